This design comes from an exercise in tuning for small area on the open sky130 flow, not from production work.
At most, simulation tests tie the RTL to the original design; equivalence was not proved.
Runs are listed by start time; runs that overlapped did not see each other's results, and the first one shown may already differ from the original design.
Not every run is shown, and edits may drop behaviour that the tests do not exercise.
The RTL of runs 4 to 6, 11 and 12 was laid out without a check of its function.
No activity file was given, so power comes from the tool's default toggle rates.

--- flow/run.sh ---
#!/bin/bash
# synth_recipe.tcl (not shown) runs the flow's synth.tcl, then flattens the netlist and writes it again
# the make line also repeats each setting of config.mk as NAME=value (left out here)
make -C /OpenROAD-flow-scripts/flow DESIGN_CONFIG=/design/flow/config.mk WORK_HOME=/design/flow/orfs CLKGATE_MAP_FILE= SYNTH_SCRIPT=/design/flow/synth_recipe.tcl finish
--- flow/config.mk ---
export PLATFORM = sky130hd
export DESIGN_NAME = midi_synth_top
export DESIGN_NICKNAME = midi_synth_top
export VERILOG_FILES = /design/flow/design.v
export SDC_FILE = /design/flow/constraint.sdc
export NUM_CORES = 4
export LEC_CHECK = 0
export CAP_MARGIN = 20
export CORE_MARGIN = 2
export CORE_UTILIZATION = 40
export SLEW_MARGIN = 20
--- flow/constraint.sdc ---
create_clock -name core_clock -period 12.0 [get_ports {clk}]
set_input_delay 2.4000 -clock core_clock [delete_from_list [all_inputs] [get_ports {clk}]]
set_output_delay 2.4000 -clock core_clock [all_outputs]
set_load 0.01 [all_outputs]
--- flow/design.v ---
package midi_synth_pkg;
    localparam logic [1:0] ENV_OFF     = 2'd0;
    localparam logic [1:0] ENV_ATTACK  = 2'd1;
    localparam logic [1:0] ENV_HOLD    = 2'd2;
    localparam logic [1:0] ENV_RELEASE = 2'd3;
    localparam logic [6:0] NOTE_MIN = 7'd29;
    localparam logic [6:0] NOTE_MAX = 7'd91;
    localparam logic [7:0] SUS_MIN = 8'd64;
    localparam logic [7:0] MIN_GAIN = 8'd0;
    localparam logic [7:0] MAX_GAIN = 8'd128;
    localparam logic [6:0] SUSTAIN_CC = 7'd64;
endpackage
import midi_synth_pkg::*;
module midi_byte_parser (
    input  logic       clk,
    input  logic       reset,
    input  logic [7:0] midi_byte,
    input  logic       midi_valid,
    output logic       note_event,    
    output logic [5:0] ev_idx,        
    output logic       ev_on,         
    output logic       pedal          
);
    logic [1:0] st;
    logic [1:0] st_new;
    logic       have_first;
    logic [6:0] first_byte;
    logic       data_byte;
    logic       pair_done;
    logic [5:0] idx;
    logic       pedal_ev1, pedal_ev2, pedal_val;
    assign data_byte = midi_valid && !midi_byte[7] && (st != 2'd0);
    assign pair_done = data_byte && have_first;
    always_comb begin
        case (midi_byte)
            8'h80:   st_new = 2'd1;
            8'h90:   st_new = 2'd2;
            8'hB0:   st_new = 2'd3;
            default: st_new = 2'd0;
        endcase
    end
    always_comb begin
        idx = 6'(first_byte - NOTE_MIN + 7'd1);
        if (first_byte < NOTE_MIN || first_byte > NOTE_MAX) idx = 6'd0;
    end
    always_ff @(posedge clk) begin
        if (reset) begin
            st         <= 2'd0;
            have_first <= 1'b0;
            note_event <= 1'b0;
            pedal_ev1  <= 1'b0;
            pedal_ev2  <= 1'b0;
            pedal      <= 1'b0;
        end else begin
            note_event <= pair_done && (st != 2'd3) && (idx != 6'd0);
            pedal_ev1  <= pair_done && (st == 2'd3) && (first_byte == SUSTAIN_CC);
            pedal_ev2  <= pedal_ev1;
            if (pedal_ev2) pedal <= pedal_val;
            if (midi_valid && midi_byte[7] && midi_byte < 8'hF8) begin
                st         <= st_new;
                have_first <= 1'b0;
            end else if (data_byte) begin
                have_first <= !have_first;
            end
        end
    end
    always_ff @(posedge clk) begin
        if (data_byte && !have_first) first_byte <= midi_byte[6:0];
        if (pair_done) begin
            ev_idx    <= idx;
            ev_on     <= (st == 2'd2) && (midi_byte[6:0] != 7'd0);
            pedal_val <= midi_byte[6];
        end
    end
endmodule
module voice_allocator #(
    parameter int NUM_VOICES = 4
) (
    input  logic                       clk,
    input  logic                       reset,
    input  logic                       note_event,
    input  logic [5:0]                 ev_idx,
    input  logic                       ev_on,
    input  logic [NUM_VOICES-1:0]      voice_on,
    input  logic [NUM_VOICES-1:0][5:0] voice_note,
    output logic [NUM_VOICES-1:0]      update_voice
);
    logic [NUM_VOICES-1:0] target;
    logic                  found;
    always_comb begin
        target = '0;
        found  = 1'b0;
        for (int v = 0; v < NUM_VOICES; v++) begin
            if (!found && !voice_on[v] && !update_voice[v]) begin
                target[v] = ev_on;
                found     = 1'b1;
            end
        end
        for (int v = 0; v < NUM_VOICES; v++) begin
            if (!ev_on && voice_on[v] && (voice_note[v] == ev_idx)) target[v] = 1'b1;
        end
        if (!note_event) target = '0;
    end
    always_ff @(posedge clk) begin
        if (reset) update_voice <= '0;
        else       update_voice <= target;
    end
endmodule
import midi_synth_pkg::*;
module harmonic_dynamics #(
    parameter int ATTACK_TIME  = 75,
    parameter int SUSTAIN_TIME = 1400,
    parameter int REL_TIME     = 150
) (
    input  logic        clk,
    input  logic        reset,
    input  logic        key_down,        
    input  logic        key_up,          
    input  logic [5:0]  ev_idx,
    input  logic        generate_next,   
    input  logic        pedal,
    input  logic [15:0] sustain,         
    input  logic        zero_crossing,   
    output logic        voice_on,
    output logic [5:0]  note,
    output logic [7:0]  gain
);
    logic [1:0]  state;
    logic [15:0] count;
    logic        reach_sus;
    logic        due;
    logic        step;
    assign voice_on  = (state != ENV_OFF);
    assign reach_sus = (count >= sustain);
    always_comb begin
        case (state)
            ENV_ATTACK:  due = (count >= 16'(ATTACK_TIME));
            ENV_HOLD:    due = reach_sus;
            default:     due = pedal ? reach_sus : (count >= 16'(REL_TIME));
        endcase
    end
    assign step = !generate_next && due && zero_crossing;
    always_ff @(posedge clk) begin
        if (reset) begin
            state <= ENV_OFF;
            gain  <= MIN_GAIN;
        end else begin
            case (state)
                ENV_OFF: begin
                    if (key_down) state <= ENV_ATTACK;
                end
                ENV_ATTACK: begin
                    if (step) begin
                        if (gain == MAX_GAIN) state <= ENV_HOLD;
                        else                  gain  <= gain + 8'd1;
                    end
                end
                ENV_HOLD: begin
                    if (key_up) state <= ENV_RELEASE;
                    else if (step && gain != MIN_GAIN) gain <= gain - 8'd1;
                end
                default: begin
                    if (gain == MIN_GAIN) state <= ENV_OFF;
                    else if (step)        gain  <= gain - 8'd1;
                end
            endcase
        end
    end
    always_ff @(posedge clk) begin
        if (state == ENV_OFF || (state == ENV_HOLD && key_up)) begin
            count <= '0;
        end else if (generate_next) begin
            count <= count + 16'd1;
        end else if (step) begin
            count <= '0;
        end
        if (state == ENV_OFF) note <= key_down ? ev_idx : 6'd0;
    end
endmodule
import midi_synth_pkg::*;
module voice_oscillator #(
    parameter int NUM_VOICES = 4
) (
    input  logic                       clk,
    input  logic                       started,      
    input  logic                       tick,         
    input  logic                       wpass,        
    input  logic [1:0]                 slot,         
    input  logic [NUM_VOICES-1:0][5:0] voice_note,
    output logic [15:0]                head_sample,  
    output logic [NUM_VOICES-1:0]      zero_crossing
);
    function automatic [23:0] semitone_inc(input logic [3:0] semitone);
        case (semitone)
            4'd0:    semitone_inc = 24'd15257;
            4'd1:    semitone_inc = 24'd16164;
            4'd2:    semitone_inc = 24'd17125;
            4'd3:    semitone_inc = 24'd18143;
            4'd4:    semitone_inc = 24'd19222;
            4'd5:    semitone_inc = 24'd20365;
            4'd6:    semitone_inc = 24'd21576;
            4'd7:    semitone_inc = 24'd22859;
            4'd8:    semitone_inc = 24'd24218;
            4'd9:    semitone_inc = 24'd25658;
            4'd10:   semitone_inc = 24'd27184;
            default: semitone_inc = 24'd28800;
        endcase
    endfunction
    logic [3:0][23:0] ring;
    logic [5:0]       n1, n2, n3;     
    logic [5:0]       note;
    logic [5:0]       offset;
    logic [23:0]      inc;
    logic [23:0]      sum;
    logic             carry_next;
    logic [NUM_VOICES-1:0] zc_next;
    always_ff @(posedge clk) begin
        n3 <= voice_note[3];
        n2 <= tick ? voice_note[2] : n3;
        n1 <= tick ? voice_note[1] : n2;
    end
    assign note   = (slot == 2'd0) ? voice_note[0] : n1;
    assign offset = note - 6'd1;
    assign inc    = wpass ? (semitone_inc(4'(offset % 6'd12)) << (offset / 6'd12)) : 24'd0;
    assign sum    = ring[0] + inc;
    assign carry_next = ({1'b0, sum[22:0]} + inc) >= 24'h800000;
    always_ff @(posedge clk) begin
        ring[2:0] <= ring[3:1];
        if (!started || (wpass && note == 6'd0)) ring[3] <= '0;
        else                                     ring[3] <= sum;
    end
    for (genvar v = 0; v < NUM_VOICES; v++) begin : g_zc
        always_ff @(posedge clk) begin
            if (!started) zc_next[v] <= 1'b0;
            else if (wpass && slot == 2'(v)) zc_next[v] <= (note != 6'd0) && carry_next;
            if (tick) zero_crossing[v] <= zc_next[v];
        end
    end
    assign head_sample = {~ring[0][23], ring[0][22:8]};
endmodule
module voice_mixer #(
    parameter int NUM_VOICES    = 4,
    parameter int SAMPLE_DIVIDE = 1024
) (
    input  logic                        clk,
    input  logic                        reset,
    input  logic signed [15:0]          head_sample,
    input  logic [NUM_VOICES-1:0][7:0]  voice_gain,
    output logic                        started,
    output logic                        tick,
    output logic                        wpass,
    output logic [1:0]                  slot,
    output logic signed [15:0]          mix_sample,
    output logic                        mix_valid
);
    localparam int DIV_W = $clog2(SAMPLE_DIVIDE);
    logic [DIV_W-1:0]   div_count;
    logic [7:0]         ga, gb;        
    logic [7:0]         g;
    logic signed [17:0] acc;
    logic signed [23:0] prod;
    logic signed [24:0] sum;
    logic signed [17:0] nxt;
    always_ff @(posedge clk) begin
        if (reset) begin
            div_count <= '0;
            started   <= 1'b0;
        end else begin
            if (div_count == DIV_W'(SAMPLE_DIVIDE - 1)) begin
                div_count <= '0;
                started   <= 1'b1;
            end else begin
                div_count <= div_count + 1'b1;
            end
        end
    end
    assign tick  = started && (div_count == '0);
    assign wpass = started && (div_count < DIV_W'(NUM_VOICES));
    assign slot  = div_count[1:0];
    always_ff @(posedge clk) begin
        gb <= voice_gain[3];
        ga <= (slot == 2'd1) ? voice_gain[2] : gb;
    end
    assign g = (slot == 2'd0) ? voice_gain[0] : (slot == 2'd1) ? voice_gain[1] : ga;
    assign prod = head_sample * $signed({1'b0, g});
    assign sum  = ((slot == 2'd0) ? 25'sd0 : (25'(acc) <<< 7)) + 25'(prod);
    assign nxt = 18'(sum >>> 7);
    always_ff @(posedge clk) begin
        if (slot == 2'd3) begin
            if (nxt > 18'sd32767)       acc <= 18'sd32767;
            else if (nxt < -18'sd32768) acc <= -18'sd32768;
            else                        acc <= nxt;
        end else begin
            acc <= nxt;
        end
    end
    always_ff @(posedge clk) begin
        if (reset) mix_valid <= 1'b0;
        else       mix_valid <= wpass && (slot == 2'd3);
    end
    assign mix_sample = acc[15:0];
endmodule
import midi_synth_pkg::*;
module midi_synth_top #(
    parameter int NUM_VOICES    = 4,
    parameter int ATTACK_TIME   = 4,
    parameter int SUSTAIN_TIME  = 40,
    parameter int REL_TIME      = 8,
    parameter int SAMPLE_DIVIDE = 16
) (
    input  logic                        clk,
    input  logic                        reset,
    input  logic [7:0]                  midi_byte,
    input  logic                        midi_valid,
    input  logic [15:0]                 sustain_inc,
    output logic signed [15:0]          mix_sample,
    output logic                        mix_valid,
    output logic [NUM_VOICES-1:0]       voice_on,
    output logic [NUM_VOICES-1:0][7:0]  voice_gain
);
    logic                       note_event;
    logic [5:0]                 ev_idx;
    logic                       ev_on;
    logic                       pedal;
    logic [NUM_VOICES-1:0]      update_voice;
    logic [NUM_VOICES-1:0][5:0] voice_note;
    logic [NUM_VOICES-1:0]      zero_crossing;
    logic [15:0]                sustain;
    logic [15:0]                head_sample;
    logic                       started, tick, wpass;
    logic [1:0]                 slot;
    assign sustain = 16'(SUSTAIN_TIME) + sustain_inc;
    midi_byte_parser parser_i (
        .clk, .reset, .midi_byte, .midi_valid, .note_event, .ev_idx, .ev_on, .pedal
    );
    voice_allocator #(.NUM_VOICES(NUM_VOICES)) allocator_i (
        .clk, .reset, .note_event, .ev_idx, .ev_on, .voice_on, .voice_note, .update_voice
    );
    for (genvar v = 0; v < NUM_VOICES; v++) begin : g_voice
        harmonic_dynamics #(
            .ATTACK_TIME(ATTACK_TIME), .SUSTAIN_TIME(SUSTAIN_TIME), .REL_TIME(REL_TIME)
        ) envelope_i (
            .clk, .reset,
            .key_down(update_voice[v] && ev_on), .key_up(update_voice[v] && !ev_on),
            .ev_idx, .generate_next(tick), .pedal, .sustain,
            .zero_crossing(zero_crossing[v]),
            .voice_on(voice_on[v]), .note(voice_note[v]), .gain(voice_gain[v])
        );
    end
    voice_oscillator #(.NUM_VOICES(NUM_VOICES)) osc_i (
        .clk, .started, .tick, .wpass, .slot, .voice_note, .head_sample, .zero_crossing
    );
    voice_mixer #(.NUM_VOICES(NUM_VOICES), .SAMPLE_DIVIDE(SAMPLE_DIVIDE)) mixer_i (
        .clk, .reset, .head_sample, .voice_gain, .started, .tick, .wpass, .slot,
        .mix_sample, .mix_valid
    );
endmodule
==> results of run 1 <==
[worst paths after layout]
check                                     startpoint                to  slack [ns]
worst min register to register        osc_i.ring[28]     osc_i.ring[4]        0.31
worst max-delay path            mixer_i.div_count[0]  osc_i.zc_next[3]        1.82
worst max register to register  mixer_i.div_count[0]  osc_i.zc_next[3]        1.82
worst min-delay path                  osc_i.ring[28]     osc_i.ring[4]        0.31
[cells by family (layout without fill, tap and decap cells)]
logic type / count (synthesis) / count (layout)
compound gates: 595 / 595
xor+xnor: 129 / 129
fa+ha+maj: 335 / 335
buf+inv: 310 / 374
flops: 316 / 316
mux: 68 / 68
simple gates: 874 / 874
[worst max-delay path, delay by kind of cell (launching register included)]
family | cells | cell delay [ns]
buffers and inverters | 3 | 0.46
adder cells (fa/ha/maj) | 6 | 1.65
AO/OA/AOI/OAI | 18 | 4.36
multiplexers | 2 | 0.85
XOR/XNOR | 2 | 0.60
flip-flops | 1 | 0.35
AND/OR/NAND/NOR | 11 | 1.75
[power groups by stage]
stage / clock network [W] / logic (W) / registers [W]
2_1_floorplan: 0 / 0.00296 / 0.00119
3_3_place_gp: 0 / 0.00401 / 0.00120
3_5_place_dp: 0 / 0.00402 / 0.00120
4_1_cts: 0.00122 / 0.00403 / 0.00118
5_1_grt: 0.00127 / 0.00452 / 0.00119
6_report: 0.00120 / 0.00414 / 0.00118
[per-stage QoR]
step	utilization, %	instance area (sq um)	hold WS, ns	total power, W	instances
3_3_place_gp	43.15	24420	0.3098	0.005209	3379
4_1_cts	45.45	25730	0.3064	0.006440	3447
3_5_place_dp	43.15	24420	0.3121	0.005225	3379
2_1_floorplan	-	23010	0.3096	0.004145	2627
5_1_grt	45.47	25740	0.3264	0.006971	3447
6_report	45.47	25740	0.3126	0.006517	3447
[layout make-up]
type / count / share of cell area, %
inverters: 206 / 3.004
clock inverters: 12 / 0.5639
well taps: 756 / 3.675
repair buffers: 100 / 3.665
multi-input cells: 2001 / 58.33
flip-flops and latches: 316 / 26.25
clock buffers: 56 / 4.511
[layer usage]
layer | vias up | global-route usage (%) | wire [um]
met4 | 0 | 7.604 | 2181
met3 | 115 | 3.305 | 2691
met5 | - | 0 | 0
met2 | 400 | 34.33 | 28290
li1 | 9220 | - | -
met1 | 9087 | 27.19 | 28270
[cell usage in the layout (no fill, tap or decap), types with 19 or more instances in the layout]
cell and count:
mux2i_1 47, nand3_1 73, fa_1 104, a21oi_1 152
clkdlybuf4s50_1 78, and2_1 20, and3_1 55, o21a_1 24
nor2b_1 109, edfxtp_1 43, buf_4 21, a21o_1 78
nor3_1 62, o21ai_0 140, xnor2_1 75, a31oi_1 41
ha_1 228, dfxtp_1 273, xor2_1 51, clkbuf_16 40
mux2_2 19, nor2_1 236, inv_1 201, nand2_1 195
[sequential cells by signal, indices dropped and copies added (netlist names), 2 cells and up]
name                      flops
mixer_i.gb                    8
osc_i.zc_next                 4
g_voice.envelope_i.count     64
osc_i.n3                      6
g_voice.envelope_i.gain      32
mixer_i.acc                  18
mixer_i.div_count             4
g_voice.envelope_i.state      8
parser_i.first_byte           7
g_voice.envelope_i.note      24
osc_i.n2                      6
allocator_i.update_voice      4
osc_i.zero_crossing           4
osc_i.n1                      6
osc_i.ring                   96
parser_i.st                   2
parser_i.ev_idx               6
mixer_i.ga                    8
==> out/qor.yml, run 1 <==
status:
  status: "complete, no violations"
timing:
  timing.final.crit_share_pct: 84.82
  layout_min_cycle_time_ns: 10.18
  fmax_mhz: 98.25
  fin_skew_ns: 0.01726
  tns_ns: 0
  tightest_slew_ns: 0.9410
  setup_violations: 0
  slew_headroom_pct: 36.85
  hold_violations: 0
  maxSlewViolCount: 0
  rsz0062_at_grt: "false"
  setup_ws_ns: 1.821
yosys:
  syn-cell-area_sq_um: 23010
  yosysSeqAreaShare_pct: 29.36
  synth_area_per_cell_sq_um: 8.760
  synthMuxAreaShare_pct: 3.088
  synth_common_cells: "dfxtp_1 (273), nor2_1 (236), ha_1 (229), inv_1 (201), nand2_1 (196)"
  ys_ff_latch: 316
  synth-adder-area-share_pct: 21.59
  async_flop_share_pct: 0
  synth_xor_area_share_pct: 5.056
  yosys.cell_types.count: 91
  ys.flop_type: "dfxtp_1"
  yosys-top-cells-area: "dfxtp_1 (24%), ha_1 (12%), fa_1 (9.0%), edfxtp_1 (5.6%), nor2_1 (3.8%)"
  yosys_warnings: 5
  synth-simple-area-share_pct: 18.63
  synth_compound_area_share_pct: 16.81
  syn-instance-count: 2627
  yosysTopAreaCell: "dfxtp_1"
  synth_comb_area_leader: "adder cells"
  synth_top_area_share_pct: 23.75
  synth_fp_nets: 2987
  synth_edf_count: 43
  synth.most_common_cell: "dfxtp_1"
routing:
  totalWireLength_um: 61430
  via_per_inst: 5.460
  wl_per_cell_um: 17.82
  dr.pass1.iters: 5
  num_vias: 18822
  drt_iter0_markers: 1183
  postRouteAntennaNets: 0
  drc: 0
layout:
  num_antenna_cells: 0
  layout.nets: 3023
  drive_gt1_share_pct: 5.648
  seqCellArea_sq_um: 6756
  syn_to_final_growth_pct: 11.85
  nFillCells: 5526
  multi_input_area_sq_um: 15010
power_and_ir_drop:
  clock_power_share_pct: 18.3
  intPower_w: 0.003298
  combPwrFrac_pct: 63.5
  switching_share_pct: 49.40
  seqPwrFrac_pct: 18.1
  switchingPower_w: 0.003220
  cellLeakagePower_nw: 11.50
  ir_drop_uv: 389.0
  powerDensity_nw_per_um2: 253.2
global_routing:
  grt_use_total_pct: 20.73
  grt_max_degree: 83
  grt_pass1_wl_um: 100100
  grt_pass1_vias: 18854
  antenna_found_initial: 0
  gr-total-overflow: 0
critical_path:
  worstPathArrival_ns: 10.59
  cp-end-kind: "flop"
  path_max_fanout: 30
  max_stage_delay_ns: 0.82
  ff2ff_path_depth: 42
  slowest_stage: "o41ai_1"
  critical_path_class: "flop to flop"
  worstPathRequired_ns: 12.41
  cp-start-kind: "flop"
clock_tree:
  cts.sinks: 316
  cts_buffers: 38
  cts_resized: 0
  clockBufferDepth: 3
  root_buffer: "clkbuf_16"
  htree_levels: 2
  clk_pin_slew_ns: 0.06
  postCtsSetupRepairBufs: 0
  cts_tree: "built"
  ctsHoldBuffers: 0
  insertion_delay_ns: 0.55
placement:
  io_buffers: 79
  dp_slack_ns: 1.871
  place_hpwl_um: 46980
  gp_congestion: 0.8838
die:
  rows: 87
  die_width_um: 243.9
  initial_utilization_pct: 40.66
  die-area_sq_um: 59470
  ios: 80
  die-height_um: 243.9
  core_region_area_sq_um: 56600
flow_run:
  cap_violations: 0
worst_hold_path:
  hold_class: "flop to flop"
  hold_depth: 0
==> run 2: changes to the inputs <==
--- a/flow/design.v
+++ b/flow/design.v
@@ -27,7 +27,8 @@
     logic [6:0] first_byte;
     logic       data_byte;
     logic       pair_done;
-    logic [5:0] idx;
+    logic [6:0] idx7;
+    logic       playable;
     logic       pedal_ev1, pedal_ev2, pedal_val;
     assign data_byte = midi_valid && !midi_byte[7] && (st != 2'd0);
     assign pair_done = data_byte && have_first;
@@ -40,9 +41,14 @@
         endcase
     end
     always_comb begin
-        idx = 6'(first_byte - NOTE_MIN + 7'd1);
-        if (first_byte < NOTE_MIN || first_byte > NOTE_MAX) idx = 6'd0;
+        logic c;
+        c = 1'b0;
+        for (int i = 0; i < 7; i++) begin
+            idx7[i] = first_byte[i] ^ 1'(7'd100 >> i) ^ c;
+            c = (first_byte[i] & 1'(7'd100 >> i)) | (c & (first_byte[i] ^ 1'(7'd100 >> i)));
+        end
     end
+    assign playable = !idx7[6] && (idx7[5:0] != 6'd0);
     always_ff @(posedge clk) begin
         if (reset) begin
             st         <= 2'd0;
@@ -52,11 +58,11 @@
             pedal_ev2  <= 1'b0;
             pedal      <= 1'b0;
         end else begin
-            note_event <= pair_done && (st != 2'd3) && (idx != 6'd0);
+            note_event <= pair_done && (st != 2'd3) && playable;
             pedal_ev1  <= pair_done && (st == 2'd3) && (first_byte == SUSTAIN_CC);
             pedal_ev2  <= pedal_ev1;
             if (pedal_ev2) pedal <= pedal_val;
-            if (midi_valid && midi_byte[7] && midi_byte < 8'hF8) begin
+            if (midi_valid && midi_byte[7] && (midi_byte[6:3] != 4'hF)) begin
                 st         <= st_new;
                 have_first <= 1'b0;
             end else if (data_byte) begin
@@ -67,7 +73,7 @@
     always_ff @(posedge clk) begin
         if (data_byte && !have_first) first_byte <= midi_byte[6:0];
         if (pair_done) begin
-            ev_idx    <= idx;
+            ev_idx    <= idx7[5:0];
             ev_on     <= (st == 2'd2) && (midi_byte[6:0] != 7'd0);
             pedal_val <= midi_byte[6];
         end
@@ -119,7 +125,7 @@
     input  logic [5:0]  ev_idx,
     input  logic        generate_next,   
     input  logic        pedal,
-    input  logic [15:0] sustain,         
+    input  logic [15:0] sustain_n,       
     input  logic        zero_crossing,   
     output logic        voice_on,
     output logic [5:0]  note,
@@ -127,19 +133,47 @@
 );
     logic [1:0]  state;
     logic [15:0] count;
+    logic [15:0] count_inc;
     logic        reach_sus;
     logic        due;
     logic        step;
-    assign voice_on  = (state != ENV_OFF);
-    assign reach_sus = (count >= sustain);
+    logic        up;
+    logic [7:0]  gain_step;
+    function automatic logic ge_const(input logic [15:0] x, input logic [15:0] k);
+        logic g;
+        g = 1'b1;
+        for (int i = 0; i < 16; i++) g = k[i] ? (x[i] & g) : (x[i] | g);
+        ge_const = g;
+    endfunction
+    assign voice_on = (state != ENV_OFF);
+    always_comb begin
+        logic c, g;
+        c = 1'b1;
+        g = 1'b1;
+        for (int i = 0; i < 16; i++) begin
+            count_inc[i] = count[i] ^ c;
+            c = count[i] & c;
+            g = (count[i] & sustain_n[i]) | (g & (count[i] | sustain_n[i]));
+        end
+        reach_sus = g;
+    end
     always_comb begin
         case (state)
-            ENV_ATTACK:  due = (count >= 16'(ATTACK_TIME));
+            ENV_ATTACK:  due = ge_const(count, 16'(ATTACK_TIME));
             ENV_HOLD:    due = reach_sus;
-            default:     due = pedal ? reach_sus : (count >= 16'(REL_TIME));
+            default:     due = pedal ? reach_sus : ge_const(count, 16'(REL_TIME));
         endcase
     end
     assign step = !generate_next && due && zero_crossing;
+    assign up = (state == ENV_ATTACK);
+    always_comb begin
+        logic t;
+        t = 1'b1;
+        for (int i = 0; i < 8; i++) begin
+            gain_step[i] = gain[i] ^ t;
+            t = t & (gain[i] ~^ up);
+        end
+    end
     always_ff @(posedge clk) begin
         if (reset) begin
             state <= ENV_OFF;
@@ -152,16 +186,16 @@
                 ENV_ATTACK: begin
                     if (step) begin
                         if (gain == MAX_GAIN) state <= ENV_HOLD;
-                        else                  gain  <= gain + 8'd1;
+                        else                  gain  <= gain_step;
                     end
                 end
                 ENV_HOLD: begin
                     if (key_up) state <= ENV_RELEASE;
-                    else if (step && gain != MIN_GAIN) gain <= gain - 8'd1;
+                    else if (step && gain != MIN_GAIN) gain <= gain_step;
                 end
                 default: begin
                     if (gain == MIN_GAIN) state <= ENV_OFF;
-                    else if (step)        gain  <= gain - 8'd1;
+                    else if (step)        gain  <= gain_step;
                 end
             endcase
         end
@@ -170,7 +204,7 @@
         if (state == ENV_OFF || (state == ENV_HOLD && key_up)) begin
             count <= '0;
         end else if (generate_next) begin
-            count <= count + 16'd1;
+            count <= count_inc;
         end else if (step) begin
             count <= '0;
         end
@@ -187,30 +221,81 @@
     input  logic                       wpass,        
     input  logic [1:0]                 slot,         
     input  logic [NUM_VOICES-1:0][5:0] voice_note,
-    output logic [15:0]                head_sample,  
+    output logic [15:0]                head_phase,   
     output logic [NUM_VOICES-1:0]      zero_crossing
 );
-    function automatic [23:0] semitone_inc(input logic [3:0] semitone);
-        case (semitone)
-            4'd0:    semitone_inc = 24'd15257;
-            4'd1:    semitone_inc = 24'd16164;
-            4'd2:    semitone_inc = 24'd17125;
-            4'd3:    semitone_inc = 24'd18143;
-            4'd4:    semitone_inc = 24'd19222;
-            4'd5:    semitone_inc = 24'd20365;
-            4'd6:    semitone_inc = 24'd21576;
-            4'd7:    semitone_inc = 24'd22859;
-            4'd8:    semitone_inc = 24'd24218;
-            4'd9:    semitone_inc = 24'd25658;
-            4'd10:   semitone_inc = 24'd27184;
-            default: semitone_inc = 24'd28800;
+    function automatic [19:0] note_inc(input logic [5:0] idx);
+        case (idx)
+            6'd1: note_inc = 20'd15257;
+            6'd2: note_inc = 20'd16164;
+            6'd3: note_inc = 20'd17125;
+            6'd4: note_inc = 20'd18143;
+            6'd5: note_inc = 20'd19222;
+            6'd6: note_inc = 20'd20365;
+            6'd7: note_inc = 20'd21576;
+            6'd8: note_inc = 20'd22859;
+            6'd9: note_inc = 20'd24218;
+            6'd10: note_inc = 20'd25658;
+            6'd11: note_inc = 20'd27184;
+            6'd12: note_inc = 20'd28800;
+            6'd13: note_inc = 20'd30514;
+            6'd14: note_inc = 20'd32328;
+            6'd15: note_inc = 20'd34250;
+            6'd16: note_inc = 20'd36286;
+            6'd17: note_inc = 20'd38444;
+            6'd18: note_inc = 20'd40730;
+            6'd19: note_inc = 20'd43152;
+            6'd20: note_inc = 20'd45718;
+            6'd21: note_inc = 20'd48436;
+            6'd22: note_inc = 20'd51316;
+            6'd23: note_inc = 20'd54368;
+            6'd24: note_inc = 20'd57600;
+            6'd25: note_inc = 20'd61028;
+            6'd26: note_inc = 20'd64656;
+            6'd27: note_inc = 20'd68500;
+            6'd28: note_inc = 20'd72572;
+            6'd29: note_inc = 20'd76888;
+            6'd30: note_inc = 20'd81460;
+            6'd31: note_inc = 20'd86304;
+            6'd32: note_inc = 20'd91436;
+            6'd33: note_inc = 20'd96872;
+            6'd34: note_inc = 20'd102632;
+            6'd35: note_inc = 20'd108736;
+            6'd36: note_inc = 20'd115200;
+            6'd37: note_inc = 20'd122056;
+            6'd38: note_inc = 20'd129312;
+            6'd39: note_inc = 20'd137000;
+            6'd40: note_inc = 20'd145144;
+            6'd41: note_inc = 20'd153776;
+            6'd42: note_inc = 20'd162920;
+            6'd43: note_inc = 20'd172608;
+            6'd44: note_inc = 20'd182872;
+            6'd45: note_inc = 20'd193744;
+            6'd46: note_inc = 20'd205264;
+            6'd47: note_inc = 20'd217472;
+            6'd48: note_inc = 20'd230400;
+            6'd49: note_inc = 20'd244112;
+            6'd50: note_inc = 20'd258624;
+            6'd51: note_inc = 20'd274000;
+            6'd52: note_inc = 20'd290288;
+            6'd53: note_inc = 20'd307552;
+            6'd54: note_inc = 20'd325840;
+            6'd55: note_inc = 20'd345216;
+            6'd56: note_inc = 20'd365744;
+            6'd57: note_inc = 20'd387488;
+            6'd58: note_inc = 20'd410528;
+            6'd59: note_inc = 20'd434944;
+            6'd60: note_inc = 20'd460800;
+            6'd61: note_inc = 20'd488224;
+            6'd62: note_inc = 20'd517248;
+            6'd63: note_inc = 20'd548000;
+            default: note_inc = 20'd0;
         endcase
     endfunction
     logic [3:0][23:0] ring;
     logic [5:0]       n1, n2, n3;     
     logic [5:0]       note;
-    logic [5:0]       offset;
-    logic [23:0]      inc;
+    logic [19:0]      inc;
     logic [23:0]      sum;
     logic             carry_next;
     logic [NUM_VOICES-1:0] zc_next;
@@ -219,11 +304,25 @@
         n2 <= tick ? voice_note[2] : n3;
         n1 <= tick ? voice_note[1] : n2;
     end
-    assign note   = (slot == 2'd0) ? voice_note[0] : n1;
-    assign offset = note - 6'd1;
-    assign inc    = wpass ? (semitone_inc(4'(offset % 6'd12)) << (offset / 6'd12)) : 24'd0;
-    assign sum    = ring[0] + inc;
-    assign carry_next = ({1'b0, sum[22:0]} + inc) >= 24'h800000;
+    assign note = (slot == 2'd0) ? voice_note[0] : n1;
+    assign inc  = wpass ? note_inc(note) : 20'd0;
+    always_comb begin
+        logic c, k;
+        c = 1'b0;
+        k = 1'b0;
+        for (int i = 0; i < 24; i++) begin
+            if (i < 20) begin
+                sum[i] = ring[0][i] ^ inc[i] ^ c;
+                c = (ring[0][i] & inc[i]) | (c & (ring[0][i] ^ inc[i]));
+                k = (sum[i] & inc[i]) | (k & (sum[i] ^ inc[i]));
+            end else begin
+                sum[i] = ring[0][i] ^ c;
+                c = ring[0][i] & c;
+                if (i < 23) k = k & sum[i];
+            end
+        end
+        carry_next = k;
+    end
     always_ff @(posedge clk) begin
         ring[2:0] <= ring[3:1];
         if (!started || (wpass && note == 6'd0)) ring[3] <= '0;
@@ -236,7 +335,7 @@
             if (tick) zero_crossing[v] <= zc_next[v];
         end
     end
-    assign head_sample = {~ring[0][23], ring[0][22:8]};
+    assign head_phase = ring[0][23:8];
 endmodule
 module voice_mixer #(
     parameter int NUM_VOICES    = 4,
@@ -244,7 +343,7 @@
 ) (
     input  logic                        clk,
     input  logic                        reset,
-    input  logic signed [15:0]          head_sample,
+    input  logic [15:0]                 head_phase,
     input  logic [NUM_VOICES-1:0][7:0]  voice_gain,
     output logic                        started,
     output logic                        tick,
@@ -254,13 +353,21 @@
     output logic                        mix_valid
 );
     localparam int DIV_W = $clog2(SAMPLE_DIVIDE);
-    logic [DIV_W-1:0]   div_count;
-    logic [7:0]         ga, gb;        
-    logic [7:0]         g;
-    logic signed [17:0] acc;
-    logic signed [23:0] prod;
-    logic signed [24:0] sum;
-    logic signed [17:0] nxt;
+    logic [DIV_W-1:0] div_count;
+    logic [DIV_W-1:0] div_inc;
+    logic [7:0]       ga, gb;        
+    logic [7:0]       g;
+    logic [17:0]      acc;
+    logic [17:0]      a;
+    logic [17:0]      nxt;
+    always_comb begin
+        logic c;
+        c = 1'b1;
+        for (int i = 0; i < DIV_W; i++) begin
+            div_inc[i] = div_count[i] ^ c;
+            c = div_count[i] & c;
+        end
+    end
     always_ff @(posedge clk) begin
         if (reset) begin
             div_count <= '0;
@@ -270,29 +377,24 @@
                 div_count <= '0;
                 started   <= 1'b1;
             end else begin
-                div_count <= div_count + 1'b1;
+                div_count <= div_inc;
             end
         end
     end
     assign tick  = started && (div_count == '0);
-    assign wpass = started && (div_count < DIV_W'(NUM_VOICES));
+    assign wpass = started && (div_count[DIV_W-1:2] == '0);
     assign slot  = div_count[1:0];
     always_ff @(posedge clk) begin
         gb <= voice_gain[3];
         ga <= (slot == 2'd1) ? voice_gain[2] : gb;
     end
     assign g = (slot == 2'd0) ? voice_gain[0] : (slot == 2'd1) ? voice_gain[1] : ga;
-    assign prod = head_sample * $signed({1'b0, g});
-    assign sum  = ((slot == 2'd0) ? 25'sd0 : (25'(acc) <<< 7)) + 25'(prod);
-    assign nxt = 18'(sum >>> 7);
-    always_ff @(posedge clk) begin
-        if (slot == 2'd3) begin
-            if (nxt > 18'sd32767)       acc <= 18'sd32767;
-            else if (nxt < -18'sd32768) acc <= -18'sd32768;
-            else                        acc <= nxt;
-        end else begin
-            acc <= nxt;
-        end
+    assign a = (slot == 2'd0) ? 18'd1024 : acc;
+    mixer_mac mac_i (.u(head_phase), .g, .a, .nxt);
+    always_ff @(posedge clk) begin
+        if (slot == 2'd3 && nxt[17] && !(nxt[16] && nxt[15]))      acc <= 18'h38000;
+        else if (slot == 2'd3 && !nxt[17] && (nxt[16] || nxt[15])) acc <= 18'h07fff;
+        else                                                        acc <= nxt;
     end
     always_ff @(posedge clk) begin
         if (reset) mix_valid <= 1'b0;
@@ -300,6 +402,510 @@
     end
     assign mix_sample = acc[15:0];
 endmodule
+module mixer_mac (
+    input  logic [15:0] u,
+    input  logic [7:0]  g,
+    input  logic [17:0] a,
+    output logic [17:0] nxt
+);
+    logic mac_1;
+    logic mac_2;
+    assign mac_1 = (u[6] & g[0]) ^ (u[5] & g[1]);
+    assign mac_2 = (u[6] & g[0]) & (u[5] & g[1]);
+    logic mac_3;
+    logic mac_4;
+    assign mac_3 = (u[7] & g[0]) ^ (u[6] & g[1]) ^ (u[5] & g[2]);
+    assign mac_4 = ((u[7] & g[0]) & (u[6] & g[1])) | ((u[7] & g[0]) & (u[5] & g[2])) | ((u[6] & g[1]) & (u[5] & g[2]));
+    logic mac_5;
+    logic mac_6;
+    assign mac_5 = (u[4] & g[3]) ^ (u[3] & g[4]);
+    assign mac_6 = (u[4] & g[3]) & (u[3] & g[4]);
+    logic mac_7;
+    logic mac_8;
+    assign mac_7 = (u[8] & g[0]) ^ (u[7] & g[1]) ^ (u[6] & g[2]);
+    assign mac_8 = ((u[8] & g[0]) & (u[7] & g[1])) | ((u[8] & g[0]) & (u[6] & g[2])) | ((u[7] & g[1]) & (u[6] & g[2]));
+    logic mac_9;
+    logic mac_10;
+    assign mac_9 = (u[5] & g[3]) ^ (u[4] & g[4]) ^ (u[3] & g[5]);
+    assign mac_10 = ((u[5] & g[3]) & (u[4] & g[4])) | ((u[5] & g[3]) & (u[3] & g[5])) | ((u[4] & g[4]) & (u[3] & g[5]));
+    logic mac_11;
+    logic mac_12;
+    assign mac_11 = (u[9] & g[0]) ^ (u[8] & g[1]) ^ (u[7] & g[2]);
+    assign mac_12 = ((u[9] & g[0]) & (u[8] & g[1])) | ((u[9] & g[0]) & (u[7] & g[2])) | ((u[8] & g[1]) & (u[7] & g[2]));
+    logic mac_13;
+    logic mac_14;
+    assign mac_13 = (u[6] & g[3]) ^ (u[5] & g[4]) ^ (u[4] & g[5]);
+    assign mac_14 = ((u[6] & g[3]) & (u[5] & g[4])) | ((u[6] & g[3]) & (u[4] & g[5])) | ((u[5] & g[4]) & (u[4] & g[5]));
+    logic mac_15;
+    logic mac_16;
+    assign mac_15 = (u[10] & g[0]) ^ (u[9] & g[1]) ^ (u[8] & g[2]);
+    assign mac_16 = ((u[10] & g[0]) & (u[9] & g[1])) | ((u[10] & g[0]) & (u[8] & g[2])) | ((u[9] & g[1]) & (u[8] & g[2]));
+    logic mac_17;
+    logic mac_18;
+    assign mac_17 = (u[7] & g[3]) ^ (u[6] & g[4]) ^ (u[5] & g[5]);
+    assign mac_18 = ((u[7] & g[3]) & (u[6] & g[4])) | ((u[7] & g[3]) & (u[5] & g[5])) | ((u[6] & g[4]) & (u[5] & g[5]));
+    logic mac_19;
+    logic mac_20;
+    assign mac_19 = (u[11] & g[0]) ^ (u[10] & g[1]) ^ (u[9] & g[2]);
+    assign mac_20 = ((u[11] & g[0]) & (u[10] & g[1])) | ((u[11] & g[0]) & (u[9] & g[2])) | ((u[10] & g[1]) & (u[9] & g[2]));
+    logic mac_21;
+    logic mac_22;
+    assign mac_21 = (u[8] & g[3]) ^ (u[7] & g[4]) ^ (u[6] & g[5]);
+    assign mac_22 = ((u[8] & g[3]) & (u[7] & g[4])) | ((u[8] & g[3]) & (u[6] & g[5])) | ((u[7] & g[4]) & (u[6] & g[5]));
+    logic mac_23;
+    logic mac_24;
+    assign mac_23 = (u[12] & g[0]) ^ (u[11] & g[1]) ^ (u[10] & g[2]);
+    assign mac_24 = ((u[12] & g[0]) & (u[11] & g[1])) | ((u[12] & g[0]) & (u[10] & g[2])) | ((u[11] & g[1]) & (u[10] & g[2]));
+    logic mac_25;
+    logic mac_26;
+    assign mac_25 = (u[9] & g[3]) ^ (u[8] & g[4]) ^ (u[7] & g[5]);
+    assign mac_26 = ((u[9] & g[3]) & (u[8] & g[4])) | ((u[9] & g[3]) & (u[7] & g[5])) | ((u[8] & g[4]) & (u[7] & g[5]));
+    logic mac_27;
+    logic mac_28;
+    assign mac_27 = (u[13] & g[0]) ^ (u[12] & g[1]) ^ (u[11] & g[2]);
+    assign mac_28 = ((u[13] & g[0]) & (u[12] & g[1])) | ((u[13] & g[0]) & (u[11] & g[2])) | ((u[12] & g[1]) & (u[11] & g[2]));
+    logic mac_29;
+    logic mac_30;
+    assign mac_29 = (u[10] & g[3]) ^ (u[9] & g[4]) ^ (u[8] & g[5]);
+    assign mac_30 = ((u[10] & g[3]) & (u[9] & g[4])) | ((u[10] & g[3]) & (u[8] & g[5])) | ((u[9] & g[4]) & (u[8] & g[5]));
+    logic mac_31;
+    logic mac_32;
+    assign mac_31 = (u[14] & g[0]) ^ (u[13] & g[1]) ^ (u[12] & g[2]);
+    assign mac_32 = ((u[14] & g[0]) & (u[13] & g[1])) | ((u[14] & g[0]) & (u[12] & g[2])) | ((u[13] & g[1]) & (u[12] & g[2]));
+    logic mac_33;
+    logic mac_34;
+    assign mac_33 = (u[11] & g[3]) ^ (u[10] & g[4]) ^ (u[9] & g[5]);
+    assign mac_34 = ((u[11] & g[3]) & (u[10] & g[4])) | ((u[11] & g[3]) & (u[9] & g[5])) | ((u[10] & g[4]) & (u[9] & g[5]));
+    logic mac_35;
+    logic mac_36;
+    assign mac_35 = (u[15] & g[0]) ^ (u[14] & g[1]) ^ (u[13] & g[2]);
+    assign mac_36 = ((u[15] & g[0]) & (u[14] & g[1])) | ((u[15] & g[0]) & (u[13] & g[2])) | ((u[14] & g[1]) & (u[13] & g[2]));
+    logic mac_37;
+    logic mac_38;
+    assign mac_37 = (u[12] & g[3]) ^ (u[11] & g[4]) ^ (u[10] & g[5]);
+    assign mac_38 = ((u[12] & g[3]) & (u[11] & g[4])) | ((u[12] & g[3]) & (u[10] & g[5])) | ((u[11] & g[4]) & (u[10] & g[5]));
+    logic mac_39;
+    logic mac_40;
+    assign mac_39 = ((u[9] & g[6]) | (u[8] & g[7])) ^ a[8];
+    assign mac_40 = ((u[9] & g[6]) | (u[8] & g[7])) & a[8];
+    logic mac_41;
+    logic mac_42;
+    assign mac_41 = (u[15] & g[1]) ^ (u[14] & g[2]) ^ (u[13] & g[3]);
+    assign mac_42 = ((u[15] & g[1]) & (u[14] & g[2])) | ((u[15] & g[1]) & (u[13] & g[3])) | ((u[14] & g[2]) & (u[13] & g[3]));
+    logic mac_43;
+    logic mac_44;
+    assign mac_43 = (u[12] & g[4]) ^ (u[11] & g[5]) ^ ((u[10] & g[6]) | (u[9] & g[7]));
+    assign mac_44 = ((u[12] & g[4]) & (u[11] & g[5])) | ((u[12] & g[4]) & ((u[10] & g[6]) | (u[9] & g[7]))) | ((u[11] & g[5]) & ((u[10] & g[6]) | (u[9] & g[7])));
+    logic mac_45;
+    logic mac_46;
+    assign mac_45 = a[9] ^ (~g[1]);
+    assign mac_46 = a[9] & (~g[1]);
+    logic mac_47;
+    logic mac_48;
+    assign mac_47 = (u[15] & g[2]) ^ (u[14] & g[3]) ^ (u[13] & g[4]);
+    assign mac_48 = ((u[15] & g[2]) & (u[14] & g[3])) | ((u[15] & g[2]) & (u[13] & g[4])) | ((u[14] & g[3]) & (u[13] & g[4]));
+    logic mac_49;
+    logic mac_50;
+    assign mac_49 = (u[12] & g[5]) ^ ((u[11] & g[6]) | (u[10] & g[7])) ^ a[10];
+    assign mac_50 = ((u[12] & g[5]) & ((u[11] & g[6]) | (u[10] & g[7]))) | ((u[12] & g[5]) & a[10]) | (((u[11] & g[6]) | (u[10] & g[7])) & a[10]);
+    logic mac_51;
+    logic mac_52;
+    assign mac_51 = (u[15] & g[3]) ^ (u[14] & g[4]) ^ (u[13] & g[5]);
+    assign mac_52 = ((u[15] & g[3]) & (u[14] & g[4])) | ((u[15] & g[3]) & (u[13] & g[5])) | ((u[14] & g[4]) & (u[13] & g[5]));
+    logic mac_53;
+    logic mac_54;
+    assign mac_53 = (u[4] & g[0]) ^ (u[3] & g[1]);
+    assign mac_54 = (u[4] & g[0]) & (u[3] & g[1]);
+    logic mac_55;
+    logic mac_56;
+    assign mac_55 = (u[5] & g[0]) ^ (u[4] & g[1]) ^ (u[3] & g[2]);
+    assign mac_56 = ((u[5] & g[0]) & (u[4] & g[1])) | ((u[5] & g[0]) & (u[3] & g[2])) | ((u[4] & g[1]) & (u[3] & g[2]));
+    logic mac_57;
+    logic mac_58;
+    assign mac_57 = (u[2] & g[3]) ^ (u[1] & g[4]);
+    assign mac_58 = (u[2] & g[3]) & (u[1] & g[4]);
+    logic mac_59;
+    logic mac_60;
+    assign mac_59 = mac_1 ^ (u[4] & g[2]) ^ (u[3] & g[3]);
+    assign mac_60 = (mac_1 & (u[4] & g[2])) | (mac_1 & (u[3] & g[3])) | ((u[4] & g[2]) & (u[3] & g[3]));
+    logic mac_61;
+    logic mac_62;
+    assign mac_61 = (u[2] & g[4]) ^ (u[1] & g[5]) ^ ((u[0] & g[6]));
+    assign mac_62 = ((u[2] & g[4]) & (u[1] & g[5])) | ((u[2] & g[4]) & ((u[0] & g[6]))) | ((u[1] & g[5]) & ((u[0] & g[6])));
+    logic mac_63;
+    logic mac_64;
+    assign mac_63 = mac_2 ^ mac_3 ^ mac_5;
+    assign mac_64 = (mac_2 & mac_3) | (mac_2 & mac_5) | (mac_3 & mac_5);
+    logic mac_65;
+    logic mac_66;
+    assign mac_65 = (u[2] & g[5]) ^ ((u[1] & g[6]) | (u[0] & g[7])) ^ a[0];
+    assign mac_66 = ((u[2] & g[5]) & ((u[1] & g[6]) | (u[0] & g[7]))) | ((u[2] & g[5]) & a[0]) | (((u[1] & g[6]) | (u[0] & g[7])) & a[0]);
+    logic mac_67;
+    logic mac_68;
+    assign mac_67 = mac_4 ^ mac_6 ^ mac_7;
+    assign mac_68 = (mac_4 & mac_6) | (mac_4 & mac_7) | (mac_6 & mac_7);
+    logic mac_69;
+    logic mac_70;
+    assign mac_69 = mac_9 ^ ((u[2] & g[6]) | (u[1] & g[7])) ^ a[1];
+    assign mac_70 = (mac_9 & ((u[2] & g[6]) | (u[1] & g[7]))) | (mac_9 & a[1]) | (((u[2] & g[6]) | (u[1] & g[7])) & a[1]);
+    logic mac_71;
+    logic mac_72;
+    assign mac_71 = mac_8 ^ mac_10 ^ mac_11;
+    assign mac_72 = (mac_8 & mac_10) | (mac_8 & mac_11) | (mac_10 & mac_11);
+    logic mac_73;
+    logic mac_74;
+    assign mac_73 = mac_13 ^ ((u[3] & g[6]) | (u[2] & g[7])) ^ a[2];
+    assign mac_74 = (mac_13 & ((u[3] & g[6]) | (u[2] & g[7]))) | (mac_13 & a[2]) | (((u[3] & g[6]) | (u[2] & g[7])) & a[2]);
+    logic mac_75;
+    logic mac_76;
+    assign mac_75 = mac_12 ^ mac_14 ^ mac_15;
+    assign mac_76 = (mac_12 & mac_14) | (mac_12 & mac_15) | (mac_14 & mac_15);
+    logic mac_77;
+    logic mac_78;
+    assign mac_77 = mac_17 ^ ((u[4] & g[6]) | (u[3] & g[7])) ^ a[3];
+    assign mac_78 = (mac_17 & ((u[4] & g[6]) | (u[3] & g[7]))) | (mac_17 & a[3]) | (((u[4] & g[6]) | (u[3] & g[7])) & a[3]);
+    logic mac_79;
+    logic mac_80;
+    assign mac_79 = mac_16 ^ mac_18 ^ mac_19;
+    assign mac_80 = (mac_16 & mac_18) | (mac_16 & mac_19) | (mac_18 & mac_19);
+    logic mac_81;
+    logic mac_82;
+    assign mac_81 = mac_21 ^ ((u[5] & g[6]) | (u[4] & g[7])) ^ a[4];
+    assign mac_82 = (mac_21 & ((u[5] & g[6]) | (u[4] & g[7]))) | (mac_21 & a[4]) | (((u[5] & g[6]) | (u[4] & g[7])) & a[4]);
+    logic mac_83;
+    logic mac_84;
+    assign mac_83 = mac_20 ^ mac_22 ^ mac_23;
+    assign mac_84 = (mac_20 & mac_22) | (mac_20 & mac_23) | (mac_22 & mac_23);
+    logic mac_85;
+    logic mac_86;
+    assign mac_85 = mac_25 ^ ((u[6] & g[6]) | (u[5] & g[7])) ^ a[5];
+    assign mac_86 = (mac_25 & ((u[6] & g[6]) | (u[5] & g[7]))) | (mac_25 & a[5]) | (((u[6] & g[6]) | (u[5] & g[7])) & a[5]);
+    logic mac_87;
+    logic mac_88;
+    assign mac_87 = mac_24 ^ mac_26 ^ mac_27;
+    assign mac_88 = (mac_24 & mac_26) | (mac_24 & mac_27) | (mac_26 & mac_27);
+    logic mac_89;
+    logic mac_90;
+    assign mac_89 = mac_29 ^ ((u[7] & g[6]) | (u[6] & g[7])) ^ a[6];
+    assign mac_90 = (mac_29 & ((u[7] & g[6]) | (u[6] & g[7]))) | (mac_29 & a[6]) | (((u[7] & g[6]) | (u[6] & g[7])) & a[6]);
+    logic mac_91;
+    logic mac_92;
+    assign mac_91 = mac_28 ^ mac_30 ^ mac_31;
+    assign mac_92 = (mac_28 & mac_30) | (mac_28 & mac_31) | (mac_30 & mac_31);
+    logic mac_93;
+    logic mac_94;
+    assign mac_93 = mac_33 ^ ((u[8] & g[6]) | (u[7] & g[7])) ^ a[7];
+    assign mac_94 = (mac_33 & ((u[8] & g[6]) | (u[7] & g[7]))) | (mac_33 & a[7]) | (((u[8] & g[6]) | (u[7] & g[7])) & a[7]);
+    logic mac_95;
+    logic mac_96;
+    assign mac_95 = mac_32 ^ mac_34 ^ mac_35;
+    assign mac_96 = (mac_32 & mac_34) | (mac_32 & mac_35) | (mac_34 & mac_35);
+    logic mac_97;
+    logic mac_98;
+    assign mac_97 = mac_37 ^ mac_39 ^ (~g[0]);
+    assign mac_98 = (mac_37 & mac_39) | (mac_37 & (~g[0])) | (mac_39 & (~g[0]));
+    logic mac_99;
+    logic mac_100;
+    assign mac_99 = mac_36 ^ mac_38 ^ mac_40;
+    assign mac_100 = (mac_36 & mac_38) | (mac_36 & mac_40) | (mac_38 & mac_40);
+    logic mac_101;
+    logic mac_102;
+    assign mac_101 = mac_41 ^ mac_43 ^ mac_45;
+    assign mac_102 = (mac_41 & mac_43) | (mac_41 & mac_45) | (mac_43 & mac_45);
+    logic mac_103;
+    logic mac_104;
+    assign mac_103 = mac_42 ^ mac_44 ^ mac_46;
+    assign mac_104 = (mac_42 & mac_44) | (mac_42 & mac_46) | (mac_44 & mac_46);
+    logic mac_105;
+    logic mac_106;
+    assign mac_105 = mac_47 ^ mac_49 ^ (~g[2]);
+    assign mac_106 = (mac_47 & mac_49) | (mac_47 & (~g[2])) | (mac_49 & (~g[2]));
+    logic mac_107;
+    logic mac_108;
+    assign mac_107 = mac_48 ^ mac_50 ^ mac_51;
+    assign mac_108 = (mac_48 & mac_50) | (mac_48 & mac_51) | (mac_50 & mac_51);
+    logic mac_109;
+    logic mac_110;
+    assign mac_109 = ((u[12] & g[6]) | (u[11] & g[7])) ^ a[11] ^ (~g[3]);
+    assign mac_110 = (((u[12] & g[6]) | (u[11] & g[7])) & a[11]) | (((u[12] & g[6]) | (u[11] & g[7])) & (~g[3])) | (a[11] & (~g[3]));
+    logic mac_111;
+    logic mac_112;
+    assign mac_111 = mac_52 ^ (u[15] & g[4]) ^ (u[14] & g[5]);
+    assign mac_112 = (mac_52 & (u[15] & g[4])) | (mac_52 & (u[14] & g[5])) | ((u[15] & g[4]) & (u[14] & g[5]));
+    logic mac_113;
+    logic mac_114;
+    assign mac_113 = ((u[13] & g[6]) | (u[12] & g[7])) ^ a[12] ^ (~g[4]);
+    assign mac_114 = (((u[13] & g[6]) | (u[12] & g[7])) & a[12]) | (((u[13] & g[6]) | (u[12] & g[7])) & (~g[4])) | (a[12] & (~g[4]));
+    logic mac_115;
+    logic mac_116;
+    assign mac_115 = (u[15] & g[5]) ^ ((u[14] & g[6]) | (u[13] & g[7])) ^ a[13];
+    assign mac_116 = ((u[15] & g[5]) & ((u[14] & g[6]) | (u[13] & g[7]))) | ((u[15] & g[5]) & a[13]) | (((u[14] & g[6]) | (u[13] & g[7])) & a[13]);
+    logic mac_117;
+    logic mac_118;
+    assign mac_117 = (u[3] & g[0]) ^ (u[2] & g[1]);
+    assign mac_118 = (u[3] & g[0]) & (u[2] & g[1]);
+    logic mac_119;
+    logic mac_120;
+    assign mac_119 = mac_53 ^ (u[2] & g[2]) ^ (u[1] & g[3]);
+    assign mac_120 = (mac_53 & (u[2] & g[2])) | (mac_53 & (u[1] & g[3])) | ((u[2] & g[2]) & (u[1] & g[3]));
+    logic mac_121;
+    logic mac_122;
+    assign mac_121 = mac_54 ^ mac_55 ^ mac_57;
+    assign mac_122 = (mac_54 & mac_55) | (mac_54 & mac_57) | (mac_55 & mac_57);
+    logic mac_123;
+    logic mac_124;
+    assign mac_123 = mac_56 ^ mac_58 ^ mac_59;
+    assign mac_124 = (mac_56 & mac_58) | (mac_56 & mac_59) | (mac_58 & mac_59);
+    logic mac_125;
+    logic mac_126;
+    assign mac_125 = mac_60 ^ mac_62 ^ mac_63;
+    assign mac_126 = (mac_60 & mac_62) | (mac_60 & mac_63) | (mac_62 & mac_63);
+    logic mac_127;
+    logic mac_128;
+    assign mac_127 = mac_64 ^ mac_66 ^ mac_67;
+    assign mac_128 = (mac_64 & mac_66) | (mac_64 & mac_67) | (mac_66 & mac_67);
+    logic mac_129;
+    logic mac_130;
+    assign mac_129 = mac_68 ^ mac_70 ^ mac_71;
+    assign mac_130 = (mac_68 & mac_70) | (mac_68 & mac_71) | (mac_70 & mac_71);
+    logic mac_131;
+    logic mac_132;
+    assign mac_131 = mac_72 ^ mac_74 ^ mac_75;
+    assign mac_132 = (mac_72 & mac_74) | (mac_72 & mac_75) | (mac_74 & mac_75);
+    logic mac_133;
+    logic mac_134;
+    assign mac_133 = mac_76 ^ mac_78 ^ mac_79;
+    assign mac_134 = (mac_76 & mac_78) | (mac_76 & mac_79) | (mac_78 & mac_79);
+    logic mac_135;
+    logic mac_136;
+    assign mac_135 = mac_80 ^ mac_82 ^ mac_83;
+    assign mac_136 = (mac_80 & mac_82) | (mac_80 & mac_83) | (mac_82 & mac_83);
+    logic mac_137;
+    logic mac_138;
+    assign mac_137 = mac_84 ^ mac_86 ^ mac_87;
+    assign mac_138 = (mac_84 & mac_86) | (mac_84 & mac_87) | (mac_86 & mac_87);
+    logic mac_139;
+    logic mac_140;
+    assign mac_139 = mac_88 ^ mac_90 ^ mac_91;
+    assign mac_140 = (mac_88 & mac_90) | (mac_88 & mac_91) | (mac_90 & mac_91);
+    logic mac_141;
+    logic mac_142;
+    assign mac_141 = mac_92 ^ mac_94 ^ mac_95;
+    assign mac_142 = (mac_92 & mac_94) | (mac_92 & mac_95) | (mac_94 & mac_95);
+    logic mac_143;
+    logic mac_144;
+    assign mac_143 = mac_96 ^ mac_98 ^ mac_99;
+    assign mac_144 = (mac_96 & mac_98) | (mac_96 & mac_99) | (mac_98 & mac_99);
+    logic mac_145;
+    logic mac_146;
+    assign mac_145 = mac_100 ^ mac_102 ^ mac_103;
+    assign mac_146 = (mac_100 & mac_102) | (mac_100 & mac_103) | (mac_102 & mac_103);
+    logic mac_147;
+    logic mac_148;
+    assign mac_147 = mac_104 ^ mac_106 ^ mac_107;
+    assign mac_148 = (mac_104 & mac_106) | (mac_104 & mac_107) | (mac_106 & mac_107);
+    logic mac_149;
+    logic mac_150;
+    assign mac_149 = mac_108 ^ mac_110 ^ mac_111;
+    assign mac_150 = (mac_108 & mac_110) | (mac_108 & mac_111) | (mac_110 & mac_111);
+    logic mac_151;
+    logic mac_152;
+    assign mac_151 = mac_112 ^ mac_114 ^ mac_115;
+    assign mac_152 = (mac_112 & mac_114) | (mac_112 & mac_115) | (mac_114 & mac_115);
+    logic mac_153;
+    logic mac_154;
+    assign mac_153 = mac_116 ^ ((u[15] & g[6]) | (u[14] & g[7])) ^ a[14];
+    assign mac_154 = (mac_116 & ((u[15] & g[6]) | (u[14] & g[7]))) | (mac_116 & a[14]) | (((u[15] & g[6]) | (u[14] & g[7])) & a[14]);
+    logic mac_155;
+    logic mac_156;
+    assign mac_155 = ((u[15] & g[7])) ^ a[15];
+    assign mac_156 = ((u[15] & g[7])) & a[15];
+    logic mac_157;
+    logic mac_158;
+    assign mac_157 = (u[2] & g[0]) ^ (u[1] & g[1]);
+    assign mac_158 = (u[2] & g[0]) & (u[1] & g[1]);
+    logic mac_159;
+    logic mac_160;
+    assign mac_159 = mac_117 ^ (u[1] & g[2]) ^ (u[0] & g[3]);
+    assign mac_160 = (mac_117 & (u[1] & g[2])) | (mac_117 & (u[0] & g[3])) | ((u[1] & g[2]) & (u[0] & g[3]));
+    logic mac_161;
+    logic mac_162;
+    assign mac_161 = mac_118 ^ mac_119 ^ (u[0] & g[4]);
+    assign mac_162 = (mac_118 & mac_119) | (mac_118 & (u[0] & g[4])) | (mac_119 & (u[0] & g[4]));
+    logic mac_163;
+    logic mac_164;
+    assign mac_163 = mac_120 ^ mac_121 ^ (u[0] & g[5]);
+    assign mac_164 = (mac_120 & mac_121) | (mac_120 & (u[0] & g[5])) | (mac_121 & (u[0] & g[5]));
+    logic mac_165;
+    logic mac_166;
+    assign mac_165 = mac_122 ^ mac_123 ^ mac_61;
+    assign mac_166 = (mac_122 & mac_123) | (mac_122 & mac_61) | (mac_123 & mac_61);
+    logic mac_167;
+    logic mac_168;
+    assign mac_167 = mac_124 ^ mac_125 ^ mac_65;
+    assign mac_168 = (mac_124 & mac_125) | (mac_124 & mac_65) | (mac_125 & mac_65);
+    logic mac_169;
+    logic mac_170;
+    assign mac_169 = mac_126 ^ mac_127 ^ mac_69;
+    assign mac_170 = (mac_126 & mac_127) | (mac_126 & mac_69) | (mac_127 & mac_69);
+    logic mac_171;
+    logic mac_172;
+    assign mac_171 = mac_128 ^ mac_129 ^ mac_73;
+    assign mac_172 = (mac_128 & mac_129) | (mac_128 & mac_73) | (mac_129 & mac_73);
+    logic mac_173;
+    logic mac_174;
+    assign mac_173 = mac_130 ^ mac_131 ^ mac_77;
+    assign mac_174 = (mac_130 & mac_131) | (mac_130 & mac_77) | (mac_131 & mac_77);
+    logic mac_175;
+    logic mac_176;
+    assign mac_175 = mac_132 ^ mac_133 ^ mac_81;
+    assign mac_176 = (mac_132 & mac_133) | (mac_132 & mac_81) | (mac_133 & mac_81);
+    logic mac_177;
+    logic mac_178;
+    assign mac_177 = mac_134 ^ mac_135 ^ mac_85;
+    assign mac_178 = (mac_134 & mac_135) | (mac_134 & mac_85) | (mac_135 & mac_85);
+    logic mac_179;
+    logic mac_180;
+    assign mac_179 = mac_136 ^ mac_137 ^ mac_89;
+    assign mac_180 = (mac_136 & mac_137) | (mac_136 & mac_89) | (mac_137 & mac_89);
+    logic mac_181;
+    logic mac_182;
+    assign mac_181 = mac_138 ^ mac_139 ^ mac_93;
+    assign mac_182 = (mac_138 & mac_139) | (mac_138 & mac_93) | (mac_139 & mac_93);
+    logic mac_183;
+    logic mac_184;
+    assign mac_183 = mac_140 ^ mac_141 ^ mac_97;
+    assign mac_184 = (mac_140 & mac_141) | (mac_140 & mac_97) | (mac_141 & mac_97);
+    logic mac_185;
+    logic mac_186;
+    assign mac_185 = mac_142 ^ mac_143 ^ mac_101;
+    assign mac_186 = (mac_142 & mac_143) | (mac_142 & mac_101) | (mac_143 & mac_101);
+    logic mac_187;
+    logic mac_188;
+    assign mac_187 = mac_144 ^ mac_145 ^ mac_105;
+    assign mac_188 = (mac_144 & mac_145) | (mac_144 & mac_105) | (mac_145 & mac_105);
+    logic mac_189;
+    logic mac_190;
+    assign mac_189 = mac_146 ^ mac_147 ^ mac_109;
+    assign mac_190 = (mac_146 & mac_147) | (mac_146 & mac_109) | (mac_147 & mac_109);
+    logic mac_191;
+    logic mac_192;
+    assign mac_191 = mac_148 ^ mac_149 ^ mac_113;
+    assign mac_192 = (mac_148 & mac_149) | (mac_148 & mac_113) | (mac_149 & mac_113);
+    logic mac_193;
+    logic mac_194;
+    assign mac_193 = mac_150 ^ mac_151 ^ (~g[5]);
+    assign mac_194 = (mac_150 & mac_151) | (mac_150 & (~g[5])) | (mac_151 & (~g[5]));
+    logic mac_195;
+    logic mac_196;
+    assign mac_195 = mac_152 ^ mac_153 ^ (~g[6]);
+    assign mac_196 = (mac_152 & mac_153) | (mac_152 & (~g[6])) | (mac_153 & (~g[6]));
+    logic mac_197;
+    logic mac_198;
+    assign mac_197 = mac_154 ^ mac_155 ^ (~g[7]);
+    assign mac_198 = (mac_154 & mac_155) | (mac_154 & (~g[7])) | (mac_155 & (~g[7]));
+    logic mac_199;
+    logic mac_200;
+    assign mac_199 = mac_156 ^ a[16];
+    assign mac_200 = mac_156 & a[16];
+    logic mac_201;
+    logic mac_202;
+    assign mac_201 = (u[1] & g[0]) ^ (u[0] & g[1]);
+    assign mac_202 = (u[1] & g[0]) & (u[0] & g[1]);
+    logic mac_203;
+    logic mac_204;
+    assign mac_203 = mac_157 ^ (u[0] & g[2]) ^ mac_202;
+    assign mac_204 = (mac_157 & (u[0] & g[2])) | (mac_157 & mac_202) | ((u[0] & g[2]) & mac_202);
+    logic mac_205;
+    logic mac_206;
+    assign mac_205 = mac_158 ^ mac_159 ^ mac_204;
+    assign mac_206 = (mac_158 & mac_159) | (mac_158 & mac_204) | (mac_159 & mac_204);
+    logic mac_207;
+    logic mac_208;
+    assign mac_207 = mac_160 ^ mac_161 ^ mac_206;
+    assign mac_208 = (mac_160 & mac_161) | (mac_160 & mac_206) | (mac_161 & mac_206);
+    logic mac_209;
+    logic mac_210;
+    assign mac_209 = mac_162 ^ mac_163 ^ mac_208;
+    assign mac_210 = (mac_162 & mac_163) | (mac_162 & mac_208) | (mac_163 & mac_208);
+    logic mac_211;
+    logic mac_212;
+    assign mac_211 = mac_164 ^ mac_165 ^ mac_210;
+    assign mac_212 = (mac_164 & mac_165) | (mac_164 & mac_210) | (mac_165 & mac_210);
+    logic mac_213;
+    logic mac_214;
+    assign mac_213 = mac_166 ^ mac_167 ^ mac_212;
+    assign mac_214 = (mac_166 & mac_167) | (mac_166 & mac_212) | (mac_167 & mac_212);
+    logic mac_215;
+    logic mac_216;
+    assign mac_215 = mac_168 ^ mac_169 ^ mac_214;
+    assign mac_216 = (mac_168 & mac_169) | (mac_168 & mac_214) | (mac_169 & mac_214);
+    logic mac_217;
+    logic mac_218;
+    assign mac_217 = mac_170 ^ mac_171 ^ mac_216;
+    assign mac_218 = (mac_170 & mac_171) | (mac_170 & mac_216) | (mac_171 & mac_216);
+    logic mac_219;
+    logic mac_220;
+    assign mac_219 = mac_172 ^ mac_173 ^ mac_218;
+    assign mac_220 = (mac_172 & mac_173) | (mac_172 & mac_218) | (mac_173 & mac_218);
+    logic mac_221;
+    logic mac_222;
+    assign mac_221 = mac_174 ^ mac_175 ^ mac_220;
+    assign mac_222 = (mac_174 & mac_175) | (mac_174 & mac_220) | (mac_175 & mac_220);
+    logic mac_223;
+    logic mac_224;
+    assign mac_223 = mac_176 ^ mac_177 ^ mac_222;
+    assign mac_224 = (mac_176 & mac_177) | (mac_176 & mac_222) | (mac_177 & mac_222);
+    logic mac_225;
+    logic mac_226;
+    assign mac_225 = mac_178 ^ mac_179 ^ mac_224;
+    assign mac_226 = (mac_178 & mac_179) | (mac_178 & mac_224) | (mac_179 & mac_224);
+    logic mac_227;
+    logic mac_228;
+    assign mac_227 = mac_180 ^ mac_181 ^ mac_226;
+    assign mac_228 = (mac_180 & mac_181) | (mac_180 & mac_226) | (mac_181 & mac_226);
+    logic mac_229;
+    logic mac_230;
+    assign mac_229 = mac_182 ^ mac_183 ^ mac_228;
+    assign mac_230 = (mac_182 & mac_183) | (mac_182 & mac_228) | (mac_183 & mac_228);
+    logic mac_231;
+    logic mac_232;
+    assign mac_231 = mac_184 ^ mac_185 ^ mac_230;
+    assign mac_232 = (mac_184 & mac_185) | (mac_184 & mac_230) | (mac_185 & mac_230);
+    logic mac_233;
+    logic mac_234;
+    assign mac_233 = mac_186 ^ mac_187 ^ mac_232;
+    assign mac_234 = (mac_186 & mac_187) | (mac_186 & mac_232) | (mac_187 & mac_232);
+    logic mac_235;
+    logic mac_236;
+    assign mac_235 = mac_188 ^ mac_189 ^ mac_234;
+    assign mac_236 = (mac_188 & mac_189) | (mac_188 & mac_234) | (mac_189 & mac_234);
+    logic mac_237;
+    logic mac_238;
+    assign mac_237 = mac_190 ^ mac_191 ^ mac_236;
+    assign mac_238 = (mac_190 & mac_191) | (mac_190 & mac_236) | (mac_191 & mac_236);
+    logic mac_239;
+    logic mac_240;
+    assign mac_239 = mac_192 ^ mac_193 ^ mac_238;
+    assign mac_240 = (mac_192 & mac_193) | (mac_192 & mac_238) | (mac_193 & mac_238);
+    logic mac_241;
+    logic mac_242;
+    assign mac_241 = mac_194 ^ mac_195 ^ mac_240;
+    assign mac_242 = (mac_194 & mac_195) | (mac_194 & mac_240) | (mac_195 & mac_240);
+    logic mac_243;
+    logic mac_244;
+    assign mac_243 = mac_196 ^ mac_197 ^ mac_242;
+    assign mac_244 = (mac_196 & mac_197) | (mac_196 & mac_242) | (mac_197 & mac_242);
+    logic mac_245;
+    logic mac_246;
+    assign mac_245 = mac_198 ^ mac_199 ^ mac_244;
+    assign mac_246 = (mac_198 & mac_199) | (mac_198 & mac_244) | (mac_199 & mac_244);
+    logic mac_247;
+    logic mac_248;
+    assign mac_247 = mac_200 ^ a[17] ^ mac_246;
+    assign mac_248 = (mac_200 & a[17]) | (mac_200 & mac_246) | (a[17] & mac_246);
+    assign nxt = {mac_247, mac_245, mac_243, mac_241, mac_239, mac_237, mac_235, mac_233, mac_231, mac_229, mac_227, mac_225, mac_223, mac_221, mac_219, mac_217, mac_215, mac_213};
+endmodule
 import midi_synth_pkg::*;
 module midi_synth_top #(
     parameter int NUM_VOICES    = 4,
@@ -325,11 +931,18 @@
     logic [NUM_VOICES-1:0]      update_voice;
     logic [NUM_VOICES-1:0][5:0] voice_note;
     logic [NUM_VOICES-1:0]      zero_crossing;
-    logic [15:0]                sustain;
-    logic [15:0]                head_sample;
+    logic [15:0]                sustain_n;
+    logic [15:0]                head_phase;
     logic                       started, tick, wpass;
     logic [1:0]                 slot;
-    assign sustain = 16'(SUSTAIN_TIME) + sustain_inc;
+    always_comb begin
+        logic c;
+        c = 1'b0;
+        for (int i = 0; i < 16; i++) begin
+            sustain_n[i] = ~(sustain_inc[i] ^ 1'(SUSTAIN_TIME >> i) ^ c);
+            c = (sustain_inc[i] & 1'(SUSTAIN_TIME >> i)) | (c & (sustain_inc[i] ^ 1'(SUSTAIN_TIME >> i)));
+        end
+    end
     midi_byte_parser parser_i (
         .clk, .reset, .midi_byte, .midi_valid, .note_event, .ev_idx, .ev_on, .pedal
     );
@@ -342,16 +955,16 @@
         ) envelope_i (
             .clk, .reset,
             .key_down(update_voice[v] && ev_on), .key_up(update_voice[v] && !ev_on),
-            .ev_idx, .generate_next(tick), .pedal, .sustain,
+            .ev_idx, .generate_next(tick), .pedal, .sustain_n,
             .zero_crossing(zero_crossing[v]),
             .voice_on(voice_on[v]), .note(voice_note[v]), .gain(voice_gain[v])
         );
     end
     voice_oscillator #(.NUM_VOICES(NUM_VOICES)) osc_i (
-        .clk, .started, .tick, .wpass, .slot, .voice_note, .head_sample, .zero_crossing
+        .clk, .started, .tick, .wpass, .slot, .voice_note, .head_phase, .zero_crossing
     );
     voice_mixer #(.NUM_VOICES(NUM_VOICES), .SAMPLE_DIVIDE(SAMPLE_DIVIDE)) mixer_i (
-        .clk, .reset, .head_sample, .voice_gain, .started, .tick, .wpass, .slot,
+        .clk, .reset, .head_phase, .voice_gain, .started, .tick, .wpass, .slot,
         .mix_sample, .mix_valid
     );
 endmodule
==> run 2 against run 1 <==
Critical path depth is 4 lower. Die area is 15% lower. Clock skew up 0.0025 ns. Routed wire length shrank 16%. Maximum frequency is 11% lower. Sequential power about the same. Non-clock buffer count up 17. Combinational power decreased by 83%. Critical path type unchanged. Critical endpoint is now mixer_i.acc[9]. Largest cell class unchanged. Highest routed layer unchanged.
==> out/qor.yml, run 2 <==
layout:
  regMostFlops: "osc_i.ring"
  final_cell_mix: "dfxtp_1 (273), nand2_1 (226), nor2_1 (213)"
  seqCellArea_sq_um: 6756  # unchanged
  reg_top3: "osc_i.ring x96, g_voice.envelope_i.count x64, g_voice.envelope_i.gain x32"
  nFillCells: 4646  # -16%
  drive_gt1_share_pct: 6.616  # +0.97 points
  largest_register_ffs: 96  # unchanged
  num_antenna_cells: 0  # unchanged
  syn_to_final_growth_pct: 12.89
  final_common_cell: "dfxtp_1"
  multi_input_area_sq_um: 11360  # -24%
  layout.nets: 2492  # -18%
yosys:
  synth_fp_nets: 2466  # -17%
  yosys-top-cells-area: "dfxtp_1 (28%), fa_1 (13%), ha_1 (8.4%), edfxtp_1 (6.6%), nand2_1 (4.4%)"
  syn-instance-count: 2182  # -17%
  synth_top_area_share_pct: 28.08  # +4.3 points
  yosys_warnings: 6  # +1
  async_flop_share_pct: 0  # unchanged
  synth_common_cells: "dfxtp_1 (273), nand2_1 (227), nor2_1 (214), inv_1 (210), ha_1 (131)"
  synth_edf_count: 43  # unchanged
  synth_area_per_cell_sq_um: 8.921  # +1.8%
  synth.most_common_cell: "dfxtp_1"
  ys_ff_latch: 316  # unchanged
  yosysTopAreaCell: "dfxtp_1"
  syn-cell-area_sq_um: 19470  # -15%
  yosys.cell_types.count: 83  # -8.8%
  yosysSeqAreaShare_pct: 34.71  # +5.3 points
  ys.flop_type: "dfxtp_1"
routing:
  dr.pass1.iters: 7  # +2
  via_per_inst: 5.366  # -1.7%
  totalWireLength_um: 51670  # -16%
  postRouteAntennaNets: 0  # unchanged
  num_vias: 15304  # -19%
  drc: 0  # unchanged
  drt_iter0_markers: 1104  # -6.7%
  wl_per_cell_um: 18.12  # +1.6%
clock_tree:
  root_buffer: "clkbuf_16"
  cts_tree: "built"
  cts_buffers: 37  # -2.6%
  clockBufferDepth: 3  # unchanged
  cts.sinks: 316  # unchanged
  insertion_delay_ns: 0.55  # about the same
  clk_pin_slew_ns: 0.06  # about the same
  htree_levels: 2  # unchanged
  ctsHoldBuffers: 0  # unchanged
die:
  core_region_area_sq_um: 47850  # -15%
  initial_utilization_pct: 40.69  # about the same
  rows: 80  # -8.0%
  die-height_um: 224.6  # -7.9%
  ios: 80  # unchanged
  die_width_um: 224.6  # -7.9%
  die-area_sq_um: 50450  # -15%
global_routing:
  grt_max_degree: 76  # -8.4%
  antenna_found_initial: 0  # unchanged
  grt_pass1_vias: 14928  # -21%
  gr-total-overflow: 0  # unchanged
  grt_use_total_pct: 20.54  # -0.19 points
  grt_pass1_wl_um: 82100  # -18%
timing:
  maxSlewViolCount: 0  # unchanged
  fin_skew_ns: 0.01975  # +0.002492 ns
  setup_ws_ns: 0.5574  # -1.264 ns
  fmax_mhz: 87.39  # -11%
  slew_headroom_pct: 40.92  # +4.1 points
  timing.final.crit_share_pct: 95.35  # +11 points
  hold_violations: 0  # unchanged
  tightest_slew_ns: 0.8861  # -0.05484 ns
  layout_min_cycle_time_ns: 11.44  # +1.264 ns
  setup_violations: 0  # unchanged
worst_hold_path:
  hold_class: "flop to flop"
power_and_ir_drop:
  powerDensity_nw_per_um2: 135.4  # -47%
  ir_drop_uv: 91.45  # -76%
  cellLeakagePower_nw: 9.117  # -21%
  power_w: 0.002975  # -54%
critical_path:
  crit_top_cell: "fa_1"
  worstPathRequired_ns: 12.43  # +0.02 ns
  crit_family: "adder cells"
  worstPathArrival_ns: 11.87  # +1.28 ns
  cp-start-kind: "flop"
  critical_path_class: "flop to flop"
  crit_buf_inv: 7  # +4
  cp-end-kind: "flop"
  max_stage_delay_ns: 0.54  # -0.28 ns
  path_max_fanout: 11  # -63%
  slowest_stage: "fa_1"
placement:
  io_buffers: 79  # unchanged
  gp_congestion: 0.8649  # -2.1%
  place_hpwl_um: 38890  # -17%
  dp_slack_ns: 0.2290  # -1.642 ns
status:
  status: "complete, no violations"
flow_run:
  cap_violations: 0  # unchanged
run 2: cell count changes in the layout (fill, tap and decap cells not counted), moves of 31 or more:
| cell | change |
|---|---|
| nor2b_1 | -80 |
| xnor2_1 | -42 |
| o21ai_0 | -52 |
| a21o_1 | -70 |
| nand2_1 | +31 |
| a21oi_1 | -39 |
| ha_1 | -99 |
run 2: worst register-to-register path: cells and delay by family (launching register included):
kind	cells	cell delay (ns)
compound gates	3	0.45
xor+xnor	2	0.46
fa+ha+maj	24	8.96
buf+inv	7	0.77
flops	1	0.33
mux	1	0.26
simple gates	1	0.06
run 2: kinds of logic after synthesis:
family / after synthesis / synth area share (%)
and+or+nand+nor: 755 / 18.00
AOI/OAI and AO/OA: 388 / 12.73
buffers and inverters: 344 / 7.141
DFF: 316 / 34.71
adders and majority gates: 274 / 22.28
xor gates and xnor gates: 67 / 3.053
muxes: 38 / 2.082
run 2: per-layer routing:
layer | global-route usage [%] | vias to the layer above | part of all wire [%]
li1 | - | 7418 | -
met1 | 27.26 | 7441 | 45
met2 | 34.72 | 377 | 48
met3 | 3.057 | 68 | 4.4
met4 | 6.067 | 0 | 2.0
met5 | 0 | - | 0
run 2: power breakdown:
group,internal [W],switching (W),leakage [nW]
logic,0.000283,0.000436,5.85
clock network,0.000664,0.000442,0.601
registers,0.00112,0.0000289,2.66
run 2: repair_timing:
action	in CTS	in global routing
setup buffers	0	1
gates resized for setup	0	8
endpoints found under the setup margin	0	19
run 2: worst paths after layout:
check	start	endpoint	slack (ns)	depth (start not counted)
max reg2reg	mixer_i.div_count[1]	mixer_i.acc[9]	0.56	38
min reg2reg	osc_i.ring[87]	osc_i.ring[63]	0.32	0
max	mixer_i.div_count[1]	mixer_i.acc[9]	0.56	38
min	osc_i.ring[87]	osc_i.ring[63]	0.32	0
run 2: area by class of cell:
class / instances / area share, %
Inverter: 214 / 3.655
Clock buffer: 61 / 5.318
Sequential cell: 316 / 30.75
Multi-Input combinational cell: 1522 / 51.71
Timing Repair Buffer: 117 / 4.891
Tap cell: 615 / 3.502
Clock inverter: 7 / 0.1822
run 2: through the flow:
step	instance area (sq um)	hold slack, ns	instances	TNS [ns]	utilization [%]
2_1_floorplan	19470	0.3096	2182	0	-
3_3_place_gp	20720	0.3097	2782	0	43.31
3_5_place_dp	20720	0.3121	2782	0	43.31
4_1_cts	21930	0.3198	2850	0	45.83
5_1_grt	21970	0.3271	2852	-0.001594	45.93
6_report	21970	0.3206	2852	0	45.93
==> run 3: changes to the inputs <==
--- a/flow/config.mk
+++ b/flow/config.mk
@@ -5,7 +5,10 @@
 export SDC_FILE = /design/flow/constraint.sdc
 export NUM_CORES = 4
 export LEC_CHECK = 0
+export ABC_AREA = 1
 export CAP_MARGIN = 20
 export CORE_MARGIN = 2
-export CORE_UTILIZATION = 40
+export CORE_UTILIZATION = 65
+export CTS_BUF_LIST = sky130_fd_sc_hd__clkbuf_4
+export CTS_CLUSTER_SIZE = 20
 export SLEW_MARGIN = 20
==> run 3 against run 2 <==
Count of clock-buffer cells in the layout grew 52. Global-route usage increased by 12 points. Via count is 8.1% higher. Synthesized cell count up 8.6%. Routed wire length fell by 4.5%. Combinational power up 27%. Clock power fell by 19%. Largest cell class unchanged. Largest power group unchanged.
==> out/qor.yml, run 3 <==
layout:
  final_cell_mix: "nand2_1 (464), inv_1 (351), dfxtp_1 (273)"
  seqCellArea_sq_um: 6756  # unchanged
  final_common_cell: "nand2_1"
  layout.nets: 2758  # +11%
  multi_input_area_sq_um: 10720  # -5.7%
  reg_top3: "osc_i.ring x96, g_voice.envelope_i.count x64, g_voice.envelope_i.gain x32"
  nFillCells: 2237  # -52%
  largest_register_ffs: 96  # unchanged
  syn_to_final_growth_pct: 10.69
  regMostFlops: "osc_i.ring"
  drive_gt1_share_pct: 8.100  # +1.5 points
  instances_no_fill: 2922  # +2.5%
global_routing:
  grt_max_degree: 79  # +3.9%
  antenna_found_initial: 1  # +1
  grt_pass1_wl_um: 80340  # -2.1%
  grt_pass1_vias: 16427  # +10%
  gr-total-overflow: 0  # unchanged
  grt_use_total_pct: 32.27  # +12 points
yosys:
  yosys.cell_types.count: 57  # -31%
  synth.most_common_cell: "nand2_1"
  yosys-top-cells-area: "dfxtp_1 (28%), fa_1 (13%), nand2_1 (9.0%), ha_1 (8.5%), inv_1 (6.8%)"
  synth_area_per_cell_sq_um: 8.145  # -8.7%
  ys.flop_type: "dfxtp_1"
  async_flop_share_pct: 0  # unchanged
  syn-cell-area_sq_um: 19300  # -0.83%
  synth_fp_nets: 2654  # +7.6%
  synth_edf_count: 43  # unchanged
  synth_common_cells: "nand2_1 (464), inv_1 (351), dfxtp_1 (273), nor2_1 (219), a21oi_1 (149)"
  yosysSeqAreaShare_pct: 35.00  # +0.29 points
  yosys_warnings: 6  # unchanged
  ys_ff_latch: 316  # unchanged
  yosysTopAreaCell: "dfxtp_1"
  syn-instance-count: 2370  # +8.6%
  synth_top_area_share_pct: 28.31  # +0.23 points
power_and_ir_drop:
  switching_share_pct: 36.31  # +5.8 points
  combPwrFrac_pct: 30.8  # +6.6 points
  cellLeakagePower_nw: 9.454  # +3.7%
  switchingPower_w: 0.001079  # +19%
  clock_power_share_pct: 30.1  # -7.1 points
  ir_drop_uv: 89.01  # -2.7%
  seqPwrFrac_pct: 39.1  # +0.5 points
  intPower_w: 0.001892  # -8.5%
  powerDensity_nw_per_um2: 139.1  # +2.7%
die:
  die-area_sq_um: 31090  # -38%
  rows: 63  # -21%
  die_width_um: 176.3  # -21%
  core_region_area_sq_um: 29400  # -39%
  die-height_um: 176.3  # -21%
  initial_utilization_pct: 65.66  # +25 points
  ios: 80  # unchanged
timing:
  fmax_mhz: 86.97  # -0.49%
  hold_violations: 0  # unchanged
  layout_min_cycle_time_ns: 11.50  # +0.05582 ns
  slew_headroom_pct: 29.05  # -12 points
  fin_skew_ns: 0.06881  # +0.04906 ns
  maxSlewViolCount: 0  # unchanged
  tightest_slew_ns: 1.058  # +0.1718 ns
  timing.final.crit_share_pct: 95.82  # +0.47 points
  tns_ns: 0  # unchanged
  setup_violations: 0  # unchanged
critical_path:
  worstPathRequired_ns: 12.59  # +0.16 ns
  max_stage_delay_ns: 0.53  # about the same
  slowest_stage: "fa_1"
  cp-end-kind: "flop"
  crit_buf_inv: 7  # unchanged
  crit_family: "adder cells"
  crit_top_cell: "fa_1"
  path_depth: 40  # +5.3%
  ff2ff_path_depth: 40  # +5.3%
  cp-start-kind: "flop"
  path_max_fanout: 28  # +17
  critical_path_class: "flop to flop"
  worstPathArrival_ns: 12.09  # +0.22 ns
routing:
  via_per_inst: 5.664  # +5.6%
  num_vias: 16550  # +8.1%
  wl_per_cell_um: 16.88  # -6.8%
  dr.pass1.iters: 6  # -1
  drc: 0  # unchanged
  drt_iter0_markers: 1307  # +18%
  totalWireLength_um: 49330  # -4.5%
  postRouteAntennaNets: 0  # unchanged
clock_tree:
  clockBufferDepth: 3  # unchanged
  cts_buffers: 81  # +120%
  cts.sinks: 316  # unchanged
  htree_levels: 3  # +1
  clk_pin_slew_ns: 0.07  # about the same
  cts_tree: "built"
  ctsHoldBuffers: 0  # unchanged
  insertion_delay_ns: 0.75  # +0.20 ns
  root_buffer: "clkbuf_4"
placement:
  placed_cells: 2780  # -0.072%
  place_hpwl_um: 37110  # -4.6%
  io_buffers: 79  # unchanged
  gp_congestion: 0.9410  # +8.8%
worst_hold_path:
  hold_class: "flop to flop"
  hold_depth: 0  # unchanged
flow_run:
  cap_violations: 0  # unchanged
status:
  status: "complete, no violations"
run 3: cell count changes after synthesis, sizes merged, moves of 23 or more:
cell | previous run | this run
nor2b | 29 | 0
o22ai | 14 | 37
nand2b | 38 | 0
nand3 | 81 | 106
nand4 | 19 | 42
nor3 | 48 | 17
and3 | 28 | 0
nand2 | 227 | 472
a21oi | 115 | 153
clkbuf | 84 | 49
inv | 212 | 377
run 3: timing repair:
| item | in CTS | in global routing |
|---|---|---|
| setup buffers | 0 | 1 |
| endpoints found under the setup margin | 0 | 19 |
| resized for setup | 0 | 11 |
| hold endpoints to repair | 0 | 0 |
run 3: kinds of logic (layout without fill, tap and decap cells):
| logic type | Yosys count | after routing | synth area share (%) |
|---|---|---|---|
| AO/OA/AOI/OAI | 369 | 369 | 11.14 |
| XOR/XNOR | 60 | 60 | 2.722 |
| adder cells (fa/ha/maj) | 257 | 257 | 21.56 |
| buffers and inverters | 467 | 628 | 9.612 |
| flip-flops | 316 | 316 | 35.00 |
| multiplexers | 1 | 1 | 0.05185 |
| other | 0 | 1 | 0 |
| AND/OR/NAND/NOR | 900 | 900 | 19.92 |
run 3: worst register-to-register path: cells and delay by family (launching register included):
family                   cells  cell delay [ns]
buffers and inverters        7             0.57
flip-flops                   1             0.37
adder cells (fa/ha/maj)     22             8.39
XOR/XNOR                     2             0.47
AO/OA/AOI/OAI                4             0.86
AND/OR/NAND/NOR              5             0.74
run 3: final cells by class:
type / count / area share (%)
clock buffers: 113 / 3.970
repair buffers: 102 / 4.526
multi-input cells: 1587 / 50.14
inverters: 386 / 6.821
flip-flops and latches: 316 / 31.62
clock inverters: 27 / 0.6265
well taps: 390 / 2.284
diodes: 1 / 0.01171
run 3: final timing paths:
check                       startpoint             end  slack [ns]
hold / removal          osc_i.ring[69]  osc_i.ring[45]        0.31
setup / recovery  mixer_i.div_count[1]  mixer_i.acc[3]        0.50
hold reg to reg         osc_i.ring[69]  osc_i.ring[45]        0.31
setup reg to reg  mixer_i.div_count[1]  mixer_i.acc[3]        0.50
run 3: metal layers:
layer | GRT usage, % | up-vias | share of wire (%)
met5 | 0 | - | 0
met4 | 14.46 | 0 | 4.2
met3 | 5.254 | 153 | 7.1
met2 | 55.92 | 692 | 49
met1 | 39.69 | 7798 | 39
li1 | - | 7907 | -
run 3: power groups by stage:
| stage | Sequential (W) | Combinational [W] | Clock, W |
|---|---|---|---|
| finish | 0.00116 | 0.000915 | 0.000894 |
| detailed placement | 0.00119 | 0.000898 | 0 |
| global route | 0.00117 | 0.00101 | 0.000964 |
| floorplan | 0.00117 | 0.000656 | 0 |
| global placement | 0.00118 | 0.000886 | 0 |
| CTS | 0.00116 | 0.000901 | 0.000911 |
run 3: through the flow:
step / setup WS, ns / power, W / hold slack [ns] / utilization (%) / instance area [sq um]
after global placement: 0.7283 / 0.002070 / 0.3104 / 69.21 / 20350
after CTS: 0.2567 / 0.002975 / 0.3094 / 72.55 / 21330
final: 0.5016 / 0.002971 / 0.3110 / 72.68 / 21370
after detailed placement: 0.2602 / 0.002084 / 0.3121 / 69.21 / 20350
after global routing: -0.007927 / 0.003139 / 0.3295 / 72.68 / 21370
after floorplan: 0.7141 / 0.001831 / 0.3096 / - / 19300
==> run 4: changes to the inputs <==
==> flow/design.v (replaced) <==
package midi_synth_pkg;
    localparam logic [1:0] ENV_OFF     = 2'd0;
    localparam logic [1:0] ENV_ATTACK  = 2'd1;
    localparam logic [1:0] ENV_HOLD    = 2'd2;
    localparam logic [1:0] ENV_RELEASE = 2'd3;
    localparam logic [6:0] NOTE_MIN = 7'd29;
    localparam logic [6:0] NOTE_MAX = 7'd91;
    localparam logic [7:0] SUS_MIN = 8'd64;
    localparam logic [7:0] MIN_GAIN = 8'd0;
    localparam logic [7:0] MAX_GAIN = 8'd128;
    localparam logic [6:0] SUSTAIN_CC = 7'd64;
endpackage
import midi_synth_pkg::*;
module midi_byte_parser (
    input  logic       clk,
    input  logic       reset,
    input  logic [7:0] midi_byte,
    input  logic       midi_valid,
    output logic       note_event,    
    output logic [5:0] ev_idx,        
    output logic       ev_on,         
    output logic       pedal          
);
    logic [1:0] st;
    logic [1:0] st_new;
    logic       have_first;
    logic [6:0] first_byte;
    logic       data_byte;
    logic       pair_done;
    logic [6:0] idx7;
    logic       playable;
    logic       pedal_ev1, pedal_ev2, pedal_val;
    assign data_byte = midi_valid && !midi_byte[7] && (st != 2'd0);
    assign pair_done = data_byte && have_first;
    always_comb begin
        case (midi_byte)
            8'h80:   st_new = 2'd1;
            8'h90:   st_new = 2'd2;
            8'hB0:   st_new = 2'd3;
            default: st_new = 2'd0;
        endcase
    end
    always_comb begin
        logic c;
        c = 1'b0;
        for (int i = 0; i < 7; i++) begin
            idx7[i] = first_byte[i] ^ 1'(7'd100 >> i) ^ c;
            c = (first_byte[i] & 1'(7'd100 >> i)) | (c & (first_byte[i] ^ 1'(7'd100 >> i)));
        end
    end
    assign playable = !idx7[6] && (idx7[5:0] != 6'd0);
    always_ff @(posedge clk) begin
        if (reset) begin
            st         <= 2'd0;
            have_first <= 1'b0;
            note_event <= 1'b0;
            pedal_ev1  <= 1'b0;
            pedal_ev2  <= 1'b0;
            pedal      <= 1'b0;
        end else begin
            note_event <= pair_done && (st != 2'd3) && playable;
            pedal_ev1  <= pair_done && (st == 2'd3) && (first_byte == SUSTAIN_CC);
            pedal_ev2  <= pedal_ev1;
            if (pedal_ev2) pedal <= pedal_val;
            if (midi_valid && midi_byte[7] && (midi_byte[6:3] != 4'hF)) begin
                st         <= st_new;
                have_first <= 1'b0;
            end else if (data_byte) begin
                have_first <= !have_first;
            end
        end
    end
    always_ff @(posedge clk) begin
        if (data_byte && !have_first) first_byte <= midi_byte[6:0];
        if (pair_done) begin
            ev_idx    <= idx7[5:0];
            ev_on     <= (st == 2'd2) && (midi_byte[6:0] != 7'd0);
            pedal_val <= midi_byte[6];
        end
    end
endmodule
module voice_allocator #(
    parameter int NUM_VOICES = 4
) (
    input  logic                       clk,
    input  logic                       reset,
    input  logic                       note_event,
    input  logic [5:0]                 ev_idx,
    input  logic                       ev_on,
    input  logic [NUM_VOICES-1:0]      voice_on,
    input  logic [NUM_VOICES-1:0][5:0] voice_note,
    output logic [NUM_VOICES-1:0]      update_voice
);
    logic [NUM_VOICES-1:0] target;
    logic                  found;
    always_comb begin
        target = '0;
        found  = 1'b0;
        for (int v = 0; v < NUM_VOICES; v++) begin
            if (!found && !voice_on[v] && !update_voice[v]) begin
                target[v] = ev_on;
                found     = 1'b1;
            end
        end
        for (int v = 0; v < NUM_VOICES; v++) begin
            if (!ev_on && voice_on[v] && (voice_note[v] == ev_idx)) target[v] = 1'b1;
        end
        if (!note_event) target = '0;
    end
    always_ff @(posedge clk) begin
        if (reset) update_voice <= '0;
        else       update_voice <= target;
    end
endmodule
import midi_synth_pkg::*;
module harmonic_dynamics #(
    parameter int ATTACK_TIME  = 75,
    parameter int SUSTAIN_TIME = 1400,
    parameter int REL_TIME     = 150
) (
    input  logic        clk,
    input  logic        reset,
    input  logic        key_down,        
    input  logic        key_up,          
    input  logic [5:0]  ev_idx,
    input  logic        generate_next,   
    input  logic        pedal,
    input  logic [15:0] sustain_n,       
    input  logic        zero_crossing,   
    output logic        voice_on,
    output logic [5:0]  note,
    output logic [7:0]  gain
);
    logic [1:0]  state;
    logic [15:0] count;
    logic [15:0] count_inc;
    logic        reach_sus;
    logic        due;
    logic        step;
    logic        up;
    logic [7:0]  gain_step;
    function automatic logic ge_const(input logic [15:0] x, input logic [15:0] k);
        logic g;
        g = 1'b1;
        for (int i = 0; i < 16; i++) g = k[i] ? (x[i] & g) : (x[i] | g);
        ge_const = g;
    endfunction
    assign voice_on = (state != ENV_OFF);
    always_comb begin
        logic c, g;
        c = 1'b1;
        g = 1'b1;
        for (int i = 0; i < 16; i++) begin
            count_inc[i] = count[i] ^ c;
            c = count[i] & c;
            g = (count[i] & sustain_n[i]) | (g & (count[i] | sustain_n[i]));
        end
        reach_sus = g;
    end
    always_comb begin
        case (state)
            ENV_ATTACK:  due = ge_const(count, 16'(ATTACK_TIME));
            ENV_HOLD:    due = reach_sus;
            default:     due = pedal ? reach_sus : ge_const(count, 16'(REL_TIME));
        endcase
    end
    assign step = !generate_next && due && zero_crossing;
    assign up = (state == ENV_ATTACK);
    always_comb begin
        logic t;
        t = 1'b1;
        for (int i = 0; i < 8; i++) begin
            gain_step[i] = gain[i] ^ t;
            t = t & (gain[i] ~^ up);
        end
    end
    always_ff @(posedge clk) begin
        if (reset) begin
            state <= ENV_OFF;
            gain  <= MIN_GAIN;
        end else begin
            case (state)
                ENV_OFF: begin
                    if (key_down) state <= ENV_ATTACK;
                end
                ENV_ATTACK: begin
                    if (step) begin
                        if (gain == MAX_GAIN) state <= ENV_HOLD;
                        else                  gain  <= gain_step;
                    end
                end
                ENV_HOLD: begin
                    if (key_up) state <= ENV_RELEASE;
                    else if (step && gain != MIN_GAIN) gain <= gain_step;
                end
                default: begin
                    if (gain == MIN_GAIN) state <= ENV_OFF;
                    else if (step)        gain  <= gain_step;
                end
            endcase
        end
    end
    always_ff @(posedge clk) begin
        if (state == ENV_OFF || (state == ENV_HOLD && key_up)) begin
            count <= '0;
        end else if (generate_next) begin
            count <= count_inc;
        end else if (step) begin
            count <= '0;
        end
        if (state == ENV_OFF) note <= key_down ? ev_idx : 6'd0;
    end
endmodule
import midi_synth_pkg::*;
module voice_oscillator #(
    parameter int NUM_VOICES = 4
) (
    input  logic                       clk,
    input  logic                       started,      
    input  logic                       tick,         
    input  logic                       wpass,        
    input  logic [1:0]                 slot,         
    input  logic [NUM_VOICES-1:0][5:0] voice_note,
    output logic [15:0]                head_phase,   
    output logic [NUM_VOICES-1:0]      zero_crossing
);
    function automatic [14:0] semitone_inc(input logic [3:0] semitone);
        case (semitone)
            4'd0:    semitone_inc = 15'd15257;
            4'd1:    semitone_inc = 15'd16164;
            4'd2:    semitone_inc = 15'd17125;
            4'd3:    semitone_inc = 15'd18143;
            4'd4:    semitone_inc = 15'd19222;
            4'd5:    semitone_inc = 15'd20365;
            4'd6:    semitone_inc = 15'd21576;
            4'd7:    semitone_inc = 15'd22859;
            4'd8:    semitone_inc = 15'd24218;
            4'd9:    semitone_inc = 15'd25658;
            4'd10:   semitone_inc = 15'd27184;
            default: semitone_inc = 15'd28800;
        endcase
    endfunction
    function automatic [19:0] note_inc(input logic [5:0] idx);
        logic [3:0]  semi;
        logic [5:0]  oct;      
        logic [14:0] t;
        semi = 4'd0;
        oct  = 6'd0;
        for (int i = 1; i < 64; i++) begin
            if (idx == 6'(i)) begin
                semi = 4'((i - 1) % 12);
                oct  = 6'(1 << ((i - 1) / 12));
            end
        end
        t = semitone_inc(semi);
        note_inc = '0;
        for (int k = 0; k < 6; k++) note_inc = note_inc | ({20{oct[k]}} & (20'(t) << k));
    endfunction
    logic [3:0][24:0] ring;     
    logic [5:0]       n1, n2, n3;     
    logic [5:0]       note;
    logic [19:0]      inc;
    logic [23:0]      sum;
    logic             carry_next;
    always_ff @(posedge clk) begin
        n3 <= voice_note[3];
        n2 <= tick ? voice_note[2] : n3;
        n1 <= tick ? voice_note[1] : n2;
    end
    assign note = (slot == 2'd0) ? voice_note[0] : n1;
    assign inc  = wpass ? note_inc(note) : 20'd0;
    always_comb begin
        logic c, k;
        c = 1'b0;
        k = 1'b0;
        for (int i = 0; i < 24; i++) begin
            if (i < 20) begin
                sum[i] = ring[0][i] ^ inc[i] ^ c;
                c = (ring[0][i] & inc[i]) | (c & (ring[0][i] ^ inc[i]));
                k = (sum[i] & inc[i]) | (k & (sum[i] ^ inc[i]));
            end else begin
                sum[i] = ring[0][i] ^ c;
                c = ring[0][i] & c;
                if (i < 23) k = k & sum[i];
            end
        end
        carry_next = k;
    end
    always_ff @(posedge clk) begin
        ring[2:0] <= ring[3:1];
        if (!started || (wpass && note == 6'd0)) ring[3][23:0] <= '0;
        else                                     ring[3][23:0] <= sum;
        if (!started)   ring[3][24] <= 1'b0;
        else if (wpass) ring[3][24] <= (note != 6'd0) && carry_next;
        else            ring[3][24] <= ring[0][24];
    end
    for (genvar v = 0; v < NUM_VOICES; v++) begin : g_zc
        always_ff @(posedge clk) begin
            if (tick) zero_crossing[v] <= ring[v][24];
        end
    end
    assign head_phase = ring[0][23:8];
endmodule
module voice_mixer #(
    parameter int NUM_VOICES    = 4,
    parameter int SAMPLE_DIVIDE = 1024
) (
    input  logic                        clk,
    input  logic                        reset,
    input  logic [15:0]                 head_phase,
    input  logic [NUM_VOICES-1:0][7:0]  voice_gain,
    output logic                        started,
    output logic                        tick,
    output logic                        wpass,
    output logic [1:0]                  slot,
    output logic signed [15:0]          mix_sample,
    output logic                        mix_valid
);
    localparam int DIV_W = $clog2(SAMPLE_DIVIDE);
    logic [DIV_W-1:0] div_count;
    logic [DIV_W-1:0] div_inc;
    logic [7:0]       ga, gb;        
    logic [7:0]       g;
    logic [17:0]      acc;
    logic [17:0]      a;
    logic [17:0]      nxt;
    always_comb begin
        logic c;
        c = 1'b1;
        for (int i = 0; i < DIV_W; i++) begin
            div_inc[i] = div_count[i] ^ c;
            c = div_count[i] & c;
        end
    end
    always_ff @(posedge clk) begin
        if (reset) begin
            div_count <= '0;
            started   <= 1'b0;
        end else begin
            if (div_count == DIV_W'(SAMPLE_DIVIDE - 1)) begin
                div_count <= '0;
                started   <= 1'b1;
            end else begin
                div_count <= div_inc;
            end
        end
    end
    assign tick  = started && (div_count == '0);
    assign wpass = started && (div_count[DIV_W-1:2] == '0);
    assign slot  = div_count[1:0];
    always_ff @(posedge clk) begin
        gb <= voice_gain[3];
        ga <= (slot == 2'd1) ? voice_gain[2] : gb;
    end
    assign g = (slot == 2'd0) ? voice_gain[0] : (slot == 2'd1) ? voice_gain[1] : ga;
    assign a = (slot == 2'd0) ? 18'd177152 : acc;
    mixer_mac mac_i (.u(head_phase), .g, .a, .nxt);
    always_ff @(posedge clk) begin
        if (slot == 2'd3 && nxt[17] && !(nxt[16] && nxt[15]))      acc <= 18'h38000;
        else if (slot == 2'd3 && !nxt[17] && (nxt[16] || nxt[15])) acc <= 18'h07fff;
        else                                                        acc <= nxt;
    end
    always_ff @(posedge clk) begin
        if (reset) mix_valid <= 1'b0;
        else       mix_valid <= wpass && (slot == 2'd3);
    end
    assign mix_sample = acc[15:0];
endmodule
module mixer_mac (
    input  logic [15:0] u,
    input  logic [7:0]  g,
    input  logic [17:0] a,
    output logic [17:0] nxt
);
    logic bn0, b1_0, b2_0;
    assign bn0 = g[1] & ~(g[0] & 1'b0);
    assign b1_0 = g[0] ^ 1'b0;
    assign b2_0 = (g[1] & ~g[0] & ~1'b0) | (~g[1] & g[0] & 1'b0);
    logic bn1, b1_1, b2_1;
    assign bn1 = g[3] & ~(g[2] & g[1]);
    assign b1_1 = g[2] ^ g[1];
    assign b2_1 = (g[3] & ~g[2] & ~g[1]) | (~g[3] & g[2] & g[1]);
    logic bn2, b1_2, b2_2;
    assign bn2 = g[5] & ~(g[4] & g[3]);
    assign b1_2 = g[4] ^ g[3];
    assign b2_2 = (g[5] & ~g[4] & ~g[3]) | (~g[5] & g[4] & g[3]);
    logic bn3, b1_3, b2_3;
    assign bn3 = 1'b0;
    assign b1_3 = g[6] ^ g[5];
    assign b2_3 = (g[6] & g[5]) | g[7];
    logic mac_1;
    logic mac_2;
    assign mac_1 = (((b1_0 & u[7]) | (b2_0 & u[6])) ^ bn0) ^ (((b1_1 & u[5]) | (b2_1 & u[4])) ^ bn1);
    assign mac_2 = (((b1_0 & u[7]) | (b2_0 & u[6])) ^ bn0) & (((b1_1 & u[5]) | (b2_1 & u[4])) ^ bn1);
    logic mac_3;
    logic mac_4;
    assign mac_3 = (((b1_0 & u[8]) | (b2_0 & u[7])) ^ bn0) ^ (((b1_1 & u[6]) | (b2_1 & u[5])) ^ bn1) ^ (((b1_2 & u[4]) | (b2_2 & u[3])) ^ bn2);
    assign mac_4 = ((((b1_0 & u[8]) | (b2_0 & u[7])) ^ bn0) & (((b1_1 & u[6]) | (b2_1 & u[5])) ^ bn1)) | ((((b1_0 & u[8]) | (b2_0 & u[7])) ^ bn0) & (((b1_2 & u[4]) | (b2_2 & u[3])) ^ bn2)) | ((((b1_1 & u[6]) | (b2_1 & u[5])) ^ bn1) & (((b1_2 & u[4]) | (b2_2 & u[3])) ^ bn2));
    logic mac_5;
    logic mac_6;
    assign mac_5 = (((b1_0 & u[9]) | (b2_0 & u[8])) ^ bn0) ^ (((b1_1 & u[7]) | (b2_1 & u[6])) ^ bn1) ^ (((b1_2 & u[5]) | (b2_2 & u[4])) ^ bn2);
    assign mac_6 = ((((b1_0 & u[9]) | (b2_0 & u[8])) ^ bn0) & (((b1_1 & u[7]) | (b2_1 & u[6])) ^ bn1)) | ((((b1_0 & u[9]) | (b2_0 & u[8])) ^ bn0) & (((b1_2 & u[5]) | (b2_2 & u[4])) ^ bn2)) | ((((b1_1 & u[7]) | (b2_1 & u[6])) ^ bn1) & (((b1_2 & u[5]) | (b2_2 & u[4])) ^ bn2));
    logic mac_7;
    logic mac_8;
    assign mac_7 = (((b1_0 & u[10]) | (b2_0 & u[9])) ^ bn0) ^ (((b1_1 & u[8]) | (b2_1 & u[7])) ^ bn1) ^ (((b1_2 & u[6]) | (b2_2 & u[5])) ^ bn2);
    assign mac_8 = ((((b1_0 & u[10]) | (b2_0 & u[9])) ^ bn0) & (((b1_1 & u[8]) | (b2_1 & u[7])) ^ bn1)) | ((((b1_0 & u[10]) | (b2_0 & u[9])) ^ bn0) & (((b1_2 & u[6]) | (b2_2 & u[5])) ^ bn2)) | ((((b1_1 & u[8]) | (b2_1 & u[7])) ^ bn1) & (((b1_2 & u[6]) | (b2_2 & u[5])) ^ bn2));
    logic mac_9;
    logic mac_10;
    assign mac_9 = (((b1_0 & u[11]) | (b2_0 & u[10])) ^ bn0) ^ (((b1_1 & u[9]) | (b2_1 & u[8])) ^ bn1) ^ (((b1_2 & u[7]) | (b2_2 & u[6])) ^ bn2);
    assign mac_10 = ((((b1_0 & u[11]) | (b2_0 & u[10])) ^ bn0) & (((b1_1 & u[9]) | (b2_1 & u[8])) ^ bn1)) | ((((b1_0 & u[11]) | (b2_0 & u[10])) ^ bn0) & (((b1_2 & u[7]) | (b2_2 & u[6])) ^ bn2)) | ((((b1_1 & u[9]) | (b2_1 & u[8])) ^ bn1) & (((b1_2 & u[7]) | (b2_2 & u[6])) ^ bn2));
    logic mac_11;
    logic mac_12;
    assign mac_11 = (((b1_0 & u[12]) | (b2_0 & u[11])) ^ bn0) ^ (((b1_1 & u[10]) | (b2_1 & u[9])) ^ bn1) ^ (((b1_2 & u[8]) | (b2_2 & u[7])) ^ bn2);
    assign mac_12 = ((((b1_0 & u[12]) | (b2_0 & u[11])) ^ bn0) & (((b1_1 & u[10]) | (b2_1 & u[9])) ^ bn1)) | ((((b1_0 & u[12]) | (b2_0 & u[11])) ^ bn0) & (((b1_2 & u[8]) | (b2_2 & u[7])) ^ bn2)) | ((((b1_1 & u[10]) | (b2_1 & u[9])) ^ bn1) & (((b1_2 & u[8]) | (b2_2 & u[7])) ^ bn2));
    logic mac_13;
    logic mac_14;
    assign mac_13 = (((b1_0 & u[13]) | (b2_0 & u[12])) ^ bn0) ^ (((b1_1 & u[11]) | (b2_1 & u[10])) ^ bn1) ^ (((b1_2 & u[9]) | (b2_2 & u[8])) ^ bn2);
    assign mac_14 = ((((b1_0 & u[13]) | (b2_0 & u[12])) ^ bn0) & (((b1_1 & u[11]) | (b2_1 & u[10])) ^ bn1)) | ((((b1_0 & u[13]) | (b2_0 & u[12])) ^ bn0) & (((b1_2 & u[9]) | (b2_2 & u[8])) ^ bn2)) | ((((b1_1 & u[11]) | (b2_1 & u[10])) ^ bn1) & (((b1_2 & u[9]) | (b2_2 & u[8])) ^ bn2));
    logic mac_15;
    logic mac_16;
    assign mac_15 = (((b1_0 & u[14]) | (b2_0 & u[13])) ^ bn0) ^ (((b1_1 & u[12]) | (b2_1 & u[11])) ^ bn1) ^ (((b1_2 & u[10]) | (b2_2 & u[9])) ^ bn2);
    assign mac_16 = ((((b1_0 & u[14]) | (b2_0 & u[13])) ^ bn0) & (((b1_1 & u[12]) | (b2_1 & u[11])) ^ bn1)) | ((((b1_0 & u[14]) | (b2_0 & u[13])) ^ bn0) & (((b1_2 & u[10]) | (b2_2 & u[9])) ^ bn2)) | ((((b1_1 & u[12]) | (b2_1 & u[11])) ^ bn1) & (((b1_2 & u[10]) | (b2_2 & u[9])) ^ bn2));
    logic mac_17;
    logic mac_18;
    assign mac_17 = (((b1_0 & u[15]) | (b2_0 & u[14])) ^ bn0) ^ (((b1_1 & u[13]) | (b2_1 & u[12])) ^ bn1) ^ (((b1_2 & u[11]) | (b2_2 & u[10])) ^ bn2);
    assign mac_18 = ((((b1_0 & u[15]) | (b2_0 & u[14])) ^ bn0) & (((b1_1 & u[13]) | (b2_1 & u[12])) ^ bn1)) | ((((b1_0 & u[15]) | (b2_0 & u[14])) ^ bn0) & (((b1_2 & u[11]) | (b2_2 & u[10])) ^ bn2)) | ((((b1_1 & u[13]) | (b2_1 & u[12])) ^ bn1) & (((b1_2 & u[11]) | (b2_2 & u[10])) ^ bn2));
    logic mac_19;
    logic mac_20;
    assign mac_19 = ((b1_3 & u[9]) | (b2_3 & u[8])) ^ a[8];
    assign mac_20 = ((b1_3 & u[9]) | (b2_3 & u[8])) & a[8];
    logic mac_21;
    logic mac_22;
    assign mac_21 = (((b2_0 & u[15])) ^ bn0) ^ (((b1_1 & u[14]) | (b2_1 & u[13])) ^ bn1) ^ (((b1_2 & u[12]) | (b2_2 & u[11])) ^ bn2);
    assign mac_22 = ((((b2_0 & u[15])) ^ bn0) & (((b1_1 & u[14]) | (b2_1 & u[13])) ^ bn1)) | ((((b2_0 & u[15])) ^ bn0) & (((b1_2 & u[12]) | (b2_2 & u[11])) ^ bn2)) | ((((b1_1 & u[14]) | (b2_1 & u[13])) ^ bn1) & (((b1_2 & u[12]) | (b2_2 & u[11])) ^ bn2));
    logic mac_23;
    logic mac_24;
    assign mac_23 = ((b1_3 & u[10]) | (b2_3 & u[9])) ^ a[9] ^ (~g[1]);
    assign mac_24 = (((b1_3 & u[10]) | (b2_3 & u[9])) & a[9]) | (((b1_3 & u[10]) | (b2_3 & u[9])) & (~g[1])) | (a[9] & (~g[1]));
    logic mac_25;
    logic mac_26;
    assign mac_25 = ~bn0 ^ (((b1_1 & u[15]) | (b2_1 & u[14])) ^ bn1) ^ (((b1_2 & u[13]) | (b2_2 & u[12])) ^ bn2);
    assign mac_26 = (~bn0 & (((b1_1 & u[15]) | (b2_1 & u[14])) ^ bn1)) | (~bn0 & (((b1_2 & u[13]) | (b2_2 & u[12])) ^ bn2)) | ((((b1_1 & u[15]) | (b2_1 & u[14])) ^ bn1) & (((b1_2 & u[13]) | (b2_2 & u[12])) ^ bn2));
    logic mac_27;
    logic mac_28;
    assign mac_27 = ((b1_3 & u[11]) | (b2_3 & u[10])) ^ a[10] ^ (~g[2]);
    assign mac_28 = (((b1_3 & u[11]) | (b2_3 & u[10])) & a[10]) | (((b1_3 & u[11]) | (b2_3 & u[10])) & (~g[2])) | (a[10] & (~g[2]));
    logic mac_29;
    logic mac_30;
    assign mac_29 = (((b2_1 & u[15])) ^ bn1) ^ (((b1_2 & u[14]) | (b2_2 & u[13])) ^ bn2) ^ ((b1_3 & u[12]) | (b2_3 & u[11]));
    assign mac_30 = ((((b2_1 & u[15])) ^ bn1) & (((b1_2 & u[14]) | (b2_2 & u[13])) ^ bn2)) | ((((b2_1 & u[15])) ^ bn1) & ((b1_3 & u[12]) | (b2_3 & u[11]))) | ((((b1_2 & u[14]) | (b2_2 & u[13])) ^ bn2) & ((b1_3 & u[12]) | (b2_3 & u[11])));
    logic mac_31;
    logic mac_32;
    assign mac_31 = a[11] ^ (~g[3]);
    assign mac_32 = a[11] & (~g[3]);
    logic mac_33;
    logic mac_34;
    assign mac_33 = ~bn1 ^ (((b1_2 & u[15]) | (b2_2 & u[14])) ^ bn2) ^ ((b1_3 & u[13]) | (b2_3 & u[12]));
    assign mac_34 = (~bn1 & (((b1_2 & u[15]) | (b2_2 & u[14])) ^ bn2)) | (~bn1 & ((b1_3 & u[13]) | (b2_3 & u[12]))) | ((((b1_2 & u[15]) | (b2_2 & u[14])) ^ bn2) & ((b1_3 & u[13]) | (b2_3 & u[12])));
    logic mac_35;
    logic mac_36;
    assign mac_35 = a[12] ^ (~g[4]);
    assign mac_36 = a[12] & (~g[4]);
    logic mac_37;
    logic mac_38;
    assign mac_37 = (((b2_2 & u[15])) ^ bn2) ^ ((b1_3 & u[14]) | (b2_3 & u[13])) ^ a[13];
    assign mac_38 = ((((b2_2 & u[15])) ^ bn2) & ((b1_3 & u[14]) | (b2_3 & u[13]))) | ((((b2_2 & u[15])) ^ bn2) & a[13]) | (((b1_3 & u[14]) | (b2_3 & u[13])) & a[13]);
    logic mac_39;
    logic mac_40;
    assign mac_39 = ~bn2 ^ ((b1_3 & u[15]) | (b2_3 & u[14]));
    assign mac_40 = ~bn2 & ((b1_3 & u[15]) | (b2_3 & u[14]));
    logic mac_41;
    logic mac_42;
    assign mac_41 = (((b1_0 & u[4]) | (b2_0 & u[3])) ^ bn0) ^ (((b1_1 & u[2]) | (b2_1 & u[1])) ^ bn1);
    assign mac_42 = (((b1_0 & u[4]) | (b2_0 & u[3])) ^ bn0) & (((b1_1 & u[2]) | (b2_1 & u[1])) ^ bn1);
    logic mac_43;
    logic mac_44;
    assign mac_43 = (((b1_0 & u[5]) | (b2_0 & u[4])) ^ bn0) ^ (((b1_1 & u[3]) | (b2_1 & u[2])) ^ bn1);
    assign mac_44 = (((b1_0 & u[5]) | (b2_0 & u[4])) ^ bn0) & (((b1_1 & u[3]) | (b2_1 & u[2])) ^ bn1);
    logic mac_45;
    logic mac_46;
    assign mac_45 = (((b1_0 & u[6]) | (b2_0 & u[5])) ^ bn0) ^ (((b1_1 & u[4]) | (b2_1 & u[3])) ^ bn1) ^ (((b1_2 & u[2]) | (b2_2 & u[1])) ^ bn2);
    assign mac_46 = ((((b1_0 & u[6]) | (b2_0 & u[5])) ^ bn0) & (((b1_1 & u[4]) | (b2_1 & u[3])) ^ bn1)) | ((((b1_0 & u[6]) | (b2_0 & u[5])) ^ bn0) & (((b1_2 & u[2]) | (b2_2 & u[1])) ^ bn2)) | ((((b1_1 & u[4]) | (b2_1 & u[3])) ^ bn1) & (((b1_2 & u[2]) | (b2_2 & u[1])) ^ bn2));
    logic mac_47;
    logic mac_48;
    assign mac_47 = mac_1 ^ (((b1_2 & u[3]) | (b2_2 & u[2])) ^ bn2) ^ ((b1_3 & u[1]) | (b2_3 & u[0]));
    assign mac_48 = (mac_1 & (((b1_2 & u[3]) | (b2_2 & u[2])) ^ bn2)) | (mac_1 & ((b1_3 & u[1]) | (b2_3 & u[0]))) | ((((b1_2 & u[3]) | (b2_2 & u[2])) ^ bn2) & ((b1_3 & u[1]) | (b2_3 & u[0])));
    logic mac_49;
    logic mac_50;
    assign mac_49 = mac_2 ^ mac_3 ^ ((b1_3 & u[2]) | (b2_3 & u[1]));
    assign mac_50 = (mac_2 & mac_3) | (mac_2 & ((b1_3 & u[2]) | (b2_3 & u[1]))) | (mac_3 & ((b1_3 & u[2]) | (b2_3 & u[1])));
    logic mac_51;
    logic mac_52;
    assign mac_51 = mac_4 ^ mac_5 ^ ((b1_3 & u[3]) | (b2_3 & u[2]));
    assign mac_52 = (mac_4 & mac_5) | (mac_4 & ((b1_3 & u[3]) | (b2_3 & u[2]))) | (mac_5 & ((b1_3 & u[3]) | (b2_3 & u[2])));
    logic mac_53;
    logic mac_54;
    assign mac_53 = mac_6 ^ mac_7 ^ ((b1_3 & u[4]) | (b2_3 & u[3]));
    assign mac_54 = (mac_6 & mac_7) | (mac_6 & ((b1_3 & u[4]) | (b2_3 & u[3]))) | (mac_7 & ((b1_3 & u[4]) | (b2_3 & u[3])));
    logic mac_55;
    logic mac_56;
    assign mac_55 = mac_8 ^ mac_9 ^ ((b1_3 & u[5]) | (b2_3 & u[4]));
    assign mac_56 = (mac_8 & mac_9) | (mac_8 & ((b1_3 & u[5]) | (b2_3 & u[4]))) | (mac_9 & ((b1_3 & u[5]) | (b2_3 & u[4])));
    logic mac_57;
    logic mac_58;
    assign mac_57 = mac_10 ^ mac_11 ^ ((b1_3 & u[6]) | (b2_3 & u[5]));
    assign mac_58 = (mac_10 & mac_11) | (mac_10 & ((b1_3 & u[6]) | (b2_3 & u[5]))) | (mac_11 & ((b1_3 & u[6]) | (b2_3 & u[5])));
    logic mac_59;
    logic mac_60;
    assign mac_59 = mac_12 ^ mac_13 ^ ((b1_3 & u[7]) | (b2_3 & u[6]));
    assign mac_60 = (mac_12 & mac_13) | (mac_12 & ((b1_3 & u[7]) | (b2_3 & u[6]))) | (mac_13 & ((b1_3 & u[7]) | (b2_3 & u[6])));
    logic mac_61;
    logic mac_62;
    assign mac_61 = mac_14 ^ mac_15 ^ ((b1_3 & u[8]) | (b2_3 & u[7]));
    assign mac_62 = (mac_14 & mac_15) | (mac_14 & ((b1_3 & u[8]) | (b2_3 & u[7]))) | (mac_15 & ((b1_3 & u[8]) | (b2_3 & u[7])));
    logic mac_63;
    logic mac_64;
    assign mac_63 = mac_16 ^ mac_17 ^ mac_19;
    assign mac_64 = (mac_16 & mac_17) | (mac_16 & mac_19) | (mac_17 & mac_19);
    logic mac_65;
    logic mac_66;
    assign mac_65 = mac_18 ^ mac_20 ^ mac_21;
    assign mac_66 = (mac_18 & mac_20) | (mac_18 & mac_21) | (mac_20 & mac_21);
    logic mac_67;
    logic mac_68;
    assign mac_67 = mac_22 ^ mac_24 ^ mac_25;
    assign mac_68 = (mac_22 & mac_24) | (mac_22 & mac_25) | (mac_24 & mac_25);
    logic mac_69;
    logic mac_70;
    assign mac_69 = mac_26 ^ mac_28 ^ mac_29;
    assign mac_70 = (mac_26 & mac_28) | (mac_26 & mac_29) | (mac_28 & mac_29);
    logic mac_71;
    logic mac_72;
    assign mac_71 = mac_30 ^ mac_32 ^ mac_33;
    assign mac_72 = (mac_30 & mac_32) | (mac_30 & mac_33) | (mac_32 & mac_33);
    logic mac_73;
    logic mac_74;
    assign mac_73 = mac_34 ^ mac_36 ^ mac_37;
    assign mac_74 = (mac_34 & mac_36) | (mac_34 & mac_37) | (mac_36 & mac_37);
    logic mac_75;
    logic mac_76;
    assign mac_75 = mac_38 ^ mac_39 ^ a[14];
    assign mac_76 = (mac_38 & mac_39) | (mac_38 & a[14]) | (mac_39 & a[14]);
    logic mac_77;
    logic mac_78;
    assign mac_77 = mac_40 ^ ((b2_3 & u[15])) ^ a[15];
    assign mac_78 = (mac_40 & ((b2_3 & u[15]))) | (mac_40 & a[15]) | (((b2_3 & u[15])) & a[15]);
    logic mac_79;
    logic mac_80;
    assign mac_79 = (((b1_0 & u[2]) | (b2_0 & u[1])) ^ bn0) ^ (((b1_1 & u[0])) ^ bn1);
    assign mac_80 = (((b1_0 & u[2]) | (b2_0 & u[1])) ^ bn0) & (((b1_1 & u[0])) ^ bn1);
    logic mac_81;
    logic mac_82;
    assign mac_81 = (((b1_0 & u[3]) | (b2_0 & u[2])) ^ bn0) ^ (((b1_1 & u[1]) | (b2_1 & u[0])) ^ bn1);
    assign mac_82 = (((b1_0 & u[3]) | (b2_0 & u[2])) ^ bn0) & (((b1_1 & u[1]) | (b2_1 & u[0])) ^ bn1);
    logic mac_83;
    logic mac_84;
    assign mac_83 = mac_41 ^ (((b1_2 & u[0])) ^ bn2) ^ bn2;
    assign mac_84 = (mac_41 & (((b1_2 & u[0])) ^ bn2)) | (mac_41 & bn2) | ((((b1_2 & u[0])) ^ bn2) & bn2);
    logic mac_85;
    logic mac_86;
    assign mac_85 = mac_42 ^ mac_43 ^ (((b1_2 & u[1]) | (b2_2 & u[0])) ^ bn2);
    assign mac_86 = (mac_42 & mac_43) | (mac_42 & (((b1_2 & u[1]) | (b2_2 & u[0])) ^ bn2)) | (mac_43 & (((b1_2 & u[1]) | (b2_2 & u[0])) ^ bn2));
    logic mac_87;
    logic mac_88;
    assign mac_87 = mac_44 ^ mac_45 ^ ((b1_3 & u[0]));
    assign mac_88 = (mac_44 & mac_45) | (mac_44 & ((b1_3 & u[0]))) | (mac_45 & ((b1_3 & u[0])));
    logic mac_89;
    logic mac_90;
    assign mac_89 = mac_46 ^ mac_47 ^ a[0];
    assign mac_90 = (mac_46 & mac_47) | (mac_46 & a[0]) | (mac_47 & a[0]);
    logic mac_91;
    logic mac_92;
    assign mac_91 = mac_48 ^ mac_49 ^ a[1];
    assign mac_92 = (mac_48 & mac_49) | (mac_48 & a[1]) | (mac_49 & a[1]);
    logic mac_93;
    logic mac_94;
    assign mac_93 = mac_50 ^ mac_51 ^ a[2];
    assign mac_94 = (mac_50 & mac_51) | (mac_50 & a[2]) | (mac_51 & a[2]);
    logic mac_95;
    logic mac_96;
    assign mac_95 = mac_52 ^ mac_53 ^ a[3];
    assign mac_96 = (mac_52 & mac_53) | (mac_52 & a[3]) | (mac_53 & a[3]);
    logic mac_97;
    logic mac_98;
    assign mac_97 = mac_54 ^ mac_55 ^ a[4];
    assign mac_98 = (mac_54 & mac_55) | (mac_54 & a[4]) | (mac_55 & a[4]);
    logic mac_99;
    logic mac_100;
    assign mac_99 = mac_56 ^ mac_57 ^ a[5];
    assign mac_100 = (mac_56 & mac_57) | (mac_56 & a[5]) | (mac_57 & a[5]);
    logic mac_101;
    logic mac_102;
    assign mac_101 = mac_58 ^ mac_59 ^ a[6];
    assign mac_102 = (mac_58 & mac_59) | (mac_58 & a[6]) | (mac_59 & a[6]);
    logic mac_103;
    logic mac_104;
    assign mac_103 = mac_60 ^ mac_61 ^ a[7];
    assign mac_104 = (mac_60 & mac_61) | (mac_60 & a[7]) | (mac_61 & a[7]);
    logic mac_105;
    logic mac_106;
    assign mac_105 = mac_62 ^ mac_63 ^ (~g[0]);
    assign mac_106 = (mac_62 & mac_63) | (mac_62 & (~g[0])) | (mac_63 & (~g[0]));
    logic mac_107;
    logic mac_108;
    assign mac_107 = mac_64 ^ mac_65 ^ mac_23;
    assign mac_108 = (mac_64 & mac_65) | (mac_64 & mac_23) | (mac_65 & mac_23);
    logic mac_109;
    logic mac_110;
    assign mac_109 = mac_66 ^ mac_67 ^ mac_27;
    assign mac_110 = (mac_66 & mac_67) | (mac_66 & mac_27) | (mac_67 & mac_27);
    logic mac_111;
    logic mac_112;
    assign mac_111 = mac_68 ^ mac_69 ^ mac_31;
    assign mac_112 = (mac_68 & mac_69) | (mac_68 & mac_31) | (mac_69 & mac_31);
    logic mac_113;
    logic mac_114;
    assign mac_113 = mac_70 ^ mac_71 ^ mac_35;
    assign mac_114 = (mac_70 & mac_71) | (mac_70 & mac_35) | (mac_71 & mac_35);
    logic mac_115;
    logic mac_116;
    assign mac_115 = mac_72 ^ mac_73 ^ (~g[5]);
    assign mac_116 = (mac_72 & mac_73) | (mac_72 & (~g[5])) | (mac_73 & (~g[5]));
    logic mac_117;
    logic mac_118;
    assign mac_117 = mac_74 ^ mac_75 ^ (~g[6]);
    assign mac_118 = (mac_74 & mac_75) | (mac_74 & (~g[6])) | (mac_75 & (~g[6]));
    logic mac_119;
    logic mac_120;
    assign mac_119 = mac_76 ^ mac_77 ^ (~g[7]);
    assign mac_120 = (mac_76 & mac_77) | (mac_76 & (~g[7])) | (mac_77 & (~g[7]));
    logic mac_121;
    logic mac_122;
    assign mac_121 = mac_78 ^ a[16];
    assign mac_122 = mac_78 & a[16];
    logic mac_123;
    logic mac_124;
    assign mac_123 = (((b1_0 & u[0])) ^ bn0) ^ bn0;
    assign mac_124 = (((b1_0 & u[0])) ^ bn0) & bn0;
    logic mac_125;
    logic mac_126;
    assign mac_125 = (((b1_0 & u[1]) | (b2_0 & u[0])) ^ bn0) ^ mac_124;
    assign mac_126 = (((b1_0 & u[1]) | (b2_0 & u[0])) ^ bn0) & mac_124;
    logic mac_127;
    logic mac_128;
    assign mac_127 = mac_79 ^ bn1 ^ mac_126;
    assign mac_128 = (mac_79 & bn1) | (mac_79 & mac_126) | (bn1 & mac_126);
    logic mac_129;
    logic mac_130;
    assign mac_129 = mac_80 ^ mac_81 ^ mac_128;
    assign mac_130 = (mac_80 & mac_81) | (mac_80 & mac_128) | (mac_81 & mac_128);
    logic mac_131;
    logic mac_132;
    assign mac_131 = mac_82 ^ mac_83 ^ mac_130;
    assign mac_132 = (mac_82 & mac_83) | (mac_82 & mac_130) | (mac_83 & mac_130);
    logic mac_133;
    logic mac_134;
    assign mac_133 = mac_84 ^ mac_85 ^ mac_132;
    assign mac_134 = (mac_84 & mac_85) | (mac_84 & mac_132) | (mac_85 & mac_132);
    logic mac_135;
    logic mac_136;
    assign mac_135 = mac_86 ^ mac_87 ^ mac_134;
    assign mac_136 = (mac_86 & mac_87) | (mac_86 & mac_134) | (mac_87 & mac_134);
    logic mac_137;
    logic mac_138;
    assign mac_137 = mac_88 ^ mac_89 ^ mac_136;
    assign mac_138 = (mac_88 & mac_89) | (mac_88 & mac_136) | (mac_89 & mac_136);
    logic mac_139;
    logic mac_140;
    assign mac_139 = mac_90 ^ mac_91 ^ mac_138;
    assign mac_140 = (mac_90 & mac_91) | (mac_90 & mac_138) | (mac_91 & mac_138);
    logic mac_141;
    logic mac_142;
    assign mac_141 = mac_92 ^ mac_93 ^ mac_140;
    assign mac_142 = (mac_92 & mac_93) | (mac_92 & mac_140) | (mac_93 & mac_140);
    logic mac_143;
    logic mac_144;
    assign mac_143 = mac_94 ^ mac_95 ^ mac_142;
    assign mac_144 = (mac_94 & mac_95) | (mac_94 & mac_142) | (mac_95 & mac_142);
    logic mac_145;
    logic mac_146;
    assign mac_145 = mac_96 ^ mac_97 ^ mac_144;
    assign mac_146 = (mac_96 & mac_97) | (mac_96 & mac_144) | (mac_97 & mac_144);
    logic mac_147;
    logic mac_148;
    assign mac_147 = mac_98 ^ mac_99 ^ mac_146;
    assign mac_148 = (mac_98 & mac_99) | (mac_98 & mac_146) | (mac_99 & mac_146);
    logic mac_149;
    logic mac_150;
    assign mac_149 = mac_100 ^ mac_101 ^ mac_148;
    assign mac_150 = (mac_100 & mac_101) | (mac_100 & mac_148) | (mac_101 & mac_148);
    logic mac_151;
    logic mac_152;
    assign mac_151 = mac_102 ^ mac_103 ^ mac_150;
    assign mac_152 = (mac_102 & mac_103) | (mac_102 & mac_150) | (mac_103 & mac_150);
    logic mac_153;
    logic mac_154;
    assign mac_153 = mac_104 ^ mac_105 ^ mac_152;
    assign mac_154 = (mac_104 & mac_105) | (mac_104 & mac_152) | (mac_105 & mac_152);
    logic mac_155;
    logic mac_156;
    assign mac_155 = mac_106 ^ mac_107 ^ mac_154;
    assign mac_156 = (mac_106 & mac_107) | (mac_106 & mac_154) | (mac_107 & mac_154);
    logic mac_157;
    logic mac_158;
    assign mac_157 = mac_108 ^ mac_109 ^ mac_156;
    assign mac_158 = (mac_108 & mac_109) | (mac_108 & mac_156) | (mac_109 & mac_156);
    logic mac_159;
    logic mac_160;
    assign mac_159 = mac_110 ^ mac_111 ^ mac_158;
    assign mac_160 = (mac_110 & mac_111) | (mac_110 & mac_158) | (mac_111 & mac_158);
    logic mac_161;
    logic mac_162;
    assign mac_161 = mac_112 ^ mac_113 ^ mac_160;
    assign mac_162 = (mac_112 & mac_113) | (mac_112 & mac_160) | (mac_113 & mac_160);
    logic mac_163;
    logic mac_164;
    assign mac_163 = mac_114 ^ mac_115 ^ mac_162;
    assign mac_164 = (mac_114 & mac_115) | (mac_114 & mac_162) | (mac_115 & mac_162);
    logic mac_165;
    logic mac_166;
    assign mac_165 = mac_116 ^ mac_117 ^ mac_164;
    assign mac_166 = (mac_116 & mac_117) | (mac_116 & mac_164) | (mac_117 & mac_164);
    logic mac_167;
    logic mac_168;
    assign mac_167 = mac_118 ^ mac_119 ^ mac_166;
    assign mac_168 = (mac_118 & mac_119) | (mac_118 & mac_166) | (mac_119 & mac_166);
    logic mac_169;
    logic mac_170;
    assign mac_169 = mac_120 ^ mac_121 ^ mac_168;
    assign mac_170 = (mac_120 & mac_121) | (mac_120 & mac_168) | (mac_121 & mac_168);
    logic mac_171;
    logic mac_172;
    assign mac_171 = mac_122 ^ a[17] ^ mac_170;
    assign mac_172 = (mac_122 & a[17]) | (mac_122 & mac_170) | (a[17] & mac_170);
    assign nxt = {mac_171, mac_169, mac_167, mac_165, mac_163, mac_161, mac_159, mac_157, mac_155, mac_153, mac_151, mac_149, mac_147, mac_145, mac_143, mac_141, mac_139, mac_137};
endmodule
import midi_synth_pkg::*;
module midi_synth_top #(
    parameter int NUM_VOICES    = 4,
    parameter int ATTACK_TIME   = 4,
    parameter int SUSTAIN_TIME  = 40,
    parameter int REL_TIME      = 8,
    parameter int SAMPLE_DIVIDE = 16
) (
    input  logic                        clk,
    input  logic                        reset,
    input  logic [7:0]                  midi_byte,
    input  logic                        midi_valid,
    input  logic [15:0]                 sustain_inc,
    output logic signed [15:0]          mix_sample,
    output logic                        mix_valid,
    output logic [NUM_VOICES-1:0]       voice_on,
    output logic [NUM_VOICES-1:0][7:0]  voice_gain
);
    logic                       note_event;
    logic [5:0]                 ev_idx;
    logic                       ev_on;
    logic                       pedal;
    logic [NUM_VOICES-1:0]      update_voice;
    logic [NUM_VOICES-1:0][5:0] voice_note;
    logic [NUM_VOICES-1:0]      zero_crossing;
    logic [15:0]                sustain_n;
    logic [15:0]                head_phase;
    logic                       started, tick, wpass;
    logic [1:0]                 slot;
    always_comb begin
        logic c;
        c = 1'b0;
        for (int i = 0; i < 16; i++) begin
            sustain_n[i] = ~(sustain_inc[i] ^ 1'(SUSTAIN_TIME >> i) ^ c);
            c = (sustain_inc[i] & 1'(SUSTAIN_TIME >> i)) | (c & (sustain_inc[i] ^ 1'(SUSTAIN_TIME >> i)));
        end
    end
    midi_byte_parser parser_i (
        .clk, .reset, .midi_byte, .midi_valid, .note_event, .ev_idx, .ev_on, .pedal
    );
    voice_allocator #(.NUM_VOICES(NUM_VOICES)) allocator_i (
        .clk, .reset, .note_event, .ev_idx, .ev_on, .voice_on, .voice_note, .update_voice
    );
    for (genvar v = 0; v < NUM_VOICES; v++) begin : g_voice
        harmonic_dynamics #(
            .ATTACK_TIME(ATTACK_TIME), .SUSTAIN_TIME(SUSTAIN_TIME), .REL_TIME(REL_TIME)
        ) envelope_i (
            .clk, .reset,
            .key_down(update_voice[v] && ev_on), .key_up(update_voice[v] && !ev_on),
            .ev_idx, .generate_next(tick), .pedal, .sustain_n,
            .zero_crossing(zero_crossing[v]),
            .voice_on(voice_on[v]), .note(voice_note[v]), .gain(voice_gain[v])
        );
    end
    voice_oscillator #(.NUM_VOICES(NUM_VOICES)) osc_i (
        .clk, .started, .tick, .wpass, .slot, .voice_note, .head_phase, .zero_crossing
    );
    voice_mixer #(.NUM_VOICES(NUM_VOICES), .SAMPLE_DIVIDE(SAMPLE_DIVIDE)) mixer_i (
        .clk, .reset, .head_phase, .voice_gain, .started, .tick, .wpass, .slot,
        .mix_sample, .mix_valid
    );
endmodule
==> run 4 against run 3 <==
Still clean. Clock skew is 0.016 ns lower. Via count is 1.8% higher. Design area is 1.4% higher. First-iteration DRC count is 8.3% lower. Synthesized area is 0.36% lower. Maximum frequency is 0.90% lower. Hold slack worse by 0.00064 ns. Worst setup slack worse by 0.10 ns. Total power is 22% higher. Combinational power is 63% higher. Largest cell class unchanged. Largest power group is now combinational logic.
==> out/qor.yml, run 4 <==
critical_path:
  max_stage_delay_ns: 0.42  # -0.11 ns
  crit_path_start: "mixer_i.div_count[1]"
  rrSetupSlack_ns: 0.40  # -0.10 ns
  crit_path_end: "osc_i.ring[99]"
  crit_top_cell: "fa_1"
  ff2ff_path_depth: 58  # +45%
  worstPathArrival_ns: 12.22  # +0.13 ns
  worstPathRequired_ns: 12.62  # +0.03 ns
  r2r_start: "mixer_i.div_count[1]"
  slowest_stage: "fa_1"
  cp-end-kind: "flop"
  cp-start-kind: "flop"
  critical_path_class: "flop to flop"
  path_max_fanout: 9  # -68%
  r2r_end: "osc_i.ring[99]"
routing:
  drc: 0  # unchanged
  dr.pass1.iters: 6  # unchanged
  via_per_inst: 5.676  # +0.21%
  totalWireLength_um: 47680  # -3.3%
  wl_per_cell_um: 16.07  # -4.8%
  num_vias: 16846  # +1.8%
  drt_iter0_markers: 1198  # -8.3%
  postRouteAntennaNets: 0  # unchanged
placement:
  place_hpwl_um: 34970  # -5.8%
  gp_congestion: 0.9394  # -0.17%
  io_buffers: 79  # unchanged
  dp_slack_ns: -0.1186  # -0.3788 ns
  place_area_sq_um: 20490  # +0.70%
yosys:
  synth_edf_count: 43  # unchanged
  syn-instance-count: 2392  # +0.93%
  async_flop_share_pct: 0  # unchanged
  ys.flop_type: "dfxtp_1"
  synth_top_area_share_pct: 28.41  # +0.10 points
  syn-cell-area_sq_um: 19230  # -0.36%
  yosysTopAreaCell: "dfxtp_1"
  synth_area_per_cell_sq_um: 8.041  # -1.3%
  synth_common_cells: "nand2_1 (490), inv_1 (339), dfxtp_1 (273), nor2_1 (192), a21oi_1 (168)"
  yosys_warnings: 6  # unchanged
  ys_ff_latch: 316  # unchanged
  synth_fp_nets: 2637  # -0.64%
  yosys-top-cells-area: "dfxtp_1 (28%), nand2_1 (9.6%), fa_1 (9.0%), ha_1 (8.6%), edfxtp_1 (6.7%)"
  synth.most_common_cell: "nand2_1"
  yosys.cell_types.count: 62  # +8.8%
  yosysSeqAreaShare_pct: 35.13  # +0.13 points
global_routing:
  gr-total-overflow: 0  # unchanged
  grt_pass1_wl_um: 78230  # -2.6%
  antenna_found_initial: 1  # unchanged
  grt_use_total_pct: 31.01  # -1.3 points
  grt_max_degree: 77  # -2.5%
  grt_pass1_vias: 16647  # +1.3%
timing:
  setup_ws_ns: 0.3972  # -0.1044 ns
  hold_violations: 0  # unchanged
  slew_headroom_pct: 26.62  # -2.4 points
  layout_min_cycle_time_ns: 11.60  # +0.1044 ns
  fin_skew_ns: 0.05280  # -0.01601 ns
  timing.final.crit_share_pct: 96.69  # +0.87 points
  fmax_mhz: 86.19  # -0.90%
  rsz0062_at_grt: "true"
  tightest_slew_ns: 1.101  # +0.04277 ns
  setup_violations: 0  # unchanged
  maxSlewViolCount: 0  # unchanged
power_and_ir_drop:
  combPwrFrac_pct: 41.3  # +10 points
  ir_drop_uv: 137.3  # +54%
  clock_power_share_pct: 26.7  # -3.4 points
  switching_share_pct: 38.95  # +2.6 points
  intPower_w: 0.002209  # +17%
  powerDensity_nw_per_um2: 167.0  # +20%
  switchingPower_w: 0.001409  # +31%
  cellLeakagePower_nw: 9.666  # +2.2%
  seqPwrFrac_pct: 32.0  # -7.1 points
layout:
  syn_to_final_growth_pct: 12.65
  layout.nets: 2766  # +0.29%
  regMostFlops: "osc_i.ring"
  drive_gt1_share_pct: 10.99  # +2.9 points
  reg_top3: "osc_i.ring x100, g_voice.envelope_i.count x64, g_voice.envelope_i.gain x32"
  nFillCells: 2167  # -3.1%
  final_cell_mix: "nand2_1 (487), inv_1 (339), dfxtp_1 (273)"
  largest_register_ffs: 100  # +4.2%
  final_common_cell: "nand2_1"
  fin_area_sq_um: 21670  # +1.4%
flow_run:
  cap_violations: 0  # unchanged
status:
  status: "complete, no violations"
clock_tree:
  cts_tree: "built"
  clk_pin_slew_ns: 0.07  # about the same
  insertion_delay_ns: 0.74  # about the same
  htree_levels: 3  # unchanged
  root_buffer: "clkbuf_4"
  clockBufferDepth: 3  # unchanged
  cts_buffers: 81  # unchanged
  cts.sinks: 316  # unchanged
  ctsHoldBuffers: 0  # unchanged
die:
  die-height_um: 176.0  # -0.18%
  ios: 80  # unchanged
  die-area_sq_um: 30980  # -0.36%
  die_width_um: 176.0  # -0.18%
  initial_utilization_pct: 66.47  # +0.82 points
  core_region_area_sq_um: 28940  # -1.6%
  rows: 62  # -1.6%
worst_hold_path:
  hold_path.startpoint: "osc_i.ring[33]"
  hold_class: "flop to flop"
[run 4: changes by cell type after synthesis, sizes merged, moves of 18 or more]
| cell | change |
|---|---|
| nand3 | -49 |
| xor2 | +47 |
| fa | -40 |
| o21ai | -38 |
| o22ai | +37 |
| nand2 | +23 |
| a21oi | +19 |
| nor2 | -18 |
[run 4: cells by family (layout without fill, tap and decap cells)]
group	Yosys count	count (layout)	synth area share [%]
AOI/OAI and AO/OA	421	421	13.45
xor gates and xnor gates	115	115	5.236
adders and majority gates	221	221	17.69
buffers and inverters	458	649	9.439
DFF	316	316	35.13
other	0	1	0
and+or+nand+nor	861	861	19.05
[run 4: layout make-up]
cell class                      instances  area (sq um)  share of cell area [%]
Tap cell                              384         480.5                   2.217
Multi-Input combinational cell       1618         10770                   49.71
Antenna cell                            1         2.502                 0.01155
Timing Repair Buffer                  129          1170                   5.399
Clock inverter                         23         156.4                  0.7218
Sequential cell                       316          6756                   31.18
Clock buffer                          122         915.9                   4.227
Inverter                              375          1414                   6.525
[run 4: power by group through the flow]
stage | clock network (W) | logic, W | registers, W
floorplan | 0 | 0.00110 | 0.00117
CTS | 0.000987 | 0.00148 | 0.00116
detailed placement | 0 | 0.00147 | 0.00118
global placement | 0 | 0.00144 | 0.00118
finish | 0.000965 | 0.00149 | 0.00116
global route | 0.00104 | 0.00169 | 0.00116
[run 4: worst min-delay path by stage]
stage / slack, ns / cells past startpoint / end
after floorplan: 0.31 / 0 / osc_i.ring[0]
after global placement: 0.31 / 0 / osc_i.ring[66]
after detailed placement: 0.31 / 0 / osc_i.ring[45]
after CTS: 0.32 / 0 / osc_i.ring[30]
after global routing: 0.33 / 0 / osc_i.ring[8]
final: 0.31 / 0 / osc_i.ring[8]
[run 4: timing repair]
action / in CTS / in global routing
endpoints found under the setup margin: 1 / 23
pin swaps: 0 / 6
resized for setup: 5 / 23
setup buffers: 0 / 1
[run 4: critical path, delay by kind of cell, from the launching register on]
family	cells	cell delay [ns]
adder cells (fa/ha/maj)	25	8.14
AND/OR/NAND/NOR	19	1.69
AO/OA/AOI/OAI	5	0.55
flip-flops	1	0.34
buffers and inverters	9	0.73
[run 4: stage by stage]
stage	hold WS, ns	cells	TNS [ns]	utilization (%)	power [W]
detailed placement	0.3121	2821	-0.1186	70.82	0.002647
global placement	0.3102	2821	0	70.82	0.002619
CTS	0.3193	2966	0	74.61	0.003621
floorplan	0.3096	2392	0	-	0.002278
finish	0.3104	2968	0	74.88	0.003619
global route	0.3252	2968	-0.1746	74.88	0.003897
[run 4: routing by layer]
layer  up-vias  wire (um)  track usage, %
met2       656      23850           54.84
met1      7897      19270           37.33
met5         -          0               0
met3       145       2807           4.759
li1       8148          -               -
met4         0       1758           13.84
==> run 5: changes to the inputs <==
--- a/flow/config.mk
+++ b/flow/config.mk
@@ -5,7 +5,6 @@
 export SDC_FILE = /design/flow/constraint.sdc
 export NUM_CORES = 4
 export LEC_CHECK = 0
-export ABC_AREA = 1
 export CAP_MARGIN = 20
 export CORE_MARGIN = 2
 export CORE_UTILIZATION = 65
==> run 5 against run 4 <==
Register-to-register slack improved by 0.10 ns. Largest cell class unchanged. Combinational power fell by 13%. Sequential power barely moved. Non-clock buffer count rose by 20. Clock power fell by 4.7%.
==> out/qor.yml, run 5 <==
layout:
  final_util_pct: 73.84  # -1.0 points
  fin_area_sq_um: 21890  # +1.0%
  instances_no_fill: 2678  # -9.8%
  syn_to_final_growth_pct: 11.67
  final_common_cell: "dfxtp_1"
  layout.nets: 2478  # -10%
  largest_register_ffs: 100  # unchanged
  final_cell_mix: "dfxtp_1 (273), nand2_1 (187), inv_1 (159)"
  regMostFlops: "osc_i.ring"
  drive_gt1_share_pct: 12.69  # +1.7 points
  reg_top3: "osc_i.ring x100, g_voice.envelope_i.count x64, g_voice.envelope_i.gain x32"
routing:
  drt_iter0_markers: 1208  # +0.83%
  wl_per_cell_um: 18.24  # +14%
  via_per_inst: 6.081  # +7.1%
  totalWireLength_um: 48840  # +2.4%
  drc: 0  # unchanged
  num_vias: 16286  # -3.3%
  postRouteAntennaNets: 0  # unchanged
  dr.pass1.iters: 8  # +2
critical_path:
  path_max_fanout: 12  # +3
  slowest_stage: "fa_1"
  worstPathArrival_ns: 12.15  # -0.07 ns
  max_stage_delay_ns: 0.51  # +0.09 ns
  cp-start-kind: "flop"
  crit_top_cell: "fa_1"
  critical_path_class: "flop to flop"
  cp-end-kind: "flop"
  worstPathRequired_ns: 12.65  # +0.03 ns
clock_tree:
  clockBufferDepth: 3  # unchanged
  ctsHoldBuffers: 0  # unchanged
  cts_buffers: 83  # +2.5%
  insertion_delay_ns: 0.77  # +0.03 ns
  root_buffer: "clkbuf_4"
  cts.sinks: 316  # unchanged
  cts_tree: "built"
  clk_pin_slew_ns: 0.07  # about the same
  htree_levels: 3  # unchanged
placement:
  place_hpwl_um: 36380  # +4.0%
  placed_cells: 2535  # -10%
  io_buffers: 79  # unchanged
  place_area_sq_um: 20710  # +1.1%
  gp_congestion: 0.9224  # -1.8%
global_routing:
  grt_pass1_wl_um: 79450  # +1.6%
  gr-total-overflow: 0  # unchanged
  grt_use_total_pct: 31.49  # +0.48 points
  grt_pass1_vias: 16248  # -2.4%
  grt_max_degree: 74  # -3.9%
  antenna_found_initial: 3  # +2
yosys:
  synth.most_common_cell: "dfxtp_1"
  yosysSeqAreaShare_pct: 34.47  # -0.65 points
  yosys-top-cells-area: "dfxtp_1 (28%), fa_1 (8.8%), ha_1 (8.4%), edfxtp_1 (6.6%), nand2_1 (3.6%)"
  synth_edf_count: 43  # unchanged
  async_flop_share_pct: 0  # unchanged
  syn-instance-count: 2144  # -10%
  ys.flop_type: "dfxtp_1"
  ys_ff_latch: 316  # unchanged
  synth_fp_nets: 2389  # -9.4%
  yosys_warnings: 6  # unchanged
  synth_top_area_share_pct: 27.89  # -0.53 points
  syn-cell-area_sq_um: 19600  # +1.9%
  yosysTopAreaCell: "dfxtp_1"
  yosys.cell_types.count: 93  # +50%
  synth_area_per_cell_sq_um: 9.141  # +14%
  synth_common_cells: "dfxtp_1 (273), nand2_1 (190), inv_1 (160), nor2_1 (143), ha_1 (132)"
die:
  die_width_um: 177.6  # +0.92%
  die-height_um: 177.6  # +0.92%
  ios: 80  # unchanged
  rows: 63  # +1.6%
  die-area_sq_um: 31560  # +1.9%
  initial_utilization_pct: 66.13  # -0.35 points
  core_region_area_sq_um: 29640  # +2.4%
timing:
  slew_headroom_pct: 18.37  # -8.2 points
  fmax_mhz: 86.97  # +0.91%
  maxSlewViolCount: 0  # unchanged
  tightest_slew_ns: 1.216  # +0.1150 ns
  setup_violations: 0  # unchanged
  timing.final.crit_share_pct: 95.82  # -0.87 points
  hold_violations: 0  # unchanged
  hold_slack_ns: 0.2857  # -0.02468 ns
  tns_ns: 0  # unchanged
  layout_min_cycle_time_ns: 11.50  # -0.1041 ns
  fin_skew_ns: 0.07000  # +0.01720 ns
power_and_ir_drop:
  cellLeakagePower_nw: 9.420  # -2.5%
  ir_drop_uv: 109.9  # -20%
  powerDensity_nw_per_um2: 155.9  # -6.7%
worst_hold_path:
  hold_class: "flop to flop"
flow_run:
  cap_violations: 0  # unchanged
status:
  status: "complete, no violations"
## run 5: changes by cell type in the layout (fill, tap and decap cells not counted), sizes merged, moves of 24 or more
cell    before  now
a21oi      172  101
and3         0   34
o22ai       74   22
mux2i        0   35
xnor2       32   57
nor2b        0   41
xor2        83   45
inv        366  165
nand2      495  191
nor2       201  144
nand2b       0   26
nand4       41   17
a22oi       19   68
## run 5: cells by family (layout without fill, tap and decap cells)
group / count (synthesis) / in the layout / share of synthesized area (%)
adders and majority gates: 228 / 228 / 17.72
other: 0 / 2 / 0
buffers and inverters: 311 / 453 / 6.678
muxes: 52 / 52 / 2.783
DFF: 316 / 316 / 34.47
and+or+nand+nor: 677 / 677 / 17.27
xor gates and xnor gates: 102 / 102 / 4.558
AOI/OAI and AO/OA: 458 / 458 / 16.52
## run 5: worst max-delay path, delay by kind of cell (launching register included)
family | cells | cell delay (ns)
fa+ha+maj | 22 | 7.80
simple gates | 7 | 1.56
compound gates | 6 | 0.97
buf+inv | 6 | 0.73
flops | 1 | 0.32
## run 5: per-stage QoR
stage | worst slack (ns) | power, W
after global placement | 0.1176 | 0.002437
after global routing | -0.003323 | 0.003603
after CTS | 0.01707 | 0.003377
after floorplan | 0.1884 | 0.002068
after detailed placement | -0.2337 | 0.002442
final | 0.5013 | 0.003412
## run 5: layer usage
metal,up-vias,GRT usage [%],wire (um)
met5,-,0,8
met4,2,14.31,1841
met3,145,5.720,2754
met2,552,55.83,24710
met1,7838,36.94,19520
li1,7749,-,-
## run 5: final cells by class
type / count / area, sq um
multi-input combinational: 1517 / 11690
fill: 2230 / 7752
sequential: 316 / 6756
timing repair buffer: 149 / 1311
clock buffer: 122 / 915.9
inverter: 166 / 628.1
tap: 390 / 488.0
clock inverter: 16 / 95.09
antenna: 2 / 5.005
## run 5: what timing repair did
item / in CTS / in global routing
setup endpoints to repair: 1 / 16
setup buffers: 0 / 3
pin swaps: 2 / 9
gates cloned: 0 / 0
resized for setup: 12 / 24
## run 5: report_power, final
part / total [W] / switching, W / internal [W]
combinational: 0.00130 / 0.000762 / 0.000536
sequential: 0.00119 / 0.0000480 / 0.00115
clock: 0.000920 / 0.000437 / 0.000483
## run 5: worst paths after layout
| path | from | endpoint | slack (ns) | depth (start not counted) |
|---|---|---|---|---|
| worst max register to register | mixer_i.div_count[1] | osc_i.ring[99] | 0.50 | 41 |
| worst min-delay path | osc_i.ring[31] | osc_i.ring[6] | 0.29 | 0 |
| worst max-delay path | mixer_i.div_count[1] | osc_i.ring[99] | 0.50 | 41 |
| worst min register to register | osc_i.ring[31] | osc_i.ring[6] | 0.29 | 0 |
==> run 6: changes to the inputs <==
--- a/flow/config.mk
+++ b/flow/config.mk
@@ -8,6 +8,7 @@
 export CAP_MARGIN = 20
 export CORE_MARGIN = 2
 export CORE_UTILIZATION = 65
-export CTS_BUF_LIST = sky130_fd_sc_hd__clkbuf_4
-export CTS_CLUSTER_SIZE = 20
+export CTS_BUF_LIST = sky130_fd_sc_hd__clkbuf_16
+export CTS_CLUSTER_DIAMETER = 100
+export CTS_CLUSTER_SIZE = 30
 export SLEW_MARGIN = 20
==> run 6 against run 5 <==
Register-to-register slack worse by 0.11 ns. Count of clock-buffer cells in the layout down 107. Via count shrank 2.5%. First-iteration DRC count increased by 17%. Non-clock buffer count rose by 2. Synthesized area did not move. Design area is 2.6% lower. Clock skew shrank 0.032 ns. Worst setup slack got worse by 0.11 ns. Clock power down 35%. Global-route usage is 0.76 points lower. Final cell count decreased by 4.2%. Critical endpoint unchanged. Highest routed layer is now met4.
==> out/qor.yml, run 6 <==
die:
  rows: 63  # unchanged
  die_width_um: 177.6  # unchanged
  die-area_sq_um: 31560  # unchanged
  core_region_area_sq_um: 29640  # unchanged
  die-height_um: 177.6  # unchanged
  initial_utilization_pct: 66.13  # unchanged
  ios: 80  # unchanged
critical_path:
  worstPathArrival_ns: 12.01  # -0.14 ns
  crit_family: "adder cells"
  crit_path_start: "mixer_i.div_count[1]"
  path_depth: 41  # unchanged
  ff2ff_path_depth: 41  # unchanged
  critical_path_class: "flop to flop"
  path_max_fanout: 12  # unchanged
  crit_top_cell: "fa_1"
  slowest_stage: "fa_1"
  cp-start-kind: "flop"
  crit_buf_inv: 6  # unchanged
  r2r_end: "osc_i.ring[99]"
  cp-end-kind: "flop"
  max_stage_delay_ns: 0.51  # about the same
  r2r_start: "mixer_i.div_count[1]"
  rrSetupSlack_ns: 0.39  # -0.11 ns
  worstPathRequired_ns: 12.40  # -0.25 ns
  crit_path_end: "osc_i.ring[99]"
clock_tree:
  root_buffer: "clkbuf_16"
  clk_pin_slew_ns: 0.11  # +0.04 ns
  clockBufferDepth: 3  # unchanged
  insertion_delay_ns: 0.53  # -0.24 ns
  cts.sinks: 316  # unchanged
  cts_buffers: 15  # -82%
  cts_tree: "built"
  htree_levels: 1  # -2
timing:
  fin_skew_ns: 0.03786  # -0.03214 ns
  fmax_mhz: 86.12  # -0.98%
  setup_violations: 0  # unchanged
  timing.final.crit_share_pct: 96.77  # +0.95 points
  hold_violations: 0  # unchanged
  layout_min_cycle_time_ns: 11.61  # +0.1135 ns
  tns_ns: 0  # unchanged
  slew_headroom_pct: 16.81  # -1.6 points
  setup_ws_ns: 0.3878  # -0.1135 ns
  maxSlewViolCount: 0  # unchanged
  tightest_slew_ns: 1.239  # +0.02330 ns
placement:
  gp_congestion: 0.9224  # unchanged
  place_hpwl_um: 36380  # unchanged
  dp_slack_ns: -0.2337  # unchanged
  place_area_sq_um: 20710  # unchanged
  io_buffers: 79  # unchanged
yosys:
  async_flop_share_pct: 0  # unchanged
  yosys.cell_types.count: 93  # unchanged
  synth_fp_nets: 2389  # unchanged
  synth_edf_count: 43  # unchanged
  yosysSeqAreaShare_pct: 34.47  # unchanged
  synth_common_cells: "dfxtp_1 (273), nand2_1 (190), inv_1 (160), nor2_1 (143), ha_1 (132)"
  yosys_warnings: 6  # unchanged
  yosysTopAreaCell: "dfxtp_1"
  synth.most_common_cell: "dfxtp_1"
  synth_area_per_cell_sq_um: 9.141  # unchanged
  yosys-top-cells-area: "dfxtp_1 (28%), fa_1 (8.8%), ha_1 (8.4%), edfxtp_1 (6.6%), nand2_1 (3.6%)"
  synth_top_area_share_pct: 27.89  # unchanged
  syn-cell-area_sq_um: 19600  # unchanged
  ys.flop_type: "dfxtp_1"
  ys_ff_latch: 316  # unchanged
  syn-instance-count: 2144  # unchanged
layout:
  largest_register_ffs: 100  # unchanged
  reg_top3: "osc_i.ring x100, g_voice.envelope_i.count x64, g_voice.envelope_i.gain x32"
  syn_to_final_growth_pct: 8.784
  final_cell_mix: "dfxtp_1 (272), nand2_1 (187), inv_1 (164)"
  nFillCells: 2264  # +1.5%
  fin_area_sq_um: 21320  # -2.6%
  final_common_cell: "dfxtp_1"
  num_antenna_cells: 0  # -2
  regMostFlops: "osc_i.ring"
  drive_gt1_share_pct: 8.322  # -4.4 points
  layout.nets: 2412  # -2.7%
global_routing:
  grt_pass1_wl_um: 78520  # -1.2%
  grt_max_degree: 74  # unchanged
  grt_use_total_pct: 30.73  # -0.76 points
  antenna_found_initial: 0  # -3
  gr-total-overflow: 0  # unchanged
  grt_pass1_vias: 15640  # -3.7%
routing:
  drt_iter0_markers: 1409  # +17%
  drc: 0  # unchanged
  wl_per_cell_um: 18.79  # +3.0%
  totalWireLength_um: 48200  # -1.3%
  postRouteAntennaNets: 0  # unchanged
  num_vias: 15880  # -2.5%
  dr.pass1.iters: 8  # unchanged
  via_per_inst: 6.191  # +1.8%
power_and_ir_drop:
  cellLeakagePower_nw: 9.049  # -3.9%
  ir_drop_uv: 108.2  # -1.6%
  powerDensity_nw_per_um2: 144.4  # -7.4%
worst_hold_path:
  hold_class: "flop to flop"
status:
  status: "complete, no violations"
flow_run:
  cap_violations: 0  # unchanged
[run 6: cell types whose count changed in the layout (fill, tap and decap cells not counted), moves of 3 or more]
cell / previous run / this run
clkinv_1: 12 / 4
clkbuf_16: 0 / 15
clkinv_2: 3 / 0
inv_1: 159 / 164
clkbuf_4: 122 / 0
[run 6: layout make-up]
cell class / instances / area, sq um / share of cell area [%]
well taps: 390 / 488.0 / 2.289
repair buffers: 151 / 1326 / 6.221
clock buffers: 15 / 375.4 / 1.761
clock inverters: 10 / 76.32 / 0.3580
flip-flops and latches: 316 / 6758 / 31.70
multi-input cells: 1517 / 11670 / 54.73
inverters: 166 / 628.1 / 2.946
[run 6: what timing repair did]
item	CTS	global route
pin swaps	1	8
setup buffers	1	4
endpoints found under the setup margin	1	16
hold buffers	0	0
resized for setup	13	19
[run 6: cells by family after synthesis]
| logic type | after synthesis | synth area share, % |
|---|---|---|
| xor+xnor | 102 | 4.558 |
| buf+inv | 311 | 6.678 |
| flops | 316 | 34.47 |
| mux | 52 | 2.783 |
| compound gates | 458 | 16.52 |
| fa+ha+maj | 228 | 17.72 |
| simple gates | 677 | 17.27 |
[run 6: worst min-delay path by stage]
stage	cells past startpoint	endpoint	start	slack, ns
floorplan	0	osc_i.ring[0]	osc_i.ring[25]	0.31
global placement	0	osc_i.ring[19]	osc_i.ring[44]	0.31
detailed placement	0	osc_i.ring[23]	osc_i.ring[48]	0.31
CTS	0	osc_i.ring[17]	osc_i.ring[42]	0.34
global route	0	osc_i.ring[39]	osc_i.ring[64]	0.34
finish	0	osc_i.ring[51]	osc_i.ring[76]	0.34
[run 6: through the flow]
stage | util (%) | hold slack, ns | power [W] | instances
after CTS | 71.58 | 0.3354 | 0.003044 | 2561
after floorplan | - | 0.3096 | 0.002068 | 2144
final | 71.94 | 0.3374 | 0.003079 | 2565
after detailed placement | 69.87 | 0.3121 | 0.002442 | 2535
after global routing | 71.94 | 0.3407 | 0.003245 | 2565
after global placement | 69.87 | 0.3101 | 0.002437 | 2535
[run 6: layer usage]
layer | track usage, % | vias to the layer above | share of wire (%)
met5 | 0 | - | 0
met4 | 9.665 | 0 | 3.2
met3 | 3.106 | 107 | 4.7
met2 | 56.30 | 512 | 51
met1 | 37.82 | 7712 | 41
li1 | - | 7549 | -
[run 6: power breakdown]
group          switching, W  total [W]  leakage, nW  internal (W)
combinational      0.000760    0.00129         6.14      0.000533
clock              0.000352   0.000594        0.239      0.000242
sequential        0.0000475    0.00119         2.67       0.00115
==> run 7: changes to the inputs <==
--- a/flow/design.v
+++ b/flow/design.v
@@ -224,37 +224,73 @@
     output logic [15:0]                head_phase,   
     output logic [NUM_VOICES-1:0]      zero_crossing
 );
-    function automatic [14:0] semitone_inc(input logic [3:0] semitone);
-        case (semitone)
-            4'd0:    semitone_inc = 15'd15257;
-            4'd1:    semitone_inc = 15'd16164;
-            4'd2:    semitone_inc = 15'd17125;
-            4'd3:    semitone_inc = 15'd18143;
-            4'd4:    semitone_inc = 15'd19222;
-            4'd5:    semitone_inc = 15'd20365;
-            4'd6:    semitone_inc = 15'd21576;
-            4'd7:    semitone_inc = 15'd22859;
-            4'd8:    semitone_inc = 15'd24218;
-            4'd9:    semitone_inc = 15'd25658;
-            4'd10:   semitone_inc = 15'd27184;
-            default: semitone_inc = 15'd28800;
-        endcase
-    endfunction
     function automatic [19:0] note_inc(input logic [5:0] idx);
-        logic [3:0]  semi;
-        logic [5:0]  oct;      
-        logic [14:0] t;
-        semi = 4'd0;
-        oct  = 6'd0;
-        for (int i = 1; i < 64; i++) begin
-            if (idx == 6'(i)) begin
-                semi = 4'((i - 1) % 12);
-                oct  = 6'(1 << ((i - 1) / 12));
-            end
-        end
-        t = semitone_inc(semi);
-        note_inc = '0;
-        for (int k = 0; k < 6; k++) note_inc = note_inc | ({20{oct[k]}} & (20'(t) << k));
+        case (idx)
+            6'd1: note_inc = 20'd15257;
+            6'd2: note_inc = 20'd16164;
+            6'd3: note_inc = 20'd17125;
+            6'd4: note_inc = 20'd18143;
+            6'd5: note_inc = 20'd19222;
+            6'd6: note_inc = 20'd20365;
+            6'd7: note_inc = 20'd21576;
+            6'd8: note_inc = 20'd22859;
+            6'd9: note_inc = 20'd24218;
+            6'd10: note_inc = 20'd25658;
+            6'd11: note_inc = 20'd27184;
+            6'd12: note_inc = 20'd28800;
+            6'd13: note_inc = 20'd30514;
+            6'd14: note_inc = 20'd32328;
+            6'd15: note_inc = 20'd34250;
+            6'd16: note_inc = 20'd36286;
+            6'd17: note_inc = 20'd38444;
+            6'd18: note_inc = 20'd40730;
+            6'd19: note_inc = 20'd43152;
+            6'd20: note_inc = 20'd45718;
+            6'd21: note_inc = 20'd48436;
+            6'd22: note_inc = 20'd51316;
+            6'd23: note_inc = 20'd54368;
+            6'd24: note_inc = 20'd57600;
+            6'd25: note_inc = 20'd61028;
+            6'd26: note_inc = 20'd64656;
+            6'd27: note_inc = 20'd68500;
+            6'd28: note_inc = 20'd72572;
+            6'd29: note_inc = 20'd76888;
+            6'd30: note_inc = 20'd81460;
+            6'd31: note_inc = 20'd86304;
+            6'd32: note_inc = 20'd91436;
+            6'd33: note_inc = 20'd96872;
+            6'd34: note_inc = 20'd102632;
+            6'd35: note_inc = 20'd108736;
+            6'd36: note_inc = 20'd115200;
+            6'd37: note_inc = 20'd122056;
+            6'd38: note_inc = 20'd129312;
+            6'd39: note_inc = 20'd137000;
+            6'd40: note_inc = 20'd145144;
+            6'd41: note_inc = 20'd153776;
+            6'd42: note_inc = 20'd162920;
+            6'd43: note_inc = 20'd172608;
+            6'd44: note_inc = 20'd182872;
+            6'd45: note_inc = 20'd193744;
+            6'd46: note_inc = 20'd205264;
+            6'd47: note_inc = 20'd217472;
+            6'd48: note_inc = 20'd230400;
+            6'd49: note_inc = 20'd244112;
+            6'd50: note_inc = 20'd258624;
+            6'd51: note_inc = 20'd274000;
+            6'd52: note_inc = 20'd290288;
+            6'd53: note_inc = 20'd307552;
+            6'd54: note_inc = 20'd325840;
+            6'd55: note_inc = 20'd345216;
+            6'd56: note_inc = 20'd365744;
+            6'd57: note_inc = 20'd387488;
+            6'd58: note_inc = 20'd410528;
+            6'd59: note_inc = 20'd434944;
+            6'd60: note_inc = 20'd460800;
+            6'd61: note_inc = 20'd488224;
+            6'd62: note_inc = 20'd517248;
+            6'd63: note_inc = 20'd548000;
+            default: note_inc = 20'd0;
+        endcase
     endfunction
     logic [3:0][24:0] ring;     
     logic [5:0]       n1, n2, n3;     
@@ -270,21 +306,26 @@
     assign note = (slot == 2'd0) ? voice_note[0] : n1;
     assign inc  = wpass ? note_inc(note) : 20'd0;
     always_comb begin
-        logic c, k;
+        logic c;
         c = 1'b0;
-        k = 1'b0;
         for (int i = 0; i < 24; i++) begin
             if (i < 20) begin
                 sum[i] = ring[0][i] ^ inc[i] ^ c;
                 c = (ring[0][i] & inc[i]) | (c & (ring[0][i] ^ inc[i]));
-                k = (sum[i] & inc[i]) | (k & (sum[i] ^ inc[i]));
             end else begin
                 sum[i] = ring[0][i] ^ c;
                 c = ring[0][i] & c;
-                if (i < 23) k = k & sum[i];
             end
         end
-        carry_next = k;
+    end
+    always_comb begin
+        logic k;
+        k = 1'b0;
+        for (int i = 1; i < 23; i++) begin
+            if (i <= 20) k = (ring[0][i] & inc[i-1]) | (k & (ring[0][i] ^ inc[i-1]));
+            else         k = k & ring[0][i];
+        end
+        carry_next = k & ~(sum[23] ^ ring[0][23]);
     end
     always_ff @(posedge clk) begin
         ring[2:0] <= ring[3:1];
@@ -356,13 +397,16 @@
     assign a = (slot == 2'd0) ? 18'd177152 : acc;
     mixer_mac mac_i (.u(head_phase), .g, .a, .nxt);
     always_ff @(posedge clk) begin
-        if (slot == 2'd3 && nxt[17] && !(nxt[16] && nxt[15]))      acc <= 18'h38000;
-        else if (slot == 2'd3 && !nxt[17] && (nxt[16] || nxt[15])) acc <= 18'h07fff;
-        else                                                        acc <= nxt;
+        if (!wpass && slot == 2'd0) begin
+            if (acc[17] && !(acc[16] && acc[15]))       acc <= 18'h38000;
+            else if (!acc[17] && (acc[16] || acc[15])) acc <= 18'h07fff;
+        end else begin
+            acc <= nxt;
+        end
     end
     always_ff @(posedge clk) begin
         if (reset) mix_valid <= 1'b0;
-        else       mix_valid <= wpass && (slot == 2'd3);
+        else       mix_valid <= started && (div_count == DIV_W'(NUM_VOICES));
     end
     assign mix_sample = acc[15:0];
 endmodule
==> flow/config.mk (replaced) <==
export PLATFORM = sky130hd
export DESIGN_NAME = midi_synth_top
export DESIGN_NICKNAME = midi_synth_top
export VERILOG_FILES = /design/flow/design.v
export SDC_FILE = /design/flow/constraint.sdc
export NUM_CORES = 4
export LEC_CHECK = 0
export ABC_AREA = 1
export CAP_MARGIN = 20
export CORE_MARGIN = 2
export CORE_UTILIZATION = 65
export CTS_BUF_LIST = sky130_fd_sc_hd__clkbuf_4
export CTS_CLUSTER_SIZE = 20
export SLEW_MARGIN = 20
==> run 7 against run 6 <==
Synthesized area fell by 3.9%. Count of clock-buffer cells in the layout is 118 higher. Maximum frequency is 1.9% higher. Sequential power hardly changed. First-iteration DRC count fell by 21%. Register-to-register slack better by 0.21 ns. Largest cell class unchanged. Largest power group is now registers. Sequential cell count unchanged. Via count up 2.4%. Still clean. Die area is 3.8% lower. Worst setup slack better by 0.21 ns.
==> out/qor.yml, run 7 <==
placement:
  placed_cells: 2689  # +6.1%
  dp_slack_ns: 0.3779  # +0.6116 ns
  io_buffers: 79  # unchanged
  place_hpwl_um: 35250  # -3.1%
  gp_congestion: 0.9345  # +1.3%
routing:
  totalWireLength_um: 47890  # -0.65%
  postRouteAntennaNets: 0  # unchanged
  dr.pass1.iters: 6  # -2
  via_per_inst: 5.710  # -7.8%
  drt_iter0_markers: 1109  # -21%
  num_vias: 16255  # +2.4%
  drc: 0  # unchanged
  wl_per_cell_um: 16.82  # -10%
die:
  die-area_sq_um: 30360  # -3.8%
  core_region_area_sq_um: 28630  # -3.4%
  ios: 80  # unchanged
  initial_utilization_pct: 65.81  # -0.32 points
  rows: 62  # -1.6%
  die-height_um: 174.2  # -1.9%
  die_width_um: 174.2  # -1.9%
clock_tree:
  cts.sinks: 316  # unchanged
  clk_pin_slew_ns: 0.07  # -0.04 ns
  ctsHoldBuffers: 0  # unchanged
  root_buffer: "clkbuf_4"
  insertion_delay_ns: 0.80  # +0.27 ns
  postCtsSetupRepairBufs: 0  # -1
  clockBufferDepth: 3  # unchanged
  cts_tree: "built"
  cts_buffers: 84  # +69
  htree_levels: 3  # +2
timing:
  slew_headroom_pct: 33.79  # +17 points
  setup_violations: 0  # unchanged
  tightest_slew_ns: 0.9682  # -0.2708 ns
  hold_violations: 0  # unchanged
  tns_ns: 0  # unchanged
  fmax_mhz: 87.73  # +1.9%
  maxSlewViolCount: 0  # unchanged
  layout_min_cycle_time_ns: 11.40  # -0.2134 ns
  fin_skew_ns: 0.08397  # +0.04611 ns
  setup_ws_ns: 0.6012  # +0.2134 ns
  rsz0062_at_grt: "false"
  timing.final.crit_share_pct: 94.99  # -1.8 points
yosys:
  yosys-top-cells-area: "dfxtp_1 (27%), edfxtp_1 (9.7%), nand2_1 (9.6%), fa_1 (9.1%), ha_1 (8.8%)"
  ys.flop_type: "dfxtp_1"
  yosysSeqAreaShare_pct: 36.82  # +2.4 points
  syn-cell-area_sq_um: 18840  # -3.9%
  synth_top_area_share_pct: 27.10  # -0.78 points
  synth_area_per_cell_sq_um: 8.186  # -10%
  synth.most_common_cell: "nand2_1"
  syn-instance-count: 2301  # +7.3%
  yosys_warnings: 6  # unchanged
  yosys.cell_types.count: 51  # -45%
  synth_fp_nets: 2546  # +6.6%
  yosysTopAreaCell: "dfxtp_1"
  synth_common_cells: "nand2_1 (482), inv_1 (317), dfxtp_1 (255), nor2_1 (170), a21oi_1 (147)"
  ys_ff_latch: 316  # unchanged
  async_flop_share_pct: 0  # unchanged
  synth_edf_count: 61  # +42%
critical_path:
  crit_top_cell: "fa_1"
  cp-end-kind: "flop"
  crit_buf_inv: 4  # -2
  worstPathRequired_ns: 12.51  # +0.11 ns
  path_max_fanout: 15  # +3
  worstPathArrival_ns: 11.90  # -0.11 ns
  crit_family: "adder cells"
  slowest_stage: "fa_1"
  cp-start-kind: "flop"
  critical_path_class: "flop to flop"
  max_stage_delay_ns: 0.51  # about the same
global_routing:
  use_met3_pct: 5.446  # +2.3 points
  busiest_layer: "met2"
  antenna_found_initial: 1  # +1
  met1_usage_pct: 37.84  # about the same
  grt_pass1_wl_um: 77090  # -1.8%
  met2_usage_pct: 53.27  # -3.0 points
  grt_use_total_pct: 31.37  # +0.64 points
  grt_pass1_vias: 15999  # +2.3%
  grt_max_degree: 78  # +5.4%
  gr-total-overflow: 0  # unchanged
status:
  status: "complete, no violations"
layout:
  largest_register_ffs: 100  # unchanged
  drive_gt1_share_pct: 7.961  # -0.36 points
  nFillCells: 2166  # -4.3%
  reg_top3: "osc_i.ring x100, g_voice.envelope_i.count x64, g_voice.envelope_i.gain x32"
  syn_to_final_growth_pct: 11.46
  final_cell_mix: "nand2_1 (482), inv_1 (315), dfxtp_1 (255)"
  regMostFlops: "osc_i.ring"
  final_common_cell: "nand2_1"
  layout.nets: 2637  # +9.3%
  instances_no_fill: 2847  # +11%
flow_run:
  cap_violations: 0  # unchanged
worst_hold_path:
  hold_class: "flop to flop"
power_and_ir_drop:
  cellLeakagePower_nw: 9.172  # +1.4%
  powerDensity_nw_per_um2: 161.0  # +11%
  ir_drop_uv: 91.88  # -15%
==> run 7: cell count changes after synthesis, sizes merged, moves of 40 or more <==
cell,delta
nand2,+300
inv,+156
a22oi,-49
o22ai,+49
a21oi,+48
nor2b,-40
==> run 7: what timing repair did <==
| item | 4_1_cts | 5_1_grt |
|---|---|---|
| gates resized for setup | 0 | 5 |
| endpoints found under the hold margin | 0 | 0 |
| endpoints found under the setup margin | 0 | 2 |
==> run 7: logic make-up after synthesis <==
logic type,after synthesis,synth area share (%)
AOI/OAI and AO/OA,396,12.45
xor gates and xnor gates,109,5.068
adders and majority gates,220,18.01
buffers and inverters,422,8.907
DFF,316,36.83
and+or+nand+nor,838,18.74
==> run 7: worst register-to-register path, delay by kind of cell (launching register included) <==
| family | cells | cell delay (ns) |
|---|---|---|
| fa+ha+maj | 22 | 8.86 |
| simple gates | 2 | 0.21 |
| buf+inv | 4 | 0.69 |
| xor+xnor | 2 | 0.38 |
| compound gates | 4 | 0.67 |
| flops | 1 | 0.38 |
==> run 7: path summary, 6_finish.rpt <==
| path | startpoint | to | slack [ns] | cells after the start |
|---|---|---|---|---|
| hold / removal | osc_i.ring[74] | osc_i.ring[49] | 0.32 | 0 |
| hold reg to reg | osc_i.ring[74] | osc_i.ring[49] | 0.32 | 0 |
| setup reg to reg | mixer_i.div_count[0] | mixer_i.acc[17] | 0.60 | 34 |
| setup / recovery | mixer_i.div_count[0] | mixer_i.acc[17] | 0.60 | 34 |
==> run 7: final cells by class <==
| cell class | instances | area, sq um | share of cell area, % |
|---|---|---|---|
| Sequential cell | 316 | 6937 | 33.04 |
| Clock buffer | 133 | 998.5 | 4.756 |
| Antenna cell | 1 | 2.502 | 0.01192 |
| Multi-Input combinational cell | 1563 | 10240 | 48.80 |
| Timing Repair Buffer | 97 | 925.9 | 4.410 |
| Timing Repair inverter | 1 | 5.005 | 0.02384 |
| Tap cell | 384 | 480.5 | 2.288 |
| Clock inverter | 23 | 158.9 | 0.7569 |
| Inverter | 329 | 1242 | 5.918 |
==> run 7: per-stage QoR <==
stage / hold slack [ns] / util (%) / instance area [sq um] / power [W]
2_1_floorplan: 0.3096 / - / 18840 / 0.002082
3_3_place_gp: 0.3098 / 69.20 / 19810 / 0.002341
3_5_place_dp: 0.3121 / 69.20 / 19810 / 0.002372
4_1_cts: 0.3176 / 73.24 / 20970 / 0.003394
5_1_grt: 0.3244 / 73.35 / 21000 / 0.003604
6_report: 0.3195 / 73.35 / 21000 / 0.003381
==> run 7: per-layer routing <==
| metal | vias to the layer above | routed length, um |
|---|---|---|
| met5 | - | 0 |
| li1 | 7812 | - |
| met1 | 7576 | 18800 |
| met3 | 170 | 3471 |
| met4 | 0 | 2379 |
| met2 | 697 | 23240 |
==> run 7: power breakdown <==
group	switching [W]	internal (W)	leakage (nW)
Combinational	0.000723	0.000433	5.79
Sequential	0.0000349	0.00117	2.70
Clock	0.000468	0.000549	0.687
==> run 8: changes to the inputs <==
==> flow/flow/run.sh (new file) <==
#!/bin/bash
# The standard layout, except that the input and output ports are buffered with the
# smallest buffer cell instead of the one buffer_ports picks by itself.
set -euo pipefail
export BUFFER_PORTS_ARGS="-buffer_cell sky130_fd_sc_hd__buf_1"
bash standard.sh > standard.log 2>&1
==> flow/standard.sh (new file) <==
#!/bin/bash
# synth_recipe.tcl (not shown) runs the flow's synth.tcl, then flattens the netlist and writes it again
# the make line also repeats each setting of config.mk as NAME=value (left out here)
make -C /OpenROAD-flow-scripts/flow DESIGN_CONFIG=/design/flow/config.mk WORK_HOME=/design/flow/orfs CLKGATE_MAP_FILE= SYNTH_SCRIPT=/design/flow/synth_recipe.tcl "${@:-finish}"
removed: flow/run.sh
==> run 8 against run 7 <==
Largest power group unchanged. Final cell count decreased by 0.14%. Die area did not move. Critical endpoint unchanged. Hold slack lost 0.0094 ns. Count of clock-buffer cells in the layout is 19 lower. Still clean on timing, DRC and antenna.
==> out/qor.yml, run 8 <==
status:
  status: "complete, no violations"
timing:
  setup_ws_ns: 0.6695  # +0.06830 ns
  timing.final.crit_share_pct: 94.42  # -0.57 points
  layout_min_cycle_time_ns: 11.33  # -0.06830 ns
  setup_violations: 0  # unchanged
  hold_violations: 0  # unchanged
  fmax_mhz: 88.26  # +0.60%
  rsz0062_at_grt: "false"
  fin_skew_ns: 0.04781  # -0.03616 ns
  maxSlewViolCount: 0  # unchanged
  tightest_slew_ns: 0.8851  # -0.08303 ns
  slew_headroom_pct: 40.85  # +7.1 points
  tns_ns: 0  # unchanged
critical_path:
  slowest_stage: "fa_1"
  worstPathArrival_ns: 11.81  # -0.09 ns
  crit_top_cell: "fa_1"
  path_max_fanout: 15  # unchanged
  max_stage_delay_ns: 0.47  # -0.04 ns
  cp-start-kind: "flop"
  critical_path_class: "flop to flop"
  worstPathRequired_ns: 12.48  # -0.03 ns
  cp-end-kind: "flop"
die:
  rows: 62  # unchanged
  die_width_um: 174.2  # unchanged
  core_region_area_sq_um: 28630  # unchanged
  die-area_sq_um: 30360  # unchanged
  ios: 80  # unchanged
  die-height_um: 174.2  # unchanged
  initial_utilization_pct: 65.81  # unchanged
clock_tree:
  clockBufferDepth: 3  # unchanged
  insertion_delay_ns: 0.74  # -0.06 ns
  cts.sinks: 316  # unchanged
  cts_buffers: 83  # -1.2%
  root_buffer: "clkbuf_4"
  clk_pin_slew_ns: 0.07  # about the same
  htree_levels: 3  # unchanged
  postCtsSetupRepairBufs: 0  # unchanged
  cts_tree: "built"
global_routing:
  grt_use_total_pct: 31.38  # about the same
  gr-total-overflow: 0  # unchanged
  grt_pass1_vias: 15729  # -1.7%
  grt_max_degree: 78  # unchanged
  grt_pass1_wl_um: 76660  # -0.56%
  antenna_found_initial: 1  # unchanged
layout:
  regMostFlops: "osc_i.ring"
  final_common_cell: "nand2_1"
  reg_top3: "osc_i.ring x100, g_voice.envelope_i.count x64, g_voice.envelope_i.gain x32"
  syn_to_final_growth_pct: 8.655
  layout.nets: 2636  # -0.038%
  drive_gt1_share_pct: 7.364  # -0.60 points
  largest_register_ffs: 100  # unchanged
  final_cell_mix: "nand2_1 (481), inv_1 (316), dfxtp_1 (255)"
routing:
  dr.pass1.iters: 6  # unchanged
  num_vias: 16199  # -0.34%
  postRouteAntennaNets: 0  # unchanged
  wl_per_cell_um: 16.78  # -0.25%
  via_per_inst: 5.698  # -0.20%
  drt_iter0_markers: 1226  # +11%
  drc: 0  # unchanged
  totalWireLength_um: 47700  # -0.39%
yosys:
  yosys_warnings: 6  # unchanged
  yosysSeqAreaShare_pct: 36.82  # unchanged
  syn-instance-count: 2301  # unchanged
  synth_fp_nets: 2546  # unchanged
  yosys-top-cells-area: "dfxtp_1 (27%), edfxtp_1 (9.7%), nand2_1 (9.6%), fa_1 (9.1%), ha_1 (8.8%)"
  yosysTopAreaCell: "dfxtp_1"
  ys_ff_latch: 316  # unchanged
  yosys.cell_types.count: 51  # unchanged
  synth_area_per_cell_sq_um: 8.186  # unchanged
  synth_common_cells: "nand2_1 (482), inv_1 (317), dfxtp_1 (255), nor2_1 (170), a21oi_1 (147)"
  synth.most_common_cell: "nand2_1"
  syn-cell-area_sq_um: 18840  # unchanged
  async_flop_share_pct: 0  # unchanged
  ys.flop_type: "dfxtp_1"
  synth_edf_count: 61  # unchanged
  synth_top_area_share_pct: 27.10  # unchanged
placement:
  gp_congestion: 0.9459  # +1.2%
  place_hpwl_um: 35230  # about the same
  io_buffers: 79  # unchanged
  dp_slack_ns: 0.4800  # +0.1021 ns
flow_run:
  cap_violations: 0  # unchanged
worst_hold_path:
  hold_class: "flop to flop"
power_and_ir_drop:
  powerDensity_nw_per_um2: 161.4  # +0.25%
  cellLeakagePower_nw: 8.945  # -2.5%
  power_w: 0.003304  # -2.3%
  ir_drop_uv: 113.7  # +24%
## run 8: cell types whose count changed in the layout (fill, tap and decap cells not counted), moves of 2 or more
cell / before / now
clkdlybuf4s50_1: 79 / 0
buf_1: 0 / 78
clkbuf_4: 133 / 114
clkinv_1: 25 / 37
clkinv_2: 0 / 3
bufinv_16: 2 / 4
## run 8: power breakdown
| part | total (W) | switching, W | internal [W] |
|---|---|---|---|
| clock network | 0.000992 | 0.000460 | 0.000532 |
| logic | 0.00111 | 0.000719 | 0.000386 |
| registers | 0.00121 | 0.0000344 | 0.00117 |
## run 8: through the flow
step	cells	hold slack, ns	util (%)	cell area, sq um
global route	2843	0.3256	71.50	20470
detailed placement	2690	0.3121	67.50	19320
global placement	2690	0.3096	67.50	19320
finish	2843	0.3101	71.50	20470
CTS	2842	0.3117	71.42	20440
floorplan	2301	0.3096	-	18840
## run 8: cells by family (layout without fill, tap and decap cells)
logic type,Yosys count,count (layout),synth area share [%]
buffers and inverters,422,579,8.907
other,0,1,0
adders and majority gates,220,220,18.01
DFF,316,316,36.83
and+or+nand+nor,838,838,18.74
xor gates and xnor gates,109,109,5.068
AOI/OAI and AO/OA,396,396,12.45
## run 8: layout make-up
class / instances / area [sq um]
multi-input cells: 1563 / 10250
well taps: 384 / 480.5
flip-flops and latches: 316 / 6937
inverters: 329 / 1239
repair buffers: 98 / 440.4
diodes: 1 / 2.502
clock inverters: 38 / 265.3
clock buffers: 114 / 855.8
fillers: 2326 / 8158
## run 8: final timing paths
kind,startpoint,end,slack [ns],cells after the start
max,mixer_i.div_count[0],mixer_i.acc[17],0.67,34
min,osc_i.ring[94],osc_i.ring[69],0.31,0
min reg2reg,osc_i.ring[94],osc_i.ring[69],0.31,0
max reg2reg,mixer_i.div_count[0],mixer_i.acc[17],0.67,34
## run 8: repair_timing
item,4_1_cts,5_1_grt
resized for setup,0,5
setup endpoints to repair,0,1
hold buffers,0,0
## run 8: critical path, delay by kind of cell (launching register included)
family                   cells  cell delay, ns
buffers and inverters        3            0.66
AO/OA/AOI/OAI                3            0.37
XOR/XNOR                     2            0.32
AND/OR/NAND/NOR              3            0.36
flip-flops                   1            0.39
adder cells (fa/ha/maj)     23            9.00
## run 8: layer usage
metal | part of all wire [%] | track usage (%) | vias up
met3 | 6.6 | 4.724 | 143
li1 | - | - | 7802
met5 | 0 | 0 | -
met2 | 49 | 53.31 | 640
met4 | 4.5 | 16.70 | 0
met1 | 40 | 38.61 | 7614
==> run 9: changes to the inputs <==
==> flow/run.sh (new file) <==
#!/bin/bash
# synth_recipe.tcl (not shown) runs the flow's synth.tcl, then flattens the netlist and writes it again
# the make line also repeats each setting of config.mk as NAME=value (left out here)
make -C /OpenROAD-flow-scripts/flow DESIGN_CONFIG=/design/flow/config.mk WORK_HOME=/design/flow/orfs CLKGATE_MAP_FILE= SYNTH_SCRIPT=/design/flow/synth_recipe.tcl finish
--- a/flow/config.mk
+++ b/flow/config.mk
@@ -9,6 +9,7 @@
 export CAP_MARGIN = 20
 export CORE_MARGIN = 2
 export CORE_UTILIZATION = 65
-export CTS_BUF_LIST = sky130_fd_sc_hd__clkbuf_4
-export CTS_CLUSTER_SIZE = 20
+export CTS_BUF_LIST = sky130_fd_sc_hd__clkbuf_16
+export CTS_CLUSTER_DIAMETER = 100
+export CTS_CLUSTER_SIZE = 25
 export SLEW_MARGIN = 20
removed: flow/flow/run.sh
removed: flow/standard.sh
==> run 9 against run 8 <==
Global-route usage down 1.0 points. Combinational power up 5%. Worst setup slack worse by 0.12 ns. Critical endpoint unchanged. Non-clock buffer count down 1. Clock power down 37%. Sequential share of layout area up 0.22 points. Count of clock-buffer cells in the layout down 97. Still clean on timing, DRC and antenna.
==> out/qor.yml, run 9 <==
yosys:
  synth_top_area_share_pct: 27.10  # unchanged
  async_flop_share_pct: 0  # unchanged
  synthMuxAreaShare_pct: 0  # unchanged
  synth_compound_area_share_pct: 12.45  # unchanged
  synth_edf_count: 61  # unchanged
  ys_ff_latch: 316  # unchanged
  synth-simple-area-share_pct: 18.74  # unchanged
  synth_xor_area_share_pct: 5.068  # unchanged
  yosysSeqAreaShare_pct: 36.82  # unchanged
  synth_common_cells: "nand2_1 (482), inv_1 (317), dfxtp_1 (255), nor2_1 (170), a21oi_1 (147)"
  syn-instance-count: 2301  # unchanged
  ys.flop_type: "dfxtp_1"
  synth_comb_area_leader: "simple AND/OR/NAND/NOR gates"
  synth.most_common_cell: "nand2_1"
  syn-cell-area_sq_um: 18840  # unchanged
  yosysTopAreaCell: "dfxtp_1"
  synth-adder-area-share_pct: 18.01  # unchanged
  synth_area_per_cell_sq_um: 8.186  # unchanged
  synth_fp_nets: 2546  # unchanged
  yosys_warnings: 6  # unchanged
  yosys.cell_types.count: 51  # unchanged
  yosys-top-cells-area: "dfxtp_1 (27%), edfxtp_1 (9.7%), nand2_1 (9.6%), fa_1 (9.1%), ha_1 (8.8%)"
routing:
  postRouteAntennaNets: 0  # unchanged
  drc: 0  # unchanged
  wl_per_cell_um: 17.23  # +2.7%
  via_per_inst: 5.781  # +1.5%
  drt_iter0_markers: 1168  # -4.7%
  met1_length_um: 18950  # -0.85%
  wl_met3_um: 2744  # -12%
  highest_layer: "met4"
  num_vias: 15707  # -3.0%
  totalWireLength_um: 46810  # -1.9%
  wl_met2_um: 22840  # -2.0%
  dr.pass1.iters: 5  # -1
power_and_ir_drop:
  switchingPower_w: 0.001118  # -7.9%
  power_w: 0.002991  # -9.5%
  cellLeakagePower_nw: 8.746  # -2.2%
  switching_share_pct: 37.37  # +0.63 points
  powerDensity_nw_per_um2: 147.1  # -8.9%
  ir_drop_uv: 109.3  # -3.9%
  combPwrFrac_pct: 38.8  # +5.4 points
  clock_power_share_pct: 20.8  # -9.2 points
  seqPwrFrac_pct: 40.3  # +3.8 points
  intPower_w: 0.001873  # -10%
global_routing:
  gr-total-overflow: 0  # unchanged
  grt_max_degree: 78  # unchanged
  grt_pass1_wl_um: 74930  # -2.3%
  grt_pass1_vias: 15341  # -2.5%
  antenna_found_initial: 0  # -1
  grt_use_total_pct: 30.36  # -1.0 points
critical_path:
  cp-start-kind: "flop"
  critical_path_class: "flop to flop"
  crit_buf_inv: 4  # +1
  crit_family: "adder cells"
  cp-end-kind: "flop"
  max_stage_delay_ns: 0.51  # +0.04 ns
  slowest_stage: "fa_1"
  path_max_fanout: 15  # unchanged
  crit_top_cell: "fa_1"
  worstPathRequired_ns: 12.27  # -0.21 ns
  crit_path_start: "mixer_i.div_count[0]"
  worstPathArrival_ns: 11.72  # -0.09 ns
  r2r_start: "mixer_i.div_count[0]"
layout:
  num_antenna_cells: 0  # -1
  nFillCells: 2226  # -4.3%
  drive_gt1_share_pct: 3.300  # -4.1 points
  reg_top3: "osc_i.ring x100, g_voice.envelope_i.count x64, g_voice.envelope_i.gain x32"
  fin_area_sq_um: 20330  # -0.65%
  layout.nets: 2570  # -2.5%
  largest_register_ffs: 100  # unchanged
  regMostFlops: "osc_i.ring"
  final_cell_mix: "nand2_1 (482), inv_1 (320), dfxtp_1 (255)"
  syn_to_final_growth_pct: 7.944
  final_util_pct: 71.03  # -0.47 points
  final_common_cell: "nand2_1"
clock_tree:
  postCtsSetupRepairBufs: 0  # unchanged
  htree_levels: 1  # -2
  clockBufferDepth: 3  # unchanged
  cts_tree: "built"
  cts.sinks: 316  # unchanged
  clk_pin_slew_ns: 0.10  # +0.03 ns
  cts_resized: 0  # unchanged
  insertion_delay_ns: 0.54  # -0.20 ns
  root_buffer: "clkbuf_16"
  cts_buffers: 17  # -80%
  ctsHoldBuffers: 0  # unchanged
worst_hold_path:
  hold_path.startpoint: "osc_i.ring[46]"
  hold_class: "flop to flop"
placement:
  io_buffers: 79  # unchanged
  gp_congestion: 0.9345  # -1.2%
  place_area_sq_um: 19810  # +2.5%
  place_hpwl_um: 35250  # about the same
status:
  status: "complete, no violations"
timing:
  setup_violations: 0  # unchanged
  tns_ns: 0  # unchanged
  fmax_mhz: 87.34  # -1.0%
  layout_min_cycle_time_ns: 11.45  # +0.1195 ns
  tightest_slew_ns: 0.9385  # +0.05331 ns
  rsz0062_at_grt: "false"
  hold_violations: 0  # unchanged
  fin_skew_ns: 0.03915  # -0.008655 ns
  timing.final.crit_share_pct: 95.42  # +1.0 points
  maxSlewViolCount: 0  # unchanged
  slew_headroom_pct: 35.82  # -5.0 points
die:
  core_region_area_sq_um: 28630  # unchanged
  rows: 62  # unchanged
  ios: 80  # unchanged
  die-height_um: 174.2  # unchanged
  die-area_sq_um: 30360  # unchanged
  initial_utilization_pct: 65.81  # unchanged
  die_width_um: 174.2  # unchanged
flow_run:
  cap_violations: 0  # unchanged
## run 9: stage by stage
stage | hold WS [ns] | setup WS, ns | std cells
3_3_place_gp | 0.3098 | 0.6250 | 2689
3_5_place_dp | 0.3121 | 0.3779 | 2689
2_1_floorplan | 0.3096 | 0.1484 | 2301
5_1_grt | 0.3161 | 0.08282 | 2717
4_1_cts | 0.3175 | 0.3464 | 2716
6_report | 0.3142 | 0.5500 | 2717
## run 9: cells by family after synthesis
logic type | after synthesis
AND/OR/NAND/NOR | 838
buffers and inverters | 422
AO/OA/AOI/OAI | 396
flip-flops | 316
adder cells (fa/ha/maj) | 220
XOR/XNOR | 109
## run 9: routing by layer
layer | up-vias | global-route usage [%]
met5 | - | 0
met4 | 0 | 13.90
met3 | 140 | 3.150
met2 | 580 | 52.99
met1 | 7401 | 37.96
li1 | 7586 | -
## run 9: area by class of cell
class | instances | area, sq um | share of cell area, %
repair inverters | 1 | 5.005 | 0.02461
repair buffers | 97 | 925.9 | 4.554
flip-flops and latches | 316 | 6937 | 34.11
multi-input cells | 1563 | 10240 | 50.38
clock buffers | 17 | 425.4 | 2.092
well taps | 384 | 480.5 | 2.363
clock inverters | 10 | 72.57 | 0.3569
inverters | 329 | 1242 | 6.110
## run 9: power by group through the flow
stage               logic [W]  clock network, W  registers (W)
CTS                   0.00115          0.000636        0.00121
floorplan            0.000864                 0        0.00122
finish                0.00116          0.000623        0.00121
global placement      0.00111                 0        0.00123
global route          0.00131          0.000668        0.00121
detailed placement    0.00114                 0        0.00123
## run 9: path summary, 6_finish.rpt
kind / cells after the start / endpoint / slack, ns
setup reg to reg: 34 / mixer_i.acc[17] / 0.55
hold reg to reg: 0 / osc_i.ring[21] / 0.31
hold / removal: 0 / osc_i.ring[21] / 0.31
setup / recovery: 34 / mixer_i.acc[17] / 0.55
==> run 10: changes to the inputs <==
==> flow/flow/run.sh (new file) <==
#!/bin/bash
# The standard layout, except that the input and output ports are buffered with the
# smallest buffer cell instead of the one buffer_ports picks by itself.
set -euo pipefail
export BUFFER_PORTS_ARGS="-buffer_cell sky130_fd_sc_hd__buf_1"
bash standard.sh > standard.log 2>&1
==> flow/standard.sh (new file) <==
#!/bin/bash
# synth_recipe.tcl (not shown) runs the flow's synth.tcl, then flattens the netlist and writes it again
# the make line also repeats each setting of config.mk as NAME=value (left out here)
make -C /OpenROAD-flow-scripts/flow DESIGN_CONFIG=/design/flow/config.mk WORK_HOME=/design/flow/orfs CLKGATE_MAP_FILE= SYNTH_SCRIPT=/design/flow/synth_recipe.tcl "${@:-finish}"
removed: flow/run.sh
==> run 10 against run 9 <==
Clock skew fell by 0.0089 ns. Worst setup slack better by 0.051 ns. Global-route usage fell by 0.076 points. Die area unchanged. Combinational power decreased by 4%. Clock power grew 4.3%. Synthesized cell count unchanged. Sequential power about the same. First-iteration DRC count shrank 6.2%. Register-to-register slack better by 0.05 ns. Count of clock-buffer cells in the layout unchanged. Core utilization decreased by 1.6 points. Largest cell class unchanged.
==> out/qor.yml, run 10 <==
die:
  die-area_sq_um: 30360  # unchanged
  die_width_um: 174.2  # unchanged
  die-height_um: 174.2  # unchanged
  rows: 62  # unchanged
  ios: 80  # unchanged
  core_region_area_sq_um: 28630  # unchanged
  initial_utilization_pct: 65.81  # unchanged
placement:
  place_hpwl_um: 35230  # about the same
  io_buffers: 79  # unchanged
  gp_congestion: 0.9459  # +1.2%
routing:
  drc: 0  # unchanged
  drt_iter0_markers: 1096  # -6.2%
  wl_per_cell_um: 17.19  # -0.24%
  postRouteAntennaNets: 0  # unchanged
  totalWireLength_um: 46710  # -0.21%
  via_per_inst: 5.777  # about the same
  num_vias: 15702  # -0.032%
  dr.pass1.iters: 7  # +2
power_and_ir_drop:
  ir_drop_uv: 120.2  # +10%
  powerDensity_nw_per_um2: 149.2  # +1.4%
  power_w: 0.002964  # -0.88%
  cellLeakagePower_nw: 8.582  # -1.9%
layout:
  final_common_cell: "nand2_1"
  reg_top3: "osc_i.ring x100, g_voice.envelope_i.count x64, g_voice.envelope_i.gain x32"
  largest_register_ffs: 100  # unchanged
  syn_to_final_growth_pct: 5.487
  drive_gt1_share_pct: 3.342  # +0.041 points
  regMostFlops: "osc_i.ring"
  final_util_pct: 69.42  # -1.6 points
  final_cell_mix: "nand2_1 (481), inv_1 (323), dfxtp_1 (255)"
  layout.nets: 2570  # unchanged
  num_antenna_cells: 0  # unchanged
critical_path:
  slowest_stage: "fa_1"
  r2r_start: "mixer_i.div_count[1]"
  worstPathRequired_ns: 12.29  # +0.02 ns
  cp-start-kind: "flop"
  crit_path_start: "mixer_i.div_count[1]"
  path_max_fanout: 15  # unchanged
  rrSetupSlack_ns: 0.60  # +0.05 ns
  max_stage_delay_ns: 0.47  # -0.04 ns
  critical_path_class: "flop to flop"
  cp-end-kind: "flop"
  crit_top_cell: "fa_1"
  worstPathArrival_ns: 11.69  # -0.03 ns
clock_tree:
  htree_levels: 1  # unchanged
  cts_tree: "built"
  root_buffer: "clkbuf_16"
  cts_buffers: 17  # unchanged
  cts_resized: 0  # unchanged
  insertion_delay_ns: 0.53  # about the same
  clk_pin_slew_ns: 0.10  # about the same
  postCtsSetupRepairBufs: 0  # unchanged
  clockBufferDepth: 3  # unchanged
  ctsHoldBuffers: 0  # unchanged
  cts.sinks: 316  # unchanged
yosys:
  ys_ff_latch: 316  # unchanged
  synth_fp_nets: 2546  # unchanged
  synth_common_cells: "nand2_1 (482), inv_1 (317), dfxtp_1 (255), nor2_1 (170), a21oi_1 (147)"
  yosys.cell_types.count: 51  # unchanged
  yosysSeqAreaShare_pct: 36.82  # unchanged
  async_flop_share_pct: 0  # unchanged
  synth_area_per_cell_sq_um: 8.186  # unchanged
  yosysTopAreaCell: "dfxtp_1"
  syn-instance-count: 2301  # unchanged
  synth_top_area_share_pct: 27.10  # unchanged
  synth.most_common_cell: "nand2_1"
  syn-cell-area_sq_um: 18840  # unchanged
  synth_edf_count: 61  # unchanged
  ys.flop_type: "dfxtp_1"
  yosys_warnings: 6  # unchanged
  yosys-top-cells-area: "dfxtp_1 (27%), edfxtp_1 (9.7%), nand2_1 (9.6%), fa_1 (9.1%), ha_1 (8.8%)"
timing:
  hold_violations: 0  # unchanged
  rsz0062_at_grt: "false"
  fmax_mhz: 87.73  # +0.45%
  setup_violations: 0  # unchanged
  slew_headroom_pct: 41.10  # +5.3 points
  fin_skew_ns: 0.03028  # -0.008875 ns
  layout_min_cycle_time_ns: 11.40  # -0.05136 ns
  timing.final.crit_share_pct: 94.99  # -0.43 points
  tns_ns: 0  # unchanged
  tightest_slew_ns: 0.8613  # -0.07720 ns
  maxSlewViolCount: 0  # unchanged
status:
  status: "complete, no violations"
global_routing:
  grt_max_degree: 78  # unchanged
  grt_pass1_vias: 15079  # -1.7%
  grt_use_total_pct: 30.28  # -0.076 points
  antenna_found_initial: 0  # unchanged
  gr-total-overflow: 0  # unchanged
  grt_pass1_wl_um: 74890  # about the same
flow_run:
  cap_violations: 0  # unchanged
worst_hold_path:
  hold_path.startpoint: "osc_i.ring[46]"
  hold_class: "flop to flop"
==> run 10: cell counts after synthesis <==
No cell type changed its count.
==> run 10: per-layer routing <==
layer	part of all wire (%)	vias to the layer above	track usage (%)	routed length, um
li1	-	7586	-	-
met1	41	7406	38.16	19100
met2	49	594	53.59	23030
met3	5.8	116	2.975	2714
met4	4.0	0	11.87	1865
met5	0	-	0	0
==> run 10: through the flow <==
| step | instances | setup WS (ns) | hold slack, ns | area, sq um |
|---|---|---|---|---|
| 4_1_cts | 2718 | 0.4453 | 0.3221 | 19850 |
| 6_report | 2718 | 0.6013 | 0.3246 | 19870 |
| 5_1_grt | 2718 | 0.007796 | 0.3242 | 19870 |
| 2_1_floorplan | 2301 | 0.1484 | 0.3096 | 18840 |
| 3_5_place_dp | 2690 | 0.4800 | 0.3121 | 19320 |
| 3_3_place_gp | 2690 | 0.7313 | 0.3096 | 19320 |
==> run 10: report_power, final <==
group	switching (W)	leakage [nW]	internal (W)
logic	0.000722	5.60	0.000387
registers	0.0000346	2.70	0.00117
clock network	0.000360	0.282	0.000289
==> run 10: critical path, delay by kind of cell (launching register included) <==
kind                     cells  cell delay (ns)
XOR/XNOR                     2             0.32
AND/OR/NAND/NOR              2             0.17
buffers and inverters        3             0.68
AO/OA/AOI/OAI                3             0.66
flip-flops                   1             0.36
adder cells (fa/ha/maj)     23             8.96
==> run 10: cells by family (layout without fill, tap and decap cells) <==
kind of cell,count (synthesis),in the layout,share of synthesized area [%]
compound gates,396,396,12.45
xor+xnor,109,109,5.068
fa+ha+maj,220,220,18.01
buf+inv,422,455,8.907
flops,316,316,36.83
simple gates,838,838,18.74
==> run 10: final cells by class <==
| type | instances | area, sq um |
|---|---|---|
| Inverter | 329 | 1239 |
| Timing Repair Buffer | 98 | 440.4 |
| Multi-Input combinational cell | 1563 | 10250 |
| Clock buffer | 17 | 425.4 |
| Sequential cell | 316 | 6937 |
| Fill cell | 2380 | 8755 |
| Tap cell | 384 | 480.5 |
| Clock inverter | 11 | 101.3 |
==> run 10: final timing paths <==
path / endpoint / cells past startpoint
max: mixer_i.acc[17] / 33
min reg2reg: osc_i.ring[21] / 0
min: osc_i.ring[21] / 0
max reg2reg: mixer_i.acc[17] / 33
==> run 11: changes to the inputs <==
--- a/flow/design.v
+++ b/flow/design.v
@@ -72,8 +72,8 @@
     end
     always_ff @(posedge clk) begin
         if (data_byte && !have_first) first_byte <= midi_byte[6:0];
+        ev_idx <= idx7[5:0];
         if (pair_done) begin
-            ev_idx    <= idx7[5:0];
             ev_on     <= (st == 2'd2) && (midi_byte[6:0] != 7'd0);
             pedal_val <= midi_byte[6];
         end
@@ -396,19 +396,16 @@
     assign g = (slot == 2'd0) ? voice_gain[0] : (slot == 2'd1) ? voice_gain[1] : ga;
     assign a = (slot == 2'd0) ? 18'd177152 : acc;
     mixer_mac mac_i (.u(head_phase), .g, .a, .nxt);
-    always_ff @(posedge clk) begin
-        if (!wpass && slot == 2'd0) begin
-            if (acc[17] && !(acc[16] && acc[15]))       acc <= 18'h38000;
-            else if (!acc[17] && (acc[16] || acc[15])) acc <= 18'h07fff;
-        end else begin
-            acc <= nxt;
-        end
-    end
+    always_ff @(posedge clk) acc <= nxt;
     always_ff @(posedge clk) begin
         if (reset) mix_valid <= 1'b0;
-        else       mix_valid <= started && (div_count == DIV_W'(NUM_VOICES));
+        else       mix_valid <= wpass && (slot == 2'd3);
+    end
+    always_comb begin
+        if (acc[17] && !(acc[16] && acc[15]))       mix_sample = 16'h8000;
+        else if (!acc[17] && (acc[16] || acc[15])) mix_sample = 16'h7fff;
+        else                                        mix_sample = acc[15:0];
     end
-    assign mix_sample = acc[15:0];
 endmodule
 module mixer_mac (
     input  logic [15:0] u,
==> flow/flow/run.sh (replaced) <==
#!/bin/bash
# The standard layout with two changes: the input and output ports are buffered with the
# smallest buffer cell instead of the one buffer_ports picks by itself, and clock tree synthesis
# adds no dummy loads.
set -euo pipefail
export BUFFER_PORTS_ARGS="-buffer_cell sky130_fd_sc_hd__buf_1"
export CTS_ARGS="-sink_clustering_enable -repair_clock_nets -sink_clustering_size 25 -sink_clustering_max_diameter 100 -buf_list sky130_fd_sc_hd__clkbuf_16 -dont_use_dummy_load"
bash standard.sh > standard.log 2>&1
--- a/flow/config.mk
+++ b/flow/config.mk
@@ -9,7 +9,4 @@
 export CAP_MARGIN = 20
 export CORE_MARGIN = 2
 export CORE_UTILIZATION = 65
-export CTS_BUF_LIST = sky130_fd_sc_hd__clkbuf_16
-export CTS_CLUSTER_DIAMETER = 100
-export CTS_CLUSTER_SIZE = 25
 export SLEW_MARGIN = 20
==> run 11 against run 10 <==
Count of clock-buffer cells in the layout unchanged. Sequential share of layout area is 0.46 points lower. Total power up 7.1%. Design area fell by 2.2%. Non-clock buffer count grew 1. Global-route usage increased by 0.69 points. Largest cell class unchanged.
==> out/qor.yml, run 11 <==
placement:
  dp_slack_ns: 0.5879  # +0.1079 ns
  place_area_sq_um: 19000  # -1.7%
  io_buffers: 79  # unchanged
  gp_congestion: 0.9265  # -2.1%
  placed_cells: 2650  # -1.5%
  place_hpwl_um: 34640  # -1.7%
critical_path:
  critical_path_class: "flop to flop"
  cp-end-kind: "flop"
  slowest_stage: "fa_1"
  ff2ff_path_depth: 36  # +9.1%
  crit_top_cell: "fa_1"
  worstPathRequired_ns: 12.44  # +0.15 ns
  worstPathArrival_ns: 11.88  # +0.19 ns
  path_max_fanout: 25  # +10
  max_stage_delay_ns: 0.51  # +0.04 ns
  cp-start-kind: "flop"
yosys:
  synth_common_cells: "nand2_1 (420), inv_1 (304), dfxtp_1 (279), nor2_1 (165), a21oi_1 (157)"
  syn-instance-count: 2244  # -2.5%
  synth_top_area_share_pct: 30.40  # +3.3 points
  ys.flop_type: "dfxtp_1"
  synth.most_common_cell: "nand2_1"
  synth_edf_count: 37  # -39%
  yosysTopAreaCell: "dfxtp_1"
  synth_fp_nets: 2489  # -2.2%
  yosys-top-cells-area: "dfxtp_1 (30%), fa_1 (9.4%), ha_1 (9.0%), nand2_1 (8.6%), inv_1 (6.2%)"
  async_flop_share_pct: 0  # unchanged
  ys_ff_latch: 316  # unchanged
  yosys.cell_types.count: 57  # +12%
  syn-cell-area_sq_um: 18370  # -2.5%
  yosys_warnings: 6  # unchanged
  synth_area_per_cell_sq_um: 8.187  # about the same
  yosysSeqAreaShare_pct: 36.45  # -0.37 points
timing:
  fmax_mhz: 87.39  # -0.39%
  layout_min_cycle_time_ns: 11.44  # +0.04478 ns
  slew_headroom_pct: 28.54  # -13 points
  fin_skew_ns: 0.08154  # +0.05127 ns
  rsz0062_at_grt: "false"
  timing.final.crit_share_pct: 95.36  # +0.37 points
  setup_violations: 0  # unchanged
  maxSlewViolCount: 0  # unchanged
  setup_ws_ns: 0.5566  # -0.04478 ns
  tns_ns: 0  # unchanged
  hold_violations: 0  # unchanged
  hold_slack_ns: 0.2768  # -0.04787 ns
  tightest_slew_ns: 1.064  # +0.2025 ns
global_routing:
  grt_pass1_vias: 14649  # -2.9%
  grt_pass1_wl_um: 73150  # -2.3%
  antenna_found_initial: 0  # unchanged
  grt_use_total_pct: 30.97  # +0.69 points
  gr-total-overflow: 0  # unchanged
  grt_max_degree: 77  # -1.3%
clock_tree:
  ctsHoldBuffers: 0  # unchanged
  cts_buffers: 17  # unchanged
  cts.sinks: 316  # unchanged
  cts_tree: "built"
  clockBufferDepth: 3  # unchanged
  root_buffer: "clkbuf_16"
  htree_levels: 1  # unchanged
  clk_pin_slew_ns: 0.10  # about the same
  insertion_delay_ns: 0.53  # about the same
routing:
  drt_iter0_markers: 1319  # +20%
  dr.pass1.iters: 6  # -1
  drc: 0  # unchanged
  wl_met2_um: 22970  # -0.25%
  totalWireLength_um: 45910  # -1.7%
  via_per_inst: 5.771  # about the same
  wl_per_cell_um: 17.21  # +0.16%
  met1_length_um: 18740  # -1.9%
  wl_met3_um: 2743  # +1.1%
  postRouteAntennaNets: 0  # unchanged
  num_vias: 15392  # -2.0%
  highest_layer: "met4"
layout:
  final_common_cell: "nand2_1"
  seqCellArea_sq_um: 6696  # -3.5%
  nFillCells: 2223  # -6.6%
  syn_to_final_growth_pct: 5.796
  multi_input_area_sq_um: 10160  # -0.82%
  largest_register_ffs: 100  # unchanged
  drive_gt1_share_pct: 3.888  # +0.55 points
  final_cell_mix: "nand2_1 (420), inv_1 (303), dfxtp_1 (279)"
  num_antenna_cells: 0  # unchanged
  layout.nets: 2536  # -1.3%
  instances_no_fill: 2667  # -1.9%
  regMostFlops: "osc_i.ring"
  fin_area_sq_um: 19440  # -2.2%
  reg_top3: "osc_i.ring x100, g_voice.envelope_i.count x64, g_voice.envelope_i.gain x32"
power_and_ir_drop:
  switchingPower_w: 0.001292  # +16%
  intPower_w: 0.001882  # +1.9%
  ir_drop_uv: 108.3  # -9.9%
  clock_power_share_pct: 18.4  # -3.5 points
  seqPwrFrac_pct: 38.8  # -1.9 points
  cellLeakagePower_nw: 8.473  # -1.3%
  switching_share_pct: 40.72  # +3.0 points
  powerDensity_nw_per_um2: 163.3  # +9.5%
  combPwrFrac_pct: 42.8  # +5.4 points
die:
  ios: 80  # unchanged
  die-height_um: 172.1  # -1.2%
  initial_utilization_pct: 66.13  # +0.32 points
  die-area_sq_um: 29620  # -2.4%
  die_width_um: 172.1  # -1.2%
  rows: 61  # -1.6%
  core_region_area_sq_um: 27780  # -2.9%
flow_run:
  cap_violations: 0  # unchanged
worst_hold_path:
  hold_class: "flop to flop"
  hold_depth: 0  # unchanged
status:
  status: "complete, no violations"
-- run 11: cell count changes in the layout (fill, tap and decap cells not counted), moves of 7 or more --
| cell | before | now |
|---|---|---|
| a21oi_1 | 147 | 157 |
| dfxtp_1 | 255 | 279 |
| edfxtp_1 | 61 | 37 |
| inv_1 | 323 | 303 |
| inv_2 | 3 | 14 |
| nand2_1 | 481 | 420 |
| nand3_1 | 77 | 92 |
| nand3b_1 | 9 | 2 |
| o21ai_0 | 77 | 68 |
| o21ai_1 | 7 | 30 |
| xor2_1 | 83 | 73 |
-- run 11: logic make-up after synthesis --
family	Yosys count	share of synthesized area, %
AOI/OAI and AO/OA	425	13.73
buffers and inverters	398	8.316
adders and majority gates	218	18.36
muxes	1	0.05449
DFF	316	36.45
xor gates and xnor gates	103	4.910
and+or+nand+nor	783	18.18
-- run 11: routing by layer --
layer / GRT usage, % / up-vias
li1: - / 7483
met1: 38.38 / 7269
met2: 55.63 / 551
met3: 4.372 / 89
met4: 9.974 / 0
met5: 0 / -
-- run 11: repair_timing --
item | CTS | global route
resized for setup | 0 | 3
setup endpoints to repair | 0 | 3
setup buffers | 0 | 0
-- run 11: critical path: cells and delay by family, from the launching register on --
kind / cells / cell delay (ns)
buffers and inverters: 6 / 1.05
AOI/OAI and AO/OA: 5 / 0.84
adders and majority gates: 21 / 8.34
DFF: 1 / 0.39
and+or+nand+nor: 1 / 0.16
xor gates and xnor gates: 3 / 0.54
-- run 11: power by group through the flow --
stage / clock network [W] / registers [W] / logic (W)
6_report: 0.000583 / 0.00123 / 0.00136
5_1_grt: 0.000624 / 0.00124 / 0.00154
4_1_cts: 0.000591 / 0.00123 / 0.00135
3_5_place_dp: 0 / 0.00126 / 0.00134
3_3_place_gp: 0 / 0.00125 / 0.00132
2_1_floorplan: 0 / 0.00124 / 0.00100
-- run 11: final cells by class --
cell class / instances / share of cell area [%]
multi-input combinational: 1530 / 52.29
sequential: 316 / 34.45
inverter: 327 / 6.335
tap: 378 / 2.433
timing repair buffer: 99 / 2.298
clock buffer: 17 / 2.189
-- run 11: metrics by stage --
| step | util, % | power (W) |
|---|---|---|
| 4_1_cts | 69.92 | 0.003174 |
| 6_report | 69.96 | 0.003174 |
| 3_3_place_gp | 68.39 | 0.002571 |
| 5_1_grt | 69.96 | 0.003407 |
| 3_5_place_dp | 68.39 | 0.002600 |
| 2_1_floorplan | - | 0.002240 |
-- run 11: path summary, 6_finish.rpt --
| check | from | end | slack, ns |
|---|---|---|---|
| worst max register to register | mixer_i.div_count[0] | mixer_i.acc[17] | 0.56 |
| worst min-delay path | osc_i.ring[45] | osc_i.ring[20] | 0.28 |
| worst min register to register | osc_i.ring[45] | osc_i.ring[20] | 0.28 |
| worst max-delay path | mixer_i.div_count[0] | mixer_i.acc[17] | 0.56 |
==> run 12: changes to the inputs <==
--- a/flow/config.mk
+++ b/flow/config.mk
@@ -9,4 +9,5 @@
 export CAP_MARGIN = 20
 export CORE_MARGIN = 2
 export CORE_UTILIZATION = 65
+export GPL_TIMING_DRIVEN = 0
 export SLEW_MARGIN = 20
==> run 12 against run 11 <==
Still clean on timing, DRC and antenna. Count of clock-buffer cells in the layout did not move. Sequential power barely moved. Clock skew fell by 0.0068 ns. Register-to-register slack got worse by 0.02 ns. Combinational power barely moved. Total power rose by 0.94%. Maximum frequency fell by 0.17%. Critical path type unchanged.
==> out/qor.yml, run 12 <==
power_and_ir_drop:
  power_w: 0.003204  # +0.94%
  ir_drop_uv: 133.7  # +23%
  powerDensity_nw_per_um2: 163.2  # about the same
  cellLeakagePower_nw: 8.533  # +0.72%
routing:
  num_vias: 15810  # +2.7%
  drc: 0  # unchanged
  postRouteAntennaNets: 0  # unchanged
  wl_met2_um: 22730  # -1.0%
  totalWireLength_um: 47210  # +2.8%
  dr.pass1.iters: 8  # +2
  wl_per_cell_um: 17.36  # +0.87%
  wl_met3_um: 3070  # +12%
  met1_length_um: 18900  # +0.83%
  drt_iter0_markers: 1506  # +14%
  highest_layer: "met4"
  via_per_inst: 5.815  # +0.75%
clock_tree:
  htree_levels: 1  # unchanged
  cts.sinks: 316  # unchanged
  clockBufferDepth: 3  # unchanged
  cts_tree: "built"
  root_buffer: "clkbuf_16"
  insertion_delay_ns: 0.53  # about the same
  ctsHoldBuffers: 0  # unchanged
  cts_buffers: 17  # unchanged
  clk_pin_slew_ns: 0.10  # about the same
critical_path:
  worstPathRequired_ns: 12.41  # -0.03 ns
  path_max_fanout: 10  # -60%
  crit_buf_inv: 9  # +3
  cp-start-kind: "flop"
  slowest_stage: "nor2_1"
  critical_path_class: "flop to flop"
  max_stage_delay_ns: 0.52  # about the same
  worstPathArrival_ns: 11.87  # about the same
  cp-end-kind: "flop"
  ff2ff_path_depth: 36  # unchanged
  path_depth: 36  # unchanged
  crit_top_cell: "fa_1"
  crit_family: "adder cells"
global_routing:
  grt_use_total_pct: 31.93  # +0.97 points
  grt_max_degree: 26  # -66%
  antenna_found_initial: 0  # unchanged
  grt_pass1_wl_um: 75000  # +2.5%
  gr-total-overflow: 0  # unchanged
  grt_pass1_vias: 15407  # +5.2%
timing:
  layout_min_cycle_time_ns: 11.46  # +0.02001 ns
  timing.final.crit_share_pct: 95.53  # +0.17 points
  tightest_slew_ns: 0.9811  # -0.08266 ns
  slew_headroom_pct: 33.90  # +5.4 points
  maxSlewViolCount: 0  # unchanged
  setup_violations: 0  # unchanged
  fin_skew_ns: 0.07475  # -0.006790 ns
  hold_violations: 0  # unchanged
  fmax_mhz: 87.23  # -0.17%
layout:
  syn_to_final_growth_pct: 6.852
  final_common_cell: "nand2_1"
  regMostFlops: "osc_i.ring"
  reg_top3: "osc_i.ring x100, g_voice.envelope_i.count x64, g_voice.envelope_i.gain x32"
  drive_gt1_share_pct: 3.930  # +0.042 points
  fin_area_sq_um: 19630  # +1.0%
  final_cell_mix: "nand2_1 (420), inv_1 (303), dfxtp_1 (279)"
  nFillCells: 2281  # +2.6%
  instances_no_fill: 2719  # +1.9%
  num_antenna_cells: 0  # unchanged
  layout.nets: 2588  # +2.1%
  largest_register_ffs: 100  # unchanged
worst_hold_path:
  hold_class: "flop to flop"
  hold_depth: 0  # unchanged
die:
  rows: 61  # unchanged
  die_width_um: 172.1  # unchanged
  ios: 80  # unchanged
  die-area_sq_um: 29620  # unchanged
  die-height_um: 172.1  # unchanged
  initial_utilization_pct: 66.13  # unchanged
  core_region_area_sq_um: 27780  # unchanged
yosys:
  synth_area_per_cell_sq_um: 8.187  # unchanged
  ys.flop_type: "dfxtp_1"
  yosysSeqAreaShare_pct: 36.45  # unchanged
  async_flop_share_pct: 0  # unchanged
  synth_top_area_share_pct: 30.40  # unchanged
  yosys.cell_types.count: 57  # unchanged
  syn-instance-count: 2244  # unchanged
  synth_edf_count: 37  # unchanged
  yosys_warnings: 6  # unchanged
  ys_ff_latch: 316  # unchanged
  yosys-top-cells-area: "dfxtp_1 (30%), fa_1 (9.4%), ha_1 (9.0%), nand2_1 (8.6%), inv_1 (6.2%)"
  syn-cell-area_sq_um: 18370  # unchanged
  yosysTopAreaCell: "dfxtp_1"
  synth_common_cells: "nand2_1 (420), inv_1 (304), dfxtp_1 (279), nor2_1 (165), a21oi_1 (157)"
  synth.most_common_cell: "nand2_1"
  synth_fp_nets: 2489  # unchanged
placement:
  place_hpwl_um: 36530  # +5.5%
  gp_congestion: 0.9664  # +4.3%
  placed_cells: 2701  # +1.9%
  place_area_sq_um: 19140  # +0.74%
  io_buffers: 79  # unchanged
flow_run:
  cap_violations: 0  # unchanged
status:
  status: "complete, no violations"
==> run 12: cell counts after synthesis <==
No cell type changed its count.
==> run 12: worst paths after layout <==
check        slack, ns                  from              end
max reg2reg       0.54  mixer_i.div_count[0]  mixer_i.acc[17]
min reg2reg       0.26        osc_i.ring[75]   osc_i.ring[50]
min               0.26        osc_i.ring[75]   osc_i.ring[50]
max               0.54  mixer_i.div_count[0]  mixer_i.acc[17]
==> run 12: layer usage <==
metal  up-vias  global-route usage (%)
li1       7600                       -
met1      7376                   38.72
met2       683                   55.79
met3       151                   3.960
met4         0                   16.59
met5         -                       0
==> run 12: stage by stage <==
stage	hold slack (ns)	utilization (%)	worst slack [ns]	setup TNS, ns
final	0.2634	70.66	0.5366	0
after global routing	0.2647	70.66	-0.0004245	-0.0004245
after CTS	0.2611	70.46	0.008226	0
after detailed placement	0.3121	68.90	-0.7094	-1.088
after global placement	0.3098	68.90	-0.4573	-0.5701
after floorplan	0.3096	-	0.5911	0
==> run 12: final cells by class <==
type / instances / area, sq um / area share [%]
buffer: 68 / 306.5 / 1.562
clock buffer: 17 / 425.4 / 2.167
inverter: 327 / 1231 / 6.272
multi-input combinational: 1530 / 10170 / 51.81
sequential: 316 / 6696 / 34.11
tap: 378 / 473.0 / 2.409
timing repair buffer: 83 / 326.6 / 1.664
==> run 12: cells by family (layout without fill, tap and decap cells) <==
logic type / count (synthesis) / after routing / synth area share (%)
compound gates: 425 / 425 / 13.73
xor+xnor: 103 / 103 / 4.910
fa+ha+maj: 218 / 218 / 18.36
buf+inv: 398 / 495 / 8.316
flops: 316 / 316 / 36.45
mux: 1 / 1 / 0.05449
simple gates: 783 / 783 / 18.18
==> run 12: where the power goes <==
group | switching [W] | total (W) | internal (W)
Combinational | 0.000921 | 0.00138 | 0.000462
Clock | 0.000334 | 0.000589 | 0.000254
Sequential | 0.0000528 | 0.00123 | 0.00118
Total | 0.00131 | 0.00320 | 0.00190
==> run 12: timing repair <==
item                                    CTS  global route
endpoints found under the setup margin    4             6
gates resized for setup                   8            18
setup buffers                             0             4
==> run 13: changes to the inputs <==
--- a/flow/design.v
+++ b/flow/design.v
@@ -138,6 +138,7 @@
     logic        due;
     logic        step;
     logic        up;
+    logic        gain_en;
     logic [7:0]  gain_step;
     function automatic logic ge_const(input logic [15:0] x, input logic [15:0] k);
         logic g;
@@ -148,7 +149,7 @@
     assign voice_on = (state != ENV_OFF);
     always_comb begin
         logic c, g;
-        c = 1'b1;
+        c = generate_next;
         g = 1'b1;
         for (int i = 0; i < 16; i++) begin
             count_inc[i] = count[i] ^ c;
@@ -166,9 +167,11 @@
     end
     assign step = !generate_next && due && zero_crossing;
     assign up = (state == ENV_ATTACK);
+    assign gain_en = step && (up ? !gain[7] : (gain != MIN_GAIN))
+                     && !(state == ENV_HOLD && key_up);
     always_comb begin
         logic t;
-        t = 1'b1;
+        t = gain_en;
         for (int i = 0; i < 8; i++) begin
             gain_step[i] = gain[i] ^ t;
             t = t & (gain[i] ~^ up);
@@ -179,35 +182,18 @@
             state <= ENV_OFF;
             gain  <= MIN_GAIN;
         end else begin
+            gain <= gain_step;
             case (state)
-                ENV_OFF: begin
-                    if (key_down) state <= ENV_ATTACK;
-                end
-                ENV_ATTACK: begin
-                    if (step) begin
-                        if (gain == MAX_GAIN) state <= ENV_HOLD;
-                        else                  gain  <= gain_step;
-                    end
-                end
-                ENV_HOLD: begin
-                    if (key_up) state <= ENV_RELEASE;
-                    else if (step && gain != MIN_GAIN) gain <= gain_step;
-                end
-                default: begin
-                    if (gain == MIN_GAIN) state <= ENV_OFF;
-                    else if (step)        gain  <= gain_step;
-                end
+                ENV_OFF:     if (key_down) state <= ENV_ATTACK;
+                ENV_ATTACK:  if (step && gain[7]) state <= ENV_HOLD;
+                ENV_HOLD:    if (key_up) state <= ENV_RELEASE;
+                default:     if (gain == MIN_GAIN) state <= ENV_OFF;
             endcase
         end
     end
     always_ff @(posedge clk) begin
-        if (state == ENV_OFF || (state == ENV_HOLD && key_up)) begin
-            count <= '0;
-        end else if (generate_next) begin
-            count <= count_inc;
-        end else if (step) begin
-            count <= '0;
-        end
+        if (state == ENV_OFF || (state == ENV_HOLD && key_up) || step) count <= '0;
+        else                                                            count <= count_inc;
         if (state == ENV_OFF) note <= key_down ? ev_idx : 6'd0;
     end
 endmodule
--- a/flow/config.mk
+++ b/flow/config.mk
@@ -9,5 +9,4 @@
 export CAP_MARGIN = 20
 export CORE_MARGIN = 2
 export CORE_UTILIZATION = 65
-export GPL_TIMING_DRIVEN = 0
 export SLEW_MARGIN = 20
==> run 13 against run 12 <==
Synthesized cell count fell by 2.5%. Synthesized area down 3.2%. Still clean. Largest cell class unchanged. Sequential cell count unchanged. First-iteration DRC count shrank 27%. Clock skew increased by 0.018 ns. Sequential share of layout area rose by 1.5 points. Non-clock buffer count shrank 56. Design area fell by 4.1%. Combinational power increased by 6%. Critical endpoint unchanged. Largest power group unchanged. Routed wire length decreased by 12%.
==> out/qor.yml, run 13 <==
yosys:
  synth_comb_area_leader: "adder cells"
  yosys.cell_types.count: 50  # -12%
  yosysSeqAreaShare_pct: 37.65  # +1.2 points
  synth_edf_count: 37  # unchanged
  synth_xor_area_share_pct: 3.250  # -1.7 points
  ys_ff_latch: 316  # unchanged
  yosys_warnings: 6  # unchanged
  synth_common_cells: "inv_1 (424), nand2_1 (355), dfxtp_1 (279), nor2_1 (218), ha_1 (136)"
  syn-instance-count: 2189  # -2.5%
  synthMuxAreaShare_pct: 0  # -0.054 points
  ys.flop_type: "dfxtp_1"
  yosysTopAreaCell: "dfxtp_1"
  async_flop_share_pct: 0  # unchanged
  synth_compound_area_share_pct: 12.90  # -0.83 points
  synth_top_area_share_pct: 31.40  # +1.0 points
  synth-adder-area-share_pct: 19.47  # +1.1 points
  synth-simple-area-share_pct: 16.10  # -2.1 points
  yosys-top-cells-area: "dfxtp_1 (31%), fa_1 (9.7%), ha_1 (9.6%), inv_1 (8.9%), nand2_1 (7.5%)"
  synth_fp_nets: 2438  # -2.0%
  syn-cell-area_sq_um: 17790  # -3.2%
  synth.most_common_cell: "inv_1"
  synth_area_per_cell_sq_um: 8.126  # -0.74%
critical_path:
  crit_family: "adder cells"
  worstPathRequired_ns: 12.39  # -0.02 ns
  max_stage_delay_ns: 0.51  # about the same
  crit_top_cell: "fa_1"
  path_max_fanout: 24  # +14
  slowest_stage: "inv_1"
  worstPathArrival_ns: 11.72  # -0.15 ns
  cp-end-kind: "flop"
  crit_buf_inv: 7  # -2
  critical_path_class: "flop to flop"
  cp-start-kind: "flop"
global_routing:
  grt_use_total_pct: 29.62  # -2.3 points
  grt_pass1_wl_um: 68700  # -8.4%
  grt_max_degree: 37  # +42%
  antenna_found_initial: 0  # unchanged
  gr-total-overflow: 0  # unchanged
  grt_pass1_vias: 14055  # -8.8%
timing:
  hold_violations: 0  # unchanged
  slew_headroom_pct: 36.38  # +2.5 points
  tightest_slew_ns: 0.9543  # -0.02675 ns
  layout_min_cycle_time_ns: 11.33  # -0.1318 ns
  tns_ns: 0  # unchanged
  fin_skew_ns: 0.09256  # +0.01780 ns
  fmax_mhz: 88.25  # +1.2%
  setup_violations: 0  # unchanged
  timing.final.crit_share_pct: 94.43  # -1.1 points
  rsz0062_at_grt: "false"
  maxSlewViolCount: 0  # unchanged
  hold_slack_ns: 0.3070  # +0.04364 ns
routing:
  wl_per_cell_um: 16.17  # -6.9%
  met1_length_um: 17340  # -8.2%
  num_vias: 14509  # -8.2%
  drc: 0  # unchanged
  drt_iter0_markers: 1096  # -27%
  dr.pass1.iters: 5  # -3
  totalWireLength_um: 41770  # -12%
  postRouteAntennaNets: 0  # unchanged
  wl_met2_um: 20530  # -9.7%
  highest_layer: "met4"
  via_per_inst: 5.617  # -3.4%
  wl_met3_um: 2414  # -21%
layout:
  final_util_pct: 70.01  # -0.65 points
  nFillCells: 2154  # -5.6%
  syn_to_final_growth_pct: 5.775
  regMostFlops: "osc_i.ring"
  drive_gt1_share_pct: 2.542  # -1.4 points
  largest_register_ffs: 100  # unchanged
  final_common_cell: "inv_1"
  final_cell_mix: "inv_1 (424), nand2_1 (355), dfxtp_1 (279)"
  num_antenna_cells: 0  # unchanged
  reg_top3: "osc_i.ring x100, g_voice.envelope_i.count x64, g_voice.envelope_i.gain x32"
  layout.nets: 2493  # -3.7%
power_and_ir_drop:
  ir_drop_uv: 127.4  # -4.7%
  switchingPower_w: 0.001356  # +3.7%
  cellLeakagePower_nw: 8.557  # +0.28%
  switching_share_pct: 40.79  # about the same
  powerDensity_nw_per_um2: 176.6  # +8.2%
  seqPwrFrac_pct: 38.6  # about the same
  combPwrFrac_pct: 44.1  # +1.0 points
  intPower_w: 0.001968  # +3.8%
  clock_power_share_pct: 17.3  # -1.1 points
placement:
  gp_congestion: 0.9493  # -1.8%
  place_hpwl_um: 32220  # -12%
  io_buffers: 79  # unchanged
status:
  status: "complete, no violations"
clock_tree:
  postCtsSetupRepairBufs: 0  # unchanged
  root_buffer: "clkbuf_16"
  cts_tree: "built"
  cts.sinks: 316  # unchanged
  insertion_delay_ns: 0.53  # about the same
  ctsHoldBuffers: 0  # unchanged
  clk_pin_slew_ns: 0.09  # about the same
  cts_resized: 0  # -8
  clockBufferDepth: 3  # unchanged
  cts_buffers: 17  # unchanged
  htree_levels: 1  # unchanged
die:
  core_region_area_sq_um: 26880  # -3.3%
  rows: 60  # -1.6%
  initial_utilization_pct: 66.19  # about the same
  die-height_um: 169.4  # -1.6%
  die_width_um: 169.4  # -1.6%
  die-area_sq_um: 28710  # -3.1%
  ios: 80  # unchanged
worst_hold_path:
  hold_class: "flop to flop"
flow_run:
  cap_violations: 0  # unchanged
-- run 13: cell types whose count changed after synthesis, sizes merged, moves of 12 or more --
cell	before	now
a21oi	161	80
inv	318	429
nand2	433	363
nand3	94	41
nor2	166	218
o21ai	100	137
o22ai	73	85
xnor2	30	13
xor2	73	53
-- run 13: final cells by class --
type / instances / area [sq um] / area share (%)
Inverter: 438 / 1644 / 8.738
Timing Repair Buffer: 95 / 416.7 / 2.214
Sequential cell: 316 / 6696 / 35.59
Tap cell: 341 / 426.7 / 2.268
Clock buffer: 17 / 425.4 / 2.261
Multi-Input combinational cell: 1376 / 9206 / 48.93
-- run 13: kinds of logic (layout without fill, tap and decap cells) --
logic type,count (synthesis),count (layout)
DFF,316,316
and+or+nand+nor,697,697
adders and majority gates,226,226
buffers and inverters,497,550
xor gates and xnor gates,66,66
AOI/OAI and AO/OA,387,387
-- run 13: stage by stage --
step	cells	cell area [sq um]	setup WS [ns]	total power, W
after floorplan	2189	17790	0.4980	0.002359
after global placement	2566	18390	0.8167	0.002730
final	2583	18820	0.6683	0.003323
after detailed placement	2566	18390	0.6095	0.002759
after global routing	2583	18820	0.1044	0.003584
after CTS	2583	18810	0.5498	0.003336
-- run 13: worst paths after layout --
check | start | to | slack, ns | depth (start not counted)
max reg2reg | mixer_i.div_count[1] | mixer_i.acc[17] | 0.67 | 36
min reg2reg | osc_i.ring[99] | osc_i.ring[74] | 0.31 | 0
min | osc_i.ring[99] | osc_i.ring[74] | 0.31 | 0
max | mixer_i.div_count[1] | mixer_i.acc[17] | 0.67 | 36
-- run 13: routing by layer --
layer,global-route usage (%),up-vias
met3,3.521,98
li1,-,7120
met2,53.03,484
met4,9.810,0
met1,37.25,6807
met5,0,-
-- run 13: power by group through the flow --
stage | combinational, W | sequential (W) | clock [W]
finish | 0.00146 | 0.00128 | 0.000576
CTS | 0.00146 | 0.00128 | 0.000591
global placement | 0.00143 | 0.00130 | 0
floorplan | 0.00107 | 0.00129 | 0
global route | 0.00167 | 0.00130 | 0.000622
detailed placement | 0.00145 | 0.00131 | 0
==> run 14: changes to the inputs <==
--- a/flow/design.v
+++ b/flow/design.v
@@ -380,7 +380,7 @@
         ga <= (slot == 2'd1) ? voice_gain[2] : gb;
     end
     assign g = (slot == 2'd0) ? voice_gain[0] : (slot == 2'd1) ? voice_gain[1] : ga;
-    assign a = (slot == 2'd0) ? 18'd177152 : acc;
+    assign a = (slot == 2'd0) ? 18'd176128 : acc;
     mixer_mac mac_i (.u(head_phase), .g, .a, .nxt);
     always_ff @(posedge clk) acc <= nxt;
     always_ff @(posedge clk) begin
@@ -449,228 +449,228 @@
     assign mac_16 = ((((b1_0 & u[14]) | (b2_0 & u[13])) ^ bn0) & (((b1_1 & u[12]) | (b2_1 & u[11])) ^ bn1)) | ((((b1_0 & u[14]) | (b2_0 & u[13])) ^ bn0) & (((b1_2 & u[10]) | (b2_2 & u[9])) ^ bn2)) | ((((b1_1 & u[12]) | (b2_1 & u[11])) ^ bn1) & (((b1_2 & u[10]) | (b2_2 & u[9])) ^ bn2));
     logic mac_17;
     logic mac_18;
-    assign mac_17 = (((b1_0 & u[15]) | (b2_0 & u[14])) ^ bn0) ^ (((b1_1 & u[13]) | (b2_1 & u[12])) ^ bn1) ^ (((b1_2 & u[11]) | (b2_2 & u[10])) ^ bn2);
-    assign mac_18 = ((((b1_0 & u[15]) | (b2_0 & u[14])) ^ bn0) & (((b1_1 & u[13]) | (b2_1 & u[12])) ^ bn1)) | ((((b1_0 & u[15]) | (b2_0 & u[14])) ^ bn0) & (((b1_2 & u[11]) | (b2_2 & u[10])) ^ bn2)) | ((((b1_1 & u[13]) | (b2_1 & u[12])) ^ bn1) & (((b1_2 & u[11]) | (b2_2 & u[10])) ^ bn2));
+    assign mac_17 = (((b1_0 & ~u[15]) | (b2_0 & u[14])) ^ bn0) ^ (((b1_1 & u[13]) | (b2_1 & u[12])) ^ bn1) ^ (((b1_2 & u[11]) | (b2_2 & u[10])) ^ bn2);
+    assign mac_18 = ((((b1_0 & ~u[15]) | (b2_0 & u[14])) ^ bn0) & (((b1_1 & u[13]) | (b2_1 & u[12])) ^ bn1)) | ((((b1_0 & ~u[15]) | (b2_0 & u[14])) ^ bn0) & (((b1_2 & u[11]) | (b2_2 & u[10])) ^ bn2)) | ((((b1_1 & u[13]) | (b2_1 & u[12])) ^ bn1) & (((b1_2 & u[11]) | (b2_2 & u[10])) ^ bn2));
     logic mac_19;
     logic mac_20;
-    assign mac_19 = ((b1_3 & u[9]) | (b2_3 & u[8])) ^ a[8];
-    assign mac_20 = ((b1_3 & u[9]) | (b2_3 & u[8])) & a[8];
+    assign mac_19 = (((b1_0 & ~u[15]) | (b2_0 & ~u[15])) ^ bn0) ^ (((b1_1 & u[14]) | (b2_1 & u[13])) ^ bn1) ^ (((b1_2 & u[12]) | (b2_2 & u[11])) ^ bn2);
+    assign mac_20 = ((((b1_0 & ~u[15]) | (b2_0 & ~u[15])) ^ bn0) & (((b1_1 & u[14]) | (b2_1 & u[13])) ^ bn1)) | ((((b1_0 & ~u[15]) | (b2_0 & ~u[15])) ^ bn0) & (((b1_2 & u[12]) | (b2_2 & u[11])) ^ bn2)) | ((((b1_1 & u[14]) | (b2_1 & u[13])) ^ bn1) & (((b1_2 & u[12]) | (b2_2 & u[11])) ^ bn2));
     logic mac_21;
     logic mac_22;
-    assign mac_21 = (((b2_0 & u[15])) ^ bn0) ^ (((b1_1 & u[14]) | (b2_1 & u[13])) ^ bn1) ^ (((b1_2 & u[12]) | (b2_2 & u[11])) ^ bn2);
-    assign mac_22 = ((((b2_0 & u[15])) ^ bn0) & (((b1_1 & u[14]) | (b2_1 & u[13])) ^ bn1)) | ((((b2_0 & u[15])) ^ bn0) & (((b1_2 & u[12]) | (b2_2 & u[11])) ^ bn2)) | ((((b1_1 & u[14]) | (b2_1 & u[13])) ^ bn1) & (((b1_2 & u[12]) | (b2_2 & u[11])) ^ bn2));
+    assign mac_21 = ~(((b1_0 & ~u[15]) | (b2_0 & ~u[15])) ^ bn0) ^ (((b1_1 & ~u[15]) | (b2_1 & u[14])) ^ bn1) ^ (((b1_2 & u[13]) | (b2_2 & u[12])) ^ bn2);
+    assign mac_22 = (~(((b1_0 & ~u[15]) | (b2_0 & ~u[15])) ^ bn0) & (((b1_1 & ~u[15]) | (b2_1 & u[14])) ^ bn1)) | (~(((b1_0 & ~u[15]) | (b2_0 & ~u[15])) ^ bn0) & (((b1_2 & u[13]) | (b2_2 & u[12])) ^ bn2)) | ((((b1_1 & ~u[15]) | (b2_1 & u[14])) ^ bn1) & (((b1_2 & u[13]) | (b2_2 & u[12])) ^ bn2));
     logic mac_23;
     logic mac_24;
-    assign mac_23 = ((b1_3 & u[10]) | (b2_3 & u[9])) ^ a[9] ^ (~g[1]);
-    assign mac_24 = (((b1_3 & u[10]) | (b2_3 & u[9])) & a[9]) | (((b1_3 & u[10]) | (b2_3 & u[9])) & (~g[1])) | (a[9] & (~g[1]));
+    assign mac_23 = (((b1_1 & ~u[15]) | (b2_1 & ~u[15])) ^ bn1) ^ (((b1_2 & u[14]) | (b2_2 & u[13])) ^ bn2);
+    assign mac_24 = (((b1_1 & ~u[15]) | (b2_1 & ~u[15])) ^ bn1) & (((b1_2 & u[14]) | (b2_2 & u[13])) ^ bn2);
     logic mac_25;
     logic mac_26;
-    assign mac_25 = ~bn0 ^ (((b1_1 & u[15]) | (b2_1 & u[14])) ^ bn1) ^ (((b1_2 & u[13]) | (b2_2 & u[12])) ^ bn2);
-    assign mac_26 = (~bn0 & (((b1_1 & u[15]) | (b2_1 & u[14])) ^ bn1)) | (~bn0 & (((b1_2 & u[13]) | (b2_2 & u[12])) ^ bn2)) | ((((b1_1 & u[15]) | (b2_1 & u[14])) ^ bn1) & (((b1_2 & u[13]) | (b2_2 & u[12])) ^ bn2));
+    assign mac_25 = ~(((b1_1 & ~u[15]) | (b2_1 & ~u[15])) ^ bn1) ^ (((b1_2 & ~u[15]) | (b2_2 & u[14])) ^ bn2);
+    assign mac_26 = ~(((b1_1 & ~u[15]) | (b2_1 & ~u[15])) ^ bn1) & (((b1_2 & ~u[15]) | (b2_2 & u[14])) ^ bn2);
     logic mac_27;
     logic mac_28;
-    assign mac_27 = ((b1_3 & u[11]) | (b2_3 & u[10])) ^ a[10] ^ (~g[2]);
-    assign mac_28 = (((b1_3 & u[11]) | (b2_3 & u[10])) & a[10]) | (((b1_3 & u[11]) | (b2_3 & u[10])) & (~g[2])) | (a[10] & (~g[2]));
+    assign mac_27 = (((b1_0 & u[4]) | (b2_0 & u[3])) ^ bn0) ^ (((b1_1 & u[2]) | (b2_1 & u[1])) ^ bn1);
+    assign mac_28 = (((b1_0 & u[4]) | (b2_0 & u[3])) ^ bn0) & (((b1_1 & u[2]) | (b2_1 & u[1])) ^ bn1);
     logic mac_29;
     logic mac_30;
-    assign mac_29 = (((b2_1 & u[15])) ^ bn1) ^ (((b1_2 & u[14]) | (b2_2 & u[13])) ^ bn2) ^ ((b1_3 & u[12]) | (b2_3 & u[11]));
-    assign mac_30 = ((((b2_1 & u[15])) ^ bn1) & (((b1_2 & u[14]) | (b2_2 & u[13])) ^ bn2)) | ((((b2_1 & u[15])) ^ bn1) & ((b1_3 & u[12]) | (b2_3 & u[11]))) | ((((b1_2 & u[14]) | (b2_2 & u[13])) ^ bn2) & ((b1_3 & u[12]) | (b2_3 & u[11])));
+    assign mac_29 = (((b1_0 & u[5]) | (b2_0 & u[4])) ^ bn0) ^ (((b1_1 & u[3]) | (b2_1 & u[2])) ^ bn1);
+    assign mac_30 = (((b1_0 & u[5]) | (b2_0 & u[4])) ^ bn0) & (((b1_1 & u[3]) | (b2_1 & u[2])) ^ bn1);
     logic mac_31;
     logic mac_32;
-    assign mac_31 = a[11] ^ (~g[3]);
-    assign mac_32 = a[11] & (~g[3]);
+    assign mac_31 = (((b1_0 & u[6]) | (b2_0 & u[5])) ^ bn0) ^ (((b1_1 & u[4]) | (b2_1 & u[3])) ^ bn1) ^ (((b1_2 & u[2]) | (b2_2 & u[1])) ^ bn2);
+    assign mac_32 = ((((b1_0 & u[6]) | (b2_0 & u[5])) ^ bn0) & (((b1_1 & u[4]) | (b2_1 & u[3])) ^ bn1)) | ((((b1_0 & u[6]) | (b2_0 & u[5])) ^ bn0) & (((b1_2 & u[2]) | (b2_2 & u[1])) ^ bn2)) | ((((b1_1 & u[4]) | (b2_1 & u[3])) ^ bn1) & (((b1_2 & u[2]) | (b2_2 & u[1])) ^ bn2));
     logic mac_33;
     logic mac_34;
-    assign mac_33 = ~bn1 ^ (((b1_2 & u[15]) | (b2_2 & u[14])) ^ bn2) ^ ((b1_3 & u[13]) | (b2_3 & u[12]));
-    assign mac_34 = (~bn1 & (((b1_2 & u[15]) | (b2_2 & u[14])) ^ bn2)) | (~bn1 & ((b1_3 & u[13]) | (b2_3 & u[12]))) | ((((b1_2 & u[15]) | (b2_2 & u[14])) ^ bn2) & ((b1_3 & u[13]) | (b2_3 & u[12])));
+    assign mac_33 = mac_1 ^ (((b1_2 & u[3]) | (b2_2 & u[2])) ^ bn2) ^ ((b1_3 & u[1]) | (b2_3 & u[0]));
+    assign mac_34 = (mac_1 & (((b1_2 & u[3]) | (b2_2 & u[2])) ^ bn2)) | (mac_1 & ((b1_3 & u[1]) | (b2_3 & u[0]))) | ((((b1_2 & u[3]) | (b2_2 & u[2])) ^ bn2) & ((b1_3 & u[1]) | (b2_3 & u[0])));
     logic mac_35;
     logic mac_36;
-    assign mac_35 = a[12] ^ (~g[4]);
-    assign mac_36 = a[12] & (~g[4]);
+    assign mac_35 = mac_2 ^ mac_3 ^ ((b1_3 & u[2]) | (b2_3 & u[1]));
+    assign mac_36 = (mac_2 & mac_3) | (mac_2 & ((b1_3 & u[2]) | (b2_3 & u[1]))) | (mac_3 & ((b1_3 & u[2]) | (b2_3 & u[1])));
     logic mac_37;
     logic mac_38;
-    assign mac_37 = (((b2_2 & u[15])) ^ bn2) ^ ((b1_3 & u[14]) | (b2_3 & u[13])) ^ a[13];
-    assign mac_38 = ((((b2_2 & u[15])) ^ bn2) & ((b1_3 & u[14]) | (b2_3 & u[13]))) | ((((b2_2 & u[15])) ^ bn2) & a[13]) | (((b1_3 & u[14]) | (b2_3 & u[13])) & a[13]);
+    assign mac_37 = mac_4 ^ mac_5 ^ ((b1_3 & u[3]) | (b2_3 & u[2]));
+    assign mac_38 = (mac_4 & mac_5) | (mac_4 & ((b1_3 & u[3]) | (b2_3 & u[2]))) | (mac_5 & ((b1_3 & u[3]) | (b2_3 & u[2])));
     logic mac_39;
     logic mac_40;
-    assign mac_39 = ~bn2 ^ ((b1_3 & u[15]) | (b2_3 & u[14]));
-    assign mac_40 = ~bn2 & ((b1_3 & u[15]) | (b2_3 & u[14]));
+    assign mac_39 = mac_6 ^ mac_7 ^ ((b1_3 & u[4]) | (b2_3 & u[3]));
+    assign mac_40 = (mac_6 & mac_7) | (mac_6 & ((b1_3 & u[4]) | (b2_3 & u[3]))) | (mac_7 & ((b1_3 & u[4]) | (b2_3 & u[3])));
     logic mac_41;
     logic mac_42;
-    assign mac_41 = (((b1_0 & u[4]) | (b2_0 & u[3])) ^ bn0) ^ (((b1_1 & u[2]) | (b2_1 & u[1])) ^ bn1);
-    assign mac_42 = (((b1_0 & u[4]) | (b2_0 & u[3])) ^ bn0) & (((b1_1 & u[2]) | (b2_1 & u[1])) ^ bn1);
+    assign mac_41 = mac_8 ^ mac_9 ^ ((b1_3 & u[5]) | (b2_3 & u[4]));
+    assign mac_42 = (mac_8 & mac_9) | (mac_8 & ((b1_3 & u[5]) | (b2_3 & u[4]))) | (mac_9 & ((b1_3 & u[5]) | (b2_3 & u[4])));
     logic mac_43;
     logic mac_44;
-    assign mac_43 = (((b1_0 & u[5]) | (b2_0 & u[4])) ^ bn0) ^ (((b1_1 & u[3]) | (b2_1 & u[2])) ^ bn1);
-    assign mac_44 = (((b1_0 & u[5]) | (b2_0 & u[4])) ^ bn0) & (((b1_1 & u[3]) | (b2_1 & u[2])) ^ bn1);
+    assign mac_43 = mac_10 ^ mac_11 ^ ((b1_3 & u[6]) | (b2_3 & u[5]));
+    assign mac_44 = (mac_10 & mac_11) | (mac_10 & ((b1_3 & u[6]) | (b2_3 & u[5]))) | (mac_11 & ((b1_3 & u[6]) | (b2_3 & u[5])));
     logic mac_45;
     logic mac_46;
-    assign mac_45 = (((b1_0 & u[6]) | (b2_0 & u[5])) ^ bn0) ^ (((b1_1 & u[4]) | (b2_1 & u[3])) ^ bn1) ^ (((b1_2 & u[2]) | (b2_2 & u[1])) ^ bn2);
-    assign mac_46 = ((((b1_0 & u[6]) | (b2_0 & u[5])) ^ bn0) & (((b1_1 & u[4]) | (b2_1 & u[3])) ^ bn1)) | ((((b1_0 & u[6]) | (b2_0 & u[5])) ^ bn0) & (((b1_2 & u[2]) | (b2_2 & u[1])) ^ bn2)) | ((((b1_1 & u[4]) | (b2_1 & u[3])) ^ bn1) & (((b1_2 & u[2]) | (b2_2 & u[1])) ^ bn2));
+    assign mac_45 = mac_12 ^ mac_13 ^ ((b1_3 & u[7]) | (b2_3 & u[6]));
+    assign mac_46 = (mac_12 & mac_13) | (mac_12 & ((b1_3 & u[7]) | (b2_3 & u[6]))) | (mac_13 & ((b1_3 & u[7]) | (b2_3 & u[6])));
     logic mac_47;
     logic mac_48;
-    assign mac_47 = mac_1 ^ (((b1_2 & u[3]) | (b2_2 & u[2])) ^ bn2) ^ ((b1_3 & u[1]) | (b2_3 & u[0]));
-    assign mac_48 = (mac_1 & (((b1_2 & u[3]) | (b2_2 & u[2])) ^ bn2)) | (mac_1 & ((b1_3 & u[1]) | (b2_3 & u[0]))) | ((((b1_2 & u[3]) | (b2_2 & u[2])) ^ bn2) & ((b1_3 & u[1]) | (b2_3 & u[0])));
+    assign mac_47 = mac_14 ^ mac_15 ^ ((b1_3 & u[8]) | (b2_3 & u[7]));
+    assign mac_48 = (mac_14 & mac_15) | (mac_14 & ((b1_3 & u[8]) | (b2_3 & u[7]))) | (mac_15 & ((b1_3 & u[8]) | (b2_3 & u[7])));
     logic mac_49;
     logic mac_50;
-    assign mac_49 = mac_2 ^ mac_3 ^ ((b1_3 & u[2]) | (b2_3 & u[1]));
-    assign mac_50 = (mac_2 & mac_3) | (mac_2 & ((b1_3 & u[2]) | (b2_3 & u[1]))) | (mac_3 & ((b1_3 & u[2]) | (b2_3 & u[1])));
+    assign mac_49 = mac_16 ^ mac_17 ^ ((b1_3 & u[9]) | (b2_3 & u[8]));
+    assign mac_50 = (mac_16 & mac_17) | (mac_16 & ((b1_3 & u[9]) | (b2_3 & u[8]))) | (mac_17 & ((b1_3 & u[9]) | (b2_3 & u[8])));
     logic mac_51;
     logic mac_52;
-    assign mac_51 = mac_4 ^ mac_5 ^ ((b1_3 & u[3]) | (b2_3 & u[2]));
-    assign mac_52 = (mac_4 & mac_5) | (mac_4 & ((b1_3 & u[3]) | (b2_3 & u[2]))) | (mac_5 & ((b1_3 & u[3]) | (b2_3 & u[2])));
+    assign mac_51 = mac_18 ^ mac_19 ^ ((b1_3 & u[10]) | (b2_3 & u[9]));
+    assign mac_52 = (mac_18 & mac_19) | (mac_18 & ((b1_3 & u[10]) | (b2_3 & u[9]))) | (mac_19 & ((b1_3 & u[10]) | (b2_3 & u[9])));
     logic mac_53;
     logic mac_54;
-    assign mac_53 = mac_6 ^ mac_7 ^ ((b1_3 & u[4]) | (b2_3 & u[3]));
-    assign mac_54 = (mac_6 & mac_7) | (mac_6 & ((b1_3 & u[4]) | (b2_3 & u[3]))) | (mac_7 & ((b1_3 & u[4]) | (b2_3 & u[3])));
+    assign mac_53 = mac_20 ^ mac_21 ^ ((b1_3 & u[11]) | (b2_3 & u[10]));
+    assign mac_54 = (mac_20 & mac_21) | (mac_20 & ((b1_3 & u[11]) | (b2_3 & u[10]))) | (mac_21 & ((b1_3 & u[11]) | (b2_3 & u[10])));
     logic mac_55;
     logic mac_56;
-    assign mac_55 = mac_8 ^ mac_9 ^ ((b1_3 & u[5]) | (b2_3 & u[4]));
-    assign mac_56 = (mac_8 & mac_9) | (mac_8 & ((b1_3 & u[5]) | (b2_3 & u[4]))) | (mac_9 & ((b1_3 & u[5]) | (b2_3 & u[4])));
+    assign mac_55 = mac_22 ^ mac_23 ^ ((b1_3 & u[12]) | (b2_3 & u[11]));
+    assign mac_56 = (mac_22 & mac_23) | (mac_22 & ((b1_3 & u[12]) | (b2_3 & u[11]))) | (mac_23 & ((b1_3 & u[12]) | (b2_3 & u[11])));
     logic mac_57;
     logic mac_58;
-    assign mac_57 = mac_10 ^ mac_11 ^ ((b1_3 & u[6]) | (b2_3 & u[5]));
-    assign mac_58 = (mac_10 & mac_11) | (mac_10 & ((b1_3 & u[6]) | (b2_3 & u[5]))) | (mac_11 & ((b1_3 & u[6]) | (b2_3 & u[5])));
+    assign mac_57 = mac_24 ^ mac_25 ^ ((b1_3 & u[13]) | (b2_3 & u[12]));
+    assign mac_58 = (mac_24 & mac_25) | (mac_24 & ((b1_3 & u[13]) | (b2_3 & u[12]))) | (mac_25 & ((b1_3 & u[13]) | (b2_3 & u[12])));
     logic mac_59;
     logic mac_60;
-    assign mac_59 = mac_12 ^ mac_13 ^ ((b1_3 & u[7]) | (b2_3 & u[6]));
-    assign mac_60 = (mac_12 & mac_13) | (mac_12 & ((b1_3 & u[7]) | (b2_3 & u[6]))) | (mac_13 & ((b1_3 & u[7]) | (b2_3 & u[6])));
+    assign mac_59 = mac_26 ^ (((b1_2 & ~u[15]) | (b2_2 & ~u[15])) ^ bn2) ^ ((b1_3 & u[14]) | (b2_3 & u[13]));
+    assign mac_60 = (mac_26 & (((b1_2 & ~u[15]) | (b2_2 & ~u[15])) ^ bn2)) | (mac_26 & ((b1_3 & u[14]) | (b2_3 & u[13]))) | ((((b1_2 & ~u[15]) | (b2_2 & ~u[15])) ^ bn2) & ((b1_3 & u[14]) | (b2_3 & u[13])));
     logic mac_61;
     logic mac_62;
-    assign mac_61 = mac_14 ^ mac_15 ^ ((b1_3 & u[8]) | (b2_3 & u[7]));
-    assign mac_62 = (mac_14 & mac_15) | (mac_14 & ((b1_3 & u[8]) | (b2_3 & u[7]))) | (mac_15 & ((b1_3 & u[8]) | (b2_3 & u[7])));
+    assign mac_61 = ~(((b1_2 & ~u[15]) | (b2_2 & ~u[15])) ^ bn2) ^ ((b1_3 & ~u[15]) | (b2_3 & u[14]));
+    assign mac_62 = ~(((b1_2 & ~u[15]) | (b2_2 & ~u[15])) ^ bn2) & ((b1_3 & ~u[15]) | (b2_3 & u[14]));
     logic mac_63;
     logic mac_64;
-    assign mac_63 = mac_16 ^ mac_17 ^ mac_19;
-    assign mac_64 = (mac_16 & mac_17) | (mac_16 & mac_19) | (mac_17 & mac_19);
+    assign mac_63 = (((b1_0 & u[2]) | (b2_0 & u[1])) ^ bn0) ^ (((b1_1 & u[0])) ^ bn1);
+    assign mac_64 = (((b1_0 & u[2]) | (b2_0 & u[1])) ^ bn0) & (((b1_1 & u[0])) ^ bn1);
     logic mac_65;
     logic mac_66;
-    assign mac_65 = mac_18 ^ mac_20 ^ mac_21;
-    assign mac_66 = (mac_18 & mac_20) | (mac_18 & mac_21) | (mac_20 & mac_21);
+    assign mac_65 = (((b1_0 & u[3]) | (b2_0 & u[2])) ^ bn0) ^ (((b1_1 & u[1]) | (b2_1 & u[0])) ^ bn1);
+    assign mac_66 = (((b1_0 & u[3]) | (b2_0 & u[2])) ^ bn0) & (((b1_1 & u[1]) | (b2_1 & u[0])) ^ bn1);
     logic mac_67;
     logic mac_68;
-    assign mac_67 = mac_22 ^ mac_24 ^ mac_25;
-    assign mac_68 = (mac_22 & mac_24) | (mac_22 & mac_25) | (mac_24 & mac_25);
+    assign mac_67 = mac_27 ^ (((b1_2 & u[0])) ^ bn2) ^ bn2;
+    assign mac_68 = (mac_27 & (((b1_2 & u[0])) ^ bn2)) | (mac_27 & bn2) | ((((b1_2 & u[0])) ^ bn2) & bn2);
     logic mac_69;
     logic mac_70;
-    assign mac_69 = mac_26 ^ mac_28 ^ mac_29;
-    assign mac_70 = (mac_26 & mac_28) | (mac_26 & mac_29) | (mac_28 & mac_29);
+    assign mac_69 = mac_28 ^ mac_29 ^ (((b1_2 & u[1]) | (b2_2 & u[0])) ^ bn2);
+    assign mac_70 = (mac_28 & mac_29) | (mac_28 & (((b1_2 & u[1]) | (b2_2 & u[0])) ^ bn2)) | (mac_29 & (((b1_2 & u[1]) | (b2_2 & u[0])) ^ bn2));
     logic mac_71;
     logic mac_72;
-    assign mac_71 = mac_30 ^ mac_32 ^ mac_33;
-    assign mac_72 = (mac_30 & mac_32) | (mac_30 & mac_33) | (mac_32 & mac_33);
+    assign mac_71 = mac_30 ^ mac_31 ^ ((b1_3 & u[0]));
+    assign mac_72 = (mac_30 & mac_31) | (mac_30 & ((b1_3 & u[0]))) | (mac_31 & ((b1_3 & u[0])));
     logic mac_73;
     logic mac_74;
-    assign mac_73 = mac_34 ^ mac_36 ^ mac_37;
-    assign mac_74 = (mac_34 & mac_36) | (mac_34 & mac_37) | (mac_36 & mac_37);
+    assign mac_73 = mac_32 ^ mac_33 ^ a[0];
+    assign mac_74 = (mac_32 & mac_33) | (mac_32 & a[0]) | (mac_33 & a[0]);
     logic mac_75;
     logic mac_76;
-    assign mac_75 = mac_38 ^ mac_39 ^ a[14];
-    assign mac_76 = (mac_38 & mac_39) | (mac_38 & a[14]) | (mac_39 & a[14]);
+    assign mac_75 = mac_34 ^ mac_35 ^ a[1];
+    assign mac_76 = (mac_34 & mac_35) | (mac_34 & a[1]) | (mac_35 & a[1]);
     logic mac_77;
     logic mac_78;
-    assign mac_77 = mac_40 ^ ((b2_3 & u[15])) ^ a[15];
-    assign mac_78 = (mac_40 & ((b2_3 & u[15]))) | (mac_40 & a[15]) | (((b2_3 & u[15])) & a[15]);
+    assign mac_77 = mac_36 ^ mac_37 ^ a[2];
+    assign mac_78 = (mac_36 & mac_37) | (mac_36 & a[2]) | (mac_37 & a[2]);
     logic mac_79;
     logic mac_80;
-    assign mac_79 = (((b1_0 & u[2]) | (b2_0 & u[1])) ^ bn0) ^ (((b1_1 & u[0])) ^ bn1);
-    assign mac_80 = (((b1_0 & u[2]) | (b2_0 & u[1])) ^ bn0) & (((b1_1 & u[0])) ^ bn1);
+    assign mac_79 = mac_38 ^ mac_39 ^ a[3];
+    assign mac_80 = (mac_38 & mac_39) | (mac_38 & a[3]) | (mac_39 & a[3]);
     logic mac_81;
     logic mac_82;
-    assign mac_81 = (((b1_0 & u[3]) | (b2_0 & u[2])) ^ bn0) ^ (((b1_1 & u[1]) | (b2_1 & u[0])) ^ bn1);
-    assign mac_82 = (((b1_0 & u[3]) | (b2_0 & u[2])) ^ bn0) & (((b1_1 & u[1]) | (b2_1 & u[0])) ^ bn1);
+    assign mac_81 = mac_40 ^ mac_41 ^ a[4];
+    assign mac_82 = (mac_40 & mac_41) | (mac_40 & a[4]) | (mac_41 & a[4]);
     logic mac_83;
     logic mac_84;
-    assign mac_83 = mac_41 ^ (((b1_2 & u[0])) ^ bn2) ^ bn2;
-    assign mac_84 = (mac_41 & (((b1_2 & u[0])) ^ bn2)) | (mac_41 & bn2) | ((((b1_2 & u[0])) ^ bn2) & bn2);
+    assign mac_83 = mac_42 ^ mac_43 ^ a[5];
+    assign mac_84 = (mac_42 & mac_43) | (mac_42 & a[5]) | (mac_43 & a[5]);
     logic mac_85;
     logic mac_86;
-    assign mac_85 = mac_42 ^ mac_43 ^ (((b1_2 & u[1]) | (b2_2 & u[0])) ^ bn2);
-    assign mac_86 = (mac_42 & mac_43) | (mac_42 & (((b1_2 & u[1]) | (b2_2 & u[0])) ^ bn2)) | (mac_43 & (((b1_2 & u[1]) | (b2_2 & u[0])) ^ bn2));
+    assign mac_85 = mac_44 ^ mac_45 ^ a[6];
+    assign mac_86 = (mac_44 & mac_45) | (mac_44 & a[6]) | (mac_45 & a[6]);
     logic mac_87;
     logic mac_88;
-    assign mac_87 = mac_44 ^ mac_45 ^ ((b1_3 & u[0]));
-    assign mac_88 = (mac_44 & mac_45) | (mac_44 & ((b1_3 & u[0]))) | (mac_45 & ((b1_3 & u[0])));
+    assign mac_87 = mac_46 ^ mac_47 ^ a[7];
+    assign mac_88 = (mac_46 & mac_47) | (mac_46 & a[7]) | (mac_47 & a[7]);
     logic mac_89;
     logic mac_90;
-    assign mac_89 = mac_46 ^ mac_47 ^ a[0];
-    assign mac_90 = (mac_46 & mac_47) | (mac_46 & a[0]) | (mac_47 & a[0]);
+    assign mac_89 = mac_48 ^ mac_49 ^ a[8];
+    assign mac_90 = (mac_48 & mac_49) | (mac_48 & a[8]) | (mac_49 & a[8]);
     logic mac_91;
     logic mac_92;
-    assign mac_91 = mac_48 ^ mac_49 ^ a[1];
-    assign mac_92 = (mac_48 & mac_49) | (mac_48 & a[1]) | (mac_49 & a[1]);
+    assign mac_91 = mac_50 ^ mac_51 ^ a[9];
+    assign mac_92 = (mac_50 & mac_51) | (mac_50 & a[9]) | (mac_51 & a[9]);
     logic mac_93;
     logic mac_94;
-    assign mac_93 = mac_50 ^ mac_51 ^ a[2];
-    assign mac_94 = (mac_50 & mac_51) | (mac_50 & a[2]) | (mac_51 & a[2]);
+    assign mac_93 = mac_52 ^ mac_53 ^ a[10];
+    assign mac_94 = (mac_52 & mac_53) | (mac_52 & a[10]) | (mac_53 & a[10]);
     logic mac_95;
     logic mac_96;
-    assign mac_95 = mac_52 ^ mac_53 ^ a[3];
-    assign mac_96 = (mac_52 & mac_53) | (mac_52 & a[3]) | (mac_53 & a[3]);
+    assign mac_95 = mac_54 ^ mac_55 ^ a[11];
+    assign mac_96 = (mac_54 & mac_55) | (mac_54 & a[11]) | (mac_55 & a[11]);
     logic mac_97;
     logic mac_98;
-    assign mac_97 = mac_54 ^ mac_55 ^ a[4];
-    assign mac_98 = (mac_54 & mac_55) | (mac_54 & a[4]) | (mac_55 & a[4]);
+    assign mac_97 = mac_56 ^ mac_57 ^ a[12];
+    assign mac_98 = (mac_56 & mac_57) | (mac_56 & a[12]) | (mac_57 & a[12]);
     logic mac_99;
     logic mac_100;
-    assign mac_99 = mac_56 ^ mac_57 ^ a[5];
-    assign mac_100 = (mac_56 & mac_57) | (mac_56 & a[5]) | (mac_57 & a[5]);
+    assign mac_99 = mac_58 ^ mac_59 ^ a[13];
+    assign mac_100 = (mac_58 & mac_59) | (mac_58 & a[13]) | (mac_59 & a[13]);
     logic mac_101;
     logic mac_102;
-    assign mac_101 = mac_58 ^ mac_59 ^ a[6];
-    assign mac_102 = (mac_58 & mac_59) | (mac_58 & a[6]) | (mac_59 & a[6]);
+    assign mac_101 = mac_60 ^ mac_61 ^ a[14];
+    assign mac_102 = (mac_60 & mac_61) | (mac_60 & a[14]) | (mac_61 & a[14]);
     logic mac_103;
     logic mac_104;
-    assign mac_103 = mac_60 ^ mac_61 ^ a[7];
-    assign mac_104 = (mac_60 & mac_61) | (mac_60 & a[7]) | (mac_61 & a[7]);
+    assign mac_103 = mac_62 ^ ((b1_3 & ~u[15]) | (b2_3 & ~u[15])) ^ a[15];
+    assign mac_104 = (mac_62 & ((b1_3 & ~u[15]) | (b2_3 & ~u[15]))) | (mac_62 & a[15]) | (((b1_3 & ~u[15]) | (b2_3 & ~u[15])) & a[15]);
     logic mac_105;
     logic mac_106;
-    assign mac_105 = mac_62 ^ mac_63 ^ (~g[0]);
-    assign mac_106 = (mac_62 & mac_63) | (mac_62 & (~g[0])) | (mac_63 & (~g[0]));
+    assign mac_105 = ~((b1_3 & ~u[15]) | (b2_3 & ~u[15])) ^ a[16];
+    assign mac_106 = ~((b1_3 & ~u[15]) | (b2_3 & ~u[15])) & a[16];
     logic mac_107;
     logic mac_108;
-    assign mac_107 = mac_64 ^ mac_65 ^ mac_23;
-    assign mac_108 = (mac_64 & mac_65) | (mac_64 & mac_23) | (mac_65 & mac_23);
+    assign mac_107 = (((b1_0 & u[0])) ^ bn0) ^ bn0;
+    assign mac_108 = (((b1_0 & u[0])) ^ bn0) & bn0;
     logic mac_109;
     logic mac_110;
-    assign mac_109 = mac_66 ^ mac_67 ^ mac_27;
-    assign mac_110 = (mac_66 & mac_67) | (mac_66 & mac_27) | (mac_67 & mac_27);
+    assign mac_109 = (((b1_0 & u[1]) | (b2_0 & u[0])) ^ bn0) ^ mac_108;
+    assign mac_110 = (((b1_0 & u[1]) | (b2_0 & u[0])) ^ bn0) & mac_108;
     logic mac_111;
     logic mac_112;
-    assign mac_111 = mac_68 ^ mac_69 ^ mac_31;
-    assign mac_112 = (mac_68 & mac_69) | (mac_68 & mac_31) | (mac_69 & mac_31);
+    assign mac_111 = mac_63 ^ bn1 ^ mac_110;
+    assign mac_112 = (mac_63 & bn1) | (mac_63 & mac_110) | (bn1 & mac_110);
     logic mac_113;
     logic mac_114;
-    assign mac_113 = mac_70 ^ mac_71 ^ mac_35;
-    assign mac_114 = (mac_70 & mac_71) | (mac_70 & mac_35) | (mac_71 & mac_35);
+    assign mac_113 = mac_64 ^ mac_65 ^ mac_112;
+    assign mac_114 = (mac_64 & mac_65) | (mac_64 & mac_112) | (mac_65 & mac_112);
     logic mac_115;
     logic mac_116;
-    assign mac_115 = mac_72 ^ mac_73 ^ (~g[5]);
-    assign mac_116 = (mac_72 & mac_73) | (mac_72 & (~g[5])) | (mac_73 & (~g[5]));
+    assign mac_115 = mac_66 ^ mac_67 ^ mac_114;
+    assign mac_116 = (mac_66 & mac_67) | (mac_66 & mac_114) | (mac_67 & mac_114);
     logic mac_117;
     logic mac_118;
-    assign mac_117 = mac_74 ^ mac_75 ^ (~g[6]);
-    assign mac_118 = (mac_74 & mac_75) | (mac_74 & (~g[6])) | (mac_75 & (~g[6]));
+    assign mac_117 = mac_68 ^ mac_69 ^ mac_116;
+    assign mac_118 = (mac_68 & mac_69) | (mac_68 & mac_116) | (mac_69 & mac_116);
     logic mac_119;
     logic mac_120;
-    assign mac_119 = mac_76 ^ mac_77 ^ (~g[7]);
-    assign mac_120 = (mac_76 & mac_77) | (mac_76 & (~g[7])) | (mac_77 & (~g[7]));
+    assign mac_119 = mac_70 ^ mac_71 ^ mac_118;
+    assign mac_120 = (mac_70 & mac_71) | (mac_70 & mac_118) | (mac_71 & mac_118);
     logic mac_121;
     logic mac_122;
-    assign mac_121 = mac_78 ^ a[16];
-    assign mac_122 = mac_78 & a[16];
+    assign mac_121 = mac_72 ^ mac_73 ^ mac_120;
+    assign mac_122 = (mac_72 & mac_73) | (mac_72 & mac_120) | (mac_73 & mac_120);
     logic mac_123;
     logic mac_124;
-    assign mac_123 = (((b1_0 & u[0])) ^ bn0) ^ bn0;
-    assign mac_124 = (((b1_0 & u[0])) ^ bn0) & bn0;
+    assign mac_123 = mac_74 ^ mac_75 ^ mac_122;
+    assign mac_124 = (mac_74 & mac_75) | (mac_74 & mac_122) | (mac_75 & mac_122);
     logic mac_125;
     logic mac_126;
-    assign mac_125 = (((b1_0 & u[1]) | (b2_0 & u[0])) ^ bn0) ^ mac_124;
-    assign mac_126 = (((b1_0 & u[1]) | (b2_0 & u[0])) ^ bn0) & mac_124;
+    assign mac_125 = mac_76 ^ mac_77 ^ mac_124;
+    assign mac_126 = (mac_76 & mac_77) | (mac_76 & mac_124) | (mac_77 & mac_124);
     logic mac_127;
     logic mac_128;
-    assign mac_127 = mac_79 ^ bn1 ^ mac_126;
-    assign mac_128 = (mac_79 & bn1) | (mac_79 & mac_126) | (bn1 & mac_126);
+    assign mac_127 = mac_78 ^ mac_79 ^ mac_126;
+    assign mac_128 = (mac_78 & mac_79) | (mac_78 & mac_126) | (mac_79 & mac_126);
     logic mac_129;
     logic mac_130;
     assign mac_129 = mac_80 ^ mac_81 ^ mac_128;
@@ -725,41 +725,9 @@
     assign mac_154 = (mac_104 & mac_105) | (mac_104 & mac_152) | (mac_105 & mac_152);
     logic mac_155;
     logic mac_156;
-    assign mac_155 = mac_106 ^ mac_107 ^ mac_154;
-    assign mac_156 = (mac_106 & mac_107) | (mac_106 & mac_154) | (mac_107 & mac_154);
-    logic mac_157;
-    logic mac_158;
-    assign mac_157 = mac_108 ^ mac_109 ^ mac_156;
-    assign mac_158 = (mac_108 & mac_109) | (mac_108 & mac_156) | (mac_109 & mac_156);
-    logic mac_159;
-    logic mac_160;
-    assign mac_159 = mac_110 ^ mac_111 ^ mac_158;
-    assign mac_160 = (mac_110 & mac_111) | (mac_110 & mac_158) | (mac_111 & mac_158);
-    logic mac_161;
-    logic mac_162;
-    assign mac_161 = mac_112 ^ mac_113 ^ mac_160;
-    assign mac_162 = (mac_112 & mac_113) | (mac_112 & mac_160) | (mac_113 & mac_160);
-    logic mac_163;
-    logic mac_164;
-    assign mac_163 = mac_114 ^ mac_115 ^ mac_162;
-    assign mac_164 = (mac_114 & mac_115) | (mac_114 & mac_162) | (mac_115 & mac_162);
-    logic mac_165;
-    logic mac_166;
-    assign mac_165 = mac_116 ^ mac_117 ^ mac_164;
-    assign mac_166 = (mac_116 & mac_117) | (mac_116 & mac_164) | (mac_117 & mac_164);
-    logic mac_167;
-    logic mac_168;
-    assign mac_167 = mac_118 ^ mac_119 ^ mac_166;
-    assign mac_168 = (mac_118 & mac_119) | (mac_118 & mac_166) | (mac_119 & mac_166);
-    logic mac_169;
-    logic mac_170;
-    assign mac_169 = mac_120 ^ mac_121 ^ mac_168;
-    assign mac_170 = (mac_120 & mac_121) | (mac_120 & mac_168) | (mac_121 & mac_168);
-    logic mac_171;
-    logic mac_172;
-    assign mac_171 = mac_122 ^ a[17] ^ mac_170;
-    assign mac_172 = (mac_122 & a[17]) | (mac_122 & mac_170) | (a[17] & mac_170);
-    assign nxt = {mac_171, mac_169, mac_167, mac_165, mac_163, mac_161, mac_159, mac_157, mac_155, mac_153, mac_151, mac_149, mac_147, mac_145, mac_143, mac_141, mac_139, mac_137};
+    assign mac_155 = mac_106 ^ a[17] ^ mac_154;
+    assign mac_156 = (mac_106 & a[17]) | (mac_106 & mac_154) | (a[17] & mac_154);
+    assign nxt = {mac_155, mac_153, mac_151, mac_149, mac_147, mac_145, mac_143, mac_141, mac_139, mac_137, mac_135, mac_133, mac_131, mac_129, mac_127, mac_125, mac_123, mac_121};
 endmodule
 import midi_synth_pkg::*;
 module midi_synth_top #(
==> flow/flow/run.sh (replaced) <==
#!/bin/bash
# The standard layout with two changes: the input and output ports are buffered with the
# smallest buffer cell instead of the one buffer_ports picks by itself, and clock tree synthesis
# adds no dummy loads.
set -euo pipefail
export BUFFER_PORTS_ARGS="-buffer_cell sky130_fd_sc_hd__buf_1"
export CTS_ARGS="-sink_clustering_enable -repair_clock_nets -sink_clustering_size 14 -sink_clustering_max_diameter 60 -buf_list sky130_fd_sc_hd__clkbuf_8 -dont_use_dummy_load"
bash standard.sh > standard.log 2>&1
==> run 14 against run 13 <==
Critical path depth fell by 2. Design area fell by 0.84%. Clock power down 6.9%. Sequential share of layout area is 0.30 points higher. Register-to-register slack lost 0.04 ns. Combinational power increased by 8%. Sequential cell count unchanged. Synthesized area shrank 0.45%. Critical endpoint unchanged. Hold slack worse by 0.098 ns. Global-route usage grew 0.40 points. Routed wire length increased by 1.4%. Largest cell class unchanged.
==> out/qor.yml, run 14 <==
layout:
  final_common_cell: "inv_1"
  num_antenna_cells: 0  # unchanged
  reg_top3: "osc_i.ring x100, g_voice.envelope_i.count x64, g_voice.envelope_i.gain x32"
  layout.nets: 2486  # -0.28%
  regMostFlops: "osc_i.ring"
  final_cell_mix: "inv_1 (410), nand2_1 (364), dfxtp_1 (279)"
  instances_no_fill: 2584  # +0.039%
  nFillCells: 2182  # +1.3%
  largest_register_ffs: 100  # unchanged
  syn_to_final_growth_pct: 5.363
  drive_gt1_share_pct: 3.210  # +0.67 points
clock_tree:
  cts_tree: "built"
  htree_levels: 1  # unchanged
  cts_resized: 0  # unchanged
  clk_pin_slew_ns: 0.09  # about the same
  insertion_delay_ns: 0.63  # +0.10 ns
  postCtsSetupRepairBufs: 0  # unchanged
  ctsHoldBuffers: 0  # unchanged
  cts_buffers: 28  # +11
  clockBufferDepth: 3  # unchanged
  cts.sinks: 316  # unchanged
  root_buffer: "clkbuf_8"
timing:
  hold_violations: 0  # unchanged
  slew_headroom_pct: 28.54  # -7.8 points
  tightest_slew_ns: 1.072  # +0.1176 ns
  timing.final.crit_share_pct: 94.74  # +0.31 points
  layout_min_cycle_time_ns: 11.37  # +0.03756 ns
  fmax_mhz: 87.96  # -0.33%
  setup_violations: 0  # unchanged
  tns_ns: 0  # unchanged
  fin_skew_ns: 0.1142  # +0.02165 ns
  rsz0062_at_grt: "false"
  maxSlewViolCount: 0  # unchanged
placement:
  gp_congestion: 0.9322  # -1.8%
  placed_cells: 2556  # -0.39%
  place_hpwl_um: 32660  # +1.4%
  io_buffers: 79  # unchanged
critical_path:
  crit_top_cell: "fa_1"
  cp-start-kind: "flop"
  cp-end-kind: "flop"
  path_max_fanout: 16  # -33%
  max_stage_delay_ns: 0.55  # +0.04 ns
  worstPathArrival_ns: 11.82  # +0.10 ns
  worstPathRequired_ns: 12.45  # +0.06 ns
  critical_path_class: "flop to flop"
  slowest_stage: "fa_1"
global_routing:
  grt_pass1_vias: 13920  # -0.96%
  grt_use_total_pct: 30.02  # +0.40 points
  grt_max_degree: 36  # -2.7%
  antenna_found_initial: 0  # unchanged
  gr-total-overflow: 0  # unchanged
  grt_pass1_wl_um: 69120  # +0.62%
yosys:
  synth.most_common_cell: "inv_1"
  synth_fp_nets: 2423  # -0.62%
  yosys.cell_types.count: 53  # +6.0%
  async_flop_share_pct: 0  # unchanged
  synth_common_cells: "inv_1 (410), nand2_1 (365), dfxtp_1 (279), nor2_1 (226), ha_1 (135)"
  synth_top_area_share_pct: 31.54  # +0.14 points
  yosysSeqAreaShare_pct: 37.82  # +0.17 points
  syn-cell-area_sq_um: 17710  # -0.45%
  synth_area_per_cell_sq_um: 8.116  # -0.13%
  ys_ff_latch: 316  # unchanged
  yosys-top-cells-area: "dfxtp_1 (32%), ha_1 (9.5%), fa_1 (8.9%), inv_1 (8.7%), nand2_1 (7.7%)"
  synth_edf_count: 37  # unchanged
  syn-instance-count: 2182  # -0.32%
  ys.flop_type: "dfxtp_1"
  yosysTopAreaCell: "dfxtp_1"
  yosys_warnings: 6  # unchanged
power_and_ir_drop:
  cellLeakagePower_nw: 8.473  # -0.99%
  ir_drop_uv: 132.5  # +4.0%
  powerDensity_nw_per_um2: 182.9  # +3.5%
flow_run:
  cap_violations: 0  # unchanged
die:
  rows: 60  # unchanged
  initial_utilization_pct: 65.89  # -0.30 points
  core_region_area_sq_um: 26880  # unchanged
  ios: 80  # unchanged
  die-height_um: 169.1  # -0.22%
  die_width_um: 169.1  # -0.22%
  die-area_sq_um: 28580  # -0.44%
routing:
  num_vias: 14398  # -0.77%
  wl_per_cell_um: 16.39  # +1.4%
  postRouteAntennaNets: 0  # unchanged
  dr.pass1.iters: 6  # +1
  via_per_inst: 5.572  # -0.80%
  drc: 0  # unchanged
  drt_iter0_markers: 948  # -14%
  totalWireLength_um: 42350  # +1.4%
worst_hold_path:
  hold_class: "flop to flop"
status:
  status: "complete, no violations"
==> run 14: cell types whose count changed after synthesis, moves of 8 or more <==
cell / delta
nor2_1: +8
o22ai_1: -21
o211ai_1: -9
o21ai_0: +26
o21ai_1: -22
inv_1: -14
nand2_1: +10
==> run 14: critical path: cells and delay by family (launching register included) <==
kind            cells  cell delay, ns
fa+ha+maj          22            8.67
buf+inv             6            0.93
compound gates      3            0.70
xor+xnor            3            0.50
flops               1            0.39
==> run 14: where the power goes <==
group | internal (W) | switching (W) | total, W
registers | 0.00122 | 0.0000835 | 0.00130
logic | 0.000542 | 0.00103 | 0.00158
clock network | 0.000207 | 0.000329 | 0.000536
total | 0.00197 | 0.00145 | 0.00341
==> run 14: final timing paths <==
| check | startpoint | end | cells after the start | slack [ns] |
|---|---|---|---|---|
| worst max register to register | mixer_i.div_count[0] | mixer_i.acc[17] | 34 | 0.63 |
| worst max-delay path | mixer_i.div_count[0] | mixer_i.acc[17] | 34 | 0.63 |
| worst min-delay path | osc_i.ring[98] | osc_i.ring[73] | 0 | 0.21 |
| worst min register to register | osc_i.ring[98] | osc_i.ring[73] | 0 | 0.21 |
==> run 14: logic make-up (layout without fill, tap and decap cells) <==
group                      after synthesis  count (layout)  share of synthesized area (%)
AOI/OAI and AO/OA                      378             378                          12.72
DFF                                    316             316                          37.82
adders and majority gates              217             217                          18.64
and+or+nand+nor                        721             721                          16.86
xor gates and xnor gates                74              74                          3.660
buffers and inverters                  476             537                          10.31
==> run 14: routing by layer <==
layer  part of all wire (%)  up-vias  track usage [%]
met5                      0        -                0
met4                    3.9        0            11.56
met3                    6.3      101            3.718
met2                     48      457            52.53
met1                     42     6738            38.08
li1                       -     7102                -
==> run 14: metrics by stage <==
step / util (%) / area (sq um) / setup slack [ns] / hold WS [ns] / power [W]
6_report: 69.42 / 18660 / 0.6308 / 0.2090 / 0.003412
5_1_grt: 69.42 / 18660 / 0.03559 / 0.2164 / 0.003708
4_1_cts: 69.41 / 18660 / 0.5770 / 0.2098 / 0.003426
3_5_place_dp: 67.98 / 18270 / 0.6639 / 0.3121 / 0.002894
3_3_place_gp: 67.98 / 18270 / 1.006 / 0.3097 / 0.002830
2_1_floorplan: - / 17710 / 0.4662 / 0.3096 / 0.002463
==> run 14: cell type report <==
class	count	area [sq um]	share of cell area [%]
multi-input cells	1390	9189	49.25
well taps	341	426.7	2.287
flip-flops and latches	316	6696	35.89
clock buffers	28	385.4	2.065
inverters	418	1574	8.436
repair buffers	91	386.6	2.072
==> run 15: changes to the inputs <==
==> flow/flow/run.sh (replaced) <==
#!/bin/bash
# The standard layout with two changes: the input and output ports are buffered with the
# smallest buffer cell instead of the one buffer_ports picks by itself, and clock tree synthesis
# adds no dummy loads.
set -euo pipefail
export BUFFER_PORTS_ARGS="-buffer_cell sky130_fd_sc_hd__buf_1"
export CTS_ARGS="-sink_clustering_enable -repair_clock_nets -sink_clustering_size 25 -sink_clustering_max_diameter 100 -buf_list sky130_fd_sc_hd__clkbuf_16 -dont_use_dummy_load"
bash standard.sh > standard.log 2>&1
--- a/flow/config.mk
+++ b/flow/config.mk
@@ -6,7 +6,7 @@
 export NUM_CORES = 4
 export LEC_CHECK = 0
 export ABC_AREA = 1
-export CAP_MARGIN = 20
+export CAP_MARGIN = 5
 export CORE_MARGIN = 2
 export CORE_UTILIZATION = 65
-export SLEW_MARGIN = 20
+export SLEW_MARGIN = 5
==> run 15 against run 14 <==
Register-to-register slack barely moved. Maximum frequency about the same. Synthesized area unchanged. Hold slack improved by 0.093 ns. Critical path type unchanged. Critical endpoint unchanged. Highest routed layer unchanged.
==> out/qor.yml, run 15 <==
die:
  die_width_um: 169.1  # unchanged
  core_region_area_sq_um: 26880  # unchanged
  ios: 80  # unchanged
  die-height_um: 169.1  # unchanged
  die-area_sq_um: 28580  # unchanged
  rows: 60  # unchanged
  initial_utilization_pct: 65.89  # unchanged
layout:
  final_common_cell: "inv_1"
  num_antenna_cells: 0  # unchanged
  syn_to_final_growth_pct: 5.575
  drive_gt1_share_pct: 2.688  # -0.52 points
  regMostFlops: "osc_i.ring"
  layout.nets: 2475  # -0.44%
  largest_register_ffs: 100  # unchanged
  reg_top3: "osc_i.ring x100, g_voice.envelope_i.count x64, g_voice.envelope_i.gain x32"
  instances_no_fill: 2573  # -0.43%
  final_cell_mix: "inv_1 (410), nand2_1 (365), dfxtp_1 (279)"
yosys:
  yosys-top-cells-area: "dfxtp_1 (32%), ha_1 (9.5%), fa_1 (8.9%), inv_1 (8.7%), nand2_1 (7.7%)"
  syn-instance-count: 2182  # unchanged
  synth.most_common_cell: "inv_1"
  yosysSeqAreaShare_pct: 37.82  # unchanged
  yosys_warnings: 6  # unchanged
  yosys.cell_types.count: 53  # unchanged
  synth_edf_count: 37  # unchanged
  ys_ff_latch: 316  # unchanged
  synth_area_per_cell_sq_um: 8.116  # unchanged
  synth_top_area_share_pct: 31.54  # unchanged
  async_flop_share_pct: 0  # unchanged
  ys.flop_type: "dfxtp_1"
  synth_fp_nets: 2423  # unchanged
  syn-cell-area_sq_um: 17710  # unchanged
  yosysTopAreaCell: "dfxtp_1"
  synth_common_cells: "inv_1 (410), nand2_1 (365), dfxtp_1 (279), nor2_1 (226), ha_1 (135)"
global_routing:
  gr-total-overflow: 0  # unchanged
  grt_use_total_pct: 29.81  # -0.21 points
  antenna_found_initial: 0  # unchanged
  grt_max_degree: 36  # unchanged
  grt_pass1_wl_um: 68680  # -0.64%
  grt_pass1_vias: 13820  # -0.72%
worst_hold_path:
  hold_path.startpoint: "osc_i.ring[72]"
  hold_class: "flop to flop"
critical_path:
  worstPathArrival_ns: 11.76  # -0.06 ns
  crit_top_cell: "fa_1"
  cp-start-kind: "flop"
  worstPathRequired_ns: 12.38  # -0.07 ns
  max_stage_delay_ns: 0.43  # -0.12 ns
  critical_path_class: "flop to flop"
  cp-end-kind: "flop"
  slowest_stage: "fa_1"
  path_max_fanout: 16  # unchanged
  crit_path_start: "mixer_i.div_count[0]"
  r2r_start: "mixer_i.div_count[0]"
routing:
  dr.pass1.iters: 5  # -1
  postRouteAntennaNets: 0  # unchanged
  wl_met3_um: 2485  # -7.6%
  via_per_inst: 5.579  # +0.13%
  wl_met2_um: 20500  # +1.2%
  met1_length_um: 17800  # +0.31%
  totalWireLength_um: 42190  # -0.38%
  num_vias: 14356  # -0.29%
  drc: 0  # unchanged
  highest_layer: "met4"
  drt_iter0_markers: 969  # +2.2%
  wl_per_cell_um: 16.40  # about the same
clock_tree:
  cts_resized: 0  # unchanged
  root_buffer: "clkbuf_16"
  clockBufferDepth: 3  # unchanged
  cts_buffers: 17  # -39%
  cts.sinks: 316  # unchanged
  insertion_delay_ns: 0.51  # -0.12 ns
  cts_tree: "built"
  postCtsSetupRepairBufs: 0  # unchanged
  htree_levels: 1  # unchanged
  clk_pin_slew_ns: 0.10  # about the same
  ctsHoldBuffers: 0  # unchanged
timing:
  timing.final.crit_share_pct: 94.77  # about the same
  fin_skew_ns: 0.03984  # -0.07437 ns
  fmax_mhz: 87.93  # about the same
  tns_ns: 0  # unchanged
  maxSlewViolCount: 0  # unchanged
  setup_violations: 0  # unchanged
  tightest_slew_ns: 1.089  # +0.01724 ns
  layout_min_cycle_time_ns: 11.37  # +0.003329 ns
  hold_violations: 0  # unchanged
  hold_slack_ns: 0.3022  # +0.09319 ns
  setup_ws_ns: 0.6274  # -0.003329 ns
  rsz0062_at_grt: "false"
  slew_headroom_pct: 27.39  # -1.1 points
status:
  status: "complete, no violations"
placement:
  place_hpwl_um: 32660  # unchanged
  gp_congestion: 0.9322  # unchanged
  dp_slack_ns: 0.6639  # unchanged
  placed_cells: 2556  # unchanged
  io_buffers: 79  # unchanged
power_and_ir_drop:
  power_w: 0.003451  # +1.2%
  powerDensity_nw_per_um2: 184.6  # +0.95%
  cellLeakagePower_nw: 8.480  # about the same
  ir_drop_uv: 123.8  # -6.6%
flow_run:
  cap_violations: 0  # unchanged
## run 15: cell counts after synthesis
No cell type changed its count.
## run 15: area by class of cell
type,count,area [sq um]
multi-input cells,1390,9186
fillers,2184,8180
flip-flops and latches,316,6696
inverters,418,1574
well taps,341,426.7
clock buffers,17,425.4
repair buffers,91,386.6
## run 15: kinds of logic (layout without fill, tap and decap cells)
logic type      after synthesis  in the layout  synth area share (%)
simple gates                721            721                 16.86
xor+xnor                     74             74                 3.660
buf+inv                     476            526                 10.31
fa+ha+maj                   217            217                 18.64
flops                       316            316                 37.82
compound gates              378            378                 12.72
## run 15: through the flow
stage               utilization (%)  cell area, sq um
detailed placement            67.98             18270
CTS                           69.56             18700
finish                        69.56             18700
floorplan                         -             17710
global route                  69.56             18700
global placement              67.98             18270
## run 15: worst paths after layout
check                           slack, ns         endpoint  depth (start not counted)
worst max-delay path                 0.63  mixer_i.acc[17]                         35
worst min-delay path                 0.30   osc_i.ring[47]                          0
worst max register to register       0.63  mixer_i.acc[17]                         35
worst min register to register       0.30   osc_i.ring[47]                          0
## run 15: report_power, final
part           internal [W]  leakage (nW)  switching (W)
Combinational      0.000542          5.62        0.00104
Sequential          0.00122          2.65      0.0000829
Clock              0.000254         0.209       0.000320
Total               0.00201          8.48        0.00144
## run 15: critical path: cells and delay by family, from the launching register on
kind | cells | cell delay, ns
xor+xnor | 3 | 0.52
compound gates | 5 | 0.99
simple gates | 1 | 0.30
fa+ha+maj | 22 | 8.37
flops | 1 | 0.39
buf+inv | 4 | 0.70
## run 15: routing by layer
layer,track usage (%),up-vias
met5,0,-
met4,9.699,0
met3,3.624,82
met2,52.92,426
met1,37.93,6755
li1,-,7093
==> run 16: changes to the inputs <==
==> flow/flow/run.sh (replaced) <==
#!/bin/bash
# The standard layout with two changes: the input and output ports are buffered with the
# smallest buffer cell instead of the one buffer_ports picks by itself, and clock tree synthesis
# adds no dummy loads.
set -euo pipefail
export BUFFER_PORTS_ARGS="-buffer_cell sky130_fd_sc_hd__buf_1"
export CTS_ARGS="-sink_clustering_enable -repair_clock_nets -sink_clustering_size 14 -sink_clustering_max_diameter 60 -buf_list sky130_fd_sc_hd__clkbuf_8 -dont_use_dummy_load"
bash standard.sh > standard.log 2>&1
--- a/flow/config.mk
+++ b/flow/config.mk
@@ -6,7 +6,7 @@
 export NUM_CORES = 4
 export LEC_CHECK = 0
 export ABC_AREA = 1
-export CAP_MARGIN = 5
+export CAP_MARGIN = 20
 export CORE_MARGIN = 2
-export CORE_UTILIZATION = 65
-export SLEW_MARGIN = 5
+export CORE_UTILIZATION = 75
+export SLEW_MARGIN = 20
==> run 16 against run 15 <==
First-iteration DRC count up 62%. Highest routed layer unchanged. Sequential power about the same. Total power about the same. Sequential cell count is the same. Critical path type unchanged. Worst setup slack improved by 0.025 ns. Design area shrank 0.17%. Sequential share of layout area grew 0.062 points. Synthesized cell count did not move. Via count rose by 4.1%. Die area is 13% lower. Maximum frequency is 0.22% higher. Register-to-register slack improved by 0.02 ns.
==> out/qor.yml, run 16 <==
status:
  status: "complete, no violations"
layout:
  num_antenna_cells: 0  # unchanged
  nFillCells: 1490  # -32%
  seqCellArea_sq_um: 6696  # unchanged
  regMostFlops: "osc_i.ring"
  largest_register_ffs: 100  # unchanged
  final_common_cell: "inv_1"
  drive_gt1_share_pct: 3.384  # +0.70 points
  final_cell_mix: "inv_1 (410), nand2_1 (365), dfxtp_1 (279)"
  multi_input_area_sq_um: 9189  # about the same
  reg_top3: "osc_i.ring x100, g_voice.envelope_i.count x64, g_voice.envelope_i.gain x32"
  syn_to_final_growth_pct: 5.391
  layout.nets: 2489  # +0.57%
power_and_ir_drop:
  switchingPower_w: 0.001471  # +2.3%
  power_w: 0.003452  # about the same
  seqPwrFrac_pct: 37.8  # about the same
  powerDensity_nw_per_um2: 184.9  # +0.18%
  clock_power_share_pct: 15.8  # -0.8 points
  combPwrFrac_pct: 46.4  # +0.7 points
  cellLeakagePower_nw: 8.487  # about the same
  intPower_w: 0.001980  # -1.6%
  ir_drop_uv: 140.6  # +14%
  switching_share_pct: 42.63  # +0.95 points
timing:
  setup_violations: 0  # unchanged
  maxSlewViolCount: 0  # unchanged
  fin_skew_ns: 0.09133  # +0.05148 ns
  tns_ns: 0  # unchanged
  tightest_slew_ns: 1.026  # -0.06332 ns
  timing.final.crit_share_pct: 94.56  # -0.21 points
  layout_min_cycle_time_ns: 11.35  # -0.02476 ns
  fmax_mhz: 88.12  # +0.22%
  hold_violations: 0  # unchanged
  rsz0062_at_grt: "false"
  slew_headroom_pct: 31.61  # +4.2 points
global_routing:
  grt_use_total_pct: 35.44  # +5.6 points
  grt_pass1_wl_um: 70040  # +2.0%
  gr-total-overflow: 0  # unchanged
  antenna_found_initial: 0  # unchanged
  grt_pass1_vias: 14592  # +5.6%
  grt_max_degree: 36  # unchanged
yosys:
  yosysSeqAreaShare_pct: 37.82  # unchanged
  ys_ff_latch: 316  # unchanged
  syn-cell-area_sq_um: 17710  # unchanged
  synth_top_area_share_pct: 31.54  # unchanged
  syn-instance-count: 2182  # unchanged
  yosys.cell_types.count: 53  # unchanged
  yosysTopAreaCell: "dfxtp_1"
  synth_edf_count: 37  # unchanged
  yosys-top-cells-area: "dfxtp_1 (32%), ha_1 (9.5%), fa_1 (8.9%), inv_1 (8.7%), nand2_1 (7.7%)"
  yosys_warnings: 6  # unchanged
  synth_common_cells: "inv_1 (410), nand2_1 (365), dfxtp_1 (279), nor2_1 (226), ha_1 (135)"
  synth_fp_nets: 2423  # unchanged
  ys.flop_type: "dfxtp_1"
  async_flop_share_pct: 0  # unchanged
  synth.most_common_cell: "inv_1"
  synth_area_per_cell_sq_um: 8.116  # unchanged
clock_tree:
  insertion_delay_ns: 0.62  # +0.11 ns
  cts.sinks: 316  # unchanged
  cts_tree: "built"
  clockBufferDepth: 3  # unchanged
  clk_pin_slew_ns: 0.09  # about the same
  root_buffer: "clkbuf_8"
  cts_buffers: 29  # +12
  htree_levels: 1  # unchanged
  postCtsSetupRepairBufs: 0  # unchanged
critical_path:
  crit_top_cell: "fa_1"
  cp-start-kind: "flop"
  max_stage_delay_ns: 0.51  # +0.08 ns
  cp-end-kind: "flop"
  rrSetupSlack_ns: 0.65  # +0.02 ns
  slowest_stage: "fa_1"
  worstPathArrival_ns: 11.76  # about the same
  path_max_fanout: 17  # +1
  critical_path_class: "flop to flop"
  worstPathRequired_ns: 12.42  # +0.04 ns
placement:
  place_hpwl_um: 33270  # +1.9%
  gp_congestion: 0.9718  # +4.2%
  io_buffers: 79  # unchanged
routing:
  totalWireLength_um: 43980  # +4.2%
  drc: 0  # unchanged
  drt_iter0_markers: 1566  # +62%
  postRouteAntennaNets: 0  # unchanged
  num_vias: 14945  # +4.1%
  via_per_inst: 5.827  # +4.4%
  dr.pass1.iters: 5  # unchanged
  wl_per_cell_um: 17.15  # +4.6%
die:
  rows: 56  # -6.7%
  die-height_um: 157.7  # -6.7%
  core_region_area_sq_um: 23330  # -13%
  initial_utilization_pct: 75.90  # +10 points
  die_width_um: 157.7  # -6.7%
  die-area_sq_um: 24860  # -13%
  ios: 80  # unchanged
worst_hold_path:
  hold_class: "flop to flop"
flow_run:
  cap_violations: 0  # unchanged
==> run 16: changes by cell type in the layout (fill, tap and decap cells not counted) <==
cell | before | now
clkbuf_8 | 0 | 29
ha_2 | 0 | 1
buf_4 | 12 | 14
clkinvlp_4 | 0 | 1
o21ai_1 | 7 | 8
clkbuf_16 | 17 | 0
clkinv_1 | 4 | 3
ha_1 | 135 | 134
o21ai_0 | 133 | 132
==> run 16: metrics by stage <==
stage | utilization, % | cells | instance area (sq um) | hold slack, ns | worst slack [ns]
after floorplan | - | 2182 | 17710 | 0.3096 | 0.4662
after global placement | 78.25 | 2536 | 18260 | 0.3099 | 1.008
after detailed placement | 78.25 | 2536 | 18260 | 0.3121 | 0.7129
after CTS | 79.96 | 2565 | 18660 | 0.2861 | 0.5452
after global routing | 79.99 | 2565 | 18660 | 0.2782 | 0.07448
final | 79.99 | 2565 | 18660 | 0.2689 | 0.6522
==> run 16: final timing paths <==
check,startpoint,end,cells past startpoint
min,osc_i.ring[72],osc_i.ring[47],0
max reg2reg,mixer_i.div_count[1],mixer_i.acc[17],36
min reg2reg,osc_i.ring[72],osc_i.ring[47],0
max,mixer_i.div_count[1],mixer_i.acc[17],36
==> run 16: metal layers <==
layer / vias to the layer above / share of wire [%] / track usage, %
li1: 7114 / - / -
met1: 6986 / 39 / 43.07
met3: 180 / 6.8 / 4.435
met5: - / 0 / 0
met4: 0 / 5.6 / 19.09
met2: 665 / 48 / 61.37
==> run 16: critical path: cells and delay by family, from the launching register on <==
kind                     cells  cell delay, ns
adder cells (fa/ha/maj)     21            8.39
buffers and inverters        7            0.99
AO/OA/AOI/OAI                4            0.80
XOR/XNOR                     3            0.54
flip-flops                   1            0.35
AND/OR/NAND/NOR              1            0.07
==> run 16: logic make-up (layout without fill, tap and decap cells) <==
logic type      after synthesis  in the layout  synth area share (%)
xor+xnor                     74             74                 3.660
simple gates                721            721                 16.86
flops                       316            316                 37.82
fa+ha+maj                   217            217                 18.64
buf+inv                     476            540                 10.31
compound gates              378            378                 12.72
==> run 16: layout make-up <==
type	instances	share of cell area, %
multi-input combinational	1390	49.24
tap	319	2.139
timing repair buffer	93	2.152
inverter	418	8.454
sequential	316	35.88
clock buffer	29	2.139
==> run 16: power groups by stage <==
stage	Sequential [W]	Clock (W)	Combinational (W)
finish	0.00130	0.000546	0.00160
CTS	0.00130	0.000548	0.00159
detailed placement	0.00132	0	0.00157
global route	0.00131	0.000586	0.00182
floorplan	0.00130	0	0.00116
global placement	0.00131	0	0.00149
==> run 16: timing repair <==
action | 4_1_cts | 5_1_grt
endpoints found under the hold margin | 0 | 0
setup endpoints to repair | 0 | 1
gates resized for setup | 0 | 3
hold buffers | 0 | 0
==> run 17: changes to the inputs <==
==> flow/flow/run.sh (replaced) <==
#!/bin/bash
# The standard layout with two changes: the input and output ports are buffered with the
# smallest buffer cell instead of the one buffer_ports picks by itself, and clock tree synthesis
# adds no dummy loads.
set -euo pipefail
export BUFFER_PORTS_ARGS="-buffer_cell sky130_fd_sc_hd__buf_1"
export CTS_ARGS="-sink_clustering_enable -repair_clock_nets -sink_clustering_size 18 -sink_clustering_max_diameter 70 -buf_list sky130_fd_sc_hd__clkbuf_8 -dont_use_dummy_load"
bash standard.sh > standard.log 2>&1
--- a/flow/config.mk
+++ b/flow/config.mk
@@ -8,5 +8,5 @@
 export ABC_AREA = 1
 export CAP_MARGIN = 20
 export CORE_MARGIN = 2
-export CORE_UTILIZATION = 75
+export CORE_UTILIZATION = 65
 export SLEW_MARGIN = 20
==> run 17 against run 16 <==
Synthesized cell count did not move. Clock power fell by 13%. Count of clock-buffer cells in the layout fell by 7. Synthesized area did not move. Global-route usage fell by 5.7 points. Clock skew rose by 0.014 ns. Still clean. Combinational power barely moved. Critical endpoint unchanged. Sequential cell count did not move. Maximum frequency barely moved. Routed wire length fell by 4.7%. Core utilization fell by 11 points.
==> out/qor.yml, run 17 <==
die:
  die_width_um: 169.1  # +7.2%
  rows: 60  # +7.1%
  die-area_sq_um: 28580  # +15%
  ios: 80  # unchanged
  core_region_area_sq_um: 26880  # +15%
  initial_utilization_pct: 65.89  # -10 points
  die-height_um: 169.1  # +7.2%
critical_path:
  max_stage_delay_ns: 0.55  # +0.04 ns
  ff2ff_path_depth: 35  # -2.8%
  worstPathRequired_ns: 12.43  # about the same
  crit_path_start: "mixer_i.div_count[1]"
  rrSetupSlack_ns: 0.64  # about the same
  cp-end-kind: "flop"
  cp-start-kind: "flop"
  worstPathArrival_ns: 11.79  # +0.03 ns
  r2r_start: "mixer_i.div_count[1]"
  critical_path_class: "flop to flop"
  path_max_fanout: 16  # -1
  crit_path_end: "mixer_i.acc[17]"
  slowest_stage: "fa_1"
  r2r_end: "mixer_i.acc[17]"
  crit_top_cell: "fa_1"
global_routing:
  grt_use_total_pct: 29.74  # -5.7 points
  grt_max_degree: 36  # unchanged
  grt_pass1_vias: 13835  # -5.2%
  grt_pass1_wl_um: 68550  # -2.1%
  antenna_found_initial: 0  # unchanged
  gr-total-overflow: 0  # unchanged
routing:
  via_per_inst: 5.592  # -4.0%
  num_vias: 14416  # -3.5%
  dr.pass1.iters: 6  # +1
  wl_per_cell_um: 16.26  # -5.1%
  drt_iter0_markers: 1048  # -33%
  postRouteAntennaNets: 0  # unchanged
  drc: 0  # unchanged
  totalWireLength_um: 41930  # -4.7%
yosys:
  synth_area_per_cell_sq_um: 8.116  # unchanged
  synth_top_area_share_pct: 31.54  # unchanged
  synth.most_common_cell: "inv_1"
  yosysSeqAreaShare_pct: 37.82  # unchanged
  synth_edf_count: 37  # unchanged
  ys_ff_latch: 316  # unchanged
  yosys_warnings: 6  # unchanged
  yosys-top-cells-area: "dfxtp_1 (32%), ha_1 (9.5%), fa_1 (8.9%), inv_1 (8.7%), nand2_1 (7.7%)"
  yosysTopAreaCell: "dfxtp_1"
  synth_common_cells: "inv_1 (410), nand2_1 (365), dfxtp_1 (279), nor2_1 (226), ha_1 (135)"
  async_flop_share_pct: 0  # unchanged
  yosys.cell_types.count: 53  # unchanged
  synth_fp_nets: 2423  # unchanged
  syn-instance-count: 2182  # unchanged
  syn-cell-area_sq_um: 17710  # unchanged
  ys.flop_type: "dfxtp_1"
flow_run:
  cap_violations: 0  # unchanged
layout:
  final_common_cell: "inv_1"
  syn_to_final_growth_pct: 4.896
  final_cell_mix: "inv_1 (410), nand2_1 (364), dfxtp_1 (279)"
  layout.nets: 2480  # -0.36%
  num_antenna_cells: 0  # unchanged
  regMostFlops: "osc_i.ring"
  reg_top3: "osc_i.ring x100, g_voice.envelope_i.count x64, g_voice.envelope_i.gain x32"
  largest_register_ffs: 100  # unchanged
  instances_no_fill: 2578  # +0.51%
  drive_gt1_share_pct: 2.950  # -0.43 points
placement:
  io_buffers: 79  # unchanged
  placed_cells: 2556  # +0.79%
  gp_congestion: 0.9322  # -4.1%
  place_hpwl_um: 32660  # -1.8%
  dp_slack_ns: 0.6639  # -0.04897 ns
power_and_ir_drop:
  switching_share_pct: 42.55  # -0.076 points
  powerDensity_nw_per_um2: 180.1  # -2.6%
  switchingPower_w: 0.001424  # -3.2%
  clock_power_share_pct: 14.2  # -1.6 points
  combPwrFrac_pct: 46.9  # +0.5 points
  intPower_w: 0.001922  # -2.9%
  seqPwrFrac_pct: 38.8  # +1.0 points
  ir_drop_uv: 116.1  # -17%
  cellLeakagePower_nw: 8.429  # -0.68%
clock_tree:
  htree_levels: 1  # unchanged
  cts_tree: "built"
  root_buffer: "clkbuf_8"
  postCtsSetupRepairBufs: 0  # unchanged
  cts_buffers: 22  # -24%
  clk_pin_slew_ns: 0.11  # +0.02 ns
  cts.sinks: 316  # unchanged
  insertion_delay_ns: 0.60  # -0.02 ns
  ctsHoldBuffers: 0  # unchanged
  clockBufferDepth: 3  # unchanged
  cts_resized: 0  # unchanged
timing:
  tightest_slew_ns: 1.063  # +0.03715 ns
  setup_violations: 0  # unchanged
  timing.final.crit_share_pct: 94.63  # about the same
  maxSlewViolCount: 0  # unchanged
  rsz0062_at_grt: "false"
  slew_headroom_pct: 29.14  # -2.5 points
  fmax_mhz: 88.06  # about the same
  tns_ns: 0  # unchanged
  layout_min_cycle_time_ns: 11.36  # +0.008138 ns
  hold_violations: 0  # unchanged
  setup_ws_ns: 0.6441  # -0.008138 ns
  hold_slack_ns: 0.3120  # +0.04305 ns
  fin_skew_ns: 0.1053  # +0.01398 ns
status:
  status: "complete, no violations"
worst_hold_path:
  hold_class: "flop to flop"
run 17: per-stage QoR:
stage                     power [W]  instance area [sq um]  util (%)
after CTS                  0.003360                  18570     69.11
after global placement     0.002830                  18270     67.98
after floorplan            0.002463                  17710         -
after global routing       0.003648                  18580     69.12
final                      0.003346                  18580     69.12
after detailed placement   0.002894                  18270     67.98
run 17: critical path, delay by kind of cell, from the launching register on:
kind / cells / cell delay [ns]
buf+inv: 7 / 1.01
fa+ha+maj: 22 / 8.64
xor+xnor: 3 / 0.50
compound gates: 3 / 0.70
flops: 1 / 0.33
run 17: worst min path at each step:
stage | start | endpoint | cells after the start
after floorplan | osc_i.ring[25] | osc_i.ring[0] | 0
after global placement | osc_i.ring[63] | osc_i.ring[38] | 0
after detailed placement | osc_i.ring[31] | osc_i.ring[6] | 0
after CTS | osc_i.ring[72] | osc_i.ring[47] | 0
after global routing | osc_i.ring[72] | osc_i.ring[47] | 0
final | osc_i.ring[72] | osc_i.ring[47] | 0
run 17: final cells by class:
cell class | instances | area (sq um)
inverters | 418 | 1574
flip-flops and latches | 316 | 6696
fillers | 2202 | 8300
multi-input cells | 1390 | 9189
well taps | 341 | 426.7
repair buffers | 91 | 386.6
clock buffers | 22 | 302.8
run 17: cell families (layout without fill, tap and decap cells):
| group | count (synthesis) | count (layout) | synth area share [%] |
|---|---|---|---|
| and+or+nand+nor | 721 | 721 | 16.86 |
| buffers and inverters | 476 | 531 | 10.31 |
| AOI/OAI and AO/OA | 378 | 378 | 12.72 |
| DFF | 316 | 316 | 37.82 |
| adders and majority gates | 217 | 217 | 18.64 |
| xor gates and xnor gates | 74 | 74 | 3.660 |
run 17: metal layers:
metal	vias up	wire (um)	global-route usage, %
li1	7107	-	-
met1	6737	17770	38.03
met2	477	20130	52.35
met3	95	2514	3.531
met4	0	1512	10.29
met5	-	0	0
run 17: power by group through the flow:
| stage | sequential, W | combinational [W] | clock, W |
|---|---|---|---|
| after global routing | 0.00131 | 0.00181 | 0.000524 |
| final | 0.00130 | 0.00157 | 0.000476 |
| after detailed placement | 0.00132 | 0.00157 | 0 |
| after global placement | 0.00131 | 0.00152 | 0 |
| after floorplan | 0.00130 | 0.00116 | 0 |
| after CTS | 0.00130 | 0.00158 | 0.000487 |
==> run 18: changes to the inputs <==
==> flow/run.sh (new file) <==
#!/bin/bash
# synth_recipe.tcl (not shown) runs the flow's synth.tcl, then flattens the netlist and writes it again
# the make line also repeats each setting of config.mk as NAME=value (left out here)
make -C /OpenROAD-flow-scripts/flow DESIGN_CONFIG=/design/flow/config.mk WORK_HOME=/design/flow/orfs CLKGATE_MAP_FILE= SYNTH_SCRIPT=/design/flow/synth_recipe.tcl finish
--- a/flow/config.mk
+++ b/flow/config.mk
@@ -9,4 +9,7 @@
 export CAP_MARGIN = 20
 export CORE_MARGIN = 2
 export CORE_UTILIZATION = 65
+export CTS_BUF_LIST = sky130_fd_sc_hd__clkbuf_8
+export CTS_CLUSTER_DIAMETER = 70
+export CTS_CLUSTER_SIZE = 18
 export SLEW_MARGIN = 20
removed: flow/flow/run.sh
removed: flow/standard.sh
==> run 18 against run 17 <==
Synthesized cell count stayed put. Final cell count is 0.74% higher. Maximum frequency is 0.68% lower. Global-route usage is 0.67 points higher. Non-clock buffer count is 3 higher. Core utilization is 2.4 points higher. Via count is 1.1% higher. Count of clock-buffer cells in the layout is 2 higher. Largest power group unchanged.
==> out/qor.yml, run 18 <==
status:
  status: "complete, no violations"
routing:
  via_per_inst: 5.610  # +0.32%
  drt_iter0_markers: 962  # -8.2%
  dr.pass1.iters: 6  # unchanged
  totalWireLength_um: 42890  # +2.3%
  num_vias: 14568  # +1.1%
  postRouteAntennaNets: 0  # unchanged
  drc: 0  # unchanged
  wl_per_cell_um: 16.52  # +1.6%
placement:
  place_area_sq_um: 18790  # +2.8%
  gp_congestion: 0.9507  # +2.0%
  place_hpwl_um: 32780  # +0.37%
  io_buffers: 79  # unchanged
layout:
  num_antenna_cells: 0  # unchanged
  regMostFlops: "osc_i.ring"
  reg_top3: "osc_i.ring x100, g_voice.envelope_i.count x64, g_voice.envelope_i.gain x32"
  largest_register_ffs: 100  # unchanged
  final_cell_mix: "inv_1 (414), nand2_1 (364), dfxtp_1 (279)"
  final_common_cell: "inv_1"
  drive_gt1_share_pct: 3.679  # +0.73 points
  layout.nets: 2485  # +0.20%
  fin_area_sq_um: 19230  # +3.5%
  syn_to_final_growth_pct: 8.585
critical_path:
  worstPathArrival_ns: 11.91  # +0.12 ns
  cp-start-kind: "flop"
  path_max_fanout: 9  # -7
  slowest_stage: "nor2_1"
  crit_top_cell: "fa_1"
  max_stage_delay_ns: 0.54  # about the same
  worstPathRequired_ns: 12.48  # +0.05 ns
  cp-end-kind: "flop"
  critical_path_class: "flop to flop"
clock_tree:
  cts_buffers: 24  # +9.1%
  insertion_delay_ns: 0.60  # about the same
  clockBufferDepth: 3  # unchanged
  clk_pin_slew_ns: 0.11  # about the same
  cts.sinks: 316  # unchanged
  cts_resized: 0  # unchanged
  root_buffer: "clkbuf_8"
  htree_levels: 1  # unchanged
  postCtsSetupRepairBufs: 0  # unchanged
  cts_tree: "built"
  ctsHoldBuffers: 0  # unchanged
yosys:
  syn-instance-count: 2182  # unchanged
  ys.flop_type: "dfxtp_1"
  synth_top_area_share_pct: 31.54  # unchanged
  syn-cell-area_sq_um: 17710  # unchanged
  synth_fp_nets: 2423  # unchanged
  yosys-top-cells-area: "dfxtp_1 (32%), ha_1 (9.5%), fa_1 (8.9%), inv_1 (8.7%), nand2_1 (7.7%)"
  yosysTopAreaCell: "dfxtp_1"
  yosys_warnings: 6  # unchanged
  async_flop_share_pct: 0  # unchanged
  synth_common_cells: "inv_1 (410), nand2_1 (365), dfxtp_1 (279), nor2_1 (226), ha_1 (135)"
  synth.most_common_cell: "inv_1"
  yosysSeqAreaShare_pct: 37.82  # unchanged
  synth_edf_count: 37  # unchanged
  ys_ff_latch: 316  # unchanged
  yosys.cell_types.count: 53  # unchanged
  synth_area_per_cell_sq_um: 8.116  # unchanged
timing:
  rsz0062_at_grt: "false"
  hold_violations: 0  # unchanged
  slew_headroom_pct: 31.82  # +2.7 points
  maxSlewViolCount: 0  # unchanged
  tightest_slew_ns: 1.022  # -0.04140 ns
  timing.final.crit_share_pct: 95.28  # +0.65 points
  setup_violations: 0  # unchanged
  tns_ns: 0  # unchanged
  hold_slack_ns: 0.3238  # +0.01185 ns
  layout_min_cycle_time_ns: 11.43  # +0.07750 ns
  fmax_mhz: 87.46  # -0.68%
  fin_skew_ns: 0.03033  # -0.07498 ns
die:
  core_region_area_sq_um: 26880  # unchanged
  die_width_um: 169.1  # unchanged
  ios: 80  # unchanged
  rows: 60  # unchanged
  die-height_um: 169.1  # unchanged
  initial_utilization_pct: 65.89  # unchanged
  die-area_sq_um: 28580  # unchanged
power_and_ir_drop:
  switching_share_pct: 41.95  # -0.60 points
  clock_power_share_pct: 15.8  # +1.6 points
  ir_drop_uv: 121.4  # +4.6%
  power_w: 0.003541  # +5.8%
  seqPwrFrac_pct: 36.6  # -2.2 points
  switchingPower_w: 0.001485  # +4.3%
  powerDensity_nw_per_um2: 184.2  # +2.3%
  combPwrFrac_pct: 47.6  # +0.7 points
  intPower_w: 0.002056  # +7.0%
  cellLeakagePower_nw: 8.727  # +3.5%
global_routing:
  grt_pass1_vias: 14421  # +4.2%
  grt_pass1_wl_um: 70050  # +2.2%
  grt_max_degree: 36  # unchanged
  grt_use_total_pct: 30.41  # +0.67 points
  gr-total-overflow: 0  # unchanged
  antenna_found_initial: 0  # unchanged
worst_hold_path:
  hold_class: "flop to flop"
flow_run:
  cap_violations: 0  # unchanged
[run 18: cell types whose count changed in the layout (fill, tap and decap cells not counted), moves of 2 or more]
cell | before | now
inv_8 | 0 | 2
clkbuf_8 | 22 | 24
clkdlybuf4s50_1 | 0 | 79
inv_1 | 410 | 414
inv_6 | 1 | 6
buf_1 | 79 | 0
buf_4 | 12 | 15
[run 18: layer usage]
layer / global-route usage, % / share of wire [%] / up-vias
met4: 12.15 / 4.4 / 0
met2: 53.87 / 48 / 499
met5: 0 / 0 / -
met1: 38.21 / 42 / 6854
met3: 3.203 / 5.2 / 110
li1: - / - / 7105
[run 18: path summary, 6_finish.rpt]
path | endpoint | slack [ns] | cells after the start | start
min | osc_i.ring[34] | 0.32 | 0 | osc_i.ring[59]
max | mixer_i.acc[17] | 0.57 | 36 | mixer_i.div_count[1]
min reg2reg | osc_i.ring[34] | 0.32 | 0 | osc_i.ring[59]
max reg2reg | mixer_i.acc[17] | 0.57 | 36 | mixer_i.div_count[1]
[run 18: cell type report]
class / instances / area [sq um]
flip-flops and latches: 316 / 6696
multi-input cells: 1390 / 9196
clock inverters: 14 / 101.3
inverters: 418 / 1574
repair buffers: 94 / 903.4
clock buffers: 24 / 330.3
well taps: 341 / 426.7
fillers: 2114 / 7647
[run 18: cells by family (layout without fill, tap and decap cells)]
| group | Yosys count | in the layout | synth area share [%] |
|---|---|---|---|
| and+or+nand+nor | 721 | 721 | 16.86 |
| buffers and inverters | 476 | 550 | 10.31 |
| AOI/OAI and AO/OA | 378 | 378 | 12.72 |
| DFF | 316 | 316 | 37.82 |
| adders and majority gates | 217 | 217 | 18.64 |
| xor gates and xnor gates | 74 | 74 | 3.660 |
[run 18: critical path, delay by kind of cell, from the launching register on]
family | cells | cell delay [ns]
XOR/XNOR | 3 | 0.58
flip-flops | 1 | 0.33
adder cells (fa/ha/maj) | 22 | 8.53
AO/OA/AOI/OAI | 2 | 0.35
buffers and inverters | 7 | 0.87
AND/OR/NAND/NOR | 2 | 0.65
[run 18: stage by stage]
stage,std cells,setup WS (ns),util (%)
6_report,2597,0.5666,71.55
5_1_grt,2597,0.01054,71.55
2_1_floorplan,2182,0.4662,-
3_5_place_dp,2559,0.4491,69.90
4_1_cts,2597,0.3883,71.51
3_3_place_gp,2559,0.7716,69.90
[run 18: power groups by stage]
stage	Sequential (W)	Clock [W]	Combinational [W]
2_1_floorplan	0.00130	0	0.00116
3_3_place_gp	0.00132	0	0.00161
3_5_place_dp	0.00132	0	0.00167
4_1_cts	0.00130	0.000570	0.00168
5_1_grt	0.00131	0.000611	0.00191
6_report	0.00130	0.000559	0.00168
==> run 19: changes to the inputs <==
--- a/flow/design.v
+++ b/flow/design.v
@@ -93,19 +93,17 @@
 );
     logic [NUM_VOICES-1:0] target;
     logic                  found;
+    logic [NUM_VOICES-1:0] free;
+    logic [NUM_VOICES-1:0] match;
+    assign free = ~voice_on & ~update_voice;
     always_comb begin
+        for (int v = 0; v < NUM_VOICES; v++) match[v] = voice_on[v] && (voice_note[v] == ev_idx);
         target = '0;
         found  = 1'b0;
         for (int v = 0; v < NUM_VOICES; v++) begin
-            if (!found && !voice_on[v] && !update_voice[v]) begin
-                target[v] = ev_on;
-                found     = 1'b1;
-            end
+            target[v] = note_event && (ev_on ? (free[v] && !found) : match[v]);
+            found     = found || free[v];
         end
-        for (int v = 0; v < NUM_VOICES; v++) begin
-            if (!ev_on && voice_on[v] && (voice_note[v] == ev_idx)) target[v] = 1'b1;
-        end
-        if (!note_event) target = '0;
     end
     always_ff @(posedge clk) begin
         if (reset) update_voice <= '0;
==> flow/flow/run.sh (new file) <==
#!/bin/bash
# The standard layout with two changes: the input and output ports are buffered with the
# smallest buffer cell instead of the one buffer_ports picks by itself, and clock tree synthesis
# adds no dummy loads.
set -euo pipefail
export BUFFER_PORTS_ARGS="-buffer_cell sky130_fd_sc_hd__buf_1"
export CTS_ARGS="-sink_clustering_enable -repair_clock_nets -sink_clustering_size 18 -sink_clustering_max_diameter 70 -buf_list sky130_fd_sc_hd__clkbuf_8 -dont_use_dummy_load"
bash standard.sh > standard.log 2>&1
==> flow/standard.sh (new file) <==
#!/bin/bash
# synth_recipe.tcl (not shown) runs the flow's synth.tcl, then flattens the netlist and writes it again
# the make line also repeats each setting of config.mk as NAME=value (left out here)
make -C /OpenROAD-flow-scripts/flow DESIGN_CONFIG=/design/flow/config.mk WORK_HOME=/design/flow/orfs CLKGATE_MAP_FILE= SYNTH_SCRIPT=/design/flow/synth_recipe.tcl "${@:-finish}"
--- a/flow/config.mk
+++ b/flow/config.mk
@@ -9,7 +9,4 @@
 export CAP_MARGIN = 20
 export CORE_MARGIN = 2
 export CORE_UTILIZATION = 65
-export CTS_BUF_LIST = sky130_fd_sc_hd__clkbuf_8
-export CTS_CLUSTER_DIAMETER = 70
-export CTS_CLUSTER_SIZE = 18
 export SLEW_MARGIN = 20
removed: flow/run.sh
==> run 19 against run 18 <==
Routed wire length down 2.5%. Count of clock-buffer cells in the layout unchanged. Final cell count down 1.5%. Critical endpoint unchanged. Synthesized area down 0.46%. Largest cell class unchanged. Critical path type unchanged. First-iteration DRC count up 17%. Register-to-register slack worse by 0.09 ns.
==> out/qor.yml, run 19 <==
critical_path:
  worstPathArrival_ns: 11.94  # +0.03 ns
  worstPathRequired_ns: 12.42  # -0.06 ns
  max_stage_delay_ns: 0.41  # -0.13 ns
  path_max_fanout: 16  # +7
  cp-end-kind: "flop"
  critical_path_class: "flop to flop"
  slowest_stage: "fa_1"
  crit_top_cell: "fa_1"
  cp-start-kind: "flop"
routing:
  postRouteAntennaNets: 0  # unchanged
  via_per_inst: 5.570  # -0.71%
  drt_iter0_markers: 1130  # +17%
  dr.pass1.iters: 8  # +2
  totalWireLength_um: 41840  # -2.5%
  drc: 0  # unchanged
  num_vias: 14253  # -2.2%
  wl_per_cell_um: 16.35  # -1.0%
clock_tree:
  clockBufferDepth: 3  # unchanged
  insertion_delay_ns: 0.63  # +0.03 ns
  cts.sinks: 316  # unchanged
  cts_resized: 0  # unchanged
  ctsHoldBuffers: 0  # unchanged
  cts_tree: "built"
  cts_buffers: 24  # unchanged
  postCtsSetupRepairBufs: 0  # unchanged
  clk_pin_slew_ns: 0.11  # about the same
  root_buffer: "clkbuf_8"
  htree_levels: 1  # unchanged
global_routing:
  grt_max_degree: 35  # -2.8%
  grt_use_total_pct: 29.95  # -0.46 points
  gr-total-overflow: 0  # unchanged
  grt_pass1_vias: 13911  # -3.5%
  grt_pass1_wl_um: 68500  # -2.2%
  antenna_found_initial: 0  # unchanged
yosys:
  yosys_warnings: 6  # unchanged
  ys_ff_latch: 316  # unchanged
  async_flop_share_pct: 0  # unchanged
  syn-cell-area_sq_um: 17630  # -0.46%
  ys.flop_type: "dfxtp_1"
  yosys-top-cells-area: "dfxtp_1 (32%), ha_1 (9.6%), fa_1 (9.0%), inv_1 (8.2%), nand2_1 (7.8%)"
  synth_fp_nets: 2398  # -1.0%
  synth_area_per_cell_sq_um: 8.172  # +0.69%
  synth_common_cells: "inv_1 (387), nand2_1 (367), dfxtp_1 (279), nor2_1 (220), ha_1 (135)"
  yosysSeqAreaShare_pct: 37.99  # +0.17 points
  synth_top_area_share_pct: 31.69  # +0.15 points
  synth_edf_count: 37  # unchanged
  syn-instance-count: 2157  # -1.1%
  yosysTopAreaCell: "dfxtp_1"
  synth.most_common_cell: "inv_1"
  yosys.cell_types.count: 54  # +1.9%
timing:
  setup_violations: 0  # unchanged
  tns_ns: 0  # unchanged
  fin_skew_ns: 0.1234  # +0.09308 ns
  hold_violations: 0  # unchanged
  fmax_mhz: 86.81  # -0.74%
  maxSlewViolCount: 0  # unchanged
  rsz0062_at_grt: "false"
  timing.final.crit_share_pct: 95.99  # +0.71 points
  slew_headroom_pct: 30.97  # -0.85 points
  hold_slack_ns: 0.2630  # -0.06079 ns
  setup_ws_ns: 0.4810  # -0.08560 ns
  tightest_slew_ns: 1.035  # +0.01384 ns
  layout_min_cycle_time_ns: 11.52  # +0.08560 ns
layout:
  largest_register_ffs: 100  # unchanged
  fin_area_sq_um: 18560  # -3.5%
  layout.nets: 2461  # -0.97%
  drive_gt1_share_pct: 3.562  # -0.12 points
  final_util_pct: 69.27  # -2.3 points
  seqCellArea_sq_um: 6696  # unchanged
  num_antenna_cells: 0  # unchanged
  regMostFlops: "osc_i.ring"
  final_cell_mix: "inv_1 (386), nand2_1 (367), dfxtp_1 (279)"
  reg_top3: "osc_i.ring x100, g_voice.envelope_i.count x64, g_voice.envelope_i.gain x32"
  nFillCells: 2207  # +4.4%
  multi_input_area_sq_um: 9176  # -0.22%
  final_common_cell: "inv_1"
  syn_to_final_growth_pct: 5.317
die:
  die-area_sq_um: 28450  # -0.45%
  die-height_um: 168.7  # -0.22%
  die_width_um: 168.7  # -0.22%
  ios: 80  # unchanged
  rows: 60  # unchanged
  core_region_area_sq_um: 26800  # -0.28%
  initial_utilization_pct: 65.77  # -0.12 points
worst_hold_path:
  hold_class: "flop to flop"
status:
  status: "complete, no violations"
power_and_ir_drop:
  ir_drop_uv: 139.2  # +15%
  cellLeakagePower_nw: 8.410  # -3.6%
  powerDensity_nw_per_um2: 171.8  # -6.7%
placement:
  dp_slack_ns: 0.4709  # +0.02182 ns
  gp_congestion: 0.9084  # -4.4%
  place_hpwl_um: 32100  # -2.1%
  place_area_sq_um: 18220  # -3.0%
  io_buffers: 79  # unchanged
flow_run:
  cap_violations: 0  # unchanged
==> run 19: metrics by stage <==
stage               std cells  power [W]
finish                   2559   0.003189
global route             2559   0.003456
CTS                      2559   0.003199
detailed placement       2535   0.002708
global placement         2535   0.002656
floorplan                2157   0.002324
==> run 19: path summary, 6_finish.rpt <==
kind / startpoint / end / slack, ns / cells past startpoint
max: mixer_i.div_count[0] / mixer_i.acc[17] / 0.48 / 35
min: osc_i.ring[71] / osc_i.ring[46] / 0.26 / 0
min reg2reg: osc_i.ring[71] / osc_i.ring[46] / 0.26 / 0
max reg2reg: mixer_i.div_count[0] / mixer_i.acc[17] / 0.48 / 35
==> run 19: area by class of cell <==
| class | instances | area share (%) |
|---|---|---|
| repair buffers | 96 | 2.285 |
| multi-input cells | 1381 | 49.43 |
| flip-flops and latches | 316 | 36.07 |
| clock buffers | 24 | 1.779 |
| well taps | 341 | 2.298 |
| inverters | 401 | 8.135 |
==> run 19: kinds of logic (layout without fill, tap and decap cells) <==
family                   count (synthesis)  in the layout  share of synthesized area (%)
AND/OR/NAND/NOR                        721            721                          16.89
buffers and inverters                  460            521                          10.04
AO/OA/AOI/OAI                          375            375                          12.98
flip-flops                             316            316                          37.99
adder cells (fa/ha/maj)                217            217                          18.73
XOR/XNOR                                68             68                          3.379
==> run 19: layer usage <==
metal / vias up / GRT usage, % / share of wire [%] / routed length [um]
met1: 6627 / 38.48 / 43 / 17880
li1: 7080 / - / - / -
met3: 92 / 3.601 / 5.6 / 2341
met4: 0 / 10.57 / 3.7 / 1542
met5: - / 0 / 0 / 0
met2: 454 / 52.32 / 48 / 20070
==> run 19: critical path, delay by kind of cell (launching register included) <==
family / cells / cell delay, ns
AOI/OAI and AO/OA: 5 / 0.99
xor gates and xnor gates: 3 / 0.55
and+or+nand+nor: 1 / 0.33
adders and majority gates: 22 / 8.29
DFF: 1 / 0.39
buffers and inverters: 4 / 0.73
==> run 19: report_power, final <==
group	internal (W)	total, W	leakage (nW)	switching, W
clock network	0.000179	0.000503	0.173	0.000324
logic	0.000477	0.00140	5.58	0.000927
registers	0.00121	0.00128	2.66	0.0000715
==> run 20: changes to the inputs <==
==> flow/flow/run.sh (replaced) <==
#!/bin/bash
# The standard layout with two changes: the input and output ports are buffered with the
# smallest buffer cell instead of the one buffer_ports picks by itself, and clock tree synthesis
# adds no dummy loads.
set -euo pipefail
export BUFFER_PORTS_ARGS="-buffer_cell sky130_fd_sc_hd__buf_1"
export CTS_ARGS="-sink_clustering_enable -repair_clock_nets -sink_clustering_size 20 -sink_clustering_max_diameter 55 -buf_list sky130_fd_sc_hd__clkbuf_8 -dont_use_dummy_load"
bash standard.sh > standard.log 2>&1
==> run 20 against run 19 <==
Clock skew is 0.0081 ns lower. Largest cell class unchanged. Final cell count is 0.20% higher. Combinational power about the same. Die area unchanged. Critical path type unchanged. Synthesized cell count unchanged. Largest power group unchanged. Routed wire length up 0.33%. Still clean on timing, DRC and antenna.
==> out/qor.yml, run 20 <==
status:
  status: "complete, no violations"
placement:
  gp_congestion: 0.9084  # unchanged
  io_buffers: 79  # unchanged
  place_hpwl_um: 32100  # unchanged
critical_path:
  slowest_stage: "nor2_2"
  crit_top_cell: "fa_1"
  cp-end-kind: "flop"
  worstPathRequired_ns: 12.43  # about the same
  cp-start-kind: "flop"
  ff2ff_path_depth: 36  # +2.9%
  r2r_end: "mixer_i.acc[17]"
  crit_path_start: "mixer_i.div_count[1]"
  critical_path_class: "flop to flop"
  crit_path_end: "mixer_i.acc[17]"
  path_max_fanout: 12  # -4
  worstPathArrival_ns: 11.95  # about the same
  max_stage_delay_ns: 0.58  # +0.17 ns
  r2r_start: "mixer_i.div_count[1]"
  rrSetupSlack_ns: 0.48  # about the same
power_and_ir_drop:
  powerDensity_nw_per_um2: 172.9  # +0.62%
  cellLeakagePower_nw: 8.454  # +0.53%
  power_w: 0.003222  # +1.0%
  ir_drop_uv: 112.3  # -19%
clock_tree:
  root_buffer: "clkbuf_8"
  postCtsSetupRepairBufs: 0  # unchanged
  ctsHoldBuffers: 0  # unchanged
  clockBufferDepth: 3  # unchanged
  htree_levels: 1  # unchanged
  clk_pin_slew_ns: 0.07  # -0.04 ns
  cts_tree: "built"
  cts_buffers: 28  # +17%
  cts_resized: 0  # unchanged
  cts.sinks: 316  # unchanged
  insertion_delay_ns: 0.64  # about the same
yosys:
  syn-cell-area_sq_um: 17630  # unchanged
  synth_top_area_share_pct: 31.69  # unchanged
  yosys_warnings: 6  # unchanged
  yosysTopAreaCell: "dfxtp_1"
  synth_fp_nets: 2398  # unchanged
  synth_common_cells: "inv_1 (387), nand2_1 (367), dfxtp_1 (279), nor2_1 (220), ha_1 (135)"
  ys_ff_latch: 316  # unchanged
  synth.most_common_cell: "inv_1"
  syn-instance-count: 2157  # unchanged
  yosysSeqAreaShare_pct: 37.99  # unchanged
  synth_area_per_cell_sq_um: 8.172  # unchanged
  synth_edf_count: 37  # unchanged
  yosys.cell_types.count: 54  # unchanged
  async_flop_share_pct: 0  # unchanged
  ys.flop_type: "dfxtp_1"
  yosys-top-cells-area: "dfxtp_1 (32%), ha_1 (9.6%), fa_1 (9.0%), inv_1 (8.2%), nand2_1 (7.8%)"
global_routing:
  gr-total-overflow: 0  # unchanged
  grt_max_degree: 35  # unchanged
  grt_use_total_pct: 29.85  # -0.091 points
  antenna_found_initial: 0  # unchanged
  grt_pass1_vias: 13967  # +0.40%
  grt_pass1_wl_um: 68450  # about the same
timing:
  timing.final.crit_share_pct: 96.02  # about the same
  hold_violations: 0  # unchanged
  layout_min_cycle_time_ns: 11.52  # +0.002796 ns
  maxSlewViolCount: 0  # unchanged
  slew_headroom_pct: 31.54  # +0.57 points
  tightest_slew_ns: 1.027  # -0.008578 ns
  tns_ns: 0  # unchanged
  fin_skew_ns: 0.1153  # -0.008092 ns
  rsz0062_at_grt: "false"
  setup_violations: 0  # unchanged
  fmax_mhz: 86.79  # about the same
die:
  die-height_um: 168.7  # unchanged
  die-area_sq_um: 28450  # unchanged
  rows: 60  # unchanged
  die_width_um: 168.7  # unchanged
  core_region_area_sq_um: 26800  # unchanged
  ios: 80  # unchanged
  initial_utilization_pct: 65.77  # unchanged
layout:
  largest_register_ffs: 100  # unchanged
  drive_gt1_share_pct: 3.779  # +0.22 points
  regMostFlops: "osc_i.ring"
  final_util_pct: 69.56  # +0.29 points
  seqCellArea_sq_um: 6696  # unchanged
  nFillCells: 2178  # -1.3%
  layout.nets: 2466  # +0.20%
  final_cell_mix: "inv_1 (387), nand2_1 (367), dfxtp_1 (279)"
  reg_top3: "osc_i.ring x100, g_voice.envelope_i.count x64, g_voice.envelope_i.gain x32"
  final_common_cell: "inv_1"
  multi_input_area_sq_um: 9171  # about the same
  syn_to_final_growth_pct: 5.757
  num_antenna_cells: 0  # unchanged
routing:
  wl_per_cell_um: 16.37  # +0.13%
  drc: 0  # unchanged
  drt_iter0_markers: 1054  # -6.7%
  postRouteAntennaNets: 0  # unchanged
  via_per_inst: 5.573  # about the same
  num_vias: 14289  # +0.25%
  dr.pass1.iters: 6  # -2
  totalWireLength_um: 41980  # +0.33%
flow_run:
  cap_violations: 0  # unchanged
worst_hold_path:
  hold_class: "flop to flop"
## run 20: cell counts after synthesis
No cell type changed its count.
## run 20: routing by layer
layer  global-route usage (%)  wire length (um)  vias to the layer above
met5                        0                 0                        -
met4                    10.98              1597                        0
met3                    3.811              2482                       93
met2                    52.12             20050                      465
met1                    38.07             17850                     6646
li1                         -                 -                     7085
## run 20: layout make-up
| type | instances | share of cell area [%] |
|---|---|---|
| clock buffers | 28 | 2.067 |
| inverters | 401 | 8.101 |
| multi-input cells | 1381 | 49.20 |
| flip-flops and latches | 316 | 35.92 |
| well taps | 341 | 2.289 |
| repair buffers | 97 | 2.423 |
## run 20: per-stage QoR
| step | instance area (sq um) | hold WS, ns | cells | setup WS [ns] |
|---|---|---|---|---|
| after floorplan | 17630 | 0.3096 | 2157 | 0.3614 |
| after global placement | 18220 | 0.3101 | 2535 | 0.7156 |
| after detailed placement | 18220 | 0.3121 | 2535 | 0.4709 |
| after CTS | 18610 | 0.2538 | 2563 | 0.3403 |
| after global routing | 18640 | 0.2504 | 2564 | 0.001717 |
| final | 18640 | 0.2577 | 2564 | 0.4782 |
## run 20: power breakdown
group	total, W	internal (W)	switching (W)
clock	0.000534	0.000207	0.000328
sequential	0.00128	0.00121	0.0000717
combinational	0.00140	0.000478	0.000927
## run 20: critical path, delay by kind of cell (launching register included)
family	cells	cell delay [ns]
AOI/OAI and AO/OA	2	0.36
xor gates and xnor gates	3	0.54
adders and majority gates	22	8.50
buffers and inverters	7	0.90
DFF	1	0.32
and+or+nand+nor	2	0.71
## run 20: logic make-up (layout without fill, tap and decap cells)
kind of cell / Yosys count / in the layout / share of synthesized area, %
buffers and inverters: 460 / 526 / 10.04
XOR/XNOR: 68 / 68 / 3.379
AO/OA/AOI/OAI: 375 / 375 / 12.98
adder cells (fa/ha/maj): 217 / 217 / 18.73
AND/OR/NAND/NOR: 721 / 721 / 16.89
flip-flops: 316 / 316 / 37.99
## run 20: worst min-delay path by stage
stage	startpoint	to	slack, ns	cells past startpoint
after floorplan	osc_i.ring[25]	osc_i.ring[0]	0.31	0
after global placement	osc_i.ring[47]	osc_i.ring[22]	0.31	0
after detailed placement	osc_i.ring[58]	osc_i.ring[33]	0.31	0
after CTS	osc_i.ring[97]	osc_i.ring[72]	0.25	0
after global routing	osc_i.ring[97]	osc_i.ring[72]	0.25	0
final	osc_i.ring[97]	osc_i.ring[72]	0.26	0

==> what the ideal ports hide <==
Ports are ideal in the flow. The routed layouts listed here were re-timed in OpenROAD.
Step 1 sets driving cells, clkbuf_16 on the clock port and buf_2 on the other inputs (assumed; they add their load-dependent delay and slew).
Step 2 adds t to the input delays and takes it off the output delays; t is the mean of the earliest and latest rising clock arrival at the registers after step 1. Input paths then give back, and output paths get back, about the clock's delay inside the block.
Three values: no drivers, after step 1, after step 2; two values: the first two.
| run | t, ns | slack for setup (ns) | worst hold slack (ns) | worst data-port slew with drivers (ns) | cell pins on the clock port's net |
|---|---|---|---|---|---|
| run 1 | 0.602 | 1.821 / 1.821 / 1.821 | 0.313 / 0.313 / 0.313 | 0.04 | 1 |
| run 2 | 0.599 | 0.557 / 0.557 / 0.557 | 0.321 / 0.321 / 0.321 | 0.03 | 1 |
| run 3 | 0.767 | 0.502 / 0.502 / 0.502 | 0.311 / 0.311 / 0.311 | 0.03 | 1 |
| run 4 | 0.759 | 0.397 / 0.397 / 0.397 | 0.310 / 0.310 / 0.310 | 0.04 | 1 |
| run 5 | 0.788 | 0.501 / 0.501 / 0.501 | 0.286 / 0.286 / 0.286 | 0.04 | 1 |
| run 6 | 0.566 | 0.388 / 0.388 / 0.388 | 0.337 / 0.337 / 0.337 | 0.04 | 1 |
| run 7 | 0.797 | 0.601 / 0.601 / 0.601 | 0.320 / 0.320 / 0.320 | 0.06 | 1 |
| run 8 | 0.760 | 0.669 / 0.669 / 0.669 | 0.310 / 0.310 / 0.310 | 0.05 | 1 |
| run 9 | 0.573 | 0.550 / 0.550 / 0.550 | 0.314 / 0.314 / 0.314 | 0.06 | 1 |
| run 10 | 0.573 | 0.601 / 0.601 / 0.601 | 0.325 / 0.325 / 0.325 | 0.05 | 1 |
| run 11 | 0.546 | 0.557 / 0.557 / 0.557 | 0.277 / 0.277 / 0.277 | 0.04 | 1 |
| run 12 | 0.543 | 0.537 / 0.537 / 0.537 | 0.263 / 0.263 / 0.263 | 0.06 | 1 |
| run 13 | 0.530 | 0.668 / 0.668 / 0.668 | 0.307 / 0.307 / 0.307 | 0.03 | 1 |
| run 14 | 0.618 | 0.631 / 0.631 / 0.631 | 0.209 / 0.209 / 0.209 | 0.03 | 1 |
| run 15 | 0.546 | 0.627 / 0.627 / 0.627 | 0.302 / 0.302 / 0.302 | 0.03 | 1 |
| run 16 | 0.621 | 0.652 / 0.652 / 0.652 | 0.269 / 0.269 / 0.269 | 0.04 | 1 |
| run 17 | 0.597 | 0.644 / 0.644 / 0.644 | 0.312 / 0.312 / 0.312 | 0.03 | 1 |
| run 18 | 0.631 | 0.567 / 0.567 / 0.567 | 0.324 / 0.324 / 0.324 | 0.04 | 1 |
| run 19 | 0.617 | 0.481 / 0.481 / 0.481 | 0.263 / 0.263 / 0.263 | 0.04 | 1 |
| run 20 | 0.631 | 0.478 / 0.478 / 0.478 | 0.258 / 0.258 / 0.258 | 0.04 | 1 |
After both steps every run listed still meets setup and hold.
